Source: an optimization exercise on an open RTL-to-GDS flow (aim: small area and a short achievable clock period). Production flows keep margins and buffers that such runs may drop. At most, simulation tests tie the RTL to the original design; equivalence was not proved. Runs are listed by start time; runs that overlapped did not see each other's results, and the first one shown may already differ from the original design. The series may have gaps, and a smaller design here may also do less where the tests do not look. No functional check of the RTL was part of runs 1 to 3, 6 to 8, 11 to 19, 25, 26, 38 and 39. The flow treats the clock pin as an ideal source. Dropping or thinning the clock tree relies on that and would not hold on a real chip.

==> design/flow/design.v <==
`default_nettype none
package fpm_pkg;
  localparam int FRC_W    = 23;
  localparam int EXP_W    = 8;
  localparam int EXP_BIAS = 127;
  localparam int MANT_W   = FRC_W + 1;    
  localparam int PP_COUNT = 9;            
  localparam int PP_W     = MANT_W + 3;   
  localparam int PROD_W   = 2 * MANT_W;
  typedef logic [EXP_W+FRC_W:0] fp_word_t;
  typedef logic [EXP_W-1:0]     exp_t;
  typedef logic [FRC_W-1:0]     frc_t;
  typedef logic [MANT_W-1:0]    mant_t;
  typedef logic [PP_W-1:0]      pp_t;
  typedef logic [PROD_W-1:0]    prod_t;
  typedef logic [2:0]           rmode_t;
  localparam rmode_t RM_RNE = 3'd0;   
  localparam rmode_t RM_RTZ = 3'd1;
  localparam rmode_t RM_RDN = 3'd2;   
  localparam rmode_t RM_RUP = 3'd3;   
  localparam rmode_t RM_RMM = 3'd4;   
  localparam fp_word_t QNAN_WORD = 32'h7fc0_0000;
endpackage
`default_nettype wire
`timescale 1ns/1ps
`default_nettype none
module fpm_top (
  input  logic        clk,
  input  logic        rst_n,
  input  logic [2:0]  r_mode,
  input  logic [31:0] fp_x,
  input  logic [31:0] fp_y,
  output logic [31:0] fp_z,
  output logic        ovrf,
  output logic        udrf
);
  logic [7:0] ex_i, ey_i;
  logic zx_i, zy_i, ix_i, iy_i, nx_i, ny_i;
  assign ex_i = fp_x[30:23];
  assign ey_i = fp_y[30:23];
  assign zx_i = ~|ex_i;    
  assign zy_i = ~|ey_i;
  assign ix_i = &ex_i & ~|fp_x[22:0];
  assign iy_i = &ey_i & ~|fp_y[22:0];
  assign nx_i = &ex_i & |fp_x[22:0];
  assign ny_i = &ey_i & |fp_y[22:0];
  logic sg_i;
  assign sg_i = fp_x[31] ^ fp_y[31];
  logic [9:0]  eb_q;    
  logic        nan_q, inf_q, zer_q, sg_q;
  logic        rne_q, rmm_q, rdir_q;   
  logic        v_q;     
  logic [22:0] fx_q, fy_q;
  always_ff @(posedge clk) begin
    eb_q   <= {2'b00, ex_i} + {2'b00, ey_i} - 10'd127;
    nan_q  <= nx_i | ny_i | (ix_i & zy_i) | (iy_i & zx_i);
    inf_q  <= ix_i | iy_i;
    zer_q  <= zx_i | zy_i;
    sg_q   <= sg_i;
    rne_q  <= (r_mode == 3'd0);
    rmm_q  <= (r_mode == 3'd4);
    rdir_q <= ((r_mode == 3'd2) & sg_i) | ((r_mode == 3'd3) & ~sg_i);
    v_q    <= rst_n;
    fx_q   <= fp_x[22:0];
    fy_q   <= fp_y[22:0];
  end
  logic [23:0] my;
  assign my = {1'b1, fy_q};
  logic [24:0] mw;
  assign mw = {1'b1, fx_q, 1'b0};
  logic [11:0] bneg, bone, btwo;
  always_comb begin
    for (int i = 0; i < 12; i++) begin
      bneg[i] = mw[2*i+2];
      bone[i] = mw[2*i+1] ^ mw[2*i];
      btwo[i] = (mw[2*i+2] & ~mw[2*i+1] & ~mw[2*i]) | (~mw[2*i+2] & mw[2*i+1] & mw[2*i]);
    end
  end
  logic [25:0] myx;   
  assign myx = {1'b0, my, 1'b0};
  logic [24:0] pp0;
  logic [24:0] pp1;
  logic [24:0] pp2;
  logic [24:0] pp3;
  logic [24:0] pp4;
  logic [24:0] pp5;
  logic [24:0] pp6;
  logic [24:0] pp7;
  logic [24:0] pp8;
  logic [24:0] pp9;
  logic [24:0] pp10;
  logic [24:0] pp11;
  for (genvar j = 0; j < 25; j++) begin : g_pp0
    fpm_bsel u_sel (.one(bone[0]), .two(btwo[0]), .neg(bneg[0]), .a(myx[j+1]), .b(myx[j]), .pp(pp0[j]));
  end
  for (genvar j = 0; j < 25; j++) begin : g_pp1
    fpm_bsel u_sel (.one(bone[1]), .two(btwo[1]), .neg(bneg[1]), .a(myx[j+1]), .b(myx[j]), .pp(pp1[j]));
  end
  for (genvar j = 0; j < 25; j++) begin : g_pp2
    fpm_bsel u_sel (.one(bone[2]), .two(btwo[2]), .neg(bneg[2]), .a(myx[j+1]), .b(myx[j]), .pp(pp2[j]));
  end
  for (genvar j = 0; j < 25; j++) begin : g_pp3
    fpm_bsel u_sel (.one(bone[3]), .two(btwo[3]), .neg(bneg[3]), .a(myx[j+1]), .b(myx[j]), .pp(pp3[j]));
  end
  for (genvar j = 0; j < 25; j++) begin : g_pp4
    fpm_bsel u_sel (.one(bone[4]), .two(btwo[4]), .neg(bneg[4]), .a(myx[j+1]), .b(myx[j]), .pp(pp4[j]));
  end
  for (genvar j = 0; j < 25; j++) begin : g_pp5
    fpm_bsel u_sel (.one(bone[5]), .two(btwo[5]), .neg(bneg[5]), .a(myx[j+1]), .b(myx[j]), .pp(pp5[j]));
  end
  for (genvar j = 0; j < 25; j++) begin : g_pp6
    fpm_bsel u_sel (.one(bone[6]), .two(btwo[6]), .neg(bneg[6]), .a(myx[j+1]), .b(myx[j]), .pp(pp6[j]));
  end
  for (genvar j = 0; j < 25; j++) begin : g_pp7
    fpm_bsel u_sel (.one(bone[7]), .two(btwo[7]), .neg(bneg[7]), .a(myx[j+1]), .b(myx[j]), .pp(pp7[j]));
  end
  for (genvar j = 0; j < 25; j++) begin : g_pp8
    fpm_bsel u_sel (.one(bone[8]), .two(btwo[8]), .neg(bneg[8]), .a(myx[j+1]), .b(myx[j]), .pp(pp8[j]));
  end
  for (genvar j = 0; j < 25; j++) begin : g_pp9
    fpm_bsel u_sel (.one(bone[9]), .two(btwo[9]), .neg(bneg[9]), .a(myx[j+1]), .b(myx[j]), .pp(pp9[j]));
  end
  for (genvar j = 0; j < 25; j++) begin : g_pp10
    fpm_bsel u_sel (.one(bone[10]), .two(btwo[10]), .neg(bneg[10]), .a(myx[j+1]), .b(myx[j]), .pp(pp10[j]));
  end
  for (genvar j = 0; j < 25; j++) begin : g_pp11
    fpm_bsel u_sel (.one(bone[11]), .two(btwo[11]), .neg(bneg[11]), .a(myx[j+1]), .b(myx[j]), .pp(pp11[j]));
  end
  logic t1, t2, t3, t4, t5, t6, t7, t8, t9, t10, t11, t12, t13, t14, t15, t16, t17, t18, t19, t20, t21, t22, t23, t24, t25, t26, t27, t28, t29, t30, t31, t32, t33, t34, t35, t36, t37, t38, t39, t40, t41, t42, t43, t44, t45, t46, t47, t48, t49, t50, t51, t52, t53, t54, t55, t56, t57, t58, t59, t60, t61, t62, t63, t64, t65, t66, t67, t68, t69, t70, t71, t72, t73, t74, t75, t76, t77, t78, t79, t80, t81, t82, t83, t84, t85, t86, t87, t88, t89, t90, t91, t92, t93, t94, t95, t96, t97, t98, t99, t100, t101, t102, t103, t104, t105, t106, t107, t108, t109, t110, t111, t112, t113, t114, t115, t116, t117, t118, t119, t120, t121, t122, t123, t124, t125, t126, t127, t128, t129, t130, t131, t132, t133, t134, t135, t136, t137, t138, t139, t140, t141, t142, t143, t144, t145, t146, t147, t148, t149, t150, t151, t152, t153, t154, t155, t156, t157, t158, t159, t160, t161, t162, t163, t164, t165, t166, t167, t168, t169, t170, t171, t172, t173, t174, t175, t176, t177, t178, t179, t180, t181, t182, t183, t184, t185, t186, t187, t188, t189, t190, t191, t192, t193, t194, t195, t196, t197, t198, t199, t200, t201, t202, t203, t204, t205, t206, t207, t208, t209, t210, t211, t212, t213, t214, t215, t216, t217, t218, t219, t220, t221, t222, t223, t224, t225, t226, t227, t228, t229, t230, t231, t232, t233, t234, t235, t236, t237, t238, t239, t240, t241, t242, t243, t244, t245, t246, t247, t248, t249, t250, t251, t252, t253, t254, t255, t256, t257, t258, t259, t260, t261, t262, t263, t264, t265, t266, t267, t268, t269, t270, t271, t272, t273, t274, t275, t276, t277, t278, t279, t280, t281, t282, t283, t284, t285, t286, t287, t288, t289, t290, t291, t292, t293, t294, t295, t296, t297, t298, t299, t300, t301, t302, t303, t304, t305, t306, t307, t308, t309, t310, t311, t312, t313, t314, t315, t316, t317, t318, t319, t320, t321, t322, t323, t324, t325, t326, t327, t328, t329, t330, t331, t332, t333, t334, t335, t336, t337, t338, t339, t340, t341, t342, t343, t344, t345, t346, t347, t348, t349, t350, t351, t352, t353, t354, t355, t356, t357, t358, t359, t360, t361, t362, t363, t364, t365, t366, t367, t368, t369, t370, t371, t372, t373, t374, t375, t376, t377, t378, t379, t380, t381, t382, t383, t384, t385, t386, t387, t388, t389, t390, t391, t392, t393, t394, t395, t396, t397, t398, t399, t400, t401, t402, t403, t404, t405, t406, t407, t408, t409, t410, t411, t412, t413, t414, t415, t416, t417, t418, t419, t420, t421, t422, t423, t424, t425, t426, t427, t428, t429, t430, t431, t432, t433, t434, t435, t436, t437, t438, t439, t440, t441, t442, t443, t444, t445, t446, t447, t448, t449, t450, t451, t452, t453, t454, t455, t456, t457, t458, t459, t460, t461, t462, t463, t464, t465, t466, t467, t468, t469, t470, t471, t472, t473, t474, t475, t476, t477, t478, t479, t480, t481, t482, t483, t484, t485, t486, t487, t488, t489, t490, t491, t492, t493, t494, t495, t496, t497, t498, t499, t500, t501, t502, t503, t504, t505, t506, t507, t508, t509, t510, t511, t512, t513, t514, t515, t516, t517, t518, t519, t520, t521, t522, t523, t524, t525, t526, t527, t528, t529, t530, t531, t532, t533, t534, t535, t536, t537, t538, t539, t540, t541, t542, t543, t544, t545, t546, t547, t548, t549, t550, t551, t552, t553, t554, t555, t556, t557, t558, t559, t560, t561, t562, t563, t564, t565, t566, t567, t568, t569, t570, t571, t572, t573, t574, t575, t576, t577, t578, t579, t580, t581, t582, t583, t584, t585, t586, t587, t588, t589, t590, t591, t592, t593, t594, t595, t596;
  assign t1 = bneg[1] ^ pp0[2];
  assign t2 = bneg[1] & pp0[2];
  assign t3 = pp0[3] ^ pp1[1];
  assign t4 = pp0[3] & pp1[1];
  fpm_fa u_t5 (.a(bneg[2]), .b(pp0[4]), .c(pp1[2]), .s(t5), .co(t6));
  assign t7 = pp2[0] ^ t4;
  assign t8 = pp2[0] & t4;
  fpm_fa u_t9 (.a(pp0[5]), .b(pp1[3]), .c(pp2[1]), .s(t9), .co(t10));
  assign t11 = t6 ^ t8;
  assign t12 = t6 & t8;
  fpm_fa u_t13 (.a(bneg[3]), .b(pp0[6]), .c(pp1[4]), .s(t13), .co(t14));
  fpm_fa u_t15 (.a(pp2[2]), .b(pp3[0]), .c(t10), .s(t15), .co(t16));
  assign t17 = t13 ^ t12;
  assign t18 = t13 & t12;
  fpm_fa u_t19 (.a(pp0[7]), .b(pp1[5]), .c(pp2[3]), .s(t19), .co(t20));
  fpm_fa u_t21 (.a(pp3[1]), .b(t14), .c(t19), .s(t21), .co(t22));
  assign t23 = t16 ^ t18;
  assign t24 = t16 & t18;
  fpm_fa u_t25 (.a(bneg[4]), .b(pp0[8]), .c(pp1[6]), .s(t25), .co(t26));
  fpm_fa u_t27 (.a(pp2[4]), .b(pp3[2]), .c(pp4[0]), .s(t27), .co(t28));
  fpm_fa u_t29 (.a(t20), .b(t25), .c(t27), .s(t29), .co(t30));
  assign t31 = t22 ^ t29;
  assign t32 = t22 & t29;
  fpm_fa u_t33 (.a(pp0[9]), .b(pp1[7]), .c(pp2[5]), .s(t33), .co(t34));
  fpm_fa u_t35 (.a(pp3[3]), .b(pp4[1]), .c(t26), .s(t35), .co(t36));
  fpm_fa u_t37 (.a(t28), .b(t33), .c(t30), .s(t37), .co(t38));
  assign t39 = t35 ^ t32;
  assign t40 = t35 & t32;
  fpm_fa u_t41 (.a(bneg[5]), .b(pp0[10]), .c(pp1[8]), .s(t41), .co(t42));
  fpm_fa u_t43 (.a(pp2[6]), .b(pp3[4]), .c(pp4[2]), .s(t43), .co(t44));
  fpm_fa u_t45 (.a(pp5[0]), .b(t34), .c(t41), .s(t45), .co(t46));
  fpm_fa u_t47 (.a(t43), .b(t36), .c(t45), .s(t47), .co(t48));
  assign t49 = t38 ^ t40;
  assign t50 = t38 & t40;
  fpm_fa u_t51 (.a(pp0[11]), .b(pp1[9]), .c(pp2[7]), .s(t51), .co(t52));
  fpm_fa u_t53 (.a(pp3[5]), .b(pp4[3]), .c(pp5[1]), .s(t53), .co(t54));
  fpm_fa u_t55 (.a(t42), .b(t44), .c(t51), .s(t55), .co(t56));
  fpm_fa u_t57 (.a(t53), .b(t46), .c(t55), .s(t57), .co(t58));
  assign t59 = t48 ^ t57;
  assign t60 = t48 & t57;
  fpm_fa u_t61 (.a(bneg[6]), .b(pp0[12]), .c(pp1[10]), .s(t61), .co(t62));
  fpm_fa u_t63 (.a(pp2[8]), .b(pp3[6]), .c(pp4[4]), .s(t63), .co(t64));
  fpm_fa u_t65 (.a(pp5[2]), .b(pp6[0]), .c(t52), .s(t65), .co(t66));
  fpm_fa u_t67 (.a(t54), .b(t61), .c(t63), .s(t67), .co(t68));
  fpm_fa u_t69 (.a(t56), .b(t65), .c(t67), .s(t69), .co(t70));
  assign t71 = t58 ^ t69;
  assign t72 = t58 & t69;
  fpm_fa u_t73 (.a(pp0[13]), .b(pp1[11]), .c(pp2[9]), .s(t73), .co(t74));
  fpm_fa u_t75 (.a(pp3[7]), .b(pp4[5]), .c(pp5[3]), .s(t75), .co(t76));
  fpm_fa u_t77 (.a(pp6[1]), .b(t62), .c(t64), .s(t77), .co(t78));
  fpm_fa u_t79 (.a(t73), .b(t75), .c(t66), .s(t79), .co(t80));
  fpm_fa u_t81 (.a(t68), .b(t77), .c(t79), .s(t81), .co(t82));
  assign t83 = t70 ^ t72;
  assign t84 = t70 & t72;
  fpm_fa u_t85 (.a(bneg[7]), .b(pp0[14]), .c(pp1[12]), .s(t85), .co(t86));
  fpm_fa u_t87 (.a(pp2[10]), .b(pp3[8]), .c(pp4[6]), .s(t87), .co(t88));
  fpm_fa u_t89 (.a(pp5[4]), .b(pp6[2]), .c(pp7[0]), .s(t89), .co(t90));
  fpm_fa u_t91 (.a(t74), .b(t76), .c(t85), .s(t91), .co(t92));
  fpm_fa u_t93 (.a(t87), .b(t89), .c(t78), .s(t93), .co(t94));
  fpm_fa u_t95 (.a(t91), .b(t80), .c(t93), .s(t95), .co(t96));
  assign t97 = t82 ^ t95;
  assign t98 = t82 & t95;
  fpm_fa u_t99 (.a(pp0[15]), .b(pp1[13]), .c(pp2[11]), .s(t99), .co(t100));
  fpm_fa u_t101 (.a(pp3[9]), .b(pp4[7]), .c(pp5[5]), .s(t101), .co(t102));
  fpm_fa u_t103 (.a(pp6[3]), .b(pp7[1]), .c(t86), .s(t103), .co(t104));
  fpm_fa u_t105 (.a(t88), .b(t90), .c(t99), .s(t105), .co(t106));
  fpm_fa u_t107 (.a(t101), .b(t92), .c(t103), .s(t107), .co(t108));
  fpm_fa u_t109 (.a(t105), .b(t94), .c(t107), .s(t109), .co(t110));
  assign t111 = t96 ^ t109;
  assign t112 = t96 & t109;
  fpm_fa u_t113 (.a(bneg[8]), .b(pp0[16]), .c(pp1[14]), .s(t113), .co(t114));
  fpm_fa u_t115 (.a(pp2[12]), .b(pp3[10]), .c(pp4[8]), .s(t115), .co(t116));
  fpm_fa u_t117 (.a(pp5[6]), .b(pp6[4]), .c(pp7[2]), .s(t117), .co(t118));
  fpm_fa u_t119 (.a(pp8[0]), .b(t100), .c(t102), .s(t119), .co(t120));
  fpm_fa u_t121 (.a(t113), .b(t115), .c(t117), .s(t121), .co(t122));
  fpm_fa u_t123 (.a(t104), .b(t106), .c(t119), .s(t123), .co(t124));
  fpm_fa u_t125 (.a(t121), .b(t108), .c(t123), .s(t125), .co(t126));
  assign t127 = t110 ^ t125;
  assign t128 = t110 & t125;
  fpm_fa u_t129 (.a(pp0[17]), .b(pp1[15]), .c(pp2[13]), .s(t129), .co(t130));
  fpm_fa u_t131 (.a(pp3[11]), .b(pp4[9]), .c(pp5[7]), .s(t131), .co(t132));
  fpm_fa u_t133 (.a(pp6[5]), .b(pp7[3]), .c(pp8[1]), .s(t133), .co(t134));
  fpm_fa u_t135 (.a(t114), .b(t116), .c(t118), .s(t135), .co(t136));
  fpm_fa u_t137 (.a(t129), .b(t131), .c(t133), .s(t137), .co(t138));
  fpm_fa u_t139 (.a(t120), .b(t122), .c(t135), .s(t139), .co(t140));
  fpm_fa u_t141 (.a(t137), .b(t124), .c(t139), .s(t141), .co(t142));
  assign t143 = t126 ^ t141;
  assign t144 = t126 & t141;
  fpm_fa u_t145 (.a(bneg[9]), .b(pp0[18]), .c(pp1[16]), .s(t145), .co(t146));
  fpm_fa u_t147 (.a(pp2[14]), .b(pp3[12]), .c(pp4[10]), .s(t147), .co(t148));
  fpm_fa u_t149 (.a(pp5[8]), .b(pp6[6]), .c(pp7[4]), .s(t149), .co(t150));
  fpm_fa u_t151 (.a(pp8[2]), .b(pp9[0]), .c(t130), .s(t151), .co(t152));
  fpm_fa u_t153 (.a(t132), .b(t134), .c(t145), .s(t153), .co(t154));
  fpm_fa u_t155 (.a(t147), .b(t149), .c(t136), .s(t155), .co(t156));
  fpm_fa u_t157 (.a(t138), .b(t151), .c(t153), .s(t157), .co(t158));
  fpm_fa u_t159 (.a(t140), .b(t155), .c(t157), .s(t159), .co(t160));
  assign t161 = t142 ^ t159;
  assign t162 = t142 & t159;
  fpm_fa u_t163 (.a(pp0[19]), .b(pp1[17]), .c(pp2[15]), .s(t163), .co(t164));
  fpm_fa u_t165 (.a(pp3[13]), .b(pp4[11]), .c(pp5[9]), .s(t165), .co(t166));
  fpm_fa u_t167 (.a(pp6[7]), .b(pp7[5]), .c(pp8[3]), .s(t167), .co(t168));
  fpm_fa u_t169 (.a(pp9[1]), .b(t146), .c(t148), .s(t169), .co(t170));
  fpm_fa u_t171 (.a(t150), .b(t163), .c(t165), .s(t171), .co(t172));
  fpm_fa u_t173 (.a(t167), .b(t152), .c(t154), .s(t173), .co(t174));
  fpm_fa u_t175 (.a(t169), .b(t171), .c(t156), .s(t175), .co(t176));
  fpm_fa u_t177 (.a(t158), .b(t173), .c(t175), .s(t177), .co(t178));
  assign t179 = t160 ^ t162;
  assign t180 = t160 & t162;
  fpm_fa u_t181 (.a(bneg[10]), .b(pp0[20]), .c(pp1[18]), .s(t181), .co(t182));
  fpm_fa u_t183 (.a(pp2[16]), .b(pp3[14]), .c(pp4[12]), .s(t183), .co(t184));
  fpm_fa u_t185 (.a(pp5[10]), .b(pp6[8]), .c(pp7[6]), .s(t185), .co(t186));
  fpm_fa u_t187 (.a(pp8[4]), .b(pp9[2]), .c(pp10[0]), .s(t187), .co(t188));
  fpm_fa u_t189 (.a(t164), .b(t166), .c(t168), .s(t189), .co(t190));
  fpm_fa u_t191 (.a(t181), .b(t183), .c(t185), .s(t191), .co(t192));
  fpm_fa u_t193 (.a(t187), .b(t170), .c(t172), .s(t193), .co(t194));
  fpm_fa u_t195 (.a(t189), .b(t191), .c(t174), .s(t195), .co(t196));
  fpm_fa u_t197 (.a(t193), .b(t176), .c(t195), .s(t197), .co(t198));
  assign t199 = t178 ^ t197;
  assign t200 = t178 & t197;
  fpm_fa u_t201 (.a(pp0[21]), .b(pp1[19]), .c(pp2[17]), .s(t201), .co(t202));
  fpm_fa u_t203 (.a(pp3[15]), .b(pp4[13]), .c(pp5[11]), .s(t203), .co(t204));
  fpm_fa u_t205 (.a(pp6[9]), .b(pp7[7]), .c(pp8[5]), .s(t205), .co(t206));
  fpm_fa u_t207 (.a(pp9[3]), .b(pp10[1]), .c(t182), .s(t207), .co(t208));
  fpm_fa u_t209 (.a(t184), .b(t186), .c(t188), .s(t209), .co(t210));
  fpm_fa u_t211 (.a(t201), .b(t203), .c(t205), .s(t211), .co(t212));
  fpm_fa u_t213 (.a(t190), .b(t192), .c(t207), .s(t213), .co(t214));
  fpm_fa u_t215 (.a(t209), .b(t211), .c(t194), .s(t215), .co(t216));
  fpm_fa u_t217 (.a(t213), .b(t196), .c(t215), .s(t217), .co(t218));
  assign t219 = t198 ^ t217;
  assign t220 = t198 & t217;
  fpm_fa u_t221 (.a(bneg[11]), .b(pp0[22]), .c(pp1[20]), .s(t221), .co(t222));
  fpm_fa u_t223 (.a(pp2[18]), .b(pp3[16]), .c(pp4[14]), .s(t223), .co(t224));
  fpm_fa u_t225 (.a(pp5[12]), .b(pp6[10]), .c(pp7[8]), .s(t225), .co(t226));
  fpm_fa u_t227 (.a(pp8[6]), .b(pp9[4]), .c(pp10[2]), .s(t227), .co(t228));
  fpm_fa u_t229 (.a(pp11[0]), .b(t202), .c(t204), .s(t229), .co(t230));
  fpm_fa u_t231 (.a(t206), .b(t221), .c(t223), .s(t231), .co(t232));
  fpm_fa u_t233 (.a(t225), .b(t227), .c(t208), .s(t233), .co(t234));
  fpm_fa u_t235 (.a(t210), .b(t212), .c(t229), .s(t235), .co(t236));
  fpm_fa u_t237 (.a(t231), .b(t214), .c(t233), .s(t237), .co(t238));
  fpm_fa u_t239 (.a(t235), .b(t216), .c(t237), .s(t239), .co(t240));
  assign t241 = t218 ^ t239;
  assign t242 = t218 & t239;
  fpm_fa u_t243 (.a(pp0[23]), .b(pp1[21]), .c(pp2[19]), .s(t243), .co(t244));
  fpm_fa u_t245 (.a(pp3[17]), .b(pp4[15]), .c(pp5[13]), .s(t245), .co(t246));
  fpm_fa u_t247 (.a(pp6[11]), .b(pp7[9]), .c(pp8[7]), .s(t247), .co(t248));
  fpm_fa u_t249 (.a(pp9[5]), .b(pp10[3]), .c(pp11[1]), .s(t249), .co(t250));
  fpm_fa u_t251 (.a(t222), .b(t224), .c(t226), .s(t251), .co(t252));
  fpm_fa u_t253 (.a(t228), .b(t243), .c(t245), .s(t253), .co(t254));
  fpm_fa u_t255 (.a(t247), .b(t249), .c(t230), .s(t255), .co(t256));
  fpm_fa u_t257 (.a(t232), .b(t251), .c(t253), .s(t257), .co(t258));
  fpm_fa u_t259 (.a(t234), .b(t236), .c(t255), .s(t259), .co(t260));
  fpm_fa u_t261 (.a(t257), .b(t238), .c(t259), .s(t261), .co(t262));
  assign t263 = t240 ^ t261;
  assign t264 = t240 & t261;
  fpm_fa u_t265 (.a(my[0]), .b(pp0[24]), .c(pp1[22]), .s(t265), .co(t266));
  fpm_fa u_t267 (.a(pp2[20]), .b(pp3[18]), .c(pp4[16]), .s(t267), .co(t268));
  fpm_fa u_t269 (.a(pp5[14]), .b(pp6[12]), .c(pp7[10]), .s(t269), .co(t270));
  fpm_fa u_t271 (.a(pp8[8]), .b(pp9[6]), .c(pp10[4]), .s(t271), .co(t272));
  fpm_fa u_t273 (.a(pp11[2]), .b(t244), .c(t246), .s(t273), .co(t274));
  fpm_fa u_t275 (.a(t248), .b(t250), .c(t265), .s(t275), .co(t276));
  fpm_fa u_t277 (.a(t267), .b(t269), .c(t271), .s(t277), .co(t278));
  fpm_fa u_t279 (.a(t252), .b(t254), .c(t273), .s(t279), .co(t280));
  fpm_fa u_t281 (.a(t275), .b(t277), .c(t256), .s(t281), .co(t282));
  fpm_fa u_t283 (.a(t258), .b(t279), .c(t281), .s(t283), .co(t284));
  fpm_fa u_t285 (.a(t260), .b(t283), .c(t262), .s(t285), .co(t286));
  fpm_fa u_t287 (.a(1'b1), .b(my[1]), .c(~bneg[0]), .s(t287), .co(t288));
  fpm_fa u_t289 (.a(pp1[23]), .b(pp2[21]), .c(pp3[19]), .s(t289), .co(t290));
  fpm_fa u_t291 (.a(pp4[17]), .b(pp5[15]), .c(pp6[13]), .s(t291), .co(t292));
  fpm_fa u_t293 (.a(pp7[11]), .b(pp8[9]), .c(pp9[7]), .s(t293), .co(t294));
  fpm_fa u_t295 (.a(pp10[5]), .b(pp11[3]), .c(t287), .s(t295), .co(t296));
  fpm_fa u_t297 (.a(t266), .b(t268), .c(t270), .s(t297), .co(t298));
  fpm_fa u_t299 (.a(t272), .b(t289), .c(t291), .s(t299), .co(t300));
  fpm_fa u_t301 (.a(t293), .b(t274), .c(t295), .s(t301), .co(t302));
  fpm_fa u_t303 (.a(t276), .b(t278), .c(t297), .s(t303), .co(t304));
  fpm_fa u_t305 (.a(t299), .b(t280), .c(t301), .s(t305), .co(t306));
  fpm_fa u_t307 (.a(t303), .b(t282), .c(t305), .s(t307), .co(t308));
  assign t309 = t284 ^ t307;
  assign t310 = t284 & t307;
  fpm_fa u_t311 (.a(1'b1), .b(my[2]), .c(pp1[24]), .s(t311), .co(t312));
  fpm_fa u_t313 (.a(pp2[22]), .b(pp3[20]), .c(pp4[18]), .s(t313), .co(t314));
  fpm_fa u_t315 (.a(pp5[16]), .b(pp6[14]), .c(pp7[12]), .s(t315), .co(t316));
  fpm_fa u_t317 (.a(pp8[10]), .b(pp9[8]), .c(pp10[6]), .s(t317), .co(t318));
  fpm_fa u_t319 (.a(pp11[4]), .b(t288), .c(t290), .s(t319), .co(t320));
  fpm_fa u_t321 (.a(t292), .b(t294), .c(t311), .s(t321), .co(t322));
  fpm_fa u_t323 (.a(t313), .b(t315), .c(t317), .s(t323), .co(t324));
  fpm_fa u_t325 (.a(t296), .b(t298), .c(t300), .s(t325), .co(t326));
  fpm_fa u_t327 (.a(t319), .b(t321), .c(t323), .s(t327), .co(t328));
  fpm_fa u_t329 (.a(t302), .b(t304), .c(t325), .s(t329), .co(t330));
  fpm_fa u_t331 (.a(t327), .b(t306), .c(t329), .s(t331), .co(t332));
  assign t333 = t308 ^ t331;
  assign t334 = t308 & t331;
  fpm_fa u_t335 (.a(my[3]), .b(~bneg[1]), .c(pp2[23]), .s(t335), .co(t336));
  fpm_fa u_t337 (.a(pp3[21]), .b(pp4[19]), .c(pp5[17]), .s(t337), .co(t338));
  fpm_fa u_t339 (.a(pp6[15]), .b(pp7[13]), .c(pp8[11]), .s(t339), .co(t340));
  fpm_fa u_t341 (.a(pp9[9]), .b(pp10[7]), .c(pp11[5]), .s(t341), .co(t342));
  fpm_fa u_t343 (.a(t312), .b(t314), .c(t316), .s(t343), .co(t344));
  fpm_fa u_t345 (.a(t318), .b(t335), .c(t337), .s(t345), .co(t346));
  fpm_fa u_t347 (.a(t339), .b(t341), .c(t320), .s(t347), .co(t348));
  fpm_fa u_t349 (.a(t322), .b(t324), .c(t343), .s(t349), .co(t350));
  fpm_fa u_t351 (.a(t345), .b(t326), .c(t347), .s(t351), .co(t352));
  fpm_fa u_t353 (.a(t328), .b(t349), .c(t330), .s(t353), .co(t354));
  fpm_fa u_t355 (.a(t351), .b(t353), .c(t332), .s(t355), .co(t356));
  fpm_fa u_t357 (.a(1'b1), .b(my[4]), .c(pp2[24]), .s(t357), .co(t358));
  fpm_fa u_t359 (.a(pp3[22]), .b(pp4[20]), .c(pp5[18]), .s(t359), .co(t360));
  fpm_fa u_t361 (.a(pp6[16]), .b(pp7[14]), .c(pp8[12]), .s(t361), .co(t362));
  fpm_fa u_t363 (.a(pp9[10]), .b(pp10[8]), .c(pp11[6]), .s(t363), .co(t364));
  fpm_fa u_t365 (.a(t336), .b(t338), .c(t340), .s(t365), .co(t366));
  fpm_fa u_t367 (.a(t342), .b(t357), .c(t359), .s(t367), .co(t368));
  fpm_fa u_t369 (.a(t361), .b(t363), .c(t344), .s(t369), .co(t370));
  fpm_fa u_t371 (.a(t346), .b(t365), .c(t367), .s(t371), .co(t372));
  fpm_fa u_t373 (.a(t348), .b(t350), .c(t369), .s(t373), .co(t374));
  fpm_fa u_t375 (.a(t371), .b(t352), .c(t373), .s(t375), .co(t376));
  assign t377 = t354 ^ t375;
  assign t378 = t354 & t375;
  fpm_fa u_t379 (.a(my[5]), .b(~bneg[2]), .c(pp3[23]), .s(t379), .co(t380));
  fpm_fa u_t381 (.a(pp4[21]), .b(pp5[19]), .c(pp6[17]), .s(t381), .co(t382));
  fpm_fa u_t383 (.a(pp7[15]), .b(pp8[13]), .c(pp9[11]), .s(t383), .co(t384));
  fpm_fa u_t385 (.a(pp10[9]), .b(pp11[7]), .c(t358), .s(t385), .co(t386));
  fpm_fa u_t387 (.a(t360), .b(t362), .c(t364), .s(t387), .co(t388));
  fpm_fa u_t389 (.a(t379), .b(t381), .c(t383), .s(t389), .co(t390));
  fpm_fa u_t391 (.a(t366), .b(t368), .c(t385), .s(t391), .co(t392));
  fpm_fa u_t393 (.a(t387), .b(t389), .c(t370), .s(t393), .co(t394));
  fpm_fa u_t395 (.a(t372), .b(t391), .c(t393), .s(t395), .co(t396));
  fpm_fa u_t397 (.a(t374), .b(t395), .c(t376), .s(t397), .co(t398));
  fpm_fa u_t399 (.a(1'b1), .b(my[6]), .c(pp3[24]), .s(t399), .co(t400));
  fpm_fa u_t401 (.a(pp4[22]), .b(pp5[20]), .c(pp6[18]), .s(t401), .co(t402));
  fpm_fa u_t403 (.a(pp7[16]), .b(pp8[14]), .c(pp9[12]), .s(t403), .co(t404));
  fpm_fa u_t405 (.a(pp10[10]), .b(pp11[8]), .c(t380), .s(t405), .co(t406));
  fpm_fa u_t407 (.a(t382), .b(t384), .c(t399), .s(t407), .co(t408));
  fpm_fa u_t409 (.a(t401), .b(t403), .c(t386), .s(t409), .co(t410));
  fpm_fa u_t411 (.a(t388), .b(t390), .c(t405), .s(t411), .co(t412));
  fpm_fa u_t413 (.a(t407), .b(t392), .c(t409), .s(t413), .co(t414));
  fpm_fa u_t415 (.a(t411), .b(t394), .c(t413), .s(t415), .co(t416));
  assign t417 = t396 ^ t415;
  assign t418 = t396 & t415;
  fpm_fa u_t419 (.a(my[7]), .b(~bneg[3]), .c(pp4[23]), .s(t419), .co(t420));
  fpm_fa u_t421 (.a(pp5[21]), .b(pp6[19]), .c(pp7[17]), .s(t421), .co(t422));
  fpm_fa u_t423 (.a(pp8[15]), .b(pp9[13]), .c(pp10[11]), .s(t423), .co(t424));
  fpm_fa u_t425 (.a(pp11[9]), .b(t400), .c(t402), .s(t425), .co(t426));
  fpm_fa u_t427 (.a(t404), .b(t419), .c(t421), .s(t427), .co(t428));
  fpm_fa u_t429 (.a(t423), .b(t406), .c(t408), .s(t429), .co(t430));
  fpm_fa u_t431 (.a(t425), .b(t427), .c(t410), .s(t431), .co(t432));
  fpm_fa u_t433 (.a(t412), .b(t429), .c(t431), .s(t433), .co(t434));
  fpm_fa u_t435 (.a(t414), .b(t433), .c(t416), .s(t435), .co(t436));
  fpm_fa u_t437 (.a(1'b1), .b(my[8]), .c(pp4[24]), .s(t437), .co(t438));
  fpm_fa u_t439 (.a(pp5[22]), .b(pp6[20]), .c(pp7[18]), .s(t439), .co(t440));
  fpm_fa u_t441 (.a(pp8[16]), .b(pp9[14]), .c(pp10[12]), .s(t441), .co(t442));
  fpm_fa u_t443 (.a(pp11[10]), .b(t420), .c(t422), .s(t443), .co(t444));
  fpm_fa u_t445 (.a(t424), .b(t437), .c(t439), .s(t445), .co(t446));
  fpm_fa u_t447 (.a(t441), .b(t426), .c(t428), .s(t447), .co(t448));
  fpm_fa u_t449 (.a(t443), .b(t445), .c(t430), .s(t449), .co(t450));
  fpm_fa u_t451 (.a(t447), .b(t432), .c(t449), .s(t451), .co(t452));
  assign t453 = t434 ^ t451;
  assign t454 = t434 & t451;
  fpm_fa u_t455 (.a(my[9]), .b(~bneg[4]), .c(pp5[23]), .s(t455), .co(t456));
  fpm_fa u_t457 (.a(pp6[21]), .b(pp7[19]), .c(pp8[17]), .s(t457), .co(t458));
  fpm_fa u_t459 (.a(pp9[15]), .b(pp10[13]), .c(pp11[11]), .s(t459), .co(t460));
  fpm_fa u_t461 (.a(t438), .b(t440), .c(t442), .s(t461), .co(t462));
  fpm_fa u_t463 (.a(t455), .b(t457), .c(t459), .s(t463), .co(t464));
  fpm_fa u_t465 (.a(t444), .b(t446), .c(t461), .s(t465), .co(t466));
  fpm_fa u_t467 (.a(t463), .b(t448), .c(t465), .s(t467), .co(t468));
  fpm_fa u_t469 (.a(t450), .b(t467), .c(t452), .s(t469), .co(t470));
  fpm_fa u_t471 (.a(1'b1), .b(my[10]), .c(pp5[24]), .s(t471), .co(t472));
  fpm_fa u_t473 (.a(pp6[22]), .b(pp7[20]), .c(pp8[18]), .s(t473), .co(t474));
  fpm_fa u_t475 (.a(pp9[16]), .b(pp10[14]), .c(pp11[12]), .s(t475), .co(t476));
  fpm_fa u_t477 (.a(t456), .b(t458), .c(t460), .s(t477), .co(t478));
  fpm_fa u_t479 (.a(t471), .b(t473), .c(t475), .s(t479), .co(t480));
  fpm_fa u_t481 (.a(t462), .b(t464), .c(t477), .s(t481), .co(t482));
  fpm_fa u_t483 (.a(t479), .b(t466), .c(t481), .s(t483), .co(t484));
  assign t485 = t468 ^ t483;
  assign t486 = t468 & t483;
  fpm_fa u_t487 (.a(my[11]), .b(~bneg[5]), .c(pp6[23]), .s(t487), .co(t488));
  fpm_fa u_t489 (.a(pp7[21]), .b(pp8[19]), .c(pp9[17]), .s(t489), .co(t490));
  fpm_fa u_t491 (.a(pp10[15]), .b(pp11[13]), .c(t472), .s(t491), .co(t492));
  fpm_fa u_t493 (.a(t474), .b(t476), .c(t487), .s(t493), .co(t494));
  fpm_fa u_t495 (.a(t489), .b(t478), .c(t480), .s(t495), .co(t496));
  fpm_fa u_t497 (.a(t491), .b(t493), .c(t482), .s(t497), .co(t498));
  fpm_fa u_t499 (.a(t495), .b(t484), .c(t497), .s(t499), .co(t500));
  fpm_fa u_t501 (.a(1'b1), .b(my[12]), .c(pp6[24]), .s(t501), .co(t502));
  fpm_fa u_t503 (.a(pp7[22]), .b(pp8[20]), .c(pp9[18]), .s(t503), .co(t504));
  fpm_fa u_t505 (.a(pp10[16]), .b(pp11[14]), .c(t488), .s(t505), .co(t506));
  fpm_fa u_t507 (.a(t490), .b(t501), .c(t503), .s(t507), .co(t508));
  fpm_fa u_t509 (.a(t492), .b(t494), .c(t505), .s(t509), .co(t510));
  fpm_fa u_t511 (.a(t507), .b(t496), .c(t509), .s(t511), .co(t512));
  assign t513 = t498 ^ t511;
  assign t514 = t498 & t511;
  fpm_fa u_t515 (.a(my[13]), .b(~bneg[6]), .c(pp7[23]), .s(t515), .co(t516));
  fpm_fa u_t517 (.a(pp8[21]), .b(pp9[19]), .c(pp10[17]), .s(t517), .co(t518));
  fpm_fa u_t519 (.a(pp11[15]), .b(t502), .c(t504), .s(t519), .co(t520));
  fpm_fa u_t521 (.a(t515), .b(t517), .c(t506), .s(t521), .co(t522));
  fpm_fa u_t523 (.a(t508), .b(t519), .c(t510), .s(t523), .co(t524));
  fpm_fa u_t525 (.a(t521), .b(t512), .c(t523), .s(t525), .co(t526));
  fpm_fa u_t527 (.a(1'b1), .b(my[14]), .c(pp7[24]), .s(t527), .co(t528));
  fpm_fa u_t529 (.a(pp8[22]), .b(pp9[20]), .c(pp10[18]), .s(t529), .co(t530));
  fpm_fa u_t531 (.a(pp11[16]), .b(t516), .c(t518), .s(t531), .co(t532));
  fpm_fa u_t533 (.a(t527), .b(t529), .c(t520), .s(t533), .co(t534));
  fpm_fa u_t535 (.a(t531), .b(t522), .c(t533), .s(t535), .co(t536));
  assign t537 = t524 ^ t535;
  assign t538 = t524 & t535;
  fpm_fa u_t539 (.a(my[15]), .b(~bneg[7]), .c(pp8[23]), .s(t539), .co(t540));
  fpm_fa u_t541 (.a(pp9[21]), .b(pp10[19]), .c(pp11[17]), .s(t541), .co(t542));
  fpm_fa u_t543 (.a(t528), .b(t530), .c(t539), .s(t543), .co(t544));
  fpm_fa u_t545 (.a(t541), .b(t532), .c(t543), .s(t545), .co(t546));
  fpm_fa u_t547 (.a(t534), .b(t545), .c(t536), .s(t547), .co(t548));
  fpm_fa u_t549 (.a(1'b1), .b(my[16]), .c(pp8[24]), .s(t549), .co(t550));
  fpm_fa u_t551 (.a(pp9[22]), .b(pp10[20]), .c(pp11[18]), .s(t551), .co(t552));
  fpm_fa u_t553 (.a(t540), .b(t542), .c(t549), .s(t553), .co(t554));
  fpm_fa u_t555 (.a(t551), .b(t544), .c(t553), .s(t555), .co(t556));
  assign t557 = t546 ^ t555;
  assign t558 = t546 & t555;
  fpm_fa u_t559 (.a(my[17]), .b(~bneg[8]), .c(pp9[23]), .s(t559), .co(t560));
  fpm_fa u_t561 (.a(pp10[21]), .b(pp11[19]), .c(t550), .s(t561), .co(t562));
  fpm_fa u_t563 (.a(t552), .b(t559), .c(t554), .s(t563), .co(t564));
  fpm_fa u_t565 (.a(t561), .b(t556), .c(t563), .s(t565), .co(t566));
  fpm_fa u_t567 (.a(1'b1), .b(my[18]), .c(pp9[24]), .s(t567), .co(t568));
  fpm_fa u_t569 (.a(pp10[22]), .b(pp11[20]), .c(t560), .s(t569), .co(t570));
  fpm_fa u_t571 (.a(t567), .b(t562), .c(t569), .s(t571), .co(t572));
  assign t573 = t564 ^ t571;
  assign t574 = t564 & t571;
  fpm_fa u_t575 (.a(my[19]), .b(~bneg[9]), .c(pp10[23]), .s(t575), .co(t576));
  fpm_fa u_t577 (.a(pp11[21]), .b(t568), .c(t575), .s(t577), .co(t578));
  fpm_fa u_t579 (.a(t570), .b(t577), .c(t572), .s(t579), .co(t580));
  fpm_fa u_t581 (.a(1'b1), .b(my[20]), .c(pp10[24]), .s(t581), .co(t582));
  fpm_fa u_t583 (.a(pp11[22]), .b(t576), .c(t581), .s(t583), .co(t584));
  assign t585 = t578 ^ t583;
  assign t586 = t578 & t583;
  fpm_fa u_t587 (.a(my[21]), .b(~bneg[10]), .c(pp11[23]), .s(t587), .co(t588));
  fpm_fa u_t589 (.a(t582), .b(t587), .c(t584), .s(t589), .co(t590));
  fpm_fa u_t591 (.a(1'b1), .b(my[22]), .c(pp11[24]), .s(t591), .co(t592));
  assign t593 = t588 ^ t591;
  assign t594 = t588 & t591;
  fpm_fa u_t595 (.a(1'b1), .b(~bneg[11]), .c(t592), .s(t595), .co(t596));
  logic [47:0] ra, rb;
  assign ra = {t594, t590, t586, t580, t574, t566, t558, t548, t538, t526, t514, t500, t486, t470, t454, t436, t418, t398, t378, t356, t334, t310, t286, t264, t242, t220, t200, t180, t177, t144, t128, t112, t98, t84, t81, t60, t50, t47, t37, t24, t21, t15, t9, t5, t2, pp1[0], pp0[1], pp0[0]};
  assign rb = {t595, t593, t589, t585, t579, t573, t565, t557, t547, t537, t525, t513, t499, t485, t469, t453, t435, t417, t397, t377, t355, t333, t309, t285, t263, t241, t219, t199, t179, t161, t143, t127, t111, t97, t83, t71, t59, t49, t39, t31, t23, t17, t11, t7, t3, t1, 1'b0, bneg[0]};
  logic [21:0] zt;
  assign zt = (ra[21:0] ^ rb[21:0]) ^ {(ra[20:0] | rb[20:0]), 1'b0};
  logic st_lo;    
  assign st_lo = |zt;
  logic [47:0] p;
  logic g0_1, q0_1, g0_3, q0_3, g0_5, q0_5, g0_7, q0_7, g0_9, q0_9, g0_11, q0_11, g0_13, q0_13, g0_15, q0_15, g0_17, q0_17, g0_19, q0_19, g0_21, q0_21, g0_23, q0_23, g0_25, q0_25, g0_27, q0_27, g0_29, q0_29, g0_31, q0_31, g0_33, q0_33, g0_35, q0_35, g0_37, q0_37, g0_39, q0_39, g0_41, q0_41, g0_43, q0_43, g0_45, q0_45, g0_47, q0_47, g1_2, q1_2, g1_3, q1_3, g1_6, q1_6, g1_7, q1_7, g1_10, q1_10, g1_11, q1_11, g1_14, q1_14, g1_15, q1_15, g1_18, q1_18, g1_19, q1_19, g1_22, q1_22, g1_23, q1_23, g1_26, q1_26, g1_27, q1_27, g1_30, q1_30, g1_31, q1_31, g1_34, q1_34, g1_35, q1_35, g1_38, q1_38, g1_39, q1_39, g1_42, q1_42, g1_43, q1_43, g1_46, q1_46, g1_47, q1_47, g2_4, q2_4, g2_5, q2_5, g2_6, q2_6, g2_7, q2_7, g2_12, q2_12, g2_13, q2_13, g2_14, q2_14, g2_15, q2_15, g2_20, q2_20, g2_21, q2_21, g2_22, q2_22, g2_23, q2_23, g2_28, q2_28, g2_29, q2_29, g2_30, q2_30, g2_31, q2_31, g2_36, q2_36, g2_37, q2_37, g2_38, q2_38, g2_39, q2_39, g2_44, q2_44, g2_45, q2_45, g2_46, q2_46, g2_47, q2_47, g3_8, q3_8, g3_9, q3_9, g3_10, q3_10, g3_11, q3_11, g3_12, q3_12, g3_13, q3_13, g3_14, q3_14, g3_15, q3_15, g3_24, q3_24, g3_25, q3_25, g3_26, q3_26, g3_27, q3_27, g3_28, q3_28, g3_29, q3_29, g3_30, q3_30, g3_31, q3_31, g3_40, q3_40, g3_41, q3_41, g3_42, q3_42, g3_43, q3_43, g3_44, q3_44, g3_45, q3_45, g3_46, q3_46, g3_47, q3_47, g4_16, q4_16, g4_17, q4_17, g4_18, q4_18, g4_19, q4_19, g4_20, q4_20, g4_21, q4_21, g4_22, q4_22, g4_23, q4_23, g4_24, q4_24, g4_25, q4_25, g4_26, q4_26, g4_27, q4_27, g4_28, q4_28, g4_29, q4_29, g4_30, q4_30, g4_31, q4_31, g5_32, q5_32, g5_33, q5_33, g5_34, q5_34, g5_35, q5_35, g5_36, q5_36, g5_37, q5_37, g5_38, q5_38, g5_39, q5_39, g5_40, q5_40, g5_41, q5_41, g5_42, q5_42, g5_43, q5_43, g5_44, q5_44, g5_45, q5_45, g5_46, q5_46, g5_47, q5_47;
  logic [47:0] ag, ap;
  assign ag = ra & rb;
  assign ap = ra ^ rb;
  assign g0_1 = ag[1] | (ap[1] & ag[0]);
  assign q0_1 = ap[1] & ap[0];
  assign g0_3 = ag[3] | (ap[3] & ag[2]);
  assign q0_3 = ap[3] & ap[2];
  assign g0_5 = ag[5] | (ap[5] & ag[4]);
  assign q0_5 = ap[5] & ap[4];
  assign g0_7 = ag[7] | (ap[7] & ag[6]);
  assign q0_7 = ap[7] & ap[6];
  assign g0_9 = ag[9] | (ap[9] & ag[8]);
  assign q0_9 = ap[9] & ap[8];
  assign g0_11 = ag[11] | (ap[11] & ag[10]);
  assign q0_11 = ap[11] & ap[10];
  assign g0_13 = ag[13] | (ap[13] & ag[12]);
  assign q0_13 = ap[13] & ap[12];
  assign g0_15 = ag[15] | (ap[15] & ag[14]);
  assign q0_15 = ap[15] & ap[14];
  assign g0_17 = ag[17] | (ap[17] & ag[16]);
  assign q0_17 = ap[17] & ap[16];
  assign g0_19 = ag[19] | (ap[19] & ag[18]);
  assign q0_19 = ap[19] & ap[18];
  assign g0_21 = ag[21] | (ap[21] & ag[20]);
  assign q0_21 = ap[21] & ap[20];
  assign g0_23 = ag[23] | (ap[23] & ag[22]);
  assign q0_23 = ap[23] & ap[22];
  assign g0_25 = ag[25] | (ap[25] & ag[24]);
  assign q0_25 = ap[25] & ap[24];
  assign g0_27 = ag[27] | (ap[27] & ag[26]);
  assign q0_27 = ap[27] & ap[26];
  assign g0_29 = ag[29] | (ap[29] & ag[28]);
  assign q0_29 = ap[29] & ap[28];
  assign g0_31 = ag[31] | (ap[31] & ag[30]);
  assign q0_31 = ap[31] & ap[30];
  assign g0_33 = ag[33] | (ap[33] & ag[32]);
  assign q0_33 = ap[33] & ap[32];
  assign g0_35 = ag[35] | (ap[35] & ag[34]);
  assign q0_35 = ap[35] & ap[34];
  assign g0_37 = ag[37] | (ap[37] & ag[36]);
  assign q0_37 = ap[37] & ap[36];
  assign g0_39 = ag[39] | (ap[39] & ag[38]);
  assign q0_39 = ap[39] & ap[38];
  assign g0_41 = ag[41] | (ap[41] & ag[40]);
  assign q0_41 = ap[41] & ap[40];
  assign g0_43 = ag[43] | (ap[43] & ag[42]);
  assign q0_43 = ap[43] & ap[42];
  assign g0_45 = ag[45] | (ap[45] & ag[44]);
  assign q0_45 = ap[45] & ap[44];
  assign g0_47 = ag[47] | (ap[47] & ag[46]);
  assign q0_47 = ap[47] & ap[46];
  assign g1_2 = ag[2] | (ap[2] & g0_1);
  assign q1_2 = ap[2] & q0_1;
  assign g1_3 = g0_3 | (q0_3 & g0_1);
  assign q1_3 = q0_3 & q0_1;
  assign g1_6 = ag[6] | (ap[6] & g0_5);
  assign q1_6 = ap[6] & q0_5;
  assign g1_7 = g0_7 | (q0_7 & g0_5);
  assign q1_7 = q0_7 & q0_5;
  assign g1_10 = ag[10] | (ap[10] & g0_9);
  assign q1_10 = ap[10] & q0_9;
  assign g1_11 = g0_11 | (q0_11 & g0_9);
  assign q1_11 = q0_11 & q0_9;
  assign g1_14 = ag[14] | (ap[14] & g0_13);
  assign q1_14 = ap[14] & q0_13;
  assign g1_15 = g0_15 | (q0_15 & g0_13);
  assign q1_15 = q0_15 & q0_13;
  assign g1_18 = ag[18] | (ap[18] & g0_17);
  assign q1_18 = ap[18] & q0_17;
  assign g1_19 = g0_19 | (q0_19 & g0_17);
  assign q1_19 = q0_19 & q0_17;
  assign g1_22 = ag[22] | (ap[22] & g0_21);
  assign q1_22 = ap[22] & q0_21;
  assign g1_23 = g0_23 | (q0_23 & g0_21);
  assign q1_23 = q0_23 & q0_21;
  assign g1_26 = ag[26] | (ap[26] & g0_25);
  assign q1_26 = ap[26] & q0_25;
  assign g1_27 = g0_27 | (q0_27 & g0_25);
  assign q1_27 = q0_27 & q0_25;
  assign g1_30 = ag[30] | (ap[30] & g0_29);
  assign q1_30 = ap[30] & q0_29;
  assign g1_31 = g0_31 | (q0_31 & g0_29);
  assign q1_31 = q0_31 & q0_29;
  assign g1_34 = ag[34] | (ap[34] & g0_33);
  assign q1_34 = ap[34] & q0_33;
  assign g1_35 = g0_35 | (q0_35 & g0_33);
  assign q1_35 = q0_35 & q0_33;
  assign g1_38 = ag[38] | (ap[38] & g0_37);
  assign q1_38 = ap[38] & q0_37;
  assign g1_39 = g0_39 | (q0_39 & g0_37);
  assign q1_39 = q0_39 & q0_37;
  assign g1_42 = ag[42] | (ap[42] & g0_41);
  assign q1_42 = ap[42] & q0_41;
  assign g1_43 = g0_43 | (q0_43 & g0_41);
  assign q1_43 = q0_43 & q0_41;
  assign g1_46 = ag[46] | (ap[46] & g0_45);
  assign q1_46 = ap[46] & q0_45;
  assign g1_47 = g0_47 | (q0_47 & g0_45);
  assign q1_47 = q0_47 & q0_45;
  assign g2_4 = ag[4] | (ap[4] & g1_3);
  assign q2_4 = ap[4] & q1_3;
  assign g2_5 = g0_5 | (q0_5 & g1_3);
  assign q2_5 = q0_5 & q1_3;
  assign g2_6 = g1_6 | (q1_6 & g1_3);
  assign q2_6 = q1_6 & q1_3;
  assign g2_7 = g1_7 | (q1_7 & g1_3);
  assign q2_7 = q1_7 & q1_3;
  assign g2_12 = ag[12] | (ap[12] & g1_11);
  assign q2_12 = ap[12] & q1_11;
  assign g2_13 = g0_13 | (q0_13 & g1_11);
  assign q2_13 = q0_13 & q1_11;
  assign g2_14 = g1_14 | (q1_14 & g1_11);
  assign q2_14 = q1_14 & q1_11;
  assign g2_15 = g1_15 | (q1_15 & g1_11);
  assign q2_15 = q1_15 & q1_11;
  assign g2_20 = ag[20] | (ap[20] & g1_19);
  assign q2_20 = ap[20] & q1_19;
  assign g2_21 = g0_21 | (q0_21 & g1_19);
  assign q2_21 = q0_21 & q1_19;
  assign g2_22 = g1_22 | (q1_22 & g1_19);
  assign q2_22 = q1_22 & q1_19;
  assign g2_23 = g1_23 | (q1_23 & g1_19);
  assign q2_23 = q1_23 & q1_19;
  assign g2_28 = ag[28] | (ap[28] & g1_27);
  assign q2_28 = ap[28] & q1_27;
  assign g2_29 = g0_29 | (q0_29 & g1_27);
  assign q2_29 = q0_29 & q1_27;
  assign g2_30 = g1_30 | (q1_30 & g1_27);
  assign q2_30 = q1_30 & q1_27;
  assign g2_31 = g1_31 | (q1_31 & g1_27);
  assign q2_31 = q1_31 & q1_27;
  assign g2_36 = ag[36] | (ap[36] & g1_35);
  assign q2_36 = ap[36] & q1_35;
  assign g2_37 = g0_37 | (q0_37 & g1_35);
  assign q2_37 = q0_37 & q1_35;
  assign g2_38 = g1_38 | (q1_38 & g1_35);
  assign q2_38 = q1_38 & q1_35;
  assign g2_39 = g1_39 | (q1_39 & g1_35);
  assign q2_39 = q1_39 & q1_35;
  assign g2_44 = ag[44] | (ap[44] & g1_43);
  assign q2_44 = ap[44] & q1_43;
  assign g2_45 = g0_45 | (q0_45 & g1_43);
  assign q2_45 = q0_45 & q1_43;
  assign g2_46 = g1_46 | (q1_46 & g1_43);
  assign q2_46 = q1_46 & q1_43;
  assign g2_47 = g1_47 | (q1_47 & g1_43);
  assign q2_47 = q1_47 & q1_43;
  assign g3_8 = ag[8] | (ap[8] & g2_7);
  assign q3_8 = ap[8] & q2_7;
  assign g3_9 = g0_9 | (q0_9 & g2_7);
  assign q3_9 = q0_9 & q2_7;
  assign g3_10 = g1_10 | (q1_10 & g2_7);
  assign q3_10 = q1_10 & q2_7;
  assign g3_11 = g1_11 | (q1_11 & g2_7);
  assign q3_11 = q1_11 & q2_7;
  assign g3_12 = g2_12 | (q2_12 & g2_7);
  assign q3_12 = q2_12 & q2_7;
  assign g3_13 = g2_13 | (q2_13 & g2_7);
  assign q3_13 = q2_13 & q2_7;
  assign g3_14 = g2_14 | (q2_14 & g2_7);
  assign q3_14 = q2_14 & q2_7;
  assign g3_15 = g2_15 | (q2_15 & g2_7);
  assign q3_15 = q2_15 & q2_7;
  assign g3_24 = ag[24] | (ap[24] & g2_23);
  assign q3_24 = ap[24] & q2_23;
  assign g3_25 = g0_25 | (q0_25 & g2_23);
  assign q3_25 = q0_25 & q2_23;
  assign g3_26 = g1_26 | (q1_26 & g2_23);
  assign q3_26 = q1_26 & q2_23;
  assign g3_27 = g1_27 | (q1_27 & g2_23);
  assign q3_27 = q1_27 & q2_23;
  assign g3_28 = g2_28 | (q2_28 & g2_23);
  assign q3_28 = q2_28 & q2_23;
  assign g3_29 = g2_29 | (q2_29 & g2_23);
  assign q3_29 = q2_29 & q2_23;
  assign g3_30 = g2_30 | (q2_30 & g2_23);
  assign q3_30 = q2_30 & q2_23;
  assign g3_31 = g2_31 | (q2_31 & g2_23);
  assign q3_31 = q2_31 & q2_23;
  assign g3_40 = ag[40] | (ap[40] & g2_39);
  assign q3_40 = ap[40] & q2_39;
  assign g3_41 = g0_41 | (q0_41 & g2_39);
  assign q3_41 = q0_41 & q2_39;
  assign g3_42 = g1_42 | (q1_42 & g2_39);
  assign q3_42 = q1_42 & q2_39;
  assign g3_43 = g1_43 | (q1_43 & g2_39);
  assign q3_43 = q1_43 & q2_39;
  assign g3_44 = g2_44 | (q2_44 & g2_39);
  assign q3_44 = q2_44 & q2_39;
  assign g3_45 = g2_45 | (q2_45 & g2_39);
  assign q3_45 = q2_45 & q2_39;
  assign g3_46 = g2_46 | (q2_46 & g2_39);
  assign q3_46 = q2_46 & q2_39;
  assign g3_47 = g2_47 | (q2_47 & g2_39);
  assign q3_47 = q2_47 & q2_39;
  assign g4_16 = ag[16] | (ap[16] & g3_15);
  assign q4_16 = ap[16] & q3_15;
  assign g4_17 = g0_17 | (q0_17 & g3_15);
  assign q4_17 = q0_17 & q3_15;
  assign g4_18 = g1_18 | (q1_18 & g3_15);
  assign q4_18 = q1_18 & q3_15;
  assign g4_19 = g1_19 | (q1_19 & g3_15);
  assign q4_19 = q1_19 & q3_15;
  assign g4_20 = g2_20 | (q2_20 & g3_15);
  assign q4_20 = q2_20 & q3_15;
  assign g4_21 = g2_21 | (q2_21 & g3_15);
  assign q4_21 = q2_21 & q3_15;
  assign g4_22 = g2_22 | (q2_22 & g3_15);
  assign q4_22 = q2_22 & q3_15;
  assign g4_23 = g2_23 | (q2_23 & g3_15);
  assign q4_23 = q2_23 & q3_15;
  assign g4_24 = g3_24 | (q3_24 & g3_15);
  assign q4_24 = q3_24 & q3_15;
  assign g4_25 = g3_25 | (q3_25 & g3_15);
  assign q4_25 = q3_25 & q3_15;
  assign g4_26 = g3_26 | (q3_26 & g3_15);
  assign q4_26 = q3_26 & q3_15;
  assign g4_27 = g3_27 | (q3_27 & g3_15);
  assign q4_27 = q3_27 & q3_15;
  assign g4_28 = g3_28 | (q3_28 & g3_15);
  assign q4_28 = q3_28 & q3_15;
  assign g4_29 = g3_29 | (q3_29 & g3_15);
  assign q4_29 = q3_29 & q3_15;
  assign g4_30 = g3_30 | (q3_30 & g3_15);
  assign q4_30 = q3_30 & q3_15;
  assign g4_31 = g3_31 | (q3_31 & g3_15);
  assign q4_31 = q3_31 & q3_15;
  assign g5_32 = ag[32] | (ap[32] & g4_31);
  assign q5_32 = ap[32] & q4_31;
  assign g5_33 = g0_33 | (q0_33 & g4_31);
  assign q5_33 = q0_33 & q4_31;
  assign g5_34 = g1_34 | (q1_34 & g4_31);
  assign q5_34 = q1_34 & q4_31;
  assign g5_35 = g1_35 | (q1_35 & g4_31);
  assign q5_35 = q1_35 & q4_31;
  assign g5_36 = g2_36 | (q2_36 & g4_31);
  assign q5_36 = q2_36 & q4_31;
  assign g5_37 = g2_37 | (q2_37 & g4_31);
  assign q5_37 = q2_37 & q4_31;
  assign g5_38 = g2_38 | (q2_38 & g4_31);
  assign q5_38 = q2_38 & q4_31;
  assign g5_39 = g2_39 | (q2_39 & g4_31);
  assign q5_39 = q2_39 & q4_31;
  assign g5_40 = g3_40 | (q3_40 & g4_31);
  assign q5_40 = q3_40 & q4_31;
  assign g5_41 = g3_41 | (q3_41 & g4_31);
  assign q5_41 = q3_41 & q4_31;
  assign g5_42 = g3_42 | (q3_42 & g4_31);
  assign q5_42 = q3_42 & q4_31;
  assign g5_43 = g3_43 | (q3_43 & g4_31);
  assign q5_43 = q3_43 & q4_31;
  assign g5_44 = g3_44 | (q3_44 & g4_31);
  assign q5_44 = q3_44 & q4_31;
  assign g5_45 = g3_45 | (q3_45 & g4_31);
  assign q5_45 = q3_45 & q4_31;
  assign g5_46 = g3_46 | (q3_46 & g4_31);
  assign q5_46 = q3_46 & q4_31;
  assign g5_47 = g3_47 | (q3_47 & g4_31);
  assign q5_47 = q3_47 & q4_31;
  assign p[0] = ap[0];
  assign p[1] = ap[1] ^ ag[0];
  assign p[2] = ap[2] ^ g0_1;
  assign p[3] = ap[3] ^ g1_2;
  assign p[4] = ap[4] ^ g1_3;
  assign p[5] = ap[5] ^ g2_4;
  assign p[6] = ap[6] ^ g2_5;
  assign p[7] = ap[7] ^ g2_6;
  assign p[8] = ap[8] ^ g2_7;
  assign p[9] = ap[9] ^ g3_8;
  assign p[10] = ap[10] ^ g3_9;
  assign p[11] = ap[11] ^ g3_10;
  assign p[12] = ap[12] ^ g3_11;
  assign p[13] = ap[13] ^ g3_12;
  assign p[14] = ap[14] ^ g3_13;
  assign p[15] = ap[15] ^ g3_14;
  assign p[16] = ap[16] ^ g3_15;
  assign p[17] = ap[17] ^ g4_16;
  assign p[18] = ap[18] ^ g4_17;
  assign p[19] = ap[19] ^ g4_18;
  assign p[20] = ap[20] ^ g4_19;
  assign p[21] = ap[21] ^ g4_20;
  assign p[22] = ap[22] ^ g4_21;
  assign p[23] = ap[23] ^ g4_22;
  assign p[24] = ap[24] ^ g4_23;
  assign p[25] = ap[25] ^ g4_24;
  assign p[26] = ap[26] ^ g4_25;
  assign p[27] = ap[27] ^ g4_26;
  assign p[28] = ap[28] ^ g4_27;
  assign p[29] = ap[29] ^ g4_28;
  assign p[30] = ap[30] ^ g4_29;
  assign p[31] = ap[31] ^ g4_30;
  assign p[32] = ap[32] ^ g4_31;
  assign p[33] = ap[33] ^ g5_32;
  assign p[34] = ap[34] ^ g5_33;
  assign p[35] = ap[35] ^ g5_34;
  assign p[36] = ap[36] ^ g5_35;
  assign p[37] = ap[37] ^ g5_36;
  assign p[38] = ap[38] ^ g5_37;
  assign p[39] = ap[39] ^ g5_38;
  assign p[40] = ap[40] ^ g5_39;
  assign p[41] = ap[41] ^ g5_40;
  assign p[42] = ap[42] ^ g5_41;
  assign p[43] = ap[43] ^ g5_42;
  assign p[44] = ap[44] ^ g5_43;
  assign p[45] = ap[45] ^ g5_44;
  assign p[46] = ap[46] ^ g5_45;
  assign p[47] = ap[47] ^ g5_46;
  logic live;    
  assign live = v_q & rst_n;
  logic [25:0] p_q;
  logic st_q, nan2_q, inf2_q, zer2_q, sg2_q, rne2_q, rmm2_q, rdir2_q, live_q;
  logic [9:0] eb2_q;
  always_ff @(posedge clk) begin
    p_q     <= p[47:22];
    st_q    <= st_lo;
    eb2_q   <= eb_q;
    nan2_q  <= nan_q;
    inf2_q  <= inf_q;
    zer2_q  <= zer_q;
    sg2_q   <= sg_q;
    rne2_q  <= rne_q;
    rmm2_q  <= rmm_q;
    rdir2_q <= rdir_q;
    live_q  <= live;
  end
  logic [25:0] o_p;
  assign o_p = p_q;
  logic o_h, o_g1, o_g0, o_s1, o_s0, o_ru1, o_ru0, o_c1, o_c0;
  logic [23:0] o_k1, o_k0;
  assign o_h  = o_p[25];
  assign o_k1 = o_p[25:2];
  assign o_g1 = o_p[1];
  assign o_s1 = o_p[0] | st_q;
  assign o_k0 = o_p[24:1];
  assign o_g0 = o_p[0];
  assign o_s0 = st_q;
  assign o_ru1 = (rne2_q & o_g1 & (o_s1 | o_k1[0])) | (rmm2_q & o_g1) | (rdir2_q & (o_g1 | o_s1));
  assign o_ru0 = (rne2_q & o_g0 & (o_s0 | o_k0[0])) | (rmm2_q & o_g0) | (rdir2_q & (o_g0 | o_s0));
  assign o_c1 = o_ru1 & (&o_k1);
  assign o_c0 = o_ru0 & (&o_k0);
  logic [22:0] o_frac;
  logic [22:0] o_i1, o_i0;
  assign o_i1 = o_k1[22:0] + 23'd1;
  assign o_i0 = o_k0[22:0] + 23'd1;
  assign o_frac = o_h ? (o_ru1 ? o_i1 : o_k1[22:0]) : (o_ru0 ? o_i0 : o_k0[22:0]);
  logic [9:0] o_e1, o_e2;
  assign o_e1 = eb2_q + 10'd1;
  assign o_e2 = eb2_q + 10'd2;
  logic o_ov0, o_ov1, o_ov2, o_un0, o_un1, o_un2;
  assign o_ov0 = ~eb2_q[9] & (eb2_q[8:0] >= 9'd255);
  assign o_ov1 = ~o_e1[9] & (o_e1[8:0] >= 9'd255);
  assign o_ov2 = ~o_e2[9] & (o_e2[8:0] >= 9'd255);
  assign o_un0 = eb2_q[9] | (eb2_q == 10'd0);
  assign o_un1 = o_e1[9] | (o_e1 == 10'd0);
  assign o_un2 = o_e2[9] | (o_e2 == 10'd0);
  logic o_sel2, o_sel1, o_ovf, o_udf;
  logic [7:0] o_ez;
  assign o_sel2 = o_h & o_c1;
  assign o_sel1 = o_h ? ~o_c1 : o_c0;
  assign o_ovf = o_sel2 ? o_ov2 : o_sel1 ? o_ov1 : o_ov0;
  assign o_udf = o_sel2 ? o_un2 : o_sel1 ? o_un1 : o_un0;
  assign o_ez  = o_sel2 ? o_e2[7:0] : o_sel1 ? o_e1[7:0] : eb2_q[7:0];
  logic o_nan_o, o_inf_o, o_zer_o, o_nrm_o;
  assign o_nan_o = live_q & nan2_q;
  assign o_inf_o = live_q & ~nan2_q & (inf2_q | (~zer2_q & o_ovf));
  assign o_zer_o = live_q & ~nan2_q & ~inf2_q & (zer2_q | o_udf);
  assign o_nrm_o = live_q & ~nan2_q & ~inf2_q & ~zer2_q & ~o_ovf & ~o_udf;
  logic [31:0] o_z;
  assign o_z[31]    = live_q & ~nan2_q & sg2_q;
  assign o_z[30:23] = (o_nan_o | o_inf_o) ? 8'hff : (o_nrm_o ? o_ez : 8'h00);
  assign o_z[22]    = o_nan_o | (o_nrm_o & o_frac[22]);
  assign o_z[21:0]  = o_nrm_o ? o_frac[21:0] : 22'd0;
  assign fp_z = o_z;
  assign ovrf = o_inf_o;
  assign udrf = o_zer_o;
endmodule
module fpm_fa (input logic a, input logic b, input logic c, output logic s, output logic co);
  assign s  = a ^ b ^ c;
  assign co = (a & b) | (a & c) | (b & c);
endmodule
module fpm_bsel (input logic one, input logic two, input logic neg, input logic a, input logic b, output logic pp);
  assign pp = ((one & a) | (two & b)) ^ neg;
endmodule
`default_nettype wire
==> design/flow/run.sh <==
#!/bin/bash
# synth_recipe.tcl (not shown) runs the flow's synth.tcl, then flattens the netlist and writes it again
# the make line also repeats each setting of config.mk as NAME=value (left out here)
make -C /OpenROAD-flow-scripts/flow DESIGN_CONFIG=/design/flow/config.mk WORK_HOME=/design/flow/orfs CLKGATE_MAP_FILE= SYNTH_SCRIPT=/design/flow/synth_recipe.tcl finish
==> design/flow/config.mk <==
export PLATFORM = sky130hd
export DESIGN_NAME = fpm_top
export DESIGN_NICKNAME = fpm_top
export VERILOG_FILES = /design/flow/design.v
export SDC_FILE = /design/flow/constraint.sdc
export NUM_CORES = 4
export LEC_CHECK = 0
export CAP_MARGIN = 20
export CORE_MARGIN = 2
export CORE_UTILIZATION = 40
export SLEW_MARGIN = 20
export SYNTH_HIERARCHICAL = 1
==> design/flow/constraint.sdc <==
create_clock -name core_clock -period 12.5 [get_ports {clk}]
set_input_delay 2.5000 -clock core_clock [delete_from_list [all_inputs] [get_ports {clk}]]
set_output_delay 2.5000 -clock core_clock [all_outputs]
set_load 0.01 [all_outputs]
==> run summary, run 1 <==
status=no timing/DRC/antenna violations; Core Rows=81; worst flop-to-flop path startpoint=fx_q[11]; core area=0.0486 mm2; vias=14,900; Arr. time, crit path=7.81 ns; period utilization=60.4%; Ports=103; post-detailed-placement half-perimeter wirelength=44,600 um; Post-Route WL=60,500 um; CP startpoint kind=flop; post-synth cell types=64; routed vias/inst=5.70; Ys Warns=7; Total Routing Usage GR=24.2%; DRT iter0 DRCs=932; Die Footprint=0.0508 mm2; largest net degree at the start of global routing=48; maximum clock rate=0.132 GHz; antenna-violating nets left=0; initial core utilization=40.3%; DIE HEIGHT=225 um; Non-Filler Instances=2,619; hold buffer count at cts=0; die width=225 um; vias in the first global route=15,700; Nets=2,453; Reg clk slew, reported paths=0.10 ns; flop-to-flop setup slack=4.94 ns; final setup fails=0; GR Util met3=5.02%; Seq/Total Area, Yosys=11.1%; Syn Inst Count=1,774; total grt overflow=0; routed len/inst=23.1 um; Clock Latency Late Sink=0.38 ns; # fillers=4,457; mux share of post-synthesis cell area=0.262%; Hold Path Origin=eb_q[1]; diode count=0; Port Buffers=102; global placement routability congestion=0.857; EDFF count, synth=0; CTS sink count=109; initial antenna violation count=0; min Tclk post-route=7.56 ns; postcts setup bufs=0; synthesized cell area=0.0196 mm2; Worst-Margin Slew=1.11 ns; Min-Delay Path Class=flop to flop; #FFs+latches synth=109; total CTS buffers=9; area share of the largest cell type after synthesis=27.2%; Commonest cells post-synth=xnor2_1 (354), a22oi_2 (300), fa_1 (266), ha_1 (126), dfxtp_1 (109); RSZ-0062 raised after global routing=false; Post-synth ARST share=0%; Compound-Gate Fraction of Synth Area=25.1%; CP max FO=31; Worst Path Class, Setup=flop to flop; Setup TNS=0 ns; met1 usage=32.2%; XOR/XNOR Fraction of Synth Area=18.5%; final slew viol count=0; average size of a mapped cell=11.1 um2; largest cells by area after synthesis=fa_1 (27%), a22oi_2 (19%), xnor2_1 (16%); largest family of logic cells by synthesized area=adder cells; CTS max path bufs=2; layout cell share with drive strength beyond 1=21.7%; Hold Fails Final Rpt=0; Clock H-tree levels=3; CP required=12.76 ns; CTS tree=built; DRC=0; clk_skew=0.0192 ns; prevailing post-synth register cell=dfxtp_1; Adder-Cell Fraction of Synth Area=35.2%; most frequent cell after synthesis=xnor2_1; largest area contributor in the netlist=fa_1; first-pass GRT wire length=93,200 um; root buffer cell=clkbuf_16; relative slew slack=25.9%; Layout area overhead=15.1%; PostCTS Resize Cnt=0; post-placement cell count=2,602; Critical Path End Type=flop; final core occ=46.4%; M2 GR Usage=38.4%; Max Cap Violations=0; simple-gate portion of the synthesized area=7.27%; first-pass iteration count of the detailed router=5; Most Crowded Layer GR=met2; CP startpoint=fx_q[11]
## cell type report
cell class,instances,area (um2),area share [%]
multi-input cells,1636,17500,77.7
flip-flops and latches,109,2200,9.73
repair buffers,156,1450,6.41
well taps,622,778,3.45
inverters,80,300,1.33
clock buffers,9,225,0.998
clock inverters,7,96.3,0.427
## per-module statistics from Yosys, one instance, submodules excluded
module    times used  cell area (um2)  cells inside  flops+latches
fpm_top            1             7940           910            109
fpm_bsel         300             21.3             2              0
fpm_fa           264             20.0             1              0
## worst max-delay path, cell delays in order, from the launching register on
cell	delay, ns
dfxtp_2	1.04
nand2b_1	0.14
o21ai_2	0.65
buf_4	0.41
a22oi_2	0.09
xnor2_1	0.20
fa_1	0.55
fa_1	0.43
fa_1	0.45
fa_1	0.49
fa_1	0.39
fa_1	0.46
ha_1	0.39
and3_1	0.22
o21ai_0	0.25
o211ai_1	0.19
a21oi_1	0.15
o21ai_0	0.15
a221oi_1	0.43
o31ai_1	0.16
xnor2_1	0.14
## layout by cell type (no fill, tap or decap), types with 4 or more instances in the layout
cell type	synthesis	final
xnor2_1	354	354
a22oi_2	300	300
fa_1	266	266
ha_1	126	126
clkdlybuf4s50_1	0	102
dfxtp_1	109	98
conb_1	2	88
inv_1	80	80
nor2_1	59	58
buf_4	1	53
xor2_1	61	51
nand2_1	46	46
nand3_1	42	42
a21oi_1	35	35
nand4_1	26	26
o21ai_0	33	23
a211oi_2	21	21
nor4_1	21	19
nor3_1	16	16
nand2b_1	15	15
and3_1	13	13
dfxtp_2	0	11
a21o_1	10	10
nor2b_1	10	10
o21ai_2	0	10
xor2_4	0	10
o21ai_1	9	9
clkbuf_16	0	9
a31oi_1	7	7
o21bai_1	6	6
a211oi_1	6	6
and2_1	5	5
nor4_2	2	4
or3_1	4	4
mux2i_1	4	4
and4_1	4	4
a221oi_1	4	4
## through the flow
stage | setup slack [ns] | hold slack, ns | instance area [um2]
global route | 4.53 | 0.333 | 22600
floorplan | 3.82 | 0.310 | 19900
global placement | 5.17 | 0.314 | 22200
CTS | 4.97 | 0.330 | 22500
detailed placement | 4.98 | 0.313 | 22200
finish | 4.94 | 0.328 | 22600
## registers in the layout, summed over array words and instances, names as in the netlist, 10 cells and up
register / cells
eb2_q: 10
eb_q: 10
fx_q: 23
fy_q: 23
p_q: 26
## worst paths after layout
| check | to | depth (start not counted) |
|---|---|---|
| worst min-delay path | eb2_q[1] | 0 |
| worst min register to register | eb2_q[1] | 0 |
| worst max register to register | p_q[25] | 20 |
| worst max-delay path | p_q[25] | 20 |
## metal layers
metal	share of wire, %	wire, um	vias up
met4	3.9	2370	0
met3	6.9	4140	108
li1	-	-	6725
met5	0	0	-
met1	44	26500	7598
met2	45	27400	506
## cells by family after synthesis
group	after synthesis
compound gates	461
xor+xnor	415
fa+ha+maj	393
simple gates	274
buf+inv	115
flops	109
mux	5
other cells	2
Power of run 1 is not shown: default switching activity piles up to over one toggle a cycle in this logic, so the estimate is an artifact.
==> inputs of run 2 (changes only) <==
--- a/design/flow/config.mk
+++ b/design/flow/config.mk
@@ -9,4 +9,5 @@
 export CORE_MARGIN = 2
 export CORE_UTILIZATION = 40
+export SETUP_SLACK_MARGIN = 5
 export SLEW_MARGIN = 20
 export SYNTH_HIERARCHICAL = 1
==> run summary, run 2 <==
final slew viol count=0 (unchanged); first-pass GRT wire length=96,200 um (was 93,200 um); Clock H-tree levels=3 (unchanged); layout cell share with drive strength beyond 1=22.1% (was 21.7%); root buffer cell=clkbuf_16 (unchanged); Nets=2,460 (was 2,453); #FFs+latches synth=109 (unchanged); # fillers=4,529 (was 4,457); total grt overflow=0 (unchanged); hold buffer count at cts=0 (unchanged); most used cell, CP=fa_1 (unchanged); multi-input logic area=0.0176 mm2 (was 0.0175 mm2); final core occ=46.7% (was 46.4%); initial antenna violation count=0 (unchanged); worst flop-to-flop path startpoint=fx_q[15] (was fx_q[11]); CP required=12.78 ns (was 12.76 ns); post-synth cell types=64 (unchanged); DRT iter0 DRCs=1,188 (was 932); diode count=0 (unchanged); CTS tree=built (unchanged); min Tclk post-route=7.22 ns (was 7.56 ns); status=no timing/DRC/antenna violations (unchanged); DRC=0 (unchanged); Seq/Total Area, Yosys=11.1% (unchanged); routed vias/inst=5.83 (was 5.70); Ports=103 (unchanged); register area=0.00220 mm2 (about the same); CP startpoint kind=flop (unchanged); Critical Path End Type=flop (unchanged); biggest cell delay along the critical path=0.56 ns (was 1.04 ns); EDFF count, synth=0 (unchanged); Worst-Margin Slew=1.07 ns (was 1.11 ns); commonest non-fill, non-tap cells in the layout=xnor2_1 (354), a22oi_2 (300), fa_1 (266) (unchanged); synthesized cell area=0.0196 mm2 (unchanged); Hold Path End=eb2_q[2] (was eb2_q[1]); Crit path buffers/inverters=2 (was 1); commonest non-fill, non-tap cell in the layout=xnor2_1 (unchanged); area share of the largest cell type after synthesis=27.2% (unchanged); most frequent cell after synthesis=xnor2_1 (unchanged); CP Cell Sequence=buf_4, xor2_4, buf_4, a22oi_2, xnor2_1, fa_1, fa_1, fa_1, fa_1, fa_1, fa_1, ha_1, a21o_1, a31oi_1, o211ai_1, a21oi_1, o21ai_0, a221oi_1, o31ai_1, xnor2_1 (was nand2b_1, o21ai_2, buf_4, a22oi_2, xnor2_1, fa_1, fa_1, fa_1, fa_1, fa_1, fa_1, ha_1, and3_1, o21ai_0, o211ai_1, a21oi_1, o21ai_0, a221oi_1, o31ai_1, xnor2_1); Non-Filler Instances=2,626 (was 2,619); Arr. time, crit path=7.49 ns (was 7.81 ns); end of the worst register-to-register path=p_q[25] (unchanged); final setup fails=0 (unchanged); maximum clock rate=0.139 GHz (was 0.132 GHz); Most flops, register=p_q (unchanged); largest net degree at the start of global routing=48 (unchanged); relative slew slack=28.3% (was 25.9%); largest cells by area after synthesis=fa_1 (27%), a22oi_2 (19%), xnor2_1 (16%) (unchanged); cell count of the worst hold path=0 (unchanged); Min-Delay Path Class=flop to flop (unchanged); biggest regs=p_q (26), fx_q (23), fy_q (23) (unchanged); post-placement cell count=2,605 (was 2,602); Largest register FFs=26 (unchanged); Worst Path Class, Setup=flop to flop (unchanged); initial core utilization=40.3% (unchanged); clk_skew=0.0230 ns (was 0.0192 ns); Reg clk slew, reported paths=0.08 ns (was 0.10 ns); DIE HEIGHT=225 um (unchanged); CTS sink count=109 (unchanged); die width=225 um (unchanged); vias=15,300 (was 14,900); period utilization=57.7% (was 60.4%); Die Footprint=0.0508 mm2 (unchanged); Hold Path Origin=eb_q[2] (was eb_q[1]); RSZ-0062 raised after global routing=false (unchanged); vias in the first global route=16,000 (was 15,700); Commonest cells post-synth=xnor2_1 (354), a22oi_2 (300), fa_1 (266), ha_1 (126), dfxtp_1 (109) (unchanged); average size of a mapped cell=11.1 um2 (unchanged); routed len/inst=23.7 um (was 23.1 um); largest area contributor in the netlist=fa_1 (unchanged); flop-to-flop setup slack=5.28 ns (was 4.94 ns); first-pass iteration count of the detailed router=5 (unchanged); core area=0.0486 mm2 (unchanged); Syn Inst Count=1,774 (unchanged); length in cells of the worst reg-to-reg path=20 (unchanged); Slowest cell on crit path=xor2_4 (was dfxtp_2); Total Routing Usage GR=25.1% (was 24.2%); Ys Warns=7 (unchanged); CTS max path bufs=2 (unchanged); Setup TNS=0 ns (unchanged); antenna-violating nets left=0 (unchanged); Layout area overhead=15.8% (was 15.1%); Port Buffers=102 (unchanged); Post-Route WL=62,200 um (was 60,500 um); Clock Latency Late Sink=0.40 ns (was 0.38 ns); Hold Fails Final Rpt=0 (unchanged); prevailing post-synth register cell=dfxtp_1 (unchanged); CP max FO=31 (unchanged); global placement routability congestion=0.869 (was 0.857); post-detailed-placement half-perimeter wirelength=44,600 um (about the same); Core Rows=81 (unchanged); total CTS buffers=9 (unchanged); Post-synth ARST share=0% (unchanged); Max Cap Violations=0 (unchanged); Worst path top cell family by delay=adder cells (unchanged)
-- run 2: timing repair --
action | CTS | global route
gates resized for setup | 2 | 13
pin swaps | 1 | 2
setup endpoints to repair | 7 | 16
gates cloned | 1 | 1
setup buffers | 0 | 3
-- run 2: layer usage --
metal,routed length [um],up-vias,GRT usage (%)
li1,-,6739,-
met1,27100,7869,33.8
met2,28000,602,39.0
met3,4590,96,5.63
met4,2440,0,9.78
met5,0,-,0
-- run 2: cell families after synthesis --
kind of cell	after synthesis	share of synthesized area (%)
simple gates	274	7.27
xor+xnor	415	18.5
compound gates	461	25.1
buf+inv	115	2.39
other cells	2	0.0383
flops	109	11.1
fa+ha+maj	393	35.2
mux	5	0.262
-- run 2: how the worst max path moves through the flow --
stage                  start      end  cells past startpoint
global route        fx_q[15]  p_q[25]                     20
CTS                 fx_q[21]  p_q[25]                     21
detailed placement   fx_q[3]  p_q[17]                     19
finish              fx_q[15]  p_q[25]                     20
floorplan            fx_q[5]  p_q[23]                     18
global placement     fx_q[3]  p_q[18]                     19
-- run 2: through the flow --
| stage | hold WS (ns) | setup WS (ns) | instance area [um2] |
|---|---|---|---|
| after global routing | 0.336 | 5.01 | 22700 |
| after global placement | 0.311 | 5.04 | 22200 |
| after CTS | 0.328 | 5.02 | 22600 |
| after detailed placement | 0.313 | 4.94 | 22200 |
| after floorplan | 0.310 | 5.22 | 20000 |
| final | 0.329 | 5.28 | 22700 |
-- run 2: Yosys stat by module, one instance, submodules excluded --
module / flops+latches / cells inside / area (um2) / copies in the design
fpm_fa: 0 / 1 / 20.0 / 264
fpm_bsel: 0 / 2 / 21.3 / 300
fpm_top: 109 / 910 / 7940 / 1
-- run 2: area by class of cell --
cell class | count | area share (%)
clock buffer | 9 | 0.992
timing repair buffer | 161 | 6.69
sequential | 109 | 9.70
multi-input combinational | 1638 | 77.5
clock inverter | 7 | 0.402
tap | 622 | 3.43
inverter | 80 | 1.32
Power of run 2 is left out for the same reason.
==> inputs of run 3 (changes only) <==
--- a/design/flow/design.v
+++ b/design/flow/design.v
@@ -52,4 +52,5 @@
   logic        v_q;     
   logic [22:0] fx_q, fy_q;
+  logic [11:0] bneg_q, bone_q, btwo_q;
   always_ff @(posedge clk) begin
     eb_q   <= {2'b00, ex_i} + {2'b00, ey_i} - 10'd127;
@@ -62,19 +63,25 @@
     rdir_q <= ((r_mode == 3'd2) & sg_i) | ((r_mode == 3'd3) & ~sg_i);
     v_q    <= rst_n;
-    fx_q   <= fp_x[22:0];
     fy_q   <= fp_y[22:0];
+    bneg_q <= bneg_i;
+    bone_q <= bone_i;
+    btwo_q <= btwo_i;
   end
   logic [23:0] my;
   assign my = {1'b1, fy_q};
-  logic [24:0] mw;
-  assign mw = {1'b1, fx_q, 1'b0};
-  logic [11:0] bneg, bone, btwo;
+  logic [24:0] mw_i;
+  assign mw_i = {1'b1, fp_x[22:0], 1'b0};
+  logic [11:0] bneg_i, bone_i, btwo_i;
   always_comb begin
     for (int i = 0; i < 12; i++) begin
-      bneg[i] = mw[2*i+2];
-      bone[i] = mw[2*i+1] ^ mw[2*i];
-      btwo[i] = (mw[2*i+2] & ~mw[2*i+1] & ~mw[2*i]) | (~mw[2*i+2] & mw[2*i+1] & mw[2*i]);
+      bneg_i[i] = mw_i[2*i+2];
+      bone_i[i] = mw_i[2*i+1] ^ mw_i[2*i];
+      btwo_i[i] = (mw_i[2*i+2] & ~mw_i[2*i+1] & ~mw_i[2*i]) | (~mw_i[2*i+2] & mw_i[2*i+1] & mw_i[2*i]);
     end
   end
+  logic [11:0] bneg, bone, btwo;
+  assign bneg = bneg_q;
+  assign bone = bone_q;
+  assign btwo = btwo_q;
   logic [25:0] myx;   
   assign myx = {1'b0, my, 1'b0};
==> design/flow/flow/run.sh (new file) <==
#!/bin/bash
set -euo pipefail
bash standard.sh synth > synth.log 2>&1
bash standard.sh finish SETUP_SLACK_MARGIN=7 > layout.log 2>&1
==> design/flow/standard.sh (new file) <==
#!/bin/bash
# synth_recipe.tcl (not shown) runs the flow's synth.tcl, then flattens the netlist and writes it again
# the make line also repeats each setting of config.mk as NAME=value (left out here)
make -C /OpenROAD-flow-scripts/flow DESIGN_CONFIG=/design/flow/config.mk WORK_HOME=/design/flow/orfs CLKGATE_MAP_FILE= SYNTH_SCRIPT=/design/flow/synth_recipe.tcl "${@:-finish}"
--- a/design/flow/config.mk
+++ b/design/flow/config.mk
@@ -9,5 +9,4 @@
 export CORE_MARGIN = 2
 export CORE_UTILIZATION = 40
-export SETUP_SLACK_MARGIN = 5
 export SLEW_MARGIN = 20
 export SYNTH_HIERARCHICAL = 1
removed: design/flow/run.sh
==> run summary, run 3 <==
total grt overflow=0 (unchanged); #FFs+latches synth=121 (was 109); antenna-violating nets left=0 (unchanged); CTS max path bufs=2 (unchanged); Core Rows=81 (unchanged); Port Buffers=102 (unchanged); layout cell share with drive strength beyond 1=39.9% (was 22.1%); Max Cap Violations=0 (unchanged); commonest non-fill, non-tap cell in the layout=xnor2_1 (unchanged); # fillers=4,175 (was 4,529); synthesized cell area=0.0200 mm2 (was 0.0196 mm2); biggest regs=p_q (26), fy_q (23) (was p_q (26), fx_q (23), fy_q (23)); most frequent cell after synthesis=xnor2_1 (unchanged); CTS tree=built (unchanged); Nets=2,711 (was 2,460); Syn Inst Count=1,808 (was 1,774); Post-synth ARST share=0% (unchanged); CP required=12.80 ns (was 12.78 ns); area share of the largest cell type after synthesis=26.7% (was 27.2%); post-route design area=0.0269 mm2 (was 0.0227 mm2); prevailing post-synth register cell=dfxtp_1 (unchanged); vias=17,200 (was 15,300); post-placement cell count=2,633 (was 2,605); EDFF count, synth=0 (unchanged); routed vias/inst=5.87 (was 5.83); status=no timing/DRC/antenna violations (unchanged); DRT iter0 DRCs=1,580 (was 1,188); Seq/Total Area, Yosys=12.1% (was 11.1%); largest net degree at the start of global routing=55 (was 48); relative slew slack=35.1% (was 28.3%); Min-Delay Path Class=flop to flop (unchanged); Reg clk slew, reported paths=0.05 ns (was 0.08 ns); first-pass GRT wire length=111,000 um (was 96,200 um); root buffer cell=clkbuf_16 (unchanged); largest cells by area after synthesis=fa_1 (27%), a22oi_2 (19%), xnor2_1 (15%) (was fa_1 (27%), a22oi_2 (19%), xnor2_1 (16%)); CTS sink count=121 (was 109); DIE HEIGHT=227 um (was 225 um); core area=0.0492 mm2 (was 0.0486 mm2); first-pass iteration count of the detailed router=6 (was 5); final setup fails=0 (unchanged); die width=227 um (was 225 um); Critical Path End Type=flop (unchanged); Ys Warns=7 (unchanged); global placement routability congestion=0.869 (about the same); Post-Route WL=74,600 um (was 62,200 um); multi-input logic area=0.0184 mm2 (was 0.0176 mm2); average size of a mapped cell=11.0 um2 (was 11.1 um2); maximum clock rate=0.174 GHz (was 0.139 GHz); initial antenna violation count=0 (unchanged); Non-Filler Instances=2,926 (was 2,626); RSZ-0062 raised after global routing=true (was false); diode count=0 (unchanged); final slew viol count=0 (unchanged); register area=0.00272 mm2 (was 0.00220 mm2); Layout area overhead=34.6% (was 15.8%); final core occ=54.7% (was 46.7%); Worst Path Class, Setup=flop to flop (unchanged); Total Routing Usage GR=29.0% (was 25.1%); routed len/inst=25.5 um (was 23.7 um); min Tclk post-route=5.75 ns (was 7.22 ns); Hold Fails Final Rpt=0 (unchanged); period utilization=46.0% (was 57.7%); Ports=103 (unchanged); Commonest cells post-synth=xnor2_1 (352), a22oi_2 (301), fa_1 (266), ha_1 (126), dfxtp_1 (121) (was xnor2_1 (354), a22oi_2 (300), fa_1 (266), ha_1 (126), dfxtp_1 (109)); Clock Latency Late Sink=0.44 ns (was 0.40 ns); post-detailed-placement half-perimeter wirelength=42,100 um (was 44,600 um); largest area contributor in the netlist=fa_1 (unchanged); clk_skew=0.0194 ns (was 0.0230 ns); CP max FO=5 (was 31); Post-DP Area=0.0223 mm2 (was 0.0222 mm2); CP startpoint kind=flop (unchanged); initial core utilization=40.6% (was 40.3%); commonest non-fill, non-tap cells in the layout=xnor2_1 (335), a22oi_2 (302), fa_1 (209) (was xnor2_1 (354), a22oi_2 (300), fa_1 (266)); Setup TNS=0 ns (unchanged); DRC=0 (unchanged); Die Footprint=0.0517 mm2 (was 0.0508 mm2); Worst-Margin Slew=0.965 ns (was 1.07 ns); Arr. time, crit path=6.05 ns (was 7.49 ns); total CTS buffers=17 (was 9); Most flops, register=p_q (unchanged); Clock H-tree levels=4 (was 3); vias in the first global route=18,100 (was 16,000); Largest register FFs=26 (unchanged); post-synth cell types=70 (was 64)
-- run 3: cell count changes in the layout (fill, tap and decap cells not counted), sizes merged, moves of 7 or more --
cell / before / now
nand3: 42 / 35
nor2: 59 / 69
clkbuf: 9 / 39
nand3b: 3 / 12
a21oi: 35 / 43
clkdlybuf4s50: 102 / 69
buf: 59 / 275
dfxtp: 109 / 121
-- run 3: worst paths after layout --
| check | cells after the start | start | slack (ns) | to |
|---|---|---|---|---|
| min | 0 | eb_q[5] | 0.32 | eb2_q[5] |
| max reg2reg | 18 | bone_q[6] | 6.75 | p_q[11] |
| max | 18 | bone_q[6] | 6.75 | p_q[11] |
| min reg2reg | 0 | eb_q[5] | 0.32 | eb2_q[5] |
-- run 3: layout make-up --
cell class | count | share of cell area (%)
clock buffer | 21 | 1.67
clock inverter | 10 | 0.382
inverter | 82 | 1.14
multi-input combinational | 1665 | 68.6
sequential | 121 | 10.1
tap | 664 | 3.09
timing repair buffer | 363 | 15.1
-- run 3: cells by family after synthesis --
kind of cell               after synthesis  synth area share, %
and+or+nand+nor                        301                 8.07
buffers and inverters                  110                 2.17
other                                    2               0.0376
AOI/OAI and AO/OA                      467                 24.8
muxes                                    2                0.100
DFF                                    121                 12.1
adders and majority gates              392                 34.5
xor gates and xnor gates               413                 18.1
-- run 3: per-layer routing --
| metal | wire length, um | vias up | track usage [%] |
|---|---|---|---|
| li1 | - | 7358 | - |
| met1 | 30400 | 8600 | 37.8 |
| met2 | 33700 | 959 | 46.4 |
| met3 | 6070 | 249 | 4.96 |
| met4 | 4390 | 0 | 14.7 |
| met5 | 0 | - | 0 |
-- run 3: repair_timing --
item,4_1_cts,5_1_grt
pin swaps,70,55
gates resized for setup,224,151
endpoints found under the setup margin,59,56
setup buffers,241,19
hold buffers,0,0
cloned,2,0
-- run 3: per-module statistics from Yosys, one instance, submodules excluded --
| module | flops+latches | area, um2 | cells | copies in the design |
|---|---|---|---|---|
| fpm_fa | 0 | 20.0 | 1 | 264 |
| fpm_top | 121 | 8310 | 944 | 1 |
| fpm_bsel | 0 | 21.3 | 2 | 300 |
-- run 3: critical path, cell delays in order (launching register included) --
cell	delay, ns
dfxtp_4	0.40
buf_8	0.16
a22oi_2	0.21
xnor2_2	0.16
fa_2	0.51
fa_2	0.36
fa_1	0.46
fa_2	0.37
fa_1	0.48
fa_1	0.57
ha_4	0.23
a21oi_2	0.12
o21ai_1	0.07
a221o_1	0.35
buf_6	0.15
o21bai_4	0.21
or2_4	0.27
fa_2	0.34
xor2_1	0.18
-- run 3: metrics by stage --
stage | hold slack, ns | setup slack, ns
6_report | 0.323 | 6.75
5_1_grt | 0.326 | 6.61
4_1_cts | 0.324 | 6.81
3_5_place_dp | 0.312 | 6.04
3_3_place_gp | 0.312 | 6.11
2_1_floorplan | 0.310 | 7.01
Power of run 3 is left out for the same reason.
==> run 4: too many edits to list; what changed since run 3 <==
design/flow/design.v: 861 -> 907 lines; modules unchanged: 2
  fpm_top: edited, 827 -> 864 lines, shown in part
  fpm_ao22: new, 3 lines
  fpm_aoi22: new, 3 lines
  fpm_xor2: new, 3 lines
==> module fpm_top, changes in run 4, first 47 of 679 lines <==
@@ -26,5 +26,6 @@
   logic        v_q;     
   logic [22:0] fx_q, fy_q;
-  logic [11:0] bneg_q, bone_q, btwo_q;
+  logic [10:0] bneg_q;
+  logic [11:0] bone_q, btwo_q;
   always_ff @(posedge clk) begin
     eb_q   <= {2'b00, ex_i} + {2'b00, ey_i} - 10'd127;
@@ -38,5 +39,5 @@
     v_q    <= rst_n;
     fy_q   <= fp_y[22:0];
-    bneg_q <= bneg_i;
+    bneg_q <= bneg_i[10:0];
     bone_q <= bone_i;
     btwo_q <= btwo_i;
@@ -55,5 +56,5 @@
   end
   logic [11:0] bneg, bone, btwo;
-  assign bneg = bneg_q;
+  assign bneg = {1'b1, bneg_q};
   assign bone = bone_q;
   assign btwo = btwo_q;
@@ -72,41 +73,99 @@
   logic [24:0] pp10;
   logic [24:0] pp11;
-  for (genvar j = 0; j < 25; j++) begin : g_pp0
-    fpm_bsel u_sel (.one(bone[0]), .two(btwo[0]), .neg(bneg[0]), .a(myx[j+1]), .b(myx[j]), .pp(pp0[j]));
+  assign pp11[0]  = ~(bone[11] & my[0]);
+  assign pp11[23] = ~(bone[11] | (btwo[11] & my[22]));
+  assign pp11[24] = ~btwo[11];
+  for (genvar j = 1; j < 23; j++) begin : g_pp11
+    fpm_aoi22 u_mag (.one(bone[11]), .two(btwo[11]), .a(myx[j+1]), .b(myx[j]), .y(pp11[j]));
+  end
+  assign pp0[0]  = (bone[0] & my[0]) ^ bneg[0];
+  assign pp0[23] = (bone[0] | (btwo[0] & my[22])) ^ bneg[0];
+  assign pp0[24] = btwo[0] ^ bneg[0];
+  for (genvar j = 1; j < 23; j++) begin : g_pp0
+    logic m;
+    fpm_ao22 u_mag (.one(bone[0]), .two(btwo[0]), .a(myx[j+1]), .b(myx[j]), .y(m));
+    fpm_xor2 u_neg (.a(m), .b(bneg[0]), .y(pp0[j]));
+  end
+  assign pp1[0]  = (bone[1] & my[0]) ^ bneg[1];
+  assign pp1[23] = (bone[1] | (btwo[1] & my[22])) ^ bneg[1];
+  assign pp1[24] = btwo[1] ^ bneg[1];
+  for (genvar j = 1; j < 23; j++) begin : g_pp1
+    logic m;
+    fpm_ao22 u_mag (.one(bone[1]), .two(btwo[1]), .a(myx[j+1]), .b(myx[j]), .y(m));
==> module fpm_ao22 as of run 4 <==
module fpm_ao22 (input logic one, input logic two, input logic a, input logic b, output logic y);
  assign y = (one & a) | (two & b);
endmodule
==> module fpm_aoi22 as of run 4 <==
module fpm_aoi22 (input logic one, input logic two, input logic a, input logic b, output logic y);
  assign y = ~((one & a) | (two & b));
endmodule
==> module fpm_xor2 as of run 4 <==
module fpm_xor2 (input logic a, input logic b, output logic y);
  assign y = a ^ b;
endmodule
==> run summary, run 4 <==
status=no timing/DRC/antenna violations (unchanged); end of the worst register-to-register path=p_q[13] (was p_q[11]); M2 GR Usage=43.5% (was 46.4%); prevailing post-synth register cell=dfxtp_1 (unchanged); CTS max path bufs=2 (unchanged); Post-synth ARST share=0% (unchanged); CP startpoint kind=flop (unchanged); Hold Fails Final Rpt=0 (unchanged); initial core utilization=40.6% (about the same); Setup TNS=0 ns (unchanged); Worst path top cell family by delay=adder cells (unchanged); XOR/XNOR Fraction of Synth Area=19.0% (was 18.1%); maximum clock rate=0.171 GHz (was 0.174 GHz); vias=15,000 (was 17,200); routed len/inst=24.4 um (was 25.5 um); global placement routability congestion=0.867 (was 0.869); largest cells by area after synthesis=fa_1 (30%), xor2_1 (15%), dfxtp_1 (14%) (was fa_1 (27%), a22oi_2 (19%), xnor2_1 (15%)); GR Util met3=6.50% (was 4.96%); Setup WS post-layout=6.66 ns (was 6.75 ns); DRT iter0 DRCs=1,373 (was 1,580); total grt overflow=0 (unchanged); first-pass GRT wire length=94,500 um (was 111,000 um); Worst-Margin Slew=0.916 ns (was 0.965 ns); largest area contributor in the netlist=fa_1 (unchanged); Hold Path Origin=rdir_q (was eb_q[5]); clk_skew=0.00918 ns (was 0.0194 ns); #FFs+latches synth=125 (was 121); CTS tree=built (unchanged); Total Routing Usage GR=27.8% (was 29.0%); Commonest cells post-synth=xor2_1 (307), fa_1 (265), a22o_1 (244), dfxtp_1 (125), ha_1 (107) (was xnor2_1 (352), a22oi_2 (301), fa_1 (266), ha_1 (126), dfxtp_1 (121)); Critical Path End Type=flop (unchanged); CP max FO=14 (was 5); post-placement cell count=2,337 (was 2,633); CP required=12.87 ns (was 12.80 ns); Crit path buffers/inverters=4 (was 2); Post-Route WL=61,900 um (was 74,600 um); cell count of the worst hold path=0 (unchanged); area share of the largest cell type after synthesis=30.2% (was 26.7%); core area=0.0433 mm2 (was 0.0492 mm2); initial antenna violation count=1 (was 0); simple-gate portion of the synthesized area=7.67% (was 8.07%); Seq/Total Area, Yosys=14.2% (was 12.1%); CTS sink count=125 (was 121); final setup fails=0 (unchanged); average size of a mapped cell=10.6 um2 (was 11.0 um2); DIE HEIGHT=214 um (was 227 um); Clock Latency Late Sink=0.44 ns (about the same); DRC=0 (unchanged); Die Footprint=0.0456 mm2 (was 0.0517 mm2); mux share of post-synthesis cell area=0.0569% (was 0.100%); synthesized cell area=0.0176 mm2 (was 0.0200 mm2); Slowest cell on crit path=fa_2 (was fa_1); layout cell share with drive strength beyond 1=22.2% (was 39.9%); post-route design area=0.0224 mm2 (was 0.0269 mm2); final slew viol count=0 (unchanged); post-synth cell types=59 (was 70); Ys Warns=7 (unchanged); Compound-Gate Fraction of Synth Area=19.0% (was 24.8%); Most Crowded Layer GR=met2 (unchanged); relative slew slack=38.4% (was 35.1%); RSZ-0062 raised after global routing=true (unchanged); Core Rows=76 (was 81); Clock H-tree levels=4 (unchanged); Reg clk slew, reported paths=0.06 ns (was 0.05 ns); antenna-violating nets left=0 (unchanged); total CTS buffers=17 (unchanged); min Tclk post-route=5.84 ns (was 5.75 ns); Max Cap Violations=0 (unchanged); most frequent cell after synthesis=xor2_1 (was xnor2_1); Nets=2,386 (was 2,711); largest family of logic cells by synthesized area=adder cells (unchanged); CP Cell Sequence=a22o_1, xor2_1, fa_1, fa_2, fa_2, fa_1, ha_2, ha_4, inv_2, ha_4, a21o_1, a21oi_1, o21ai_1, a221o_1, o41ai_4, buf_4, o22ai_4, buf_6, buf_6, a311o_1, a21oi_2, nor2b_1, nor2_1, xnor2_1 (was buf_8, a22oi_2, xnor2_2, fa_2, fa_2, fa_1, fa_2, fa_1, fa_1, ha_4, a21oi_2, o21ai_1, a221o_1, buf_6, o21bai_4, or2_4, fa_2, xor2_1); Worst Path Class, Setup=flop to flop (unchanged); Adder-Cell Fraction of Synth Area=37.8% (was 34.5%); period utilization=46.7% (was 46.0%); Most flops, register=p_q (unchanged); diode count=0 (unchanged); Non-Filler Instances=2,542 (was 2,926); post-detailed-placement half-perimeter wirelength=36,600 um (was 42,100 um); largest net degree at the start of global routing=50 (was 55); vias in the first global route=15,900 (was 18,100); Post-Place Worst Slack=6.04 ns (about the same); Hold Path End=rdir2_q (was eb2_q[5]); Port Buffers=102 (unchanged); Layout area overhead=27.1% (was 34.6%); root buffer cell=clkbuf_16 (unchanged); length in cells of the worst reg-to-reg path=24 (was 18); biggest cell delay along the critical path=0.56 ns (was 0.57 ns); Post-DP Area=0.0195 mm2 (was 0.0223 mm2); commonest non-fill, non-tap cell in the layout=xor2_1 (was xnor2_1); die width=214 um (was 227 um); Largest register FFs=26 (unchanged); commonest non-fill, non-tap cells in the layout=xor2_1 (301), a22o_1 (244), fa_1 (242) (was xnor2_1 (335), a22oi_2 (302), fa_1 (209)); Ports=103 (unchanged); met1 usage=36.2% (was 37.8%); EDFF count, synth=0 (unchanged); flop-to-flop setup slack=6.66 ns (was 6.75 ns); Min-Delay Path Class=flop to flop (unchanged); Arr. time, crit path=6.21 ns (was 6.05 ns); Syn Inst Count=1,653 (was 1,808); worst flop-to-flop path startpoint=fy_q[6] (was bone_q[6]); routed vias/inst=5.90 (was 5.87); first-pass iteration count of the detailed router=5 (was 6); biggest regs=p_q (26), fy_q (23) (unchanged)
==> run 4: logic make-up (layout without fill, tap and decap cells) <==
logic type               Yosys count  after routing
adder cells (fa/ha/maj)          372            372
flip-flops                       125            125
multiplexers                       1              1
XOR/XNOR                         382            382
buffers and inverters            102            403
AND/OR/NAND/NOR                  269            272
AO/OA/AOI/OAI                    402            402
==> run 4: worst max-delay path by stage <==
stage | from | to | slack (ns) | cells past startpoint
2_1_floorplan | bone_q[3] | p_q[22] | 6.99 | 20
3_3_place_gp | p_q[2] | fp_z[0] | 6.01 | 11
3_5_place_dp | p_q[2] | fp_z[18] | 6.04 | 11
4_1_cts | bone_q[1] | p_q[25] | 6.60 | 22
5_1_grt | bone_q[1] | p_q[13] | 6.44 | 23
6_report | fy_q[6] | p_q[13] | 6.66 | 24
==> run 4: per-layer routing <==
metal | vias to the layer above | wire (um)
met5 | - | 0
met3 | 178 | 5720
met2 | 796 | 28000
met1 | 7559 | 25000
li1 | 6457 | -
met4 | 0 | 3230
==> run 4: area by class of cell <==
cell class	instances	area [um2]
tap	585	732
inverter	88	330
sequential	125	2710
clock inverter	12	130
multi-input combinational	1429	15300
timing repair buffer	284	2660
clock buffer	19	475
fill	3810	20900
==> run 4: per-stage QoR <==
step           util, %  hold WS [ns]
3_5_place_dp      45.1         0.316
3_3_place_gp      45.1         0.321
2_1_floorplan        -         0.310
4_1_cts           50.6         0.331
5_1_grt           51.7         0.333
6_report          51.7         0.328
==> run 4: repair_timing <==
item	4_1_cts	5_1_grt
setup endpoints to repair	56	55
resized for setup	178	95
setup buffers	139	32
hold buffers	0	0
cloned	2	1
pin swaps	41	45
==> run 4: modules after synthesis, one instance, submodules excluded <==
module,cell area (um2),cells inside
fpm_fa,20.0,1
fpm_aoi22,12.5,1
fpm_top,7800,884
fpm_ao22,8.76,1
fpm_xor2,8.76,1
==> run 4: worst reg2reg max path: cells and delay by family (launching register included) <==
kind            cells  cell delay (ns)
xor+xnor            2             0.28
flops               1             0.43
compound gates      9             1.78
buf+inv             4             0.49
simple gates        2             0.19
fa+ha+maj           7             2.59
Power of run 4 is left out for the same reason.
==> inputs of run 5 (changes only) <==
==> design/flow/flow/run.sh (replaced) <==
#!/bin/bash
set -euo pipefail
bash standard.sh synth > synth.log 2>&1
bash standard.sh finish SETUP_SLACK_MARGIN=6 > layout.log 2>&1
==> run summary, run 5 <==
status=no timing/DRC/antenna violations (unchanged); Port Buffers=102 (unchanged); RSZ-0062 raised after global routing=true (unchanged); Ports=103 (unchanged); final slew viol count=0 (unchanged); EDFF count, synth=0 (unchanged); largest area contributor in the netlist=fa_1 (unchanged); Clock Latency Late Sink=0.44 ns (about the same); routed vias/inst=5.79 (was 5.90); prevailing post-synth register cell=dfxtp_1 (unchanged); DRC=0 (unchanged); maximum clock rate=0.161 GHz (was 0.171 GHz); flop-to-flop setup slack=6.29 ns (was 6.66 ns); commonest non-fill, non-tap cells in the layout=xor2_1 (306), fa_1 (265), a22o_1 (244) (was xor2_1 (301), a22o_1 (244), fa_1 (242)); clk_skew=0.00868 ns (was 0.00918 ns); commonest non-fill, non-tap cell in the layout=xor2_1 (unchanged); Min-Delay Path Class=flop to flop (unchanged); CTS max path bufs=2 (unchanged); first-pass GRT wire length=85,700 um (was 94,500 um); #FFs+latches synth=125 (unchanged); Layout area overhead=17.6% (was 27.1%); total CTS buffers=17 (unchanged); cell count of the worst hold path=0 (unchanged); Hold Fails Final Rpt=0 (unchanged); Syn Inst Count=1,653 (unchanged); Commonest cells post-synth=xor2_1 (307), fa_1 (265), a22o_1 (244), dfxtp_1 (125), ha_1 (107) (unchanged); Clock H-tree levels=4 (unchanged); biggest regs=p_q (26), fy_q (23) (unchanged); Total Routing Usage GR=24.7% (was 27.8%); area share of the largest cell type after synthesis=30.2% (unchanged); Core Rows=76 (unchanged); Worst Path Class, Setup=flop to primary output (was flop to flop); core area=0.0433 mm2 (unchanged); CP required=10.00 ns (was 12.87 ns); period utilization=49.7% (was 46.7%); Arr. time, crit path=3.71 ns (was 6.21 ns); routed len/inst=22.7 um (was 24.4 um); most frequent cell after synthesis=xor2_1 (unchanged); Nets=2,257 (was 2,386); Worst-Margin Slew=0.635 ns (was 0.916 ns); root buffer cell=clkbuf_16 (unchanged); Hold Path End=rmm2_q (was rdir2_q); Critical Path End Type=primary output (was flop); CP startpoint kind=flop (unchanged); end of the worst register-to-register path=p_q[25] (was p_q[13]); post-synth cell types=59 (unchanged); hold slack final=0.328 ns (about the same); antenna-violating nets left=0 (unchanged); global placement routability congestion=0.894 (was 0.867); Max Cap Violations=0 (unchanged); CTS sink count=125 (unchanged); average size of a mapped cell=10.6 um2 (unchanged); Ys Warns=7 (unchanged); DRT iter0 DRCs=1,029 (was 1,373); Non-Filler Instances=2,414 (was 2,542); post-placement cell count=2,369 (was 2,337); largest cells by area after synthesis=fa_1 (30%), xor2_1 (15%), dfxtp_1 (14%) (unchanged); # fillers=3,979 (was 3,810); Die Footprint=0.0456 mm2 (unchanged); Reg clk slew, reported paths=0.06 ns (about the same); Largest register FFs=26 (unchanged); hold buffer count at cts=0 (unchanged); Post-Route WL=54,800 um (was 61,900 um); diode count=0 (unchanged); Hold Path Origin=rmm_q (was rdir_q); length in cells of the worst reg-to-reg path=21 (was 24); total grt overflow=0 (unchanged); Seq/Total Area, Yosys=14.2% (unchanged); Most flops, register=p_q (unchanged); die width=214 um (unchanged); worst flop-to-flop path startpoint=fy_q[9] (was fy_q[6]); Post-synth ARST share=0% (unchanged); DIE HEIGHT=214 um (unchanged); CTS tree=built (unchanged); min Tclk post-route=6.21 ns (was 5.84 ns); layout cell share with drive strength beyond 1=8.47% (was 22.2%); first-pass iteration count of the detailed router=5 (unchanged); post-detailed-placement half-perimeter wirelength=38,000 um (was 36,600 um); relative slew slack=57.1% (was 38.4%); final setup fails=0 (unchanged); largest net degree at the start of global routing=50 (unchanged); synthesized cell area=0.0176 mm2 (unchanged); initial antenna violation count=0 (was 1); vias=14,000 (was 15,000); vias in the first global route=15,100 (was 15,900); Setup TNS=0 ns (unchanged); CP max FO=16 (was 14); initial core utilization=40.6% (unchanged)
-- run 5: cell counts after synthesis --
Identical to the previous run, type by type.
-- run 5: layout make-up --
type / count / area (um2) / share of cell area [%]
Clock buffer: 18 / 429 / 2.08
Clock inverter: 14 / 180 / 0.871
Inverter: 88 / 330 / 1.60
Multi-Input combinational cell: 1427 / 14800 / 71.4
Sequential cell: 125 / 2570 / 12.4
Tap cell: 585 / 732 / 3.54
Timing Repair Buffer: 157 / 1670 / 8.08
-- run 5: repair_timing --
item                                    in CTS  in global routing
endpoints found under the setup margin      47                 43
setup buffers                                0                 12
cloned                                       0                  1
gates resized for setup                     20                 83
pin swaps                                    0                  5
-- run 5: metrics by stage --
step           utilization, %  worst slack [ns]  area [um2]
3_5_place_dp             45.3              5.65       19600
4_1_cts                  46.8              6.02       20200
2_1_floorplan               -              6.42       17600
3_3_place_gp             45.3              5.68       19600
5_1_grt                  47.8              5.97       20700
6_report                 47.8              6.29       20700
-- run 5: layer usage --
layer	global-route usage (%)	up-vias	routed length [um]
li1	-	6188	-
met1	31.5	7095	22800
met2	42.1	565	26700
met5	0	-	0
met4	8.91	0	1770
met3	4.50	123	3590
-- run 5: cell families after synthesis --
| group | after synthesis | share of synthesized area [%] |
|---|---|---|
| AOI/OAI and AO/OA | 402 | 19.0 |
| xor gates and xnor gates | 382 | 19.0 |
| adders and majority gates | 372 | 37.8 |
| and+or+nand+nor | 269 | 7.67 |
| DFF | 125 | 14.2 |
| buffers and inverters | 102 | 2.22 |
| muxes | 1 | 0.0569 |
-- run 5: worst max-delay path by stage --
stage / start / slack, ns / depth (start not counted) / end
2_1_floorplan: bneg_q[0] / 6.42 / 20 / p_q[22]
3_3_place_gp: fy_q[8] / 5.68 / 21 / p_q[22]
3_5_place_dp: fy_q[3] / 5.65 / 21 / p_q[22]
4_1_cts: fy_q[8] / 6.02 / 21 / p_q[22]
5_1_grt: p_q[8] / 5.97 / 12 / fp_z[8]
6_report: p_q[8] / 6.29 / 12 / fp_z[0]
-- run 5: critical path, cell delays in order (launching register included) --
cell	delay [ns]
dfxtp_1	0.43
and3_2	0.26
nand3_1	0.15
nor2_2	0.17
nand3_2	0.15
nor3_4	0.25
nand4_2	0.23
a21oi_1	0.20
o21ai_1	0.15
nor2_4	0.20
nand2_4	0.18
a211oi_1	0.28
clkdlybuf4s50_1	0.60
-- run 5: Yosys stat by module, one instance, submodules excluded --
| module | cell area, um2 | flops+latches | copies in the design |
|---|---|---|---|
| fpm_ao22 | 8.76 | 0 | 242 |
| fpm_aoi22 | 12.5 | 0 | 22 |
| fpm_fa | 20.0 | 0 | 263 |
| fpm_top | 7800 | 125 | 1 |
| fpm_xor2 | 8.76 | 0 | 242 |
Power of run 5 is left out for the same reason.
## Run 6: large edit since run 5, in outline
design/flow/design.v: 907 -> 834 lines; modules unchanged: 5
  fpm_top: edited, 864 -> 787 lines, shown in part
  fpm_ao4: new, 4 lines
==> module fpm_top, changes in run 6, first 61 of 864 lines <==
@@ -26,6 +26,25 @@
   logic        v_q;     
   logic [22:0] fx_q, fy_q;
-  logic [10:0] bneg_q;
-  logic [11:0] bone_q, btwo_q;
+  logic [25:0] y3_i;
+  assign y3_i = {2'b01, fp_y[22:0]} + {1'b1, fp_y[22:0], 1'b0};
+  logic [27:0] xw_i;
+  assign xw_i = {4'b0001, fp_x[22:0], 1'b0};
+  logic [7:0] xn_i, x1_i, x2_i, x3_i, x4_i;
+  always_comb begin
+    for (int i = 0; i < 8; i++) begin
+      logic [2:0] t;
+      logic [2:0] m;
+      t = xw_i[3*i +: 3] ^ {3{xw_i[3*i+3]}};
+      m = {t[2], 1'b0} + {2'b00, t[1]} + {2'b00, t[0]};
+      xn_i[i] = xw_i[3*i+3];
+      x1_i[i] = (m == 3'd1);
+      x2_i[i] = (m == 3'd2);
+      x3_i[i] = (m == 3'd3);
+      x4_i[i] = (m == 3'd4);
+    end
+  end
+  logic [25:1] y3_q;
+  logic [6:0]  xn_q;
+  logic [7:0]  x1_q, x2_q, x3_q, x4_q;
   always_ff @(posedge clk) begin
     eb_q   <= {2'b00, ex_i} + {2'b00, ey_i} - 10'd127;
@@ -39,441 +58,345 @@
     v_q    <= rst_n;
     fy_q   <= fp_y[22:0];
-    bneg_q <= bneg_i[10:0];
-    bone_q <= bone_i;
-    btwo_q <= btwo_i;
+    y3_q   <= y3_i[25:1];
+    xn_q   <= xn_i[6:0];
+    x1_q   <= x1_i;
+    x2_q   <= x2_i;
+    x3_q   <= x3_i;
+    x4_q   <= x4_i;
   end
   logic [23:0] my;
   assign my = {1'b1, fy_q};
-  logic [24:0] mw_i;
-  assign mw_i = {1'b1, fp_x[22:0], 1'b0};
-  logic [11:0] bneg_i, bone_i, btwo_i;
-  always_comb begin
-    for (int i = 0; i < 12; i++) begin
-      bneg_i[i] = mw_i[2*i+2];
-      bone_i[i] = mw_i[2*i+1] ^ mw_i[2*i];
-      btwo_i[i] = (mw_i[2*i+2] & ~mw_i[2*i+1] & ~mw_i[2*i]) | (~mw_i[2*i+2] & mw_i[2*i+1] & mw_i[2*i]);
-    end
-  end
-  logic [11:0] bneg, bone, btwo;
-  assign bneg = {1'b1, bneg_q};
-  assign bone = bone_q;
-  assign btwo = btwo_q;
-  logic [25:0] myx;   
-  assign myx = {1'b0, my, 1'b0};
-  logic [24:0] pp0;
-  logic [24:0] pp1;
==> module fpm_ao4 as of run 6 <==
module fpm_ao4 (input logic s1, input logic s2, input logic s3, input logic s4,
                input logic a, input logic b, input logic c, input logic d, output logic y);
  assign y = (s1 & a) | (s2 & b) | (s3 & c) | (s4 & d);
endmodule
==> run summary, run 6 <==
Hold Path Origin=rmm_q (unchanged); Clock H-tree levels=4 (unchanged); CTS max path bufs=2 (unchanged); Seq/Total Area, Yosys=16.7% (was 14.2%); Nets=2,544 (was 2,257); relative slew slack=44.5% (was 57.1%); prevailing post-synth register cell=dfxtp_1 (unchanged); CP required=10.00 ns (about the same); diode count=0 (unchanged); most frequent cell after synthesis=a22oi_1 (was xor2_1); final core occ=46.5% (was 47.8%); total CTS buffers=17 (unchanged); Min-Delay Path Class=flop to flop (unchanged); Post-DP Area=0.0204 mm2 (was 0.0196 mm2); DRT iter0 DRCs=1,781 (was 1,029); CTS sink count=154 (was 125); clk_skew=0.00825 ns (was 0.00868 ns); Clock Latency Late Sink=0.46 ns (was 0.44 ns); DIE HEIGHT=219 um (was 214 um); Max Cap Violations=0 (unchanged); Largest register FFs=26 (unchanged); Core Rows=78 (was 76); post-route design area=0.0211 mm2 (was 0.0207 mm2); global placement routability congestion=0.937 (was 0.894); Worst-Margin Slew=0.826 ns (was 0.635 ns); Post-Place Worst Slack=5.89 ns (was 5.65 ns); final slew viol count=0 (unchanged); status=no timing/DRC/antenna violations (unchanged); post-synth cell types=74 (was 59); Syn Inst Count=2,021 (was 1,653); Hold Fails Final Rpt=0 (unchanged); antenna-violating nets left=0 (unchanged); RSZ-0062 raised after global routing=true (unchanged); CP startpoint kind=flop (unchanged); Ports=103 (unchanged); hold buffer count at cts=0 (unchanged); initial antenna violation count=0 (unchanged); routed len/inst=22.0 um (was 22.7 um); Reg clk slew, reported paths=0.06 ns (about the same); commonest non-fill, non-tap cell in the layout=a22oi_1 (was xor2_1); flop-to-flop setup slack=6.38 ns (was 6.29 ns); largest area contributor in the netlist=fa_1 (unchanged); CTS tree=built (unchanged); period utilization=50.3% (was 49.7%); initial core utilization=40.7% (was 40.6%); Total Routing Usage GR=25.7% (was 24.7%); die width=219 um (was 214 um); CP max FO=14 (was 16); Worst Path Class, Setup=flop to primary output (unchanged); min Tclk post-route=6.29 ns (was 6.21 ns); Layout area overhead=14.2% (was 17.6%); Ys Warns=7 (unchanged); commonest non-fill, non-tap cells in the layout=a22oi_1 (344), nand2_1 (227), xor2_1 (223) (was xor2_1 (306), fa_1 (265), a22o_1 (244)); Arr. time, crit path=3.79 ns (was 3.71 ns); root buffer cell=clkbuf_16 (unchanged); Most flops, register=p_q (unchanged); GR Util met3=6.96% (was 4.50%); largest cells by area after synthesis=fa_1 (18%), dfxtp_1 (17%), a22oi_1 (14%) (was fa_1 (30%), xor2_1 (15%), dfxtp_1 (14%)); area share of the largest cell type after synthesis=18.3% (was 30.2%); maximum clock rate=0.159 GHz (was 0.161 GHz); final setup fails=0 (unchanged); core area=0.0455 mm2 (was 0.0433 mm2); vias=16,300 (was 14,000); vias in the first global route=16,300 (was 15,100); Most Crowded Layer GR=met2 (unchanged); Post-Route WL=60,800 um (was 54,800 um); length in cells of the worst reg-to-reg path=18 (was 21); EDFF count, synth=0 (unchanged); CP startpoint=p_q[3] (was p_q[8]); M2 GR Usage=37.4% (was 42.1%); synthesized cell area=0.0185 mm2 (was 0.0176 mm2); met1 usage=36.4% (was 31.5%); first-pass GRT wire length=95,400 um (was 85,700 um); Commonest cells post-synth=a22oi_1 (344), nand2_1 (227), xor2_1 (223), fa_1 (169), ha_1 (157) (was xor2_1 (307), fa_1 (265), a22o_1 (244), dfxtp_1 (125), ha_1 (107)); Die Footprint=0.0480 mm2 (was 0.0456 mm2); largest net degree at the start of global routing=55 (was 50); first-pass iteration count of the detailed router=6 (was 5); total grt overflow=0 (unchanged); layout cell share with drive strength beyond 1=6.71% (was 8.47%); routed vias/inst=5.90 (was 5.79); post-detailed-placement half-perimeter wirelength=45,600 um (was 38,000 um); Setup TNS=0 ns (unchanged); Critical Path End Type=primary output (unchanged); Port Buffers=102 (unchanged); biggest regs=p_q (26), y3_q (25), fy_q (23) (was p_q (26), fy_q (23)); worst flop-to-flop path startpoint=x4_q[2] (was fy_q[9]); Setup WS post-layout=6.21 ns (was 6.29 ns); DRC=0 (unchanged); #FFs+latches synth=154 (was 125); Post-synth ARST share=0% (unchanged); average size of a mapped cell=9.16 um2 (was 10.6 um2); cell count of the worst hold path=0 (unchanged)
==> run 6: critical path: stages (launching register included) <==
cell,delay (ns)
dfxtp_1,0.43
ha_1,0.25
and3_1,0.23
nand4_4,0.13
or4_4,0.54
nor2_8,0.22
inv_2,0.07
a221oi_4,0.39
nand3_4,0.13
buf_12,0.18
a211oi_2,0.18
clkdlybuf4s50_1,0.58
==> run 6: cell type report <==
class                      count  area (um2)
multi-input combinational   1686       14700
inverter                     146         548
tap                          600         751
clock buffer                  21         460
clock inverter                11         160
timing repair buffer         144        1350
sequential                   154        3150
fill                        4460       24300
==> run 6: metrics by stage <==
stage / cells / hold slack [ns]
3_5_place_dp: 2727 / 0.319
2_1_floorplan: 2021 / 0.310
3_3_place_gp: 2727 / 0.316
4_1_cts: 2762 / 0.345
6_report: 2762 / 0.341
5_1_grt: 2762 / 0.347
==> run 6: path summary, 6_finish.rpt <==
check             endpoint
setup / recovery   fp_z[9]
hold / removal      rmm2_q
setup reg to reg   p_q[14]
hold reg to reg     rmm2_q
==> run 6: cells by family after synthesis <==
kind of cell               synth area share, %
AOI/OAI and AO/OA                         23.1
and+or+nand+nor                           12.3
adders and majority gates                 28.9
xor gates and xnor gates                  14.9
buffers and inverters                     3.97
DFF                                       16.7
muxes                                    0.169
==> run 6: repair_timing <==
action | 4_1_cts | 5_1_grt
setup buffers | 2 | 0
gates resized for setup | 9 | 32
cloned | 1 | 0
endpoints found under the setup margin | 35 | 44
pin swaps | 1 | 2
==> run 6: per-module statistics from Yosys, one instance, submodules excluded <==
module | flops+latches | cells inside | area [um2] | copies in the design
fpm_ao4 | 0 | 3 | 18.8 | 168
fpm_top | 154 | 1177 | 10500 | 1
fpm_xor2 | 0 | 1 | 8.76 | 173
fpm_fa | 0 | 1 | 20.0 | 167
==> run 6: routing by layer <==
layer | vias up | wire [um]
li1 | 7542 | -
met2 | 830 | 25300
met5 | - | 0
met3 | 119 | 6630
met1 | 7812 | 27100
met4 | 0 | 1720
Power of run 6 is left out for the same reason.
==> inputs of run 7 (changes only) <==
--- a/design/flow/design.v
+++ b/design/flow/design.v
@@ -746,16 +746,17 @@
   assign nrm_c = live & ~nan_q & ~inf_q & ~zer_q;
   assign sg_c  = live & ~nan_q & sg_q;
-  logic ov_a, ov_254, ov_253, un_a, un_m1, un_0;
-  assign ov_a   = nrm_c & ~eb_q[9] & (eb_q[8:0] >= 9'd255);   
-  assign ov_254 = nrm_c & (eb_q == 10'd254);                   
-  assign ov_253 = nrm_c & (eb_q == 10'd253);                   
-  assign un_a   = nrm_c & eb_q[9] & (eb_q != 10'h3ff);         
-  assign un_m1  = nrm_c & (eb_q == 10'h3ff);                   
-  assign un_0   = nrm_c & (eb_q == 10'd0);                      
+  logic [1:0] ov_s, un_s;
+  assign ov_s[0] = ~eb_q[9] & (eb_q[8:0] >= 9'd255);
+  assign ov_s[1] = ~eb_q[9] & (eb_q[8:0] >= 9'd254);
+  assign un_s[0] = eb_q[9] | (eb_q == 10'd0);
+  assign un_s[1] = eb_q[9];
+  logic [1:0] inf_s, zer_s, nrm_s;
+  assign inf_s = {2{inf_c}} | ({2{nrm_c}} & ov_s);
+  assign zer_s = {2{zer_c}} | ({2{nrm_c}} & un_s);
+  assign nrm_s = {2{nrm_c}} & ~ov_s & ~un_s;
   logic [25:0] p_q;
   logic [7:0]  e_q;
-  logic st_q, rne2_q, rmm2_q, rdir2_q;
-  logic nrm2_q, inf2_q, zer2_q, nan2_q, sg2_q;
-  logic ova_q, ov254_q, ov253_q, una_q, unm1_q, un0_q;
+  logic st_q, rne2_q, rmm2_q, rdir2_q, nan2_q, sg2_q;
+  logic [1:0] inf_q2, zer_q2, nrm_q2;
   always_ff @(posedge clk) begin
     p_q     <= p[47:22];
@@ -765,48 +766,34 @@
     rmm2_q  <= rmm_q;
     rdir2_q <= rdir_q;
-    nrm2_q  <= nrm_c;
-    inf2_q  <= inf_c;
-    zer2_q  <= zer_c;
     nan2_q  <= nan_c;
     sg2_q   <= sg_c;
-    ova_q   <= ov_a;
-    ov254_q <= ov_254;
-    ov253_q <= ov_253;
-    una_q   <= un_a;
-    unm1_q  <= un_m1;
-    un0_q   <= un_0;
+    inf_q2  <= inf_s;
+    zer_q2  <= zer_s;
+    nrm_q2  <= nrm_s;
   end
-  logic h, g1, g0, s1, s0, ru1, ru0, c1, c0;
-  logic [23:0] k1, k0;
-  assign h  = p_q[25];         
-  assign k1 = p_q[25:2];
-  assign g1 = p_q[1];
-  assign s1 = p_q[0] | st_q;
-  assign k0 = p_q[24:1];
-  assign g0 = p_q[0];
-  assign s0 = st_q;
-  assign ru1 = (rne2_q & g1 & (s1 | k1[0])) | (rmm2_q & g1) | (rdir2_q & (g1 | s1));
-  assign ru0 = (rne2_q & g0 & (s0 | k0[0])) | (rmm2_q & g0) | (rdir2_q & (g0 | s0));
-  assign c1 = ru1 & (&k1);    
-  assign c0 = ru0 & (&k0);
+  logic h, g, s, lsb, ru, c, sx;
+  logic [22:0] k;
+  assign h   = p_q[25];         
+  assign k   = h ? p_q[24:2] : p_q[23:1];
+  assign g   = h ? p_q[1] : p_q[0];
+  assign s   = st_q | (h & p_q[0]);
+  assign lsb = h ? p_q[2] : p_q[1];
+  assign ru  = (rne2_q & g & (s | lsb)) | (rmm2_q & g) | (rdir2_q & (g | s));
+  assign c   = ~h & ru & (&p_q[23:1]);    
+  assign sx  = h | c;                     
   logic [22:0] i1, i0, frac;
-  assign i1 = k1[22:0] + 23'd1;
-  assign i0 = k0[22:0] + 23'd1;
-  assign frac = h ? (ru1 ? i1 : k1[22:0]) : (ru0 ? i0 : k0[22:0]);
-  logic hc2, hc1;    
-  assign hc2 = h & c1;
-  assign hc1 = h ? ~c1 : c0;
-  logic ovf, udf, nrm;
-  assign ovf = ova_q | (ov254_q & (h | c0)) | (ov253_q & hc2);
-  assign udf = una_q | (unm1_q & ~hc2) | (un0_q & ~h & ~c0);
-  assign nrm = nrm2_q & ~ovf & ~udf;
-  logic [7:0] e1, e2, ez;
-  assign e1 = e_q + 8'd1;
-  assign e2 = e_q + 8'd2;
-  assign ez = hc2 ? e2 : (hc1 ? e1 : e_q);
-  assign ovrf = inf2_q | ovf;
-  assign udrf = zer2_q | udf;
+  assign i1 = p_q[24:2] + 23'd1;
+  assign i0 = p_q[23:1] + 23'd1;
+  assign frac = ru ? (h ? i1 : i0) : k;
+  logic inf_o, zer_o, nrm;
+  assign inf_o = sx ? inf_q2[1] : inf_q2[0];
+  assign zer_o = sx ? zer_q2[1] : zer_q2[0];
+  assign nrm   = sx ? nrm_q2[1] : nrm_q2[0];
+  logic [7:0] ez;
+  assign ez = e_q + {7'd0, sx};
+  assign ovrf = inf_o;
+  assign udrf = zer_o;
   assign fp_z[31]    = sg2_q;
-  assign fp_z[30:23] = (nan2_q | ovrf) ? 8'hff : (nrm ? ez : 8'h00);
+  assign fp_z[30:23] = (nan2_q | inf_o) ? 8'hff : (nrm ? ez : 8'h00);
   assign fp_z[22]    = nan2_q | (nrm & frac[22]);
   assign fp_z[21:0]  = nrm ? frac[21:0] : 22'd0;
==> design/flow/flow/run.sh (replaced) <==
#!/bin/bash
# The standard synthesis and layout; repair aims for 6 ns of setup slack
set -euo pipefail
bash standard.sh synth > synth.log 2>&1
bash standard.sh finish SETUP_SLACK_MARGIN=6 "BUFFER_PORTS_ARGS=-buffer_cell sky130_fd_sc_hd__buf_2" > layout.log 2>&1
==> run summary, run 7 <==
period utilization=49.3% (was 50.3%); biggest regs=p_q (26), y3_q (25), fy_q (23) (unchanged); Layout area overhead=11.1% (was 14.2%); CTS sink count=151 (was 154); routed vias/inst=6.00 (was 5.90); Port Buffers=102 (unchanged); Worst Path Class, Setup=flop to primary output (unchanged); #FFs+latches synth=151 (was 154); RSZ-0062 raised after global routing=true (unchanged); initial antenna violation count=0 (unchanged); root buffer cell=clkbuf_16 (unchanged); Ports=103 (unchanged); antenna-violating nets left=0 (unchanged); CP startpoint kind=flop (unchanged); commonest non-fill, non-tap cell in the layout=a22oi_1 (unchanged); CTS max path bufs=2 (unchanged); CTS tree=built (unchanged); largest area contributor in the netlist=fa_1 (unchanged); vias=16,400 (was 16,300); register area=0.00303 mm2 (was 0.00315 mm2); final slew viol count=0 (unchanged); DIE HEIGHT=217 um (was 219 um); Largest register FFs=26 (unchanged); Most flops, register=p_q (unchanged); status=no timing/DRC/antenna violations (unchanged); vias in the first global route=16,300 (about the same); maximum clock rate=0.162 GHz (was 0.159 GHz); prevailing post-synth register cell=dfxtp_1 (unchanged); Min-Delay Path Class=flop to flop (unchanged); Nets=2,520 (was 2,544); CP required=10.00 ns (about the same); first-pass GRT wire length=95,000 um (was 95,400 um); Ys Warns=7 (unchanged); largest net degree at the start of global routing=45 (was 55); multi-input logic area=0.0144 mm2 (was 0.0147 mm2); DRC=0 (unchanged); Clock Latency Late Sink=0.48 ns (was 0.46 ns); area share of the largest cell type after synthesis=18.7% (was 18.3%); largest cells by area after synthesis=fa_1 (19%), dfxtp_1 (17%), a22oi_1 (14%) (was fa_1 (18%), dfxtp_1 (17%), a22oi_1 (14%)); total CTS buffers=17 (unchanged); total grt overflow=0 (unchanged); Post-synth ARST share=0% (unchanged); Syn Inst Count=2,003 (was 2,021); EDFF count, synth=0 (unchanged); post-synth cell types=67 (was 74); DRT iter0 DRCs=2,047 (was 1,781); global placement routability congestion=0.941 (was 0.937); postcts setup bufs=0 (was 2); commonest non-fill, non-tap cells in the layout=a22oi_1 (345), nand2_1 (227), xor2_1 (223) (was a22oi_1 (344), nand2_1 (227), xor2_1 (223)); Die Footprint=0.0469 mm2 (was 0.0480 mm2); Commonest cells post-synth=a22oi_1 (345), nand2_1 (227), xor2_1 (223), fa_1 (169), ha_1 (156) (was a22oi_1 (344), nand2_1 (227), xor2_1 (223), fa_1 (169), ha_1 (157)); final setup fails=0 (unchanged); initial core utilization=40.7% (about the same); Arr. time, crit path=3.66 ns (was 3.79 ns); # fillers=4,408 (was 4,460); Seq/Total Area, Yosys=16.7% (about the same); layout cell share with drive strength beyond 1=9.72% (was 6.71%); core area=0.0444 mm2 (was 0.0455 mm2); Max Cap Violations=0 (unchanged); Post-Route WL=61,200 um (was 60,800 um); CP max FO=44 (was 14); Setup TNS=0 ns (unchanged); die width=217 um (was 219 um); first-pass iteration count of the detailed router=11 (was 6); diode count=0 (unchanged); average size of a mapped cell=9.02 um2 (was 9.16 um2); hold buffer count at cts=0 (unchanged); post-detailed-placement half-perimeter wirelength=44,000 um (was 45,600 um); relative slew slack=21.7% (was 44.5%); post-placement cell count=2,699 (was 2,727); Clock H-tree levels=4 (unchanged); Reg clk slew, reported paths=0.07 ns (was 0.06 ns); Critical Path End Type=primary output (unchanged); Hold Fails Final Rpt=0 (unchanged); Non-Filler Instances=2,731 (was 2,762); most frequent cell after synthesis=a22oi_1 (unchanged); Core Rows=77 (was 78); synthesized cell area=0.0181 mm2 (was 0.0185 mm2); routed len/inst=22.4 um (was 22.0 um); Total Routing Usage GR=26.0% (was 25.7%); clk_skew=0.0237 ns (was 0.00825 ns); Worst-Margin Slew=1.17 ns (was 0.826 ns); min Tclk post-route=6.16 ns (was 6.29 ns)
==> run 7: cell types whose count changed after synthesis, moves of 4 or more <==
cell      change
xnor2_1      -13
a21oi_1       +4
a211oi_1     +12
clkbuf_1      +7
a211oi_2     -19
a21o_1        +8
o21ai_1       -8
and3_1        -6
buf_6         -4
nand3_1       +8
o21ai_0      +14
==> run 7: critical path, stage by stage (launching register included) <==
cell,delay [ns]
dfxtp_1,0.31
buf_4,0.39
inv_2,0.24
o21ai_0,0.20
and3_1,0.37
nor3_1,0.12
a21oi_2,0.35
mux2i_2,0.48
buf_4,0.36
nor2b_1,0.17
a21oi_1,0.04
buf_2,0.14
==> run 7: path summary, 6_finish.rpt <==
check              to  slack, ns  startpoint  cells after the start
max          fp_z[22]       6.34     p_q[25]                     11
min            rmm2_q       0.33       rmm_q                      0
max reg2reg   p_q[25]       6.37     x3_q[0]                     18
min reg2reg    rmm2_q       0.33       rmm_q                      0
==> run 7: per-stage QoR <==
stage | hold WS (ns) | setup WS [ns] | instance area [um2] | utilization (%)
floorplan | 0.310 | 6.59 | 18100 | -
global placement | 0.317 | 6.44 | 19500 | 43.9
detailed placement | 0.315 | 6.40 | 19500 | 43.9
CTS | 0.334 | 6.01 | 20100 | 45.2
global route | 0.336 | 5.97 | 20100 | 45.2
finish | 0.331 | 6.34 | 20100 | 45.2
==> run 7: area by class of cell <==
type | count | share of cell area [%]
Clock inverter | 15 | 0.797
Sequential cell | 151 | 15.1
Multi-Input combinational cell | 1665 | 71.5
Timing Repair Buffer | 143 | 4.07
Inverter | 148 | 2.77
Tap cell | 592 | 3.69
Clock buffer | 17 | 2.12
==> run 7: layer usage <==
metal / wire length [um] / up-vias / GRT usage (%) / part of all wire (%)
met3: 7360 / 138 / 6.82 / 12
li1: - / 7466 / - / -
met2: 26900 / 1017 / 39.3 / 44
met1: 25100 / 7764 / 35.6 / 41
met5: 0 / - / 0 / 0
met4: 1800 / 0 / 9.36 / 2.9
==> run 7: what timing repair did <==
action,4_1_cts,5_1_grt
setup endpoints to repair,0,31
hold endpoints to repair,0,0
resized for setup,0,3
==> run 7: logic make-up (layout without fill, tap and decap cells) <==
logic type,count (synthesis),in the layout,synth area share [%]
DFF,151,151,16.7
AOI/OAI and AO/OA,573,573,22.9
and+or+nand+nor,458,458,11.8
xor gates and xnor gates,302,302,14.6
adders and majority gates,325,325,29.5
buffers and inverters,187,323,3.97
muxes,7,7,0.408
==> run 7: per-module statistics from Yosys (local to each module, per instance) <==
| module | flip-flops and latches | cell area [um2] | copies in the design | cells |
|---|---|---|---|---|
| fpm_ao4 | 0 | 18.8 | 168 | 3 |
| fpm_fa | 0 | 20.0 | 167 | 1 |
| fpm_top | 151 | 10100 | 1 | 1159 |
| fpm_xor2 | 0 | 8.76 | 173 | 1 |
Power of run 7 is left out for the same reason.
## Run 8: large edit since run 7, in outline
design/flow/design.v: 821 -> 901 lines; modules unchanged: 6
  fpm_top: edited, 774 -> 851 lines, shown in part
  fpm_ao21: new, 3 lines
==> module fpm_top, changes in run 8, first 56 of 1195 lines <==
@@ -26,25 +26,6 @@
   logic        v_q;     
   logic [22:0] fx_q, fy_q;
-  logic [25:0] y3_i;
-  assign y3_i = {2'b01, fp_y[22:0]} + {1'b1, fp_y[22:0], 1'b0};
-  logic [27:0] xw_i;
-  assign xw_i = {4'b0001, fp_x[22:0], 1'b0};
-  logic [7:0] xn_i, x1_i, x2_i, x3_i, x4_i;
-  always_comb begin
-    for (int i = 0; i < 8; i++) begin
-      logic [2:0] t;
-      logic [2:0] m;
-      t = xw_i[3*i +: 3] ^ {3{xw_i[3*i+3]}};
-      m = {t[2], 1'b0} + {2'b00, t[1]} + {2'b00, t[0]};
-      xn_i[i] = xw_i[3*i+3];
-      x1_i[i] = (m == 3'd1);
-      x2_i[i] = (m == 3'd2);
-      x3_i[i] = (m == 3'd3);
-      x4_i[i] = (m == 3'd4);
-    end
-  end
-  logic [25:1] y3_q;
-  logic [6:0]  xn_q;
-  logic [7:0]  x1_q, x2_q, x3_q, x4_q;
+  logic [10:0] bneg_q;
+  logic [11:0] bone_q, btwo_q;
   always_ff @(posedge clk) begin
     eb_q   <= {2'b00, ex_i} + {2'b00, ey_i} - 10'd127;
@@ -58,345 +39,441 @@
     v_q    <= rst_n;
     fy_q   <= fp_y[22:0];
-    y3_q   <= y3_i[25:1];
-    xn_q   <= xn_i[6:0];
-    x1_q   <= x1_i;
-    x2_q   <= x2_i;
-    x3_q   <= x3_i;
-    x4_q   <= x4_i;
+    bneg_q <= bneg_i[10:0];
+    bone_q <= bone_i;
+    btwo_q <= btwo_i;
   end
   logic [23:0] my;
   assign my = {1'b1, fy_q};
-  logic [7:0] xneg;
-  assign xneg = {1'b1, xn_q};
-  logic [27:0] yx;    
-  assign yx = {2'b00, my, 2'b00};
-  logic [25:0] y3;
-  assign y3 = {y3_q, fy_q[0]};
-  logic [25:0] m0, q0;
-  assign m0[0]  = (x1_q[0] | x3_q[0]) & my[0];
-  assign m0[1]  = (x1_q[0] & my[1]) | (x2_q[0] & my[0]) | (x3_q[0] & y3[1]);
-  assign m0[23] = x1_q[0] | (x2_q[0] & my[22]) | (x3_q[0] & y3[23]) | (x4_q[0] & my[21]);
-  assign m0[24] = x2_q[0] | (x3_q[0] & y3[24]) | (x4_q[0] & my[22]);
-  assign m0[25] = x4_q[0] | (x3_q[0] & y3[25]);
-  for (genvar j = 2; j < 23; j++) begin : g_m0
==> module fpm_ao21 as of run 8 <==
module fpm_ao21 (input logic g, input logic p, input logic c, output logic y);
  assign y = g | (p & c);
endmodule
==> run summary, run 8 <==
CP required=12.85 ns (was 10.00 ns); multi-input logic area=0.0153 mm2 (was 0.0144 mm2); commonest non-fill, non-tap cells in the layout=xor2_1 (319), fa_1 (264), a22o_1 (244) (was a22oi_1 (345), nand2_1 (227), xor2_1 (223)); first-pass GRT wire length=87,700 um (was 95,000 um); DRC=0 (unchanged); initial core utilization=40.3% (was 40.7%); biggest cell delay along the critical path=1.01 ns (was 0.48 ns); Setup TNS=0 ns (unchanged); area share of the largest cell type after synthesis=29.1% (was 18.7%); layout cell share with drive strength beyond 1=12.3% (was 9.72%); Critical Path End Type=flop (was primary output); total grt overflow=0 (unchanged); Post-DP Area=0.0197 mm2 (was 0.0195 mm2); average size of a mapped cell=10.7 um2 (was 9.02 um2); final setup fails=0 (unchanged); largest net degree at the start of global routing=46 (was 45); commonest non-fill, non-tap cell in the layout=xor2_1 (was a22oi_1); antenna-violating nets left=0 (unchanged); Crit path buffers/inverters=2 (was 4); min Tclk post-route=6.11 ns (was 6.16 ns); hold buffer count at cts=0 (unchanged); initial antenna violation count=0 (unchanged); Most flops, register=p_q (unchanged); CTS tree=built (unchanged); root buffer cell=clkbuf_16 (unchanged); global placement routability congestion=0.883 (was 0.941); total CTS buffers=17 (unchanged); CP startpoint kind=flop (unchanged); post-synth cell types=60 (was 67); # fillers=4,291 (was 4,408); status=no timing/DRC/antenna violations (unchanged); Worst-Margin Slew=1.07 ns (was 1.17 ns); post-route design area=0.0204 mm2 (was 0.0201 mm2); Worst path top cell family by delay=adder cells (was buffers and inverters); core area=0.0451 mm2 (was 0.0444 mm2); post-detailed-placement half-perimeter wirelength=39,000 um (was 44,000 um); Total Routing Usage GR=24.2% (was 26.0%); maximum clock rate=0.164 GHz (was 0.162 GHz); DRT iter0 DRCs=970 (was 2,047); Nets=2,300 (was 2,520); Post-synth ARST share=0% (unchanged); routed vias/inst=5.79 (was 6.00); prevailing post-synth register cell=dfxtp_1 (unchanged); clk_skew=0.00983 ns (was 0.0237 ns); Port Buffers=102 (unchanged); Clock Latency Late Sink=0.43 ns (was 0.48 ns); Clock H-tree levels=4 (unchanged); most used cell, CP=fa_1 (was buf_4); biggest regs=p_q (26), fy_q (23) (was p_q (26), y3_q (25), fy_q (23)); EDFF count, synth=0 (unchanged); Largest register FFs=26 (unchanged); Die Footprint=0.0472 mm2 (was 0.0469 mm2); vias=14,300 (was 16,400); RSZ-0062 raised after global routing=false (was true); first-pass iteration count of the detailed router=5 (was 11); DIE HEIGHT=217 um (about the same); Ports=103 (unchanged); post-placement cell count=2,442 (was 2,699); Layout area overhead=12.2% (was 11.1%); PostCTS Resize Cnt=0 (unchanged); Post-Route WL=55,800 um (was 61,200 um); most frequent cell after synthesis=xor2_1 (was a22oi_1); routed len/inst=22.5 um (was 22.4 um); Max Cap Violations=0 (unchanged); Commonest cells post-synth=xor2_1 (319), fa_1 (264), a22o_1 (244), dfxtp_1 (122), ha_1 (106) (was a22oi_1 (345), nand2_1 (227), xor2_1 (223), fa_1 (169), ha_1 (156)); Hold Fails Final Rpt=0 (unchanged); vias in the first global route=15,600 (was 16,300); Core Rows=78 (was 77); period utilization=48.9% (was 49.3%); CP max FO=24 (was 44); hold slack final=0.327 ns (was 0.331 ns); Ys Warns=7 (unchanged); largest area contributor in the netlist=fa_1 (unchanged); register area=0.00244 mm2 (was 0.00303 mm2); CP Cell Sequence=a22o_1, xor2_1, fa_1, fa_1, fa_1, fa_1, fa_1, inv_1, ha_1, nand2_1, inv_1, and4_1, and3_1, and2_1, a21o_1, a21o_1, xor2_1 (was buf_4, inv_2, o21ai_0, and3_1, nor3_1, a21oi_2, mux2i_2, buf_4, nor2b_1, a21oi_1, buf_2); CTS max path bufs=2 (unchanged); relative slew slack=28.4% (was 21.7%); diode count=0 (unchanged); CTS sink count=122 (was 151); Non-Filler Instances=2,474 (was 2,731); Reg clk slew, reported paths=0.06 ns (was 0.07 ns); Seq/Total Area, Yosys=13.4% (was 16.7%); die width=217 um (about the same); #FFs+latches synth=122 (was 151); Worst Path Class, Setup=flop to flop (was flop to primary output); Arr. time, crit path=6.46 ns (was 3.66 ns); Min-Delay Path Class=flop to flop (unchanged); final slew viol count=0 (unchanged); Slowest cell on crit path=dfxtp_1 (was mux2i_2); synthesized cell area=0.0182 mm2 (was 0.0181 mm2); largest cells by area after synthesis=fa_1 (29%), xor2_1 (15%), dfxtp_1 (13%) (was fa_1 (19%), dfxtp_1 (17%), a22oi_1 (14%)); postcts setup bufs=0 (unchanged); Syn Inst Count=1,704 (was 2,003)
run 8: cell types whose count changed in the layout (fill, tap and decap cells not counted), moves of 33 or more:
cell     previous run  this run
a22o_1              3       244
a21oi_1            62        23
xnor2_1            79        46
nand2_1           227        45
fa_1              169       264
inv_1             146        87
xor2_1            223       319
ha_1              156       106
a22oi_1           345         0
a21o_1             29       105
run 8: final timing paths:
kind | start | endpoint | slack, ns | depth (start not counted)
setup / recovery | bone_q[1] | p_q[13] | 6.39 | 17
hold / removal | rne_q | rne2_q | 0.33 | 0
setup reg to reg | bone_q[1] | p_q[13] | 6.39 | 17
hold reg to reg | rne_q | rne2_q | 0.33 | 0
run 8: kinds of logic after synthesis:
family / Yosys count / share of synthesized area (%)
adders and majority gates: 370 / 36.4
buffers and inverters: 106 / 2.41
other: 1 / 0.0206
DFF: 122 / 13.4
xor gates and xnor gates: 365 / 17.6
and+or+nand+nor: 271 / 8.37
muxes: 23 / 1.33
AOI/OAI and AO/OA: 446 / 20.5
run 8: cell type report:
type,count,area share [%]
clock buffer,22,2.32
timing repair buffer,157,4.52
clock inverter,10,0.919
inverter,87,1.60
sequential,122,12.0
tap,600,3.68
multi-input combinational,1476,75.0
run 8: modules after synthesis, one instance, submodules excluded:
module	cell area, um2	flip-flops and latches	times used	cells inside
fpm_top	7430	122	1	810
fpm_fa	20.0	0	263	1
fpm_xor2	8.76	0	268	1
fpm_ao21	7.51	0	99	1
fpm_ao22	8.76	0	242	1
fpm_aoi22	12.5	0	22	1
run 8: worst register-to-register path: stages, from the launching register on:
cell and delay, ns:
dfxtp_1 1.01, a22o_1 0.31, xor2_1 0.21, fa_1 0.47
fa_1 0.49, fa_1 0.40, fa_1 0.46, fa_1 0.52
inv_1 0.05, ha_1 0.32, nand2_1 0.09, inv_1 0.07
and4_1 0.40, and3_1 0.25, and2_1 0.13, a21o_1 0.50
a21o_1 0.21, xor2_1 0.15
run 8: metal layers:
metal / part of all wire [%] / GRT usage (%) / routed length (um) / up-vias
met1: 41 / 30.1 / 22900 / 7245
li1: - / - / - / 6396
met5: 0 / 0 / 0 / -
met3: 5.8 / 3.40 / 3260 / 131
met4: 4.1 / 10.9 / 2280 / 0
met2: 49 / 41.5 / 27300 / 562
run 8: stage by stage:
step           util, %  setup WS (ns)
2_1_floorplan        -           6.93
3_3_place_gp      43.8           6.45
3_5_place_dp      43.8           6.39
4_1_cts           45.3           6.38
5_1_grt           45.3           6.14
6_report          45.3           6.39
Power of run 8 is left out for the same reason.
--- run 9: outline of the changes from run 8 ---
design/flow/design.v: 901 -> 898 lines; modules unchanged: 6
  fpm_top: edited, 851 -> 851 lines, shown in part
  removed: fpm_ao21
==> module fpm_top as of run 9, first 58 of 851 lines <==
module fpm_top (
  input  logic        clk,
  input  logic        rst_n,
  input  logic [2:0]  r_mode,
  input  logic [31:0] fp_x,
  input  logic [31:0] fp_y,
  output logic [31:0] fp_z,
  output logic        ovrf,
  output logic        udrf
);
  logic [7:0] ex_i, ey_i;
  logic zx_i, zy_i, ix_i, iy_i, nx_i, ny_i;
  assign ex_i = fp_x[30:23];
  assign ey_i = fp_y[30:23];
  assign zx_i = ~|ex_i;    
  assign zy_i = ~|ey_i;
  assign ix_i = &ex_i & ~|fp_x[22:0];
  assign iy_i = &ey_i & ~|fp_y[22:0];
  assign nx_i = &ex_i & |fp_x[22:0];
  assign ny_i = &ey_i & |fp_y[22:0];
  logic sg_i;
  assign sg_i = fp_x[31] ^ fp_y[31];
  logic [9:0]  eb_q;    
  logic        nan_q, inf_q, zer_q, sg_q;
  logic        rne_q, rmm_q, rdir_q;   
  logic        v_q;     
  logic [22:0] fx_q, fy_q;
  logic [10:0] bneg_q;
  logic [11:0] bone_q, btwo_q;
  always_ff @(posedge clk) begin
    eb_q   <= {2'b00, ex_i} + {2'b00, ey_i} - 10'd127;
    nan_q  <= nx_i | ny_i | (ix_i & zy_i) | (iy_i & zx_i);
    inf_q  <= ix_i | iy_i;
    zer_q  <= zx_i | zy_i;
    sg_q   <= sg_i;
    rne_q  <= (r_mode == 3'd0);
    rmm_q  <= (r_mode == 3'd4);
    rdir_q <= ((r_mode == 3'd2) & sg_i) | ((r_mode == 3'd3) & ~sg_i);
    v_q    <= rst_n;
    fy_q   <= fp_y[22:0];
    bneg_q <= bneg_i[10:0];
    bone_q <= bone_i;
    btwo_q <= btwo_i;
  end
  logic [23:0] my;
  assign my = {1'b1, fy_q};
  logic [24:0] mw_i;
  assign mw_i = {1'b1, fp_x[22:0], 1'b0};
  logic [11:0] bneg_i, bone_i, btwo_i;
  always_comb begin
    for (int i = 0; i < 12; i++) begin
      bneg_i[i] = mw_i[2*i+2];
      bone_i[i] = mw_i[2*i+1] ^ mw_i[2*i];
      btwo_i[i] = (mw_i[2*i+2] & ~mw_i[2*i+1] & ~mw_i[2*i]) | (~mw_i[2*i+2] & mw_i[2*i+1] & mw_i[2*i]);
    end
  end
  logic [11:0] bneg, bone, btwo;
  assign bneg = {1'b1, bneg_q};
==> design/flow/flow/run.sh (replaced) <==
#!/bin/bash
# The standard synthesis and layout; repair aims for 7 ns of setup slack
set -euo pipefail
bash standard.sh synth > synth.log 2>&1
bash standard.sh finish SETUP_SLACK_MARGIN=7 "BUFFER_PORTS_ARGS=-buffer_cell sky130_fd_sc_hd__buf_2" > layout.log 2>&1
==> run summary, run 9 <==
worst flop-to-flop path startpoint=bone_q[2] (was bone_q[1]); Ports=103 (unchanged); Die Footprint=0.0455 mm2 (was 0.0472 mm2); Arr. time, crit path=5.86 ns (was 6.46 ns); CTS sink count=122 (unchanged); Critical Path End Type=flop (unchanged); Most Crowded Layer GR=met2 (unchanged); EDFF count, synth=0 (unchanged); Worst-Margin Slew=0.816 ns (was 1.07 ns); DRC=0 (unchanged); clk_skew=0.00918 ns (was 0.00983 ns); initial core utilization=40.6% (was 40.3%); routed vias/inst=5.90 (was 5.79); status=no timing/DRC/antenna violations (unchanged); Seq/Total Area, Yosys=13.9% (was 13.4%); Setup TNS=0 ns (unchanged); Worst Path Class, Setup=flop to flop (unchanged); Port Buffers=102 (unchanged); min Tclk post-route=5.55 ns (was 6.11 ns); cell count of the worst hold path=0 (unchanged); CP max FO=12 (was 24); post-detailed-placement half-perimeter wirelength=37,100 um (was 39,000 um); DRT iter0 DRCs=1,194 (was 970); core area=0.0432 mm2 (was 0.0451 mm2); average size of a mapped cell=10.8 um2 (was 10.7 um2); post-synth cell types=64 (was 60); largest area contributor in the netlist=fa_1 (unchanged); CP required=12.81 ns (was 12.85 ns); RSZ-0062 raised after global routing=true (was false); Total Routing Usage GR=27.0% (was 24.2%); M2 GR Usage=45.0% (was 41.5%); biggest regs=p_q (26), fy_q (23) (unchanged); prevailing post-synth register cell=dfxtp_1 (unchanged); die width=213 um (was 217 um); Hold Path Origin=rmm_q (was rne_q); most frequent cell after synthesis=xor2_1 (unchanged); Clock H-tree levels=4 (unchanged); CTS tree=built (unchanged); end of the worst register-to-register path=p_q[17] (was p_q[13]); Ys Warns=7 (unchanged); flop-to-flop setup slack=6.95 ns (was 6.39 ns); commonest non-fill, non-tap cell in the layout=xor2_1 (unchanged); antenna-violating nets left=0 (unchanged); total CTS buffers=17 (unchanged); synthesized cell area=0.0175 mm2 (was 0.0182 mm2); relative slew slack=45.1% (was 28.4%); root buffer cell=clkbuf_16 (unchanged); Reg clk slew, reported paths=0.06 ns (about the same); GR Util met3=5.73% (was 3.40%); layout cell share with drive strength beyond 1=25.2% (was 12.3%); final setup fails=0 (unchanged); Commonest cells post-synth=xor2_1 (325), fa_1 (264), a22o_1 (244), dfxtp_1 (122), ha_1 (106) (was xor2_1 (319), fa_1 (264), a22o_1 (244), dfxtp_1 (122), ha_1 (106)); Min-Delay Path Class=flop to flop (unchanged); period utilization=44.4% (was 48.9%); length in cells of the worst reg-to-reg path=21 (was 17); initial antenna violation count=0 (unchanged); biggest cell delay along the critical path=0.51 ns (was 1.01 ns); Clock Latency Late Sink=0.44 ns (was 0.43 ns); routed len/inst=24.5 um (was 22.5 um); Largest register FFs=26 (unchanged); Nets=2,310 (was 2,300); vias=14,600 (was 14,300); diode count=0 (unchanged); met1 usage=32.8% (was 30.1%); final core occ=49.9% (was 45.3%); first-pass GRT wire length=91,900 um (was 87,700 um); Hold Path End=rmm2_q (was rne2_q); global placement routability congestion=0.884 (was 0.883); Post-Route WL=60,500 um (was 55,800 um); CP Cell Sequence=buf_4, buf_8, a22o_1, xor2_1, fa_1, fa_1, fa_1, ha_1, ha_1, inv_1, ha_1, a21o_1, a221oi_2, o211ai_1, buf_4, a21oi_2, buf_6, o21ai_4, and2_4, a311o_1, xor2_1 (was a22o_1, xor2_1, fa_1, fa_1, fa_1, fa_1, fa_1, inv_1, ha_1, nand2_1, inv_1, and4_1, and3_1, and2_1, a21o_1, a21o_1, xor2_1); Core Rows=76 (was 78); CTS max path bufs=2 (unchanged); CP startpoint kind=flop (unchanged); largest cells by area after synthesis=fa_1 (30%), xor2_1 (16%), dfxtp_1 (14%) (was fa_1 (29%), xor2_1 (15%), dfxtp_1 (13%)); commonest non-fill, non-tap cells in the layout=xor2_1 (311), a22o_1 (243), fa_1 (222) (was xor2_1 (319), fa_1 (264), a22o_1 (244)); total grt overflow=0 (unchanged); area share of the largest cell type after synthesis=30.1% (was 29.1%); Post-synth ARST share=0% (unchanged); maximum clock rate=0.180 GHz (was 0.164 GHz); Max Cap Violations=0 (unchanged); Layout area overhead=22.8% (was 12.2%); Hold Fails Final Rpt=0 (unchanged); Most flops, register=p_q (unchanged); Syn Inst Count=1,627 (was 1,704); first-pass iteration count of the detailed router=6 (was 5); vias in the first global route=15,700 (was 15,600); largest net degree at the start of global routing=28 (was 46); final slew viol count=0 (unchanged); Slowest cell on crit path=fa_1 (was dfxtp_1); #FFs+latches synth=122 (unchanged); DIE HEIGHT=213 um (was 217 um)
[run 9: kinds of logic (layout without fill, tap and decap cells)]
family	Yosys count	after routing	share of synthesized area, %
AOI/OAI and AO/OA	411	411	19.4
muxes	10	11	0.692
and+or+nand+nor	239	239	7.25
buffers and inverters	101	357	2.35
xor gates and xnor gates	374	374	18.7
adders and majority gates	370	370	37.7
DFF	122	122	13.9
[run 9: how the worst max path moves through the flow]
stage | start | to | slack, ns | cells after the start
after global placement | fy_q[16] | p_q[14] | 6.16 | 18
after CTS | bone_q[6] | p_q[20] | 6.91 | 19
after floorplan | fy_q[21] | p_q[14] | 7.00 | 17
final | bone_q[2] | p_q[17] | 6.95 | 21
after global routing | bone_q[0] | p_q[17] | 6.80 | 20
after detailed placement | fy_q[18] | p_q[14] | 6.08 | 18
[run 9: layer usage]
metal	share of wire, %	vias to the layer above
li1	-	6275
met1	38	7355
met2	48	741
met3	8.9	200
met4	5.6	0
met5	0	-
[run 9: area by class of cell]
| class | count | area (um2) |
|---|---|---|
| Clock buffer | 17 | 425 |
| Inverter | 86 | 323 |
| Multi-Input combinational cell | 1405 | 15300 |
| Clock inverter | 15 | 188 |
| Tap cell | 585 | 732 |
| Sequential cell | 122 | 2620 |
| Timing Repair Buffer | 239 | 1960 |
| Fill cell | 3945 | 21600 |
[run 9: per-stage QoR]
| step | hold slack (ns) | setup WS, ns | cells | instance area [um2] |
|---|---|---|---|---|
| floorplan | 0.310 | 7.00 | 1627 | 17600 |
| global placement | 0.317 | 6.16 | 2314 | 18900 |
| detailed placement | 0.316 | 6.08 | 2314 | 18900 |
| CTS | 0.330 | 6.91 | 2443 | 21100 |
| global route | 0.332 | 6.80 | 2469 | 21500 |
| finish | 0.328 | 6.95 | 2469 | 21500 |
[run 9: repair_timing]
item | CTS | global route
hold buffers | 0 | 0
cloned | 2 | 0
setup buffers | 95 | 26
pin swaps | 36 | 36
setup endpoints to repair | 58 | 45
gates resized for setup | 142 | 59
[run 9: critical path: cells and delay by family, from the launching register on]
kind,cells,cell delay (ns)
compound gates,7,1.51
simple gates,1,0.18
flops,1,0.38
xor+xnor,2,0.33
fa+ha+maj,6,2.28
buf+inv,5,0.72
[run 9: Yosys stat by module (local to each module, per instance)]
module,area (um2),cells,times used,flip-flops and latches
fpm_top,7530,832,1,122
fpm_fa,20.0,1,263,0
fpm_aoi22,12.5,1,22,0
fpm_ao22,8.76,1,242,0
fpm_xor2,8.76,1,268,0
Power of run 9 is left out for the same reason.
==> inputs of run 10 (changes only) <==
==> design/flow/flow/run.sh (replaced) <==
#!/bin/bash
# The standard synthesis and layout; repair aims for 6 ns of setup slack
set -euo pipefail
bash standard.sh synth > synth.log 2>&1
bash standard.sh finish SETUP_SLACK_MARGIN=6 "BUFFER_PORTS_ARGS=-buffer_cell sky130_fd_sc_hd__buf_2" > layout.log 2>&1
==> run summary, run 10 <==
status=no timing/DRC/antenna violations (unchanged); end of the worst register-to-register path=p_q[14] (was p_q[17]); Layout area overhead=12.5% (was 22.8%); DIE HEIGHT=213 um (unchanged); Post-Route WL=52,300 um (was 60,500 um); Syn Inst Count=1,627 (unchanged); period utilization=48.8% (was 44.4%); Total Routing Usage GR=23.8% (was 27.0%); prevailing post-synth register cell=dfxtp_1 (unchanged); global placement routability congestion=0.870 (was 0.884); area share of the largest cell type after synthesis=30.1% (unchanged); CTS max path bufs=2 (unchanged); vias=13,800 (was 14,600); largest area contributor in the netlist=fa_1 (unchanged); post-synth cell types=64 (unchanged); flop-to-flop setup slack=6.40 ns (was 6.95 ns); relative slew slack=39.1% (was 45.1%); Port Buffers=102 (unchanged); Max Cap Violations=0 (unchanged); EDFF count, synth=0 (unchanged); Nets=2,224 (was 2,310); DRC=0 (unchanged); final setup fails=0 (unchanged); average size of a mapped cell=10.8 um2 (unchanged); antenna-violating nets left=0 (unchanged); synthesized cell area=0.0175 mm2 (unchanged); vias in the first global route=14,800 (was 15,700); Commonest cells post-synth=xor2_1 (325), fa_1 (264), a22o_1 (244), dfxtp_1 (122), ha_1 (106) (unchanged); DRT iter0 DRCs=961 (was 1,194); largest cells by area after synthesis=fa_1 (30%), xor2_1 (16%), dfxtp_1 (14%) (unchanged); CTS tree=built (unchanged); Ports=103 (unchanged); worst flop-to-flop path startpoint=fy_q[9] (was bone_q[2]); routed len/inst=21.9 um (was 24.5 um); cell count of the worst hold path=0 (unchanged); largest net degree at the start of global routing=48 (was 28); Clock H-tree levels=4 (unchanged); Clock Latency Late Sink=0.44 ns (about the same); CP required=12.81 ns (about the same); total grt overflow=0 (unchanged); Reg clk slew, reported paths=0.06 ns (about the same); Worst-Margin Slew=0.894 ns (was 0.816 ns); commonest non-fill, non-tap cell in the layout=xor2_1 (unchanged); total CTS buffers=17 (unchanged); Post-Place Worst Slack=5.83 ns (was 6.08 ns); biggest regs=p_q (26), fy_q (23) (unchanged); routed vias/inst=5.77 (was 5.90); Setup WS post-layout=6.40 ns (was 6.95 ns); Critical Path End Type=flop (unchanged); Min-Delay Path Class=flop to flop (unchanged); final slew viol count=0 (unchanged); most frequent cell after synthesis=xor2_1 (unchanged); core area=0.0432 mm2 (unchanged); layout cell share with drive strength beyond 1=13.7% (was 25.2%); #FFs+latches synth=122 (unchanged); first-pass GRT wire length=82,700 um (was 91,900 um); initial antenna violation count=0 (unchanged); post-detailed-placement half-perimeter wirelength=36,800 um (was 37,100 um); Post-synth ARST share=0% (unchanged); hold buffer count at cts=0 (unchanged); Largest register FFs=26 (unchanged); RSZ-0062 raised after global routing=false (was true); min Tclk post-route=6.10 ns (was 5.55 ns); Hold Path Origin=rmm_q (unchanged); Hold Fails Final Rpt=0 (unchanged); die width=213 um (unchanged); Core Rows=76 (unchanged); length in cells of the worst reg-to-reg path=20 (was 21); Most flops, register=p_q (unchanged); CP startpoint kind=flop (unchanged); initial core utilization=40.6% (unchanged); Die Footprint=0.0455 mm2 (unchanged); diode count=0 (unchanged); commonest non-fill, non-tap cells in the layout=xor2_1 (325), fa_1 (264), a22o_1 (244) (was xor2_1 (311), a22o_1 (243), fa_1 (222)); Worst Path Class, Setup=flop to flop (unchanged); Arr. time, crit path=6.41 ns (was 5.86 ns); clk_skew=0.0166 ns (was 0.00918 ns); Hold Path End=rmm2_q (unchanged); CP max FO=25 (was 12); CTS sink count=122 (unchanged); root buffer cell=clkbuf_16 (unchanged); Ys Warns=7 (unchanged); Setup TNS=0 ns (unchanged); first-pass iteration count of the detailed router=5 (was 6); maximum clock rate=0.164 GHz (was 0.180 GHz); # fillers=4,098 (was 3,945); Seq/Total Area, Yosys=13.9% (unchanged)
## run 10: changes by cell type in the layout (fill, tap and decap cells not counted), moves of 16 or more
cell	before	now
fa_1	222	264
fa_2	42	0
dfxtp_1	71	112
dfxtp_4	45	7
buf_6	42	8
buf_4	69	44
ha_1	86	106
buf_8	17	0
ha_4	16	0
## run 10: timing repair
action | 4_1_cts | 5_1_grt
gates cloned | 0 | 0
gates resized for setup | 7 | 16
setup buffers | 0 | 1
endpoints found under the setup margin | 6 | 4
## run 10: metal layers
metal  wire length, um  global-route usage (%)  vias to the layer above
met1             21500                    30.2                     7007
met5                 0                       0                        -
met2             25900                    40.9                      519
met3              3130                    3.25                      111
li1                  -                       -                     6122
met4              1710                    9.51                        0
## run 10: logic make-up (layout without fill, tap and decap cells)
family	after synthesis	count (layout)	synth area share (%)
flops	122	122	13.9
xor+xnor	374	374	18.7
compound gates	411	411	19.4
simple gates	239	239	7.25
mux	10	10	0.692
buf+inv	101	272	2.35
fa+ha+maj	370	370	37.7
## run 10: through the flow
| stage | hold slack [ns] | cell area [um2] | utilization, % | std cells |
|---|---|---|---|---|
| final | 0.326 | 19700 | 45.7 | 2383 |
| after global routing | 0.332 | 19700 | 45.7 | 2383 |
| after CTS | 0.328 | 19700 | 45.6 | 2382 |
| after detailed placement | 0.314 | 19100 | 44.2 | 2350 |
| after global placement | 0.319 | 19100 | 44.2 | 2350 |
| after floorplan | 0.310 | 17500 | - | 1627 |
## run 10: cell type report
cell class / count / area, um2 / area share (%)
tap: 585 / 732 / 3.71
clock inverter: 15 / 166 / 0.843
multi-input combinational: 1404 / 14700 / 74.4
inverter: 86 / 323 / 1.64
clock buffer: 17 / 425 / 2.16
timing repair buffer: 154 / 931 / 4.72
sequential: 122 / 2470 / 12.5
## run 10: modules after synthesis (local to each module, per instance)
module | flops+latches | area [um2]
fpm_aoi22 | 0 | 12.5
fpm_fa | 0 | 20.0
fpm_xor2 | 0 | 8.76
fpm_top | 122 | 7530
fpm_ao22 | 0 | 8.76
## run 10: how the worst max path moves through the flow
stage	slack, ns	cells past startpoint	end	startpoint
3_5_place_dp	5.83	18	p_q[14]	fy_q[13]
3_3_place_gp	5.86	18	p_q[14]	fy_q[13]
6_report	6.40	20	p_q[14]	fy_q[9]
4_1_cts	6.20	18	p_q[14]	fy_q[13]
5_1_grt	6.07	20	p_q[14]	fy_q[17]
2_1_floorplan	6.61	17	p_q[14]	bneg_q[5]
## run 10: critical path, cell delays in order, from the launching register on
cell	delay [ns]
dfxtp_1	0.30
buf_4	0.37
a22o_1	0.23
xor2_1	0.19
fa_1	0.46
fa_1	0.41
fa_1	0.43
fa_1	0.52
fa_1	0.41
ha_1	0.29
ha_1	0.32
a21oi_1	0.24
o211ai_1	0.13
a221oi_1	0.37
o21ai_0	0.15
a21oi_2	0.11
buf_4	0.16
o21ai_2	0.12
a31o_2	0.30
a221o_1	0.31
xor2_1	0.16
Power of run 10 is left out for the same reason.
==> inputs of run 11 (changes only) <==
==> design/flow/design.v: back to that of run 8 <==
==> design/flow/flow/run.sh (replaced) <==
#!/bin/bash
# The standard synthesis and layout; repair aims for 7 ns of setup slack
set -euo pipefail
bash standard.sh synth > synth.log 2>&1
bash standard.sh finish SETUP_SLACK_MARGIN=7 "BUFFER_PORTS_ARGS=-buffer_cell sky130_fd_sc_hd__buf_2" > layout.log 2>&1
==> run summary, run 11 <==
Critical Path End Type=primary output (was flop); status=no timing/DRC/antenna violations (unchanged); RSZ-0062 raised after global routing=false (unchanged); biggest cell delay along the critical path=0.63 ns (was 0.52 ns); Max Cap Violations=0 (unchanged); die width=217 um (was 213 um); Ys Warns=7 (unchanged); DRT iter0 DRCs=1,130 (was 961); routed len/inst=23.5 um (was 21.9 um); first-pass GRT wire length=90,000 um (was 82,700 um); Post-Route WL=58,700 um (was 52,300 um); diode count=0 (unchanged); Largest register FFs=26 (unchanged); maximum clock rate=0.186 GHz (was 0.164 GHz); core area=0.0451 mm2 (was 0.0432 mm2); CP Cell Sequence=buf_12, nor3b_4, nor3_4, buf_4, nor3_1, o31a_1, nor3_1, a211oi_1, buf_2 (was buf_4, a22o_1, xor2_1, fa_1, fa_1, fa_1, fa_1, fa_1, ha_1, ha_1, a21oi_1, o211ai_1, a221oi_1, o21ai_0, a21oi_2, buf_4, o21ai_2, a31o_2, a221o_1, xor2_1); final setup fails=0 (unchanged); layout cell share with drive strength beyond 1=14.8% (was 13.7%); area share of the largest cell type after synthesis=29.1% (was 30.1%); Port Buffers=102 (unchanged); largest area contributor in the netlist=fa_1 (unchanged); DIE HEIGHT=217 um (was 213 um); Worst path top cell family by delay=simple AND/OR/NAND/NOR gates (was adder cells); clk_skew=0.0113 ns (was 0.0166 ns); DRC=0 (unchanged); biggest regs=p_q (26), fy_q (23) (unchanged); commonest non-fill, non-tap cell in the layout=xor2_1 (unchanged); initial core utilization=40.3% (was 40.6%); min Tclk post-route=5.39 ns (was 6.10 ns); average size of a mapped cell=10.7 um2 (was 10.8 um2); final core occ=47.1% (was 45.7%); initial antenna violation count=0 (unchanged); Layout area overhead=16.8% (was 12.5%); Setup TNS=0 ns (unchanged); routed vias/inst=5.92 (was 5.77); Total Routing Usage GR=24.8% (was 23.8%); Syn Inst Count=1,704 (was 1,627); post-detailed-placement half-perimeter wirelength=39,400 um (was 36,800 um); Most flops, register=p_q (unchanged); CTS max path bufs=2 (unchanged); relative slew slack=47.8% (was 39.1%); total CTS buffers=17 (unchanged); most frequent cell after synthesis=xor2_1 (unchanged); Arr. time, crit path=2.89 ns (was 6.41 ns); Commonest cells post-synth=xor2_1 (319), fa_1 (264), a22o_1 (244), dfxtp_1 (122), ha_1 (106) (was xor2_1 (325), fa_1 (264), a22o_1 (244), dfxtp_1 (122), ha_1 (106)); CP required=10.00 ns (was 12.81 ns); Core Rows=78 (was 76); prevailing post-synth register cell=dfxtp_1 (unchanged); first-pass iteration count of the detailed router=5 (unchanged); Die Footprint=0.0472 mm2 (was 0.0455 mm2); period utilization=43.1% (was 48.8%); EDFF count, synth=0 (unchanged); Post-synth ARST share=0% (unchanged); total grt overflow=0 (unchanged); Worst-Margin Slew=0.776 ns (was 0.894 ns); commonest non-fill, non-tap cells in the layout=xor2_1 (316), fa_1 (262), a22o_1 (244) (was xor2_1 (325), fa_1 (264), a22o_1 (244)); vias in the first global route=15,700 (was 14,800); CTS tree=built (unchanged); #FFs+latches synth=122 (unchanged); Ports=103 (unchanged); antenna-violating nets left=0 (unchanged); Min-Delay Path Class=flop to flop (unchanged); Slowest cell on crit path=nor3_1 (was fa_1); largest cells by area after synthesis=fa_1 (29%), xor2_1 (15%), dfxtp_1 (13%) (was fa_1 (30%), xor2_1 (16%), dfxtp_1 (14%)); synthesized cell area=0.0182 mm2 (was 0.0175 mm2); Hold Fails Final Rpt=0 (unchanged); Reg clk slew, reported paths=0.06 ns (about the same); hold buffer count at cts=0 (unchanged); Nets=2,317 (was 2,224); vias=14,700 (was 13,800); Seq/Total Area, Yosys=13.4% (was 13.9%); final slew viol count=0 (unchanged); Clock Latency Late Sink=0.45 ns (was 0.44 ns); global placement routability congestion=0.879 (was 0.870); CP max FO=23 (was 25); Clock H-tree levels=4 (unchanged); CP startpoint kind=flop (unchanged); most used cell, CP=nor3_1 (was fa_1); Worst Path Class, Setup=flop to primary output (was flop to flop); Crit path buffers/inverters=3 (was 2); CTS sink count=122 (unchanged); largest net degree at the start of global routing=46 (was 48); root buffer cell=clkbuf_16 (unchanged); post-synth cell types=60 (was 64)
[run 11: changes by cell type in the layout (fill, tap and decap cells not counted), sizes merged, moves of 6 or more]
cell / delta
nor3: +12
mux2i: +11
buf: +12
and2: +22
nand2: -13
xor2: -6
and3: +21
o21ai: -8
clkbuf: +12
nand4: -7
a21o: +83
a21oi: -23
[run 11: final timing paths]
| path | cells after the start | to | start | slack, ns |
|---|---|---|---|---|
| worst max-delay path | 9 | fp_z[4] | p_q[25] | 7.11 |
| worst min-delay path | 0 | rmm2_q | rmm_q | 0.33 |
| worst max register to register | 17 | p_q[25] | bone_q[7] | 7.13 |
| worst min register to register | 0 | rmm2_q | rmm_q | 0.33 |
[run 11: routing by layer]
metal	routed length, um	global-route usage, %	up-vias
li1	-	-	6430
met1	23800	30.9	7471
met2	28200	40.9	707
met3	4060	4.30	137
met4	2630	13.4	0
met5	0	0	-
[run 11: kinds of logic (layout without fill, tap and decap cells)]
logic type / after synthesis / after routing / synth area share, %
adders and majority gates: 370 / 370 / 36.4
DFF: 122 / 122 / 13.4
AOI/OAI and AO/OA: 446 / 446 / 20.5
other: 1 / 1 / 0.0206
muxes: 23 / 23 / 1.33
xor gates and xnor gates: 365 / 365 / 17.6
and+or+nand+nor: 271 / 271 / 8.37
buffers and inverters: 106 / 293 / 2.41
[run 11: timing repair]
item | in CTS | in global routing
setup endpoints to repair | 55 | 31
setup buffers | 7 | 5
gates resized for setup | 73 | 82
gates cloned | 0 | 7
pin swaps | 2 | 6
[run 11: layout make-up]
class	instances	area, um2
Clock inverter	11	146
Timing Repair Buffer	174	1660
Fill cell	4138	23900
Tap cell	600	751
Multi-Input combinational cell	1476	15400
Inverter	87	327
Sequential cell	122	2500
Clock buffer	21	450
[run 11: Yosys stat by module, one instance, submodules excluded]
module     area (um2)  cells  copies in the design  flops+latches
fpm_top          7430    810                     1            122
fpm_fa           20.0      1                   263              0
fpm_aoi22        12.5      1                    22              0
fpm_ao22         8.76      1                   242              0
fpm_xor2         8.76      1                   268              0
fpm_ao21         7.51      1                    99              0
[run 11: per-stage QoR]
step	area, um2	worst slack [ns]	cells	hold slack, ns
2_1_floorplan	18200	7.04	1704	0.310
4_1_cts	20600	7.00	2479	0.326
5_1_grt	21200	7.00	2491	0.334
3_3_place_gp	19700	6.45	2440	0.314
3_5_place_dp	19700	6.33	2440	0.312
6_report	21200	7.11	2491	0.326
Power of run 11 is left out for the same reason.
==> inputs of run 12 (changes only) <==
==> design/flow/design.v: back to that of run 7 <==
==> run summary, run 12 <==
status=no timing/DRC/antenna violations (unchanged); CTS max path bufs=2 (unchanged); most frequent cell after synthesis=a22oi_1 (was xor2_1); Slowest cell on crit path=nor4_2 (was nor3_1); routed len/inst=22.8 um (was 23.5 um); Min-Delay Path Class=flop to flop (unchanged); Post-Route WL=63,000 um (was 58,700 um); prevailing post-synth register cell=dfxtp_1 (unchanged); Crit path buffers/inverters=4 (was 3); Critical Path End Type=primary output (unchanged); CP Cell Sequence=buf_12, nor3b_4, o21bai_2, a211oi_4, buf_6, buf_4, nor4_2, nand4_1, xnor2_1, nor2_1, a211oi_1, buf_2 (was buf_12, nor3b_4, nor3_4, buf_4, nor3_1, o31a_1, nor3_1, a211oi_1, buf_2); die width=217 um (about the same); CTS tree=built (unchanged); largest area contributor in the netlist=fa_1 (unchanged); Compound-Gate Fraction of Synth Area=22.9% (was 20.5%); Adder-Cell Fraction of Synth Area=29.5% (was 36.4%); post-placement cell count=2,701 (was 2,440); Ports=103 (unchanged); Die Footprint=0.0469 mm2 (was 0.0472 mm2); Ys Warns=7 (unchanged); Worst path top cell family by delay=simple AND/OR/NAND/NOR gates (unchanged); routed vias/inst=6.03 (was 5.92); Total Routing Usage GR=26.5% (was 24.8%); Arr. time, crit path=3.02 ns (was 2.89 ns); average size of a mapped cell=9.02 um2 (was 10.7 um2); CP required=10.00 ns (about the same); synthesized cell area=0.0181 mm2 (was 0.0182 mm2); Worst-Margin Slew=0.676 ns (was 0.776 ns); Seq/Total Area, Yosys=16.7% (was 13.4%); clk_skew=0.0148 ns (was 0.0113 ns); vias=16,600 (was 14,700); Hold Path Origin=rmm_q (unchanged); DRC=0 (unchanged); area share of the largest cell type after synthesis=18.7% (was 29.1%); Port Buffers=102 (unchanged); Core Rows=77 (was 78); period utilization=44.2% (was 43.1%); register area=0.00313 mm2 (was 0.00250 mm2); first-pass iteration count of the detailed router=7 (was 5); largest cells by area after synthesis=fa_1 (19%), dfxtp_1 (17%), a22oi_1 (14%) (was fa_1 (29%), xor2_1 (15%), dfxtp_1 (13%)); global placement routability congestion=0.933 (was 0.879); Post-DP Area=0.0195 mm2 (was 0.0197 mm2); DIE HEIGHT=217 um (about the same); min Tclk post-route=5.52 ns (was 5.39 ns); Largest register FFs=26 (unchanged); Setup TNS=0 ns (unchanged); Reg clk slew, reported paths=0.06 ns (about the same); XOR/XNOR Fraction of Synth Area=14.6% (was 17.6%); initial antenna violation count=0 (unchanged); Max Cap Violations=0 (unchanged); CP startpoint kind=flop (unchanged); worst flop-to-flop path startpoint=y3_q[9] (was bone_q[7]); CTS sink count=151 (was 122); biggest cell delay along the critical path=0.44 ns (was 0.63 ns); final slew viol count=0 (unchanged); # fillers=4,268 (was 4,138); root buffer cell=clkbuf_16 (unchanged); hold buffer count at cts=0 (unchanged); Commonest cells post-synth=a22oi_1 (345), nand2_1 (227), xor2_1 (223), fa_1 (169), ha_1 (156) (was xor2_1 (319), fa_1 (264), a22o_1 (244), dfxtp_1 (122), ha_1 (106)); total grt overflow=0 (unchanged); Clock Latency Late Sink=0.46 ns (was 0.45 ns); RSZ-0062 raised after global routing=true (was false); multi-input logic area=0.0147 mm2 (was 0.0154 mm2); EDFF count, synth=0 (unchanged); layout cell share with drive strength beyond 1=14.7% (was 14.8%); biggest regs=p_q (26), y3_q (25), fy_q (23) (was p_q (26), fy_q (23)); Most flops, register=p_q (unchanged); core area=0.0444 mm2 (was 0.0451 mm2); mux share of post-synthesis cell area=0.408% (was 1.33%); largest family of logic cells by synthesized area=adder cells (unchanged); final setup fails=0 (unchanged); diode count=0 (unchanged); Nets=2,550 (was 2,317); CP startpoint=p_q[25] (unchanged); Hold Fails Final Rpt=0 (unchanged); vias in the first global route=16,600 (was 15,700); CP max FO=6 (was 23); post-route design area=0.0211 mm2 (was 0.0212 mm2); commonest non-fill, non-tap cells in the layout=a22oi_1 (343), nand2_1 (224), xor2_1 (220) (was xor2_1 (316), fa_1 (262), a22o_1 (244)); post-detailed-placement half-perimeter wirelength=42,900 um (was 39,400 um); Clock H-tree levels=4 (unchanged); post-synth cell types=67 (was 60); Worst Path Class, Setup=flop to primary output (unchanged); Post-synth ARST share=0% (unchanged); #FFs+latches synth=151 (was 122); maximum clock rate=0.181 GHz (was 0.186 GHz); largest net degree at the start of global routing=32 (was 46); Syn Inst Count=2,003 (was 1,704); total CTS buffers=17 (unchanged); first-pass GRT wire length=96,600 um (was 90,000 um); Non-Filler Instances=2,761 (was 2,491); DRT iter0 DRCs=2,035 (was 1,130); initial core utilization=40.7% (was 40.3%); relative slew slack=53.8% (was 47.8%); commonest non-fill, non-tap cell in the layout=a22oi_1 (was xor2_1); antenna-violating nets left=0 (unchanged); Layout area overhead=16.5% (was 16.8%); simple-gate portion of the synthesized area=11.8% (was 8.37%)
==> run 12: cells by family (layout without fill, tap and decap cells) <==
logic type | after synthesis | count (layout)
adders and majority gates | 325 | 325
buffers and inverters | 187 | 353
xor gates and xnor gates | 302 | 302
muxes | 7 | 7
DFF | 151 | 151
and+or+nand+nor | 458 | 458
AOI/OAI and AO/OA | 573 | 573
==> run 12: metal layers <==
layer,vias up,part of all wire [%],GRT usage [%]
li1,7527,-,-
met1,7992,42,36.0
met2,964,43,39.3
met3,160,11,7.51
met4,0,4.0,10.8
met5,-,0,0
==> run 12: path summary, 6_finish.rpt <==
check	end	slack, ns	depth (start not counted)
setup reg to reg	p_q[5]	7.15	20
setup / recovery	fp_z[10]	6.98	12
hold reg to reg	rmm2_q	0.33	0
hold / removal	rmm2_q	0.33	0
==> run 12: area by class of cell <==
class	instances	area share [%]
well taps	592	3.52
clock buffers	18	2.04
repair buffers	173	6.28
flip-flops and latches	151	14.9
multi-input cells	1665	69.7
inverters	148	2.67
clock inverters	14	0.885
==> run 12: repair_timing <==
item,in CTS,in global routing
resized for setup,89,98
endpoints found under the setup margin,56,45
pin swaps,11,21
gates cloned,2,1
setup buffers,7,18
==> run 12: Yosys stat by module, one instance, submodules excluded <==
module,copies in the design,cells,flops+latches,cell area [um2]
fpm_xor2,173,1,0,8.76
fpm_fa,167,1,0,20.0
fpm_top,1,1159,151,10100
fpm_ao4,168,3,0,18.8
==> run 12: stage by stage <==
stage	setup slack, ns	utilization [%]	hold slack [ns]
4_1_cts	6.97	46.1	0.334
6_report	6.98	47.4	0.331
5_1_grt	6.86	47.4	0.337
3_5_place_dp	6.44	43.9	0.314
3_3_place_gp	6.51	43.9	0.313
2_1_floorplan	7.04	-	0.310
Power of run 12 is left out for the same reason.
==> inputs of run 13 (changes only) <==
==> design/flow/design.v: back to that of run 8 <==
--- a/design/flow/config.mk
+++ b/design/flow/config.mk
@@ -8,5 +8,6 @@
 export CAP_MARGIN = 20
 export CORE_MARGIN = 2
-export CORE_UTILIZATION = 40
+export CORE_UTILIZATION = 55
+export CTS_BUF_LIST = sky130_fd_sc_hd__clkbuf_4 sky130_fd_sc_hd__clkbuf_8
 export SLEW_MARGIN = 20
 export SYNTH_HIERARCHICAL = 1
==> run summary, run 13 <==
initial antenna violation count=0 (unchanged); Clock H-tree levels=4 (unchanged); CTS sink count=122 (was 151); # fillers=2,764 (was 4,268); Die Footprint=0.0345 mm2 (was 0.0469 mm2); Ys Warns=7 (unchanged); layout cell share with drive strength beyond 1=15.2% (was 14.7%); post-detailed-placement half-perimeter wirelength=37,800 um (was 42,900 um); status=no timing/DRC/antenna violations (unchanged); min Tclk post-route=5.39 ns (was 5.52 ns); Hold Fails Final Rpt=0 (unchanged); total grt overflow=0 (unchanged); maximum clock rate=0.186 GHz (was 0.181 GHz); antenna-violating nets left=0 (unchanged); largest area contributor in the netlist=fa_1 (unchanged); Worst Path Class, Setup=flop to flop (was flop to primary output); Port Buffers=102 (unchanged); Layout area overhead=14.6% (was 16.5%); clk_skew=0.0333 ns (was 0.0148 ns); largest cells by area after synthesis=fa_1 (29%), xor2_1 (15%), dfxtp_1 (13%) (was fa_1 (19%), dfxtp_1 (17%), a22oi_1 (14%)); Crit path buffers/inverters=1 (was 4); Seq/Total Area, Yosys=13.4% (was 16.7%); CTS tree=built (unchanged); final slew viol count=0 (unchanged); global placement routability congestion=0.867 (was 0.933); routed len/inst=24.5 um (was 22.8 um); first-pass iteration count of the detailed router=6 (was 7); Critical Path End Type=flop (was primary output); initial core utilization=55.9% (was 40.7%); Largest register FFs=26 (unchanged); prevailing post-synth register cell=dfxtp_1 (unchanged); Post-Route WL=57,200 um (was 63,000 um); Arr. time, crit path=5.73 ns (was 3.02 ns); CP startpoint kind=flop (unchanged); CP required=12.84 ns (was 10.00 ns); Setup TNS=0 ns (unchanged); EDFF count, synth=0 (unchanged); CP Cell Sequence=buf_12, a22o_1, xor2_1, fa_1, fa_1, fa_1, fa_1, fa_1, ha_4, and2_1, and2_1, and3_1, and3_1, a21o_1, a21o_4, a21o_1, xor2_1 (was buf_12, nor3b_4, o21bai_2, a211oi_4, buf_6, buf_4, nor4_2, nand4_1, xnor2_1, nor2_1, a211oi_1, buf_2); vias=14,700 (was 16,600); most frequent cell after synthesis=xor2_1 (was a22oi_1); CTS max path bufs=2 (unchanged); biggest cell delay along the critical path=0.54 ns (was 0.44 ns); Post-synth ARST share=0% (unchanged); Max Cap Violations=0 (unchanged); #FFs+latches synth=122 (was 151); biggest regs=p_q (26), fy_q (23) (was p_q (26), y3_q (25), fy_q (23)); CP max FO=24 (was 6); RSZ-0062 raised after global routing=true (unchanged); vias in the first global route=15,300 (was 16,600); average size of a mapped cell=10.7 um2 (was 9.02 um2); period utilization=43.1% (was 44.2%); post-route design area=0.0208 mm2 (was 0.0211 mm2); Nets=2,315 (was 2,550); Reg clk slew, reported paths=0.07 ns (was 0.06 ns); Clock Latency Late Sink=0.49 ns (was 0.46 ns); DRT iter0 DRCs=1,305 (was 2,035); commonest non-fill, non-tap cell in the layout=xor2_1 (was a22oi_1); root buffer cell=clkbuf_8 (was clkbuf_16); largest net degree at the start of global routing=32 (unchanged); commonest non-fill, non-tap cells in the layout=xor2_1 (306), fa_1 (263), a22o_1 (244) (was a22oi_1 (343), nand2_1 (224), xor2_1 (220)); routed vias/inst=6.30 (was 6.03); most used cell, CP=fa_1; core area=0.0325 mm2 (was 0.0444 mm2); Ports=103 (unchanged); Slowest cell on crit path=fa_1 (was nor4_2); Post-DP Area=0.0196 mm2 (was 0.0195 mm2); post-synth cell types=60 (was 67); hold buffer count at cts=0 (unchanged); Core Rows=66 (was 77); post-placement cell count=2,288 (was 2,701); Min-Delay Path Class=flop to flop (unchanged); DIE HEIGHT=186 um (was 217 um); diode count=0 (unchanged); Most flops, register=p_q (unchanged); area share of the largest cell type after synthesis=29.1% (was 18.7%); die width=186 um (was 217 um); hold slack final=0.328 ns (was 0.331 ns); Commonest cells post-synth=xor2_1 (319), fa_1 (264), a22o_1 (244), dfxtp_1 (122), ha_1 (106) (was a22oi_1 (345), nand2_1 (227), xor2_1 (223), fa_1 (169), ha_1 (156)); synthesized cell area=0.0182 mm2 (was 0.0181 mm2); first-pass GRT wire length=88,200 um (was 96,600 um); Non-Filler Instances=2,331 (was 2,761); DRC=0 (unchanged); Worst-Margin Slew=0.583 ns (was 0.676 ns); Total Routing Usage GR=33.9% (was 26.5%); Worst path top cell family by delay=adder cells (was simple AND/OR/NAND/NOR gates); total CTS buffers=17 (unchanged); Syn Inst Count=1,704 (was 2,003); final setup fails=0 (unchanged); relative slew slack=61.1% (was 53.8%)
[run 13: changes by cell type after synthesis, sizes merged, moves of 29 or more]
cell,change
xnor2,-33
inv,-61
a22o,+241
ha,-50
xor2,+96
fa,+95
a21o,+74
a21oi,-40
a22oi,-323
dfxtp,-29
nand2,-182
[run 13: area by class of cell]
class	instances	area, um2	area share, %
inverter	87	327	1.57
clock buffer	19	255	1.22
timing repair buffer	172	1630	7.82
multi-input combinational	1476	15500	74.2
tap	442	553	2.65
sequential	122	2470	11.9
clock inverter	13	143	0.684
[run 13: final timing paths]
check        startpoint  endpoint  slack (ns)  depth (start not counted)
max           bone_q[5]   p_q[16]        7.11                         17
max reg2reg   bone_q[5]   p_q[16]        7.11                         17
min reg2reg      rdir_q   rdir2_q        0.33                          0
min              rdir_q   rdir2_q        0.33                          0
[run 13: cells by family after synthesis]
group                    Yosys count  share of synthesized area (%)
buffers and inverters            106                           2.41
multiplexers                      23                           1.33
XOR/XNOR                         365                           17.6
flip-flops                       122                           13.4
AO/OA/AOI/OAI                    446                           20.5
adder cells (fa/ha/maj)          370                           36.4
other                              1                         0.0206
AND/OR/NAND/NOR                  271                           8.37
[run 13: per-module statistics from Yosys, one instance, submodules excluded]
module | cell area [um2] | copies in the design | cells inside
fpm_ao21 | 7.51 | 99 | 1
fpm_ao22 | 8.76 | 242 | 1
fpm_aoi22 | 12.5 | 22 | 1
fpm_fa | 20.0 | 263 | 1
fpm_top | 7430 | 1 | 810
fpm_xor2 | 8.76 | 268 | 1
[run 13: metrics by stage]
stage,setup slack [ns],utilization [%]
floorplan,7.04,-
global placement,6.73,60.2
detailed placement,6.64,60.2
CTS,7.00,62.2
global route,6.98,64.1
finish,7.11,64.1
[run 13: metal layers]
| metal | GRT usage [%] | wire length, um |
|---|---|---|
| met4 | 10.4 | 1210 |
| met2 | 52.3 | 25600 |
| met3 | 10.5 | 5700 |
| met1 | 45.8 | 24600 |
| met5 | 0 | 0 |
[run 13: what timing repair did]
| action | in CTS | in global routing |
|---|---|---|
| hold endpoints to repair | 0 | 0 |
| gates cloned | 1 | 4 |
| pin swaps | 2 | 2 |
| resized for setup | 53 | 105 |
| setup buffers | 2 | 4 |
| endpoints found under the setup margin | 47 | 22 |
Power of run 13 is left out for the same reason.
==> inputs of run 14 (changes only) <==
--- a/design/flow/design.v
+++ b/design/flow/design.v
@@ -849,22 +849,20 @@
     nrm_q2  <= nrm_s;
   end
-  logic h, g, s, lsb, ru, c, sx;
-  logic [22:0] k;
+  logic h, ru1, ru0, c, sx;
   assign h   = p_q[25];         
-  assign k   = h ? p_q[24:2] : p_q[23:1];
-  assign g   = h ? p_q[1] : p_q[0];
-  assign s   = st_q | (h & p_q[0]);
-  assign lsb = h ? p_q[2] : p_q[1];
-  assign ru  = (rne2_q & g & (s | lsb)) | (rmm2_q & g) | (rdir2_q & (g | s));
-  assign c   = ~h & ru & (&p_q[23:1]);    
-  assign sx  = h | c;                     
-  logic [22:0] i1, i0, frac;
+  assign ru1 = (rne2_q & p_q[1] & (p_q[0] | st_q | p_q[2])) | (rmm2_q & p_q[1]) | (rdir2_q & (p_q[1] | p_q[0] | st_q));
+  assign ru0 = (rne2_q & p_q[0] & (st_q | p_q[1])) | (rmm2_q & p_q[0]) | (rdir2_q & (p_q[0] | st_q));
+  assign c   = ~h & ru0 & (&p_q[23:1]);    
+  assign sx  = h | c;                      
+  logic [22:0] i1, i0, f1, f0;
   assign i1 = p_q[24:2] + 23'd1;
   assign i0 = p_q[23:1] + 23'd1;
-  assign frac = ru ? (h ? i1 : i0) : k;
-  logic inf_o, zer_o, nrm;
+  assign f1 = ru1 ? i1 : p_q[24:2];
+  assign f0 = ru0 ? i0 : p_q[23:1];    
+  logic inf_o, zer_o, nrm, nrmf;
   assign inf_o = sx ? inf_q2[1] : inf_q2[0];
   assign zer_o = sx ? zer_q2[1] : zer_q2[0];
   assign nrm   = sx ? nrm_q2[1] : nrm_q2[0];
+  assign nrmf  = h ? nrm_q2[1] : nrm_q2[0];   
   logic [7:0] ez;
   assign ez = e_q + {7'd0, sx};
@@ -873,6 +871,6 @@
   assign fp_z[31]    = sg2_q;
   assign fp_z[30:23] = (nan2_q | inf_o) ? 8'hff : (nrm ? ez : 8'h00);
-  assign fp_z[22]    = nan2_q | (nrm & frac[22]);
-  assign fp_z[21:0]  = nrm ? frac[21:0] : 22'd0;
+  assign fp_z[22]    = nan2_q | (nrmf & (h ? f1[22] : f0[22]));
+  assign fp_z[21:0]  = nrmf ? (h ? f1[21:0] : f0[21:0]) : 22'd0;
 endmodule
 module fpm_fa (input logic a, input logic b, input logic c, output logic s, output logic co);
==> run summary, run 14 <==
layout cell share with drive strength beyond 1=15.8% (was 15.2%); period utilization=42.8% (was 43.1%); maximum clock rate=0.187 GHz (was 0.186 GHz); Arr. time, crit path=5.71 ns (was 5.73 ns); first-pass iteration count of the detailed router=5 (was 6); synthesized cell area=0.0181 mm2 (was 0.0182 mm2); die width=186 um (about the same); post-detailed-placement half-perimeter wirelength=37,700 um (was 37,800 um); flop-to-flop setup slack=7.15 ns (was 7.11 ns); total grt overflow=0 (unchanged); total CTS buffers=17 (unchanged); largest net degree at the start of global routing=28 (was 32); length in cells of the worst reg-to-reg path=16 (was 17); DIE HEIGHT=186 um (about the same); hold buffer count at cts=0 (unchanged); first-pass GRT wire length=87,500 um (was 88,200 um); largest cells by area after synthesis=fa_1 (29%), xor2_1 (16%), dfxtp_1 (13%) (was fa_1 (29%), xor2_1 (15%), dfxtp_1 (13%)); Nets=2,321 (was 2,315); CP startpoint kind=flop (unchanged); hold slack final=0.329 ns (was 0.328 ns); initial antenna violation count=0 (unchanged); Worst-Margin Slew=0.702 ns (was 0.583 ns); vias in the first global route=14,700 (was 15,300); EDFF count, synth=0 (unchanged); Syn Inst Count=1,709 (was 1,704); commonest non-fill, non-tap cells in the layout=xor2_1 (332), fa_1 (254), a22o_1 (244) (was xor2_1 (306), fa_1 (263), a22o_1 (244)); Total Routing Usage GR=33.8% (was 33.9%); min Tclk post-route=5.35 ns (was 5.39 ns); clk_skew=0.0392 ns (was 0.0333 ns); register area=0.00251 mm2 (was 0.00247 mm2); post-synth cell types=51 (was 60); vias=14,800 (was 14,700); CTS tree=built (unchanged); antenna-violating nets left=0 (unchanged); Ys Warns=7 (unchanged); routed len/inst=24.7 um (was 24.5 um); Clock Latency Late Sink=0.52 ns (was 0.49 ns); Ports=103 (unchanged); DRT iter0 DRCs=1,619 (was 1,305); Post-Route WL=57,800 um (was 57,200 um); Layout area overhead=14.7% (was 14.6%); status=no timing/DRC/antenna violations (unchanged); Max Cap Violations=0 (unchanged); cell count of the worst hold path=0 (unchanged); diode count=0 (unchanged); initial core utilization=55.7% (was 55.9%); Seq/Total Area, Yosys=13.5% (was 13.4%); Commonest cells post-synth=xor2_1 (341), fa_1 (264), a22o_1 (244), dfxtp_1 (122), ha_1 (107) (was xor2_1 (319), fa_1 (264), a22o_1 (244), dfxtp_1 (122), ha_1 (106)); Hold Fails Final Rpt=0 (unchanged); Port Buffers=102 (unchanged); Worst Path Class, Setup=flop to flop (unchanged); Die Footprint=0.0344 mm2 (was 0.0345 mm2); Largest register FFs=26 (unchanged); #FFs+latches synth=122 (unchanged); Clock H-tree levels=4 (unchanged); final setup fails=0 (unchanged); root buffer cell=clkbuf_8 (unchanged); DRC=0 (unchanged); Core Rows=66 (unchanged); most frequent cell after synthesis=xor2_1 (unchanged); Setup TNS=0 ns (unchanged); core area=0.0325 mm2 (unchanged); final slew viol count=0 (unchanged); CP required=12.87 ns (was 12.84 ns); commonest non-fill, non-tap cell in the layout=xor2_1 (unchanged); prevailing post-synth register cell=dfxtp_1 (unchanged); area share of the largest cell type after synthesis=29.1% (about the same); # fillers=2,755 (was 2,764); routed vias/inst=6.34 (was 6.30); relative slew slack=53.1% (was 61.1%); CTS sink count=122 (unchanged); Critical Path End Type=flop (unchanged); Min-Delay Path Class=flop to flop (unchanged); largest area contributor in the netlist=fa_1 (unchanged); RSZ-0062 raised after global routing=false (was true); biggest regs=p_q (26), fy_q (23) (unchanged); Hold Path End=rdir2_q (unchanged); multi-input logic area=0.0155 mm2 (about the same); Hold Path Origin=rdir_q (unchanged); worst flop-to-flop path startpoint=btwo_q[0] (was bone_q[5]); average size of a mapped cell=10.6 um2 (was 10.7 um2); global placement routability congestion=0.868 (was 0.867); end of the worst register-to-register path=p_q[11] (was p_q[16]); Most flops, register=p_q (unchanged); Post-synth ARST share=0% (unchanged); CP max FO=24 (unchanged); CTS max path bufs=2 (unchanged); Reg clk slew, reported paths=0.11 ns (was 0.07 ns)
-- run 14: cell count changes after synthesis, moves of 4 or more --
cell,delta
nor3_1,-9
nand3_1,+8
nor2_1,-16
nand4_1,+19
a211oi_1,-4
xor2_1,+22
a21o_1,-4
o22ai_1,+15
mux2i_1,-14
nor2b_1,-4
clkbuf_1,+4
o21a_1,-5
-- run 14: cells by family after synthesis --
kind of cell | share of synthesized area (%)
other | 0.0207
adder cells (fa/ha/maj) | 36.5
buffers and inverters | 2.37
AO/OA/AOI/OAI | 20.4
AND/OR/NAND/NOR | 8.11
flip-flops | 13.5
XOR/XNOR | 18.6
multiplexers | 0.504
-- run 14: Yosys stat by module, one instance, submodules excluded --
module     cells  flops+latches  times used  area [um2]
fpm_top      815            122           1        7380
fpm_fa         1              0         263        20.0
fpm_aoi22      1              0          22        12.5
fpm_ao22       1              0         242        8.76
fpm_xor2       1              0         268        8.76
fpm_ao21       1              0          99        7.51
-- run 14: per-layer routing --
metal  track usage, %  up-vias  share of wire [%]
met5                0        -                  0
met3             8.61      112                 11
met2             50.3      826                 44
met4             9.98        0                2.2
li1                 -     6455                  -
met1             48.6     7422                 44
-- run 14: cell type report --
class / count / area share (%)
flip-flops and latches: 122 / 12.0
multi-input cells: 1477 / 74.3
well taps: 442 / 2.66
inverters: 90 / 1.62
clock buffers: 19 / 1.23
clock inverters: 12 / 0.607
repair buffers: 173 / 7.57
-- run 14: worst max-delay path by stage --
stage / from / endpoint / slack, ns / cells after the start
after floorplan: fy_q[22] / p_q[25] / 7.01 / 17
after CTS: p_q[0] / fp_z[29] / 7.03 / 11
after detailed placement: bneg_q[4] / p_q[25] / 6.61 / 15
after global placement: fy_q[17] / p_q[18] / 6.35 / 16
after global routing: btwo_q[0] / p_q[15] / 6.99 / 16
final: btwo_q[0] / p_q[11] / 7.15 / 16
-- run 14: through the flow --
stage / utilization, % / worst slack [ns] / std cells / cell area [um2]
floorplan: - / 7.01 / 1709 / 18100
global placement: 60.0 / 6.35 / 2285 / 19500
detailed placement: 60.0 / 6.61 / 2285 / 19500
CTS: 62.0 / 7.03 / 2319 / 20200
global route: 63.9 / 6.99 / 2335 / 20800
finish: 63.9 / 7.15 / 2335 / 20800
-- run 14: repair_timing --
action,4_1_cts,5_1_grt
setup buffers,3,11
resized for setup,69,101
cloned,0,5
setup endpoints to repair,31,22
pin swaps,2,7
endpoints found under the hold margin,0,0
-- run 14: critical path, cell delays in order, from the launching register on --
cell     delay [ns]
dfxtp_1        0.36
buf_12         0.17
a22o_1         0.24
xor2_2         0.16
fa_1           0.57
fa_1           0.43
fa_1           0.43
fa_1           0.52
fa_1           0.41
ha_1           0.35
and2_1         0.24
a21o_1         0.20
a21o_2         0.25
a21o_1         0.24
a21o_4         0.25
a21o_1         0.17
xor2_1         0.16
Power of run 14 is left out for the same reason.
==> inputs of run 15 (changes only) <==
--- a/design/flow/design.v
+++ b/design/flow/design.v
@@ -507,4 +507,5 @@
   assign st_lo = |zt;
   logic [47:0] p;
+  logic c23;
   logic g0_1, q0_1, g0_3, q0_3, g0_5, q0_5, g0_7, q0_7, g0_9, q0_9, g0_11, q0_11, g0_13, q0_13, g0_15, q0_15, g0_17, q0_17, g0_19, q0_19, g0_21, q0_21, g0_23, q0_23, g0_25, q0_25, g0_27, q0_27, g0_29, q0_29, g0_31, q0_31, g0_33, q0_33, g0_35, q0_35, g0_37, q0_37, g0_39, q0_39, g0_41, q0_41, g0_43, q0_43, g0_45, q0_45, g0_47, q0_47, g1_2, q1_2, g1_3, q1_3, g1_6, q1_6, g1_7, q1_7, g1_10, q1_10, g1_11, q1_11, g1_14, q1_14, g1_15, q1_15, g1_18, q1_18, g1_19, q1_19, g1_22, q1_22, g1_23, q1_23, g1_26, q1_26, g1_27, q1_27, g1_30, q1_30, g1_31, q1_31, g1_34, q1_34, g1_35, q1_35, g1_38, q1_38, g1_39, q1_39, g1_42, q1_42, g1_43, q1_43, g1_46, q1_46, g1_47, q1_47, g2_4, q2_4, g2_5, q2_5, g2_6, q2_6, g2_7, q2_7, g2_12, q2_12, g2_13, q2_13, g2_14, q2_14, g2_15, q2_15, g2_20, q2_20, g2_21, q2_21, g2_22, q2_22, g2_23, q2_23, g2_28, q2_28, g2_29, q2_29, g2_30, q2_30, g2_31, q2_31, g2_36, q2_36, g2_37, q2_37, g2_38, q2_38, g2_39, q2_39, g2_44, q2_44, g2_45, q2_45, g2_46, q2_46, g2_47, q2_47, g3_8, q3_8, g3_9, q3_9, g3_10, q3_10, g3_11, q3_11, g3_12, q3_12, g3_13, q3_13, g3_14, q3_14, g3_15, q3_15, g3_24, q3_24, g3_25, q3_25, g3_26, q3_26, g3_27, q3_27, g3_28, q3_28, g3_29, q3_29, g3_30, q3_30, g3_31, q3_31, g3_40, q3_40, g3_41, q3_41, g3_42, q3_42, g3_43, q3_43, g3_44, q3_44, g3_45, q3_45, g3_46, q3_46, g3_47, q3_47, g4_16, q4_16, g4_17, q4_17, g4_18, q4_18, g4_19, q4_19, g4_20, q4_20, g4_21, q4_21, g4_22, q4_22, g4_23, q4_23, g4_24, q4_24, g4_25, q4_25, g4_26, q4_26, g4_27, q4_27, g4_28, q4_28, g4_29, q4_29, g4_30, q4_30, g4_31, q4_31, g5_32, q5_32, g5_33, q5_33, g5_34, q5_34, g5_35, q5_35, g5_36, q5_36, g5_37, q5_37, g5_38, q5_38, g5_39, q5_39, g5_40, q5_40, g5_41, q5_41, g5_42, q5_42, g5_43, q5_43, g5_44, q5_44, g5_45, q5_45, g5_46, q5_46, g5_47, q5_47;
   logic [47:0] ag, ap;
@@ -767,4 +768,5 @@
   fpm_ao21 u_g5_47 (.g(g3_47), .p(q3_47), .c(g4_31), .y(g5_47));
   assign q5_47 = q3_47 & q4_31;
+  assign c23 = g4_22;    
   assign p[0] = ap[0];
   assign p[1] = ap[1] ^ ag[0];
@@ -834,9 +836,12 @@
   logic [25:0] p_q;
   logic [7:0]  e_q;
-  logic st_q, rne2_q, rmm2_q, rdir2_q, nan2_q, sg2_q;
+  logic all1;
+  assign all1 = (&(ap[45:24] ^ ag[44:23])) & (c23 ^ ap[23]);
+  logic st_q, rne2_q, rmm2_q, rdir2_q, nan2_q, sg2_q, all1_q;
   logic [1:0] inf_q2, zer_q2, nrm_q2;
   always_ff @(posedge clk) begin
     p_q     <= p[47:22];
     st_q    <= st_lo;
+    all1_q  <= all1;
     e_q     <= eb_q[7:0];
     rne2_q  <= rne_q;
@@ -853,5 +858,5 @@
   assign ru1 = (rne2_q & p_q[1] & (p_q[0] | st_q | p_q[2])) | (rmm2_q & p_q[1]) | (rdir2_q & (p_q[1] | p_q[0] | st_q));
   assign ru0 = (rne2_q & p_q[0] & (st_q | p_q[1])) | (rmm2_q & p_q[0]) | (rdir2_q & (p_q[0] | st_q));
-  assign c   = ~h & ru0 & (&p_q[23:1]);    
+  assign c   = ~h & ru0 & all1_q;    
   assign sx  = h | c;                      
   logic [22:0] i1, i0, f1, f0;
@@ -866,5 +871,7 @@
   assign nrmf  = h ? nrm_q2[1] : nrm_q2[0];   
   logic [7:0] ez;
-  assign ez = e_q + {7'd0, sx};
+  logic [7:0] e1;
+  assign e1 = e_q + 8'd1;
+  assign ez = sx ? e1 : e_q;
   assign ovrf = inf_o;
   assign udrf = zer_o;
==> run summary, run 15 <==
diode count=0 (unchanged); Die Footprint=0.0349 mm2 (was 0.0344 mm2); layout cell share with drive strength beyond 1=15.1% (was 15.8%); largest cells by area after synthesis=fa_1 (29%), xor2_1 (16%), dfxtp_1 (13%) (unchanged); Layout area overhead=15.1% (was 14.7%); Most flops, register=p_q (unchanged); Setup WS post-layout=7.12 ns (was 7.15 ns); prevailing post-synth register cell=dfxtp_1 (unchanged); Post-synth ARST share=0% (unchanged); Total Routing Usage GR=34.0% (was 33.8%); CP startpoint kind=flop (unchanged); Commonest cells post-synth=xor2_1 (345), fa_1 (264), a22o_1 (244), dfxtp_1 (123), ha_1 (106) (was xor2_1 (341), fa_1 (264), a22o_1 (244), dfxtp_1 (122), ha_1 (107)); Worst-Margin Slew=0.693 ns (was 0.702 ns); Seq/Total Area, Yosys=13.4% (was 13.5%); Clock Latency Late Sink=0.49 ns (was 0.52 ns); total grt overflow=0 (unchanged); Post-Route WL=60,400 um (was 57,800 um); Arr. time, crit path=5.74 ns (was 5.71 ns); Post-Place Worst Slack=6.24 ns (was 6.61 ns); Min-Delay Path Class=flop to flop (unchanged); Ports=103 (unchanged); post-placement cell count=2,301 (was 2,285); CTS sink count=123 (was 122); average size of a mapped cell=10.6 um2 (about the same); Nets=2,342 (was 2,321); post-detailed-placement half-perimeter wirelength=39,500 um (was 37,700 um); largest area contributor in the netlist=fa_1 (unchanged); Syn Inst Count=1,733 (was 1,709); biggest regs=p_q (26), fy_q (23) (unchanged); clk_skew=0.0115 ns (was 0.0392 ns); CTS tree=built (unchanged); CP required=12.86 ns (was 12.87 ns); synthesized cell area=0.0184 mm2 (was 0.0181 mm2); period utilization=43.0% (was 42.8%); antenna-violating nets left=0 (unchanged); Worst Path Class, Setup=flop to flop (unchanged); DRT iter0 DRCs=1,306 (was 1,619); global placement routability congestion=0.894 (was 0.868); largest net degree at the start of global routing=28 (unchanged); routed len/inst=25.6 um (was 24.7 um); Hold Fails Final Rpt=0 (unchanged); first-pass GRT wire length=91,700 um (was 87,500 um); initial core utilization=56.2% (was 55.7%); relative slew slack=53.7% (was 53.1%); post-synth cell types=56 (was 51); RSZ-0062 raised after global routing=true (was false); area share of the largest cell type after synthesis=28.7% (was 29.1%); final core occ=64.7% (was 63.9%); root buffer cell=clkbuf_8 (unchanged); status=no timing/DRC/antenna violations (unchanged); DRC=0 (unchanged); CP max FO=25 (was 24); DIE HEIGHT=187 um (was 186 um); vias=15,000 (was 14,800); total CTS buffers=17 (unchanged); Core Rows=66 (unchanged); Setup TNS=0 ns (unchanged); CTS max path bufs=2 (unchanged); die width=187 um (was 186 um); routed vias/inst=6.38 (was 6.34); commonest non-fill, non-tap cells in the layout=xor2_1 (338), fa_1 (256), a22o_1 (244) (was xor2_1 (332), fa_1 (254), a22o_1 (244)); hold buffer count at cts=0 (unchanged); Ys Warns=7 (unchanged); Non-Filler Instances=2,358 (was 2,335); Largest register FFs=26 (unchanged); initial antenna violation count=1 (was 0); core area=0.0327 mm2 (was 0.0325 mm2); Max Cap Violations=0 (unchanged); commonest non-fill, non-tap cell in the layout=xor2_1 (unchanged); final slew viol count=0 (unchanged); Port Buffers=102 (unchanged); vias in the first global route=15,600 (was 14,700); min Tclk post-route=5.38 ns (was 5.35 ns); final setup fails=0 (unchanged); first-pass iteration count of the detailed router=5 (unchanged); most frequent cell after synthesis=xor2_1 (unchanged); maximum clock rate=0.186 GHz (was 0.187 GHz); Reg clk slew, reported paths=0.08 ns (was 0.11 ns); Clock H-tree levels=4 (unchanged); #FFs+latches synth=123 (was 122); Critical Path End Type=flop (unchanged); EDFF count, synth=0 (unchanged)
run 15: changes by cell type in the layout (fill, tap and decap cells not counted), sizes merged, moves of 4 or more:
| cell | before | now |
|---|---|---|
| nand2b | 9 | 13 |
| buf | 169 | 157 |
| clkinv | 8 | 4 |
| a211oi | 4 | 8 |
| xnor2 | 45 | 62 |
| xor2 | 341 | 345 |
| clkbuf | 23 | 29 |
run 15: routing by layer:
layer | vias up | track usage [%] | wire length (um)
met2 | 823 | 52.1 | 27000
li1 | 6555 | - | -
met4 | 2 | 12.6 | 1890
met5 | - | 1.10 | 18
met3 | 133 | 6.12 | 5770
met1 | 7523 | 48.1 | 25700
run 15: worst paths after layout:
check,end,cells past startpoint,start,slack [ns]
hold reg to reg,rmm2_q,0,rmm_q,0.33
hold / removal,rmm2_q,0,rmm_q,0.33
setup reg to reg,p_q[13],17,fy_q[7],7.12
setup / recovery,p_q[13],17,fy_q[7],7.12
run 15: worst max-delay path: stages (launching register included):
cell	delay (ns)
dfxtp_1	0.38
buf_12	0.22
a22o_1	0.18
xor2_1	0.21
fa_1	0.50
fa_2	0.38
fa_1	0.55
fa_1	0.46
fa_1	0.55
ha_4	0.23
and3_4	0.19
and3_1	0.20
and2_1	0.19
and3_1	0.19
a21o_1	0.22
a21o_4	0.24
a21o_1	0.17
xor2_1	0.16
run 15: Yosys stat by module (local to each module, per instance):
module / times used / flops+latches
fpm_xor2: 268 / 0
fpm_aoi22: 22 / 0
fpm_ao21: 99 / 0
fpm_fa: 263 / 0
fpm_top: 1 / 123
fpm_ao22: 242 / 0
run 15: cells by family (layout without fill, tap and decap cells):
group                      after synthesis  in the layout  share of synthesized area, %
DFF                                    123            123                          13.4
and+or+nand+nor                        262            262                          8.20
buffers and inverters                  107            289                          2.25
adders and majority gates              370            370                          36.0
xor gates and xnor gates               407            407                          19.4
other                                    1              1                        0.0204
AOI/OAI and AO/OA                      459            460                          20.6
muxes                                    4              4                         0.238
run 15: per-stage QoR:
stage	hold WS, ns	area, um2
floorplan	0.310	18400
global placement	0.313	19700
detailed placement	0.314	19700
CTS	0.331	20400
global route	0.340	21200
finish	0.330	21200
run 15: layout make-up:
cell class                 instances  area [um2]
sequential                       123        2540
tap                              442         553
fill                            2709       11500
timing repair buffer             167        1640
clock inverter                    13         190
clock buffer                      19         255
inverter                          90         339
multi-input combinational       1504       15600
run 15: repair_timing:
item / CTS / global route
pin swaps: 1 / 12
gates cloned: 0 / 8
endpoints found under the setup margin: 34 / 17
resized for setup: 58 / 99
setup buffers: 4 / 13
Power of run 15 is left out for the same reason.
==> inputs of run 16 (changes only) <==
--- a/design/flow/config.mk
+++ b/design/flow/config.mk
@@ -10,4 +10,5 @@
 export CORE_UTILIZATION = 55
 export CTS_BUF_LIST = sky130_fd_sc_hd__clkbuf_4 sky130_fd_sc_hd__clkbuf_8
+export GPL_TIMING_DRIVEN = 0
 export SLEW_MARGIN = 20
 export SYNTH_HIERARCHICAL = 1
==> run summary, run 16 <==
status=no timing/DRC/antenna violations (unchanged); initial core utilization=56.2% (unchanged); Hold Path Origin=rne_q (was rmm_q); Seq/Total Area, Yosys=13.4% (unchanged); Non-Filler Instances=2,450 (was 2,358); total grt overflow=0 (unchanged); layout cell share with drive strength beyond 1=21.6% (was 15.1%); CTS tree=built (unchanged); routed vias/inst=6.56 (was 6.38); worst flop-to-flop path startpoint=bone_q[5] (was fy_q[7]); vias=16,100 (was 15,000); die width=187 um (unchanged); final setup fails=0 (unchanged); Commonest cells post-synth=xor2_1 (345), fa_1 (264), a22o_1 (244), dfxtp_1 (123), ha_1 (106) (unchanged); largest net degree at the start of global routing=28 (unchanged); Nets=2,434 (was 2,342); first-pass GRT wire length=98,200 um (was 91,700 um); relative slew slack=44.5% (was 53.7%); Setup TNS=0 ns (unchanged); most frequent cell after synthesis=xor2_1 (unchanged); root buffer cell=clkbuf_8 (unchanged); Critical Path End Type=flop (unchanged); CP startpoint=bone_q[5] (was fy_q[7]); #FFs+latches synth=123 (unchanged); biggest regs=p_q (26), fy_q (23) (unchanged); post-synth cell types=56 (unchanged); CP required=12.84 ns (was 12.86 ns); core area=0.0327 mm2 (unchanged); period utilization=43.9% (was 43.0%); post-placement cell count=2,281 (was 2,301); Clock H-tree levels=4 (unchanged); total CTS buffers=17 (unchanged); EDFF count, synth=0 (unchanged); Post-Route WL=68,200 um (was 60,400 um); commonest non-fill, non-tap cell in the layout=xor2_1 (unchanged); antenna-violating nets left=0 (unchanged); largest area contributor in the netlist=fa_1 (unchanged); CP startpoint kind=flop (unchanged); largest cells by area after synthesis=fa_1 (29%), xor2_1 (16%), dfxtp_1 (13%) (unchanged); DIE HEIGHT=187 um (unchanged); vias in the first global route=16,200 (was 15,600); Die Footprint=0.0349 mm2 (unchanged); # fillers=2,581 (was 2,709); DRT iter0 DRCs=1,864 (was 1,306); Post-synth ARST share=0% (unchanged); area share of the largest cell type after synthesis=28.7% (unchanged); Port Buffers=102 (unchanged); Largest register FFs=26 (unchanged); prevailing post-synth register cell=dfxtp_1 (unchanged); final slew viol count=0 (unchanged); Worst-Margin Slew=0.825 ns (was 0.693 ns); Syn Inst Count=1,733 (unchanged); Arr. time, crit path=5.83 ns (was 5.74 ns); Worst Path Class, Setup=flop to flop (unchanged); commonest non-fill, non-tap cells in the layout=xor2_1 (335), fa_1 (246), a22o_1 (244) (was xor2_1 (338), fa_1 (256), a22o_1 (244)); Most flops, register=p_q (unchanged); CP max FO=12 (was 25); Ports=103 (unchanged); global placement routability congestion=0.855 (was 0.894); hold slack final=0.335 ns (was 0.330 ns); initial antenna violation count=1 (unchanged); Hold Fails Final Rpt=0 (unchanged); synthesized cell area=0.0184 mm2 (unchanged); DRC=0 (unchanged); Ys Warns=7 (unchanged); routed len/inst=27.9 um (was 25.6 um); CTS max path bufs=2 (unchanged); Max Cap Violations=0 (unchanged); CTS sink count=123 (unchanged); post-detailed-placement half-perimeter wirelength=38,300 um (was 39,500 um); Clock Latency Late Sink=0.49 ns (about the same); maximum clock rate=0.182 GHz (was 0.186 GHz); average size of a mapped cell=10.6 um2 (unchanged); Layout area overhead=20.1% (was 15.1%); Core Rows=66 (unchanged); RSZ-0062 raised after global routing=false (was true); clk_skew=0.0184 ns (was 0.0115 ns); first-pass iteration count of the detailed router=7 (was 5); Reg clk slew, reported paths=0.08 ns (about the same); Total Routing Usage GR=37.5% (was 34.0%); Min-Delay Path Class=flop to flop (unchanged); diode count=0 (unchanged); min Tclk post-route=5.49 ns (was 5.38 ns)
==> run 16: timing repair <==
action | 4_1_cts | 5_1_grt
hold buffers | 0 | 0
gates resized for setup | 74 | 63
endpoints found under the setup margin | 26 | 24
pin swaps | 0 | 21
setup buffers | 53 | 83
cloned | 0 | 1
==> run 16: modules after synthesis, one instance, submodules excluded <==
| module | times used | cell area (um2) | flip-flops and latches |
|---|---|---|---|
| fpm_ao21 | 99 | 7.51 | 0 |
| fpm_ao22 | 242 | 8.76 | 0 |
| fpm_aoi22 | 22 | 12.5 | 0 |
| fpm_fa | 263 | 20.0 | 0 |
| fpm_top | 1 | 7640 | 123 |
| fpm_xor2 | 268 | 8.76 | 0 |
==> run 16: layer usage <==
| metal | part of all wire (%) | GRT usage, % |
|---|---|---|
| met1 | 39 | 48.8 |
| met2 | 42 | 55.9 |
| met3 | 13 | 13.7 |
| met4 | 5.4 | 16.8 |
| met5 | 0 | 0.824 |
==> run 16: through the flow <==
stage	instance area [um2]	util, %	setup WS [ns]
after detailed placement	19600	60.0	5.90
after global routing	22100	67.6	6.93
after CTS	21000	64.1	7.00
after global placement	19500	59.5	5.86
final	22100	67.6	7.01
after floorplan	18400	-	7.02
==> run 16: worst paths after layout <==
check                           cells past startpoint  slack (ns)       to
worst max-delay path                               16        7.01  p_q[13]
worst min-delay path                                0        0.33   rne2_q
worst max register to register                     16        7.01  p_q[13]
worst min register to register                      0        0.33   rne2_q
==> run 16: cell type report <==
type / count / area (um2) / share of cell area (%)
sequential: 123 / 2680 / 12.1
multi-input combinational: 1504 / 15800 / 71.5
buffer: 17 / 90.1 / 0.408
clock buffer: 22 / 297 / 1.34
clock inverter: 10 / 163 / 0.736
tap: 442 / 553 / 2.50
timing repair buffer: 242 / 2180 / 9.86
inverter: 90 / 342 / 1.55
==> run 16: cell families (layout without fill, tap and decap cells) <==
kind of cell | after synthesis | count (layout) | share of synthesized area, %
AO/OA/AOI/OAI | 459 | 460 | 20.6
XOR/XNOR | 407 | 407 | 19.4
adder cells (fa/ha/maj) | 370 | 370 | 36.0
AND/OR/NAND/NOR | 262 | 262 | 8.20
flip-flops | 123 | 123 | 13.4
buffers and inverters | 107 | 381 | 2.25
multiplexers | 4 | 4 | 0.238
other | 1 | 1 | 0.0204
==> run 16: worst max-delay path, stage by stage (launching register included) <==
cell and delay (ns):
dfxtp_4 0.53, buf_4 0.20, a22o_1 0.18, xor2_1 0.24, fa_1 0.49, fa_1 0.50
fa_1 0.42, fa_1 0.46, fa_1 0.55, ha_2 0.35, a21o_1 0.23, a21o_1 0.16
a21o_1 0.15, a21o_1 0.20, a21o_4 0.25, a21o_1 0.20, xor2_2 0.20
Power of run 16 is left out for the same reason.
==> inputs of run 17 (changes only) <==
==> design/flow/design.v: back to that of run 14 <==
==> design/flow/flow/run.sh (replaced) <==
#!/bin/bash
# The standard synthesis and layout; repair aims for 7.5 ns of setup slack
set -euo pipefail
bash standard.sh synth > synth.log 2>&1
bash standard.sh finish SETUP_SLACK_MARGIN=7.5 "BUFFER_PORTS_ARGS=-buffer_cell sky130_fd_sc_hd__buf_2" > layout.log 2>&1
--- a/design/flow/config.mk
+++ b/design/flow/config.mk
@@ -10,5 +10,4 @@
 export CORE_UTILIZATION = 55
 export CTS_BUF_LIST = sky130_fd_sc_hd__clkbuf_4 sky130_fd_sc_hd__clkbuf_8
-export GPL_TIMING_DRIVEN = 0
 export SLEW_MARGIN = 20
 export SYNTH_HIERARCHICAL = 1
==> run summary, run 17 <==
status=no timing/DRC/antenna violations (unchanged); maximum clock rate=0.190 GHz (was 0.182 GHz); relative slew slack=58.5% (was 44.5%); largest net degree at the start of global routing=27 (was 28); vias in the first global route=16,100 (was 16,200); Compound-Gate Fraction of Synth Area=20.4% (was 20.6%); DRC=0 (unchanged); Largest register FFs=26 (unchanged); most frequent cell after synthesis=xor2_1 (unchanged); final setup fails=0 (unchanged); Max Cap Violations=0 (unchanged); Port Buffers=102 (unchanged); RSZ-0062 raised after global routing=true (was false); largest cells by area after synthesis=fa_1 (29%), xor2_1 (16%), dfxtp_1 (13%) (unchanged); DIE HEIGHT=186 um (was 187 um); CP Depth=16 (unchanged); Adder-Cell Fraction of Synth Area=36.5% (was 36.0%); Worst Path Class, Setup=flop to flop (unchanged); Arr. time, crit path=5.66 ns (was 5.83 ns); Nets=2,448 (was 2,434); hold slack final=0.328 ns (was 0.335 ns); post-synth cell types=51 (was 56); Hold Path Origin=rdir_q (was rne_q); largest family of logic cells by synthesized area=adder cells (unchanged); worst setup path end=p_q[17] (was p_q[13]); CP max FO=11 (was 12); synthesized cell area=0.0181 mm2 (was 0.0184 mm2); CP startpoint kind=flop (unchanged); average size of a mapped cell=10.6 um2 (about the same); Commonest cells post-synth=xor2_1 (341), fa_1 (264), a22o_1 (244), dfxtp_1 (122), ha_1 (107) (was xor2_1 (345), fa_1 (264), a22o_1 (244), dfxtp_1 (123), ha_1 (106)); area share of the largest cell type after synthesis=29.1% (was 28.7%); commonest non-fill, non-tap cell in the layout=xor2_1 (unchanged); initial antenna violation count=0 (was 1); CP Cell Sequence=buf_12, a22o_4, xor2_2, fa_2, fa_2, fa_2, fa_1, fa_1, ha_4, and2_4, a21o_1, a21o_4, a21o_4, a21o_4, a21o_1, xor2_1 (was buf_4, a22o_1, xor2_1, fa_1, fa_1, fa_1, fa_1, fa_1, ha_2, a21o_1, a21o_1, a21o_1, a21o_1, a21o_4, a21o_1, xor2_2); root buffer cell=clkbuf_8 (unchanged); post-detailed-placement half-perimeter wirelength=37,300 um (was 38,300 um); die width=186 um (was 187 um); CP startpoint=fy_q[14] (was bone_q[5]); final slew viol count=0 (unchanged); total CTS buffers=17 (unchanged); Ports=103 (unchanged); Core Rows=66 (unchanged); worst flop-to-flop path startpoint=fy_q[14] (was bone_q[5]); Post-synth ARST share=0% (unchanged); biggest cell delay along the critical path=0.69 ns (was 0.55 ns); Reg clk slew, reported paths=0.07 ns (was 0.08 ns); length in cells of the worst reg-to-reg path=16 (unchanged); routed len/inst=26.6 um (was 27.9 um); first-pass GRT wire length=98,800 um (was 98,200 um); DRT iter0 DRCs=1,908 (was 1,864); prevailing post-synth register cell=dfxtp_1 (unchanged); CTS max path bufs=2 (unchanged); Syn Inst Count=1,709 (was 1,733); Layout area overhead=22.6% (was 20.1%); min Tclk post-route=5.27 ns (was 5.49 ns); hold buffer count at cts=0 (unchanged); #FFs+latches synth=122 (was 123); vias=16,000 (was 16,100); routed vias/inst=6.50 (was 6.56); core area=0.0325 mm2 (was 0.0327 mm2); Setup TNS=0 ns (unchanged); initial core utilization=55.7% (was 56.2%); final core occ=68.4% (was 67.6%); Clock Latency Late Sink=0.53 ns (was 0.49 ns); CP required=12.88 ns (was 12.84 ns); total grt overflow=0 (unchanged); CTS tree=built (unchanged); period utilization=42.2% (was 43.9%); Worst path top cell family by delay=adder cells (unchanged); Hold Fails Final Rpt=0 (unchanged); CTS sink count=122 (was 123); Post-Route WL=65,500 um (was 68,200 um); Worst-Margin Slew=0.623 ns (was 0.825 ns); mux share of post-synthesis cell area=0.504% (was 0.238%); first-pass iteration count of the detailed router=8 (was 7); biggest regs=p_q (26), fy_q (23) (unchanged); end of the worst register-to-register path=p_q[17] (was p_q[13]); commonest non-fill, non-tap cells in the layout=xor2_1 (334), a22o_1 (242), fa_1 (234) (was xor2_1 (335), fa_1 (246), a22o_1 (244)); diode count=0 (unchanged); clk_skew=0.0381 ns (was 0.0184 ns); flop-to-flop setup slack=7.23 ns (was 7.01 ns); Clock H-tree levels=4 (unchanged); Crit path buffers/inverters=1 (unchanged); Ys Warns=7 (unchanged); Slowest cell on crit path=fa_2 (was fa_1); XOR/XNOR Fraction of Synth Area=18.6% (was 19.4%); Most flops, register=p_q (unchanged); layout cell share with drive strength beyond 1=26.1% (was 21.6%); Total Routing Usage GR=39.1% (was 37.5%); simple-gate portion of the synthesized area=8.11% (was 8.20%); EDFF count, synth=0 (unchanged); Die Footprint=0.0344 mm2 (was 0.0349 mm2); antenna-violating nets left=0 (unchanged); largest area contributor in the netlist=fa_1 (unchanged); Critical Path End Type=flop (unchanged); Min-Delay Path Class=flop to flop (unchanged); Seq/Total Area, Yosys=13.5% (was 13.4%); global placement routability congestion=0.864 (was 0.855)
-- run 17: cell count changes after synthesis, sizes merged, moves of 3 or more --
cell / change
a211oi: -4
and2: +3
buf: -3
clkbuf: +7
nand2: +3
nand2b: -4
xnor2: -17
xor2: -4
-- run 17: per-module statistics from Yosys, one instance, submodules excluded --
| module | flip-flops and latches | copies in the design | cells inside | area (um2) |
|---|---|---|---|---|
| fpm_top | 122 | 1 | 815 | 7380 |
| fpm_fa | 0 | 263 | 1 | 20.0 |
| fpm_aoi22 | 0 | 22 | 1 | 12.5 |
| fpm_ao22 | 0 | 242 | 1 | 8.76 |
| fpm_xor2 | 0 | 268 | 1 | 8.76 |
| fpm_ao21 | 0 | 99 | 1 | 7.51 |
-- run 17: worst min path at each step --
stage                   end  slack [ns]  depth (start not counted)
finish              rdir2_q        0.33                          0
global route         rne2_q        0.34                          0
CTS                  rmm2_q        0.33                          0
detailed placement   rmm2_q        0.31                          0
global placement     rne2_q        0.31                          0
floorplan           rdir2_q        0.31                          0
-- run 17: routing by layer --
metal / GRT usage [%] / wire length [um] / vias up
li1: - / - / 6712
met1: 53.9 / 27000 / 7901
met2: 56.7 / 27300 / 1166
met3: 13.1 / 8210 / 223
met4: 15.2 / 2940 / 4
met5: 1.19 / 70 / -
-- run 17: what timing repair did --
action                     4_1_cts  5_1_grt
gates resized for setup        111       38
setup buffers                  182       13
pin swaps                       58       29
cloned                           1        0
setup endpoints to repair       56       47
-- run 17: area by class of cell --
class	instances	area (um2)
inverter	90	338
multi-input combinational	1477	15800
clock inverter	11	169
clock buffer	21	277
tap	442	553
sequential	122	2700
fill	2585	10300
timing repair buffer	300	2410
-- run 17: through the flow --
| step | area (um2) | instances | setup slack (ns) |
|---|---|---|---|
| global route | 22200 | 2463 | 7.17 |
| floorplan | 18400 | 1709 | 7.51 |
| CTS | 21900 | 2450 | 7.31 |
| global placement | 19300 | 2235 | 7.07 |
| detailed placement | 19300 | 2235 | 6.95 |
| finish | 22200 | 2463 | 7.23 |
-- run 17: logic make-up (layout without fill, tap and decap cells) --
family          count (synthesis)  after routing
compound gates                451            452
xor+xnor                      386            386
fa+ha+maj                     371            371
simple gates                  260            260
flops                         122            122
buf+inv                       111            422
mux                             7              7
other cells                     1              1
Power of run 17 is left out for the same reason.
==> run 18: too many edits to list; what changed since run 17 <==
design/flow/design.v: 899 -> 764 lines; modules unchanged: 7
  fpm_top: edited, 849 -> 699 lines, shown in part
  fpm_aoi21: new, 3 lines
  fpm_oai21: new, 3 lines
  fpm_nand2: new, 3 lines
  fpm_nor2: new, 3 lines
  fpm_xnor2: new, 3 lines
==> module fpm_top, changes in run 18, first 61 of 1362 lines <==
@@ -26,6 +26,25 @@
   logic        v_q;     
   logic [22:0] fx_q, fy_q;
-  logic [10:0] bneg_q;
-  logic [11:0] bone_q, btwo_q;
+  logic [25:0] y3_i;
+  assign y3_i = {2'b01, fp_y[22:0]} + {1'b1, fp_y[22:0], 1'b0};
+  logic [27:0] xw_i;
+  assign xw_i = {4'b0001, fp_x[22:0], 1'b0};
+  logic [7:0] xn_i, x1_i, x2_i, x3_i, x4_i;
+  always_comb begin
+    for (int i = 0; i < 8; i++) begin
+      logic [2:0] t;
+      logic [2:0] m;
+      t = xw_i[3*i +: 3] ^ {3{xw_i[3*i+3]}};
+      m = {t[2], 1'b0} + {2'b00, t[1]} + {2'b00, t[0]};
+      xn_i[i] = xw_i[3*i+3];
+      x1_i[i] = (m == 3'd1);
+      x2_i[i] = (m == 3'd2);
+      x3_i[i] = (m == 3'd3);
+      x4_i[i] = (m == 3'd4);
+    end
+  end
+  logic [25:1] y3_q;
+  logic [6:0]  xn_q;
+  logic [7:0]  x1_q, x2_q, x3_q, x4_q;
   always_ff @(posedge clk) begin
     eb_q   <= {2'b00, ex_i} + {2'b00, ey_i} - 10'd127;
@@ -39,441 +58,345 @@
     v_q    <= rst_n;
     fy_q   <= fp_y[22:0];
-    bneg_q <= bneg_i[10:0];
-    bone_q <= bone_i;
-    btwo_q <= btwo_i;
+    y3_q   <= y3_i[25:1];
+    xn_q   <= xn_i[6:0];
+    x1_q   <= x1_i;
+    x2_q   <= x2_i;
+    x3_q   <= x3_i;
+    x4_q   <= x4_i;
   end
   logic [23:0] my;
   assign my = {1'b1, fy_q};
-  logic [24:0] mw_i;
-  assign mw_i = {1'b1, fp_x[22:0], 1'b0};
-  logic [11:0] bneg_i, bone_i, btwo_i;
-  always_comb begin
-    for (int i = 0; i < 12; i++) begin
-      bneg_i[i] = mw_i[2*i+2];
-      bone_i[i] = mw_i[2*i+1] ^ mw_i[2*i];
-      btwo_i[i] = (mw_i[2*i+2] & ~mw_i[2*i+1] & ~mw_i[2*i]) | (~mw_i[2*i+2] & mw_i[2*i+1] & mw_i[2*i]);
-    end
-  end
-  logic [11:0] bneg, bone, btwo;
-  assign bneg = {1'b1, bneg_q};
-  assign bone = bone_q;
-  assign btwo = btwo_q;
-  logic [25:0] myx;   
-  assign myx = {1'b0, my, 1'b0};
-  logic [24:0] pp0;
-  logic [24:0] pp1;
==> module fpm_aoi21 as of run 18 <==
module fpm_aoi21 (input logic g, input logic p, input logic c, output logic y);
  assign y = ~(g | (p & c));
endmodule
==> module fpm_oai21 as of run 18 <==
module fpm_oai21 (input logic g, input logic p, input logic c, output logic y);
  assign y = ~(g & (p | c));
endmodule
==> module fpm_nand2 as of run 18 <==
module fpm_nand2 (input logic a, input logic b, output logic y);
  assign y = ~(a & b);
endmodule
==> module fpm_nor2 as of run 18 <==
module fpm_nor2 (input logic a, input logic b, output logic y);
  assign y = ~(a | b);
endmodule
==> module fpm_xnor2 as of run 18 <==
module fpm_xnor2 (input logic a, input logic b, output logic y);
  assign y = ~(a ^ b);
endmodule
==> design/flow/flow/run.sh (replaced) <==
#!/bin/bash
# The standard synthesis and layout; repair aims for 7 ns of setup slack
set -euo pipefail
bash standard.sh synth > synth.log 2>&1
bash standard.sh finish SETUP_SLACK_MARGIN=7 "BUFFER_PORTS_ARGS=-buffer_cell sky130_fd_sc_hd__buf_2" > layout.log 2>&1
==> run summary, run 18 <==
postcts setup bufs=0 (was 182); end of the worst register-to-register path=p_q[16] (was p_q[17]); Seq/Total Area, Yosys=16.0% (was 13.5%); post-synth cell types=75 (was 51); Post-synth ARST share=0% (unchanged); Layout area overhead=8.89% (was 22.6%); vias=17,500 (was 16,000); clk_skew=0.0406 ns (was 0.0381 ns); CTS tree=built (unchanged); Die Footprint=0.0360 mm2 (was 0.0344 mm2); biggest regs=p_q (26), y3_q (25), fy_q (23) (was p_q (26), fy_q (23)); Setup WS post-layout=7.07 ns (was 7.23 ns); status=no timing/DRC/antenna violations (unchanged); Port Buffers=102 (unchanged); total grt overflow=0 (unchanged); vias in the first global route=17,100 (was 16,100); routed vias/inst=6.43 (was 6.50); hold buffer count at cts=0 (unchanged); Adder-Cell Fraction of Synth Area=28.0% (was 36.5%); Compound-Gate Fraction of Synth Area=23.6% (was 20.4%); die width=190 um (was 186 um); Worst Path Class, Setup=flop to primary output (was flop to flop); largest net degree at the start of global routing=28 (was 27); # fillers=3,056 (was 2,585); Hold Path Origin=rdir_q (unchanged); area share of the largest cell type after synthesis=17.8% (was 29.1%); prevailing post-synth register cell=dfxtp_1 (unchanged); WL met1=27,400 um (was 27,000 um); relative slew slack=34.5% (was 58.5%); CP startpoint kind=flop (unchanged); Ports=103 (unchanged); Post-Place Worst Slack=6.63 ns (was 6.95 ns); Clock H-tree levels=4 (unchanged); antenna-violating nets left=0 (unchanged); initial antenna violation count=0 (unchanged); simple-gate portion of the synthesized area=12.2% (was 8.11%); core area=0.0343 mm2 (was 0.0325 mm2); XOR/XNOR Fraction of Synth Area=15.6% (was 18.6%); post-detailed-placement half-perimeter wirelength=46,100 um (was 37,300 um); Clock Latency Late Sink=0.53 ns (about the same); EDFF count, synth=0 (unchanged); min Tclk post-route=5.43 ns (was 5.27 ns); Arr. time, crit path=2.93 ns (was 5.66 ns); final setup fails=0 (unchanged); Post-Route WL=64,300 um (was 65,500 um); Nets=2,651 (was 2,448); initial core utilization=55.4% (was 55.7%); root buffer cell=clkbuf_8 (unchanged); CP required=10.00 ns (was 12.88 ns); period utilization=43.4% (was 42.2%); Commonest cells post-synth=a22oi_1 (343), nand2_1 (271), xor2_1 (218), fa_1 (169), inv_1 (168) (was xor2_1 (341), fa_1 (264), a22o_1 (244), dfxtp_1 (122), ha_1 (107)); metal2 WL=27,400 um (was 27,300 um); DR WL met3=7210 um (was 8210 um); highest routing layer actually used=met4 (was met5); Ys Warns=7 (unchanged); CTS max path bufs=2 (unchanged); Reg clk slew, reported paths=0.12 ns (was 0.07 ns); Most flops, register=p_q (unchanged); biggest cell delay along the critical path=0.56 ns (was 0.69 ns); flop-to-flop setup slack=7.20 ns (was 7.23 ns); first-pass iteration count of the detailed router=12 (was 8); worst flop-to-flop path startpoint=y3_q[13] (was fy_q[14]); largest area contributor in the netlist=fa_1 (unchanged); Core Rows=68 (was 66); most frequent cell after synthesis=a22oi_1 (was xor2_1); first-pass GRT wire length=99,100 um (was 98,800 um); Max Cap Violations=0 (unchanged); Hold Path End=rdir2_q (unchanged); synthesized cell area=0.0190 mm2 (was 0.0181 mm2); final slew viol count=0 (unchanged); DIE HEIGHT=190 um (was 186 um); routed len/inst=23.6 um (was 26.6 um); #FFs+latches synth=152 (was 122); Worst-Margin Slew=0.982 ns (was 0.623 ns); commonest non-fill, non-tap cells in the layout=a22oi_1 (343), nand2_1 (270), xor2_1 (218) (was xor2_1 (334), a22o_1 (242), fa_1 (234)); largest cells by area after synthesis=fa_1 (18%), dfxtp_1 (16%), a22oi_1 (14%) (was fa_1 (29%), xor2_1 (16%), dfxtp_1 (13%)); Hold Fails Final Rpt=0 (unchanged); Slowest cell on crit path=or3b_2 (was fa_2); CP max FO=13 (was 11); Largest register FFs=26 (unchanged); length in cells of the worst reg-to-reg path=16 (unchanged); cell count of the worst hold path=0 (unchanged); mux share of post-synthesis cell area=0.224% (was 0.504%); RSZ-0062 raised after global routing=true (unchanged); Min-Delay Path Class=flop to flop (unchanged); layout cell share with drive strength beyond 1=12.5% (was 26.1%); DRT iter0 DRCs=2,508 (was 1,908); global placement routability congestion=0.947 (was 0.864); Crit path buffers/inverters=1 (unchanged); maximum clock rate=0.184 GHz (was 0.190 GHz); Syn Inst Count=2,136 (was 1,709); total CTS buffers=17 (unchanged); average size of a mapped cell=8.89 um2 (was 10.6 um2); final core occ=60.3% (was 68.4%); CTS sink count=152 (was 122); most used cell, CP=o21ai_1; largest family of logic cells by synthesized area=adder cells (unchanged); CP Cell Sequence=o21ai_1, a211oi_2, o21ai_1, or3b_2, nand3_1, buf_2 (was buf_12, a22o_4, xor2_2, fa_2, fa_2, fa_2, fa_1, fa_1, ha_4, and2_4, a21o_1, a21o_4, a21o_4, a21o_4, a21o_1, xor2_1); Setup TNS=0 ns (unchanged); Worst path top cell family by delay=compound AO/OA/AOI/OAI gates (was adder cells); commonest non-fill, non-tap cell in the layout=a22oi_1 (was xor2_1); Total Routing Usage GR=35.7% (was 39.1%); DRC=0 (unchanged); Critical Path End Type=primary output (was flop)
==> run 18: cell count changes in the layout (fill, tap and decap cells not counted), moves of 80 or more <==
cell     delta
a22oi_1   +343
buf_4      -99
xor2_1    -116
a22o_1    -239
inv_1      +80
dfxtp_1    +80
nand2_1   +225
a21o_1     -87
==> run 18: layout make-up <==
class	count	area [um2]	share of cell area (%)
multi-input cells	1780	15200	73.4
clock buffers	19	262	1.26
diodes	1	2.50	0.0121
flip-flops and latches	152	3110	15.0
inverters	168	631	3.05
clock inverters	13	135	0.654
repair buffers	139	792	3.83
well taps	455	569	2.75
==> run 18: cell families after synthesis <==
kind of cell             count (synthesis)
AO/OA/AOI/OAI                          610
AND/OR/NAND/NOR                        501
XOR/XNOR                               339
adder cells (fa/ha/maj)                324
buffers and inverters                  205
flip-flops                             152
multiplexers                             4
other                                    1
==> run 18: timing repair <==
item,CTS,global route
setup endpoints to repair,23,13
gates cloned,0,0
gates resized for setup,26,17
==> run 18: metal layers <==
metal | vias to the layer above | GRT usage, %
met5 | - | 0
met2 | 1064 | 53.1
li1 | 7902 | -
met3 | 199 | 9.17
met1 | 8383 | 49.8
met4 | 0 | 13.4
==> run 18: modules after synthesis (local to each module, per instance) <==
module	times used	area (um2)
fpm_ao4	168	18.8
fpm_aoi21	59	8.76
fpm_fa	167	20.0
fpm_nand2	44	3.75
fpm_nor2	25	3.75
fpm_oai21	40	5.00
fpm_top	1	10000
fpm_xnor2	13	8.76
fpm_xor2	160	8.76
==> run 18: worst max path at each step <==
stage	start	to	depth (start not counted)
after floorplan	xn_q[0]	p_q[14]	16
after global placement	fy_q[14]	p_q[14]	16
after detailed placement	x2_q[3]	p_q[16]	16
after CTS	xn_q[0]	p_q[16]	16
after global routing	x3_q[0]	p_q[16]	17
final	p_q[1]	fp_z[26]	6
==> run 18: metrics by stage <==
stage / hold slack (ns) / instances / area, um2
3_3_place_gp: 0.315 / 2694 / 20200
4_1_cts: 0.334 / 2726 / 20600
3_5_place_dp: 0.313 / 2694 / 20200
2_1_floorplan: 0.310 / 2137 / 19000
5_1_grt: 0.345 / 2726 / 20700
6_report: 0.333 / 2727 / 20700
Power of run 18 is left out for the same reason.
## Run 19: large edit since run 18, in outline
design/flow/design.v: 764 -> 838 lines; modules unchanged: 12
  fpm_top: edited, 699 -> 773 lines, shown in part
==> module fpm_top, changes in run 19, first 56 of 828 lines <==
@@ -26,25 +26,6 @@
   logic        v_q;     
   logic [22:0] fx_q, fy_q;
-  logic [25:0] y3_i;
-  assign y3_i = {2'b01, fp_y[22:0]} + {1'b1, fp_y[22:0], 1'b0};
-  logic [27:0] xw_i;
-  assign xw_i = {4'b0001, fp_x[22:0], 1'b0};
-  logic [7:0] xn_i, x1_i, x2_i, x3_i, x4_i;
-  always_comb begin
-    for (int i = 0; i < 8; i++) begin
-      logic [2:0] t;
-      logic [2:0] m;
-      t = xw_i[3*i +: 3] ^ {3{xw_i[3*i+3]}};
-      m = {t[2], 1'b0} + {2'b00, t[1]} + {2'b00, t[0]};
-      xn_i[i] = xw_i[3*i+3];
-      x1_i[i] = (m == 3'd1);
-      x2_i[i] = (m == 3'd2);
-      x3_i[i] = (m == 3'd3);
-      x4_i[i] = (m == 3'd4);
-    end
-  end
-  logic [25:1] y3_q;
-  logic [6:0]  xn_q;
-  logic [7:0]  x1_q, x2_q, x3_q, x4_q;
+  logic [10:0] bneg_q;
+  logic [11:0] bone_q, btwo_q;
   always_ff @(posedge clk) begin
     eb_q   <= {2'b00, ex_i} + {2'b00, ey_i} - 10'd127;
@@ -58,345 +39,441 @@
     v_q    <= rst_n;
     fy_q   <= fp_y[22:0];
-    y3_q   <= y3_i[25:1];
-    xn_q   <= xn_i[6:0];
-    x1_q   <= x1_i;
-    x2_q   <= x2_i;
-    x3_q   <= x3_i;
-    x4_q   <= x4_i;
+    bneg_q <= bneg_i[10:0];
+    bone_q <= bone_i;
+    btwo_q <= btwo_i;
   end
   logic [23:0] my;
   assign my = {1'b1, fy_q};
-  logic [7:0] xneg;
-  assign xneg = {1'b1, xn_q};
-  logic [27:0] yx;    
-  assign yx = {2'b00, my, 2'b00};
-  logic [25:0] y3;
-  assign y3 = {y3_q, fy_q[0]};
-  logic [25:0] m0, q0;
-  assign m0[0]  = (x1_q[0] | x3_q[0]) & my[0];
-  assign m0[1]  = (x1_q[0] & my[1]) | (x2_q[0] & my[0]) | (x3_q[0] & y3[1]);
-  assign m0[23] = x1_q[0] | (x2_q[0] & my[22]) | (x3_q[0] & y3[23]) | (x4_q[0] & my[21]);
-  assign m0[24] = x2_q[0] | (x3_q[0] & y3[24]) | (x4_q[0] & my[22]);
-  assign m0[25] = x4_q[0] | (x3_q[0] & y3[25]);
-  for (genvar j = 2; j < 23; j++) begin : g_m0
==> run summary, run 19 <==
Nets=2,339 (was 2,651); die width=185 um (was 190 um); Ports=103 (unchanged); biggest regs=p_q (26), fy_q (23) (was p_q (26), y3_q (25), fy_q (23)); routed len/inst=23.5 um (was 23.6 um); area share of the largest cell type after synthesis=29.2% (was 17.8%); routed vias/inst=6.20 (was 6.43); Die Footprint=0.0344 mm2 (was 0.0360 mm2); Ys Warns=7 (unchanged); Seq/Total Area, Yosys=13.5% (was 16.0%); global placement routability congestion=0.853 (was 0.947); core area=0.0325 mm2 (was 0.0343 mm2); initial core utilization=55.8% (was 55.4%); Syn Inst Count=1,729 (was 2,136); CP startpoint=p_q[3] (was p_q[1]); first-pass GRT wire length=85,600 um (was 99,100 um); Largest register FFs=26 (unchanged); WL met1=24,800 um (was 27,400 um); synthesized cell area=0.0181 mm2 (was 0.0190 mm2); # fillers=2,781 (was 3,056); min Tclk post-route=5.40 ns (was 5.43 ns); Worst-Margin Slew=0.786 ns (was 0.982 ns); total CTS buffers=17 (unchanged); DRT iter0 DRCs=1,296 (was 2,508); metal2 WL=24,600 um (was 27,400 um); biggest cell delay along the critical path=0.52 ns (was 0.56 ns); CP startpoint kind=flop (unchanged); root buffer cell=clkbuf_8 (unchanged); Most flops, register=p_q (unchanged); first-pass iteration count of the detailed router=6 (was 12); Post-DP Area=0.0195 mm2 (was 0.0202 mm2); initial antenna violation count=0 (unchanged); Max Cap Violations=0 (unchanged); CTS sink count=122 (was 152); Hold Path End=rne2_q (was rdir2_q); post-detailed-placement half-perimeter wirelength=37,200 um (was 46,100 um); flop-to-flop setup slack=7.22 ns (was 7.20 ns); diode count=0 (was 1); DR WL met3=4680 um (was 7210 um); relative slew slack=47.6% (was 34.5%); Port Buffers=102 (unchanged); Core Rows=66 (was 68); antenna-violating nets left=0 (unchanged); status=no timing/DRC/antenna violations (unchanged); CP required=10.00 ns (about the same); CP max FO=7 (was 13); worst flop-to-flop path startpoint=bone_q[2] (was y3_q[13]); Commonest cells post-synth=xor2_1 (320), fa_1 (264), a22o_1 (244), dfxtp_1 (122), inv_1 (110) (was a22oi_1 (343), nand2_1 (271), xor2_1 (218), fa_1 (169), inv_1 (168)); RSZ-0062 raised after global routing=false (was true); Hold Path Origin=rne_q (was rdir_q); average size of a mapped cell=10.5 um2 (was 8.89 um2); commonest non-fill, non-tap cell in the layout=xor2_1 (was a22oi_1); CTS tree=built (unchanged); Total Routing Usage GR=33.2% (was 35.7%); post-synth cell types=59 (was 75); Non-Filler Instances=2,355 (was 2,727); Arr. time, crit path=2.90 ns (was 2.93 ns); CTS max path bufs=2 (unchanged); clk_skew=0.0178 ns (was 0.0406 ns); largest cells by area after synthesis=fa_1 (29%), xor2_1 (15%), dfxtp_1 (13%) (was fa_1 (18%), dfxtp_1 (16%), a22oi_1 (14%)); cell count of the worst hold path=0 (unchanged); EDFF count, synth=0 (unchanged); post-route design area=0.0204 mm2 (was 0.0207 mm2); CP Cell Sequence=ha_1, and3_1, and3_1, and2_1, nand3_1, xor2_1, o22ai_1, buf_2 (was o21ai_1, a211oi_2, o21ai_1, or3b_2, nand3_1, buf_2); hold slack final=0.331 ns (was 0.333 ns); Layout area overhead=12.6% (was 8.89%); vias=14,600 (was 17,500); end of the worst register-to-register path=p_q[14] (was p_q[16]); post-placement cell count=2,314 (was 2,694); Critical Path End Type=primary output (unchanged); Slowest cell on crit path=dfxtp_1 (was or3b_2); Post-Route WL=55,400 um (was 64,300 um); Min-Delay Path Class=flop to flop (unchanged); Post-synth ARST share=0% (unchanged); largest area contributor in the netlist=fa_1 (unchanged); final slew viol count=0 (unchanged); maximum clock rate=0.185 GHz (was 0.184 GHz); vias in the first global route=14,700 (was 17,100); final setup fails=0 (unchanged); length in cells of the worst reg-to-reg path=17 (was 16); largest net degree at the start of global routing=28 (unchanged); highest routing layer actually used=met4 (unchanged); #FFs+latches synth=122 (was 152); Clock Latency Late Sink=0.48 ns (was 0.53 ns); commonest non-fill, non-tap cells in the layout=xor2_1 (315), fa_1 (264), a22o_1 (244) (was a22oi_1 (343), nand2_1 (270), xor2_1 (218)); Worst Path Class, Setup=flop to primary output (unchanged); prevailing post-synth register cell=dfxtp_1 (unchanged); layout cell share with drive strength beyond 1=16.2% (was 12.5%); Hold Fails Final Rpt=0 (unchanged); Reg clk slew, reported paths=0.08 ns (was 0.12 ns); most used cell, CP=and3_1 (was o21ai_1); Setup TNS=0 ns (unchanged); Clock H-tree levels=4 (unchanged); total grt overflow=0 (unchanged); period utilization=43.2% (was 43.4%); DRC=0 (unchanged); most frequent cell after synthesis=xor2_1 (was a22oi_1); DIE HEIGHT=185 um (was 190 um)
-- run 19: repair_timing --
item,CTS,global route
cloned,0,1
gates resized for setup,4,99
endpoints found under the hold margin,0,0
setup buffers,1,7
pin swaps,0,3
endpoints found under the setup margin,15,17
hold buffers,0,0
-- run 19: logic make-up after synthesis --
kind of cell             count (synthesis)  share of synthesized area [%]
AO/OA/AOI/OAI                          447                           20.6
XOR/XNOR                               388                           18.8
adder cells (fa/ha/maj)                370                           36.5
buffers and inverters                  128                           3.09
flip-flops                             122                           13.5
multiplexers                             4                          0.297
other                                    1                         0.0207
AND/OR/NAND/NOR                        269                           7.30
-- run 19: cell type report --
cell class	instances	area, um2	share of cell area, %
Inverter	110	417	2.04
Multi-Input combinational cell	1479	15200	74.4
Tap cell	442	553	2.71
Sequential cell	122	2450	12.0
Timing Repair Buffer	170	1380	6.77
Clock buffer	18	241	1.18
Clock inverter	14	186	0.914
-- run 19: routing by layer --
metal,global-route usage [%],vias up
met1,48.2,7435
met4,10.6,0
met3,6.26,97
met2,50.0,646
li1,-,6432
met5,0,-
-- run 19: modules after synthesis, one instance, submodules excluded, a selection --
module	flip-flops and latches	copies in the design
fpm_top	122	1
fpm_aoi22	0	22
fpm_xnor2	0	13
fpm_xor2	0	255
fpm_ao22	0	242
fpm_nand2	0	44
-- run 19: through the flow --
step / setup WS [ns] / utilization (%)
2_1_floorplan: 7.16 / -
3_3_place_gp: 6.34 / 60.0
3_5_place_dp: 6.59 / 60.0
4_1_cts: 7.04 / 61.4
5_1_grt: 6.98 / 62.9
6_report: 7.10 / 62.9
-- run 19: worst max-delay path by stage --
stage | slack [ns] | cells past startpoint | to
4_1_cts | 7.04 | 17 | p_q[14]
3_3_place_gp | 6.34 | 17 | p_q[11]
5_1_grt | 6.98 | 18 | p_q[14]
6_report | 7.10 | 8 | fp_z[10]
2_1_floorplan | 7.16 | 15 | p_q[14]
3_5_place_dp | 6.59 | 17 | p_q[14]
-- run 19: worst max-delay path, delay by kind of cell (launching register included) --
kind	cells	cell delay (ns)
simple gates	4	1.04
flops	1	0.52
fa+ha+maj	1	0.26
compound gates	1	0.23
buf+inv	1	0.20
xor+xnor	1	0.17
Power of run 19 is left out for the same reason.
==> inputs of run 20 (changes only) <==
--- a/design/flow/design.v
+++ b/design/flow/design.v
@@ -51,7 +51,9 @@
   logic        rne_q, rmm_q, rdir_q;   
   logic        v_q;     
-  logic [22:0] fx_q, fy_q;
+  logic [22:0] fx_q, fyn_q;    
+  logic [22:0] fy_q;
+  assign fy_q = ~fyn_q;
   logic [10:0] bneg_q;
-  logic [11:0] bone_q, btwo_q;
+  logic [11:0] bonen_q, btwon_q;    
   always_ff @(posedge clk) begin
     eb_q   <= {2'b00, ex_i} + {2'b00, ey_i} - 10'd127;
@@ -64,8 +66,8 @@
     rdir_q <= ((r_mode == 3'd2) & sg_i) | ((r_mode == 3'd3) & ~sg_i);
     v_q    <= rst_n;
-    fy_q   <= fp_y[22:0];
+    fyn_q  <= ~fp_y[22:0];
     bneg_q <= bneg_i[10:0];
-    bone_q <= bone_i;
-    btwo_q <= btwo_i;
+    bonen_q <= ~bone_i;
+    btwon_q <= ~btwo_i;
   end
   logic [23:0] my;
@@ -83,6 +85,8 @@
   logic [11:0] bneg, bone, btwo;
   assign bneg = {1'b1, bneg_q};
-  assign bone = bone_q;
-  assign btwo = btwo_q;
+  assign bone = ~bonen_q;
+  assign btwo = ~btwon_q;
+  logic [25:0] myxn;   
+  assign myxn = {2'b10, fyn_q, 1'b1};
   logic [25:0] myx;   
   assign myx = {1'b0, my, 1'b0};
@@ -103,5 +107,5 @@
   assign pp11[24] = ~btwo[11];
   for (genvar j = 1; j < 23; j++) begin : g_pp11
-    fpm_aoi22 u_mag (.one(bone[11]), .two(btwo[11]), .a(myx[j+1]), .b(myx[j]), .y(pp11[j]));
+    fpm_o22a u_mag (.s1n(bonen_q[11]), .s2n(btwon_q[11]), .an(myxn[j+1]), .bn(myxn[j]), .y(pp11[j]));
   end
   assign pp0[0]  = (bone[0] & my[0]) ^ bneg[0];
@@ -110,5 +114,5 @@
   for (genvar j = 1; j < 23; j++) begin : g_pp0
     logic m;
-    fpm_ao22 u_mag (.one(bone[0]), .two(btwo[0]), .a(myx[j+1]), .b(myx[j]), .y(m));
+    fpm_o22ai u_mag (.s1n(bonen_q[0]), .s2n(btwon_q[0]), .an(myxn[j+1]), .bn(myxn[j]), .y(m));
     fpm_xor2 u_neg (.a(m), .b(bneg[0]), .y(pp0[j]));
   end
@@ -118,5 +122,5 @@
   for (genvar j = 1; j < 23; j++) begin : g_pp1
     logic m;
-    fpm_ao22 u_mag (.one(bone[1]), .two(btwo[1]), .a(myx[j+1]), .b(myx[j]), .y(m));
+    fpm_o22ai u_mag (.s1n(bonen_q[1]), .s2n(btwon_q[1]), .an(myxn[j+1]), .bn(myxn[j]), .y(m));
     fpm_xor2 u_neg (.a(m), .b(bneg[1]), .y(pp1[j]));
   end
@@ -126,5 +130,5 @@
   for (genvar j = 1; j < 23; j++) begin : g_pp2
     logic m;
-    fpm_ao22 u_mag (.one(bone[2]), .two(btwo[2]), .a(myx[j+1]), .b(myx[j]), .y(m));
+    fpm_o22ai u_mag (.s1n(bonen_q[2]), .s2n(btwon_q[2]), .an(myxn[j+1]), .bn(myxn[j]), .y(m));
     fpm_xor2 u_neg (.a(m), .b(bneg[2]), .y(pp2[j]));
   end
@@ -134,5 +138,5 @@
   for (genvar j = 1; j < 23; j++) begin : g_pp3
     logic m;
-    fpm_ao22 u_mag (.one(bone[3]), .two(btwo[3]), .a(myx[j+1]), .b(myx[j]), .y(m));
+    fpm_o22ai u_mag (.s1n(bonen_q[3]), .s2n(btwon_q[3]), .an(myxn[j+1]), .bn(myxn[j]), .y(m));
     fpm_xor2 u_neg (.a(m), .b(bneg[3]), .y(pp3[j]));
   end
@@ -142,5 +146,5 @@
   for (genvar j = 1; j < 23; j++) begin : g_pp4
     logic m;
-    fpm_ao22 u_mag (.one(bone[4]), .two(btwo[4]), .a(myx[j+1]), .b(myx[j]), .y(m));
+    fpm_o22ai u_mag (.s1n(bonen_q[4]), .s2n(btwon_q[4]), .an(myxn[j+1]), .bn(myxn[j]), .y(m));
     fpm_xor2 u_neg (.a(m), .b(bneg[4]), .y(pp4[j]));
   end
@@ -150,5 +154,5 @@
   for (genvar j = 1; j < 23; j++) begin : g_pp5
     logic m;
-    fpm_ao22 u_mag (.one(bone[5]), .two(btwo[5]), .a(myx[j+1]), .b(myx[j]), .y(m));
+    fpm_o22ai u_mag (.s1n(bonen_q[5]), .s2n(btwon_q[5]), .an(myxn[j+1]), .bn(myxn[j]), .y(m));
     fpm_xor2 u_neg (.a(m), .b(bneg[5]), .y(pp5[j]));
   end
@@ -158,5 +162,5 @@
   for (genvar j = 1; j < 23; j++) begin : g_pp6
     logic m;
-    fpm_ao22 u_mag (.one(bone[6]), .two(btwo[6]), .a(myx[j+1]), .b(myx[j]), .y(m));
+    fpm_o22ai u_mag (.s1n(bonen_q[6]), .s2n(btwon_q[6]), .an(myxn[j+1]), .bn(myxn[j]), .y(m));
     fpm_xor2 u_neg (.a(m), .b(bneg[6]), .y(pp6[j]));
   end
@@ -166,5 +170,5 @@
   for (genvar j = 1; j < 23; j++) begin : g_pp7
     logic m;
-    fpm_ao22 u_mag (.one(bone[7]), .two(btwo[7]), .a(myx[j+1]), .b(myx[j]), .y(m));
+    fpm_o22ai u_mag (.s1n(bonen_q[7]), .s2n(btwon_q[7]), .an(myxn[j+1]), .bn(myxn[j]), .y(m));
     fpm_xor2 u_neg (.a(m), .b(bneg[7]), .y(pp7[j]));
   end
@@ -174,5 +178,5 @@
   for (genvar j = 1; j < 23; j++) begin : g_pp8
     logic m;
-    fpm_ao22 u_mag (.one(bone[8]), .two(btwo[8]), .a(myx[j+1]), .b(myx[j]), .y(m));
+    fpm_o22ai u_mag (.s1n(bonen_q[8]), .s2n(btwon_q[8]), .an(myxn[j+1]), .bn(myxn[j]), .y(m));
     fpm_xor2 u_neg (.a(m), .b(bneg[8]), .y(pp8[j]));
   end
@@ -182,5 +186,5 @@
   for (genvar j = 1; j < 23; j++) begin : g_pp9
     logic m;
-    fpm_ao22 u_mag (.one(bone[9]), .two(btwo[9]), .a(myx[j+1]), .b(myx[j]), .y(m));
+    fpm_o22ai u_mag (.s1n(bonen_q[9]), .s2n(btwon_q[9]), .an(myxn[j+1]), .bn(myxn[j]), .y(m));
     fpm_xor2 u_neg (.a(m), .b(bneg[9]), .y(pp9[j]));
   end
@@ -190,5 +194,5 @@
   for (genvar j = 1; j < 23; j++) begin : g_pp10
     logic m;
-    fpm_ao22 u_mag (.one(bone[10]), .two(btwo[10]), .a(myx[j+1]), .b(myx[j]), .y(m));
+    fpm_o22ai u_mag (.s1n(bonen_q[10]), .s2n(btwon_q[10]), .an(myxn[j+1]), .bn(myxn[j]), .y(m));
     fpm_xor2 u_neg (.a(m), .b(bneg[10]), .y(pp10[j]));
   end
@@ -815,4 +819,10 @@
   assign y = (s1 & a) | (s2 & b) | (s3 & c) | (s4 & d);
 endmodule
+module fpm_o22ai (input logic s1n, input logic s2n, input logic an, input logic bn, output logic y);
+  assign y = ~((s1n | an) & (s2n | bn));
+endmodule
+module fpm_o22a (input logic s1n, input logic s2n, input logic an, input logic bn, output logic y);
+  assign y = (s1n | an) & (s2n | bn);
+endmodule
 module fpm_aoi22 (input logic one, input logic two, input logic a, input logic b, output logic y);
   assign y = ~((one & a) | (two & b));
==> run summary, run 20 <==
Min-Delay Path Class=flop to flop (unchanged); Worst Path Class, Setup=flop to primary output (unchanged); Critical Path End Type=primary output (unchanged); Setup TNS=0 ns (unchanged); Commonest cells post-synth=xor2_1 (291), fa_1 (264), o22ai_1 (252), inv_1 (147), dfxtp_1 (122) (was xor2_1 (320), fa_1 (264), a22o_1 (244), dfxtp_1 (122), inv_1 (110)); Clock Latency Late Sink=0.48 ns (about the same); Die Footprint=0.0331 mm2 (was 0.0344 mm2); most frequent cell after synthesis=xor2_1 (unchanged); XOR/XNOR Fraction of Synth Area=19.1% (was 18.8%); root buffer cell=clkbuf_8 (unchanged); CTS sink count=122 (unchanged); CP max FO=7 (unchanged); first-pass iteration count of the detailed router=6 (unchanged); hold buffer count at cts=0 (unchanged); initial antenna violation count=0 (unchanged); status=no timing/DRC/antenna violations (unchanged); DIE HEIGHT=182 um (was 185 um); antenna-violating nets left=0 (unchanged); die width=182 um (was 185 um); post-synth cell types=57 (was 59); layout cell share with drive strength beyond 1=15.1% (was 16.2%); Arr. time, crit path=2.85 ns (was 2.90 ns); total grt overflow=0 (unchanged); #FFs+latches synth=122 (unchanged); CTS tree=built (unchanged); total CTS buffers=17 (unchanged); EDFF count, synth=0 (unchanged); Core Rows=65 (was 66); CP required=10.00 ns (about the same); largest cells by area after synthesis=fa_1 (30%), xor2_1 (15%), dfxtp_1 (14%) (was fa_1 (29%), xor2_1 (15%), dfxtp_1 (13%)); maximum clock rate=0.187 GHz (was 0.185 GHz); mux share of post-synthesis cell area=0.244% (was 0.297%); biggest regs=p_q (26), fyn_q (23) (was p_q (26), fy_q (23)); min Tclk post-route=5.35 ns (was 5.40 ns); hold slack final=0.332 ns (was 0.331 ns); Adder-Cell Fraction of Synth Area=37.9% (was 36.5%); area share of the largest cell type after synthesis=30.4% (was 29.2%); Non-Filler Instances=2,367 (was 2,355); DRT iter0 DRCs=1,380 (was 1,296); Max Cap Violations=0 (unchanged); Port Buffers=102 (unchanged); Most flops, register=p_q (unchanged); diode count=0 (unchanged); commonest non-fill, non-tap cell in the layout=xor2_1 (unchanged); Reg clk slew, reported paths=0.08 ns (about the same); synthesized cell area=0.0174 mm2 (was 0.0181 mm2); prevailing post-synth register cell=dfxtp_1 (unchanged); Worst-Margin Slew=0.670 ns (was 0.786 ns); vias in the first global route=15,500 (was 14,700); simple-gate portion of the synthesized area=7.69% (was 7.30%); largest family of logic cells by synthesized area=adder cells (unchanged); average size of a mapped cell=9.77 um2 (was 10.5 um2); DRC=0 (unchanged); Total Routing Usage GR=33.9% (was 33.2%); clk_skew=0.0191 ns (was 0.0178 ns); Hold Fails Final Rpt=0 (unchanged); Compound-Gate Fraction of Synth Area=17.5% (was 20.6%); final core occ=62.1% (was 62.9%); Post-Route WL=54,900 um (was 55,400 um); CP startpoint kind=flop (unchanged); Syn Inst Count=1,781 (was 1,729); post-placement cell count=2,314 (unchanged); largest net degree at the start of global routing=28 (unchanged); first-pass GRT wire length=86,300 um (was 85,600 um); period utilization=42.8% (was 43.2%); Largest register FFs=26 (unchanged); RSZ-0062 raised after global routing=true (was false); Post-synth ARST share=0% (unchanged); post-detailed-placement half-perimeter wirelength=38,400 um (was 37,200 um); core area=0.0314 mm2 (was 0.0325 mm2); final setup fails=0 (unchanged); Nets=2,390 (was 2,339); initial core utilization=55.4% (was 55.8%); Ports=103 (unchanged); Seq/Total Area, Yosys=14.0% (was 13.5%); commonest non-fill, non-tap cells in the layout=xor2_1 (291), fa_1 (264), o22ai_1 (250) (was xor2_1 (315), fa_1 (264), a22o_1 (244)); final slew viol count=0 (unchanged); Clock H-tree levels=4 (unchanged); relative slew slack=55.3% (was 47.6%); routed len/inst=23.2 um (was 23.5 um); Layout area overhead=12.1% (was 12.6%); vias=14,800 (was 14,600); global placement routability congestion=0.919 (was 0.853); CTS max path bufs=2 (unchanged); largest area contributor in the netlist=fa_1 (unchanged); routed vias/inst=6.25 (was 6.20); Ys Warns=7 (unchanged)
==> run 20: layer usage <==
layer	routed length, um	up-vias	track usage [%]
met5	0	-	0
met3	5970	142	9.91
met4	1860	0	13.3
met1	22300	7186	44.5
li1	-	6606	-
met2	24700	851	53.1
==> run 20: logic make-up (layout without fill, tap and decap cells) <==
kind of cell	Yosys count	in the layout
AO/OA/AOI/OAI	461	461
XOR/XNOR	380	380
adder cells (fa/ha/maj)	368	368
buffers and inverters	162	346
flip-flops	122	122
multiplexers	4	4
other	1	1
AND/OR/NAND/NOR	283	283
==> run 20: area by class of cell <==
type / count / area [um2]
Multi-Input combinational cell: 1497 / 14400
Fill cell: 2715 / 11900
Sequential cell: 122 / 2510
Timing Repair Buffer: 168 / 1170
Inverter: 147 / 559
Tap cell: 402 / 503
Clock buffer: 19 / 255
Clock inverter: 12 / 103
==> run 20: worst paths after layout <==
path,cells past startpoint,start,to,slack [ns]
max,7,p_q[7],fp_z[22],7.15
min reg2reg,0,rne_q,rne2_q,0.33
max reg2reg,17,bneg_q[0],p_q[16],7.17
min,0,rne_q,rne2_q,0.33
==> run 20: stage by stage <==
stage,setup WS [ns],area (um2)
after floorplan,7.03,17400
after global placement,6.53,18700
after detailed placement,6.41,18700
after CTS,7.04,19100
after global routing,6.98,19500
final,7.15,19500
==> run 20: critical path, stage by stage (launching register included) <==
cell and delay, ns:
dfxtp_1 0.52, nand3_1 0.22, or2_0 0.26, or3_1 0.40
or4_1 0.50, xor2_1 0.17, o221ai_2 0.15, buf_2 0.17
==> run 20: repair_timing <==
item                                    in CTS  in global routing
setup buffers                                3                 18
gates resized for setup                     33                 53
pin swaps                                    2                  6
endpoints found under the hold margin        0                  0
gates cloned                                 0                  1
endpoints found under the setup margin      32                 25
==> run 20: modules after synthesis, one instance, submodules excluded, a selection <==
module | cells inside | cell area (um2) | copies in the design | flip-flops and latches
fpm_o22a | 1 | 8.76 | 22 | 0
fpm_nand2 | 1 | 3.75 | 44 | 0
fpm_oai21 | 1 | 5.00 | 40 | 0
fpm_top | 818 | 7110 | 1 | 122
fpm_xnor2 | 1 | 8.76 | 13 | 0
fpm_o22ai | 1 | 6.26 | 242 | 0
fpm_aoi21 | 1 | 8.76 | 59 | 0
fpm_fa | 1 | 20.0 | 263 | 0
fpm_xor2 | 1 | 8.76 | 255 | 0
Power of run 20 is left out for the same reason.
==> inputs of run 21 (changes only) <==
--- a/design/flow/config.mk
+++ b/design/flow/config.mk
@@ -9,5 +9,5 @@
 export CORE_MARGIN = 2
 export CORE_UTILIZATION = 55
-export CTS_BUF_LIST = sky130_fd_sc_hd__clkbuf_4 sky130_fd_sc_hd__clkbuf_8
+export CTS_BUF_LIST = sky130_fd_sc_hd__clkbuf_8
 export SLEW_MARGIN = 20
 export SYNTH_HIERARCHICAL = 1
==> run summary, run 21 <==
Most flops, register=p_q (unchanged); status=no timing/DRC/antenna violations (unchanged); # fillers=2,715 (unchanged); Die Footprint=0.0331 mm2 (unchanged); Arr. time, crit path=2.84 ns (was 2.85 ns); maximum clock rate=0.187 GHz (about the same); Ports=103 (unchanged); die width=182 um (unchanged); initial antenna violation count=0 (unchanged); routed len/inst=23.2 um (about the same); Nets=2,390 (unchanged); length in cells of the worst reg-to-reg path=17 (unchanged); largest net degree at the start of global routing=28 (unchanged); first-pass GRT wire length=86,400 um (was 86,300 um); Setup TNS=0 ns (unchanged); period utilization=42.7% (was 42.8%); DRT iter0 DRCs=1,425 (was 1,380); Clock Latency Late Sink=0.48 ns (about the same); largest area contributor in the netlist=fa_1 (unchanged); vias=14,800 (about the same); CTS max path bufs=2 (unchanged); cell count of the worst hold path=0 (unchanged); synthesized cell area=0.0174 mm2 (unchanged); Clock H-tree levels=4 (unchanged); Layout area overhead=12.1% (about the same); total grt overflow=0 (unchanged); biggest regs=p_q (26), fyn_q (23) (unchanged); Max Cap Violations=0 (unchanged); CP required=10.00 ns (about the same); Hold Fails Final Rpt=0 (unchanged); register area=0.00251 mm2 (unchanged); CP max FO=7 (unchanged); Largest register FFs=26 (unchanged); final slew viol count=0 (unchanged); initial core utilization=55.4% (unchanged); Worst Path Class, Setup=flop to primary output (unchanged); EDFF count, synth=0 (unchanged); Post-synth ARST share=0% (unchanged); post-synth cell types=57 (unchanged); Core Rows=65 (unchanged); Setup WS post-layout=7.16 ns (was 7.15 ns); Post-Place Worst Slack=6.41 ns (unchanged); prevailing post-synth register cell=dfxtp_1 (unchanged); antenna-violating nets left=0 (unchanged); CTS sink count=122 (unchanged); most frequent cell after synthesis=xor2_1 (unchanged); commonest non-fill, non-tap cell in the layout=xor2_1 (unchanged); diode count=0 (unchanged); Commonest cells post-synth=xor2_1 (291), fa_1 (264), o22ai_1 (252), inv_1 (147), dfxtp_1 (122) (unchanged); Reg clk slew, reported paths=0.08 ns (about the same); post-detailed-placement half-perimeter wirelength=38,400 um (unchanged); Critical Path End Type=primary output (unchanged); largest cells by area after synthesis=fa_1 (30%), xor2_1 (15%), dfxtp_1 (14%) (unchanged); core area=0.0314 mm2 (unchanged); Port Buffers=102 (unchanged); min Tclk post-route=5.34 ns (was 5.35 ns); CP startpoint kind=flop (unchanged); layout cell share with drive strength beyond 1=15.0% (was 15.1%); multi-input logic area=0.0144 mm2 (unchanged); root buffer cell=clkbuf_8 (unchanged); Min-Delay Path Class=flop to flop (unchanged); clk_skew=0.0174 ns (was 0.0191 ns); area share of the largest cell type after synthesis=30.4% (unchanged); Seq/Total Area, Yosys=14.0% (unchanged); total CTS buffers=17 (unchanged); Worst-Margin Slew=0.672 ns (was 0.670 ns); CTS tree=built (unchanged); vias in the first global route=15,500 (about the same); Post-Route WL=54,900 um (about the same); Ys Warns=7 (unchanged); DIE HEIGHT=182 um (unchanged); commonest non-fill, non-tap cells in the layout=xor2_1 (291), fa_1 (264), o22ai_1 (250) (unchanged); #FFs+latches synth=122 (unchanged); final setup fails=0 (unchanged); routed vias/inst=6.27 (was 6.25); DRC=0 (unchanged); Total Routing Usage GR=33.9% (about the same); hold slack final=0.332 ns (about the same); average size of a mapped cell=9.77 um2 (unchanged); global placement routability congestion=0.919 (unchanged); RSZ-0062 raised after global routing=true (unchanged); relative slew slack=55.1% (was 55.3%); first-pass iteration count of the detailed router=9 (was 6); Syn Inst Count=1,781 (unchanged)
[run 21: cell counts after synthesis]
Identical to the previous run, type by type.
[run 21: Yosys stat by module (local to each module, per instance)]
| module | cells | cell area, um2 |
|---|---|---|
| fpm_aoi21 | 1 | 8.76 |
| fpm_fa | 1 | 20.0 |
| fpm_o22a | 1 | 8.76 |
| fpm_oai21 | 1 | 5.00 |
| fpm_top | 818 | 7110 |
| fpm_o22ai | 1 | 6.26 |
| fpm_xor2 | 1 | 8.76 |
| fpm_nand2 | 1 | 3.75 |
| fpm_nor2 | 1 | 3.75 |
| fpm_xnor2 | 1 | 8.76 |
[run 21: final cells by class]
| cell class | instances | area share, % |
|---|---|---|
| inverter | 147 | 2.87 |
| sequential | 122 | 12.8 |
| multi-input combinational | 1497 | 73.9 |
| tap | 402 | 2.58 |
| timing repair buffer | 168 | 6.02 |
| clock buffer | 18 | 1.27 |
| clock inverter | 13 | 0.545 |
[run 21: logic make-up (layout without fill, tap and decap cells)]
logic type / after synthesis / count (layout) / share of synthesized area (%)
fa+ha+maj: 368 / 368 / 37.9
simple gates: 283 / 283 / 7.69
flops: 122 / 122 / 14.0
buf+inv: 162 / 346 / 3.56
other cells: 1 / 1 / 0.0216
mux: 4 / 4 / 0.244
compound gates: 461 / 461 / 17.5
xor+xnor: 380 / 380 / 19.1
[run 21: final timing paths]
path | endpoint | startpoint | slack, ns
worst min-delay path | rne2_q | rne_q | 0.33
worst max-delay path | fp_z[22] | p_q[7] | 7.16
worst max register to register | p_q[19] | bneg_q[0] | 7.19
worst min register to register | rne2_q | rne_q | 0.33
[run 21: timing repair]
action	4_1_cts	5_1_grt
setup endpoints to repair	32	25
pin swaps	2	6
cloned	0	1
setup buffers	3	18
hold buffers	0	0
gates resized for setup	33	53
[run 21: critical path: stages (launching register included)]
cell      delay [ns]
dfxtp_1         0.51
nand3_1         0.22
or2_0           0.26
or3_1           0.40
or4_1           0.50
xor2_1          0.17
o221ai_2        0.15
buf_2           0.17
[run 21: per-stage QoR]
stage,std cells,area [um2],utilization [%]
floorplan,1781,17400,-
global placement,2314,18700,59.5
detailed placement,2314,18700,59.5
CTS,2348,19100,61.0
global route,2367,19500,62.1
finish,2367,19500,62.1
[run 21: routing by layer]
| layer | GRT usage, % | vias up | share of wire, % |
|---|---|---|---|
| met1 | 44.5 | 7192 | 41 |
| met4 | 13.3 | 0 | 3.4 |
| li1 | - | 6607 | - |
| met2 | 53.1 | 887 | 45 |
| met5 | 0 | - | 0 |
| met3 | 9.91 | 152 | 11 |
Power of run 21 is left out for the same reason.
==> inputs of run 22 (changes only) <==
==> design/flow/flow/run.sh (replaced) <==
#!/bin/bash
# The standard synthesis and layout; repair aims for 7.25 ns of setup slack
set -euo pipefail
bash standard.sh synth > synth.log 2>&1
bash standard.sh finish SETUP_SLACK_MARGIN=7.25 "BUFFER_PORTS_ARGS=-buffer_cell sky130_fd_sc_hd__buf_2" > layout.log 2>&1
==> run summary, run 22 <==
routed len/inst=23.4 um (was 23.2 um); prevailing post-synth register cell=dfxtp_1 (unchanged); Post-DP Area=0.0187 mm2 (unchanged); mux share of post-synthesis cell area=0.244% (unchanged); first-pass GRT wire length=85,500 um (was 86,400 um); Hold Fails Final Rpt=0 (unchanged); biggest regs=p_q (26), fyn_q (23) (unchanged); most frequent cell after synthesis=xor2_1 (unchanged); layout cell share with drive strength beyond 1=18.1% (was 15.0%); total grt overflow=0 (unchanged); #FFs+latches synth=122 (unchanged); RSZ-0062 raised after global routing=true (unchanged); hold buffer count at cts=0 (unchanged); Largest register FFs=26 (unchanged); final slew viol count=0 (unchanged); root buffer cell=clkbuf_8 (unchanged); Clock H-tree levels=4 (unchanged); largest family of logic cells by synthesized area=adder cells (unchanged); Post-synth ARST share=0% (unchanged); CP required=10.00 ns (about the same); final setup fails=0 (unchanged); CP startpoint kind=flop (unchanged); CTS max path bufs=2 (unchanged); DIE HEIGHT=182 um (unchanged); Commonest cells post-synth=xor2_1 (291), fa_1 (264), o22ai_1 (252), inv_1 (147), dfxtp_1 (122) (unchanged); area share of the largest cell type after synthesis=30.4% (unchanged); Most flops, register=p_q (unchanged); Syn Inst Count=1,781 (unchanged); Setup TNS=0 ns (unchanged); Die Footprint=0.0331 mm2 (unchanged); period utilization=41.0% (was 42.7%); Adder-Cell Fraction of Synth Area=37.9% (unchanged); vias in the first global route=15,300 (was 15,500); Ports=103 (unchanged); Non-Filler Instances=2,389 (was 2,367); Layout area overhead=15.5% (was 12.1%); Compound-Gate Fraction of Synth Area=17.5% (unchanged); relative slew slack=54.2% (was 55.1%); post-synth cell types=57 (unchanged); Max Cap Violations=0 (unchanged); Total Routing Usage GR=33.6% (was 33.9%); Clock Latency Late Sink=0.47 ns (was 0.48 ns); core area=0.0314 mm2 (unchanged); Post-Route WL=55,900 um (was 54,900 um); status=no timing/DRC/antenna violations (unchanged); Worst-Margin Slew=0.687 ns (was 0.672 ns); XOR/XNOR Fraction of Synth Area=19.1% (unchanged); M2 GR Usage=52.5% (was 53.1%); Critical Path End Type=primary output (unchanged); initial antenna violation count=1 (was 0); diode count=0 (unchanged); commonest non-fill, non-tap cell in the layout=xor2_1 (unchanged); simple-gate portion of the synthesized area=7.69% (unchanged); vias=15,000 (was 14,800); post-route design area=0.0201 mm2 (was 0.0195 mm2); Core Rows=65 (unchanged); Reg clk slew, reported paths=0.08 ns (about the same); Arr. time, crit path=2.63 ns (was 2.84 ns); routed vias/inst=6.29 (was 6.27); Worst Path Class, Setup=flop to primary output (unchanged); antenna-violating nets left=0 (unchanged); maximum clock rate=0.195 GHz (was 0.187 GHz); Ys Warns=7 (unchanged); GR Util met3=8.88% (was 9.91%); largest area contributor in the netlist=fa_1 (unchanged); first-pass iteration count of the detailed router=5 (was 9); synthesized cell area=0.0174 mm2 (unchanged); CP max FO=8 (was 7); CTS sink count=122 (unchanged); Seq/Total Area, Yosys=14.0% (unchanged); DRT iter0 DRCs=1,330 (was 1,425); post-detailed-placement half-perimeter wirelength=38,400 um (about the same); met1 usage=43.9% (was 44.5%); Nets=2,411 (was 2,390); Port Buffers=102 (unchanged); CTS tree=built (unchanged); die width=182 um (unchanged); global placement routability congestion=0.929 (was 0.919); DRC=0 (unchanged); Most Crowded Layer GR=met2 (unchanged); total CTS buffers=17 (unchanged); initial core utilization=55.4% (unchanged); post-placement cell count=2,313 (was 2,314); largest net degree at the start of global routing=28 (unchanged); min Tclk post-route=5.13 ns (was 5.34 ns); commonest non-fill, non-tap cells in the layout=xor2_1 (291), fa_1 (258), o22ai_1 (247) (was xor2_1 (291), fa_1 (264), o22ai_1 (250)); average size of a mapped cell=9.77 um2 (unchanged); largest cells by area after synthesis=fa_1 (30%), xor2_1 (15%), dfxtp_1 (14%) (unchanged); clk_skew=0.0103 ns (was 0.0174 ns); EDFF count, synth=0 (unchanged); Min-Delay Path Class=flop to flop (unchanged)
[run 22: cell count changes in the layout (fill, tap and decap cells not counted), sizes merged]
cell,change
clkbuf,+8
clkinv,-4
inv,+1
buf,+15
bufinv,+2
[run 22: metal layers]
layer,wire length [um],share of wire [%]
met5,0,0
met4,2600,4.6
met3,5870,10
met2,24900,45
met1,22500,40
[run 22: worst paths after layout]
path / slack (ns) / cells past startpoint / start / end
worst max-delay path: 7.37 / 7 / p_q[9] / fp_z[22]
worst min-delay path: 0.34 / 0 / rmm_q / rmm2_q
worst max register to register: 7.39 / 17 / bneg_q[0] / p_q[11]
worst min register to register: 0.34 / 0 / rmm_q / rmm2_q
[run 22: what timing repair did]
action                                  CTS  global route
cloned                                    0             3
endpoints found under the setup margin   44            33
pin swaps                                 4            15
setup buffers                            11            30
gates resized for setup                  63            98
[run 22: per-module statistics from Yosys (local to each module, per instance), excerpt]
module | flip-flops and latches | cell area [um2] | times used
fpm_fa | 0 | 20.0 | 263
fpm_xnor2 | 0 | 8.76 | 13
fpm_nand2 | 0 | 3.75 | 44
fpm_xor2 | 0 | 8.76 | 255
fpm_aoi21 | 0 | 8.76 | 59
fpm_oai21 | 0 | 5.00 | 40
fpm_o22ai | 0 | 6.26 | 242
fpm_top | 122 | 7110 | 1
fpm_nor2 | 0 | 3.75 | 25
[run 22: worst max-delay path, stage by stage (launching register included)]
cell and delay (ns):
dfxtp_4 0.39, nand4_4 0.16, or2_1 0.27, or3_4 0.39
or4_4 0.48, xor2_1 0.16, o221ai_2 0.16, buf_2 0.16
[run 22: final cells by class]
| cell class | instances | area (um2) |
|---|---|---|
| Clock inverter | 12 | 148 |
| Tap cell | 402 | 503 |
| Clock buffer | 20 | 275 |
| Multi-Input combinational cell | 1497 | 14600 |
| Fill cell | 2642 | 11300 |
| Timing Repair Buffer | 189 | 1490 |
| Inverter | 147 | 563 |
| Sequential cell | 122 | 2550 |
[run 22: through the flow]
stage | setup WS (ns) | utilization, % | hold WS, ns
after floorplan | 7.26 | - | 0.310
after global placement | 6.55 | 59.5 | 0.312
after detailed placement | 6.45 | 59.5 | 0.316
after CTS | 7.25 | 61.7 | 0.341
after global routing | 7.19 | 64.0 | 0.345
final | 7.37 | 64.0 | 0.336
[run 22: kinds of logic after synthesis]
kind of cell | count (synthesis)
AOI/OAI and AO/OA | 461
other | 1
xor gates and xnor gates | 380
and+or+nand+nor | 283
buffers and inverters | 162
muxes | 4
DFF | 122
adders and majority gates | 368
Power of run 22 is left out for the same reason.
==> inputs of run 23 (changes only) <==
--- a/design/flow/config.mk
+++ b/design/flow/config.mk
@@ -8,5 +8,5 @@
 export CAP_MARGIN = 20
 export CORE_MARGIN = 2
-export CORE_UTILIZATION = 55
+export CORE_UTILIZATION = 65
 export CTS_BUF_LIST = sky130_fd_sc_hd__clkbuf_8
 export SLEW_MARGIN = 20
==> run summary, run 23 <==
status=no timing/DRC/antenna violations (unchanged); largest cells by area after synthesis=fa_1 (30%), xor2_1 (15%), dfxtp_1 (14%) (unchanged); # fillers=1,832 (was 2,642); biggest regs=p_q (26), fyn_q (23) (unchanged); first-pass iteration count of the detailed router=9 (was 5); commonest non-fill, non-tap cells in the layout=xor2_1 (290), fa_1 (258), o22ai_1 (246) (was xor2_1 (291), fa_1 (258), o22ai_1 (247)); DRC=0 (unchanged); multi-input logic area=0.0145 mm2 (was 0.0146 mm2); hold slack final=0.334 ns (was 0.336 ns); CTS max path bufs=2 (unchanged); Reg clk slew, reported paths=0.09 ns (was 0.08 ns); final setup fails=0 (unchanged); synthesized cell area=0.0174 mm2 (unchanged); Commonest cells post-synth=xor2_1 (291), fa_1 (264), o22ai_1 (252), inv_1 (147), dfxtp_1 (122) (unchanged); Arr. time, crit path=5.56 ns (was 2.63 ns); Clock H-tree levels=4 (unchanged); Largest register FFs=26 (unchanged); final slew viol count=0 (unchanged); die width=168 um (was 182 um); final core occ=76.4% (was 64.0%); CP max FO=26 (was 8); DRT iter0 DRCs=2,113 (was 1,330); CTS tree=built (unchanged); EDFF count, synth=0 (unchanged); RSZ-0062 raised after global routing=true (unchanged); area share of the largest cell type after synthesis=30.4% (unchanged); Core Rows=59 (was 65); Max Cap Violations=0 (unchanged); Layout area overhead=15.0% (was 15.5%); antenna-violating nets left=0 (unchanged); Nets=2,411 (unchanged); Most flops, register=p_q (unchanged); initial core utilization=66.4% (was 55.4%); Post-synth ARST share=0% (unchanged); first-pass GRT wire length=82,800 um (was 85,500 um); Hold Fails Final Rpt=0 (unchanged); global placement routability congestion=0.968 (was 0.929); register area=0.00256 mm2 (was 0.00255 mm2); Worst-Margin Slew=0.666 ns (was 0.687 ns); Setup TNS=0 ns (unchanged); Worst Path Class, Setup=flop to flop (was flop to primary output); total grt overflow=0 (unchanged); CP required=12.87 ns (was 10.00 ns); total CTS buffers=17 (unchanged); CP startpoint kind=flop (unchanged); clk_skew=0.0239 ns (was 0.0103 ns); min Tclk post-route=5.20 ns (was 5.13 ns); root buffer cell=clkbuf_8 (unchanged); Syn Inst Count=1,781 (unchanged); vias in the first global route=15,300 (about the same); routed len/inst=23.4 um (about the same); most frequent cell after synthesis=xor2_1 (unchanged); hold buffer count at cts=0 (unchanged); Die Footprint=0.0281 mm2 (was 0.0331 mm2); Ys Warns=7 (unchanged); Seq/Total Area, Yosys=14.0% (unchanged); prevailing post-synth register cell=dfxtp_1 (unchanged); period utilization=41.6% (was 41.0%); largest area contributor in the netlist=fa_1 (unchanged); largest net degree at the start of global routing=28 (unchanged); DIE HEIGHT=168 um (was 182 um); post-synth cell types=57 (unchanged); Min-Delay Path Class=flop to flop (unchanged); core area=0.0262 mm2 (was 0.0314 mm2); relative slew slack=55.4% (was 54.2%); CTS sink count=122 (unchanged); Ports=103 (unchanged); #FFs+latches synth=122 (unchanged); Total Routing Usage GR=37.8% (was 33.6%); Clock Latency Late Sink=0.46 ns (was 0.47 ns); routed vias/inst=6.61 (was 6.29); layout cell share with drive strength beyond 1=18.2% (was 18.1%); Port Buffers=102 (unchanged); post-detailed-placement half-perimeter wirelength=36,500 um (was 38,400 um); vias=15,400 (was 15,000); maximum clock rate=0.192 GHz (was 0.195 GHz); Post-Route WL=54,400 um (was 55,900 um); average size of a mapped cell=9.77 um2 (unchanged); commonest non-fill, non-tap cell in the layout=xor2_1 (unchanged); diode count=0 (unchanged); Critical Path End Type=flop (was primary output); initial antenna violation count=0 (was 1)
==> run 23: worst max-delay path: stages (launching register included) <==
cell and delay (ns):
dfxtp_1 0.33, buf_12 0.17, o22ai_1 0.24, xor2_1 0.31
fa_2 0.54, fa_1 0.53, fa_2 0.38, fa_1 0.51
fa_1 0.42, ha_1 0.34, a21oi_2 0.15, o21ai_1 0.08
a21oi_2 0.22, o21ai_2 0.12, a21oi_4 0.17, clkinvlp_4 0.23
a21oi_2 0.20, xnor2_1 0.13
==> run 23: path summary, 6_finish.rpt <==
kind	slack (ns)	end	from	cells after the start
max	7.30	p_q[20]	fyn_q[4]	17
min	0.33	rdir2_q	rdir_q	0
max reg2reg	7.30	p_q[20]	fyn_q[4]	17
min reg2reg	0.33	rdir2_q	rdir_q	0
==> run 23: routing by layer <==
layer	routed length [um]	GRT usage (%)	up-vias
met5	26	0	-
met4	2830	16.7	2
met3	7120	13.1	279
met2	24200	59.4	1093
met1	20200	47.6	7341
li1	-	-	6639
==> run 23: cells by family after synthesis <==
| logic type | after synthesis | synth area share (%) |
|---|---|---|
| adder cells (fa/ha/maj) | 368 | 37.9 |
| AO/OA/AOI/OAI | 461 | 17.5 |
| AND/OR/NAND/NOR | 283 | 7.69 |
| flip-flops | 122 | 14.0 |
| multiplexers | 4 | 0.244 |
| XOR/XNOR | 380 | 19.1 |
| other | 1 | 0.0216 |
| buffers and inverters | 162 | 3.56 |
==> run 23: Yosys stat by module, one instance, submodules excluded <==
module	flops+latches	copies in the design
fpm_o22ai	0	242
fpm_aoi21	0	59
fpm_nor2	0	25
fpm_xor2	0	255
fpm_top	122	1
fpm_fa	0	263
fpm_nand2	0	44
fpm_xnor2	0	13
fpm_o22a	0	22
fpm_oai21	0	40
==> run 23: repair_timing <==
action                                  CTS  global route
endpoints found under the setup margin   42            29
pin swaps                                 4            12
resized for setup                        64           106
gates cloned                              0             0
setup buffers                            11            36
==> run 23: layout make-up <==
type | count | area share, %
Clock buffer | 17 | 1.17
Clock inverter | 15 | 0.938
Multi-Input combinational cell | 1497 | 72.7
Sequential cell | 122 | 12.8
Timing Repair Buffer | 189 | 7.50
Tap cell | 335 | 2.09
Inverter | 147 | 2.81
==> run 23: metrics by stage <==
step	worst slack, ns	instances	cell area [um2]
floorplan	7.26	1781	17400
global placement	6.62	2243	18600
detailed placement	6.50	2243	18600
CTS	7.25	2286	19200
global route	7.16	2322	20000
finish	7.30	2322	20000
Power of run 23 is left out for the same reason.
==> inputs of run 24 (changes only) <==
==> design/flow/flow/run.sh (replaced) <==
#!/bin/bash
# The standard synthesis and layout; repair aims for 7.25 ns of setup slack
set -euo pipefail
bash standard.sh synth > synth.log 2>&1
bash standard.sh finish SETUP_SLACK_MARGIN=7.25 "BUFFER_PORTS_ARGS=-buffer_cell sky130_fd_sc_hd__buf_2" "RECOVER_POWER=100" > layout.log 2>&1
--- a/design/flow/config.mk
+++ b/design/flow/config.mk
@@ -8,5 +8,5 @@
 export CAP_MARGIN = 20
 export CORE_MARGIN = 2
-export CORE_UTILIZATION = 65
+export CORE_UTILIZATION = 55
 export CTS_BUF_LIST = sky130_fd_sc_hd__clkbuf_8
 export SLEW_MARGIN = 20
==> run summary, run 24 <==
status=failed layout checks (was no timing/DRC/antenna violations); SO Faults=max-capacitance violations, max-slew violations; layout cell share with drive strength beyond 1=14.1% (was 18.2%); end of the worst register-to-register path=p_q[13] (was p_q[20]); CTS max path bufs=2 (unchanged); Most flops, register=p_q (unchanged); Non-Filler Instances=2,389 (was 2,322); length in cells of the worst reg-to-reg path=18 (was 17); diode count=0 (unchanged); hold slack final=0.337 ns (was 0.334 ns); Total Routing Usage GR=33.6% (was 37.8%); total CTS buffers=17 (unchanged); maximum clock rate=0.153 GHz (was 0.192 GHz); die width=182 um (was 168 um); global placement routability congestion=0.929 (was 0.968); total grt overflow=0 (unchanged); final slew viol count=27 (was 0); initial antenna violation count=1 (was 0); most frequent cell after synthesis=xor2_1 (unchanged); cell count of the worst hold path=0 (unchanged); CP max FO=26 (unchanged); min Tclk post-route=6.52 ns (was 5.20 ns); commonest non-fill, non-tap cells in the layout=xor2_1 (291), fa_1 (258), o22ai_1 (247) (was xor2_1 (290), fa_1 (258), o22ai_1 (246)); clk_skew=0.00924 ns (was 0.0239 ns); DRC=0 (unchanged); CP required=12.88 ns (was 12.87 ns); Hold Path End=rmm2_q (was rdir2_q); Hold Fails Final Rpt=0 (unchanged); Reg clk slew, reported paths=0.08 ns (was 0.09 ns); core area=0.0314 mm2 (was 0.0262 mm2); biggest regs=p_q (26), fyn_q (23) (unchanged); worst flop-to-flop path startpoint=fyn_q[14] (was fyn_q[4]); post-synth cell types=57 (unchanged); largest net degree at the start of global routing=28 (unchanged); Critical Path End Type=flop (unchanged); area share of the largest cell type after synthesis=30.4% (unchanged); initial core utilization=55.4% (was 66.4%); Ports=103 (unchanged); relative slew slack=-10.5% (was 55.4%); root buffer cell=clkbuf_8 (unchanged); Layout area overhead=14.4% (was 15.0%); RSZ-0062 raised after global routing=true (unchanged); Clock Latency Late Sink=0.47 ns (was 0.46 ns); EDFF count, synth=0 (unchanged); Min-Delay Path Class=flop to flop (unchanged); routed vias/inst=6.29 (was 6.61); Commonest cells post-synth=xor2_1 (291), fa_1 (264), o22ai_1 (252), inv_1 (147), dfxtp_1 (122) (unchanged); largest cells by area after synthesis=fa_1 (30%), xor2_1 (15%), dfxtp_1 (14%) (unchanged); period utilization=52.2% (was 41.6%); post-placement cell count=2,313 (was 2,243); average size of a mapped cell=9.77 um2 (unchanged); prevailing post-synth register cell=dfxtp_1 (unchanged); routed len/inst=23.5 um (was 23.4 um); DRT iter0 DRCs=1,329 (was 2,113); Worst-Margin Slew=1.66 ns (was 0.666 ns); Seq/Total Area, Yosys=14.0% (unchanged); DIE HEIGHT=182 um (was 168 um); Max Cap Violations=1 (was 0); Arr. time, crit path=6.90 ns (was 5.56 ns); Port Buffers=102 (unchanged); vias in the first global route=15,300 (about the same); Worst Path Class, Setup=flop to flop (unchanged); Setup WS post-layout=5.98 ns (was 7.30 ns); flop-to-flop setup slack=5.98 ns (was 7.30 ns); Post-Place Worst Slack=6.45 ns (was 6.50 ns); Largest register FFs=26 (unchanged); Die Footprint=0.0331 mm2 (was 0.0281 mm2); CP startpoint kind=flop (unchanged); post-detailed-placement half-perimeter wirelength=38,400 um (was 36,500 um); Hold Path Origin=rmm_q (was rdir_q); # fillers=2,687 (was 1,832); Core Rows=65 (was 59); Post-Route WL=56,200 um (was 54,400 um); CTS sink count=122 (unchanged); antenna-violating nets left=0 (unchanged); largest area contributor in the netlist=fa_1 (unchanged); Setup TNS=0 ns (unchanged); Clock H-tree levels=4 (unchanged); synthesized cell area=0.0174 mm2 (unchanged); first-pass GRT wire length=85,500 um (was 82,800 um); Nets=2,411 (unchanged); commonest non-fill, non-tap cell in the layout=xor2_1 (unchanged); first-pass iteration count of the detailed router=6 (was 9); final setup fails=0 (unchanged); CTS tree=built (unchanged); Post-synth ARST share=0% (unchanged); Ys Warns=7 (unchanged); #FFs+latches synth=122 (unchanged); vias=15,000 (was 15,400); Syn Inst Count=1,781 (unchanged)
## run 24: layout make-up
cell class,count,area (um2),share of cell area (%)
multi-input combinational,1497,14500,72.8
sequential,122,2550,12.8
timing repair buffer,189,1380,6.93
inverter,147,561,2.82
tap,402,503,2.53
clock buffer,20,275,1.38
clock inverter,12,148,0.742
## run 24: cells by family after synthesis
kind of cell,Yosys count,synth area share [%]
fa+ha+maj,368,37.9
mux,4,0.244
flops,122,14.0
buf+inv,162,3.56
simple gates,283,7.69
xor+xnor,380,19.1
other cells,1,0.0216
compound gates,461,17.5
## run 24: worst max path at each step
stage	from	endpoint	slack [ns]	depth (start not counted)
2_1_floorplan	bneg_q[4]	p_q[14]	7.26	15
3_3_place_gp	fyn_q[22]	p_q[14]	6.55	16
3_5_place_dp	fyn_q[22]	p_q[20]	6.45	16
4_1_cts	p_q[8]	fp_z[22]	7.25	7
5_1_grt	fyn_q[14]	p_q[13]	5.66	18
6_report	fyn_q[14]	p_q[13]	5.98	18
## run 24: per-layer routing
layer / wire [um] / global-route usage (%) / vias to the layer above
met5: 0 / 0 / -
met1: 22500 / 43.9 / 7302
met3: 6050 / 8.88 / 180
met2: 24800 / 52.5 / 898
met4: 2770 / 15.0 / 0
li1: - / - / 6636
## run 24: timing repair
| item | 4_1_cts | 5_1_grt |
|---|---|---|
| setup buffers | 11 | 30 |
| hold buffers | 0 | 0 |
| gates resized for setup | 63 | 98 |
| pin swaps | 4 | 15 |
| setup endpoints to repair | 44 | 33 |
| gates cloned | 0 | 3 |
## run 24: per-module statistics from Yosys, one instance, submodules excluded, a selection
module,cells,cell area [um2],flops+latches,copies in the design
fpm_aoi21,1,8.76,0,59
fpm_fa,1,20.0,0,263
fpm_nand2,1,3.75,0,44
fpm_nor2,1,3.75,0,25
fpm_o22a,1,8.76,0,22
fpm_top,818,7110,122,1
## run 24: critical path, stage by stage (launching register included)
cell,delay (ns)
dfxtp_1,0.32
clkbuf_1,1.18
o22ai_1,0.27
xor2_1,0.26
fa_1,0.49
fa_1,0.43
fa_1,0.48
fa_1,0.53
inv_1,0.05
ha_1,0.35
nand2_1,0.10
nor2_1,0.25
nand2_1,0.13
o21ai_0,0.21
clkbuf_1,0.42
a21oi_1,0.21
clkbuf_1,0.26
o21ai_0,0.27
xor2_1,0.19
## run 24: metrics by stage
stage | util [%] | cell area [um2]
final | 63.4 | 19900
after detailed placement | 59.5 | 18700
after global routing | 63.4 | 19900
after floorplan | - | 17400
after global placement | 59.5 | 18700
after CTS | 61.7 | 19400
Power of run 24 is left out for the same reason.
==> inputs of run 25 (changes only) <==
--- a/design/flow/design.v
+++ b/design/flow/design.v
@@ -51,7 +51,6 @@
   logic        rne_q, rmm_q, rdir_q;   
   logic        v_q;     
-  logic [22:0] fx_q, fyn_q;    
-  logic [22:0] fy_q;
-  assign fy_q = ~fyn_q;
+  logic [22:0] fx_q, fy_q, fyn_q;
+  assign fyn_q = ~fy_q;    
   logic [10:0] bneg_q;
   logic [11:0] bonen_q, btwon_q;    
@@ -66,5 +65,5 @@
     rdir_q <= ((r_mode == 3'd2) & sg_i) | ((r_mode == 3'd3) & ~sg_i);
     v_q    <= rst_n;
-    fyn_q  <= ~fp_y[22:0];
+    fy_q   <= fp_y[22:0];
     bneg_q <= bneg_i[10:0];
     bonen_q <= ~bone_i;
@@ -506,8 +505,4 @@
   assign ra = {t568, t566, t564, t562, t560, t558, t556, t554, t552, t550, t548, t546, t544, t542, t540, t538, t536, t534, t532, t530, t528, t526, t524, t522, t520, t518, t516, t514, t512, t510, t508, t506, t504, t502, t500, t498, t496, t494, t492, t490, t488, t486, t484, t482, t480, t479, pp0[1], bneg[0]};
   assign rb = {~my[22], t567, t565, t563, t561, t559, t557, t555, t553, t551, t549, t547, t545, t543, t541, t539, t537, t535, t533, t531, t529, t527, t525, t523, t521, t519, t517, t515, t513, t511, t509, t507, t505, t503, t501, t499, t497, t495, t493, t491, t489, t487, t485, t483, t481, pp1[0], 1'b0, pp0[0]};
-  logic [21:0] zt;
-  assign zt = (ra[21:0] ^ rb[21:0]) ^ {(ra[20:0] | rb[20:0]), 1'b0};
-  logic st_lo;    
-  assign st_lo = |zt;
   logic [47:0] p;
   logic c23;
@@ -741,4 +736,8 @@
   fpm_xor2 u_sum46 (.a(ap[46]), .b(g5_45), .y(p[46]));
   fpm_xor2 u_sum47 (.a(ap[47]), .b(g5_46), .y(p[47]));
+  logic [21:0] zt;
+  assign zt = ap[21:0] ^ {(ap[20:0] | ag[20:0]), 1'b0};    
+  logic st_lo;    
+  assign st_lo = |zt;
   logic live;    
   assign live = v_q & rst_n;
==> design/flow/flow/run.sh (replaced) <==
#!/bin/bash
# The standard synthesis and layout; repair aims for 7.25 ns of setup slack
set -euo pipefail
bash standard.sh synth > synth.log 2>&1
bash standard.sh finish SETUP_SLACK_MARGIN=7.25 "BUFFER_PORTS_ARGS=-buffer_cell sky130_fd_sc_hd__buf_2" > layout.log 2>&1
==> run summary, run 25 <==
status=no timing/DRC/antenna violations (was failed layout checks); Hold Path Origin=rdir_q (was rmm_q); commonest non-fill, non-tap cell in the layout=xor2_1 (unchanged); post-synth cell types=60 (was 57); routed len/inst=23.9 um (was 23.5 um); initial antenna violation count=1 (unchanged); CP startpoint kind=flop (unchanged); hold buffer count at cts=0 (unchanged); Ys Warns=7 (unchanged); #FFs+latches synth=122 (unchanged); final slew viol count=0 (was 27); length in cells of the worst reg-to-reg path=19 (was 18); CP max FO=8 (was 26); min Tclk post-route=5.26 ns (was 6.52 ns); Reg clk slew, reported paths=0.08 ns (about the same); Critical Path End Type=flop (unchanged); Largest register FFs=26 (unchanged); final setup fails=0 (unchanged); vias=15,400 (was 15,000); Slowest cell on crit path=fa_2 (was clkbuf_1); largest cells by area after synthesis=fa_1 (31%), xor2_1 (15%), dfxtp_1 (14%) (was fa_1 (30%), xor2_1 (15%), dfxtp_1 (14%)); Die Footprint=0.0329 mm2 (was 0.0331 mm2); CTS max path bufs=2 (unchanged); maximum clock rate=0.190 GHz (was 0.153 GHz); Seq/Total Area, Yosys=14.1% (was 14.0%); first-pass iteration count of the detailed router=5 (was 6); Post-Route WL=57,800 um (was 56,200 um); flop-to-flop setup slack=7.24 ns (was 5.98 ns); layout cell share with drive strength beyond 1=25.6% (was 14.1%); CTS sink count=122 (unchanged); largest net degree at the start of global routing=27 (was 28); biggest cell delay along the critical path=0.61 ns (was 1.18 ns); die width=181 um (was 182 um); synthesized cell area=0.0173 mm2 (was 0.0174 mm2); Hold Path End=rdir2_q (was rmm2_q); Nets=2,445 (was 2,411); most frequent cell after synthesis=xor2_1 (unchanged); largest area contributor in the netlist=fa_1 (unchanged); DRC=0 (unchanged); relative slew slack=43.7% (was -10.5%); EDFF count, synth=0 (unchanged); Clock Latency Late Sink=0.49 ns (was 0.47 ns); root buffer cell=clkbuf_8 (unchanged); initial core utilization=56.3% (was 55.4%); worst flop-to-flop path startpoint=fy_q[18] (was fyn_q[14]); Worst-Margin Slew=0.836 ns (was 1.66 ns); average size of a mapped cell=9.91 um2 (was 9.77 um2); Min-Delay Path Class=flop to flop (unchanged); CTS tree=built (unchanged); antenna-violating nets left=0 (unchanged); CP Cell Sequence=clkinvlp_4, buf_12, buf_6, o22ai_2, xor2_1, fa_1, fa_1, fa_2, fa_1, fa_2, ha_4, a21oi_2, o21ai_2, a21oi_2, o21ai_2, a21oi_4, clkinvlp_4, a21oi_2, xnor2_1 (was clkbuf_1, o22ai_1, xor2_1, fa_1, fa_1, fa_1, fa_1, inv_1, ha_1, nand2_1, nor2_1, nand2_1, o21ai_0, clkbuf_1, a21oi_1, clkbuf_1, o21ai_0, xor2_1); Hold Fails Final Rpt=0 (unchanged); Commonest cells post-synth=xor2_1 (296), fa_1 (264), o22ai_1 (258), inv_1 (125), dfxtp_1 (122) (was xor2_1 (291), fa_1 (264), o22ai_1 (252), inv_1 (147), dfxtp_1 (122)); Most flops, register=p_q (unchanged); Core Rows=64 (was 65); end of the worst register-to-register path=p_q[14] (was p_q[13]); Worst Path Class, Setup=flop to flop (unchanged); total grt overflow=0 (unchanged); CP required=12.91 ns (was 12.88 ns); routed vias/inst=6.37 (was 6.29); Ports=103 (unchanged); Clock H-tree levels=4 (unchanged); Layout area overhead=21.0% (was 14.4%); DRT iter0 DRCs=1,600 (was 1,329); Setup TNS=0 ns (unchanged); clk_skew=0.0163 ns (was 0.00924 ns); final core occ=68.0% (was 63.4%); post-detailed-placement half-perimeter wirelength=38,500 um (was 38,400 um); prevailing post-synth register cell=dfxtp_1 (unchanged); Total Routing Usage GR=35.1% (was 33.6%); total CTS buffers=17 (unchanged); Arr. time, crit path=5.67 ns (was 6.90 ns); RSZ-0062 raised after global routing=true (unchanged); Port Buffers=102 (unchanged); biggest regs=p_q (26), fy_q (23) (was p_q (26), fyn_q (23)); Syn Inst Count=1,745 (was 1,781); area share of the largest cell type after synthesis=30.6% (was 30.4%); period utilization=42.1% (was 52.2%); # fillers=2,497 (was 2,687); DIE HEIGHT=181 um (was 182 um); commonest non-fill, non-tap cells in the layout=xor2_1 (288), fa_1 (240), o22ai_1 (234) (was xor2_1 (291), fa_1 (258), o22ai_1 (247)); first-pass GRT wire length=88,000 um (was 85,500 um); global placement routability congestion=0.862 (was 0.929); vias in the first global route=15,500 (was 15,300); Max Cap Violations=0 (was 1); core area=0.0307 mm2 (was 0.0314 mm2); Post-synth ARST share=0% (unchanged); cell count of the worst hold path=0 (unchanged)
run 25: changes by cell type in the layout (fill, tap and decap cells not counted), moves of 9 or more:
cell | before | now
a21oi_1 | 30 | 15
buf_2 | 45 | 102
buf_4 | 36 | 107
clkbuf_1 | 63 | 0
clkinvlp_4 | 5 | 33
dfxtp_2 | 5 | 14
fa_1 | 258 | 240
fa_2 | 6 | 24
ha_1 | 98 | 88
ha_4 | 4 | 13
inv_1 | 146 | 110
o21ai_0 | 44 | 20
o22ai_1 | 247 | 234
o22ai_2 | 5 | 20
run 25: area by class of cell:
class	count	area, um2	share of cell area (%)
clock inverter	14	148	0.706
timing repair buffer	243	1820	8.69
tap	396	495	2.37
multi-input combinational	1484	15000	71.9
timing repair inverter	14	105	0.502
sequential	122	2540	12.2
inverter	126	532	2.54
antenna	1	2.50	0.0120
clock buffer	17	234	1.12
run 25: how the worst max path moves through the flow:
stage,from,endpoint,slack (ns),cells after the start
6_report,fy_q[18],p_q[14],7.24,19
5_1_grt,fy_q[21],p_q[17],7.04,19
4_1_cts,bneg_q[0],p_q[14],7.24,17
3_5_place_dp,fy_q[18],p_q[14],6.37,18
3_3_place_gp,fy_q[16],p_q[14],6.48,17
2_1_floorplan,bneg_q[4],p_q[14],7.26,15
run 25: what timing repair did:
item	CTS	global route
gates cloned	14	0
setup endpoints to repair	37	34
setup buffers	48	55
pin swaps	14	67
resized for setup	101	140
run 25: logic make-up (layout without fill, tap and decap cells):
logic type / count (synthesis) / in the layout / share of synthesized area (%)
AO/OA/AOI/OAI: 452 / 452 / 17.6
XOR/XNOR: 381 / 381 / 19.3
adder cells (fa/ha/maj): 368 / 368 / 38.1
AND/OR/NAND/NOR: 279 / 279 / 7.63
buffers and inverters: 139 / 414 / 3.07
flip-flops: 122 / 122 / 14.1
multiplexers: 3 / 3 / 0.210
other: 1 / 2 / 0.0217
run 25: through the flow:
stage          setup WS, ns  instances  hold WS, ns  instance area, um2
4_1_cts                7.24       2361        0.333               19800
6_report               7.24       2417        0.330               20900
2_1_floorplan          7.26       1745        0.310               17300
3_3_place_gp           6.48       2268        0.315               18500
5_1_grt                7.04       2416        0.338               20900
3_5_place_dp           6.37       2268        0.317               18500
run 25: worst max-delay path, delay by kind of cell, from the launching register on:
family | cells | cell delay (ns)
DFF | 1 | 0.36
xor gates and xnor gates | 2 | 0.38
AOI/OAI and AO/OA | 7 | 1.02
buffers and inverters | 4 | 0.65
adders and majority gates | 6 | 2.74
run 25: layer usage:
| metal | global-route usage (%) | part of all wire (%) | up-vias |
|---|---|---|---|
| li1 | - | - | 6664 |
| met1 | 46.9 | 40 | 7644 |
| met2 | 53.4 | 46 | 896 |
| met3 | 8.59 | 9.4 | 193 |
| met4 | 16.9 | 4.6 | 0 |
| met5 | 0.889 | 0 | - |
run 25: per-module statistics from Yosys (local to each module, per instance):
module,times used,cells,cell area (um2),flops+latches
fpm_top,1,782,7000,122
fpm_nand2,44,1,3.75,0
fpm_o22a,22,1,8.76,0
fpm_fa,263,1,20.0,0
fpm_o22ai,242,1,6.26,0
fpm_oai21,40,1,5.00,0
fpm_xor2,255,1,8.76,0
fpm_aoi21,59,1,8.76,0
fpm_nor2,25,1,3.75,0
fpm_xnor2,13,1,8.76,0
Power of run 25 is left out for the same reason.
==> inputs of run 26 (changes only) <==
--- a/design/flow/config.mk
+++ b/design/flow/config.mk
@@ -6,8 +6,8 @@
 export NUM_CORES = 4
 export LEC_CHECK = 0
-export CAP_MARGIN = 20
+export CAP_MARGIN = 10
 export CORE_MARGIN = 2
 export CORE_UTILIZATION = 55
 export CTS_BUF_LIST = sky130_fd_sc_hd__clkbuf_8
-export SLEW_MARGIN = 20
+export SLEW_MARGIN = 10
 export SYNTH_HIERARCHICAL = 1
==> run summary, run 26 <==
status=no timing/DRC/antenna violations (unchanged); Min-Delay Path Class=flop to flop (unchanged); post-detailed-placement half-perimeter wirelength=38,500 um (unchanged); post-synth cell types=60 (unchanged); relative slew slack=43.7% (unchanged); Reg clk slew, reported paths=0.08 ns (about the same); first-pass iteration count of the detailed router=5 (unchanged); CTS sink count=122 (unchanged); Worst-Margin Slew=0.836 ns (unchanged); Arr. time, crit path=5.67 ns (about the same); average size of a mapped cell=9.91 um2 (unchanged); root buffer cell=clkbuf_8 (unchanged); Ys Warns=7 (unchanged); Most flops, register=p_q (unchanged); # fillers=2,497 (unchanged); length in cells of the worst reg-to-reg path=19 (unchanged); vias=15,400 (unchanged); first-pass GRT wire length=88,000 um (unchanged); worst setup path end=p_q[14] (unchanged); total CTS buffers=17 (unchanged); Hold Fails Final Rpt=0 (unchanged); Post-synth ARST share=0% (unchanged); vias in the first global route=15,500 (unchanged); EDFF count, synth=0 (unchanged); clk_skew=0.0163 ns (unchanged); maximum clock rate=0.190 GHz (unchanged); largest cells by area after synthesis=fa_1 (31%), xor2_1 (15%), dfxtp_1 (14%) (unchanged); multi-input logic area=0.0150 mm2 (unchanged); antenna-violating nets left=0 (unchanged); CP required=12.91 ns (about the same); Layout area overhead=21.0% (unchanged); routed vias/inst=6.37 (unchanged); Die Footprint=0.0329 mm2 (unchanged); initial core utilization=56.3% (unchanged); Nets=2,445 (unchanged); DIE HEIGHT=181 um (unchanged); CP startpoint kind=flop (unchanged); DRT iter0 DRCs=1,600 (unchanged); Slowest cell on crit path=fa_2 (unchanged); routed len/inst=23.9 um (unchanged); layout cell share with drive strength beyond 1=25.6% (unchanged); CTS max path bufs=2 (unchanged); commonest non-fill, non-tap cell in the layout=xor2_1 (unchanged); area share of the largest cell type after synthesis=30.6% (unchanged); Syn Inst Count=1,745 (unchanged); most frequent cell after synthesis=xor2_1 (unchanged); prevailing post-synth register cell=dfxtp_1 (unchanged); Seq/Total Area, Yosys=14.1% (unchanged); Core Rows=64 (unchanged); Critical Path End Type=flop (unchanged); global placement routability congestion=0.862 (unchanged); die width=181 um (unchanged); #FFs+latches synth=122 (unchanged); final slew viol count=0 (unchanged); RSZ-0062 raised after global routing=true (unchanged); Setup TNS=0 ns (unchanged); min Tclk post-route=5.26 ns (unchanged); initial antenna violation count=1 (unchanged); Port Buffers=102 (unchanged); Total Routing Usage GR=35.1% (unchanged); Worst Path Class, Setup=flop to flop (unchanged); biggest cell delay along the critical path=0.61 ns (about the same); CP Depth=19 (unchanged); Ports=103 (unchanged); CP max FO=8 (unchanged); CTS tree=built (unchanged); biggest regs=p_q (26), fy_q (23) (unchanged); Clock H-tree levels=4 (unchanged); worst flop-to-flop path startpoint=fy_q[18] (unchanged); Crit path buffers/inverters=4 (unchanged); synthesized cell area=0.0173 mm2 (unchanged); largest net degree at the start of global routing=27 (unchanged); core area=0.0307 mm2 (unchanged); Clock Latency Late Sink=0.49 ns (about the same); end of the worst register-to-register path=p_q[14] (unchanged); Worst path top cell family by delay=adder cells (unchanged); Max Cap Violations=0 (unchanged); Largest register FFs=26 (unchanged); CP Cell Sequence=clkinvlp_4, buf_12, buf_6, o22ai_2, xor2_1, fa_1, fa_1, fa_2, fa_1, fa_2, ha_4, a21oi_2, o21ai_2, a21oi_2, o21ai_2, a21oi_4, clkinvlp_4, a21oi_2, xnor2_1 (unchanged); CP startpoint=fy_q[18] (unchanged); hold buffer count at cts=0 (unchanged); total grt overflow=0 (unchanged); Post-Route WL=57,800 um (unchanged); Commonest cells post-synth=xor2_1 (296), fa_1 (264), o22ai_1 (258), inv_1 (125), dfxtp_1 (122) (unchanged); commonest non-fill, non-tap cells in the layout=xor2_1 (288), fa_1 (240), o22ai_1 (234) (unchanged); register area=0.00254 mm2 (unchanged); final setup fails=0 (unchanged); DRC=0 (unchanged); period utilization=42.1% (unchanged); largest area contributor in the netlist=fa_1 (unchanged); flop-to-flop setup slack=7.24 ns (about the same)
[run 26: kinds of logic (layout without fill, tap and decap cells)]
logic type | count (synthesis) | count (layout) | share of synthesized area, %
AOI/OAI and AO/OA | 452 | 452 | 17.6
xor gates and xnor gates | 381 | 381 | 19.3
adders and majority gates | 368 | 368 | 38.1
buffers and inverters | 139 | 414 | 3.07
DFF | 122 | 122 | 14.1
muxes | 3 | 3 | 0.210
other | 1 | 2 | 0.0217
and+or+nand+nor | 279 | 279 | 7.63
[run 26: area by class of cell]
class / instances / share of cell area, %
Timing Repair inverter: 14 / 0.502
Inverter: 126 / 2.54
Timing Repair Buffer: 243 / 8.69
Tap cell: 396 / 2.37
Multi-Input combinational cell: 1484 / 71.9
Sequential cell: 122 / 12.2
Clock buffer: 17 / 1.12
Antenna cell: 1 / 0.0120
Clock inverter: 14 / 0.706
[run 26: timing repair]
| item | in CTS | in global routing |
|---|---|---|
| cloned | 14 | 0 |
| setup buffers | 48 | 55 |
| resized for setup | 101 | 140 |
| pin swaps | 14 | 67 |
| setup endpoints to repair | 37 | 34 |
[run 26: metal layers]
layer  vias up  part of all wire (%)  GRT usage (%)
li1       6664                     -              -
met1      7644                    40           46.9
met2       896                    46           53.4
met3       193                   9.4           8.59
met4         0                   4.6           16.9
met5         -                     0          0.889
[run 26: stage by stage]
step	instance area (um2)	utilization (%)	cells	hold slack, ns	setup slack [ns]
final	20900	68.0	2417	0.330	7.24
after CTS	19800	64.5	2361	0.333	7.24
after global routing	20900	68.0	2416	0.338	7.04
after detailed placement	18500	60.3	2268	0.317	6.37
after global placement	18500	60.3	2268	0.315	6.48
after floorplan	17300	-	1745	0.310	7.26
[run 26: how the worst min path moves through the flow]
stage,startpoint,endpoint,slack [ns],cells after the start
finish,rdir_q,rdir2_q,0.33,0
floorplan,rdir_q,rdir2_q,0.31,0
detailed placement,rdir_q,rdir2_q,0.32,0
CTS,rmm_q,rmm2_q,0.33,0
global route,rdir_q,rdir2_q,0.34,0
global placement,rmm_q,rmm2_q,0.32,0
[run 26: per-module statistics from Yosys (local to each module, per instance)]
module | times used | cells inside | flops+latches | cell area (um2)
fpm_top | 1 | 782 | 122 | 7000
fpm_nand2 | 44 | 1 | 0 | 3.75
fpm_aoi21 | 59 | 1 | 0 | 8.76
fpm_xor2 | 255 | 1 | 0 | 8.76
fpm_nor2 | 25 | 1 | 0 | 3.75
fpm_fa | 263 | 1 | 0 | 20.0
fpm_o22ai | 242 | 1 | 0 | 6.26
fpm_oai21 | 40 | 1 | 0 | 5.00
fpm_xnor2 | 13 | 1 | 0 | 8.76
fpm_o22a | 22 | 1 | 0 | 8.76
Power of run 26 is left out for the same reason.
==> inputs of run 27 (changes only) <==
--- a/design/flow/design.v
+++ b/design/flow/design.v
@@ -51,6 +51,7 @@
   logic        rne_q, rmm_q, rdir_q;   
   logic        v_q;     
-  logic [22:0] fx_q, fy_q, fyn_q;
-  assign fyn_q = ~fy_q;    
+  logic [22:0] fx_q, fyn_q;    
+  logic [22:0] fy_q;
+  assign fy_q = ~fyn_q;
   logic [10:0] bneg_q;
   logic [11:0] bonen_q, btwon_q;    
@@ -65,5 +66,5 @@
     rdir_q <= ((r_mode == 3'd2) & sg_i) | ((r_mode == 3'd3) & ~sg_i);
     v_q    <= rst_n;
-    fy_q   <= fp_y[22:0];
+    fyn_q  <= ~fp_y[22:0];
     bneg_q <= bneg_i[10:0];
     bonen_q <= ~bone_i;
@@ -505,4 +506,8 @@
   assign ra = {t568, t566, t564, t562, t560, t558, t556, t554, t552, t550, t548, t546, t544, t542, t540, t538, t536, t534, t532, t530, t528, t526, t524, t522, t520, t518, t516, t514, t512, t510, t508, t506, t504, t502, t500, t498, t496, t494, t492, t490, t488, t486, t484, t482, t480, t479, pp0[1], bneg[0]};
   assign rb = {~my[22], t567, t565, t563, t561, t559, t557, t555, t553, t551, t549, t547, t545, t543, t541, t539, t537, t535, t533, t531, t529, t527, t525, t523, t521, t519, t517, t515, t513, t511, t509, t507, t505, t503, t501, t499, t497, t495, t493, t491, t489, t487, t485, t483, t481, pp1[0], 1'b0, pp0[0]};
+  logic [21:0] zt;
+  assign zt = (ra[21:0] ^ rb[21:0]) ^ {(ra[20:0] | rb[20:0]), 1'b0};
+  logic st_lo;    
+  assign st_lo = |zt;
   logic [47:0] p;
   logic c23;
@@ -736,8 +741,4 @@
   fpm_xor2 u_sum46 (.a(ap[46]), .b(g5_45), .y(p[46]));
   fpm_xor2 u_sum47 (.a(ap[47]), .b(g5_46), .y(p[47]));
-  logic [21:0] zt;
-  assign zt = ap[21:0] ^ {(ap[20:0] | ag[20:0]), 1'b0};    
-  logic st_lo;    
-  assign st_lo = |zt;
   logic live;    
   assign live = v_q & rst_n;
==> design/flow/flow/run.sh (replaced) <==
#!/bin/bash
set -euo pipefail
bash standard.sh synth > synth.log 2>&1
bash standard.sh cts SETUP_SLACK_MARGIN=7.5 "BUFFER_PORTS_ARGS=-buffer_cell sky130_fd_sc_hd__buf_2" > cts.log 2>&1
SKEW_ODB=$PWD/orfs/results/sky130hd/fpm_top/base/4_cts.odb SKEW_GROUPS=3 openroad -no_init -exit flow/skew.tcl > skew.log 2>&1
bash standard.sh finish SETUP_SLACK_MARGIN=7.5 "BUFFER_PORTS_ARGS=-buffer_cell sky130_fd_sc_hd__buf_2" > layout.log 2>&1
==> design/flow/flow/skew.tcl (new file) <==
set odb $::env(SKEW_ODB)
read_db $odb
set block [ord::get_db_block]
set db [ord::get_db]
set lib [$db findMaster sky130_fd_sc_hd__clkbuf_16]
set clk [$block findNet clk]

set pats {eb_q* nan_q* inf_q* zer_q* sg_q* rne_q* rmm_q* rdir_q* v_q* fy_q* fyn_q* fx_q* bneg_q* bone_q* btwo_q* bonen_q* btwon_q* y3_q* xn_q* x1_q* x2_q* x3_q* x4_q*}
set r1 {}
foreach inst [$block getInsts] {
  set m [[$inst getMaster] getName]
  if {![string match *df* $m]} { continue }
  set n [$inst getName]
  foreach p $pats {
    if {[string match $p $n] && ![string match *2_q* $n] && ![string match *_q2* $n]} { lappend r1 $inst; break }
  }
}
puts "SKEW rank-1 registers: [llength $r1]"

# split them into groups by position, a buffer per group
set ngroups $::env(SKEW_GROUPS)
set pts {}
foreach inst $r1 {
  lassign [$inst getLocation] x y
  lappend pts [list $x $y $inst]
}
# k-means on the register positions
set k $ngroups
set cents {}
set sorted [lsort -integer -index 0 $pts]
for {set i 0} {$i < $k} {incr i} {
  set p [lindex $sorted [expr {int(($i + 0.5) * [llength $sorted] / $k)}]]
  lappend cents [list [lindex $p 0] [lindex $p 1]]
}
for {set it 0} {$it < 20} {incr it} {
  set groups {}
  for {set i 0} {$i < $k} {incr i} { lappend groups {} }
  foreach p $pts {
    set best 0; set bd 1e30
    for {set i 0} {$i < $k} {incr i} {
      lassign [lindex $cents $i] cx cy
      set d [expr {abs([lindex $p 0] - $cx) + abs([lindex $p 1] - $cy)}]
      if {$d < $bd} { set bd $d; set best $i }
    }
    lset groups $best [concat [lindex $groups $best] [list $p]]
  }
  set cents {}
  foreach g $groups {
    set sx 0; set sy 0
    foreach p $g { set sx [expr {$sx + [lindex $p 0]}]; set sy [expr {$sy + [lindex $p 1]}] }
    set n [expr {max(1, [llength $g])}]
    lappend cents [list [expr {int($sx / $n)}] [expr {int($sy / $n)}]]
  }
}
set gi 0
foreach grp $groups c $cents {
  if {[llength $grp] == 0} { continue }
  lassign $c cx cy
  set buf [odb::dbInst_create $block $lib "clkbuf_r1_$gi"]
  set net [odb::dbNet_create $block "clknet_r1_$gi"]
  $net setSigType CLOCK
  [$buf findITerm A] connect $clk
  [$buf findITerm X] connect $net
  $buf setLocation $cx $cy
  $buf setPlacementStatus PLACED
  foreach p $grp {
    set inst [lindex $p 2]
    set ck [$inst findITerm CLK]
    $ck disconnect
    $ck connect $net
  }
  puts "SKEW group $gi: [llength $grp] registers, buffer at $cx $cy"
  incr gi
}

# leaf buffers of the old tree that now drive no register, and their dummy loads
set idle {}
foreach inst [$block getInsts] {
  set m [[$inst getMaster] getName]
  if {![string match *clkbuf* $m] || [string match clkbuf_r1_* [$inst getName]]} { continue }
  set out [$inst findITerm X]
  set n [$out getNet]
  if {$n eq "NULL"} { continue }
  set sinks 0
  set dummies {}
  foreach it [$n getITerms] {
    set ii [$it getInst]
    if {$ii eq $inst} { continue }
    if {[string match clkload* [$ii getName]]} { lappend dummies $ii } else { incr sinks }
  }
  if {$sinks == 0 && [llength [$n getBTerms]] == 0} {
    lappend idle [list $inst $n $dummies]
  }
}
foreach e $idle {
  lassign $e inst n dummies
  puts "SKEW removing idle [$inst getName] and [llength $dummies] dummy loads"
  foreach d $dummies { odb::dbInst_destroy $d }
  odb::dbInst_destroy $inst
  odb::dbNet_destroy $n
}

detailed_placement
check_placement
write_db $odb
--- a/design/flow/config.mk
+++ b/design/flow/config.mk
@@ -6,8 +6,8 @@
 export NUM_CORES = 4
 export LEC_CHECK = 0
-export CAP_MARGIN = 10
+export CAP_MARGIN = 20
 export CORE_MARGIN = 2
 export CORE_UTILIZATION = 55
 export CTS_BUF_LIST = sky130_fd_sc_hd__clkbuf_8
-export SLEW_MARGIN = 10
+export SLEW_MARGIN = 20
 export SYNTH_HIERARCHICAL = 1
==> run summary, run 27 <==
status=no timing/DRC/antenna violations (unchanged); Ys Warns=7 (unchanged); Core Rows=65 (was 64); Most Crowded Layer GR=met2 (unchanged); initial antenna violation count=1 (unchanged); min Tclk post-route=4.92 ns (was 5.26 ns); worst setup path end=fp_z[22] (was p_q[14]); routed vias/inst=6.49 (was 6.37); commonest non-fill, non-tap cell in the layout=xor2_1 (unchanged); routed len/inst=25.3 um (was 23.9 um); global placement routability congestion=0.933 (was 0.862); core area=0.0314 mm2 (was 0.0307 mm2); Hold Fails Final Rpt=0 (unchanged); Nets=2,402 (was 2,445); Reg clk slew, reported paths=0.08 ns (about the same); initial core utilization=55.4% (was 56.3%); CP max FO=8 (unchanged); largest net degree at the start of global routing=33 (was 27); largest cells by area after synthesis=fa_1 (30%), xor2_1 (15%), dfxtp_1 (14%) (was fa_1 (31%), xor2_1 (15%), dfxtp_1 (14%)); average size of a mapped cell=9.77 um2 (was 9.91 um2); met1 usage=48.1% (was 46.9%); CP startpoint=p_q[5] (was fy_q[18]); Min-Delay Path Class=flop to flop (unchanged); # fillers=2,703 (was 2,497); Arr. time, crit path=2.42 ns (was 5.67 ns); first-pass GRT wire length=91,300 um (was 88,000 um); cell count of the worst hold path=0 (unchanged); end of the worst register-to-register path=p_q[19] (was p_q[14]); Post-synth ARST share=0% (unchanged); prevailing post-synth register cell=dfxtp_1 (unchanged); commonest non-fill, non-tap cells in the layout=xor2_1 (290), fa_1 (259), o22ai_1 (251) (was xor2_1 (288), fa_1 (240), o22ai_1 (234)); hold buffer count at cts=0 (unchanged); Clock Latency Late Sink=0.35 ns (was 0.49 ns); vias=15,400 (about the same); Post-Route WL=60,100 um (was 57,800 um); area share of the largest cell type after synthesis=30.4% (was 30.6%); CTS sink count=122 (unchanged); DIE HEIGHT=182 um (was 181 um); Setup TNS=0 ns (unchanged); Layout area overhead=15.4% (was 21.0%); vias in the first global route=15,600 (was 15,500); first-pass iteration count of the detailed router=6 (was 5); maximum clock rate=0.203 GHz (was 0.190 GHz); Seq/Total Area, Yosys=14.0% (was 14.1%); EDFF count, synth=0 (unchanged); post-synth cell types=57 (was 60); Worst-Margin Slew=0.817 ns (was 0.836 ns); Port Buffers=102 (unchanged); period utilization=39.3% (was 42.1%); #FFs+latches synth=122 (unchanged); GR Util met3=10.9% (was 8.59%); Largest register FFs=26 (unchanged); antenna-violating nets left=0 (unchanged); Commonest cells post-synth=xor2_1 (291), fa_1 (264), o22ai_1 (252), inv_1 (147), dfxtp_1 (122) (was xor2_1 (296), fa_1 (264), o22ai_1 (258), inv_1 (125), dfxtp_1 (122)); Critical Path End Type=primary output (was flop); die width=182 um (was 181 um); Syn Inst Count=1,781 (was 1,745); length in cells of the worst reg-to-reg path=17 (was 19); DRC=0 (unchanged); worst flop-to-flop path startpoint=fyn_q[16] (was fy_q[18]); most frequent cell after synthesis=xor2_1 (unchanged); Most flops, register=p_q (unchanged); hold slack final=0.131 ns (was 0.330 ns); synthesized cell area=0.0174 mm2 (was 0.0173 mm2); Ports=103 (unchanged); final setup fails=0 (unchanged); biggest regs=p_q (26), fyn_q (23) (was p_q (26), fy_q (23)); post-detailed-placement half-perimeter wirelength=38,100 um (was 38,500 um); flop-to-flop setup slack=7.63 ns (was 7.24 ns); Worst Path Class, Setup=flop to primary output (was flop to flop); clk_skew=0.210 ns (was 0.0163 ns); CP startpoint kind=flop (unchanged); final slew viol count=0 (unchanged); Total Routing Usage GR=36.8% (was 35.1%); Die Footprint=0.0331 mm2 (was 0.0329 mm2); CP required=10.00 ns (was 12.91 ns); total grt overflow=0 (unchanged); M2 GR Usage=55.6% (was 53.4%); layout cell share with drive strength beyond 1=19.7% (was 25.6%); relative slew slack=45.4% (was 43.7%); largest area contributor in the netlist=fa_1 (unchanged); DRT iter0 DRCs=1,537 (was 1,600); Max Cap Violations=0 (unchanged); RSZ-0062 raised after global routing=true (unchanged)
run 27: cell types whose count changed after synthesis, sizes merged, moves of 5 or more:
cell | before | now
o22ai | 258 | 252
a21oi | 74 | 80
o21ai | 63 | 72
inv | 126 | 147
and3 | 13 | 5
xor2 | 296 | 291
nor3 | 9 | 16
run 27: worst min path at each step:
stage                         end  startpoint
final                      rmm2_q       rmm_q
after global placement    rdir2_q      rdir_q
after CTS                 rdir2_q      rdir_q
after global routing       rne2_q       rne_q
after floorplan           rdir2_q      rdir_q
after detailed placement  rdir2_q      rdir_q
run 27: stage by stage:
| step | utilization [%] | cells | cell area [um2] | setup slack (ns) |
|---|---|---|---|---|
| floorplan | - | 1781 | 17500 | 7.50 |
| global placement | 58.8 | 2275 | 18400 | 6.68 |
| detailed placement | 58.8 | 2275 | 18400 | 6.61 |
| CTS | 64.0 | 2384 | 20100 | 7.42 |
| global route | 64.0 | 2373 | 20100 | 7.48 |
| finish | 64.0 | 2373 | 20100 | 7.58 |
run 27: worst max-delay path, stage by stage, from the launching register on:
cell	delay, ns
dfxtp_4	0.41
nand4_1	0.10
buf_4	0.18
or3_4	0.38
or4_4	0.49
xor2_1	0.16
o221ai_2	0.18
buf_2	0.17
run 27: cells by family (layout without fill, tap and decap cells):
logic type | Yosys count | after routing | synth area share [%]
fa+ha+maj | 368 | 368 | 37.9
xor+xnor | 380 | 380 | 19.1
other cells | 1 | 2 | 0.0216
mux | 4 | 4 | 0.244
compound gates | 461 | 461 | 17.5
flops | 122 | 122 | 14.0
buf+inv | 162 | 351 | 3.56
simple gates | 283 | 283 | 7.69
run 27: layout make-up:
| type | count | area (um2) | area share [%] |
|---|---|---|---|
| Clock buffer | 10 | 138 | 0.685 |
| Multi-Input combinational cell | 1497 | 14700 | 73.2 |
| Timing Repair Buffer | 185 | 1360 | 6.78 |
| Clock inverter | 6 | 60.1 | 0.299 |
| Sequential cell | 122 | 2690 | 13.4 |
| Buffer | 3 | 75.1 | 0.374 |
| Inverter | 147 | 556 | 2.77 |
| Tap cell | 402 | 503 | 2.50 |
| Antenna cell | 1 | 2.50 | 0.0125 |
run 27: layer usage:
metal | up-vias | part of all wire (%)
met4 | 0 | 5.9
met5 | - | 0
met3 | 250 | 12
met2 | 1102 | 42
li1 | 6613 | -
met1 | 7446 | 39
run 27: what timing repair did:
| item | 4_1_cts | 5_1_grt |
|---|---|---|
| pin swaps | 26 | 11 |
| setup buffers | 77 | 1 |
| resized for setup | 140 | 15 |
| hold endpoints to repair | 0 | 0 |
| setup endpoints to repair | 55 | 25 |
run 27: per-module statistics from Yosys, one instance, submodules excluded:
module     copies in the design  cell area (um2)  flops+latches
fpm_top                       1             7110            122
fpm_fa                      263             20.0              0
fpm_aoi21                    59             8.76              0
fpm_o22a                     22             8.76              0
fpm_xnor2                    13             8.76              0
fpm_xor2                    255             8.76              0
fpm_o22ai                   242             6.26              0
fpm_oai21                    40             5.00              0
fpm_nand2                    44             3.75              0
fpm_nor2                     25             3.75              0
Power of run 27 is left out for the same reason.
==> inputs of run 28 (changes only) <==
==> design/flow/flow/run.sh (replaced) <==
#!/bin/bash
set -euo pipefail
bash standard.sh synth > synth.log 2>&1
bash standard.sh cts SETUP_SLACK_MARGIN=7.25 "BUFFER_PORTS_ARGS=-buffer_cell sky130_fd_sc_hd__buf_2" > cts.log 2>&1
SKEW_ODB=$PWD/orfs/results/sky130hd/fpm_top/base/4_cts.odb SKEW_GROUPS=3 openroad -no_init -exit flow/skew.tcl > skew.log 2>&1
bash standard.sh finish SETUP_SLACK_MARGIN=7.25 "BUFFER_PORTS_ARGS=-buffer_cell sky130_fd_sc_hd__buf_2" > layout.log 2>&1
==> run summary, run 28 <==
status=no timing/DRC/antenna violations (unchanged); relative slew slack=54.9% (was 45.4%); Hold Fails Final Rpt=0 (unchanged); Clock Latency Late Sink=0.35 ns (about the same); Commonest cells post-synth=xor2_1 (291), fa_1 (264), o22ai_1 (252), inv_1 (147), dfxtp_1 (122) (unchanged); initial core utilization=55.4% (unchanged); RSZ-0062 raised after global routing=true (unchanged); Largest register FFs=26 (unchanged); largest net degree at the start of global routing=31 (was 33); cell count of the worst hold path=0 (unchanged); layout cell share with drive strength beyond 1=14.6% (was 19.7%); Total Routing Usage GR=33.5% (was 36.8%); clk_skew=0.210 ns (about the same); post-placement cell count=2,313 (was 2,275); Ports=103 (unchanged); Ys Warns=7 (unchanged); Critical Path End Type=primary output (unchanged); Port Buffers=102 (unchanged); average size of a mapped cell=9.77 um2 (unchanged); CP required=10.00 ns (about the same); Seq/Total Area, Yosys=14.0% (unchanged); period utilization=40.8% (was 39.3%); routed vias/inst=6.30 (was 6.49); synthesized cell area=0.0174 mm2 (unchanged); DRT iter0 DRCs=1,354 (was 1,537); Worst Path Class, Setup=flop to primary output (unchanged); Arr. time, crit path=2.60 ns (was 2.42 ns); die width=182 um (unchanged); initial antenna violation count=1 (unchanged); Min-Delay Path Class=flop to flop (unchanged); Most flops, register=p_q (unchanged); hold buffer count at cts=0 (unchanged); area share of the largest cell type after synthesis=30.4% (unchanged); commonest non-fill, non-tap cell in the layout=xor2_1 (unchanged); commonest non-fill, non-tap cells in the layout=xor2_1 (291), fa_1 (264), o22ai_1 (252) (was xor2_1 (290), fa_1 (259), o22ai_1 (251)); Nets=2,378 (was 2,402); CP max FO=8 (unchanged); Core Rows=65 (unchanged); Non-Filler Instances=2,348 (was 2,373); most frequent cell after synthesis=xor2_1 (unchanged); Max Cap Violations=0 (unchanged); antenna-violating nets left=0 (unchanged); core area=0.0314 mm2 (unchanged); EDFF count, synth=0 (unchanged); first-pass GRT wire length=85,400 um (was 91,300 um); vias in the first global route=15,200 (was 15,600); Layout area overhead=10.9% (was 15.4%); largest cells by area after synthesis=fa_1 (30%), xor2_1 (15%), dfxtp_1 (14%) (unchanged); post-synth cell types=57 (unchanged); hold slack final=0.128 ns (was 0.131 ns); CTS sink count=122 (unchanged); Reg clk slew, reported paths=0.08 ns (about the same); DRC=0 (unchanged); length in cells of the worst reg-to-reg path=17 (unchanged); routed len/inst=23.1 um (was 25.3 um); global placement routability congestion=0.929 (was 0.933); Die Footprint=0.0331 mm2 (unchanged); final setup fails=0 (unchanged); Syn Inst Count=1,781 (unchanged); largest area contributor in the netlist=fa_1 (unchanged); first-pass iteration count of the detailed router=5 (was 6); prevailing post-synth register cell=dfxtp_1 (unchanged); Setup TNS=0 ns (unchanged); DIE HEIGHT=182 um (unchanged); Post-synth ARST share=0% (unchanged); Worst-Margin Slew=0.674 ns (was 0.817 ns); #FFs+latches synth=122 (unchanged); post-detailed-placement half-perimeter wirelength=38,400 um (was 38,100 um); diode count=0 (was 1); CP startpoint kind=flop (unchanged); total grt overflow=0 (unchanged); Post-Route WL=54,100 um (was 60,100 um); min Tclk post-route=5.10 ns (was 4.92 ns); maximum clock rate=0.196 GHz (was 0.203 GHz); biggest regs=p_q (26), fyn_q (23) (unchanged); final slew viol count=0 (unchanged); vias=14,800 (was 15,400)
==> run 28: final cells by class <==
cell class                 instances  area [um2]
tap                              402         503
clock buffer                      11         151
fill                            2731       12100
multi-input combinational       1497       14400
timing repair buffer             161        1030
sequential                       122        2530
clock inverter                     5        55.1
inverter                         147         556
buffer                             3        75.1
==> run 28: metal layers <==
layer | global-route usage [%] | up-vias | routed length [um]
met1 | 44.0 | 7220 | 22200
met3 | 8.44 | 169 | 5370
met5 | 0 | - | 0
met4 | 15.1 | 0 | 2240
met2 | 52.5 | 851 | 24300
li1 | - | 6557 | -
==> run 28: final timing paths <==
path	startpoint	end	slack, ns
max	p_q[10]	fp_z[22]	7.40
min	rmm_q	rmm2_q	0.13
max reg2reg	fyn_q[10]	p_q[13]	7.44
min reg2reg	rmm_q	rmm2_q	0.13
==> run 28: cells by family after synthesis <==
group | synth area share [%]
flops | 14.0
xor+xnor | 19.1
compound gates | 17.5
fa+ha+maj | 37.9
other cells | 0.0216
buf+inv | 3.56
mux | 0.244
simple gates | 7.69
==> run 28: through the flow <==
stage / area, um2 / utilization [%] / setup slack, ns
2_1_floorplan: 17400 / - / 7.26
3_3_place_gp: 18700 / 59.5 / 6.55
3_5_place_dp: 18700 / 59.5 / 6.45
4_1_cts: 19400 / 61.7 / 7.25
5_1_grt: 19300 / 61.5 / 7.23
6_report: 19300 / 61.5 / 7.40
==> run 28: timing repair <==
action / in CTS / in global routing
setup buffers: 11 / 5
setup endpoints to repair: 44 / 18
gates resized for setup: 63 / 14
pin swaps: 4 / 2
==> run 28: worst max-delay path, cell delays in order (launching register included) <==
cell	delay, ns
dfxtp_2	0.40
nand4_4	0.18
or2_0	0.28
or3_1	0.40
or4_1	0.49
xor2_1	0.16
o221ai_2	0.16
buf_2	0.17
==> run 28: modules after synthesis, one instance, submodules excluded, a selection <==
module     cells inside  copies in the design  flip-flops and latches
fpm_o22a              1                    22                       0
fpm_aoi21             1                    59                       0
fpm_top             818                     1                     122
fpm_xnor2             1                    13                       0
fpm_fa                1                   263                       0
fpm_oai21             1                    40                       0
fpm_o22ai             1                   242                       0
Power of run 28 is left out for the same reason.
==> inputs of run 29 (changes only) <==
==> design/flow/flow/run.sh (replaced) <==
#!/bin/bash
set -euo pipefail
bash standard.sh synth > synth.log 2>&1
bash standard.sh cts SETUP_SLACK_MARGIN=7.5 "BUFFER_PORTS_ARGS=-buffer_cell sky130_fd_sc_hd__buf_2" > cts.log 2>&1
SKEW_ODB=$PWD/orfs/results/sky130hd/fpm_top/base/4_cts.odb SKEW_GROUPS=3 SKEW_R2CELL=sky130_fd_sc_hd__clkbuf_2 openroad -no_init -exit flow/skew.tcl > skew.log 2>&1
bash standard.sh finish SETUP_SLACK_MARGIN=7.5 "BUFFER_PORTS_ARGS=-buffer_cell sky130_fd_sc_hd__buf_2" > layout.log 2>&1
--- a/design/flow/flow/skew.tcl
+++ b/design/flow/flow/skew.tcl
@@ -101,4 +101,21 @@
 }
 
+if {[info exists ::env(SKEW_R2CELL)] && $::env(SKEW_R2CELL) ne ""} {
+  set root [$block findInst clkbuf_0_clk]
+  set dm [$db findMaster $::env(SKEW_R2CELL)]
+  set d [odb::dbInst_create $block $dm "clkdly_r2"]
+  set dn [odb::dbNet_create $block "clknet_r2_root"]
+  $dn setSigType CLOCK
+  set ra [$root findITerm A]
+  $ra disconnect
+  $ra connect $dn
+  [$d findITerm A] connect $clk
+  [$d findITerm X] connect $dn
+  lassign [$root getLocation] rx ry
+  $d setLocation $rx $ry
+  $d setPlacementStatus PLACED
+  puts "SKEW rank-2 tree behind $::env(SKEW_R2CELL)"
+}
+
 detailed_placement
 check_placement
==> run summary, run 29 <==
largest family of logic cells by synthesized area=adder cells (unchanged); Arr. time, crit path=2.48 ns (was 2.60 ns); Worst Path Class, Setup=flop to primary output (unchanged); maximum clock rate=0.201 GHz (was 0.196 GHz); RSZ-0062 raised after global routing=true (unchanged); antenna-violating nets left=0 (unchanged); Commonest cells post-synth=xor2_1 (291), fa_1 (264), o22ai_1 (252), inv_1 (147), dfxtp_1 (122) (unchanged); Core Rows=65 (unchanged); total grt overflow=0 (unchanged); global placement routability congestion=0.933 (was 0.929); commonest non-fill, non-tap cell in the layout=xor2_1 (unchanged); Post-Route WL=60,000 um (was 54,100 um); DIE HEIGHT=182 um (unchanged); Ys Warns=7 (unchanged); Layout area overhead=15.9% (was 10.9%); most frequent cell after synthesis=xor2_1 (unchanged); Compound-Gate Fraction of Synth Area=17.5% (unchanged); Syn Inst Count=1,781 (unchanged); largest area contributor in the netlist=fa_1 (unchanged); post-detailed-placement half-perimeter wirelength=38,100 um (was 38,400 um); Setup TNS=0 ns (unchanged); register area=0.00269 mm2 (was 0.00253 mm2); first-pass GRT wire length=91,300 um (was 85,400 um); mux share of post-synthesis cell area=0.244% (unchanged); DRC=0 (unchanged); CP startpoint kind=flop (unchanged); commonest non-fill, non-tap cells in the layout=xor2_1 (291), fa_1 (260), o22ai_1 (251) (was xor2_1 (291), fa_1 (264), o22ai_1 (252)); Clock Latency Late Sink=0.45 ns (was 0.35 ns); prevailing post-synth register cell=dfxtp_1 (unchanged); Hold Fails Final Rpt=0 (unchanged); Adder-Cell Fraction of Synth Area=37.9% (unchanged); first-pass iteration count of the detailed router=5 (unchanged); relative slew slack=52.1% (was 54.9%); Critical Path End Type=primary output (unchanged); final slew viol count=0 (unchanged); min Tclk post-route=4.98 ns (was 5.10 ns); CP max FO=3 (was 8); final setup fails=0 (unchanged); Max Cap Violations=0 (unchanged); clk_skew=0.304 ns (was 0.210 ns); Worst-Margin Slew=0.716 ns (was 0.674 ns); Seq/Total Area, Yosys=14.0% (unchanged); average size of a mapped cell=9.77 um2 (unchanged); vias=15,400 (was 14,800); # fillers=2,697 (was 2,731); Total Routing Usage GR=36.8% (was 33.5%); post-synth cell types=57 (unchanged); routed vias/inst=6.47 (was 6.30); EDFF count, synth=0 (unchanged); period utilization=39.9% (was 40.8%); CP required=10.00 ns (about the same); status=no timing/DRC/antenna violations (unchanged); largest net degree at the start of global routing=33 (was 31); #FFs+latches synth=122 (unchanged); initial antenna violation count=1 (unchanged); XOR/XNOR Fraction of Synth Area=19.1% (unchanged); CTS sink count=122 (unchanged); Most flops, register=p_q (unchanged); Largest register FFs=26 (unchanged); multi-input logic area=0.0147 mm2 (was 0.0144 mm2); initial core utilization=55.4% (unchanged); layout cell share with drive strength beyond 1=20.1% (was 14.6%); DRT iter0 DRCs=1,543 (was 1,354); routed len/inst=25.2 um (was 23.1 um); Port Buffers=102 (unchanged); synthesized cell area=0.0174 mm2 (unchanged); Ports=103 (unchanged); area share of the largest cell type after synthesis=30.4% (unchanged); Post-synth ARST share=0% (unchanged); largest cells by area after synthesis=fa_1 (30%), xor2_1 (15%), dfxtp_1 (14%) (unchanged); Nets=2,414 (was 2,378); Min-Delay Path Class=flop to flop (unchanged); core area=0.0314 mm2 (unchanged); vias in the first global route=15,600 (was 15,200); Reg clk slew, reported paths=0.08 ns (about the same); Die Footprint=0.0331 mm2 (unchanged); die width=182 um (unchanged); simple-gate portion of the synthesized area=7.69% (unchanged); biggest regs=p_q (26), fyn_q (23) (unchanged)
[run 29: logic make-up after synthesis]
logic type,count (synthesis)
AOI/OAI and AO/OA,461
xor gates and xnor gates,380
adders and majority gates,368
and+or+nand+nor,283
buffers and inverters,162
DFF,122
muxes,4
other,1
[run 29: stage by stage]
step                      utilization, %  std cells  setup slack [ns]  cell area (um2)  hold WS (ns)
after floorplan                        -       1781              7.50            17500         0.310
after global placement              58.8       2275              6.68            18400         0.311
after detailed placement            58.8       2275              6.61            18400         0.315
after CTS                           64.0       2384              7.42            20100         0.332
after global routing                64.3       2385              7.43            20200        0.0333
final                               64.3       2385              7.52            20200        0.0373
[run 29: cell type report]
cell class,count,area share (%)
diodes,1,0.0124
flip-flops and latches,122,13.4
multi-input cells,1497,72.9
well taps,402,2.49
clock buffers,10,0.682
inverters,147,2.75
clock inverters,6,0.298
plain buffers,4,0.397
repair buffers,196,7.15
[run 29: what timing repair did]
item                       4_1_cts  5_1_grt
gates resized for setup        140       21
setup endpoints to repair       55       17
setup buffers                   77       12
pin swaps                       26        9
hold buffers                     0        0
[run 29: Yosys stat by module, one instance, submodules excluded]
module	copies in the design	cell area, um2	cells
fpm_top	1	7110	818
fpm_fa	263	20.0	1
fpm_aoi21	59	8.76	1
fpm_o22a	22	8.76	1
fpm_xnor2	13	8.76	1
fpm_xor2	255	8.76	1
fpm_o22ai	242	6.26	1
fpm_oai21	40	5.00	1
fpm_nand2	44	3.75	1
fpm_nor2	25	3.75	1
[run 29: path summary, 6_finish.rpt]
check,from,to,slack [ns],depth (start not counted)
worst max-delay path,p_q[11],fp_z[22],7.52,7
worst min-delay path,rmm_q,rmm2_q,0.04,0
worst max register to register,fyn_q[16],p_q[19],7.69,18
worst min register to register,rmm_q,rmm2_q,0.04,0
[run 29: layer usage]
| metal | wire length, um | global-route usage [%] |
|---|---|---|
| met1 | 23700 | 48.1 |
| met2 | 25600 | 55.4 |
| met3 | 7220 | 10.9 |
| met4 | 3520 | 19.5 |
| met5 | 0 | 0 |
[run 29: worst max-delay path, cell delays in order (launching register included)]
cell      delay [ns]
dfxtp_4         0.36
nand4_4         0.10
or2_1           0.24
or3_4           0.34
or4_4           0.49
xor2_1          0.16
o221ai_2        0.18
buf_2           0.16
Power of run 29 is left out for the same reason.
==> inputs of run 30 (changes only) <==
==> design/flow/flow/run.sh (replaced) <==
#!/bin/bash
set -euo pipefail
bash standard.sh synth > synth.log 2>&1
bash standard.sh cts SETUP_SLACK_MARGIN=7.5 "BUFFER_PORTS_ARGS=-buffer_cell sky130_fd_sc_hd__buf_2" > cts.log 2>&1
SKEW_ODB=$PWD/orfs/results/sky130hd/fpm_top/base/4_cts.odb SKEW_GROUPS=3 SKEW_R2CELL=sky130_fd_sc_hd__clkdlybuf4s25_1 openroad -no_init -exit flow/skew.tcl > skew.log 2>&1
bash standard.sh finish SETUP_SLACK_MARGIN=7.5 "BUFFER_PORTS_ARGS=-buffer_cell sky130_fd_sc_hd__buf_2" > layout.log 2>&1
==> run summary, run 30 <==
status=no timing/DRC/antenna violations (unchanged); Max Cap Violations=0 (unchanged); simple-gate portion of the synthesized area=7.69% (unchanged); min Tclk post-route=5.20 ns (was 4.98 ns); routed len/inst=25.1 um (was 25.2 um); Core Rows=65 (unchanged); first-pass GRT wire length=91,400 um (was 91,300 um); Clock Latency Late Sink=0.62 ns (was 0.45 ns); final slew viol count=0 (unchanged); Hold Path End=inf_q2[1] (was rmm2_q); Setup TNS=0 ns (unchanged); vias in the first global route=15,600 (unchanged); CP startpoint=p_q[3] (was p_q[11]); Commonest cells post-synth=xor2_1 (291), fa_1 (264), o22ai_1 (252), inv_1 (147), dfxtp_1 (122) (unchanged); first-pass iteration count of the detailed router=9 (was 5); initial antenna violation count=1 (unchanged); Min-Delay Path Class=flop to flop (unchanged); Most flops, register=p_q (unchanged); Total Routing Usage GR=36.8% (about the same); vias=15,500 (was 15,400); layout cell share with drive strength beyond 1=21.2% (was 20.1%); clk_skew=0.479 ns (was 0.304 ns); biggest regs=p_q (26), fyn_q (23) (unchanged); Critical Path End Type=primary output (unchanged); Syn Inst Count=1,781 (unchanged); Post-synth ARST share=0% (unchanged); CP Cell Sequence=nand4_1, buf_6, or3_4, or4_4, xor2_1, o221ai_2, buf_2 (was nand4_4, or2_1, or3_4, or4_4, xor2_1, o221ai_2, buf_2); XOR/XNOR Fraction of Synth Area=19.1% (unchanged); most frequent cell after synthesis=xor2_1 (unchanged); initial core utilization=55.4% (unchanged); DIE HEIGHT=182 um (unchanged); period utilization=41.6% (was 39.9%); Seq/Total Area, Yosys=14.0% (unchanged); end of the worst register-to-register path=p_q[19] (unchanged); Layout area overhead=17.6% (was 15.9%); Worst Path Class, Setup=flop to primary output (unchanged); DRC=0 (unchanged); area share of the largest cell type after synthesis=30.4% (unchanged); die width=182 um (unchanged); Largest register FFs=26 (unchanged); Hold Path Origin=inf_q (was rmm_q); commonest non-fill, non-tap cells in the layout=xor2_1 (291), fa_1 (260), o22ai_1 (251) (unchanged); EDFF count, synth=0 (unchanged); Arr. time, crit path=2.70 ns (was 2.48 ns); global placement routability congestion=0.933 (unchanged); Adder-Cell Fraction of Synth Area=37.9% (unchanged); largest family of logic cells by synthesized area=adder cells (unchanged); worst flop-to-flop path startpoint=fyn_q[15] (was fyn_q[16]); commonest non-fill, non-tap cell in the layout=xor2_1 (unchanged); Reg clk slew, reported paths=0.08 ns (about the same); Slowest cell on crit path=or4_4 (unchanged); highest routing layer actually used=met4 (unchanged); length in cells of the worst reg-to-reg path=17 (was 18); Post-Route WL=60,500 um (was 60,000 um); Nets=2,436 (was 2,414); Compound-Gate Fraction of Synth Area=17.5% (unchanged); cell count of the worst hold path=2 (was 0); Worst-Margin Slew=0.732 ns (was 0.716 ns); Ys Warns=7 (unchanged); relative slew slack=51.0% (was 52.1%); metal2 WL=26,000 um (was 25,600 um); flop-to-flop setup slack=7.87 ns (was 7.69 ns); biggest cell delay along the critical path=0.49 ns (about the same); routed vias/inst=6.43 (was 6.47); synthesized cell area=0.0174 mm2 (unchanged); Port Buffers=102 (unchanged); post-synth cell types=57 (unchanged); largest area contributor in the netlist=fa_1 (unchanged); final setup fails=0 (unchanged); maximum clock rate=0.192 GHz (was 0.201 GHz); post-detailed-placement half-perimeter wirelength=38,100 um (unchanged); CP startpoint kind=flop (unchanged); Ports=103 (unchanged); average size of a mapped cell=9.77 um2 (unchanged); Crit path buffers/inverters=2 (was 1); core area=0.0314 mm2 (unchanged); RSZ-0062 raised after global routing=true (unchanged); antenna-violating nets left=0 (unchanged); Worst path top cell family by delay=simple AND/OR/NAND/NOR gates (unchanged); CP required=10.00 ns (about the same); DR WL met3=7150 um (was 7220 um); CTS sink count=122 (unchanged); prevailing post-synth register cell=dfxtp_1 (unchanged); total grt overflow=0 (unchanged); DRT iter0 DRCs=1,579 (was 1,543); largest cells by area after synthesis=fa_1 (30%), xor2_1 (15%), dfxtp_1 (14%) (unchanged); mux share of post-synthesis cell area=0.244% (unchanged); #FFs+latches synth=122 (unchanged); Die Footprint=0.0331 mm2 (unchanged); Hold Fails Final Rpt=0 (unchanged); WL met1=23,900 um (was 23,700 um); largest net degree at the start of global routing=33 (unchanged); post-placement cell count=2,275 (unchanged); CP max FO=6 (was 3); Non-Filler Instances=2,407 (was 2,385)
run 30: changes by cell type in the layout (fill, tap and decap cells not counted), moves of 3 or more:
cell           previous run  this run
nor2_2                    2         5
dfxtp_1                  51        46
nor2_1                   88        85
buf_4                    52        60
dfxtp_4                  65        68
dlygate4sd3_1             0        12
run 30: modules after synthesis (local to each module, per instance):
module	cells inside	flip-flops and latches	times used	cell area, um2
fpm_xor2	1	0	255	8.76
fpm_oai21	1	0	40	5.00
fpm_nor2	1	0	25	3.75
fpm_nand2	1	0	44	3.75
fpm_o22a	1	0	22	8.76
fpm_top	818	122	1	7110
fpm_o22ai	1	0	242	6.26
fpm_xnor2	1	0	13	8.76
fpm_aoi21	1	0	59	8.76
fpm_fa	1	0	263	20.0
run 30: cell type report:
cell class / instances / area (um2)
multi-input cells: 1497 / 14800
fillers: 2657 / 10900
flip-flops and latches: 122 / 2710
repair buffers: 218 / 1640
inverters: 147 / 556
well taps: 402 / 503
clock buffers: 10 / 138
plain buffers: 4 / 85.1
clock inverters: 6 / 60.1
diodes: 1 / 2.50
run 30: kinds of logic after synthesis:
| logic type | after synthesis |
|---|---|
| mux | 4 |
| xor+xnor | 380 |
| fa+ha+maj | 368 |
| buf+inv | 162 |
| flops | 122 |
| compound gates | 461 |
| other cells | 1 |
| simple gates | 283 |
run 30: tightest hold or removal path, cell delays in order, from the launching register on:
cell and delay [ns]:
dfxtp_1 0.34, nand2_1 0.06, o21ai_0 0.06
run 30: repair_timing:
item	CTS	global route
setup endpoints to repair	55	31
pin swaps	26	25
hold endpoints to repair	0	12
resized for setup	140	48
hold buffers	0	12
setup buffers	77	22
run 30: how the worst max path moves through the flow:
stage / to / cells past startpoint / slack [ns]
after CTS: fp_z[28] / 6 / 7.42
after floorplan: p_q[14] / 16 / 7.50
final: fp_z[22] / 7 / 7.30
after global routing: fp_z[22] / 7 / 7.19
after global placement: p_q[14] / 16 / 6.68
after detailed placement: p_q[17] / 16 / 6.61
run 30: layer usage:
layer	vias to the layer above	GRT usage, %
li1	6679	-
met1	7526	48.2
met2	1039	55.5
met3	238	10.9
met4	0	19.3
met5	-	0
run 30: metrics by stage:
stage | worst slack, ns | area [um2] | util, % | hold WS, ns
floorplan | 7.50 | 17500 | - | 0.310
global placement | 6.68 | 18400 | 58.8 | 0.311
detailed placement | 6.61 | 18400 | 58.8 | 0.315
CTS | 7.42 | 20100 | 64.0 | 0.332
global route | 7.19 | 20500 | 65.2 | 0.0427
finish | 7.30 | 20500 | 65.2 | 0.0239
Power of run 30 is left out for the same reason.
==> inputs of run 31 (changes only) <==
==> design/flow/flow/run.sh (replaced) <==
#!/bin/bash
set -euo pipefail
bash standard.sh synth > synth.log 2>&1
bash standard.sh cts SETUP_SLACK_MARGIN=7.35 "BUFFER_PORTS_ARGS=-buffer_cell sky130_fd_sc_hd__buf_2" > cts.log 2>&1
SKEW_ODB=$PWD/orfs/results/sky130hd/fpm_top/base/4_cts.odb SKEW_GROUPS=3 openroad -no_init -exit flow/skew.tcl > skew.log 2>&1
bash standard.sh finish SETUP_SLACK_MARGIN=7.35 "BUFFER_PORTS_ARGS=-buffer_cell sky130_fd_sc_hd__buf_2" > layout.log 2>&1
==> run summary, run 31 <==
Largest register FFs=26 (unchanged); largest cells by area after synthesis=fa_1 (30%), xor2_1 (15%), dfxtp_1 (14%) (unchanged); Clock Latency Late Sink=0.35 ns (was 0.62 ns); vias in the first global route=15,400 (was 15,600); Total Routing Usage GR=33.8% (was 36.8%); largest area contributor in the netlist=fa_1 (unchanged); CP required=10.00 ns (about the same); Syn Inst Count=1,781 (unchanged); largest net degree at the start of global routing=31 (was 33); Post-Route WL=54,800 um (was 60,500 um); Seq/Total Area, Yosys=14.0% (unchanged); biggest regs=p_q (26), fyn_q (23) (unchanged); initial core utilization=55.4% (unchanged); status=no timing/DRC/antenna violations (unchanged); #FFs+latches synth=122 (unchanged); antenna-violating nets left=0 (unchanged); maximum clock rate=0.199 GHz (was 0.192 GHz); Ys Warns=7 (unchanged); length in cells of the worst reg-to-reg path=16 (was 17); CP startpoint kind=flop (unchanged); EDFF count, synth=0 (unchanged); area share of the largest cell type after synthesis=30.4% (unchanged); min Tclk post-route=5.02 ns (was 5.20 ns); RSZ-0062 raised after global routing=false (was true); total grt overflow=0 (unchanged); Critical Path End Type=primary output (unchanged); core area=0.0314 mm2 (unchanged); post-detailed-placement half-perimeter wirelength=37,700 um (was 38,100 um); CP startpoint=p_q[4] (was p_q[3]); most frequent cell after synthesis=xor2_1 (unchanged); Reg clk slew, reported paths=0.08 ns (about the same); DIE HEIGHT=182 um (unchanged); CP max FO=8 (was 6); synthesized cell area=0.0174 mm2 (unchanged); first-pass iteration count of the detailed router=5 (was 9); commonest non-fill, non-tap cells in the layout=xor2_1 (291), fa_1 (264), o22ai_1 (252) (was xor2_1 (291), fa_1 (260), o22ai_1 (251)); Max Cap Violations=0 (unchanged); Most flops, register=p_q (unchanged); CTS sink count=122 (unchanged); final core occ=62.3% (was 65.2%); routed vias/inst=6.31 (was 6.43); diode count=0 (was 1); final setup fails=0 (unchanged); Min-Delay Path Class=flop to flop (unchanged); Worst-Margin Slew=0.654 ns (was 0.732 ns); hold buffer count at cts=0 (unchanged); initial antenna violation count=0 (was 1); Worst Path Class, Setup=flop to primary output (unchanged); post-synth cell types=57 (unchanged); vias=14,900 (was 15,500); routed len/inst=23.3 um (was 25.1 um); Setup TNS=0 ns (unchanged); final slew viol count=0 (unchanged); Nets=2,385 (was 2,436); first-pass GRT wire length=85,600 um (was 91,400 um); clk_skew=0.206 ns (was 0.479 ns); Hold Fails Final Rpt=0 (unchanged); die width=182 um (unchanged); Commonest cells post-synth=xor2_1 (291), fa_1 (264), o22ai_1 (252), inv_1 (147), dfxtp_1 (122) (unchanged); Post-synth ARST share=0% (unchanged); Core Rows=65 (unchanged); prevailing post-synth register cell=dfxtp_1 (unchanged); worst setup path end=fp_z[22] (unchanged); Arr. time, crit path=2.52 ns (was 2.70 ns); worst flop-to-flop path startpoint=fyn_q[16] (was fyn_q[15]); global placement routability congestion=0.925 (was 0.933); layout cell share with drive strength beyond 1=15.8% (was 21.2%); DRT iter0 DRCs=1,379 (was 1,579); Ports=103 (unchanged); end of the worst register-to-register path=p_q[22] (was p_q[19]); Die Footprint=0.0331 mm2 (unchanged); DRC=0 (unchanged); flop-to-flop setup slack=7.53 ns (was 7.87 ns); Layout area overhead=12.4% (was 17.6%); commonest non-fill, non-tap cell in the layout=xor2_1 (unchanged); period utilization=40.2% (was 41.6%); average size of a mapped cell=9.77 um2 (unchanged); Port Buffers=102 (unchanged); relative slew slack=55.7% (was 51.0%)
[run 31: changes by cell type in the layout (fill, tap and decap cells not counted), moves of 5 or more]
cell,change
buf_6,-10
dfxtp_1,+38
buf_4,-27
dfxtp_4,-35
ha_4,-7
nand2_1,+5
ha_1,+6
dlygate4sd3_1,-12
[run 31: worst min path at each step]
stage	slack, ns	to	cells after the start	startpoint
6_report	0.14	rmm2_q	0	rmm_q
5_1_grt	0.14	rmm2_q	0	rmm_q
2_1_floorplan	0.31	rdir2_q	0	rdir_q
3_5_place_dp	0.32	rdir2_q	0	rdir_q
3_3_place_gp	0.31	rmm2_q	0	rmm_q
4_1_cts	0.34	rmm2_q	0	rmm_q
[run 31: per-stage QoR]
stage,instance area (um2),hold slack (ns),instances,setup WS (ns)
after floorplan,17400,0.310,1781,7.36
after global placement,18600,0.314,2305,6.61
after detailed placement,18600,0.317,2305,6.52
after CTS,19600,0.343,2363,7.35
after global routing,19600,0.137,2355,7.35
final,19600,0.137,2355,7.48
[run 31: cell type report]
class / count / area (um2)
multi-input cells: 1497 / 14400
fillers: 2737 / 11800
flip-flops and latches: 122 / 2570
repair buffers: 168 / 1190
inverters: 147 / 563
well taps: 402 / 503
clock buffers: 10 / 138
plain buffers: 3 / 75.1
clock inverters: 6 / 67.6
[run 31: cells by family (layout without fill, tap and decap cells)]
group           Yosys count  after routing  share of synthesized area [%]
buf+inv                 162            334                           3.56
flops                   122            122                           14.0
fa+ha+maj               368            368                           37.9
xor+xnor                380            380                           19.1
other cells               1              1                         0.0216
mux                       4              4                          0.244
compound gates          461            461                           17.5
simple gates            283            283                           7.69
[run 31: worst max-delay path: stages (launching register included)]
cell and delay, ns:
dfxtp_4 0.40, nand4_1 0.11, buf_4 0.17, buf_4 0.16, or3_1 0.36, or4_1 0.50, xor2_1 0.16, o221ai_2 0.15
buf_2 0.16
[run 31: routing by layer]
layer / vias to the layer above / global-route usage, % / part of all wire (%)
li1: 6576 / - / -
met2: 885 / 53.6 / 45
met5: - / 0 / 0
met1: 7247 / 44.2 / 40
met4: 0 / 14.3 / 3.9
met3: 157 / 8.52 / 11
[run 31: per-module statistics from Yosys, one instance, submodules excluded]
module,cells,flip-flops and latches
fpm_o22a,1,0
fpm_oai21,1,0
fpm_nand2,1,0
fpm_o22ai,1,0
fpm_nor2,1,0
fpm_aoi21,1,0
fpm_xor2,1,0
fpm_xnor2,1,0
fpm_top,818,122
fpm_fa,1,0
[run 31: repair_timing]
item | CTS | global route
gates resized for setup | 102 | 11
endpoints found under the setup margin | 47 | 17
setup buffers | 26 | 5
pin swaps | 6 | 2
Power of run 31 is left out for the same reason.
==> inputs of run 32 (changes only) <==
==> design/flow/flow/run.sh (replaced) <==
#!/bin/bash
set -euo pipefail
bash standard.sh synth > synth.log 2>&1
bash standard.sh cts SETUP_SLACK_MARGIN=7.25 "BUFFER_PORTS_ARGS=-buffer_cell sky130_fd_sc_hd__buf_1" > cts.log 2>&1
SKEW_ODB=$PWD/orfs/results/sky130hd/fpm_top/base/4_cts.odb SKEW_GROUPS=3 openroad -no_init -exit flow/skew.tcl > skew.log 2>&1
bash standard.sh finish SETUP_SLACK_MARGIN=7.25 "BUFFER_PORTS_ARGS=-buffer_cell sky130_fd_sc_hd__buf_1" > layout.log 2>&1
==> run summary, run 32 <==
min Tclk post-route=5.10 ns (was 5.02 ns); Nets=2,382 (was 2,385); most frequent cell after synthesis=xor2_1 (unchanged); largest cells by area after synthesis=fa_1 (30%), xor2_1 (15%), dfxtp_1 (14%) (unchanged); global placement routability congestion=0.936 (was 0.925); Layout area overhead=10.6% (was 12.4%); die width=182 um (unchanged); initial core utilization=55.4% (unchanged); Slowest cell on crit path=or4_1 (unchanged); Largest register FFs=26 (unchanged); Post-Route WL=54,100 um (was 54,800 um); length in cells of the worst reg-to-reg path=18 (was 16); cell count of the worst hold path=0 (unchanged); DRC=0 (unchanged); layout cell share with drive strength beyond 1=9.95% (was 15.8%); worst flop-to-flop path startpoint=fyn_q[13] (was fyn_q[16]); Commonest cells post-synth=xor2_1 (291), fa_1 (264), o22ai_1 (252), inv_1 (147), dfxtp_1 (122) (unchanged); CP startpoint kind=flop (unchanged); Seq/Total Area, Yosys=14.0% (unchanged); CP max FO=8 (unchanged); maximum clock rate=0.196 GHz (was 0.199 GHz); RSZ-0062 raised after global routing=true (was false); CP Cell Sequence=nand4_4, or2_0, or3_1, or4_1, xor2_1, o221ai_2, buf_2 (was nand4_1, buf_4, buf_4, or3_1, or4_1, xor2_1, o221ai_2, buf_2); routed vias/inst=6.26 (was 6.31); first-pass GRT wire length=84,100 um (was 85,600 um); largest area contributor in the netlist=fa_1 (unchanged); antenna-violating nets left=0 (unchanged); Setup TNS=0 ns (unchanged); vias=14,700 (was 14,900); synthesized cell area=0.0174 mm2 (unchanged); end of the worst register-to-register path=p_q[20] (was p_q[22]); CTS sink count=122 (unchanged); Worst-Margin Slew=0.685 ns (was 0.654 ns); prevailing post-synth register cell=dfxtp_1 (unchanged); #FFs+latches synth=122 (unchanged); Max Cap Violations=0 (unchanged); final setup fails=0 (unchanged); EDFF count, synth=0 (unchanged); Ys Warns=7 (unchanged); core area=0.0314 mm2 (unchanged); commonest non-fill, non-tap cell in the layout=xor2_1 (unchanged); DIE HEIGHT=182 um (unchanged); Worst Path Class, Setup=flop to primary output (unchanged); post-detailed-placement half-perimeter wirelength=38,000 um (was 37,700 um); Min-Delay Path Class=flop to flop (unchanged); vias in the first global route=14,900 (was 15,400); DRT iter0 DRCs=1,349 (was 1,379); final slew viol count=0 (unchanged); diode count=0 (unchanged); clk_skew=0.210 ns (was 0.206 ns); average size of a mapped cell=9.77 um2 (unchanged); Ports=103 (unchanged); relative slew slack=54.2% (was 55.7%); biggest regs=p_q (26), fyn_q (23) (unchanged); status=no timing/DRC/antenna violations (unchanged); post-synth cell types=57 (unchanged); Reg clk slew, reported paths=0.08 ns (about the same); post-route design area=0.0192 mm2 (was 0.0196 mm2); largest net degree at the start of global routing=35 (was 31); Die Footprint=0.0331 mm2 (unchanged); period utilization=40.8% (was 40.2%); Most flops, register=p_q (unchanged); first-pass iteration count of the detailed router=6 (was 5); Hold Path End=rmm2_q (unchanged); Arr. time, crit path=2.60 ns (was 2.52 ns); CP required=10.00 ns (about the same); commonest non-fill, non-tap cells in the layout=xor2_1 (291), fa_1 (264), o22ai_1 (252) (unchanged); Hold Fails Final Rpt=0 (unchanged); Critical Path End Type=primary output (unchanged); Core Rows=65 (unchanged); Hold Path Origin=rmm_q (unchanged); Total Routing Usage GR=33.0% (was 33.8%); biggest cell delay along the critical path=0.50 ns (about the same); Port Buffers=102 (unchanged); Post-DP Area=0.0185 mm2 (was 0.0186 mm2); initial antenna violation count=0 (unchanged); total grt overflow=0 (unchanged); Post-synth ARST share=0% (unchanged); flop-to-flop setup slack=7.44 ns (was 7.53 ns); Clock Latency Late Sink=0.36 ns (was 0.35 ns); routed len/inst=23.0 um (was 23.3 um); area share of the largest cell type after synthesis=30.4% (unchanged); Syn Inst Count=1,781 (unchanged)
-- run 32: cell counts after synthesis --
No cell type changed its count.
-- run 32: final cells by class --
class	instances	area [um2]
multi-input cells	1497	14400
fillers	2737	12200
flip-flops and latches	122	2530
repair buffers	165	933
inverters	147	556
well taps	402	503
clock buffers	9	124
clock inverters	7	103
plain buffers	3	75.1
-- run 32: worst max-delay path by stage --
stage                          end  slack, ns       from
after floorplan            p_q[14]       7.26  bneg_q[4]
after global placement     p_q[14]       6.54  fyn_q[19]
after detailed placement   p_q[20]       6.41  fyn_q[19]
after CTS                  p_q[20]       7.25  fyn_q[16]
after global routing       p_q[22]       7.16  fyn_q[14]
final                     fp_z[22]       7.40    p_q[10]
-- run 32: cells by family after synthesis --
| logic type | share of synthesized area (%) |
|---|---|
| XOR/XNOR | 19.1 |
| flip-flops | 14.0 |
| other | 0.0216 |
| AND/OR/NAND/NOR | 7.69 |
| multiplexers | 0.244 |
| buffers and inverters | 3.56 |
| AO/OA/AOI/OAI | 17.5 |
| adder cells (fa/ha/maj) | 37.9 |
-- run 32: timing repair --
| action | CTS | global route |
|---|---|---|
| pin swaps | 4 | 1 |
| setup buffers | 13 | 8 |
| gates resized for setup | 64 | 14 |
| setup endpoints to repair | 46 | 20 |
| hold buffers | 0 | 0 |
-- run 32: per-module statistics from Yosys (local to each module, per instance), excerpt --
| module | cells | times used | flops+latches |
|---|---|---|---|
| fpm_o22a | 1 | 22 | 0 |
| fpm_xor2 | 1 | 255 | 0 |
| fpm_o22ai | 1 | 242 | 0 |
| fpm_xnor2 | 1 | 13 | 0 |
| fpm_top | 818 | 1 | 122 |
| fpm_aoi21 | 1 | 59 | 0 |
| fpm_oai21 | 1 | 40 | 0 |
| fpm_nand2 | 1 | 44 | 0 |
| fpm_nor2 | 1 | 25 | 0 |
-- run 32: critical path, delay by kind of cell, from the launching register on --
kind / cells / cell delay [ns]
AOI/OAI and AO/OA: 1 / 0.16
DFF: 1 / 0.40
xor gates and xnor gates: 1 / 0.17
and+or+nand+nor: 4 / 1.35
buffers and inverters: 1 / 0.16
-- run 32: routing by layer --
layer	track usage [%]	vias to the layer above	share of wire (%)
li1	-	6567	-
met1	44.3	7182	41
met2	52.2	839	45
met3	8.10	130	11
met4	12.1	0	3.3
met5	0	-	0
-- run 32: per-stage QoR --
stage / hold slack [ns] / utilization, % / instances / setup slack [ns]
4_1_cts: 0.347 / 61.4 / 2357 / 7.25
2_1_floorplan: 0.310 / - / 1781 / 7.26
5_1_grt: 0.124 / 61.3 / 2352 / 7.16
3_3_place_gp: 0.313 / 59.1 / 2312 / 6.54
3_5_place_dp: 0.312 / 59.1 / 2312 / 6.41
6_report: 0.130 / 61.3 / 2352 / 7.40
Power of run 32 is left out for the same reason.
==> inputs of run 33 (changes only) <==
==> design/flow/flow/run.sh (replaced) <==
#!/bin/bash
set -euo pipefail
bash standard.sh synth > synth.log 2>&1
bash standard.sh cts SETUP_SLACK_MARGIN=7.35 "BUFFER_PORTS_ARGS=-buffer_cell sky130_fd_sc_hd__buf_2" > cts.log 2>&1
SKEW_ODB=$PWD/orfs/results/sky130hd/fpm_top/base/4_cts.odb SKEW_GROUPS=3 openroad -no_init -exit flow/skew.tcl > skew.log 2>&1
bash standard.sh finish SETUP_SLACK_MARGIN=7.35 "BUFFER_PORTS_ARGS=-buffer_cell sky130_fd_sc_hd__buf_2" > layout.log 2>&1
--- a/design/flow/config.mk
+++ b/design/flow/config.mk
@@ -8,5 +8,5 @@
 export CAP_MARGIN = 20
 export CORE_MARGIN = 2
-export CORE_UTILIZATION = 55
+export CORE_UTILIZATION = 50
 export CTS_BUF_LIST = sky130_fd_sc_hd__clkbuf_8
 export SLEW_MARGIN = 20
==> run summary, run 33 <==
Post-Route WL=54,600 um (was 54,100 um); Post-DP Area=0.0187 mm2 (was 0.0185 mm2); Max Cap Violations=0 (unchanged); Port Buffers=102 (unchanged); Commonest cells post-synth=xor2_1 (291), fa_1 (264), o22ai_1 (252), inv_1 (147), dfxtp_1 (122) (unchanged); Nets=2,376 (was 2,382); Syn Inst Count=1,781 (unchanged); average size of a mapped cell=9.77 um2 (unchanged); Ports=103 (unchanged); biggest regs=p_q (26), fyn_q (23) (unchanged); Worst-Margin Slew=0.748 ns (was 0.685 ns); Worst Path Class, Setup=flop to flop (was flop to primary output); DRC=0 (unchanged); initial antenna violation count=1 (was 0); Seq/Total Area, Yosys=14.0% (unchanged); Critical Path End Type=flop (was primary output); synthesized cell area=0.0174 mm2 (unchanged); vias=14,800 (was 14,700); Largest register FFs=26 (unchanged); first-pass GRT wire length=84,500 um (was 84,100 um); Total Routing Usage GR=30.3% (was 33.0%); Post-Place Worst Slack=6.43 ns (was 6.41 ns); Worst path top cell family by delay=adder cells (was simple AND/OR/NAND/NOR gates); Reg clk slew, reported paths=0.11 ns (was 0.08 ns); post-detailed-placement half-perimeter wirelength=37,800 um (was 38,000 um); Ys Warns=7 (unchanged); Most flops, register=p_q (unchanged); relative slew slack=49.9% (was 54.2%); prevailing post-synth register cell=dfxtp_1 (unchanged); #FFs+latches synth=122 (unchanged); routed len/inst=22.8 um (was 23.0 um); final setup fails=0 (unchanged); commonest non-fill, non-tap cells in the layout=xor2_1 (291), fa_1 (263), o22ai_1 (252) (was xor2_1 (291), fa_1 (264), o22ai_1 (252)); first-pass iteration count of the detailed router=8 (was 6); maximum clock rate=0.199 GHz (was 0.196 GHz); Setup WS post-layout=7.47 ns (was 7.40 ns); most frequent cell after synthesis=xor2_1 (unchanged); Min-Delay Path Class=flop to flop (unchanged); biggest cell delay along the critical path=0.61 ns (was 0.50 ns); largest net degree at the start of global routing=34 (was 35); post-synth cell types=57 (unchanged); global placement routability congestion=0.892 (was 0.936); CP startpoint kind=flop (unchanged); CTS sink count=122 (unchanged); core area=0.0344 mm2 (was 0.0314 mm2); commonest non-fill, non-tap cell in the layout=xor2_1 (unchanged); status=no timing/DRC/antenna violations (unchanged); post-route design area=0.0196 mm2 (was 0.0192 mm2); Setup TNS=0 ns (unchanged); Arr. time, crit path=5.28 ns (was 2.60 ns); min Tclk post-route=5.03 ns (was 5.10 ns); routed vias/inst=6.17 (was 6.26); Layout area overhead=12.4% (was 10.6%); Core Rows=68 (was 65); Crit path buffers/inverters=2 (was 1); largest cells by area after synthesis=fa_1 (30%), xor2_1 (15%), dfxtp_1 (14%) (unchanged); DIE HEIGHT=191 um (was 182 um); layout cell share with drive strength beyond 1=15.7% (was 9.95%); CP Cell Sequence=buf_12, o22ai_1, xor2_1, fa_1, fa_1, fa_1, fa_1, fa_1, ha_1, nand2_1, nor2_4, nand2_1, o21ai_1, a21oi_4, buf_4, o21ai_1, xor2_1 (was nand4_4, or2_0, or3_1, or4_1, xor2_1, o221ai_2, buf_2); RSZ-0062 raised after global routing=true (unchanged); CP max FO=19 (was 8); Slowest cell on crit path=fa_1 (was or4_1); vias in the first global route=15,000 (was 14,900); Die Footprint=0.0363 mm2 (was 0.0331 mm2); EDFF count, synth=0 (unchanged); clk_skew=0.191 ns (was 0.210 ns); die width=191 um (was 182 um); initial core utilization=50.6% (was 55.4%); antenna-violating nets left=0 (unchanged); final slew viol count=0 (unchanged); Hold Fails Final Rpt=0 (unchanged); total grt overflow=0 (unchanged); Clock Latency Late Sink=0.34 ns (was 0.36 ns); most used cell, CP=fa_1; CP required=12.76 ns (was 10.00 ns); DRT iter0 DRCs=1,444 (was 1,349); Post-synth ARST share=0% (unchanged); area share of the largest cell type after synthesis=30.4% (unchanged); period utilization=40.2% (was 40.8%); largest area contributor in the netlist=fa_1 (unchanged)
## run 33: cell counts after synthesis
Identical to the previous run, type by type.
## run 33: cell type report
class	instances	area, um2
Antenna cell	1	2.50
Buffer	3	75.1
Clock buffer	11	151
Clock inverter	4	76.3
Fill cell	3057	14800
Inverter	147	559
Multi-Input combinational cell	1497	14400
Sequential cell	122	2580
Tap cell	455	569
Timing Repair Buffer	159	1100
## run 33: path summary, 6_finish.rpt
kind                   start      end  slack [ns]  depth (start not counted)
setup / recovery  bonen_q[5]  p_q[19]        7.47                         17
hold / removal         rne_q   rne2_q        0.15                          0
setup reg to reg  bonen_q[5]  p_q[19]        7.47                         17
hold reg to reg        rne_q   rne2_q        0.15                          0
## run 33: repair_timing
| item | 4_1_cts | 5_1_grt |
|---|---|---|
| gates cloned | 0 | 0 |
| setup buffers | 21 | 5 |
| pin swaps | 6 | 2 |
| resized for setup | 96 | 13 |
| endpoints found under the hold margin | 0 | 0 |
| endpoints found under the setup margin | 50 | 25 |
| hold buffers | 0 | 0 |
## run 33: worst reg2reg max path, cell delays in order (launching register included)
cell,delay [ns]
dfxtp_2,0.46
buf_12,0.21
o22ai_1,0.11
xor2_1,0.18
fa_1,0.61
fa_1,0.44
fa_1,0.40
fa_1,0.59
fa_1,0.43
ha_1,0.35
nand2_1,0.15
nor2_4,0.20
nand2_1,0.11
o21ai_1,0.24
a21oi_4,0.07
buf_4,0.18
o21ai_1,0.16
xor2_1,0.20
## run 33: cell families (layout without fill, tap and decap cells)
family	Yosys count	count (layout)	synth area share (%)
other cells	1	2	0.0216
compound gates	461	461	17.5
flops	122	122	14.0
xor+xnor	380	380	19.1
fa+ha+maj	368	368	37.9
mux	4	4	0.244
buf+inv	162	324	3.56
simple gates	283	283	7.69
## run 33: modules after synthesis, one instance, submodules excluded, excerpt
module / times used / flops+latches
fpm_top: 1 / 122
fpm_aoi21: 59 / 0
fpm_fa: 263 / 0
fpm_o22ai: 242 / 0
fpm_nand2: 44 / 0
fpm_o22a: 22 / 0
fpm_oai21: 40 / 0
## run 33: through the flow
step,hold WS (ns),util (%),std cells
after floorplan,0.310,-,1781
after global placement,0.314,54.3,2354
after detailed placement,0.314,54.3,2354
after CTS,0.335,57.1,2406
after global routing,0.142,56.9,2399
final,0.146,56.9,2399
## run 33: routing by layer
layer  vias to the layer above  track usage [%]  wire length [um]
li1                       6555                -                 -
met1                      7213             40.5             22400
met2                       881             46.8             23900
met3                       157             8.04              6120
met4                         0             12.4              2220
met5                         -                0                 0
Power of run 33 is left out for the same reason.
==> inputs of run 34 (changes only) <==
==> design/flow/flow/run.sh (replaced) <==
#!/bin/bash
set -euo pipefail
bash standard.sh synth > synth.log 2>&1
bash standard.sh cts SETUP_SLACK_MARGIN=7.35 "BUFFER_PORTS_ARGS=-buffer_cell sky130_fd_sc_hd__buf_1" > cts.log 2>&1
SKEW_ODB=$PWD/orfs/results/sky130hd/fpm_top/base/4_cts.odb SKEW_GROUPS=3 openroad -no_init -exit flow/skew.tcl > skew.log 2>&1
bash standard.sh finish SETUP_SLACK_MARGIN=7.35 "BUFFER_PORTS_ARGS=-buffer_cell sky130_fd_sc_hd__buf_1" > layout.log 2>&1
--- a/design/flow/config.mk
+++ b/design/flow/config.mk
@@ -8,5 +8,5 @@
 export CAP_MARGIN = 20
 export CORE_MARGIN = 2
-export CORE_UTILIZATION = 50
+export CORE_UTILIZATION = 55
 export CTS_BUF_LIST = sky130_fd_sc_hd__clkbuf_8
 export SLEW_MARGIN = 20
==> run summary, run 34 <==
Worst Path Class, Setup=flop to flop (unchanged); layout cell share with drive strength beyond 1=10.7% (was 15.7%); #FFs+latches synth=122 (unchanged); CP required=12.77 ns (was 12.76 ns); DRT iter0 DRCs=1,329 (was 1,444); total grt overflow=0 (unchanged); Largest register FFs=26 (unchanged); Layout area overhead=11.7% (was 12.4%); Ys Warns=7 (unchanged); Clock Latency Late Sink=0.34 ns (about the same); first-pass iteration count of the detailed router=5 (was 8); min Tclk post-route=4.98 ns (was 5.03 ns); Die Footprint=0.0331 mm2 (was 0.0363 mm2); biggest cell delay along the critical path=0.56 ns (was 0.61 ns); global placement routability congestion=0.904 (was 0.892); Post-Place Worst Slack=6.50 ns (was 6.43 ns); worst flop-to-flop path startpoint=fyn_q[4] (was bonen_q[5]); routed vias/inst=6.29 (was 6.17); final slew viol count=0 (unchanged); worst setup path end=p_q[15] (was p_q[19]); Ports=103 (unchanged); Critical Path End Type=flop (unchanged); area share of the largest cell type after synthesis=30.4% (unchanged); core area=0.0314 mm2 (was 0.0344 mm2); commonest non-fill, non-tap cell in the layout=xor2_1 (unchanged); status=no timing/DRC/antenna violations (unchanged); largest area contributor in the netlist=fa_1 (unchanged); Most flops, register=p_q (unchanged); CP max FO=26 (was 19); most used cell, CP=fa_1 (unchanged); Min-Delay Path Class=flop to flop (unchanged); Reg clk slew, reported paths=0.10 ns (was 0.11 ns); post-detailed-placement half-perimeter wirelength=37,700 um (was 37,800 um); initial antenna violation count=0 (was 1); Total Routing Usage GR=33.6% (was 30.3%); commonest non-fill, non-tap cells in the layout=xor2_1 (291), fa_1 (264), o22ai_1 (252) (was xor2_1 (291), fa_1 (263), o22ai_1 (252)); Port Buffers=102 (unchanged); die width=182 um (was 191 um); length in cells of the worst reg-to-reg path=17 (unchanged); EDFF count, synth=0 (unchanged); # fillers=2,739 (was 3,057); biggest regs=p_q (26), fyn_q (23) (unchanged); RSZ-0062 raised after global routing=true (unchanged); CTS sink count=122 (unchanged); antenna-violating nets left=0 (unchanged); clk_skew=0.201 ns (was 0.191 ns); relative slew slack=54.5% (was 49.9%); CP startpoint kind=flop (unchanged); post-synth cell types=57 (unchanged); first-pass GRT wire length=85,300 um (was 84,500 um); Core Rows=65 (was 68); maximum clock rate=0.201 GHz (was 0.199 GHz); DRC=0 (unchanged); hold slack final=0.134 ns (was 0.146 ns); period utilization=39.8% (was 40.2%); largest net degree at the start of global routing=32 (was 34); Nets=2,385 (was 2,376); Commonest cells post-synth=xor2_1 (291), fa_1 (264), o22ai_1 (252), inv_1 (147), dfxtp_1 (122) (unchanged); Post-DP Area=0.0185 mm2 (was 0.0187 mm2); final setup fails=0 (unchanged); diode count=0 (was 1); Hold Fails Final Rpt=0 (unchanged); end of the worst register-to-register path=p_q[15] (was p_q[19]); average size of a mapped cell=9.77 um2 (unchanged); CP Cell Sequence=buf_4, o22ai_1, xor2_1, fa_1, fa_1, fa_1, fa_1, fa_1, ha_1, nand2_1, nor2_1, nand2_1, nor2_1, a21oi_4, buf_4, o21ai_1, xor2_1 (was buf_12, o22ai_1, xor2_1, fa_1, fa_1, fa_1, fa_1, fa_1, ha_1, nand2_1, nor2_4, nand2_1, o21ai_1, a21oi_4, buf_4, o21ai_1, xor2_1); initial core utilization=55.4% (was 50.6%); flop-to-flop setup slack=7.52 ns (was 7.47 ns); prevailing post-synth register cell=dfxtp_1 (unchanged); most frequent cell after synthesis=xor2_1 (unchanged); multi-input logic area=0.0144 mm2 (about the same); register area=0.00257 mm2 (was 0.00258 mm2); Worst-Margin Slew=0.683 ns (was 0.748 ns); Post-synth ARST share=0% (unchanged); Max Cap Violations=0 (unchanged); Slowest cell on crit path=fa_1 (unchanged); post-route design area=0.0194 mm2 (was 0.0196 mm2); Post-Route WL=54,800 um (was 54,600 um); Seq/Total Area, Yosys=14.0% (unchanged); routed len/inst=23.3 um (was 22.8 um); largest cells by area after synthesis=fa_1 (30%), xor2_1 (15%), dfxtp_1 (14%) (unchanged); Arr. time, crit path=5.25 ns (was 5.28 ns); CP startpoint=fyn_q[4] (was bonen_q[5]); Setup WS post-layout=7.52 ns (was 7.47 ns); vias in the first global route=15,000 (about the same); Setup TNS=0 ns (unchanged); vias=14,800 (about the same); synthesized cell area=0.0174 mm2 (unchanged); DIE HEIGHT=182 um (was 191 um); Syn Inst Count=1,781 (unchanged)
[run 34: logic make-up after synthesis]
logic type,count (synthesis),share of synthesized area (%)
flops,122,14.0
xor+xnor,380,19.1
simple gates,283,7.69
other cells,1,0.0216
mux,4,0.244
compound gates,461,17.5
buf+inv,162,3.56
fa+ha+maj,368,37.9
[run 34: worst min-delay path by stage]
stage,from,end,depth (start not counted)
global route,rmm_q,rmm2_q,0
finish,rne_q,rne2_q,0
global placement,rdir_q,rdir2_q,0
CTS,rmm_q,rmm2_q,0
detailed placement,rmm_q,rmm2_q,0
floorplan,rdir_q,rdir2_q,0
[run 34: repair_timing]
| item | 4_1_cts | 5_1_grt |
|---|---|---|
| hold buffers | 0 | 0 |
| gates resized for setup | 98 | 8 |
| endpoints found under the setup margin | 46 | 17 |
| setup buffers | 26 | 4 |
| pin swaps | 7 | 1 |
[run 34: final cells by class]
cell class              instances  area share [%]
well taps                     402            2.59
repair buffers                168            5.50
plain buffers                   3           0.386
inverters                     147            2.90
clock buffers                   9           0.637
multi-input cells            1497            74.3
flip-flops and latches        122            13.2
clock inverters                 7           0.489
[run 34: modules after synthesis, one instance, submodules excluded]
module     times used  area (um2)  flip-flops and latches  cells
fpm_o22a           22        8.76                       0      1
fpm_nor2           25        3.75                       0      1
fpm_xor2          255        8.76                       0      1
fpm_oai21          40        5.00                       0      1
fpm_nand2          44        3.75                       0      1
fpm_fa            263        20.0                       0      1
fpm_xnor2          13        8.76                       0      1
fpm_aoi21          59        8.76                       0      1
fpm_top             1        7110                     122    818
fpm_o22ai         242        6.26                       0      1
[run 34: critical path, delay by kind of cell (launching register included)]
kind                       cells  cell delay [ns]
AOI/OAI and AO/OA              3             0.45
xor gates and xnor gates       2             0.37
adders and majority gates      6             2.77
buffers and inverters          2             0.54
and+or+nand+nor                4             0.64
DFF                            1             0.32
[run 34: stage by stage]
step           cells  utilization (%)
4_1_cts         2364             62.0
3_3_place_gp    2306             59.0
6_report        2355             61.9
2_1_floorplan   1781                -
5_1_grt         2355             61.9
3_5_place_dp    2306             59.0
[run 34: per-layer routing]
metal / vias to the layer above / track usage, % / part of all wire [%]
met5: - / 0 / 0
met1: 7216 / 45.0 / 41
met4: 0 / 14.5 / 4.3
met2: 845 / 52.3 / 44
li1: 6588 / - / -
met3: 159 / 8.12 / 11
Power of run 34 is left out for the same reason.
==> inputs of run 35 (changes only) <==
==> design/flow/flow/run.sh (replaced) <==
#!/bin/bash
set -euo pipefail
bash standard.sh synth > synth.log 2>&1
bash standard.sh cts SETUP_SLACK_MARGIN=7.45 "BUFFER_PORTS_ARGS=-buffer_cell sky130_fd_sc_hd__buf_1" > cts.log 2>&1
SKEW_ODB=$PWD/orfs/results/sky130hd/fpm_top/base/4_cts.odb SKEW_GROUPS=3 openroad -no_init -exit flow/skew.tcl > skew.log 2>&1
bash standard.sh finish SETUP_SLACK_MARGIN=7.45 "BUFFER_PORTS_ARGS=-buffer_cell sky130_fd_sc_hd__buf_1" > layout.log 2>&1
==> run summary, run 35 <==
status=no timing/DRC/antenna violations (unchanged); prevailing post-synth register cell=dfxtp_1 (unchanged); Max Cap Violations=0 (unchanged); flop-to-flop setup slack=7.58 ns (was 7.52 ns); DRT iter0 DRCs=1,659 (was 1,329); Worst-Margin Slew=0.703 ns (was 0.683 ns); min Tclk post-route=4.96 ns (was 4.98 ns); biggest regs=p_q (26), fyn_q (23) (unchanged); # fillers=2,698 (was 2,739); Hold Path Origin=rmm_q (was rne_q); Arr. time, crit path=2.46 ns (was 5.25 ns); simple-gate portion of the synthesized area=7.69% (unchanged); CP Cell Sequence=nand4_1, buf_4, buf_4, or3_4, or4_4, xor2_1, o221ai_2, buf_2 (was buf_4, o22ai_1, xor2_1, fa_1, fa_1, fa_1, fa_1, fa_1, ha_1, nand2_1, nor2_1, nand2_1, nor2_1, a21oi_4, buf_4, o21ai_1, xor2_1); initial core utilization=55.4% (unchanged); Compound-Gate Fraction of Synth Area=17.5% (unchanged); routed vias/inst=6.44 (was 6.29); Commonest cells post-synth=xor2_1 (291), fa_1 (264), o22ai_1 (252), inv_1 (147), dfxtp_1 (122) (unchanged); post-placement cell count=2,288 (was 2,306); area share of the largest cell type after synthesis=30.4% (unchanged); first-pass GRT wire length=89,400 um (was 85,300 um); die width=182 um (unchanged); post-synth cell types=57 (unchanged); Hold Fails Final Rpt=0 (unchanged); RSZ-0062 raised after global routing=true (unchanged); most used cell, CP=buf_4 (was fa_1); XOR/XNOR Fraction of Synth Area=19.1% (unchanged); Min-Delay Path Class=flop to flop (unchanged); Die Footprint=0.0331 mm2 (unchanged); first-pass iteration count of the detailed router=6 (was 5); end of the worst register-to-register path=p_q[14] (was p_q[15]); largest cells by area after synthesis=fa_1 (30%), xor2_1 (15%), dfxtp_1 (14%) (unchanged); biggest cell delay along the critical path=0.48 ns (was 0.56 ns); hold buffer count at cts=0 (unchanged); period utilization=39.6% (was 39.8%); clk_skew=0.201 ns (about the same); EDFF count, synth=0 (unchanged); global placement routability congestion=0.901 (was 0.904); Nets=2,424 (was 2,385); largest family of logic cells by synthesized area=adder cells (unchanged); Reg clk slew, reported paths=0.08 ns (was 0.10 ns); vias=15,400 (was 14,800); Setup TNS=0 ns (unchanged); average size of a mapped cell=9.77 um2 (unchanged); Critical Path End Type=primary output (was flop); Hold Path End=rmm2_q (was rne2_q); Port Buffers=102 (unchanged); Post-synth ARST share=0% (unchanged); Ports=103 (unchanged); final slew viol count=0 (unchanged); DIE HEIGHT=182 um (unchanged); final setup fails=0 (unchanged); Largest register FFs=26 (unchanged); antenna-violating nets left=0 (unchanged); hold slack final=0.135 ns (was 0.134 ns); CTS sink count=122 (unchanged); largest net degree at the start of global routing=31 (was 32); Post-Route WL=58,100 um (was 54,800 um); Syn Inst Count=1,781 (unchanged); mux share of post-synthesis cell area=0.244% (unchanged); Core Rows=65 (unchanged); Seq/Total Area, Yosys=14.0% (unchanged); maximum clock rate=0.202 GHz (was 0.201 GHz); initial antenna violation count=1 (was 0); CP required=10.00 ns (was 12.77 ns); Slowest cell on crit path=or4_4 (was fa_1); relative slew slack=53.1% (was 54.5%); core area=0.0314 mm2 (unchanged); most frequent cell after synthesis=xor2_1 (unchanged); Layout area overhead=14.8% (was 11.7%); length in cells of the worst reg-to-reg path=17 (unchanged); Non-Filler Instances=2,395 (was 2,355); Clock Latency Late Sink=0.35 ns (was 0.34 ns); routed len/inst=24.3 um (was 23.3 um); #FFs+latches synth=122 (unchanged); DRC=0 (unchanged); worst flop-to-flop path startpoint=bonen_q[7] (was fyn_q[4]); layout cell share with drive strength beyond 1=13.9% (was 10.7%); post-detailed-placement half-perimeter wirelength=37,800 um (was 37,700 um); Adder-Cell Fraction of Synth Area=37.9% (unchanged); Most flops, register=p_q (unchanged); commonest non-fill, non-tap cells in the layout=xor2_1 (291), fa_1 (264), o22ai_1 (252) (unchanged); commonest non-fill, non-tap cell in the layout=xor2_1 (unchanged); CP max FO=3 (was 26); largest area contributor in the netlist=fa_1 (unchanged); CP startpoint kind=flop (unchanged); total grt overflow=0 (unchanged); cell count of the worst hold path=0 (unchanged); Total Routing Usage GR=35.5% (was 33.6%); Worst Path Class, Setup=flop to primary output (was flop to flop); Ys Warns=7 (unchanged); synthesized cell area=0.0174 mm2 (unchanged); vias in the first global route=15,600 (was 15,000)
## run 35: layout make-up
class | instances | area (um2) | area share, %
multi-input combinational | 1497 | 14500 | 72.7
buffer | 3 | 75.1 | 0.376
inverter | 147 | 559 | 2.80
timing repair buffer | 207 | 1440 | 7.20
tap | 402 | 503 | 2.52
sequential | 122 | 2650 | 13.3
antenna | 1 | 2.50 | 0.0125
clock inverter | 7 | 95.1 | 0.476
clock buffer | 9 | 124 | 0.620
## run 35: modules after synthesis, one instance, submodules excluded, excerpt
module,copies in the design,flip-flops and latches,cells inside,area (um2)
fpm_top,1,122,818,7110
fpm_fa,263,0,1,20.0
fpm_xnor2,13,0,1,8.76
fpm_aoi21,59,0,1,8.76
fpm_o22a,22,0,1,8.76
fpm_xor2,255,0,1,8.76
fpm_o22ai,242,0,1,6.26
fpm_oai21,40,0,1,5.00
fpm_nand2,44,0,1,3.75
## run 35: per-stage QoR
stage | worst slack (ns) | utilization, % | area, um2
2_1_floorplan | 7.45 | - | 17400
3_3_place_gp | 6.66 | 58.6 | 18400
3_5_place_dp | 6.50 | 58.6 | 18400
4_1_cts | 7.43 | 63.4 | 19900
5_1_grt | 7.43 | 63.6 | 20000
6_report | 7.54 | 63.6 | 20000
## run 35: logic make-up after synthesis
group / after synthesis
other: 1
multiplexers: 4
buffers and inverters: 162
flip-flops: 122
XOR/XNOR: 380
AO/OA/AOI/OAI: 461
AND/OR/NAND/NOR: 283
adder cells (fa/ha/maj): 368
## run 35: worst max-delay path: cells and delay by family (launching register included)
kind	cells	cell delay, ns
XOR/XNOR	1	0.16
AND/OR/NAND/NOR	3	0.95
AO/OA/AOI/OAI	1	0.17
buffers and inverters	3	0.46
flip-flops	1	0.36
## run 35: per-layer routing
metal,vias to the layer above,GRT usage [%],wire [um]
met2,1076,56.1,25600
met5,-,0,0
li1,6653,-,-
met3,203,8.58,6710
met1,7487,46.2,22800
met4,0,16.7,2970
## run 35: how the worst max path moves through the flow
stage                           from  endpoint  slack (ns)  cells past startpoint
after floorplan           bonen_q[5]   p_q[14]        7.45                     16
after detailed placement    fyn_q[9]   p_q[14]        6.50                     16
final                         p_q[5]  fp_z[22]        7.54                      8
after global placement      fyn_q[9]   p_q[14]        6.66                     16
after CTS                     p_q[4]  fp_z[22]        7.43                      8
after global routing      bonen_q[9]   p_q[15]        7.43                     17
## run 35: repair_timing
item / in CTS / in global routing
setup buffers: 71 / 15
setup endpoints to repair: 51 / 23
endpoints found under the hold margin: 0 / 0
gates resized for setup: 121 / 13
pin swaps: 11 / 2
gates cloned: 1 / 0
Power of run 35 is left out for the same reason.
==> inputs of run 36 (changes only) <==
==> design/flow/flow/run.sh (replaced) <==
#!/bin/bash
set -euo pipefail
bash standard.sh synth > synth.log 2>&1
bash standard.sh cts SETUP_SLACK_MARGIN=7.35 "BUFFER_PORTS_ARGS=-buffer_cell sky130_fd_sc_hd__buf_1" > cts.log 2>&1
SKEW_ODB=$PWD/orfs/results/sky130hd/fpm_top/base/4_cts.odb SKEW_GROUPS=3 openroad -no_init -exit flow/skew.tcl > skew.log 2>&1
bash standard.sh finish SETUP_SLACK_MARGIN=7.35 "BUFFER_PORTS_ARGS=-buffer_cell sky130_fd_sc_hd__buf_1" > layout.log 2>&1
--- a/design/flow/config.mk
+++ b/design/flow/config.mk
@@ -10,4 +10,5 @@
 export CORE_UTILIZATION = 55
 export CTS_BUF_LIST = sky130_fd_sc_hd__clkbuf_8
+export PLACE_DENSITY = 0.75
 export SLEW_MARGIN = 20
 export SYNTH_HIERARCHICAL = 1
==> run summary, run 36 <==
final slew viol count=0 (unchanged); commonest non-fill, non-tap cells in the layout=xor2_1 (290), fa_1 (264), o22ai_1 (250) (was xor2_1 (291), fa_1 (264), o22ai_1 (252)); initial core utilization=55.4% (unchanged); vias in the first global route=15,200 (was 15,600); Port Buffers=102 (unchanged); average size of a mapped cell=9.77 um2 (unchanged); Nets=2,375 (was 2,424); Clock Latency Late Sink=0.33 ns (was 0.35 ns); clk_skew=0.191 ns (was 0.201 ns); largest cells by area after synthesis=fa_1 (30%), xor2_1 (15%), dfxtp_1 (14%) (unchanged); post-detailed-placement half-perimeter wirelength=36,600 um (was 37,800 um); Reg clk slew, reported paths=0.09 ns (was 0.08 ns); diode count=0 (was 1); final setup fails=0 (unchanged); Post-synth ARST share=0% (unchanged); Hold Fails Final Rpt=0 (unchanged); largest family of logic cells by synthesized area=adder cells (unchanged); Arr. time, crit path=5.30 ns (was 2.46 ns); biggest regs=p_q (26), fyn_q (23) (unchanged); maximum clock rate=0.198 GHz (was 0.202 GHz); Die Footprint=0.0331 mm2 (unchanged); initial antenna violation count=0 (was 1); antenna-violating nets left=0 (unchanged); XOR/XNOR Fraction of Synth Area=19.1% (unchanged); first-pass GRT wire length=82,600 um (was 89,400 um); largest area contributor in the netlist=fa_1 (unchanged); status=no timing/DRC/antenna violations (unchanged); Layout area overhead=11.6% (was 14.8%); Max Cap Violations=0 (unchanged); post-synth cell types=57 (unchanged); period utilization=40.4% (was 39.6%); RSZ-0062 raised after global routing=true (unchanged); # fillers=2,529 (was 2,698); layout cell share with drive strength beyond 1=11.2% (was 13.9%); Total Routing Usage GR=31.9% (was 35.5%); #FFs+latches synth=122 (unchanged); Most flops, register=p_q (unchanged); Setup TNS=0 ns (unchanged); Compound-Gate Fraction of Synth Area=17.5% (unchanged); Ports=103 (unchanged); mux share of post-synthesis cell area=0.244% (unchanged); Syn Inst Count=1,781 (unchanged); routed vias/inst=6.45 (was 6.44); area share of the largest cell type after synthesis=30.4% (unchanged); global placement routability congestion=0.954 (was 0.901); Seq/Total Area, Yosys=14.0% (unchanged); hold buffer count at cts=0 (unchanged); min Tclk post-route=5.05 ns (was 4.96 ns); Largest register FFs=26 (unchanged); prevailing post-synth register cell=dfxtp_1 (unchanged); Min-Delay Path Class=flop to flop (unchanged); vias=15,100 (was 15,400); Non-Filler Instances=2,345 (was 2,395); EDFF count, synth=0 (unchanged); largest net degree at the start of global routing=34 (was 31); total grt overflow=0 (unchanged); DIE HEIGHT=182 um (unchanged); Worst-Margin Slew=0.731 ns (was 0.703 ns); die width=182 um (unchanged); Adder-Cell Fraction of Synth Area=37.9% (unchanged); simple-gate portion of the synthesized area=7.69% (unchanged); Core Rows=65 (unchanged); relative slew slack=50.5% (was 53.1%); Critical Path End Type=flop (was primary output); Worst Path Class, Setup=flop to flop (was flop to primary output); Commonest cells post-synth=xor2_1 (291), fa_1 (264), o22ai_1 (252), inv_1 (147), dfxtp_1 (122) (unchanged); core area=0.0314 mm2 (unchanged); CTS sink count=122 (unchanged); Post-Route WL=53,000 um (was 58,100 um); CP max FO=26 (was 3); post-placement cell count=2,290 (was 2,288); routed len/inst=22.6 um (was 24.3 um); DRC=0 (unchanged); most frequent cell after synthesis=xor2_1 (unchanged); first-pass iteration count of the detailed router=6 (unchanged); commonest non-fill, non-tap cell in the layout=xor2_1 (unchanged); Ys Warns=7 (unchanged); synthesized cell area=0.0174 mm2 (unchanged); DRT iter0 DRCs=1,928 (was 1,659); CP required=12.75 ns (was 10.00 ns); CP startpoint kind=flop (unchanged)
## run 36: cell counts after synthesis
Identical to the previous run, type by type.
## run 36: cell families (layout without fill, tap and decap cells)
| family | after synthesis | after routing |
|---|---|---|
| compound gates | 461 | 461 |
| xor+xnor | 380 | 380 |
| fa+ha+maj | 368 | 368 |
| simple gates | 283 | 283 |
| buf+inv | 162 | 324 |
| flops | 122 | 122 |
| mux | 4 | 4 |
| other cells | 1 | 1 |
## run 36: area by class of cell
type                    count  area (um2)  share of cell area, %
inverters                 147         559                   2.88
repair buffers            158         951                   4.90
clock buffers               9         124                  0.638
flip-flops and latches    122        2620                   13.5
clock inverters             7         101                  0.522
plain buffers               3        75.1                  0.387
well taps                 402         503                   2.59
multi-input cells        1497       14500                   74.6
## run 36: per-layer routing
layer	global-route usage, %	share of wire [%]
met5	0	0
met4	14.0	4.6
met1	42.2	39
met3	9.31	12
met2	48.7	44
## run 36: Yosys stat by module (local to each module, per instance)
module	times used	cells inside	flip-flops and latches
fpm_aoi21	59	1	0
fpm_top	1	818	122
fpm_nand2	44	1	0
fpm_o22ai	242	1	0
fpm_oai21	40	1	0
fpm_xnor2	13	1	0
fpm_nor2	25	1	0
fpm_xor2	255	1	0
fpm_o22a	22	1	0
fpm_fa	263	1	0
## run 36: timing repair
| action | CTS | global route |
|---|---|---|
| setup buffers | 19 | 16 |
| hold endpoints to repair | 0 | 0 |
| gates resized for setup | 100 | 26 |
| setup endpoints to repair | 45 | 26 |
| pin swaps | 5 | 4 |
| gates cloned | 0 | 1 |
## run 36: final timing paths
check,start,to,slack [ns],cells after the start
min reg2reg,rmm_q,rmm2_q,0.15,0
max,fyn_q[12],p_q[15],7.45,17
min,rmm_q,rmm2_q,0.15,0
max reg2reg,fyn_q[12],p_q[15],7.45,17
## run 36: stage by stage
stage / utilization, % / cell area (um2) / hold WS (ns) / setup WS, ns
floorplan: - / 17400 / 0.310 / 7.36
global placement: 58.6 / 18400 / 0.314 / 6.67
detailed placement: 58.6 / 18400 / 0.312 / 6.54
CTS: 61.2 / 19200 / 0.328 / 7.32
global route: 61.9 / 19400 / 0.139 / 7.30
finish: 61.9 / 19400 / 0.147 / 7.45
## run 36: critical path: stages, from the launching register on
cell,delay (ns)
dfxtp_1,0.32
buf_6,0.18
o22ai_1,0.25
xor2_1,0.29
fa_1,0.50
fa_1,0.41
fa_1,0.48
fa_1,0.52
fa_1,0.42
ha_1,0.38
nand2_1,0.10
nor2_1,0.17
nand2_1,0.20
nor2_2,0.23
a21oi_4,0.10
buf_4,0.19
o21ai_1,0.16
xor2_1,0.21
Power of run 36 is left out for the same reason.
==> inputs of run 37 (changes only) <==
--- a/design/flow/config.mk
+++ b/design/flow/config.mk
@@ -8,7 +8,6 @@
 export CAP_MARGIN = 20
 export CORE_MARGIN = 2
-export CORE_UTILIZATION = 55
+export CORE_UTILIZATION = 60
 export CTS_BUF_LIST = sky130_fd_sc_hd__clkbuf_8
-export PLACE_DENSITY = 0.75
 export SLEW_MARGIN = 20
 export SYNTH_HIERARCHICAL = 1
==> run summary, run 37 <==
status=no timing/DRC/antenna violations (unchanged); biggest cell delay along the critical path=0.50 ns (was 0.52 ns); Largest register FFs=26 (unchanged); worst setup path end=fp_z[22] (was p_q[15]); first-pass iteration count of the detailed router=6 (unchanged); maximum clock rate=0.200 GHz (was 0.198 GHz); routed len/inst=23.5 um (was 22.6 um); Setup TNS=0 ns (unchanged); Max Cap Violations=0 (unchanged); area share of the largest cell type after synthesis=30.4% (unchanged); CTS sink count=122 (unchanged); Post-synth ARST share=0% (unchanged); worst flop-to-flop path startpoint=fyn_q[17] (was fyn_q[12]); Clock Latency Late Sink=0.35 ns (was 0.33 ns); post-detailed-placement half-perimeter wirelength=37,200 um (was 36,600 um); biggest regs=p_q (26), fyn_q (23) (unchanged); routed vias/inst=6.48 (was 6.45); length in cells of the worst reg-to-reg path=17 (unchanged); # fillers=2,338 (was 2,529); Worst-Margin Slew=0.681 ns (was 0.731 ns); final slew viol count=0 (unchanged); Slowest cell on crit path=or4_1 (was fa_1); DRC=0 (unchanged); Worst Path Class, Setup=flop to primary output (was flop to flop); CP startpoint=p_q[9] (was fyn_q[12]); Most flops, register=p_q (unchanged); end of the worst register-to-register path=p_q[14] (was p_q[15]); post-synth cell types=57 (unchanged); die width=174 um (was 182 um); Ys Warns=7 (unchanged); multi-input logic area=0.0144 mm2 (was 0.0145 mm2); relative slew slack=53.9% (was 50.5%); final setup fails=0 (unchanged); largest area contributor in the netlist=fa_1 (unchanged); most frequent cell after synthesis=xor2_1 (unchanged); antenna-violating nets left=0 (unchanged); Port Buffers=102 (unchanged); synthesized cell area=0.0174 mm2 (unchanged); register area=0.00261 mm2 (was 0.00262 mm2); Seq/Total Area, Yosys=14.0% (unchanged); clk_skew=0.201 ns (was 0.191 ns); EDFF count, synth=0 (unchanged); Hold Fails Final Rpt=0 (unchanged); Hold Path Origin=rne_q (was rmm_q); #FFs+latches synth=122 (unchanged); CP Cell Sequence=nand4_4, or2_1, or3_1, or4_1, xor2_1, o221ai_2, buf_2 (was buf_6, o22ai_1, xor2_1, fa_1, fa_1, fa_1, fa_1, fa_1, ha_1, nand2_1, nor2_1, nand2_1, nor2_2, a21oi_4, buf_4, o21ai_1, xor2_1); Reg clk slew, reported paths=0.08 ns (was 0.09 ns); Arr. time, crit path=2.51 ns (was 5.30 ns); Total Routing Usage GR=36.6% (was 31.9%); Min-Delay Path Class=flop to flop (unchanged); Post-Route WL=55,000 um (was 53,000 um); Die Footprint=0.0304 mm2 (was 0.0331 mm2); DRT iter0 DRCs=1,628 (was 1,928); CP startpoint kind=flop (unchanged); average size of a mapped cell=9.77 um2 (unchanged); min Tclk post-route=5.01 ns (was 5.05 ns); period utilization=40.1% (was 40.4%); global placement routability congestion=0.910 (was 0.954); CP max FO=5 (was 26); commonest non-fill, non-tap cell in the layout=xor2_1 (unchanged); hold buffer count at cts=0 (unchanged); initial core utilization=60.8% (was 55.4%); Nets=2,392 (was 2,375); Commonest cells post-synth=xor2_1 (291), fa_1 (264), o22ai_1 (252), inv_1 (147), dfxtp_1 (122) (unchanged); total grt overflow=0 (unchanged); Layout area overhead=12.1% (was 11.6%); vias=15,200 (was 15,100); Ports=103 (unchanged); Core Rows=62 (was 65); cell count of the worst hold path=0 (unchanged); Critical Path End Type=primary output (was flop); prevailing post-synth register cell=dfxtp_1 (unchanged); initial antenna violation count=1 (was 0); vias in the first global route=15,400 (was 15,200); DIE HEIGHT=174 um (was 182 um); commonest non-fill, non-tap cells in the layout=xor2_1 (291), fa_1 (264), o22ai_1 (250) (was xor2_1 (290), fa_1 (264), o22ai_1 (250)); flop-to-flop setup slack=7.52 ns (was 7.45 ns); Syn Inst Count=1,781 (unchanged); CP required=10.00 ns (was 12.75 ns); largest cells by area after synthesis=fa_1 (30%), xor2_1 (15%), dfxtp_1 (14%) (unchanged); layout cell share with drive strength beyond 1=11.5% (was 11.2%); RSZ-0062 raised after global routing=true (unchanged); core area=0.0286 mm2 (was 0.0314 mm2); largest net degree at the start of global routing=33 (was 34); first-pass GRT wire length=85,500 um (was 82,600 um)
[run 37: cell counts after synthesis]
Identical to the previous run, type by type.
[run 37: cells by family (layout without fill, tap and decap cells)]
family | count (synthesis) | count (layout) | synth area share (%)
xor gates and xnor gates | 380 | 380 | 19.1
muxes | 4 | 4 | 0.244
buffers and inverters | 162 | 341 | 3.56
adders and majority gates | 368 | 368 | 37.9
other | 1 | 2 | 0.0216
AOI/OAI and AO/OA | 461 | 461 | 17.5
DFF | 122 | 122 | 14.0
and+or+nand+nor | 283 | 283 | 7.69
[run 37: how the worst min path moves through the flow]
| stage | to | slack (ns) |
|---|---|---|
| 2_1_floorplan | rdir2_q | 0.31 |
| 3_3_place_gp | rdir2_q | 0.31 |
| 3_5_place_dp | rdir2_q | 0.31 |
| 4_1_cts | rdir2_q | 0.33 |
| 5_1_grt | rne2_q | 0.13 |
| 6_report | rne2_q | 0.14 |
[run 37: critical path, delay by kind of cell, from the launching register on]
kind / cells / cell delay [ns]
buf+inv: 1 / 0.16
flops: 1 / 0.40
compound gates: 1 / 0.16
simple gates: 4 / 1.28
xor+xnor: 1 / 0.16
[run 37: modules after synthesis, one instance, submodules excluded]
module,times used,cells,area [um2]
fpm_o22a,22,1,8.76
fpm_fa,263,1,20.0
fpm_top,1,818,7110
fpm_o22ai,242,1,6.26
fpm_aoi21,59,1,8.76
fpm_nor2,25,1,3.75
fpm_xor2,255,1,8.76
fpm_xnor2,13,1,8.76
fpm_oai21,40,1,5.00
fpm_nand2,44,1,3.75
[run 37: metal layers]
metal	vias up	share of wire [%]	GRT usage, %
met1	7328	39	47.7
met4	0	5.2	17.6
met2	996	44	56.0
met3	264	12	10.7
met5	-	0	0
li1	6599	-	-
[run 37: cell type report]
class / count / area share [%]
multi-input combinational: 1497 / 74.0
sequential: 122 / 13.4
timing repair buffer: 175 / 5.75
inverter: 147 / 2.85
tap: 384 / 2.46
clock buffer: 9 / 0.635
clock inverter: 7 / 0.526
buffer: 3 / 0.385
antenna: 1 / 0.0128
[run 37: timing repair]
action | CTS | global route
setup endpoints to repair | 48 | 17
pin swaps | 5 | 4
setup buffers | 33 | 13
resized for setup | 108 | 14
gates cloned | 0 | 0
[run 37: through the flow]
step / hold slack [ns] / instances / area (um2) / setup slack (ns) / util, %
2_1_floorplan: 0.310 / 1781 / 17400 / 7.36 / -
3_3_place_gp: 0.312 / 2279 / 18400 / 6.59 / 64.3
6_report: 0.138 / 2345 / 19500 / 7.49 / 68.2
3_5_place_dp: 0.313 / 2279 / 18400 / 6.45 / 64.3
5_1_grt: 0.132 / 2345 / 19500 / 7.34 / 68.2
4_1_cts: 0.331 / 2344 / 19400 / 7.33 / 67.9
Power of run 37 is left out for the same reason.
==> inputs of run 38 (changes only) <==
--- a/design/flow/design.v
+++ b/design/flow/design.v
@@ -781,9 +781,91 @@
   assign c   = ~h & ru0 & (&p_q[23:1]);    
   assign sx  = h | c;                      
-  logic [22:0] i1, i0, f1, f0;
-  assign i1 = p_q[24:2] + 23'd1;
-  assign i0 = p_q[23:1] + 23'd1;
-  assign f1 = ru1 ? i1 : p_q[24:2];
-  assign f0 = ru0 ? i0 : p_q[23:1];    
+  logic [22:0] kf, fr;
+  logic ru;
+  assign kf = h ? p_q[24:2] : p_q[23:1];
+  assign ru = h ? ru1 : ru0;
+  logic ka0_1, ka0_3, ka0_5, ka0_7, ka0_9, ka0_11, ka0_13, ka0_15, ka0_17, ka0_19, ka0_21, nk_ka0_1, ka1_2, ka1_3, nk_ka0_5, ka1_6, ka1_7, nk_ka0_9, ka1_10, ka1_11, nk_ka0_13, ka1_14, ka1_15, nk_ka0_17, ka1_18, ka1_19, ka2_4, nk_ka1_3, ka2_5, ka2_6, ka2_7, ka2_12, nk_ka1_11, ka2_13, ka2_14, ka2_15, ka2_20, nk_ka1_19, ka2_21, nk_ka2_7, ka3_8, ka3_9, ka3_10, ka3_11, ka3_12, ka3_13, ka3_14, ka3_15, ka4_16, nk_ka3_15, ka4_17, ka4_18, ka4_19, ka4_20, ka4_21;
+  fpm_nand2 u_ka0_1 (.a(kf[1]), .b(kf[0]), .y(ka0_1));
+  fpm_nand2 u_ka0_3 (.a(kf[3]), .b(kf[2]), .y(ka0_3));
+  fpm_nand2 u_ka0_5 (.a(kf[5]), .b(kf[4]), .y(ka0_5));
+  fpm_nand2 u_ka0_7 (.a(kf[7]), .b(kf[6]), .y(ka0_7));
+  fpm_nand2 u_ka0_9 (.a(kf[9]), .b(kf[8]), .y(ka0_9));
+  fpm_nand2 u_ka0_11 (.a(kf[11]), .b(kf[10]), .y(ka0_11));
+  fpm_nand2 u_ka0_13 (.a(kf[13]), .b(kf[12]), .y(ka0_13));
+  fpm_nand2 u_ka0_15 (.a(kf[15]), .b(kf[14]), .y(ka0_15));
+  fpm_nand2 u_ka0_17 (.a(kf[17]), .b(kf[16]), .y(ka0_17));
+  fpm_nand2 u_ka0_19 (.a(kf[19]), .b(kf[18]), .y(ka0_19));
+  fpm_nand2 u_ka0_21 (.a(kf[21]), .b(kf[20]), .y(ka0_21));
+  assign nk_ka0_1 = ~ka0_1;
+  fpm_nand2 u_ka1_2 (.a(kf[2]), .b(nk_ka0_1), .y(ka1_2));
+  fpm_nor2 u_ka1_3 (.a(ka0_3), .b(ka0_1), .y(ka1_3));
+  assign nk_ka0_5 = ~ka0_5;
+  fpm_nand2 u_ka1_6 (.a(kf[6]), .b(nk_ka0_5), .y(ka1_6));
+  fpm_nor2 u_ka1_7 (.a(ka0_7), .b(ka0_5), .y(ka1_7));
+  assign nk_ka0_9 = ~ka0_9;
+  fpm_nand2 u_ka1_10 (.a(kf[10]), .b(nk_ka0_9), .y(ka1_10));
+  fpm_nor2 u_ka1_11 (.a(ka0_11), .b(ka0_9), .y(ka1_11));
+  assign nk_ka0_13 = ~ka0_13;
+  fpm_nand2 u_ka1_14 (.a(kf[14]), .b(nk_ka0_13), .y(ka1_14));
+  fpm_nor2 u_ka1_15 (.a(ka0_15), .b(ka0_13), .y(ka1_15));
+  assign nk_ka0_17 = ~ka0_17;
+  fpm_nand2 u_ka1_18 (.a(kf[18]), .b(nk_ka0_17), .y(ka1_18));
+  fpm_nor2 u_ka1_19 (.a(ka0_19), .b(ka0_17), .y(ka1_19));
+  fpm_nand2 u_ka2_4 (.a(kf[4]), .b(ka1_3), .y(ka2_4));
+  assign nk_ka1_3 = ~ka1_3;
+  fpm_nor2 u_ka2_5 (.a(ka0_5), .b(nk_ka1_3), .y(ka2_5));
+  fpm_nor2 u_ka2_6 (.a(ka1_6), .b(nk_ka1_3), .y(ka2_6));
+  fpm_nand2 u_ka2_7 (.a(ka1_7), .b(ka1_3), .y(ka2_7));
+  fpm_nand2 u_ka2_12 (.a(kf[12]), .b(ka1_11), .y(ka2_12));
+  assign nk_ka1_11 = ~ka1_11;
+  fpm_nor2 u_ka2_13 (.a(ka0_13), .b(nk_ka1_11), .y(ka2_13));
+  fpm_nor2 u_ka2_14 (.a(ka1_14), .b(nk_ka1_11), .y(ka2_14));
+  fpm_nand2 u_ka2_15 (.a(ka1_15), .b(ka1_11), .y(ka2_15));
+  fpm_nand2 u_ka2_20 (.a(kf[20]), .b(ka1_19), .y(ka2_20));
+  assign nk_ka1_19 = ~ka1_19;
+  fpm_nor2 u_ka2_21 (.a(ka0_21), .b(nk_ka1_19), .y(ka2_21));
+  assign nk_ka2_7 = ~ka2_7;
+  fpm_nand2 u_ka3_8 (.a(kf[8]), .b(nk_ka2_7), .y(ka3_8));
+  fpm_nor2 u_ka3_9 (.a(ka0_9), .b(ka2_7), .y(ka3_9));
+  fpm_nor2 u_ka3_10 (.a(ka1_10), .b(ka2_7), .y(ka3_10));
+  fpm_nand2 u_ka3_11 (.a(ka1_11), .b(nk_ka2_7), .y(ka3_11));
+  fpm_nor2 u_ka3_12 (.a(ka2_12), .b(ka2_7), .y(ka3_12));
+  fpm_nand2 u_ka3_13 (.a(ka2_13), .b(nk_ka2_7), .y(ka3_13));
+  fpm_nand2 u_ka3_14 (.a(ka2_14), .b(nk_ka2_7), .y(ka3_14));
+  fpm_nor2 u_ka3_15 (.a(ka2_15), .b(ka2_7), .y(ka3_15));
+  fpm_nand2 u_ka4_16 (.a(kf[16]), .b(ka3_15), .y(ka4_16));
+  assign nk_ka3_15 = ~ka3_15;
+  fpm_nor2 u_ka4_17 (.a(ka0_17), .b(nk_ka3_15), .y(ka4_17));
+  fpm_nor2 u_ka4_18 (.a(ka1_18), .b(nk_ka3_15), .y(ka4_18));
+  fpm_nand2 u_ka4_19 (.a(ka1_19), .b(ka3_15), .y(ka4_19));
+  fpm_nor2 u_ka4_20 (.a(ka2_20), .b(nk_ka3_15), .y(ka4_20));
+  fpm_nand2 u_ka4_21 (.a(ka2_21), .b(ka3_15), .y(ka4_21));
+  logic [22:0] cy;    
+  assign cy[0] = ru;
+  assign cy[1] = ru & kf[0];
+  assign cy[2] = ru & ~ka0_1;
+  assign cy[3] = ru & ~ka1_2;
+  assign cy[4] = ru & ka1_3;
+  assign cy[5] = ru & ~ka2_4;
+  assign cy[6] = ru & ka2_5;
+  assign cy[7] = ru & ka2_6;
+  assign cy[8] = ru & ~ka2_7;
+  assign cy[9] = ru & ~ka3_8;
+  assign cy[10] = ru & ka3_9;
+  assign cy[11] = ru & ka3_10;
+  assign cy[12] = ru & ~ka3_11;
+  assign cy[13] = ru & ka3_12;
+  assign cy[14] = ru & ~ka3_13;
+  assign cy[15] = ru & ~ka3_14;
+  assign cy[16] = ru & ka3_15;
+  assign cy[17] = ru & ~ka4_16;
+  assign cy[18] = ru & ka4_17;
+  assign cy[19] = ru & ka4_18;
+  assign cy[20] = ru & ~ka4_19;
+  assign cy[21] = ru & ka4_20;
+  assign cy[22] = ru & ~ka4_21;
+  for (genvar j = 0; j < 23; j++) begin : g_fr
+    fpm_xor2 u_x (.a(kf[j]), .b(cy[j]), .y(fr[j]));    
+  end
   logic inf_o, zer_o, nrm, nrmf;
   assign inf_o = sx ? inf_q2[1] : inf_q2[0];
@@ -799,6 +881,6 @@
   assign fp_z[31]    = sg2_q;
   assign fp_z[30:23] = (nan2_q | inf_o) ? 8'hff : (nrm ? ez : 8'h00);
-  assign fp_z[22]    = nan2_q | (nrmf & (h ? f1[22] : f0[22]));
-  assign fp_z[21:0]  = nrmf ? (h ? f1[21:0] : f0[21:0]) : 22'd0;
+  assign fp_z[22]    = nan2_q | (nrmf & fr[22]);
+  assign fp_z[21:0]  = nrmf ? fr[21:0] : 22'd0;
 endmodule
 module fpm_fa (input logic a, input logic b, input logic c, output logic s, output logic co);
--- a/design/flow/config.mk
+++ b/design/flow/config.mk
@@ -8,5 +8,5 @@
 export CAP_MARGIN = 20
 export CORE_MARGIN = 2
-export CORE_UTILIZATION = 60
+export CORE_UTILIZATION = 55
 export CTS_BUF_LIST = sky130_fd_sc_hd__clkbuf_8
 export SLEW_MARGIN = 20
==> run summary, run 38 <==
status=no timing/DRC/antenna violations (unchanged); Commonest cells post-synth=xor2_1 (299), fa_1 (264), o22ai_1 (242), inv_1 (150), dfxtp_1 (122) (was xor2_1 (291), fa_1 (264), o22ai_1 (252), inv_1 (147), dfxtp_1 (122)); CP required=12.79 ns (was 10.00 ns); Layout area overhead=12.7% (was 12.1%); Largest register FFs=26 (unchanged); Die Footprint=0.0328 mm2 (was 0.0304 mm2); global placement routability congestion=0.913 (was 0.910); CTS sink count=122 (unchanged); routed len/inst=23.3 um (was 23.5 um); biggest regs=p_q (26), fyn_q (23) (unchanged); initial core utilization=56.1% (was 60.8%); Port Buffers=102 (unchanged); #FFs+latches synth=122 (unchanged); post-placement cell count=2,288 (was 2,279); first-pass GRT wire length=86,000 um (was 85,500 um); most frequent cell after synthesis=xor2_1 (unchanged); average size of a mapped cell=9.84 um2 (was 9.77 um2); commonest non-fill, non-tap cells in the layout=xor2_1 (298), fa_1 (262), o22ai_1 (239) (was xor2_1 (291), fa_1 (264), o22ai_1 (250)); DIE HEIGHT=181 um (was 174 um); vias in the first global route=15,200 (was 15,400); first-pass iteration count of the detailed router=6 (unchanged); vias=14,600 (was 15,200); relative slew slack=55.8% (was 53.9%); Ports=103 (unchanged); Clock Latency Late Sink=0.36 ns (was 0.35 ns); CP startpoint kind=flop (unchanged); DRC=0 (unchanged); area share of the largest cell type after synthesis=30.6% (was 30.4%); largest cells by area after synthesis=fa_1 (31%), xor2_1 (15%), dfxtp_1 (14%) (was fa_1 (30%), xor2_1 (15%), dfxtp_1 (14%)); Most flops, register=p_q (unchanged); Reg clk slew, reported paths=0.10 ns (was 0.08 ns); commonest non-fill, non-tap cell in the layout=xor2_1 (unchanged); Syn Inst Count=1,753 (was 1,781); Worst-Margin Slew=0.650 ns (was 0.681 ns); layout cell share with drive strength beyond 1=11.4% (was 11.5%); final setup fails=0 (unchanged); min Tclk post-route=5.01 ns (about the same); RSZ-0062 raised after global routing=true (unchanged); total grt overflow=0 (unchanged); largest net degree at the start of global routing=34 (was 33); diode count=0 (was 1); Non-Filler Instances=2,322 (was 2,345); Critical Path End Type=flop (was primary output); Max Cap Violations=0 (unchanged); Min-Delay Path Class=flop to flop (unchanged); CP max FO=24 (was 5); Total Routing Usage GR=34.0% (was 36.6%); final slew viol count=0 (unchanged); Nets=2,356 (was 2,392); maximum clock rate=0.200 GHz (about the same); post-synth cell types=48 (was 57); Hold Fails Final Rpt=0 (unchanged); antenna-violating nets left=0 (unchanged); initial antenna violation count=1 (unchanged); prevailing post-synth register cell=dfxtp_1 (unchanged); Core Rows=64 (was 62); core area=0.0307 mm2 (was 0.0286 mm2); period utilization=40.0% (was 40.1%); EDFF count, synth=0 (unchanged); post-detailed-placement half-perimeter wirelength=36,700 um (was 37,200 um); DRT iter0 DRCs=1,631 (was 1,628); Setup TNS=0 ns (unchanged); Seq/Total Area, Yosys=14.2% (was 14.0%); largest area contributor in the netlist=fa_1 (unchanged); Ys Warns=7 (unchanged); synthesized cell area=0.0173 mm2 (was 0.0174 mm2); clk_skew=0.215 ns (was 0.201 ns); Post-synth ARST share=0% (unchanged); hold slack final=0.142 ns (was 0.138 ns); routed vias/inst=6.27 (was 6.48); Arr. time, crit path=5.30 ns (was 2.51 ns); Post-Route WL=54,000 um (was 55,000 um); die width=181 um (was 174 um); Worst Path Class, Setup=flop to flop (was flop to primary output)
## run 38: cell types whose count changed after synthesis, moves of 9 or more
cell	change
nor3_1	-9
nand3_1	-9
mux2_2	+21
nor2b_1	+28
o22ai_1	-10
o21ai_0	-15
xnor2_1	-21
nand2_1	+14
## run 38: cell type report
cell class | instances | area, um2
inverter | 150 | 571
sequential | 122 | 2500
buffer | 3 | 75.1
clock inverter | 5 | 32.5
timing repair buffer | 164 | 1240
tap | 396 | 495
clock buffer | 11 | 151
fill | 2631 | 11300
multi-input combinational | 1471 | 14400
## run 38: worst max-delay path: stages, from the launching register on
cell	delay [ns]
dfxtp_1	0.32
buf_4	0.32
o22ai_1	0.13
xor2_1	0.18
fa_1	0.58
fa_1	0.46
fa_1	0.40
fa_1	0.51
fa_1	0.43
ha_1	0.35
a21oi_2	0.17
o21ai_1	0.13
a21oi_4	0.24
o21ai_2	0.12
a21oi_4	0.20
clkinvlp_4	0.25
a21oi_2	0.21
xnor2_1	0.13
## run 38: cell families (layout without fill, tap and decap cells)
kind of cell | after synthesis | count (layout) | share of synthesized area, %
AO/OA/AOI/OAI | 418 | 418 | 16.0
multiplexers | 25 | 25 | 1.65
adder cells (fa/ha/maj) | 366 | 366 | 38.0
other | 1 | 1 | 0.0217
XOR/XNOR | 367 | 367 | 18.6
flip-flops | 122 | 122 | 14.2
AND/OR/NAND/NOR | 294 | 294 | 8.01
buffers and inverters | 160 | 333 | 3.50
## run 38: worst paths after layout
| path | start | endpoint | slack [ns] | depth (start not counted) |
|---|---|---|---|---|
| max | btwon_q[9] | p_q[17] | 7.49 | 17 |
| min | rne_q | rne2_q | 0.14 | 0 |
| max reg2reg | btwon_q[9] | p_q[17] | 7.49 | 17 |
| min reg2reg | rne_q | rne2_q | 0.14 | 0 |
## run 38: routing by layer
metal	global-route usage (%)	part of all wire (%)	up-vias
li1	-	-	6392
met1	46.9	42	7119
met2	50.8	43	884
met3	8.65	11	156
met4	14.6	4.1	2
met5	0	0.017	-
## run 38: through the flow
stage | util (%) | area [um2] | worst slack (ns)
finish | 63.3 | 19400 | 7.49
global route | 63.3 | 19400 | 7.34
CTS | 62.7 | 19300 | 7.35
detailed placement | 60.1 | 18500 | 6.62
global placement | 60.1 | 18500 | 6.72
floorplan | - | 17300 | 7.36
## run 38: per-module statistics from Yosys (local to each module, per instance), a selection
module | cell area, um2 | copies in the design
fpm_aoi21 | 8.76 | 59
fpm_fa | 20.0 | 263
fpm_top | 6590 | 1
fpm_o22ai | 6.26 | 242
fpm_nand2 | 3.75 | 72
fpm_o22a | 8.76 | 22
## run 38: timing repair
item | in CTS | in global routing
setup buffers | 11 | 2
hold endpoints to repair | 0 | 0
setup endpoints to repair | 36 | 27
hold buffers | 0 | 0
pin swaps | 3 | 14
gates resized for setup | 80 | 56
gates cloned | 2 | 0
Power of run 38 is left out for the same reason.
==> inputs of run 39 (changes only) <==
==> design/flow/flow/run.sh (replaced) <==
#!/bin/bash
set -euo pipefail
bash standard.sh synth > synth.log 2>&1
bash standard.sh cts SETUP_SLACK_MARGIN=7.5 "BUFFER_PORTS_ARGS=-buffer_cell sky130_fd_sc_hd__buf_1" > cts.log 2>&1
SKEW_ODB=$PWD/orfs/results/sky130hd/fpm_top/base/4_cts.odb SKEW_GROUPS=3 SKEW_R2CELL=sky130_fd_sc_hd__clkbuf_2 openroad -no_init -exit flow/skew.tcl > skew.log 2>&1
bash standard.sh finish SETUP_SLACK_MARGIN=7.5 "BUFFER_PORTS_ARGS=-buffer_cell sky130_fd_sc_hd__buf_1" > layout.log 2>&1
==> run summary, run 39 <==
status=no timing/DRC/antenna violations (unchanged); first-pass iteration count of the detailed router=6 (unchanged); Worst-Margin Slew=0.688 ns (was 0.650 ns); total CTS buffers=17; period utilization=39.6% (was 40.0%); RSZ-0062 raised after global routing=true (unchanged); Hold Fails Final Rpt=0 (unchanged); first-pass GRT wire length=90,200 um (was 86,000 um); total grt overflow=0 (unchanged); routed len/inst=24.9 um (was 23.3 um); prevailing post-synth register cell=dfxtp_1 (unchanged); post-synth cell types=48 (unchanged); CP Cell Sequence=clkbuf_16, mux2_4, nand2_1, nor2_2, nand2_2, nor2_4, inv_2, nor2_1, nor2b_2, xor2_1, nor2b_1, buf_2 (was buf_4, o22ai_1, xor2_1, fa_1, fa_1, fa_1, fa_1, fa_1, ha_1, a21oi_2, o21ai_1, a21oi_4, o21ai_2, a21oi_4, clkinvlp_4, a21oi_2, xnor2_1); synthesized cell area=0.0173 mm2 (unchanged); Post-synth ARST share=0% (unchanged); layout cell share with drive strength beyond 1=17.9% (was 11.4%); Seq/Total Area, Yosys=14.2% (unchanged); CTS max path bufs=2; Clock H-tree levels=4; biggest regs=p_q (26), fyn_q (23) (unchanged); Reg clk slew, reported paths=0.09 ns (was 0.10 ns); Most flops, register=p_q (unchanged); Largest register FFs=26 (unchanged); area share of the largest cell type after synthesis=30.6% (unchanged); Port Buffers=102 (unchanged); average size of a mapped cell=9.84 um2 (unchanged); Max Cap Violations=0 (unchanged); maximum clock rate=0.202 GHz (was 0.200 GHz); CP required=10.00 ns (was 12.79 ns); final setup fails=0 (unchanged); CTS tree=built; final slew viol count=0 (unchanged); Layout area overhead=16.1% (was 12.7%); Clock Latency Late Sink=0.51 ns (was 0.36 ns); initial antenna violation count=1 (unchanged); Min-Delay Path Class=flop to flop (unchanged); Total Routing Usage GR=36.4% (was 34.0%); Die Footprint=0.0328 mm2 (unchanged); Ys Warns=7 (unchanged); CTS sink count=122 (unchanged); CP max FO=7 (was 24); min Tclk post-route=4.95 ns (was 5.01 ns); Post-Route WL=58,900 um (was 54,000 um); Commonest cells post-synth=xor2_1 (299), fa_1 (264), o22ai_1 (242), inv_1 (150), dfxtp_1 (122) (unchanged); antenna-violating nets left=0 (unchanged); Worst Path Class, Setup=flop to primary output (was flop to flop); commonest non-fill, non-tap cells in the layout=xor2_1 (298), fa_1 (258), o22ai_1 (240) (was xor2_1 (298), fa_1 (262), o22ai_1 (239)); Arr. time, crit path=2.45 ns (was 5.30 ns); global placement routability congestion=0.874 (was 0.913); Crit path buffers/inverters=3 (was 2); initial core utilization=56.1% (unchanged); Setup TNS=0 ns (unchanged); core area=0.0307 mm2 (unchanged); post-detailed-placement half-perimeter wirelength=36,900 um (was 36,700 um); vias in the first global route=15,400 (was 15,200); Nets=2,392 (was 2,356); root buffer cell=clkbuf_8; die width=181 um (unchanged); largest area contributor in the netlist=fa_1 (unchanged); DRC=0 (unchanged); Core Rows=64 (unchanged); DIE HEIGHT=181 um (unchanged); Slowest cell on crit path=dfxtp_4 (was fa_1); commonest non-fill, non-tap cell in the layout=xor2_1 (unchanged); relative slew slack=53.2% (was 55.8%); clk_skew=0.365 ns (was 0.215 ns); #FFs+latches synth=122 (unchanged); vias=15,100 (was 14,600); DRT iter0 DRCs=1,654 (was 1,631); largest cells by area after synthesis=fa_1 (31%), xor2_1 (15%), dfxtp_1 (14%) (unchanged); largest net degree at the start of global routing=34 (unchanged); Worst path top cell family by delay=simple AND/OR/NAND/NOR gates (was adder cells); biggest cell delay along the critical path=0.38 ns (was 0.58 ns); hold buffer count at cts=0 (unchanged); Syn Inst Count=1,753 (unchanged); EDFF count, synth=0 (unchanged); CP startpoint kind=flop (unchanged); most frequent cell after synthesis=xor2_1 (unchanged); Critical Path End Type=primary output (was flop); Ports=103 (unchanged); routed vias/inst=6.38 (was 6.27)
==> run 39: cell count changes in the layout (fill, tap and decap cells not counted), sizes merged <==
cell,before,now
buf,161,185
inv,149,152
clkinvlp,4,2
clkbuf,15,26
clkinv,2,4
diode,0,1
a31oi,1,2
bufbuf,2,0
==> run 39: what timing repair did <==
item / CTS / global route
resized for setup: 122 / 61
setup endpoints to repair: 52 / 29
pin swaps: 22 / 14
cloned: 1 / 3
setup buffers: 76 / 8
==> run 39: Yosys stat by module (local to each module, per instance) <==
module     flops+latches  cells inside
fpm_aoi21              0             1
fpm_fa                 0             1
fpm_nand2              0             1
fpm_nor2               0             1
fpm_o22a               0             1
fpm_o22ai              0             1
fpm_oai21              0             1
fpm_top              122           722
fpm_xnor2              0             1
fpm_xor2               0             1
==> run 39: area by class of cell <==
class | count | area [um2]
antenna | 1 | 2.50
buffer | 4 | 80.1
clock buffer | 10 | 138
clock inverter | 8 | 67.6
fill | 2550 | 10700
inverter | 150 | 567
multi-input combinational | 1472 | 14600
sequential | 122 | 2650
tap | 396 | 495
timing repair buffer | 197 | 1410
==> run 39: per-stage QoR <==
stage	hold slack (ns)	cell area, um2	instances	util [%]	setup slack (ns)
final	0.0189	20000	2360	65.2	7.55
after global routing	0.00180	20000	2359	65.2	7.40
after CTS	0.334	19900	2357	64.6	7.48
after detailed placement	0.315	18200	2249	59.3	6.46
after global placement	0.312	18200	2249	59.3	6.55
after floorplan	0.310	17300	1753	-	7.50
==> run 39: metal layers <==
metal | vias to the layer above | part of all wire [%] | track usage [%]
li1 | 6472 | - | -
met1 | 7303 | 42 | 50.6
met2 | 1063 | 41 | 52.2
met3 | 211 | 13 | 12.9
met4 | 2 | 4.2 | 13.7
met5 | - | 0.022 | 0
==> run 39: final timing paths <==
path,start,depth (start not counted),endpoint,slack (ns)
min,rdir_q,0,rdir2_q,0.02
min reg2reg,rdir_q,0,rdir2_q,0.02
max reg2reg,fyn_q[17],17,p_q[12],7.70
max,p_q[25],12,fp_z[19],7.55
==> run 39: cells by family (layout without fill, tap and decap cells) <==
kind of cell / after synthesis / in the layout / share of synthesized area [%]
muxes: 25 / 25 / 1.65
and+or+nand+nor: 294 / 294 / 8.01
adders and majority gates: 366 / 366 / 38.0
AOI/OAI and AO/OA: 418 / 419 / 16.0
other: 1 / 2 / 0.0217
DFF: 122 / 122 / 14.2
xor gates and xnor gates: 367 / 367 / 18.6
buffers and inverters: 160 / 369 / 3.50
Power of run 39 is left out for the same reason.

==> what the ideal ports hide <==
In the flow no input, the clock included, has a driving cell. The finished layouts below were timed again as built, in two steps.
Step 1 (the two cells are an assumption about what drives the block):
set clk [get_ports {clk}]
set_driving_cell -lib_cell sky130_fd_sc_hd__clkbuf_16 $clk
set_driving_cell -lib_cell sky130_fd_sc_hd__buf_2 [delete_from_list [all_inputs] $clk]
Step 2, shift: input delay + t, output delay - t, t = (earliest + latest rising clock arrival at the registers) / 2. This alone moves slack from input paths to output paths.
Slacks: ideal ports / drivers / drivers and shift; pairs: ideal ports / drivers.
| run | shift t [ns] | setup slack, ns | latest minus earliest clock arrival (ns) | cell pins on the clock port's net |
|---|---|---|---|---|
| run 1 | 0.421 | 4.944 / 4.944 / 4.944 | 0.019 / 0.020 | 1 |
| run 2 | 0.453 | 5.285 / 5.285 / 5.285 | 0.024 / 0.023 | 1 |
| run 3 | 0.484 | 6.749 / 6.734 / 6.749 | 0.020 / 0.019 | 1 |
| run 4 | 0.492 | 6.658 / 6.658 / 6.658 | 0.009 / 0.009 | 1 |
| run 5 | 0.490 | 6.289 / 6.233 / 6.289 | 0.009 / 0.009 | 1 |
| run 6 | 0.515 | 6.211 / 6.155 / 6.377 | 0.009 / 0.008 | 1 |
| run 7 | 0.520 | 6.341 / 6.286 / 6.371 | 0.025 / 0.025 | 1 |
| run 8 | 0.485 | 6.386 / 6.386 / 6.386 | 0.010 / 0.010 | 1 |
| run 9 | 0.488 | 6.946 / 6.946 / 6.946 | 0.010 / 0.009 | 1 |
| run 10 | 0.481 | 6.396 / 6.393 / 6.396 | 0.017 / 0.017 | 1 |
| run 11 | 0.495 | 7.109 / 7.053 / 7.133 | 0.013 / 0.013 | 1 |
| run 12 | 0.506 | 6.975 / 6.922 / 7.076 | 0.015 / 0.015 | 1 |
| run 13 | 0.521 | 7.112 / 7.083 / 7.112 | 0.034 / 0.034 | 1 |
| run 14 | 0.548 | 7.151 / 7.151 / 7.151 | 0.042 / 0.042 | 1 |
| run 15 | 0.536 | 7.125 / 7.125 / 7.125 | 0.011 / 0.011 | 1 |
| run 16 | 0.534 | 7.012 / 7.012 / 7.012 | 0.018 / 0.018 | 1 |
| run 17 | 0.557 | 7.226 / 7.226 / 7.226 | 0.038 / 0.038 | 1 |
| run 18 | 0.566 | 7.070 / 7.013 / 7.202 | 0.041 / 0.041 | 1 |
| run 19 | 0.526 | 7.101 / 7.050 / 7.216 | 0.018 / 0.018 | 1 |
| run 20 | 0.520 | 7.150 / 7.099 / 7.165 | 0.020 / 0.020 | 1 |
| run 21 | 0.521 | 7.158 / 7.107 / 7.188 | 0.019 / 0.018 | 1 |
| run 22 | 0.516 | 7.370 / 7.319 / 7.392 | 0.013 / 0.013 | 1 |
| run 23 | 0.496 | 7.304 / 7.304 / 7.304 | 0.026 / 0.025 | 1 |
| run 24 | 0.516 | 5.976 / 5.976 / 5.976 | 0.012 / 0.013 | 1 |
| run 25 | 0.532 | 7.237 / 7.237 / 7.237 | 0.016 / 0.016 | 1 |
| run 26 | 0.532 | 7.237 / 7.237 / 7.237 | 0.016 / 0.016 | 1 |
| run 27 | 0.356 | 7.581 / 7.475 / 7.626 | 0.213 / 0.213 | 4 |
| run 28 | 0.352 | 7.399 / 7.296 / 7.438 | 0.211 / 0.212 | 4 |
| run 29 | 0.399 | 7.518 / 7.415 / 7.689 | 0.305 / 0.305 | 4 |
| run 30 | 0.490 | 7.298 / 7.193 / 7.683 | 0.482 / 0.479 | 4 |
| run 31 | 0.352 | 7.479 / 7.375 / 7.525 | 0.206 / 0.207 | 4 |
| run 32 | 0.361 | 7.404 / 7.295 / 7.440 | 0.212 / 0.212 | 4 |
| run 33 | 0.355 | 7.473 / 7.394 / 7.473 | 0.197 / 0.197 | 4 |
| run 34 | 0.350 | 7.519 / 7.418 / 7.519 | 0.201 / 0.202 | 4 |
| run 35 | 0.357 | 7.545 / 7.437 / 7.578 | 0.202 / 0.203 | 4 |
| run 36 | 0.334 | 7.455 / 7.370 / 7.455 | 0.196 / 0.197 | 4 |
| run 37 | 0.349 | 7.493 / 7.391 / 7.518 | 0.204 / 0.204 | 4 |
| run 38 | 0.351 | 7.494 / 7.436 / 7.494 | 0.217 / 0.217 | 4 |
| run 39 | 0.434 | 7.549 / 7.447 / 7.695 | 0.365 / 0.366 | 4 |
Clock arrivals are far apart in run 29, run 30 and run 39, so t is only a midpoint there and step 2 fits no single register.
